What follows belongs to an exercise in optimizing a design on an open flow for small area, a short achievable clock period and few clock cycles per item; a production flow would make more cautious choices.
Function was checked by simulation only, so behaviour that the tests miss may differ from the original.
Runs are listed by start time; runs that overlapped did not see each other's results, and the first one shown may already differ from the original design.
Not every run is shown, and edits may drop behaviour that the tests do not exercise.
Power and IR drop assume default switching activity.

===== design/flow/run.sh =====
#!/bin/bash
# synth_recipe.tcl (not shown) runs the flow's synth.tcl, then flattens the netlist and writes it again
# the make line also repeats each setting of config.mk as NAME=value (left out here)
make -C /OpenROAD-flow-scripts/flow DESIGN_CONFIG=/design/flow/config.mk WORK_HOME=/design/flow/orfs CLKGATE_MAP_FILE= SYNTH_SCRIPT=/design/flow/synth_recipe.tcl finish

===== design/flow/config.mk =====
export PLATFORM = sky130hd
export DESIGN_NAME = bce_mean_loss
export DESIGN_NICKNAME = bce_mean_loss
export VERILOG_FILES = /design/flow/design.v
export SDC_FILE = /design/flow/constraint.sdc
export NUM_CORES = 4
export LEC_CHECK = 0
export CAP_MARGIN = 20
export CORE_MARGIN = 2
export CORE_UTILIZATION = 40
export SLEW_MARGIN = 20

===== design/flow/constraint.sdc =====
create_clock -name core_clock -period 13.0 [get_ports {clk}]
set_input_delay 2.6000 -clock core_clock [delete_from_list [all_inputs] [get_ports {clk}]]
set_output_delay 2.6000 -clock core_clock [all_outputs]
set_load 0.01 [all_outputs]

===== design/flow/design.v =====
`default_nettype none
package bce_pkg;
  localparam int unsigned ONE_Q = 65536;
  localparam logic [15:0] LN2_Q16 = 16'd45426;
  function automatic logic [15:0] log_tab(input logic [5:0] i);
    logic [15:0] v;
    case (i)
      6'd0: v = 16'd0;
      6'd1: v = 16'd1016;
      6'd2: v = 16'd2017;
      6'd3: v = 16'd3002;
      6'd4: v = 16'd3973;
      6'd5: v = 16'd4930;
      6'd6: v = 16'd5873;
      6'd7: v = 16'd6802;
      6'd8: v = 16'd7719;
      6'd9: v = 16'd8623;
      6'd10: v = 16'd9515;
      6'd11: v = 16'd10394;
      6'd12: v = 16'd11262;
      6'd13: v = 16'd12119;
      6'd14: v = 16'd12965;
      6'd15: v = 16'd13800;
      6'd16: v = 16'd14624;
      6'd17: v = 16'd15438;
      6'd18: v = 16'd16242;
      6'd19: v = 16'd17037;
      6'd20: v = 16'd17821;
      6'd21: v = 16'd18597;
      6'd22: v = 16'd19364;
      6'd23: v = 16'd20121;
      6'd24: v = 16'd20870;
      6'd25: v = 16'd21611;
      6'd26: v = 16'd22343;
      6'd27: v = 16'd23067;
      6'd28: v = 16'd23783;
      6'd29: v = 16'd24492;
      6'd30: v = 16'd25193;
      6'd31: v = 16'd25886;
      6'd32: v = 16'd26573;
      6'd33: v = 16'd27252;
      6'd34: v = 16'd27924;
      6'd35: v = 16'd28589;
      6'd36: v = 16'd29248;
      6'd37: v = 16'd29900;
      6'd38: v = 16'd30546;
      6'd39: v = 16'd31185;
      6'd40: v = 16'd31818;
      6'd41: v = 16'd32445;
      6'd42: v = 16'd33067;
      6'd43: v = 16'd33682;
      6'd44: v = 16'd34292;
      6'd45: v = 16'd34896;
      6'd46: v = 16'd35494;
      6'd47: v = 16'd36087;
      6'd48: v = 16'd36675;
      6'd49: v = 16'd37258;
      6'd50: v = 16'd37835;
      6'd51: v = 16'd38407;
      6'd52: v = 16'd38975;
      6'd53: v = 16'd39537;
      6'd54: v = 16'd40095;
      6'd55: v = 16'd40648;
      6'd56: v = 16'd41196;
      6'd57: v = 16'd41740;
      6'd58: v = 16'd42280;
      6'd59: v = 16'd42815;
      6'd60: v = 16'd43345;
      6'd61: v = 16'd43872;
      6'd62: v = 16'd44394;
      6'd63: v = 16'd44912;
    endcase
    log_tab = v;
  endfunction
  function automatic logic [8:0] slope_tab(input logic [5:0] i);
    logic [8:0] v;
    case (i)
      6'd0: v = 9'd504;
      6'd1: v = 9'd489;
      6'd2: v = 9'd473;
      6'd3: v = 9'd459;
      6'd4: v = 9'd445;
      6'd5: v = 9'd431;
      6'd6: v = 9'd417;
      6'd7: v = 9'd405;
      6'd8: v = 9'd392;
      6'd9: v = 9'd380;
      6'd10: v = 9'd367;
      6'd11: v = 9'd356;
      6'd12: v = 9'd345;
      6'd13: v = 9'd334;
      6'd14: v = 9'd323;
      6'd15: v = 9'd312;
      6'd16: v = 9'd302;
      6'd17: v = 9'd292;
      6'd18: v = 9'd283;
      6'd19: v = 9'd272;
      6'd20: v = 9'd264;
      6'd21: v = 9'd255;
      6'd22: v = 9'd245;
      6'd23: v = 9'd237;
      6'd24: v = 9'd229;
      6'd25: v = 9'd220;
      6'd26: v = 9'd212;
      6'd27: v = 9'd204;
      6'd28: v = 9'd197;
      6'd29: v = 9'd189;
      6'd30: v = 9'd181;
      6'd31: v = 9'd175;
      6'd32: v = 9'd167;
      6'd33: v = 9'd160;
      6'd34: v = 9'd153;
      6'd35: v = 9'd147;
      6'd36: v = 9'd140;
      6'd37: v = 9'd134;
      6'd38: v = 9'd127;
      6'd39: v = 9'd121;
      6'd40: v = 9'd115;
      6'd41: v = 9'd110;
      6'd42: v = 9'd103;
      6'd43: v = 9'd98;
      6'd44: v = 9'd92;
      6'd45: v = 9'd86;
      6'd46: v = 9'd81;
      6'd47: v = 9'd76;
      6'd48: v = 9'd71;
      6'd49: v = 9'd65;
      6'd50: v = 9'd60;
      6'd51: v = 9'd56;
      6'd52: v = 9'd50;
      6'd53: v = 9'd46;
      6'd54: v = 9'd41;
      6'd55: v = 9'd36;
      6'd56: v = 9'd32;
      6'd57: v = 9'd28;
      6'd58: v = 9'd23;
      6'd59: v = 9'd18;
      6'd60: v = 9'd15;
      6'd61: v = 9'd10;
      6'd62: v = 9'd6;
      6'd63: v = 9'd2;
    endcase
    slope_tab = v;
  endfunction
  function automatic logic [19:0] exp_tab(input logic [3:0] i);
    logic [19:0] v;
    case (i)
      4'd0: v = 20'd726816;
      4'd1: v = 20'd681390;
      4'd2: v = 20'd635964;
      4'd3: v = 20'd590538;
      4'd4: v = 20'd545112;
      4'd5: v = 20'd499686;
      4'd6: v = 20'd454260;
      4'd7: v = 20'd408834;
      4'd8: v = 20'd363408;
      4'd9: v = 20'd317982;
      4'd10: v = 20'd272556;
      4'd11: v = 20'd227130;
      4'd12: v = 20'd181704;
      4'd13: v = 20'd136278;
      4'd14: v = 20'd90852;
      4'd15: v = 20'd45426;
    endcase
    exp_tab = v;
  endfunction
endpackage
`default_nettype wire
`default_nettype none
module bce_front (
  input  wire logic        clk,
  input  wire logic        rst_n,
  input  wire logic        in_fire,
  input  wire logic [16:0] prediction,
  input  wire logic [16:0] target,
  input  wire logic        last_element,
  output logic             fr_valid,
  output logic             fr_last,
  output logic [19:0]      fr_loss
);
  function automatic logic [18:0] norm(input logic [15:0] m);
    logic [15:0] x;
    logic [3:0]  s;
    x = m;
    s[3] = (x[15:8] == 8'd0);  if (s[3]) x = {x[7:0], 8'd0};
    s[2] = (x[15:12] == 4'd0); if (s[2]) x = {x[11:0], 4'd0};
    s[1] = (x[15:14] == 2'd0); if (s[1]) x = {x[13:0], 2'd0};
    s[0] = !x[15];             if (s[0]) x = {x[14:0], 1'b0};
    norm = {s, x[14:0]};
  endfunction
  function automatic logic [19:0] neg_ln(input logic [18:0] sn);
    logic [3:0]  s;
    logic [5:0]  idx;
    logic [8:0]  r;
    logic [19:0] a;
    logic [18:0] prod;
    logic [28:0] w;
    s    = sn[18:15];
    idx  = sn[14:9];
    r    = sn[8:0];
    a    = bce_pkg::exp_tab(~s) - 20'(bce_pkg::log_tab(idx));
    prod = {1'b1, bce_pkg::slope_tab(idx)} * r;
    w    = {a, 9'h1FF} - 29'(prod);
    neg_ln = w[28:9];
  endfunction
  logic        v1_r, l1_r, tf1_r;
  logic [15:0] p1_r, t1_r;
  logic        v2_r, l2_r, tf2_r;
  logic [18:0] np2_r, nq2_r;
  logic [15:0] t2_r;
  logic        v3_r, l3_r, tf3_r;
  logic [19:0] lp3_r, lq3_r;
  logic [15:0] t3_r;
  logic        v4_r, l4_r;
  logic [19:0] loss4_r;
  logic [15:0] pc;
  always_comb begin
    if (prediction == 17'd0) pc = 16'd1;
    else if (prediction[16] || prediction[15:0] == 16'hFFFF) pc = 16'hFFFF;
    else pc = prediction[15:0];
  end
  logic [15:0] qc;
  assign qc = 16'd0 - p1_r;
  logic [20:0] dlt;
  logic [35:0] x;
  assign dlt = {1'b0, lp3_r} - {1'b0, lq3_r};
  assign x   = {lq3_r, 16'h8000} + 36'(t3_r * dlt[19:0]) - (dlt[20] ? {t3_r, 20'd0} : 36'd0);
  always_ff @(posedge clk) begin
    if (!rst_n) begin
      v1_r <= 1'b0; v2_r <= 1'b0; v3_r <= 1'b0; v4_r <= 1'b0;
    end else begin
      v1_r <= in_fire; v2_r <= v1_r; v3_r <= v2_r; v4_r <= v3_r;
    end
    p1_r <= pc; t1_r <= target[16] ? 16'd0 : target[15:0];
    tf1_r <= target[16]; l1_r <= last_element;
    np2_r <= norm(p1_r); nq2_r <= norm(qc);
    t2_r <= t1_r; tf2_r <= tf1_r; l2_r <= l1_r;
    lp3_r <= neg_ln(np2_r); lq3_r <= neg_ln(nq2_r);
    t3_r <= t2_r; tf3_r <= tf2_r; l3_r <= l2_r;
    loss4_r <= tf3_r ? lp3_r : x[35:16];
    l4_r <= l3_r;
  end
  assign fr_valid = v4_r;
  assign fr_last  = l4_r;
  assign fr_loss  = loss4_r;
endmodule
`default_nettype wire
`default_nettype none
module bce_fifo #(
  parameter int W = 61
) (
  input  wire logic         clk,
  input  wire logic         rst_n,
  input  wire logic         wr,
  input  wire logic [W-1:0] wr_data,
  output logic              rd_valid,
  input  wire logic         rd,
  output logic [W-1:0]      rd_data
);
  logic [W-1:0] mem0_r, mem1_r;
  logic         wp_r, rp_r;
  logic [1:0]   cnt_r;
  assign rd_valid = cnt_r != 2'd0;
  assign rd_data  = rp_r ? mem1_r : mem0_r;
  always_ff @(posedge clk) begin
    if (!rst_n) begin
      wp_r <= 1'b0; rp_r <= 1'b0; cnt_r <= 2'd0;
    end else begin
      if (wr) wp_r <= !wp_r;
      if (rd) rp_r <= !rp_r;
      cnt_r <= cnt_r + 2'(wr) - 2'(rd);
    end
    if (wr && !wp_r) mem0_r <= wr_data;
    if (wr && wp_r)  mem1_r <= wr_data;
  end
endmodule
`default_nettype wire
`default_nettype none
module bce_back (
  input  wire logic        clk,
  input  wire logic        rst_n,
  input  wire logic        fr_valid,
  input  wire logic        fr_last,
  input  wire logic [19:0] fr_loss,
  input  wire logic        div_mode,
  input  wire logic [12:0] row_len,
  output logic             out_valid,
  input  wire logic        out_ready,
  output logic [31:0]      out_mean_loss,
  output logic [12:0]      out_element_count
);
  logic [47:0] sum_r;
  logic [12:0] cnt_r;
  logic [48:0] s_add;
  logic [47:0] s_sat;
  logic [12:0] c_inc;
  assign s_add = {1'b0, sum_r} + 49'(fr_loss);
  assign s_sat = s_add[48] ? '1 : s_add[47:0];
  assign c_inc = cnt_r[12] ? cnt_r : cnt_r + 13'd1;
  always_ff @(posedge clk) begin
    if (!rst_n) begin
      sum_r <= '0; cnt_r <= '0;
    end else if (fr_valid) begin
      if (fr_last) begin
        sum_r <= '0; cnt_r <= '0;
      end else begin
        sum_r <= s_sat; cnt_r <= c_inc;
      end
    end
  end
  logic        q_valid, q_rd;
  logic [60:0] q_data;
  bce_fifo #(.W(61)) u_fifo (.clk, .rst_n, .wr(fr_valid && fr_last),
    .wr_data({c_inc, s_sat}), .rd_valid(q_valid), .rd(q_rd), .rd_data(q_data));
  logic [47:0] q_sum;
  logic [12:0] q_cnt, q_dvs;
  assign q_sum = q_data[47:0];
  assign q_cnt = q_data[60:48];
  assign q_dvs = div_mode ? ((row_len == 13'd0) ? 13'd1 : row_len) : q_cnt;
  logic        busy_r, done_r, ovf_r;
  logic [3:0]  it_r;
  logic [12:0] rem_r, dvs_r;
  logic [31:0] dq_r;
  logic [13:0] t1, t2;
  logic [12:0] r1, r2;
  assign t1 = {rem_r, dq_r[31]} - {1'b0, dvs_r};
  assign r1 = t1[13] ? {rem_r[11:0], dq_r[31]} : t1[12:0];
  assign t2 = {r1, dq_r[30]} - {1'b0, dvs_r};
  assign r2 = t2[13] ? {r1[11:0], dq_r[30]} : t2[12:0];
  assign q_rd = q_valid && !busy_r && (!done_r || out_ready);
  always_ff @(posedge clk) begin
    if (!rst_n) begin
      busy_r <= 1'b0; done_r <= 1'b0;
    end else begin
      if (done_r && out_ready) done_r <= 1'b0;
      if (q_rd) begin
        busy_r <= 1'b1; it_r <= 4'd0;
      end else if (busy_r) begin
        it_r <= it_r + 4'd1;
        if (it_r == 4'd15) begin
          busy_r <= 1'b0; done_r <= 1'b1;
        end
      end
    end
    if (q_rd) begin
      dvs_r <= q_dvs;
      ovf_r <= q_sum[47:32] >= {3'b0, q_dvs};
      rem_r <= q_sum[44:32];
      dq_r  <= q_sum[31:0];
      out_element_count <= q_cnt;
    end else if (busy_r) begin
      rem_r <= r2;
      dq_r  <= {dq_r[29:0], !t1[13], !t2[13]};
    end
  end
  assign out_valid = done_r;
  assign out_mean_loss = ovf_r ? 32'hFFFFFFFF : dq_r;
endmodule
`default_nettype wire
`default_nettype none
module bce_mean_loss #(
  parameter int MAX_ELEMENTS = 4096
) (
  input  wire logic        clk,
  input  wire logic        rst_n,
  input  wire logic        in_valid,
  output logic             in_ready,
  input  wire logic [16:0] in_prediction,
  input  wire logic [16:0] in_target,
  input  wire logic        in_last_element,
  output logic             out_valid,
  input  wire logic        out_ready,
  output logic [31:0]      out_mean_loss,
  output logic [12:0]      out_element_count,
  input  wire logic        cfg_psel,
  input  wire logic        cfg_penable,
  input  wire logic        cfg_pwrite,
  input  wire logic [2:0]  cfg_paddr,
  input  wire logic [31:0] cfg_pwdata,
  output logic [31:0]      cfg_prdata,
  output logic             cfg_pready
);
  logic        mode_r;
  logic [12:0] rowlen_r;
  logic [12:0] rdata_r;
  assign cfg_pready = 1'b1;
  always_ff @(posedge clk) begin
    if (!rst_n) begin
      mode_r <= 1'b0; rowlen_r <= 13'd1;
    end else if (cfg_psel && cfg_penable && cfg_pwrite) begin
      if (!cfg_paddr[2]) mode_r <= cfg_pwdata[0];
      else rowlen_r <= cfg_pwdata[12:0];
    end
  end
  always_ff @(posedge clk) begin
    if (!rst_n) rdata_r <= cfg_paddr[2] ? 13'd1 : 13'd0;
    else rdata_r <= cfg_paddr[2] ? rowlen_r : {12'd0, mode_r};
  end
  assign cfg_prdata = {19'd0, rdata_r};
  logic [1:0] open_r;
  logic       rdy_r, in_fire, end_fire, out_fire;
  logic [1:0] open_nx;
  assign in_ready = rdy_r;
  assign in_fire  = in_valid && rdy_r;
  assign end_fire = in_fire && in_last_element;
  assign out_fire = out_valid && out_ready;
  assign open_nx  = open_r + 2'(end_fire) - 2'(out_fire);
  always_ff @(posedge clk) begin
    if (!rst_n) begin
      open_r <= 2'd0; rdy_r <= 1'b1;
    end else begin
      open_r <= open_nx; rdy_r <= open_nx != 2'd3;
    end
  end
  logic        fr_valid, fr_last;
  logic [19:0] fr_loss;
  bce_front u_front (.clk, .rst_n, .in_fire,
    .prediction(in_prediction), .target(in_target), .last_element(in_last_element),
    .fr_valid, .fr_last, .fr_loss);
  bce_back u_back (.clk, .rst_n, .fr_valid, .fr_last, .fr_loss,
    .div_mode(mode_r), .row_len(rowlen_r), .out_valid, .out_ready,
    .out_mean_loss, .out_element_count);
endmodule
`default_nettype wire

==> results of run 1 <==
==> sequential cells by signal (all words and copies together), names as in the netlist, 2 cells and up, named ones only <==
name / cells
open_r: 2
rdata_r: 13
rowlen_r: 13
u_back.cnt_r: 13
u_back.dq_r: 32
u_back.dvs_r: 13
u_back.it_r: 4
u_back.out_element_count: 13
u_back.rem_r: 13
u_back.sum_r: 48
u_back.u_fifo.cnt_r: 2
u_back.u_fifo.mem0_r: 61
u_back.u_fifo.mem1_r: 61
u_front.loss4_r: 20
u_front.lp3_r: 20
u_front.lq3_r: 20
u_front.np2_r: 13
u_front.nq2_r: 13
u_front.p1_r: 16
u_front.t1_r: 16
u_front.t2_r: 16
u_front.t3_r: 16
==> metal layers <==
metal  GRT usage, %  vias to the layer above  routed length (um)
met3          2.146                      182                4985
met4          5.415                        0                3182
met5              0                        -                   0
met2          33.58                      849               56380
li1               -                    17140                   -
met1          25.29                    17226               50830
==> critical path: cells and delay by family, from the launching register on <==
kind	cells	cell delay [ns]
AOI/OAI and AO/OA	17	4.62
xor gates and xnor gates	2	0.65
adders and majority gates	8	3.52
buffers and inverters	6	0.35
DFF	1	0.36
muxes	1	0.26
and+or+nand+nor	4	0.79
==> cells in the mapped netlist, types with 50 or more instances <==
master	number	area, um2
a21o_1	50	375.4
ha_1	380	4755
mux2i_1	92	920.9
edfxtp_1	198	5946
and2_1	227	1420
nand2_1	610	2290
o21ai_0	265	1326
nor2_1	297	1115
fa_1	443	8869
nor3_1	86	430.4
dfxtp_1	308	6166
nor2b_1	54	337.8
xnor2_1	127	1112
xor2_1	68	595.6
inv_1	705	2646
nand3_1	78	390.4
a21oi_1	210	1051
or2_2	57	356.6
clkbuf_1	203	762.0
==> through the flow <==
step	instance area, um2	setup slack (ns)	std cells
4_1_cts	51300	1.992	6752
5_1_grt	51320	1.769	6752
3_3_place_gp	49130	2.123	6642
2_1_floorplan	46690	3.726	5215
6_report	51320	2.319	6752
3_5_place_dp	49130	2.097	6642
==> kinds of logic after synthesis <==
kind of cell	Yosys count
other cells	2
compound gates	942
buf+inv	990
fa+ha+maj	823
simple gates	1592
flops	506
mux	147
xor+xnor	195
==> final cells by class <==
| type | instances | area share (%) |
|---|---|---|
| multi-input combinational | 3719 | 60.02 |
| sequential | 506 | 23.61 |
| inverter | 714 | 5.237 |
| tap | 1524 | 3.716 |
| timing repair buffer | 179 | 3.179 |
| clock buffer | 71 | 3.043 |
| clock inverter | 39 | 1.200 |
==> worst min-delay path by stage <==
stage,startpoint,to,slack (ns),depth (start not counted)
2_1_floorplan,u_front.l1_r,u_front.l2_r,0.31,0
3_3_place_gp,u_front.l1_r,u_front.l2_r,0.31,0
3_5_place_dp,u_front.t1_r[7],u_front.t2_r[7],0.31,0
4_1_cts,u_front.t2_r[9],u_front.t3_r[9],0.31,0
5_1_grt,u_front.t2_r[9],u_front.t3_r[9],0.32,0
6_report,u_front.t2_r[9],u_front.t3_r[9],0.31,0
==> layout by cell type, fill, tap and decap left out, drive strengths merged, types with 19 or more instances in the layout <==
cell type,synthesis,final
a22o,34,34
clkdlybuf4s50,0,115
o22ai,19,19
edfxtp,198,198
inv,710,718
clkbuf,204,71
a31oi,39,39
o211ai,45,45
nand2,611,611
nand3,78,78
nor2b,54,54
mux2i,98,98
xor2,68,68
o21ai,279,279
o31ai,19,19
o21a,36,36
mux2,48,48
and2,227,227
nand2b,47,47
dfxtp,308,308
a21o,50,50
buf,72,64
a21oi,213,213
conb,2,20
a211oi,34,34
xnor2,127,127
nor2,304,304
ha,380,380
or2,59,59
nand4,26,26
and3,43,43
nor3,86,86
fa,443,443
==> flow_summary.json, run 1 <==
{
  "grt_pass1_wl_um": 189400,
  "antenna_found_initial": 0,
  "r2r_end": "u_front.loss4_r[19]",
  "synthAdderAreaFrac_pct": 29.22,
  "post_drt_wl_per_cell_um": 17.09,
  "ys_ff_latch": 506,
  "crit_end": "u_front.loss4_r[19]",
  "ys.flop_type": "dfxtp_1",
  "ant_nets": 0,
  "routed_wl_um": 115400,
  "worstMarginPinSlew_ns": 1.092,
  "period_needed_ns": 10.68,
  "initial_core_util_pct": 40.23,
  "rsz0062_at_grt": "no",
  "fin_tns_setup_ns": 0,
  "regArea_um2": 12120,
  "rr_worst_depth": 38,
  "tritoncts.num_buffers": 59,
  "start_kind": "flip-flop",
  "clock_latency_ns": 0.69,
  "report.final.slew_viol_count": 0,
  "post_cts_resized": 0,
  "postCtsSetupBuffers": 0,
  "reg2reg_slack_ns": 2.32,
  "synthSimpleGateAreaFrac_pct": 16.29,
  "r2r-start": "u_front.lq3_r[1]",
  "cts-root-buf": "clkbuf_16",
  "diodes": 0,
  "syn_area_um2": 46630,
  "path_clk_slew_ns": 0.07,
  "rows": 125,
  "maxCapViolCount": 0,
  "slew_headroom_pct": 26.85,
  "cts-htree-levels": 2,
  "hp-class": "flip-flop to flip-flop",
  "synth_compound_area_share_pct": 13.04,
  "drc": 0,
  "multi_input_area_um2": 30800,
  "tritoncts": "done",
  "synthArstFlopShare_pct": 0,
  "worstPathArrival_ns": 11.21,
  "clockBufferDepth": 3,
  "viasPerCell": 5.242,
  "fill_cells": 11270,
  "hold_violations": 0,
  "cpPeakStageDelay_ns": 0.62,
  "overflow": 0,
  "crit_path_top_delay_cell": "o31ai_1",
  "cts_sinks": 506,
  "syn_to_final_growth_pct": 10.06,
  "vias": 35397,
  "endpoint_kind": "flip-flop",
  "cp.required_ns": 13.53,
  "outcome": "complete, no violations",
  "postCtsHoldBufs": 0,
  "whs_ns": 0.3099,
  "synth_edf_count": 198,
  "place.port_buffers": 115,
  "yosys_warnings": 4,
  "grt_pass1_vias": 35619,
  "skew_ns": 0.05454,
  "grt_max_degree": 72,
  "setup_viol": 0,
  "synthDistinctLibCells": 104,
  "drt_iter0_drc": 2668,
  "grt.total_usage_pct": 19.29,
  "dp_hpwl_um": 85220,
  "nNetsFinal": 6079,
  "core_um2": 115900,
  "period_share_pct": 82.16,
  "synth_comb_area_leader": "adder cells",
  "yosysSeqAreaShare_pct": 25.98,
  "die_w_um": 345.4,
  "die_area_um2": 119300,
  "dieHeight_um": 345.4,
  "drive_gt1_share_pct": 6.427,
  "syn_inst": 5197,
  "synth.avg_cell_area_um2": 8.972,
  "num_io_pins": 157,
  "max_freq_mhz": 93.62,
  "critPathLaunch": "u_front.lq3_r[1]",
  "crit_type": "flip-flop to flip-flop",
  "gp_congestion": 0.9107,
  "crit_fanout": 10,
  "synth_xor_area_share_pct": 3.663,
  "utilization_pct": 44.28,
  "dr.pass1.iters": 6,
  "synth_mux_area_share_pct": 3.424
}
Testbench counts, summed over its fixed seeds: cycles 16,920, items 16,000.
Power of run 1 is not shown: default switching activity piles up to over one toggle a cycle in this logic, so the estimate is an artifact.
==> inputs of run 2 (changes only) <==
--- a/design/flow/design.v
+++ b/design/flow/design.v
@@ -176,7 +176,8 @@
   input  wire logic        last_element,
   output logic             fr_valid,
   output logic             fr_last,
-  output logic [19:0]      fr_loss
+  output logic [35:0]      fr_xa,
+  output logic [35:0]      fr_xb
 );
   function automatic logic [18:0] norm(input logic [15:0] m);
     logic [15:0] x;
@@ -188,31 +189,19 @@
     s[0] = !x[15];             if (s[0]) x = {x[14:0], 1'b0};
     norm = {s, x[14:0]};
   endfunction
-  function automatic logic [19:0] neg_ln(input logic [18:0] sn);
-    logic [3:0]  s;
-    logic [5:0]  idx;
-    logic [8:0]  r;
-    logic [19:0] a;
-    logic [18:0] prod;
-    logic [28:0] w;
-    s    = sn[18:15];
-    idx  = sn[14:9];
-    r    = sn[8:0];
-    a    = bce_pkg::exp_tab(~s) - 20'(bce_pkg::log_tab(idx));
-    prod = {1'b1, bce_pkg::slope_tab(idx)} * r;
-    w    = {a, 9'h1FF} - 29'(prod);
-    neg_ln = w[28:9];
-  endfunction
-  logic        v1_r, l1_r, tf1_r;
-  logic [15:0] p1_r, t1_r;
-  logic        v2_r, l2_r, tf2_r;
-  logic [18:0] np2_r, nq2_r;
-  logic [15:0] t2_r;
-  logic        v3_r, l3_r, tf3_r;
+  logic        v1_r, l1_r;
+  logic [15:0] p1_r;
+  logic [16:0] t1_r;
+  logic        v2_r, l2_r;
+  logic [3:0]  sp2_r, sq2_r;
+  logic [15:0] lop2_r, loq2_r;
+  logic [8:0]  slp2_r, slq2_r, rp2_r, rq2_r;
+  logic [16:0] t2_r;
+  logic        v3_r, l3_r;
   logic [19:0] lp3_r, lq3_r;
-  logic [15:0] t3_r;
+  logic [16:0] t3_r;
   logic        v4_r, l4_r;
-  logic [19:0] loss4_r;
+  logic [35:0] xa4_r, xb4_r;
   logic [15:0] pc;
   always_comb begin
     if (prediction == 17'd0) pc = 16'd1;
@@ -220,29 +209,931 @@
     else pc = prediction[15:0];
   end
   logic [15:0] qc;
-  assign qc = 16'd0 - p1_r;
-  logic [20:0] dlt;
-  logic [35:0] x;
-  assign dlt = {1'b0, lp3_r} - {1'b0, lq3_r};
-  assign x   = {lq3_r, 16'h8000} + 36'(t3_r * dlt[19:0]) - (dlt[20] ? {t3_r, 20'd0} : 36'd0);
+  logic [18:0] nmp, nmq;
+  assign qc  = 16'd0 - p1_r;
+  assign nmp = norm(p1_r);
+  assign nmq = norm(qc);
+  logic [28:0] wpa, wpb, wqa, wqb, wp, wq;
+  bce_lnu u_lnp (.kk(bce_pkg::exp_tab(~sp2_r)), .lo(lop2_r), .sl(slp2_r), .r(rp2_r),
+                 .ra(wpa), .rb(wpb));
+  bce_lnu u_lnq (.kk(bce_pkg::exp_tab(~sq2_r)), .lo(loq2_r), .sl(slq2_r), .r(rq2_r),
+                 .ra(wqa), .rb(wqb));
+  assign wp = wpa + wpb;
+  assign wq = wqa + wqb;
+  logic [20:0] dl;
+  logic [35:0] xa, xb;
+  assign dl = {1'b0, lp3_r} - {1'b0, lq3_r};
+  bce_mlt u_mlt (.lq(lq3_r), .d(dl), .t(t3_r), .ra(xa), .rb(xb));
   always_ff @(posedge clk) begin
     if (!rst_n) begin
       v1_r <= 1'b0; v2_r <= 1'b0; v3_r <= 1'b0; v4_r <= 1'b0;
     end else begin
       v1_r <= in_fire; v2_r <= v1_r; v3_r <= v2_r; v4_r <= v3_r;
     end
-    p1_r <= pc; t1_r <= target[16] ? 16'd0 : target[15:0];
-    tf1_r <= target[16]; l1_r <= last_element;
-    np2_r <= norm(p1_r); nq2_r <= norm(qc);
-    t2_r <= t1_r; tf2_r <= tf1_r; l2_r <= l1_r;
-    lp3_r <= neg_ln(np2_r); lq3_r <= neg_ln(nq2_r);
-    t3_r <= t2_r; tf3_r <= tf2_r; l3_r <= l2_r;
-    loss4_r <= tf3_r ? lp3_r : x[35:16];
-    l4_r <= l3_r;
+    p1_r <= pc; t1_r <= target[16] ? 17'h10000 : target; l1_r <= last_element;
+    sp2_r <= nmp[18:15]; lop2_r <= bce_pkg::log_tab(nmp[14:9]);
+    slp2_r <= bce_pkg::slope_tab(nmp[14:9]); rp2_r <= nmp[8:0];
+    sq2_r <= nmq[18:15]; loq2_r <= bce_pkg::log_tab(nmq[14:9]);
+    slq2_r <= bce_pkg::slope_tab(nmq[14:9]); rq2_r <= nmq[8:0];
+    t2_r <= t1_r; l2_r <= l1_r;
+    lp3_r <= wp[28:9]; lq3_r <= wq[28:9];
+    t3_r <= t2_r; l3_r <= l2_r;
+    xa4_r <= xa; xb4_r <= xb; l4_r <= l3_r;
   end
   assign fr_valid = v4_r;
   assign fr_last  = l4_r;
-  assign fr_loss  = loss4_r;
+  assign fr_xa    = xa4_r;
+  assign fr_xb    = xb4_r;
+endmodule
+`default_nettype none
+module bce_lnu (
+  input wire logic [19:0] kk,
+  input wire logic [15:0] lo,
+  input wire logic [8:0] sl,
+  input wire logic [8:0] r,
+  output logic [28:0] ra,
+  output logic [28:0] rb
+);
+  wire w1 = ~(sl[0] & r[8]) ^ ~(sl[1] & r[7]);
+  wire w2 = ~(sl[0] & r[8]) & ~(sl[1] & r[7]);
+  wire w3 = kk[0] ^ ~(lo[0]) ^ ~(r[0]);
+  wire w4 = (kk[0] & ~(lo[0])) | (kk[0] & ~(r[0])) | (~(lo[0]) & ~(r[0]));
+  wire w5 = ~(sl[1] & r[8]) ^ ~(sl[2] & r[7]);
+  wire w6 = ~(sl[1] & r[8]) & ~(sl[2] & r[7]);
+  wire w7 = kk[1] ^ ~(lo[1]) ^ ~(r[1]);
+  wire w8 = (kk[1] & ~(lo[1])) | (kk[1] & ~(r[1])) | (~(lo[1]) & ~(r[1]));
+  wire w9 = ~(sl[2] & r[8]) ^ ~(sl[3] & r[7]);
+  wire w10 = ~(sl[2] & r[8]) & ~(sl[3] & r[7]);
+  wire w11 = kk[2] ^ ~(lo[2]) ^ ~(r[2]);
+  wire w12 = (kk[2] & ~(lo[2])) | (kk[2] & ~(r[2])) | (~(lo[2]) & ~(r[2]));
+  wire w13 = ~(sl[3] & r[8]) ^ ~(sl[4] & r[7]);
+  wire w14 = ~(sl[3] & r[8]) & ~(sl[4] & r[7]);
+  wire w15 = kk[3] ^ ~(lo[3]);
+  wire w16 = kk[3] & ~(lo[3]);
+  wire w17 = ~(sl[0] & r[5]) ^ ~(sl[1] & r[4]);
+  wire w18 = ~(sl[0] & r[5]) & ~(sl[1] & r[4]);
+  wire w19 = ~(sl[0] & r[6]) ^ ~(sl[1] & r[5]) ^ ~(sl[2] & r[4]);
+  wire w20 = (~(sl[0] & r[6]) & ~(sl[1] & r[5])) | (~(sl[0] & r[6]) & ~(sl[2] & r[4])) | (~(sl[1] & r[5]) & ~(sl[2] & r[4]));
+  wire w21 = ~(sl[3] & r[3]) ^ ~(sl[4] & r[2]);
+  wire w22 = ~(sl[3] & r[3]) & ~(sl[4] & r[2]);
+  wire w23 = ~(sl[0] & r[7]) ^ ~(sl[1] & r[6]) ^ ~(sl[2] & r[5]);
+  wire w24 = (~(sl[0] & r[7]) & ~(sl[1] & r[6])) | (~(sl[0] & r[7]) & ~(sl[2] & r[5])) | (~(sl[1] & r[6]) & ~(sl[2] & r[5]));
+  wire w25 = ~(sl[3] & r[4]) ^ ~(sl[4] & r[3]) ^ ~(sl[5] & r[2]);
+  wire w26 = (~(sl[3] & r[4]) & ~(sl[4] & r[3])) | (~(sl[3] & r[4]) & ~(sl[5] & r[2])) | (~(sl[4] & r[3]) & ~(sl[5] & r[2]));
+  wire w27 = ~(sl[6] & r[1]) ^ ~(sl[7] & r[0]);
+  wire w28 = ~(sl[6] & r[1]) & ~(sl[7] & r[0]);
+  wire w29 = ~(sl[2] & r[6]) ^ ~(sl[3] & r[5]) ^ ~(sl[4] & r[4]);
+  wire w30 = (~(sl[2] & r[6]) & ~(sl[3] & r[5])) | (~(sl[2] & r[6]) & ~(sl[4] & r[4])) | (~(sl[3] & r[5]) & ~(sl[4] & r[4]));
+  wire w31 = ~(sl[5] & r[3]) ^ ~(sl[6] & r[2]) ^ ~(sl[7] & r[1]);
+  wire w32 = (~(sl[5] & r[3]) & ~(sl[6] & r[2])) | (~(sl[5] & r[3]) & ~(sl[7] & r[1])) | (~(sl[6] & r[2]) & ~(sl[7] & r[1]));
+  wire w33 = ~(sl[8] & r[0]) ^ 1'b1 ^ w1;
+  wire w34 = (~(sl[8] & r[0]) & 1'b1) | (~(sl[8] & r[0]) & w1) | (1'b1 & w1);
+  wire w35 = ~(sl[3] & r[6]) ^ ~(sl[4] & r[5]) ^ ~(sl[5] & r[4]);
+  wire w36 = (~(sl[3] & r[6]) & ~(sl[4] & r[5])) | (~(sl[3] & r[6]) & ~(sl[5] & r[4])) | (~(sl[4] & r[5]) & ~(sl[5] & r[4]));
+  wire w37 = ~(sl[6] & r[3]) ^ ~(sl[7] & r[2]) ^ ~(sl[8] & r[1]);
+  wire w38 = (~(sl[6] & r[3]) & ~(sl[7] & r[2])) | (~(sl[6] & r[3]) & ~(sl[8] & r[1])) | (~(sl[7] & r[2]) & ~(sl[8] & r[1]));
+  wire w39 = w2 ^ w3 ^ w5;
+  wire w40 = (w2 & w3) | (w2 & w5) | (w3 & w5);
+  wire w41 = ~(sl[4] & r[6]) ^ ~(sl[5] & r[5]) ^ ~(sl[6] & r[4]);
+  wire w42 = (~(sl[4] & r[6]) & ~(sl[5] & r[5])) | (~(sl[4] & r[6]) & ~(sl[6] & r[4])) | (~(sl[5] & r[5]) & ~(sl[6] & r[4]));
+  wire w43 = ~(sl[7] & r[3]) ^ ~(sl[8] & r[2]) ^ w4;
+  wire w44 = (~(sl[7] & r[3]) & ~(sl[8] & r[2])) | (~(sl[7] & r[3]) & w4) | (~(sl[8] & r[2]) & w4);
+  wire w45 = w6 ^ w7 ^ w9;
+  wire w46 = (w6 & w7) | (w6 & w9) | (w7 & w9);
+  wire w47 = ~(sl[5] & r[6]) ^ ~(sl[6] & r[5]) ^ ~(sl[7] & r[4]);
+  wire w48 = (~(sl[5] & r[6]) & ~(sl[6] & r[5])) | (~(sl[5] & r[6]) & ~(sl[7] & r[4])) | (~(sl[6] & r[5]) & ~(sl[7] & r[4]));
+  wire w49 = ~(sl[8] & r[3]) ^ 1'b1 ^ w8;
+  wire w50 = (~(sl[8] & r[3]) & 1'b1) | (~(sl[8] & r[3]) & w8) | (1'b1 & w8);
+  wire w51 = w10 ^ w11 ^ w13;
+  wire w52 = (w10 & w11) | (w10 & w13) | (w11 & w13);
+  wire w53 = ~(r[3]) ^ ~(sl[4] & r[8]) ^ ~(sl[5] & r[7]);
+  wire w54 = (~(r[3]) & ~(sl[4] & r[8])) | (~(r[3]) & ~(sl[5] & r[7])) | (~(sl[4] & r[8]) & ~(sl[5] & r[7]));
+  wire w55 = ~(sl[6] & r[6]) ^ ~(sl[7] & r[5]) ^ ~(sl[8] & r[4]);
+  wire w56 = (~(sl[6] & r[6]) & ~(sl[7] & r[5])) | (~(sl[6] & r[6]) & ~(sl[8] & r[4])) | (~(sl[7] & r[5]) & ~(sl[8] & r[4]));
+  wire w57 = w12 ^ w14 ^ w15;
+  wire w58 = (w12 & w14) | (w12 & w15) | (w14 & w15);
+  wire w59 = kk[4] ^ ~(lo[4]) ^ ~(r[4]);
+  wire w60 = (kk[4] & ~(lo[4])) | (kk[4] & ~(r[4])) | (~(lo[4]) & ~(r[4]));
+  wire w61 = ~(sl[5] & r[8]) ^ ~(sl[6] & r[7]) ^ ~(sl[7] & r[6]);
+  wire w62 = (~(sl[5] & r[8]) & ~(sl[6] & r[7])) | (~(sl[5] & r[8]) & ~(sl[7] & r[6])) | (~(sl[6] & r[7]) & ~(sl[7] & r[6]));
+  wire w63 = ~(sl[8] & r[5]) ^ w16;
+  wire w64 = ~(sl[8] & r[5]) & w16;
+  wire w65 = kk[5] ^ ~(lo[5]) ^ ~(r[5]);
+  wire w66 = (kk[5] & ~(lo[5])) | (kk[5] & ~(r[5])) | (~(lo[5]) & ~(r[5]));
+  wire w67 = ~(sl[6] & r[8]) ^ ~(sl[7] & r[7]);
+  wire w68 = ~(sl[6] & r[8]) & ~(sl[7] & r[7]);
+  wire w69 = kk[6] ^ ~(lo[6]);
+  wire w70 = kk[6] & ~(lo[6]);
+  wire w71 = ~(sl[0] & r[3]) ^ ~(sl[1] & r[2]);
+  wire w72 = ~(sl[0] & r[3]) & ~(sl[1] & r[2]);
+  wire w73 = ~(sl[0] & r[4]) ^ ~(sl[1] & r[3]) ^ ~(sl[2] & r[2]);
+  wire w74 = (~(sl[0] & r[4]) & ~(sl[1] & r[3])) | (~(sl[0] & r[4]) & ~(sl[2] & r[2])) | (~(sl[1] & r[3]) & ~(sl[2] & r[2]));
+  wire w75 = ~(sl[3] & r[1]) ^ ~(sl[4] & r[0]);
+  wire w76 = ~(sl[3] & r[1]) & ~(sl[4] & r[0]);
+  wire w77 = ~(sl[2] & r[3]) ^ ~(sl[3] & r[2]) ^ ~(sl[4] & r[1]);
+  wire w78 = (~(sl[2] & r[3]) & ~(sl[3] & r[2])) | (~(sl[2] & r[3]) & ~(sl[4] & r[1])) | (~(sl[3] & r[2]) & ~(sl[4] & r[1]));
+  wire w79 = ~(sl[5] & r[0]) ^ 1'b1 ^ w17;
+  wire w80 = (~(sl[5] & r[0]) & 1'b1) | (~(sl[5] & r[0]) & w17) | (1'b1 & w17);
+  wire w81 = ~(sl[5] & r[1]) ^ ~(sl[6] & r[0]) ^ 1'b1;
+  wire w82 = (~(sl[5] & r[1]) & ~(sl[6] & r[0])) | (~(sl[5] & r[1]) & 1'b1) | (~(sl[6] & r[0]) & 1'b1);
+  wire w83 = w18 ^ w19 ^ w21;
+  wire w84 = (w18 & w19) | (w18 & w21) | (w19 & w21);
+  wire w85 = 1'b1 ^ w20 ^ w22;
+  wire w86 = (1'b1 & w20) | (1'b1 & w22) | (w20 & w22);
+  wire w87 = w23 ^ w25 ^ w27;
+  wire w88 = (w23 & w25) | (w23 & w27) | (w25 & w27);
+  wire w89 = w24 ^ w26 ^ w28;
+  wire w90 = (w24 & w26) | (w24 & w28) | (w26 & w28);
+  wire w91 = w29 ^ w31 ^ w33;
+  wire w92 = (w29 & w31) | (w29 & w33) | (w31 & w33);
+  wire w93 = w30 ^ w32 ^ w34;
+  wire w94 = (w30 & w32) | (w30 & w34) | (w32 & w34);
+  wire w95 = w35 ^ w37 ^ w39;
+  wire w96 = (w35 & w37) | (w35 & w39) | (w37 & w39);
+  wire w97 = w36 ^ w38 ^ w40;
+  wire w98 = (w36 & w38) | (w36 & w40) | (w38 & w40);
+  wire w99 = w41 ^ w43 ^ w45;
+  wire w100 = (w41 & w43) | (w41 & w45) | (w43 & w45);
+  wire w101 = w42 ^ w44 ^ w46;
+  wire w102 = (w42 & w44) | (w42 & w46) | (w44 & w46);
+  wire w103 = w47 ^ w49 ^ w51;
+  wire w104 = (w47 & w49) | (w47 & w51) | (w49 & w51);
+  wire w105 = w48 ^ w50 ^ w52;
+  wire w106 = (w48 & w50) | (w48 & w52) | (w50 & w52);
+  wire w107 = w53 ^ w55 ^ w57;
+  wire w108 = (w53 & w55) | (w53 & w57) | (w55 & w57);
+  wire w109 = w54 ^ w56 ^ w58;
+  wire w110 = (w54 & w56) | (w54 & w58) | (w56 & w58);
+  wire w111 = w59 ^ w61 ^ w63;
+  wire w112 = (w59 & w61) | (w59 & w63) | (w61 & w63);
+  wire w113 = ~(sl[8] & r[6]) ^ w60 ^ w62;
+  wire w114 = (~(sl[8] & r[6]) & w60) | (~(sl[8] & r[6]) & w62) | (w60 & w62);
+  wire w115 = w64 ^ w65 ^ w67;
+  wire w116 = (w64 & w65) | (w64 & w67) | (w65 & w67);
+  wire w117 = ~(r[6]) ^ ~(sl[7] & r[8]) ^ ~(sl[8] & r[7]);
+  wire w118 = (~(r[6]) & ~(sl[7] & r[8])) | (~(r[6]) & ~(sl[8] & r[7])) | (~(sl[7] & r[8]) & ~(sl[8] & r[7]));
+  wire w119 = w66 ^ w68 ^ w69;
+  wire w120 = (w66 & w68) | (w66 & w69) | (w68 & w69);
+  wire w121 = kk[7] ^ ~(lo[7]) ^ ~(r[7]);
+  wire w122 = (kk[7] & ~(lo[7])) | (kk[7] & ~(r[7])) | (~(lo[7]) & ~(r[7]));
+  wire w123 = ~(sl[8] & r[8]) ^ w70;
+  wire w124 = ~(sl[8] & r[8]) & w70;
+  wire w125 = kk[8] ^ ~(lo[8]);
+  wire w126 = kk[8] & ~(lo[8]);
+  wire w127 = ~(sl[0] & r[2]) ^ ~(sl[1] & r[1]);
+  wire w128 = ~(sl[0] & r[2]) & ~(sl[1] & r[1]);
+  wire w129 = ~(sl[2] & r[1]) ^ ~(sl[3] & r[0]) ^ 1'b1;
+  wire w130 = (~(sl[2] & r[1]) & ~(sl[3] & r[0])) | (~(sl[2] & r[1]) & 1'b1) | (~(sl[3] & r[0]) & 1'b1);
+  wire w131 = 1'b1 ^ w72 ^ w73;
+  wire w132 = (1'b1 & w72) | (1'b1 & w73) | (w72 & w73);
+  wire w133 = w74 ^ w76 ^ w77;
+  wire w134 = (w74 & w76) | (w74 & w77) | (w76 & w77);
+  wire w135 = w78 ^ w80 ^ w81;
+  wire w136 = (w78 & w80) | (w78 & w81) | (w80 & w81);
+  wire w137 = w82 ^ w84 ^ w85;
+  wire w138 = (w82 & w84) | (w82 & w85) | (w84 & w85);
+  wire w139 = w86 ^ w88 ^ w89;
+  wire w140 = (w86 & w88) | (w86 & w89) | (w88 & w89);
+  wire w141 = w90 ^ w92 ^ w93;
+  wire w142 = (w90 & w92) | (w90 & w93) | (w92 & w93);
+  wire w143 = w94 ^ w96 ^ w97;
+  wire w144 = (w94 & w96) | (w94 & w97) | (w96 & w97);
+  wire w145 = w98 ^ w100 ^ w101;
+  wire w146 = (w98 & w100) | (w98 & w101) | (w100 & w101);
+  wire w147 = w102 ^ w104 ^ w105;
+  wire w148 = (w102 & w104) | (w102 & w105) | (w104 & w105);
+  wire w149 = w106 ^ w108 ^ w109;
+  wire w150 = (w106 & w108) | (w106 & w109) | (w108 & w109);
+  wire w151 = w110 ^ w112 ^ w113;
+  wire w152 = (w110 & w112) | (w110 & w113) | (w112 & w113);
+  wire w153 = w114 ^ w116 ^ w117;
+  wire w154 = (w114 & w116) | (w114 & w117) | (w116 & w117);
+  wire w155 = w118 ^ w120 ^ w121;
+  wire w156 = (w118 & w120) | (w118 & w121) | (w120 & w121);
+  wire w157 = ~(r[8]) ^ w122 ^ w124;
+  wire w158 = (~(r[8]) & w122) | (~(r[8]) & w124) | (w122 & w124);
+  wire w159 = kk[9] ^ ~(lo[9]);
+  wire w160 = kk[9] & ~(lo[9]);
+  wire w161 = kk[10] ^ ~(lo[10]);
+  wire w162 = kk[10] & ~(lo[10]);
+  wire w163 = kk[11] ^ ~(lo[11]);
+  wire w164 = kk[11] & ~(lo[11]);
+  wire w165 = kk[12] ^ ~(lo[12]);
+  wire w166 = kk[12] & ~(lo[12]);
+  wire w167 = kk[13] ^ ~(lo[13]);
+  wire w168 = kk[13] & ~(lo[13]);
+  wire w169 = kk[14] ^ ~(lo[14]);
+  wire w170 = kk[14] & ~(lo[14]);
+  wire w171 = kk[15] ^ ~(lo[15]);
+  wire w172 = kk[15] & ~(lo[15]);
+  wire w173 = ~(sl[0] & r[1]) ^ ~(sl[1] & r[0]);
+  wire w174 = ~(sl[0] & r[1]) & ~(sl[1] & r[0]);
+  wire w175 = ~(sl[2] & r[0]) ^ 1'b1 ^ w127;
+  wire w176 = (~(sl[2] & r[0]) & 1'b1) | (~(sl[2] & r[0]) & w127) | (1'b1 & w127);
+  wire w177 = w71 ^ w128 ^ w129;
+  wire w178 = (w71 & w128) | (w71 & w129) | (w128 & w129);
+  wire w179 = w75 ^ w130 ^ w131;
+  wire w180 = (w75 & w130) | (w75 & w131) | (w130 & w131);
+  wire w181 = w79 ^ w132 ^ w133;
+  wire w182 = (w79 & w132) | (w79 & w133) | (w132 & w133);
+  wire w183 = w83 ^ w134 ^ w135;
+  wire w184 = (w83 & w134) | (w83 & w135) | (w134 & w135);
+  wire w185 = w87 ^ w136 ^ w137;
+  wire w186 = (w87 & w136) | (w87 & w137) | (w136 & w137);
+  wire w187 = w91 ^ w138 ^ w139;
+  wire w188 = (w91 & w138) | (w91 & w139) | (w138 & w139);
+  wire w189 = w95 ^ w140 ^ w141;
+  wire w190 = (w95 & w140) | (w95 & w141) | (w140 & w141);
+  wire w191 = w99 ^ w142 ^ w143;
+  wire w192 = (w99 & w142) | (w99 & w143) | (w142 & w143);
+  wire w193 = w103 ^ w144 ^ w145;
+  wire w194 = (w103 & w144) | (w103 & w145) | (w144 & w145);
+  wire w195 = w107 ^ w146 ^ w147;
+  wire w196 = (w107 & w146) | (w107 & w147) | (w146 & w147);
+  wire w197 = w111 ^ w148 ^ w149;
+  wire w198 = (w111 & w148) | (w111 & w149) | (w148 & w149);
+  wire w199 = w115 ^ w150 ^ w151;
+  wire w200 = (w115 & w150) | (w115 & w151) | (w150 & w151);
+  wire w201 = w119 ^ w152 ^ w153;
+  wire w202 = (w119 & w152) | (w119 & w153) | (w152 & w153);
+  wire w203 = w123 ^ w154 ^ w155;
+  wire w204 = (w123 & w154) | (w123 & w155) | (w154 & w155);
+  wire w205 = w125 ^ w156 ^ w157;
+  wire w206 = (w125 & w156) | (w125 & w157) | (w156 & w157);
+  wire w207 = w126 ^ w158 ^ w159;
+  wire w208 = (w126 & w158) | (w126 & w159) | (w158 & w159);
+  wire w209 = 1'b1 ^ w160 ^ w161;
+  wire w210 = (1'b1 & w160) | (1'b1 & w161) | (w160 & w161);
+  wire w211 = 1'b1 ^ w162 ^ w163;
+  wire w212 = (1'b1 & w162) | (1'b1 & w163) | (w162 & w163);
+  wire w213 = 1'b1 ^ w164 ^ w165;
+  wire w214 = (1'b1 & w164) | (1'b1 & w165) | (w164 & w165);
+  wire w215 = 1'b1 ^ w166 ^ w167;
+  wire w216 = (1'b1 & w166) | (1'b1 & w167) | (w166 & w167);
+  wire w217 = 1'b1 ^ w168 ^ w169;
+  wire w218 = (1'b1 & w168) | (1'b1 & w169) | (w168 & w169);
+  wire w219 = 1'b1 ^ w170 ^ w171;
+  wire w220 = (1'b1 & w170) | (1'b1 & w171) | (w170 & w171);
+  wire w221 = kk[16] ^ w172;
+  wire w222 = kk[16] & w172;
+  wire w223 = kk[17] ^ 1'b1;
+  wire w224 = kk[17] & 1'b1;
+  wire w225 = kk[18] ^ 1'b1;
+  wire w226 = kk[18] & 1'b1;
+  wire w227 = kk[19] ^ 1'b1;
+  wire w228 = kk[19] & 1'b1;
+  assign ra = {w226, w224, w222, w220, w218, w216, w214, w212, w210, w208, w206, w204, w202, w200, w198, w196, w194, w192, w190, w188, w186, w184, w182, w180, w178, w176, w174, 1'b1, ~(sl[0] & r[0])};
+  assign rb = {w227, w225, w223, w221, w219, w217, w215, w213, w211, w209, w207, w205, w203, w201, w199, w197, w195, w193, w191, w189, w187, w185, w183, w181, w179, w177, w175, w173, 1'b0};
+endmodule
+module bce_mlt (
+  input wire logic [19:0] lq,
+  input wire logic [20:0] d,
+  input wire logic [16:0] t,
+  output logic [35:0] ra,
+  output logic [35:0] rb
+);
+  wire w1 = t[0] & d[13] ^ t[1] & d[12];
+  wire w2 = t[0] & d[13] & t[1] & d[12];
+  wire w3 = t[0] & d[14] ^ t[1] & d[13] ^ t[2] & d[12];
+  wire w4 = (t[0] & d[14] & t[1] & d[13]) | (t[0] & d[14] & t[2] & d[12]) | (t[1] & d[13] & t[2] & d[12]);
+  wire w5 = t[3] & d[11] ^ t[4] & d[10];
+  wire w6 = t[3] & d[11] & t[4] & d[10];
+  wire w7 = t[0] & d[15] ^ t[1] & d[14] ^ t[2] & d[13];
+  wire w8 = (t[0] & d[15] & t[1] & d[14]) | (t[0] & d[15] & t[2] & d[13]) | (t[1] & d[14] & t[2] & d[13]);
+  wire w9 = t[3] & d[12] ^ t[4] & d[11] ^ t[5] & d[10];
+  wire w10 = (t[3] & d[12] & t[4] & d[11]) | (t[3] & d[12] & t[5] & d[10]) | (t[4] & d[11] & t[5] & d[10]);
+  wire w11 = t[6] & d[9] ^ t[7] & d[8] ^ t[8] & d[7];
+  wire w12 = (t[6] & d[9] & t[7] & d[8]) | (t[6] & d[9] & t[8] & d[7]) | (t[7] & d[8] & t[8] & d[7]);
+  wire w13 = lq[0] ^ t[0] & d[16] ^ t[1] & d[15];
+  wire w14 = (lq[0] & t[0] & d[16]) | (lq[0] & t[1] & d[15]) | (t[0] & d[16] & t[1] & d[15]);
+  wire w15 = t[2] & d[14] ^ t[3] & d[13] ^ t[4] & d[12];
+  wire w16 = (t[2] & d[14] & t[3] & d[13]) | (t[2] & d[14] & t[4] & d[12]) | (t[3] & d[13] & t[4] & d[12]);
+  wire w17 = t[5] & d[11] ^ t[6] & d[10] ^ t[7] & d[9];
+  wire w18 = (t[5] & d[11] & t[6] & d[10]) | (t[5] & d[11] & t[7] & d[9]) | (t[6] & d[10] & t[7] & d[9]);
+  wire w19 = t[8] & d[8] ^ t[9] & d[7] ^ t[10] & d[6];
+  wire w20 = (t[8] & d[8] & t[9] & d[7]) | (t[8] & d[8] & t[10] & d[6]) | (t[9] & d[7] & t[10] & d[6]);
+  wire w21 = lq[1] ^ t[0] & d[17] ^ t[1] & d[16];
+  wire w22 = (lq[1] & t[0] & d[17]) | (lq[1] & t[1] & d[16]) | (t[0] & d[17] & t[1] & d[16]);
+  wire w23 = t[2] & d[15] ^ t[3] & d[14] ^ t[4] & d[13];
+  wire w24 = (t[2] & d[15] & t[3] & d[14]) | (t[2] & d[15] & t[4] & d[13]) | (t[3] & d[14] & t[4] & d[13]);
+  wire w25 = t[5] & d[12] ^ t[6] & d[11] ^ t[7] & d[10];
+  wire w26 = (t[5] & d[12] & t[6] & d[11]) | (t[5] & d[12] & t[7] & d[10]) | (t[6] & d[11] & t[7] & d[10]);
+  wire w27 = t[8] & d[9] ^ t[9] & d[8] ^ t[10] & d[7];
+  wire w28 = (t[8] & d[9] & t[9] & d[8]) | (t[8] & d[9] & t[10] & d[7]) | (t[9] & d[8] & t[10] & d[7]);
+  wire w29 = t[11] & d[6] ^ t[12] & d[5];
+  wire w30 = t[11] & d[6] & t[12] & d[5];
+  wire w31 = lq[2] ^ t[0] & d[18] ^ t[1] & d[17];
+  wire w32 = (lq[2] & t[0] & d[18]) | (lq[2] & t[1] & d[17]) | (t[0] & d[18] & t[1] & d[17]);
+  wire w33 = t[2] & d[16] ^ t[3] & d[15] ^ t[4] & d[14];
+  wire w34 = (t[2] & d[16] & t[3] & d[15]) | (t[2] & d[16] & t[4] & d[14]) | (t[3] & d[15] & t[4] & d[14]);
+  wire w35 = t[5] & d[13] ^ t[6] & d[12] ^ t[7] & d[11];
+  wire w36 = (t[5] & d[13] & t[6] & d[12]) | (t[5] & d[13] & t[7] & d[11]) | (t[6] & d[12] & t[7] & d[11]);
+  wire w37 = t[8] & d[10] ^ t[9] & d[9] ^ t[10] & d[8];
+  wire w38 = (t[8] & d[10] & t[9] & d[9]) | (t[8] & d[10] & t[10] & d[8]) | (t[9] & d[9] & t[10] & d[8]);
+  wire w39 = t[11] & d[7] ^ t[12] & d[6] ^ t[13] & d[5];
+  wire w40 = (t[11] & d[7] & t[12] & d[6]) | (t[11] & d[7] & t[13] & d[5]) | (t[12] & d[6] & t[13] & d[5]);
+  wire w41 = lq[3] ^ t[0] & d[19] ^ t[1] & d[18];
+  wire w42 = (lq[3] & t[0] & d[19]) | (lq[3] & t[1] & d[18]) | (t[0] & d[19] & t[1] & d[18]);
+  wire w43 = t[2] & d[17] ^ t[3] & d[16] ^ t[4] & d[15];
+  wire w44 = (t[2] & d[17] & t[3] & d[16]) | (t[2] & d[17] & t[4] & d[15]) | (t[3] & d[16] & t[4] & d[15]);
+  wire w45 = t[5] & d[14] ^ t[6] & d[13] ^ t[7] & d[12];
+  wire w46 = (t[5] & d[14] & t[6] & d[13]) | (t[5] & d[14] & t[7] & d[12]) | (t[6] & d[13] & t[7] & d[12]);
+  wire w47 = t[8] & d[11] ^ t[9] & d[10] ^ t[10] & d[9];
+  wire w48 = (t[8] & d[11] & t[9] & d[10]) | (t[8] & d[11] & t[10] & d[9]) | (t[9] & d[10] & t[10] & d[9]);
+  wire w49 = t[11] & d[8] ^ t[12] & d[7] ^ t[13] & d[6];
+  wire w50 = (t[11] & d[8] & t[12] & d[7]) | (t[11] & d[8] & t[13] & d[6]) | (t[12] & d[7] & t[13] & d[6]);
+  wire w51 = lq[4] ^ t[1] & d[19] ^ t[2] & d[18];
+  wire w52 = (lq[4] & t[1] & d[19]) | (lq[4] & t[2] & d[18]) | (t[1] & d[19] & t[2] & d[18]);
+  wire w53 = t[3] & d[17] ^ t[4] & d[16] ^ t[5] & d[15];
+  wire w54 = (t[3] & d[17] & t[4] & d[16]) | (t[3] & d[17] & t[5] & d[15]) | (t[4] & d[16] & t[5] & d[15]);
+  wire w55 = t[6] & d[14] ^ t[7] & d[13] ^ t[8] & d[12];
+  wire w56 = (t[6] & d[14] & t[7] & d[13]) | (t[6] & d[14] & t[8] & d[12]) | (t[7] & d[13] & t[8] & d[12]);
+  wire w57 = t[9] & d[11] ^ t[10] & d[10] ^ t[11] & d[9];
+  wire w58 = (t[9] & d[11] & t[10] & d[10]) | (t[9] & d[11] & t[11] & d[9]) | (t[10] & d[10] & t[11] & d[9]);
+  wire w59 = t[12] & d[8] ^ t[13] & d[7] ^ t[14] & d[6];
+  wire w60 = (t[12] & d[8] & t[13] & d[7]) | (t[12] & d[8] & t[14] & d[6]) | (t[13] & d[7] & t[14] & d[6]);
+  wire w61 = t[15] & d[5] ^ t[16] & d[4];
+  wire w62 = t[15] & d[5] & t[16] & d[4];
+  wire w63 = lq[5] ^ t[2] & d[19] ^ t[3] & d[18];
+  wire w64 = (lq[5] & t[2] & d[19]) | (lq[5] & t[3] & d[18]) | (t[2] & d[19] & t[3] & d[18]);
+  wire w65 = t[4] & d[17] ^ t[5] & d[16] ^ t[6] & d[15];
+  wire w66 = (t[4] & d[17] & t[5] & d[16]) | (t[4] & d[17] & t[6] & d[15]) | (t[5] & d[16] & t[6] & d[15]);
+  wire w67 = t[7] & d[14] ^ t[8] & d[13] ^ t[9] & d[12];
+  wire w68 = (t[7] & d[14] & t[8] & d[13]) | (t[7] & d[14] & t[9] & d[12]) | (t[8] & d[13] & t[9] & d[12]);
+  wire w69 = t[10] & d[11] ^ t[11] & d[10] ^ t[12] & d[9];
+  wire w70 = (t[10] & d[11] & t[11] & d[10]) | (t[10] & d[11] & t[12] & d[9]) | (t[11] & d[10] & t[12] & d[9]);
+  wire w71 = t[13] & d[8] ^ t[14] & d[7] ^ t[15] & d[6];
+  wire w72 = (t[13] & d[8] & t[14] & d[7]) | (t[13] & d[8] & t[15] & d[6]) | (t[14] & d[7] & t[15] & d[6]);
+  wire w73 = lq[6] ^ t[3] & d[19] ^ t[4] & d[18];
+  wire w74 = (lq[6] & t[3] & d[19]) | (lq[6] & t[4] & d[18]) | (t[3] & d[19] & t[4] & d[18]);
+  wire w75 = t[5] & d[17] ^ t[6] & d[16] ^ t[7] & d[15];
+  wire w76 = (t[5] & d[17] & t[6] & d[16]) | (t[5] & d[17] & t[7] & d[15]) | (t[6] & d[16] & t[7] & d[15]);
+  wire w77 = t[8] & d[14] ^ t[9] & d[13] ^ t[10] & d[12];
+  wire w78 = (t[8] & d[14] & t[9] & d[13]) | (t[8] & d[14] & t[10] & d[12]) | (t[9] & d[13] & t[10] & d[12]);
+  wire w79 = t[11] & d[11] ^ t[12] & d[10] ^ t[13] & d[9];
+  wire w80 = (t[11] & d[11] & t[12] & d[10]) | (t[11] & d[11] & t[13] & d[9]) | (t[12] & d[10] & t[13] & d[9]);
+  wire w81 = lq[7] ^ t[4] & d[19] ^ t[5] & d[18];
+  wire w82 = (lq[7] & t[4] & d[19]) | (lq[7] & t[5] & d[18]) | (t[4] & d[19] & t[5] & d[18]);
+  wire w83 = t[6] & d[17] ^ t[7] & d[16] ^ t[8] & d[15];
+  wire w84 = (t[6] & d[17] & t[7] & d[16]) | (t[6] & d[17] & t[8] & d[15]) | (t[7] & d[16] & t[8] & d[15]);
+  wire w85 = t[9] & d[14] ^ t[10] & d[13] ^ t[11] & d[12];
+  wire w86 = (t[9] & d[14] & t[10] & d[13]) | (t[9] & d[14] & t[11] & d[12]) | (t[10] & d[13] & t[11] & d[12]);
+  wire w87 = lq[8] ^ t[5] & d[19] ^ t[6] & d[18];
+  wire w88 = (lq[8] & t[5] & d[19]) | (lq[8] & t[6] & d[18]) | (t[5] & d[19] & t[6] & d[18]);
+  wire w89 = t[7] & d[17] ^ t[8] & d[16] ^ t[9] & d[15];
+  wire w90 = (t[7] & d[17] & t[8] & d[16]) | (t[7] & d[17] & t[9] & d[15]) | (t[8] & d[16] & t[9] & d[15]);
+  wire w91 = lq[9] ^ t[6] & d[19] ^ t[7] & d[18];
+  wire w92 = (lq[9] & t[6] & d[19]) | (lq[9] & t[7] & d[18]) | (t[6] & d[19] & t[7] & d[18]);
+  wire w93 = t[0] & d[9] ^ t[1] & d[8];
+  wire w94 = t[0] & d[9] & t[1] & d[8];
+  wire w95 = t[0] & d[10] ^ t[1] & d[9] ^ t[2] & d[8];
+  wire w96 = (t[0] & d[10] & t[1] & d[9]) | (t[0] & d[10] & t[2] & d[8]) | (t[1] & d[9] & t[2] & d[8]);
+  wire w97 = t[3] & d[7] ^ t[4] & d[6];
+  wire w98 = t[3] & d[7] & t[4] & d[6];
+  wire w99 = t[0] & d[11] ^ t[1] & d[10] ^ t[2] & d[9];
+  wire w100 = (t[0] & d[11] & t[1] & d[10]) | (t[0] & d[11] & t[2] & d[9]) | (t[1] & d[10] & t[2] & d[9]);
+  wire w101 = t[3] & d[8] ^ t[4] & d[7] ^ t[5] & d[6];
+  wire w102 = (t[3] & d[8] & t[4] & d[7]) | (t[3] & d[8] & t[5] & d[6]) | (t[4] & d[7] & t[5] & d[6]);
+  wire w103 = t[6] & d[5] ^ t[7] & d[4];
+  wire w104 = t[6] & d[5] & t[7] & d[4];
+  wire w105 = t[0] & d[12] ^ t[1] & d[11] ^ t[2] & d[10];
+  wire w106 = (t[0] & d[12] & t[1] & d[11]) | (t[0] & d[12] & t[2] & d[10]) | (t[1] & d[11] & t[2] & d[10]);
+  wire w107 = t[3] & d[9] ^ t[4] & d[8] ^ t[5] & d[7];
+  wire w108 = (t[3] & d[9] & t[4] & d[8]) | (t[3] & d[9] & t[5] & d[7]) | (t[4] & d[8] & t[5] & d[7]);
+  wire w109 = t[6] & d[6] ^ t[7] & d[5] ^ t[8] & d[4];
+  wire w110 = (t[6] & d[6] & t[7] & d[5]) | (t[6] & d[6] & t[8] & d[4]) | (t[7] & d[5] & t[8] & d[4]);
+  wire w111 = t[9] & d[3] ^ t[10] & d[2];
+  wire w112 = t[9] & d[3] & t[10] & d[2];
+  wire w113 = t[2] & d[11] ^ t[3] & d[10] ^ t[4] & d[9];
+  wire w114 = (t[2] & d[11] & t[3] & d[10]) | (t[2] & d[11] & t[4] & d[9]) | (t[3] & d[10] & t[4] & d[9]);
+  wire w115 = t[5] & d[8] ^ t[6] & d[7] ^ t[7] & d[6];
+  wire w116 = (t[5] & d[8] & t[6] & d[7]) | (t[5] & d[8] & t[7] & d[6]) | (t[6] & d[7] & t[7] & d[6]);
+  wire w117 = t[8] & d[5] ^ t[9] & d[4] ^ t[10] & d[3];
+  wire w118 = (t[8] & d[5] & t[9] & d[4]) | (t[8] & d[5] & t[10] & d[3]) | (t[9] & d[4] & t[10] & d[3]);
+  wire w119 = t[11] & d[2] ^ t[12] & d[1] ^ t[13] & d[0];
+  wire w120 = (t[11] & d[2] & t[12] & d[1]) | (t[11] & d[2] & t[13] & d[0]) | (t[12] & d[1] & t[13] & d[0]);
+  wire w121 = t[5] & d[9] ^ t[6] & d[8] ^ t[7] & d[7];
+  wire w122 = (t[5] & d[9] & t[6] & d[8]) | (t[5] & d[9] & t[7] & d[7]) | (t[6] & d[8] & t[7] & d[7]);
+  wire w123 = t[8] & d[6] ^ t[9] & d[5] ^ t[10] & d[4];
+  wire w124 = (t[8] & d[6] & t[9] & d[5]) | (t[8] & d[6] & t[10] & d[4]) | (t[9] & d[5] & t[10] & d[4]);
+  wire w125 = t[11] & d[3] ^ t[12] & d[2] ^ t[13] & d[1];
+  wire w126 = (t[11] & d[3] & t[12] & d[2]) | (t[11] & d[3] & t[13] & d[1]) | (t[12] & d[2] & t[13] & d[1]);
+  wire w127 = t[14] & d[0] ^ w2 ^ w3;
+  wire w128 = (t[14] & d[0] & w2) | (t[14] & d[0] & w3) | (w2 & w3);
+  wire w129 = t[9] & d[6] ^ t[10] & d[5] ^ t[11] & d[4];
+  wire w130 = (t[9] & d[6] & t[10] & d[5]) | (t[9] & d[6] & t[11] & d[4]) | (t[10] & d[5] & t[11] & d[4]);
+  wire w131 = t[12] & d[3] ^ t[13] & d[2] ^ t[14] & d[1];
+  wire w132 = (t[12] & d[3] & t[13] & d[2]) | (t[12] & d[3] & t[14] & d[1]) | (t[13] & d[2] & t[14] & d[1]);
+  wire w133 = t[15] & d[0] ^ 1'b1 ^ w4;
+  wire w134 = (t[15] & d[0] & 1'b1) | (t[15] & d[0] & w4) | (1'b1 & w4);
+  wire w135 = w6 ^ w7 ^ w9;
+  wire w136 = (w6 & w7) | (w6 & w9) | (w7 & w9);
+  wire w137 = t[11] & d[5] ^ t[12] & d[4] ^ t[13] & d[3];
+  wire w138 = (t[11] & d[5] & t[12] & d[4]) | (t[11] & d[5] & t[13] & d[3]) | (t[12] & d[4] & t[13] & d[3]);
+  wire w139 = t[14] & d[2] ^ t[15] & d[1] ^ t[16] & d[0];
+  wire w140 = (t[14] & d[2] & t[15] & d[1]) | (t[14] & d[2] & t[16] & d[0]) | (t[15] & d[1] & t[16] & d[0]);
+  wire w141 = w8 ^ w10 ^ w12;
+  wire w142 = (w8 & w10) | (w8 & w12) | (w10 & w12);
+  wire w143 = w13 ^ w15 ^ w17;
+  wire w144 = (w13 & w15) | (w13 & w17) | (w15 & w17);
+  wire w145 = t[13] & d[4] ^ t[14] & d[3] ^ t[15] & d[2];
+  wire w146 = (t[13] & d[4] & t[14] & d[3]) | (t[13] & d[4] & t[15] & d[2]) | (t[14] & d[3] & t[15] & d[2]);
+  wire w147 = t[16] & d[1] ^ w14 ^ w16;
+  wire w148 = (t[16] & d[1] & w14) | (t[16] & d[1] & w16) | (w14 & w16);
+  wire w149 = w18 ^ w20 ^ w21;
+  wire w150 = (w18 & w20) | (w18 & w21) | (w20 & w21);
+  wire w151 = w23 ^ w25 ^ w27;
+  wire w152 = (w23 & w25) | (w23 & w27) | (w25 & w27);
+  wire w153 = t[14] & d[4] ^ t[15] & d[3] ^ t[16] & d[2];
+  wire w154 = (t[14] & d[4] & t[15] & d[3]) | (t[14] & d[4] & t[16] & d[2]) | (t[15] & d[3] & t[16] & d[2]);
+  wire w155 = w22 ^ w24 ^ w26;
+  wire w156 = (w22 & w24) | (w22 & w26) | (w24 & w26);
+  wire w157 = w28 ^ w30 ^ w31;
+  wire w158 = (w28 & w30) | (w28 & w31) | (w30 & w31);
+  wire w159 = w33 ^ w35 ^ w37;
+  wire w160 = (w33 & w35) | (w33 & w37) | (w35 & w37);
+  wire w161 = t[14] & d[5] ^ t[15] & d[4] ^ t[16] & d[3];
+  wire w162 = (t[14] & d[5] & t[15] & d[4]) | (t[14] & d[5] & t[16] & d[3]) | (t[15] & d[4] & t[16] & d[3]);
+  wire w163 = w32 ^ w34 ^ w36;
+  wire w164 = (w32 & w34) | (w32 & w36) | (w34 & w36);
+  wire w165 = w38 ^ w40 ^ w41;
+  wire w166 = (w38 & w40) | (w38 & w41) | (w40 & w41);
+  wire w167 = w43 ^ w45 ^ w47;
+  wire w168 = (w43 & w45) | (w43 & w47) | (w45 & w47);
+  wire w169 = ~(t[0] & d[20]) ^ 1'b1 ^ w42;
+  wire w170 = (~(t[0] & d[20]) & 1'b1) | (~(t[0] & d[20]) & w42) | (1'b1 & w42);
+  wire w171 = w44 ^ w46 ^ w48;
+  wire w172 = (w44 & w46) | (w44 & w48) | (w46 & w48);
+  wire w173 = w50 ^ w51 ^ w53;
+  wire w174 = (w50 & w51) | (w50 & w53) | (w51 & w53);
+  wire w175 = w55 ^ w57 ^ w59;
+  wire w176 = (w55 & w57) | (w55 & w59) | (w57 & w59);
+  wire w177 = t[16] & d[5] ^ ~(t[1] & d[20]) ^ w52;
+  wire w178 = (t[16] & d[5] & ~(t[1] & d[20])) | (t[16] & d[5] & w52) | (~(t[1] & d[20]) & w52);
+  wire w179 = w54 ^ w56 ^ w58;
+  wire w180 = (w54 & w56) | (w54 & w58) | (w56 & w58);
+  wire w181 = w60 ^ w62 ^ w63;
+  wire w182 = (w60 & w62) | (w60 & w63) | (w62 & w63);
+  wire w183 = w65 ^ w67 ^ w69;
+  wire w184 = (w65 & w67) | (w65 & w69) | (w67 & w69);
+  wire w185 = t[14] & d[8] ^ t[15] & d[7] ^ t[16] & d[6];
+  wire w186 = (t[14] & d[8] & t[15] & d[7]) | (t[14] & d[8] & t[16] & d[6]) | (t[15] & d[7] & t[16] & d[6]);
+  wire w187 = ~(t[2] & d[20]) ^ w64 ^ w66;
+  wire w188 = (~(t[2] & d[20]) & w64) | (~(t[2] & d[20]) & w66) | (w64 & w66);
+  wire w189 = w68 ^ w70 ^ w72;
+  wire w190 = (w68 & w70) | (w68 & w72) | (w70 & w72);
+  wire w191 = w73 ^ w75 ^ w77;
+  wire w192 = (w73 & w75) | (w73 & w77) | (w75 & w77);
+  wire w193 = t[12] & d[11] ^ t[13] & d[10] ^ t[14] & d[9];
+  wire w194 = (t[12] & d[11] & t[13] & d[10]) | (t[12] & d[11] & t[14] & d[9]) | (t[13] & d[10] & t[14] & d[9]);
+  wire w195 = t[15] & d[8] ^ t[16] & d[7] ^ ~(t[3] & d[20]);
+  wire w196 = (t[15] & d[8] & t[16] & d[7]) | (t[15] & d[8] & ~(t[3] & d[20])) | (t[16] & d[7] & ~(t[3] & d[20]));
+  wire w197 = w74 ^ w76 ^ w78;
+  wire w198 = (w74 & w76) | (w74 & w78) | (w76 & w78);
+  wire w199 = w80 ^ w81 ^ w83;
+  wire w200 = (w80 & w81) | (w80 & w83) | (w81 & w83);
+  wire w201 = t[10] & d[14] ^ t[11] & d[13] ^ t[12] & d[12];
+  wire w202 = (t[10] & d[14] & t[11] & d[13]) | (t[10] & d[14] & t[12] & d[12]) | (t[11] & d[13] & t[12] & d[12]);
+  wire w203 = t[13] & d[11] ^ t[14] & d[10] ^ t[15] & d[9];
+  wire w204 = (t[13] & d[11] & t[14] & d[10]) | (t[13] & d[11] & t[15] & d[9]) | (t[14] & d[10] & t[15] & d[9]);
+  wire w205 = t[16] & d[8] ^ ~(t[4] & d[20]) ^ w82;
+  wire w206 = (t[16] & d[8] & ~(t[4] & d[20])) | (t[16] & d[8] & w82) | (~(t[4] & d[20]) & w82);
+  wire w207 = w84 ^ w86 ^ w87;
+  wire w208 = (w84 & w86) | (w84 & w87) | (w86 & w87);
+  wire w209 = t[8] & d[17] ^ t[9] & d[16] ^ t[10] & d[15];
+  wire w210 = (t[8] & d[17] & t[9] & d[16]) | (t[8] & d[17] & t[10] & d[15]) | (t[9] & d[16] & t[10] & d[15]);
+  wire w211 = t[11] & d[14] ^ t[12] & d[13] ^ t[13] & d[12];
+  wire w212 = (t[11] & d[14] & t[12] & d[13]) | (t[11] & d[14] & t[13] & d[12]) | (t[12] & d[13] & t[13] & d[12]);
+  wire w213 = t[14] & d[11] ^ t[15] & d[10] ^ t[16] & d[9];
+  wire w214 = (t[14] & d[11] & t[15] & d[10]) | (t[14] & d[11] & t[16] & d[9]) | (t[15] & d[10] & t[16] & d[9]);
+  wire w215 = ~(t[5] & d[20]) ^ w88 ^ w90;
+  wire w216 = (~(t[5] & d[20]) & w88) | (~(t[5] & d[20]) & w90) | (w88 & w90);
+  wire w217 = lq[10] ^ t[7] & d[19] ^ t[8] & d[18];
+  wire w218 = (lq[10] & t[7] & d[19]) | (lq[10] & t[8] & d[18]) | (t[7] & d[19] & t[8] & d[18]);
+  wire w219 = t[9] & d[17] ^ t[10] & d[16] ^ t[11] & d[15];
+  wire w220 = (t[9] & d[17] & t[10] & d[16]) | (t[9] & d[17] & t[11] & d[15]) | (t[10] & d[16] & t[11] & d[15]);
+  wire w221 = t[12] & d[14] ^ t[13] & d[13] ^ t[14] & d[12];
+  wire w222 = (t[12] & d[14] & t[13] & d[13]) | (t[12] & d[14] & t[14] & d[12]) | (t[13] & d[13] & t[14] & d[12]);
+  wire w223 = t[15] & d[11] ^ t[16] & d[10] ^ ~(t[6] & d[20]);
+  wire w224 = (t[15] & d[11] & t[16] & d[10]) | (t[15] & d[11] & ~(t[6] & d[20])) | (t[16] & d[10] & ~(t[6] & d[20]));
+  wire w225 = lq[11] ^ t[8] & d[19] ^ t[9] & d[18];
+  wire w226 = (lq[11] & t[8] & d[19]) | (lq[11] & t[9] & d[18]) | (t[8] & d[19] & t[9] & d[18]);
+  wire w227 = t[10] & d[17] ^ t[11] & d[16] ^ t[12] & d[15];
+  wire w228 = (t[10] & d[17] & t[11] & d[16]) | (t[10] & d[17] & t[12] & d[15]) | (t[11] & d[16] & t[12] & d[15]);
+  wire w229 = t[13] & d[14] ^ t[14] & d[13] ^ t[15] & d[12];
+  wire w230 = (t[13] & d[14] & t[14] & d[13]) | (t[13] & d[14] & t[15] & d[12]) | (t[14] & d[13] & t[15] & d[12]);
+  wire w231 = lq[12] ^ t[9] & d[19] ^ t[10] & d[18];
+  wire w232 = (lq[12] & t[9] & d[19]) | (lq[12] & t[10] & d[18]) | (t[9] & d[19] & t[10] & d[18]);
+  wire w233 = t[11] & d[17] ^ t[12] & d[16] ^ t[13] & d[15];
+  wire w234 = (t[11] & d[17] & t[12] & d[16]) | (t[11] & d[17] & t[13] & d[15]) | (t[12] & d[16] & t[13] & d[15]);
+  wire w235 = lq[13] ^ t[10] & d[19] ^ t[11] & d[18];
+  wire w236 = (lq[13] & t[10] & d[19]) | (lq[13] & t[11] & d[18]) | (t[10] & d[19] & t[11] & d[18]);
+  wire w237 = t[0] & d[6] ^ t[1] & d[5];
+  wire w238 = t[0] & d[6] & t[1] & d[5];
+  wire w239 = t[0] & d[7] ^ t[1] & d[6] ^ t[2] & d[5];
+  wire w240 = (t[0] & d[7] & t[1] & d[6]) | (t[0] & d[7] & t[2] & d[5]) | (t[1] & d[6] & t[2] & d[5]);
+  wire w241 = t[3] & d[4] ^ t[4] & d[3];
+  wire w242 = t[3] & d[4] & t[4] & d[3];
+  wire w243 = t[0] & d[8] ^ t[1] & d[7] ^ t[2] & d[6];
+  wire w244 = (t[0] & d[8] & t[1] & d[7]) | (t[0] & d[8] & t[2] & d[6]) | (t[1] & d[7] & t[2] & d[6]);
+  wire w245 = t[3] & d[5] ^ t[4] & d[4] ^ t[5] & d[3];
+  wire w246 = (t[3] & d[5] & t[4] & d[4]) | (t[3] & d[5] & t[5] & d[3]) | (t[4] & d[4] & t[5] & d[3]);
+  wire w247 = t[6] & d[2] ^ t[7] & d[1];
+  wire w248 = t[6] & d[2] & t[7] & d[1];
+  wire w249 = t[2] & d[7] ^ t[3] & d[6] ^ t[4] & d[5];
+  wire w250 = (t[2] & d[7] & t[3] & d[6]) | (t[2] & d[7] & t[4] & d[5]) | (t[3] & d[6] & t[4] & d[5]);
+  wire w251 = t[5] & d[4] ^ t[6] & d[3] ^ t[7] & d[2];
+  wire w252 = (t[5] & d[4] & t[6] & d[3]) | (t[5] & d[4] & t[7] & d[2]) | (t[6] & d[3] & t[7] & d[2]);
+  wire w253 = t[8] & d[1] ^ t[9] & d[0] ^ w93;
+  wire w254 = (t[8] & d[1] & t[9] & d[0]) | (t[8] & d[1] & w93) | (t[9] & d[0] & w93);
+  wire w255 = t[5] & d[5] ^ t[6] & d[4] ^ t[7] & d[3];
+  wire w256 = (t[5] & d[5] & t[6] & d[4]) | (t[5] & d[5] & t[7] & d[3]) | (t[6] & d[4] & t[7] & d[3]);
+  wire w257 = t[8] & d[2] ^ t[9] & d[1] ^ t[10] & d[0];
+  wire w258 = (t[8] & d[2] & t[9] & d[1]) | (t[8] & d[2] & t[10] & d[0]) | (t[9] & d[1] & t[10] & d[0]);
+  wire w259 = w94 ^ w95 ^ w97;
+  wire w260 = (w94 & w95) | (w94 & w97) | (w95 & w97);
+  wire w261 = t[8] & d[3] ^ t[9] & d[2] ^ t[10] & d[1];
+  wire w262 = (t[8] & d[3] & t[9] & d[2]) | (t[8] & d[3] & t[10] & d[1]) | (t[9] & d[2] & t[10] & d[1]);
+  wire w263 = t[11] & d[0] ^ w96 ^ w98;
+  wire w264 = (t[11] & d[0] & w96) | (t[11] & d[0] & w98) | (w96 & w98);
+  wire w265 = w99 ^ w101 ^ w103;
+  wire w266 = (w99 & w101) | (w99 & w103) | (w101 & w103);
+  wire w267 = t[11] & d[1] ^ t[12] & d[0] ^ w100;
+  wire w268 = (t[11] & d[1] & t[12] & d[0]) | (t[11] & d[1] & w100) | (t[12] & d[0] & w100);
+  wire w269 = w102 ^ w104 ^ w105;
+  wire w270 = (w102 & w104) | (w102 & w105) | (w104 & w105);
+  wire w271 = w107 ^ w109 ^ w111;
+  wire w272 = (w107 & w109) | (w107 & w111) | (w109 & w111);
+  wire w273 = w1 ^ w106 ^ w108;
+  wire w274 = (w1 & w106) | (w1 & w108) | (w106 & w108);
+  wire w275 = w110 ^ w112 ^ w113;
+  wire w276 = (w110 & w112) | (w110 & w113) | (w112 & w113);
+  wire w277 = w115 ^ w117 ^ w119;
+  wire w278 = (w115 & w117) | (w115 & w119) | (w117 & w119);
+  wire w279 = w5 ^ w114 ^ w116;
+  wire w280 = (w5 & w114) | (w5 & w116) | (w114 & w116);
+  wire w281 = w118 ^ w120 ^ w121;
+  wire w282 = (w118 & w120) | (w118 & w121) | (w120 & w121);
+  wire w283 = w123 ^ w125 ^ w127;
+  wire w284 = (w123 & w125) | (w123 & w127) | (w125 & w127);
+  wire w285 = w11 ^ w122 ^ w124;
+  wire w286 = (w11 & w122) | (w11 & w124) | (w122 & w124);
+  wire w287 = w126 ^ w128 ^ w129;
+  wire w288 = (w126 & w128) | (w126 & w129) | (w128 & w129);
+  wire w289 = w131 ^ w133 ^ w135;
+  wire w290 = (w131 & w133) | (w131 & w135) | (w133 & w135);
+  wire w291 = w19 ^ w130 ^ w132;
+  wire w292 = (w19 & w130) | (w19 & w132) | (w130 & w132);
+  wire w293 = w134 ^ w136 ^ w137;
+  wire w294 = (w134 & w136) | (w134 & w137) | (w136 & w137);
+  wire w295 = w139 ^ w141 ^ w143;
+  wire w296 = (w139 & w141) | (w139 & w143) | (w141 & w143);
+  wire w297 = w29 ^ w138 ^ w140;
+  wire w298 = (w29 & w138) | (w29 & w140) | (w138 & w140);
+  wire w299 = w142 ^ w144 ^ w145;
+  wire w300 = (w142 & w144) | (w142 & w145) | (w144 & w145);
+  wire w301 = w147 ^ w149 ^ w151;
+  wire w302 = (w147 & w149) | (w147 & w151) | (w149 & w151);
+  wire w303 = w39 ^ w146 ^ w148;
+  wire w304 = (w39 & w146) | (w39 & w148) | (w146 & w148);
+  wire w305 = w150 ^ w152 ^ w153;
+  wire w306 = (w150 & w152) | (w150 & w153) | (w152 & w153);
+  wire w307 = w155 ^ w157 ^ w159;
+  wire w308 = (w155 & w157) | (w155 & w159) | (w157 & w159);
+  wire w309 = w49 ^ w154 ^ w156;
+  wire w310 = (w49 & w154) | (w49 & w156) | (w154 & w156);
+  wire w311 = w158 ^ w160 ^ w161;
+  wire w312 = (w158 & w160) | (w158 & w161) | (w160 & w161);
+  wire w313 = w163 ^ w165 ^ w167;
+  wire w314 = (w163 & w165) | (w163 & w167) | (w165 & w167);
+  wire w315 = w61 ^ w162 ^ w164;
+  wire w316 = (w61 & w162) | (w61 & w164) | (w162 & w164);
+  wire w317 = w166 ^ w168 ^ w169;
+  wire w318 = (w166 & w168) | (w166 & w169) | (w168 & w169);
+  wire w319 = w171 ^ w173 ^ w175;
+  wire w320 = (w171 & w173) | (w171 & w175) | (w173 & w175);
+  wire w321 = w71 ^ w170 ^ w172;
+  wire w322 = (w71 & w170) | (w71 & w172) | (w170 & w172);
+  wire w323 = w174 ^ w176 ^ w177;
+  wire w324 = (w174 & w176) | (w174 & w177) | (w176 & w177);
+  wire w325 = w179 ^ w181 ^ w183;
+  wire w326 = (w179 & w181) | (w179 & w183) | (w181 & w183);
+  wire w327 = w79 ^ w178 ^ w180;
+  wire w328 = (w79 & w178) | (w79 & w180) | (w178 & w180);
+  wire w329 = w182 ^ w184 ^ w185;
+  wire w330 = (w182 & w184) | (w182 & w185) | (w184 & w185);
+  wire w331 = w187 ^ w189 ^ w191;
+  wire w332 = (w187 & w189) | (w187 & w191) | (w189 & w191);
+  wire w333 = w85 ^ w186 ^ w188;
+  wire w334 = (w85 & w186) | (w85 & w188) | (w186 & w188);
+  wire w335 = w190 ^ w192 ^ w193;
+  wire w336 = (w190 & w192) | (w190 & w193) | (w192 & w193);
+  wire w337 = w195 ^ w197 ^ w199;
+  wire w338 = (w195 & w197) | (w195 & w199) | (w197 & w199);
+  wire w339 = w89 ^ w194 ^ w196;
+  wire w340 = (w89 & w194) | (w89 & w196) | (w194 & w196);
+  wire w341 = w198 ^ w200 ^ w201;
+  wire w342 = (w198 & w200) | (w198 & w201) | (w200 & w201);
+  wire w343 = w203 ^ w205 ^ w207;
+  wire w344 = (w203 & w205) | (w203 & w207) | (w205 & w207);
+  wire w345 = w91 ^ w202 ^ w204;
+  wire w346 = (w91 & w202) | (w91 & w204) | (w202 & w204);
+  wire w347 = w206 ^ w208 ^ w209;
+  wire w348 = (w206 & w208) | (w206 & w209) | (w208 & w209);
+  wire w349 = w211 ^ w213 ^ w215;
+  wire w350 = (w211 & w213) | (w211 & w215) | (w213 & w215);
+  wire w351 = w92 ^ w210 ^ w212;
+  wire w352 = (w92 & w210) | (w92 & w212) | (w210 & w212);
+  wire w353 = w214 ^ w216 ^ w217;
+  wire w354 = (w214 & w216) | (w214 & w217) | (w216 & w217);
+  wire w355 = w219 ^ w221 ^ w223;
+  wire w356 = (w219 & w221) | (w219 & w223) | (w221 & w223);
+  wire w357 = t[16] & d[11] ^ ~(t[7] & d[20]) ^ w218;
+  wire w358 = (t[16] & d[11] & ~(t[7] & d[20])) | (t[16] & d[11] & w218) | (~(t[7] & d[20]) & w218);
+  wire w359 = w220 ^ w222 ^ w224;
+  wire w360 = (w220 & w222) | (w220 & w224) | (w222 & w224);
+  wire w361 = w225 ^ w227 ^ w229;
+  wire w362 = (w225 & w227) | (w225 & w229) | (w227 & w229);
+  wire w363 = t[14] & d[14] ^ t[15] & d[13] ^ t[16] & d[12];
+  wire w364 = (t[14] & d[14] & t[15] & d[13]) | (t[14] & d[14] & t[16] & d[12]) | (t[15] & d[13] & t[16] & d[12]);
+  wire w365 = ~(t[8] & d[20]) ^ w226 ^ w228;
+  wire w366 = (~(t[8] & d[20]) & w226) | (~(t[8] & d[20]) & w228) | (w226 & w228);
+  wire w367 = w230 ^ w231 ^ w233;
+  wire w368 = (w230 & w231) | (w230 & w233) | (w231 & w233);
+  wire w369 = t[12] & d[17] ^ t[13] & d[16] ^ t[14] & d[15];
+  wire w370 = (t[12] & d[17] & t[13] & d[16]) | (t[12] & d[17] & t[14] & d[15]) | (t[13] & d[16] & t[14] & d[15]);
+  wire w371 = t[15] & d[14] ^ t[16] & d[13] ^ ~(t[9] & d[20]);
+  wire w372 = (t[15] & d[14] & t[16] & d[13]) | (t[15] & d[14] & ~(t[9] & d[20])) | (t[16] & d[13] & ~(t[9] & d[20]));
+  wire w373 = w232 ^ w234 ^ w235;
+  wire w374 = (w232 & w234) | (w232 & w235) | (w234 & w235);
+  wire w375 = lq[14] ^ t[11] & d[19] ^ t[12] & d[18];
+  wire w376 = (lq[14] & t[11] & d[19]) | (lq[14] & t[12] & d[18]) | (t[11] & d[19] & t[12] & d[18]);
+  wire w377 = t[13] & d[17] ^ t[14] & d[16] ^ t[15] & d[15];
+  wire w378 = (t[13] & d[17] & t[14] & d[16]) | (t[13] & d[17] & t[15] & d[15]) | (t[14] & d[16] & t[15] & d[15]);
+  wire w379 = t[16] & d[14] ^ ~(t[10] & d[20]) ^ w236;
+  wire w380 = (t[16] & d[14] & ~(t[10] & d[20])) | (t[16] & d[14] & w236) | (~(t[10] & d[20]) & w236);
+  wire w381 = lq[15] ^ t[12] & d[19] ^ t[13] & d[18];
+  wire w382 = (lq[15] & t[12] & d[19]) | (lq[15] & t[13] & d[18]) | (t[12] & d[19] & t[13] & d[18]);
+  wire w383 = t[14] & d[17] ^ t[15] & d[16] ^ t[16] & d[15];
+  wire w384 = (t[14] & d[17] & t[15] & d[16]) | (t[14] & d[17] & t[16] & d[15]) | (t[15] & d[16] & t[16] & d[15]);
+  wire w385 = lq[16] ^ t[13] & d[19] ^ t[14] & d[18];
+  wire w386 = (lq[16] & t[13] & d[19]) | (lq[16] & t[14] & d[18]) | (t[13] & d[19] & t[14] & d[18]);
+  wire w387 = t[0] & d[4] ^ t[1] & d[3];
+  wire w388 = t[0] & d[4] & t[1] & d[3];
+  wire w389 = t[0] & d[5] ^ t[1] & d[4] ^ t[2] & d[3];
+  wire w390 = (t[0] & d[5] & t[1] & d[4]) | (t[0] & d[5] & t[2] & d[3]) | (t[1] & d[4] & t[2] & d[3]);
+  wire w391 = t[3] & d[2] ^ t[4] & d[1];
+  wire w392 = t[3] & d[2] & t[4] & d[1];
+  wire w393 = t[2] & d[4] ^ t[3] & d[3] ^ t[4] & d[2];
+  wire w394 = (t[2] & d[4] & t[3] & d[3]) | (t[2] & d[4] & t[4] & d[2]) | (t[3] & d[3] & t[4] & d[2]);
+  wire w395 = t[5] & d[1] ^ t[6] & d[0] ^ w237;
+  wire w396 = (t[5] & d[1] & t[6] & d[0]) | (t[5] & d[1] & w237) | (t[6] & d[0] & w237);
+  wire w397 = t[5] & d[2] ^ t[6] & d[1] ^ t[7] & d[0];
+  wire w398 = (t[5] & d[2] & t[6] & d[1]) | (t[5] & d[2] & t[7] & d[0]) | (t[6] & d[1] & t[7] & d[0]);
+  wire w399 = w238 ^ w239 ^ w241;
+  wire w400 = (w238 & w239) | (w238 & w241) | (w239 & w241);
+  wire w401 = t[8] & d[0] ^ w240 ^ w242;
+  wire w402 = (t[8] & d[0] & w240) | (t[8] & d[0] & w242) | (w240 & w242);
+  wire w403 = w243 ^ w245 ^ w247;
+  wire w404 = (w243 & w245) | (w243 & w247) | (w245 & w247);
+  wire w405 = w244 ^ w246 ^ w248;
+  wire w406 = (w244 & w246) | (w244 & w248) | (w246 & w248);
+  wire w407 = w249 ^ w251 ^ w253;
+  wire w408 = (w249 & w251) | (w249 & w253) | (w251 & w253);
+  wire w409 = w250 ^ w252 ^ w254;
+  wire w410 = (w250 & w252) | (w250 & w254) | (w252 & w254);
+  wire w411 = w255 ^ w257 ^ w259;
+  wire w412 = (w255 & w257) | (w255 & w259) | (w257 & w259);
+  wire w413 = w256 ^ w258 ^ w260;
+  wire w414 = (w256 & w258) | (w256 & w260) | (w258 & w260);
+  wire w415 = w261 ^ w263 ^ w265;
+  wire w416 = (w261 & w263) | (w261 & w265) | (w263 & w265);
+  wire w417 = w262 ^ w264 ^ w266;
+  wire w418 = (w262 & w264) | (w262 & w266) | (w264 & w266);
+  wire w419 = w267 ^ w269 ^ w271;
+  wire w420 = (w267 & w269) | (w267 & w271) | (w269 & w271);
+  wire w421 = w268 ^ w270 ^ w272;
+  wire w422 = (w268 & w270) | (w268 & w272) | (w270 & w272);
+  wire w423 = w273 ^ w275 ^ w277;
+  wire w424 = (w273 & w275) | (w273 & w277) | (w275 & w277);
+  wire w425 = w274 ^ w276 ^ w278;
+  wire w426 = (w274 & w276) | (w274 & w278) | (w276 & w278);
+  wire w427 = w279 ^ w281 ^ w283;
+  wire w428 = (w279 & w281) | (w279 & w283) | (w281 & w283);
+  wire w429 = w280 ^ w282 ^ w284;
+  wire w430 = (w280 & w282) | (w280 & w284) | (w282 & w284);
+  wire w431 = w285 ^ w287 ^ w289;
+  wire w432 = (w285 & w287) | (w285 & w289) | (w287 & w289);
+  wire w433 = w286 ^ w288 ^ w290;
+  wire w434 = (w286 & w288) | (w286 & w290) | (w288 & w290);
+  wire w435 = w291 ^ w293 ^ w295;
+  wire w436 = (w291 & w293) | (w291 & w295) | (w293 & w295);
+  wire w437 = w292 ^ w294 ^ w296;
+  wire w438 = (w292 & w294) | (w292 & w296) | (w294 & w296);
+  wire w439 = w297 ^ w299 ^ w301;
+  wire w440 = (w297 & w299) | (w297 & w301) | (w299 & w301);
+  wire w441 = w298 ^ w300 ^ w302;
+  wire w442 = (w298 & w300) | (w298 & w302) | (w300 & w302);
+  wire w443 = w303 ^ w305 ^ w307;
+  wire w444 = (w303 & w305) | (w303 & w307) | (w305 & w307);
+  wire w445 = w304 ^ w306 ^ w308;
+  wire w446 = (w304 & w306) | (w304 & w308) | (w306 & w308);
+  wire w447 = w309 ^ w311 ^ w313;
+  wire w448 = (w309 & w311) | (w309 & w313) | (w311 & w313);
+  wire w449 = w310 ^ w312 ^ w314;
+  wire w450 = (w310 & w312) | (w310 & w314) | (w312 & w314);
+  wire w451 = w315 ^ w317 ^ w319;
+  wire w452 = (w315 & w317) | (w315 & w319) | (w317 & w319);
+  wire w453 = w316 ^ w318 ^ w320;
+  wire w454 = (w316 & w318) | (w316 & w320) | (w318 & w320);
+  wire w455 = w321 ^ w323 ^ w325;
+  wire w456 = (w321 & w323) | (w321 & w325) | (w323 & w325);
+  wire w457 = w322 ^ w324 ^ w326;
+  wire w458 = (w322 & w324) | (w322 & w326) | (w324 & w326);
+  wire w459 = w327 ^ w329 ^ w331;
+  wire w460 = (w327 & w329) | (w327 & w331) | (w329 & w331);
+  wire w461 = w328 ^ w330 ^ w332;
+  wire w462 = (w328 & w330) | (w328 & w332) | (w330 & w332);
+  wire w463 = w333 ^ w335 ^ w337;
+  wire w464 = (w333 & w335) | (w333 & w337) | (w335 & w337);
+  wire w465 = w334 ^ w336 ^ w338;
+  wire w466 = (w334 & w336) | (w334 & w338) | (w336 & w338);
+  wire w467 = w339 ^ w341 ^ w343;
+  wire w468 = (w339 & w341) | (w339 & w343) | (w341 & w343);
+  wire w469 = w340 ^ w342 ^ w344;
+  wire w470 = (w340 & w342) | (w340 & w344) | (w342 & w344);
+  wire w471 = w345 ^ w347 ^ w349;
+  wire w472 = (w345 & w347) | (w345 & w349) | (w347 & w349);
+  wire w473 = w346 ^ w348 ^ w350;
+  wire w474 = (w346 & w348) | (w346 & w350) | (w348 & w350);
+  wire w475 = w351 ^ w353 ^ w355;
+  wire w476 = (w351 & w353) | (w351 & w355) | (w353 & w355);
+  wire w477 = w352 ^ w354 ^ w356;
+  wire w478 = (w352 & w354) | (w352 & w356) | (w354 & w356);
+  wire w479 = w357 ^ w359 ^ w361;
+  wire w480 = (w357 & w359) | (w357 & w361) | (w359 & w361);
+  wire w481 = w358 ^ w360 ^ w362;
+  wire w482 = (w358 & w360) | (w358 & w362) | (w360 & w362);
+  wire w483 = w363 ^ w365 ^ w367;
+  wire w484 = (w363 & w365) | (w363 & w367) | (w365 & w367);
+  wire w485 = w364 ^ w366 ^ w368;
+  wire w486 = (w364 & w366) | (w364 & w368) | (w366 & w368);
+  wire w487 = w369 ^ w371 ^ w373;
+  wire w488 = (w369 & w371) | (w369 & w373) | (w371 & w373);
+  wire w489 = w370 ^ w372 ^ w374;
+  wire w490 = (w370 & w372) | (w370 & w374) | (w372 & w374);
+  wire w491 = w375 ^ w377 ^ w379;
+  wire w492 = (w375 & w377) | (w375 & w379) | (w377 & w379);
+  wire w493 = ~(t[11] & d[20]) ^ w376 ^ w378;
+  wire w494 = (~(t[11] & d[20]) & w376) | (~(t[11] & d[20]) & w378) | (w376 & w378);
+  wire w495 = w380 ^ w381 ^ w383;
+  wire w496 = (w380 & w381) | (w380 & w383) | (w381 & w383);
+  wire w497 = t[15] & d[17] ^ t[16] & d[16] ^ ~(t[12] & d[20]);
+  wire w498 = (t[15] & d[17] & t[16] & d[16]) | (t[15] & d[17] & ~(t[12] & d[20])) | (t[16] & d[16] & ~(t[12] & d[20]));
+  wire w499 = w382 ^ w384 ^ w385;
+  wire w500 = (w382 & w384) | (w382 & w385) | (w384 & w385);
+  wire w501 = lq[17] ^ t[14] & d[19] ^ t[15] & d[18];
+  wire w502 = (lq[17] & t[14] & d[19]) | (lq[17] & t[15] & d[18]) | (t[14] & d[19] & t[15] & d[18]);
+  wire w503 = t[16] & d[17] ^ ~(t[13] & d[20]) ^ w386;
+  wire w504 = (t[16] & d[17] & ~(t[13] & d[20])) | (t[16] & d[17] & w386) | (~(t[13] & d[20]) & w386);
+  wire w505 = lq[18] ^ t[15] & d[19] ^ t[16] & d[18];
+  wire w506 = (lq[18] & t[15] & d[19]) | (lq[18] & t[16] & d[18]) | (t[15] & d[19] & t[16] & d[18]);
+  wire w507 = t[0] & d[3] ^ t[1] & d[2];
+  wire w508 = t[0] & d[3] & t[1] & d[2];
+  wire w509 = t[2] & d[2] ^ t[3] & d[1] ^ t[4] & d[0];
+  wire w510 = (t[2] & d[2] & t[3] & d[1]) | (t[2] & d[2] & t[4] & d[0]) | (t[3] & d[1] & t[4] & d[0]);
+  wire w511 = t[5] & d[0] ^ w388 ^ w389;
+  wire w512 = (t[5] & d[0] & w388) | (t[5] & d[0] & w389) | (w388 & w389);
+  wire w513 = w390 ^ w392 ^ w393;
+  wire w514 = (w390 & w392) | (w390 & w393) | (w392 & w393);
+  wire w515 = w394 ^ w396 ^ w397;
+  wire w516 = (w394 & w396) | (w394 & w397) | (w396 & w397);
+  wire w517 = w398 ^ w400 ^ w401;
+  wire w518 = (w398 & w400) | (w398 & w401) | (w400 & w401);
+  wire w519 = w402 ^ w404 ^ w405;
+  wire w520 = (w402 & w404) | (w402 & w405) | (w404 & w405);
+  wire w521 = w406 ^ w408 ^ w409;
+  wire w522 = (w406 & w408) | (w406 & w409) | (w408 & w409);
+  wire w523 = w410 ^ w412 ^ w413;
+  wire w524 = (w410 & w412) | (w410 & w413) | (w412 & w413);
+  wire w525 = w414 ^ w416 ^ w417;
+  wire w526 = (w414 & w416) | (w414 & w417) | (w416 & w417);
+  wire w527 = w418 ^ w420 ^ w421;
+  wire w528 = (w418 & w420) | (w418 & w421) | (w420 & w421);
+  wire w529 = w422 ^ w424 ^ w425;
+  wire w530 = (w422 & w424) | (w422 & w425) | (w424 & w425);
+  wire w531 = w426 ^ w428 ^ w429;
+  wire w532 = (w426 & w428) | (w426 & w429) | (w428 & w429);
+  wire w533 = w430 ^ w432 ^ w433;
+  wire w534 = (w430 & w432) | (w430 & w433) | (w432 & w433);
+  wire w535 = w434 ^ w436 ^ w437;
+  wire w536 = (w434 & w436) | (w434 & w437) | (w436 & w437);
+  wire w537 = w438 ^ w440 ^ w441;
+  wire w538 = (w438 & w440) | (w438 & w441) | (w440 & w441);
+  wire w539 = w442 ^ w444 ^ w445;
+  wire w540 = (w442 & w444) | (w442 & w445) | (w444 & w445);
+  wire w541 = w446 ^ w448 ^ w449;
+  wire w542 = (w446 & w448) | (w446 & w449) | (w448 & w449);
+  wire w543 = w450 ^ w452 ^ w453;
+  wire w544 = (w450 & w452) | (w450 & w453) | (w452 & w453);
+  wire w545 = w454 ^ w456 ^ w457;
+  wire w546 = (w454 & w456) | (w454 & w457) | (w456 & w457);
+  wire w547 = w458 ^ w460 ^ w461;
+  wire w548 = (w458 & w460) | (w458 & w461) | (w460 & w461);
+  wire w549 = w462 ^ w464 ^ w465;
+  wire w550 = (w462 & w464) | (w462 & w465) | (w464 & w465);
+  wire w551 = w466 ^ w468 ^ w469;
+  wire w552 = (w466 & w468) | (w466 & w469) | (w468 & w469);
+  wire w553 = w470 ^ w472 ^ w473;
+  wire w554 = (w470 & w472) | (w470 & w473) | (w472 & w473);
+  wire w555 = w474 ^ w476 ^ w477;
+  wire w556 = (w474 & w476) | (w474 & w477) | (w476 & w477);
+  wire w557 = w478 ^ w480 ^ w481;
+  wire w558 = (w478 & w480) | (w478 & w481) | (w480 & w481);
+  wire w559 = w482 ^ w484 ^ w485;
+  wire w560 = (w482 & w484) | (w482 & w485) | (w484 & w485);
+  wire w561 = w486 ^ w488 ^ w489;
+  wire w562 = (w486 & w488) | (w486 & w489) | (w488 & w489);
+  wire w563 = w490 ^ w492 ^ w493;
+  wire w564 = (w490 & w492) | (w490 & w493) | (w492 & w493);
+  wire w565 = w494 ^ w496 ^ w497;
+  wire w566 = (w494 & w496) | (w494 & w497) | (w496 & w497);
+  wire w567 = w498 ^ w500 ^ w501;
+  wire w568 = (w498 & w500) | (w498 & w501) | (w500 & w501);
+  wire w569 = ~(t[14] & d[20]) ^ w502 ^ w504;
+  wire w570 = (~(t[14] & d[20]) & w502) | (~(t[14] & d[20]) & w504) | (w502 & w504);
+  wire w571 = lq[19] ^ t[16] & d[19] ^ ~(t[15] & d[20]);
+  wire w572 = (lq[19] & t[16] & d[19]) | (lq[19] & ~(t[15] & d[20])) | (t[16] & d[19] & ~(t[15] & d[20]));
+  wire w573 = t[0] & d[2] ^ t[1] & d[1];
+  wire w574 = t[0] & d[2] & t[1] & d[1];
+  wire w575 = t[2] & d[1] ^ t[3] & d[0] ^ w507;
+  wire w576 = (t[2] & d[1] & t[3] & d[0]) | (t[2] & d[1] & w507) | (t[3] & d[0] & w507);
+  wire w577 = w387 ^ w508 ^ w509;
+  wire w578 = (w387 & w508) | (w387 & w509) | (w508 & w509);
+  wire w579 = w391 ^ w510 ^ w511;
+  wire w580 = (w391 & w510) | (w391 & w511) | (w510 & w511);
+  wire w581 = w395 ^ w512 ^ w513;
+  wire w582 = (w395 & w512) | (w395 & w513) | (w512 & w513);
+  wire w583 = w399 ^ w514 ^ w515;
+  wire w584 = (w399 & w514) | (w399 & w515) | (w514 & w515);
+  wire w585 = w403 ^ w516 ^ w517;
+  wire w586 = (w403 & w516) | (w403 & w517) | (w516 & w517);
+  wire w587 = w407 ^ w518 ^ w519;
+  wire w588 = (w407 & w518) | (w407 & w519) | (w518 & w519);
+  wire w589 = w411 ^ w520 ^ w521;
+  wire w590 = (w411 & w520) | (w411 & w521) | (w520 & w521);
+  wire w591 = w415 ^ w522 ^ w523;
+  wire w592 = (w415 & w522) | (w415 & w523) | (w522 & w523);
+  wire w593 = w419 ^ w524 ^ w525;
+  wire w594 = (w419 & w524) | (w419 & w525) | (w524 & w525);
+  wire w595 = w423 ^ w526 ^ w527;
+  wire w596 = (w423 & w526) | (w423 & w527) | (w526 & w527);
+  wire w597 = w427 ^ w528 ^ w529;
+  wire w598 = (w427 & w528) | (w427 & w529) | (w528 & w529);
+  wire w599 = w431 ^ w530 ^ w531;
+  wire w600 = (w431 & w530) | (w431 & w531) | (w530 & w531);
+  wire w601 = w435 ^ w532 ^ w533;
+  wire w602 = (w435 & w532) | (w435 & w533) | (w532 & w533);
+  wire w603 = w439 ^ w534 ^ w535;
+  wire w604 = (w439 & w534) | (w439 & w535) | (w534 & w535);
+  wire w605 = w443 ^ w536 ^ w537;
+  wire w606 = (w443 & w536) | (w443 & w537) | (w536 & w537);
+  wire w607 = w447 ^ w538 ^ w539;
+  wire w608 = (w447 & w538) | (w447 & w539) | (w538 & w539);
+  wire w609 = w451 ^ w540 ^ w541;
+  wire w610 = (w451 & w540) | (w451 & w541) | (w540 & w541);
+  wire w611 = w455 ^ w542 ^ w543;
+  wire w612 = (w455 & w542) | (w455 & w543) | (w542 & w543);
+  wire w613 = w459 ^ w544 ^ w545;
+  wire w614 = (w459 & w544) | (w459 & w545) | (w544 & w545);
+  wire w615 = w463 ^ w546 ^ w547;
+  wire w616 = (w463 & w546) | (w463 & w547) | (w546 & w547);
+  wire w617 = w467 ^ w548 ^ w549;
+  wire w618 = (w467 & w548) | (w467 & w549) | (w548 & w549);
+  wire w619 = w471 ^ w550 ^ w551;
+  wire w620 = (w471 & w550) | (w471 & w551) | (w550 & w551);
+  wire w621 = w475 ^ w552 ^ w553;
+  wire w622 = (w475 & w552) | (w475 & w553) | (w552 & w553);
+  wire w623 = w479 ^ w554 ^ w555;
+  wire w624 = (w479 & w554) | (w479 & w555) | (w554 & w555);
+  wire w625 = w483 ^ w556 ^ w557;
+  wire w626 = (w483 & w556) | (w483 & w557) | (w556 & w557);
+  wire w627 = w487 ^ w558 ^ w559;
+  wire w628 = (w487 & w558) | (w487 & w559) | (w558 & w559);
+  wire w629 = w491 ^ w560 ^ w561;
+  wire w630 = (w491 & w560) | (w491 & w561) | (w560 & w561);
+  wire w631 = w495 ^ w562 ^ w563;
+  wire w632 = (w495 & w562) | (w495 & w563) | (w562 & w563);
+  wire w633 = w499 ^ w564 ^ w565;
+  wire w634 = (w499 & w564) | (w499 & w565) | (w564 & w565);
+  wire w635 = w503 ^ w566 ^ w567;
+  wire w636 = (w503 & w566) | (w503 & w567) | (w566 & w567);
+  wire w637 = w505 ^ w568 ^ w569;
+  wire w638 = (w505 & w568) | (w505 & w569) | (w568 & w569);
+  wire w639 = w506 ^ w570 ^ w571;
+  wire w640 = (w506 & w570) | (w506 & w571) | (w570 & w571);
+  assign ra = {w638, w636, w634, w632, w630, w628, w626, w624, w622, w620, w618, w616, w614, w612, w610, w608, w606, w604, w602, w600, w598, w596, w594, w592, w590, w588, w586, w584, w582, w580, w578, w576, w574, t[2] & d[0], t[0] & d[1], t[0] & d[0]};
+  assign rb = {w639, w637, w635, w633, w631, w629, w627, w625, w623, w621, w619, w617, w615, w613, w611, w609, w607, w605, w603, w601, w599, w597, w595, w593, w591, w589, w587, w585, w583, w581, w579, w577, w575, w573, t[1] & d[0], 1'b0};
 endmodule
 `default_nettype wire
 `default_nettype none
@@ -281,7 +1172,8 @@
   input  wire logic        rst_n,
   input  wire logic        fr_valid,
   input  wire logic        fr_last,
-  input  wire logic [19:0] fr_loss,
+  input  wire logic [35:0] fr_xa,
+  input  wire logic [35:0] fr_xb,
   input  wire logic        div_mode,
   input  wire logic [12:0] row_len,
   output logic             out_valid,
@@ -294,6 +1186,10 @@
   logic [48:0] s_add;
   logic [47:0] s_sat;
   logic [12:0] c_inc;
+  logic [35:0] x;
+  logic [19:0] fr_loss;
+  assign x = fr_xa + fr_xb;
+  assign fr_loss = x[35:16];
   assign s_add = {1'b0, sum_r} + 49'(fr_loss);
   assign s_sat = s_add[48] ? '1 : s_add[47:0];
   assign c_inc = cnt_r[12] ? cnt_r : cnt_r + 13'd1;
@@ -320,13 +1216,22 @@
   logic        busy_r, done_r, ovf_r;
   logic [3:0]  it_r;
   logic [12:0] rem_r, dvs_r;
+  logic [14:0] dvs3_r;
   logic [31:0] dq_r;
-  logic [13:0] t1, t2;
-  logic [12:0] r1, r2;
-  assign t1 = {rem_r, dq_r[31]} - {1'b0, dvs_r};
-  assign r1 = t1[13] ? {rem_r[11:0], dq_r[31]} : t1[12:0];
-  assign t2 = {r1, dq_r[30]} - {1'b0, dvs_r};
-  assign r2 = t2[13] ? {r1[11:0], dq_r[30]} : t2[12:0];
+  logic [14:0] xr;
+  logic [15:0] t1, t2, t3;
+  logic [1:0]  qd;
+  logic [12:0] rn;
+  assign xr = {rem_r, dq_r[31:30]};
+  assign t1 = {1'b0, xr} - {3'b0, dvs_r};
+  assign t2 = {1'b0, xr} - {2'b0, dvs_r, 1'b0};
+  assign t3 = {1'b0, xr} - {1'b0, dvs3_r};
+  always_comb begin
+    if (!t3[15]) begin qd = 2'd3; rn = t3[12:0]; end
+    else if (!t2[15]) begin qd = 2'd2; rn = t2[12:0]; end
+    else if (!t1[15]) begin qd = 2'd1; rn = t1[12:0]; end
+    else begin qd = 2'd0; rn = xr[12:0]; end
+  end
   assign q_rd = q_valid && !busy_r && (!done_r || out_ready);
   always_ff @(posedge clk) begin
     if (!rst_n) begin
@@ -344,13 +1249,14 @@
     end
     if (q_rd) begin
       dvs_r <= q_dvs;
+      dvs3_r <= {2'b0, q_dvs} + {1'b0, q_dvs, 1'b0};
       ovf_r <= q_sum[47:32] >= {3'b0, q_dvs};
       rem_r <= q_sum[44:32];
       dq_r  <= q_sum[31:0];
       out_element_count <= q_cnt;
     end else if (busy_r) begin
-      rem_r <= r2;
-      dq_r  <= {dq_r[29:0], !t1[13], !t2[13]};
+      rem_r <= rn;
+      dq_r  <= {dq_r[29:0], qd};
     end
   end
   assign out_valid = done_r;
@@ -413,11 +1319,11 @@
     end
   end
   logic        fr_valid, fr_last;
-  logic [19:0] fr_loss;
+  logic [35:0] fr_xa, fr_xb;
   bce_front u_front (.clk, .rst_n, .in_fire,
     .prediction(in_prediction), .target(in_target), .last_element(in_last_element),
-    .fr_valid, .fr_last, .fr_loss);
-  bce_back u_back (.clk, .rst_n, .fr_valid, .fr_last, .fr_loss,
+    .fr_valid, .fr_last, .fr_xa, .fr_xb);
+  bce_back u_back (.clk, .rst_n, .fr_valid, .fr_last, .fr_xa, .fr_xb,
     .div_mode(mode_r), .row_len(rowlen_r), .out_valid, .out_ready,
     .out_mean_loss, .out_element_count);
 endmodule
==> run 2 against run 1 <==
Synthesized area is 3.0% higher. Clock-buffer cell count is 15 higher. Global-route usage is 0.19 points higher. Highest routed layer is now met5.
==> flow_summary.json, run 2 <==
{
  "outcome": "complete, no violations",
  "antenna_found_initial": 1,
  "dp.cells": 6952,
  "synth_top_area_cell": "dfxtp_1",
  "tritoncts": "done",
  "dr_wl_met3_um": 6398,
  "maxCapViolCount": 0,
  "tritoncts.num_buffers": 67,
  "synthArstFlopShare_pct": 0,
  "synth_common_cells": "nand2_1, inv_1, dfxtp_1, fa_1, ha_1",
  "cts-htree-levels": 3,
  "place.port_buffers": 115,
  "yosysSeqAreaShare_pct": 28.18,
  "viasPerCell": 5.246,
  "synth_edf_count": 212,
  "final_cell_mix": "nand2_1, inv_1, dfxtp_1",
  "endpoint_kind": "flip-flop",
  "fill_cells": 11730,
  "gp_congestion": 0.9132,
  "dieHeight_um": 350.5,
  "wl_met2_um": 56380,
  "routed.top_layer": "met5",
  "crit_fanout": 9,
  "diodes": 0,
  "multi_input_area_um2": 30990,
  "postCtsSetupBuffers": 0,
  "ys_ff_latch": 570,
  "max_freq_mhz": 153.0,
  "setup_slack_ns": 6.464,
  "routed_wl_um": 119700,
  "regArea_um2": 13540,
  "drt-met1-wl_um": 54200,
  "ant_nets": 0,
  "dp_slack_ns": 6.491,
  "r2r-start": "u_front.sp2_r[0]",
  "die_w_um": 350.5,
  "num_io_pins": 157,
  "syn_area_um2": 48030,
  "hold_violations": 0,
  "synth.avg_cell_area_um2": 8.845,
  "slew_headroom_pct": 25.94,
  "syn_to_final_growth_pct": 10.37,
  "cp.required_ns": 13.57,
  "rows": 127,
  "top_regs": "u_back.u_fifo.mem0_r (61), u_back.u_fifo.mem1_r (61), u_back.sum_r (48)",
  "skew_ns": 0.04540,
  "grt.total_usage_pct": 19.48,
  "cts_sinks": 570,
  "rr_worst_depth": 23,
  "yosysMostFrequentCell": "nand2_1",
  "yosys_warnings": 4,
  "setup_viol": 0,
  "holdPathStages": 0,
  "post_drt_wl_per_cell_um": 16.93,
  "dr.pass1.iters": 5,
  "report.final.slew_viol_count": 0,
  "overflow": 0,
  "period_needed_ns": 6.536,
  "hp-class": "flip-flop to flip-flop",
  "clockBufferDepth": 3,
  "drt_iter0_drc": 2903,
  "synthDistinctLibCells": 103,
  "worstMarginPinSlew_ns": 1.109,
  "drc": 0,
  "fin_tns_setup_ns": 0,
  "hp-start": "u_front.l3_r",
  "start_kind": "flip-flop",
  "period_share_pct": 50.28,
  "grt_pass1_wl_um": 195000,
  "core_um2": 119500,
  "worstPathArrival_ns": 7.10,
  "post_cts_resized": 0,
  "grt_max_degree": 72,
  "min_to": "u_front.l4_r",
  "vias": 37092,
  "nNetsFinal": 6151,
  "final_area_um2": 53010,
  "postCtsHoldBufs": 0,
  "drive_gt1_share_pct": 6.468,
  "initial_core_util_pct": 40.19,
  "clock_latency_ns": 0.65,
  "syn_inst": 5430,
  "crit_type": "flip-flop to flip-flop",
  "yosys-top-cells-area": "dfxtp_1, fa_1, edfxtp_1, ha_1, xnor2_1",
  "placed_area_um2": 50620,
  "ys.flop_type": "dfxtp_1",
  "final_common_cell": "nand2_1",
  "final_cells": 7070,
  "rsz0062_at_grt": "no",
  "path_clk_slew_ns": 0.06,
  "grt_pass1_vias": 36963,
  "cts-root-buf": "clkbuf_16",
  "dp_hpwl_um": 86970,
  "reg2reg_slack_ns": 6.46,
  "die_area_um2": 122900,
  "synth_top_area_share_pct": 14.92,
  "r2r_end": "u_front.lp3_r[19]"
}
run 2: cell count changes after synthesis, moves of 57 or more:
cell     delta
maj3_1     +89
a21oi_1    +83
xnor2_1   +176
ha_1       -57
nand2_1    +66
fa_1      -101
inv_1      -71
and2_1     -71
run 2: cell type report:
class                           instances  area share, %
Inverter                              640          4.532
Multi-Input combinational cell       3946          58.47
Clock inverter                         32          1.069
Clock buffer                           86          3.439
Tap cell                             1612          3.805
Sequential cell                       570          25.54
Timing Repair Buffer                  184          3.149
run 2: per-stage QoR:
step,utilization [%],hold slack [ns]
detailed placement,42.36,0.3121
floorplan,-,0.3096
global placement,42.36,0.3108
CTS,44.36,0.3214
global route,44.36,0.3235
finish,44.36,0.3205
run 2: worst max-delay path, cell delays in order (launching register included):
cell,delay (ns)
dfxtp_1,0.55
inv_1,0.16
ha_1,0.41
inv_1,0.12
fa_1,0.54
inv_1,0.05
fa_1,0.51
inv_1,0.06
fa_1,0.35
inv_1,0.08
fa_1,0.41
inv_1,0.08
fa_1,0.40
inv_1,0.07
ha_1,0.27
a2111oi_0,0.38
o31a_1,0.23
o32ai_1,0.16
o41ai_1,0.54
o21ai_0,0.38
o211a_1,0.32
o21a_1,0.18
nor2_1,0.11
xnor2_1,0.12
run 2: worst max-delay path by stage:
stage                     startpoint                 to  slack, ns
finish              u_front.sp2_r[0]  u_front.lp3_r[19]       6.46
global route        u_front.sq2_r[0]  u_front.lq3_r[18]       6.06
detailed placement  u_front.sp2_r[0]  u_front.lp3_r[19]       6.49
floorplan           u_front.sp2_r[0]  u_front.lp3_r[19]       7.20
global placement    u_front.sp2_r[0]  u_front.lp3_r[19]       6.51
CTS                 u_front.sp2_r[0]  u_front.lp3_r[19]       6.44
run 2: logic make-up (layout without fill, tap and decap cells):
| kind of cell | count (synthesis) | after routing | share of synthesized area, % |
|---|---|---|---|
| adder cells (fa/ha/maj) | 754 | 754 | 24.53 |
| buffers and inverters | 932 | 942 | 7.628 |
| XOR/XNOR | 399 | 399 | 7.336 |
| AND/OR/NAND/NOR | 1630 | 1630 | 16.19 |
| multiplexers | 125 | 125 | 2.738 |
| AO/OA/AOI/OAI | 1018 | 1018 | 13.39 |
| other | 2 | 20 | 0.01564 |
| flip-flops | 570 | 570 | 28.18 |
run 2: per-layer routing:
metal	up-vias	track usage, %
met5	-	0
met4	2	5.413
met3	196	2.661
li1	18056	-
met1	17790	26.10
met2	1048	32.82
Testbench counts for the RTL of run 2, summed over its fixed seeds: cycles 16,920, items 16,000.
Power of run 2 is left out for the same reason.
==> inputs of run 3 (changes only) <==
==> design/flow/flow/run.sh (new file) <==
#!/bin/bash
# Standard layout, with timing repair asked to leave 7 ns of setup slack at
# the design's clock period (the constraints themselves are unchanged).
set -o pipefail
export SETUP_SLACK_MARGIN=7
bash standard.sh > standard.log 2>&1
==> design/flow/standard.sh (new file) <==
#!/bin/bash
# synth_recipe.tcl (not shown) runs the flow's synth.tcl, then flattens the netlist and writes it again
# the make line also repeats each setting of config.mk as NAME=value (left out here)
make -C /OpenROAD-flow-scripts/flow DESIGN_CONFIG=/design/flow/config.mk WORK_HOME=/design/flow/orfs CLKGATE_MAP_FILE= SYNTH_SCRIPT=/design/flow/synth_recipe.tcl "${@:-finish}"
removed: design/flow/run.sh
==> run 3 against run 2 <==
Clock-buffer cell count unchanged. Non-clock buffer count up 19. Synthesized area unchanged. Via count up 0.63%. Global-route usage about the same. Critical path depth down 6. Largest cell class unchanged. Hold slack about the same. Highest routed layer unchanged. Routed wire length up 0.61%. Cell count up 0.27%.
==> flow_summary.json, run 3 <==
{
  "slew_headroom_pct": 24.71,
  "synth_mux_area_share_pct": 2.738,
  "syn_inst": 5430,
  "top_regs": "u_back.u_fifo.mem0_r (61), u_back.u_fifo.mem1_r (61), u_back.sum_r (48)",
  "clock_latency_ns": 0.66,
  "ys_ff_latch": 570,
  "num_io_pins": 157,
  "setup_viol": 0,
  "final_common_cell": "nand2_1",
  "cpPeakStageDelay_ns": 0.54,
  "cp.required_ns": 13.50,
  "tritoncts.num_buffers": 67,
  "drc": 0,
  "post_drt_wl_per_cell_um": 16.99,
  "utilization_pct": 44.71,
  "synth_xor_area_share_pct": 7.336,
  "synthDistinctLibCells": 103,
  "die_area_um2": 122900,
  "core_um2": 119500,
  "final_cell_mix": "nand2_1, inv_1, dfxtp_1",
  "start_kind": "flip-flop",
  "grt_max_degree": 72,
  "grt.total_usage_pct": 19.50,
  "antenna_found_initial": 1,
  "cts-root-buf": "clkbuf_16",
  "ys.flop_type": "dfxtp_1",
  "die_w_um": 350.5,
  "synth_top_area_cell": "dfxtp_1",
  "dieHeight_um": 350.5,
  "synth_common_cells": "nand2_1, inv_1, dfxtp_1, fa_1, ha_1",
  "synth_edf_count": 212,
  "crit_path_top_delay_cell": "or4_1",
  "viasPerCell": 5.265,
  "gp_congestion": 0.9132,
  "diodes": 0,
  "ant_nets": 0,
  "postCtsHoldBufs": 0,
  "fin_tns_setup_ns": 0,
  "yosysSeqAreaShare_pct": 28.18,
  "synthSimpleGateAreaFrac_pct": 16.19,
  "overflow": 0,
  "dp_hpwl_um": 86970,
  "yosysMostFrequentCell": "nand2_1",
  "hp-class": "flip-flop to flip-flop",
  "reg2reg_slack_ns": 7.19,
  "skew_ns": 0.04740,
  "outcome": "complete, no violations",
  "routed_wl_um": 120400,
  "synth.avg_cell_area_um2": 8.845,
  "endpoint_kind": "flip-flop",
  "place.port_buffers": 115,
  "cts-htree-levels": 3,
  "yosys-top-cells-area": "dfxtp_1, fa_1, edfxtp_1, ha_1, xnor2_1",
  "holdPathStages": 0,
  "synth_comb_area_leader": "adder cells",
  "period_share_pct": 44.68,
  "grt_pass1_vias": 36973,
  "path_clk_slew_ns": 0.06,
  "synth_top_area_share_pct": 14.92,
  "maxCapViolCount": 0,
  "period_needed_ns": 5.808,
  "cpMostUsedCell": "or4_1",
  "tritoncts": "done",
  "initial_core_util_pct": 40.19,
  "hp-start": "u_front.t1_r[16]",
  "grt_pass1_wl_um": 195100,
  "max_freq_mhz": 172.2,
  "synth_compound_area_share_pct": 13.39,
  "rows": 127,
  "synthAdderAreaFrac_pct": 24.53,
  "synthArstFlopShare_pct": 0,
  "critPathLaunch": "u_front.p1_r[0]",
  "worstPathArrival_ns": 6.30,
  "path_cells": "inv_1 > ha_1 > or3b_1 > or4_1 > and2_1 > a41o_1 > a311o_1 > o21ai_4 > inv_4 > nor3_2 > a31oi_4 > buf_4 > inv_2 > buf_8 > nand2_2 > o221a_1 > or4_1",
  "drt_iter0_drc": 2876,
  "drive_gt1_share_pct": 7.486,
  "rr_worst_depth": 17,
  "worstMarginPinSlew_ns": 1.128,
  "report.final.slew_viol_count": 0,
  "rsz0062_at_grt": "yes",
  "nNetsFinal": 6170,
  "syn_area_um2": 48030,
  "hold_violations": 0,
  "dr.pass1.iters": 6,
  "r2r_end": "u_front.loq2_r[3]",
  "cts_sinks": 570,
  "clockBufferDepth": 3,
  "yosys_warnings": 4,
  "vias": 37325,
  "syn_to_final_growth_pct": 11.25,
  "crit_type": "flip-flop to flip-flop",
  "r2r-start": "u_front.p1_r[0]",
  "crit_fanout": 58,
  "min_to": "u_front.t2_r[16]"
}
## run 3: layout make-up
cell class / instances / area [um2]
fill: 11690 / 66060
multi-input combinational: 3946 / 31240
sequential: 570 / 13550
inverter: 640 / 2405
tap: 1612 / 2017
timing repair buffer: 203 / 1836
clock buffer: 86 / 1823
clock inverter: 32 / 566.8
## run 3: how the worst max path moves through the flow
stage / endpoint / slack [ns] / cells after the start
floorplan: u_front.lp3_r[19] / 7.20 / 23
global placement: u_front.lp3_r[19] / 6.51 / 23
detailed placement: u_front.lp3_r[19] / 6.49 / 23
CTS: u_front.lp3_r[19] / 6.94 / 23
global route: u_front.lq3_r[19] / 6.97 / 25
finish: u_front.loq2_r[3] / 7.19 / 17
## run 3: per-stage QoR
step | setup WS (ns) | hold slack, ns | instances | cell area, um2
after detailed placement | 6.491 | 0.3121 | 6952 | 50620
after CTS | 6.943 | 0.3214 | 7071 | 53070
after global placement | 6.510 | 0.3108 | 6952 | 50620
after floorplan | 7.198 | 0.3096 | 5448 | 48090
after global routing | 6.970 | 0.3235 | 7089 | 53430
final | 7.192 | 0.3204 | 7089 | 53430
## run 3: kinds of logic (layout without fill, tap and decap cells)
family,after synthesis,in the layout
DFF,570,570
and+or+nand+nor,1630,1630
adders and majority gates,754,754
buffers and inverters,932,961
muxes,125,125
AOI/OAI and AO/OA,1018,1018
other,2,20
xor gates and xnor gates,399,399
## run 3: metal layers
| layer | routed length [um] | vias to the layer above | track usage (%) | share of wire (%) |
|---|---|---|---|---|
| met5 | 10 | - | 0 | 0.0083 |
| met4 | 2879 | 2 | 5.457 | 2.4 |
| met3 | 6509 | 210 | 2.667 | 5.4 |
| met2 | 56990 | 1073 | 32.85 | 47 |
| met1 | 54050 | 17942 | 26.09 | 45 |
| li1 | - | 18098 | - | - |
## run 3: critical path, delay by kind of cell, from the launching register on
family / cells / cell delay [ns]
AND/OR/NAND/NOR: 6 / 2.24
AO/OA/AOI/OAI: 5 / 1.39
buffers and inverters: 5 / 1.17
flip-flops: 1 / 0.51
adder cells (fa/ha/maj): 1 / 0.28
## run 3: timing repair
| action | 4_1_cts | 5_1_grt |
|---|---|---|
| gates resized for setup | 13 | 52 |
| pin swaps | 2 | 9 |
| setup buffers | 1 | 17 |
| endpoints found under the setup margin | 23 | 153 |
| gates cloned | 0 | 1 |
| endpoints found under the hold margin | 0 | 0 |
Power of run 3 is left out for the same reason.
==> inputs of run 4 (changes only) <==
==> design/flow/flow/run.sh (replaced) <==
#!/bin/bash
# Standard layout, with timing repair asked to leave 8 ns of setup slack at
# the design's clock period (the constraints themselves are unchanged).
set -o pipefail
export SETUP_SLACK_MARGIN=8
bash standard.sh > standard.log 2>&1
==> run 4 against run 3 <==
Synthesized cell count is the same. Register-to-register slack gained 0.25 ns. Sequential cell count is the same. Sequential share of layout area shrank 1.6 points. Non-clock buffer count grew 148. Critical endpoint is now u_front.xb4_r[24]. Clock-buffer cell count grew 7.
==> flow_summary.json, run 4 <==
{
  "grt_max_degree": 72,
  "setup_slack_ns": 7.442,
  "tritoncts": "done",
  "drt_iter0_drc": 2809,
  "worstPathArrival_ns": 6.13,
  "fin_tns_setup_ns": 0,
  "hp-class": "flip-flop to flip-flop",
  "synthArstFlopShare_pct": 0,
  "rsz0062_at_grt": "yes",
  "synth_top_area_cell": "dfxtp_1",
  "yosys-top-cells-area": "dfxtp_1, fa_1, edfxtp_1, ha_1, xnor2_1",
  "period_needed_ns": 5.558,
  "final_common_cell": "nand2_1",
  "synth_edf_count": 212,
  "final_cells": 7246,
  "final_cell_mix": "nand2_1, inv_1, dfxtp_1",
  "place.port_buffers": 115,
  "synth_common_cells": "nand2_1, inv_1, dfxtp_1, fa_1, ha_1",
  "grt_pass1_vias": 37682,
  "critical_path_buf_inv_count": 3,
  "synth.avg_cell_area_um2": 8.845,
  "clock_latency_ns": 0.65,
  "dp.cells": 6952,
  "crit_fanout": 6,
  "max_freq_mhz": 179.9,
  "syn_inst": 5430,
  "yosysSeqAreaShare_pct": 28.18,
  "start_kind": "flip-flop",
  "grt.total_usage_pct": 20.03,
  "vias": 38439,
  "yosysMostFrequentCell": "nand2_1",
  "postCtsHoldBufs": 0,
  "overflow": 0,
  "drc": 0,
  "routed.top_layer": "met5",
  "top_regs": "u_back.u_fifo.mem0_r (61), u_back.u_fifo.mem1_r (61), u_back.sum_r (48)",
  "syn_area_um2": 48030,
  "setup_viol": 0,
  "drt-met1-wl_um": 55450,
  "tritoncts.num_buffers": 69,
  "grt_pass1_wl_um": 200300,
  "dp_slack_ns": 6.691,
  "cts-htree-levels": 3,
  "wl_met2_um": 61200,
  "syn_to_final_growth_pct": 19.54,
  "slew_headroom_pct": 27.70,
  "hold_violations": 0,
  "dp_hpwl_um": 87170,
  "drive_gt1_share_pct": 18.89,
  "core_um2": 119500,
  "report.final.slew_viol_count": 0,
  "nNetsFinal": 6321,
  "routed_wl_um": 126400,
  "synthDistinctLibCells": 103,
  "maxCapViolCount": 0,
  "ys.flop_type": "dfxtp_1",
  "cts-root-buf": "clkbuf_16",
  "synth_top_area_share_pct": 14.92,
  "yosys_warnings": 4,
  "cpPeakStageDelay_ns": 0.58,
  "skew_ns": 0.03868,
  "cp.required_ns": 13.57,
  "path_clk_slew_ns": 0.05,
  "cp_top_family": "adder cells",
  "dr.pass1.iters": 6,
  "path_cells": "ha_4 > a21o_1 > a21o_1 > or3_4 > o211ai_1 > a31oi_2 > a221oi_4 > xnor2_2 > buf_6 > buf_6 > nand2_4 > maj3_2 > fa_1 > fa_2 > fa_2 > fa_1 > inv_2 > fa_2",
  "viasPerCell": 5.305,
  "clockBufferDepth": 3,
  "die_w_um": 350.5,
  "outcome": "complete, no violations",
  "worstMarginPinSlew_ns": 1.083,
  "endpoint_kind": "flip-flop",
  "cpMostUsedCell": "fa_2",
  "gp_congestion": 0.9136,
  "num_io_pins": 157,
  "antenna_found_initial": 1,
  "crit_type": "flip-flop to flip-flop",
  "dieHeight_um": 350.5,
  "cts_sinks": 570,
  "dr_wl_met3_um": 6741,
  "crit_path_top_delay_cell": "fa_1",
  "ys_ff_latch": 570,
  "post_drt_wl_per_cell_um": 17.44,
  "period_share_pct": 42.76,
  "ant_nets": 0,
  "initial_core_util_pct": 40.19,
  "rows": 127,
  "die_area_um2": 122900
}
run 4: logic make-up after synthesis:
family	count (synthesis)	share of synthesized area, %
AO/OA/AOI/OAI	1018	13.39
flip-flops	570	28.18
other	2	0.01564
multiplexers	125	2.738
adder cells (fa/ha/maj)	754	24.53
XOR/XNOR	399	7.336
AND/OR/NAND/NOR	1630	16.19
buffers and inverters	932	7.628
run 4: path summary, 6_finish.rpt:
kind,from,to,slack (ns),depth (start not counted)
hold / removal,u_front.l2_r,u_front.l3_r,0.31,0
hold reg to reg,u_front.l2_r,u_front.l3_r,0.31,0
setup reg to reg,u_front.lp3_r[8],u_front.xb4_r[24],7.44,18
setup / recovery,u_front.lp3_r[8],u_front.xb4_r[24],7.44,18
run 4: cell type report:
type	count	area (um2)
fill	11206	62090
multi-input combinational	3946	33480
clock buffer	93	1969
inverter	640	2451
timing repair buffer	351	3393
clock inverter	32	446.7
tap	1612	2017
sequential	570	13640
timing repair inverter	1	5.005
antenna	1	2.502
run 4: what timing repair did:
action / CTS / global route
resized for setup: 247 / 414
endpoints found under the setup margin: 247 / 251
cloned: 4 / 7
pin swaps: 123 / 204
setup buffers: 85 / 72
run 4: routing by layer:
layer / up-vias / track usage, %
li1: 18455 / -
met1: 18674 / 26.48
met2: 1100 / 34.41
met3: 208 / 2.481
met4: 2 / 5.466
met5: - / 0
run 4: stage by stage:
| step | cell area [um2] | hold WS (ns) | utilization [%] |
|---|---|---|---|
| floorplan | 48650 | 0.3096 | - |
| global placement | 51080 | 0.3097 | 42.75 |
| detailed placement | 51080 | 0.3121 | 42.75 |
| CTS | 55140 | 0.3150 | 46.15 |
| global route | 57410 | 0.3283 | 48.04 |
| finish | 57410 | 0.3145 | 48.04 |
Power of run 4 is left out for the same reason.
==> inputs of run 5 (changes only) <==
==> design/flow/design.v (replaced) <==
`default_nettype none
package bce_pkg;
  localparam int unsigned ONE_Q = 65536;
  localparam logic [15:0] LN2_Q16 = 16'd45426;
  function automatic logic [15:0] log_tab(input logic [5:0] i);
    logic [63:0] d;
    logic [15:0] v;
    d = 64'd1 << i;
    v[0] = |(d & 64'h187d86895eb86754);
    v[1] = |(d & 64'h485fcd409f063fa8);
    v[2] = |(d & 64'hb58d22fb57a7310);
    v[3] = |(d & 64'h4fd60729ea9a9e0a);
    v[4] = |(d & 64'h9870bac6889438ca);
    v[5] = |(d & 64'hed30d60a7265d74e);
    v[6] = |(d & 64'hf1a5b1f35606b066);
    v[7] = |(d & 64'h1c6daa931f8dade);
    v[8] = |(d & 64'hfe071ccda555b63e);
    v[9] = |(d & 64'haaad4a5b6ccc71fe);
    v[10] = |(d & 64'hccc9936db696a554);
    v[11] = |(d & 64'hf0f1e38e38e73998);
    v[12] = |(d & 64'hfe03f03f07c1e0);
    v[13] = |(d & 64'hff0003ffc007fe00);
    v[14] = |(d & 64'h3fffff80000);
    v[15] = |(d & 64'hfffffc0000000000);
    log_tab = v;
  endfunction
  function automatic logic [8:0] slope_tab(input logic [5:0] i);
    logic [63:0] d;
    logic [8:0] v;
    d = 64'd1 << i;
    v[0] = |(d & 64'h144345cdf1e454fe);
    v[1] = |(d & 64'hfc312f6980256428);
    v[2] = |(d & 64'h56a5b671ffe32eb0);
    v[3] = |(d & 64'h326c92d4aab5b73f);
    v[4] = |(d & 64'he1c71cc666c9295);
    v[5] = |(d & 64'h1fc0fc3e1e38e73);
    v[6] = |(d & 64'h3ffc01fe07e0f);
    v[7] = |(d & 64'h3fffe001ff);
    v[8] = |(d & 64'h1fffff);
    slope_tab = v;
  endfunction
  function automatic logic [19:0] exp_tab(input logic [3:0] i);
    logic [15:0] d;
    logic [19:0] v;
    d = 16'd1 << i;
    v[0] = |(d & 16'h0);
    v[1] = |(d & 16'haaaa);
    v[2] = |(d & 16'h6666);
    v[3] = |(d & 16'h1e1e);
    v[4] = |(d & 16'hab54);
    v[5] = |(d & 16'hcc67);
    v[6] = |(d & 16'hf078);
    v[7] = |(d & 16'h552a);
    v[8] = |(d & 16'h99b3);
    v[9] = |(d & 16'h4b69);
    v[10] = |(d & 16'h38e7);
    v[11] = |(d & 16'h7e0);
    v[12] = |(d & 16'haab5);
    v[13] = |(d & 16'hccc6);
    v[14] = |(d & 16'h5a52);
    v[15] = |(d & 16'h9364);
    v[16] = |(d & 16'h492d);
    v[17] = |(d & 16'h38e3);
    v[18] = |(d & 16'h7e0);
    v[19] = |(d & 16'h1f);
    exp_tab = v;
  endfunction
endpackage
`default_nettype wire
`default_nettype none
module bce_front (
  input  wire logic        clk,
  input  wire logic        rst_n,
  input  wire logic        in_fire,
  input  wire logic [16:0] prediction,
  input  wire logic [16:0] target,
  input  wire logic        last_element,
  output logic             fr_valid,
  output logic             fr_last,
  output logic [35:0]      fr_xa,
  output logic [35:0]      fr_xb
);
  function automatic logic [18:0] norm(input logic [15:0] m);
    logic [15:0] x;
    logic [3:0]  s;
    x = m;
    s[3] = (x[15:8] == 8'd0);  if (s[3]) x = {x[7:0], 8'd0};
    s[2] = (x[15:12] == 4'd0); if (s[2]) x = {x[11:0], 4'd0};
    s[1] = (x[15:14] == 2'd0); if (s[1]) x = {x[13:0], 2'd0};
    s[0] = !x[15];             if (s[0]) x = {x[14:0], 1'b0};
    norm = {s, x[14:0]};
  endfunction
  logic        v1_r, l1_r;
  logic [15:0] p1_r, q1_r;
  logic [16:0] t1_r;
  logic        v2_r, l2_r;
  logic [18:0] np2_r, nq2_r;
  logic [16:0] t2_r;
  logic        v3_r, l3_r;
  logic [19:0] ap3_r, aq3_r;
  logic [8:0]  slp3_r, slq3_r, rp3_r, rq3_r;
  logic [16:0] t3_r;
  logic        v4_r, l4_r;
  logic [19:0] lpa4_r, lpb4_r, lqa4_r, lqb4_r;
  logic        lpc4_r, lqc4_r;
  logic [16:0] t4_r;
  logic        v5_r, l5_r;
  logic [20:0] dl5_r;
  logic [19:0] lq5_r;
  logic [16:0] t5_r;
  logic        v6_r, l6_r;
  logic [35:0] xa6_r, xb6_r;
  logic [15:0] pc, qc, pn;
  assign pn = 16'd0 - prediction[15:0];
  always_comb begin
    if (prediction == 17'd0) begin
      pc = 16'd1; qc = 16'hFFFF;
    end else if (prediction[16] || prediction[15:0] == 16'hFFFF) begin
      pc = 16'hFFFF; qc = 16'd1;
    end else begin
      pc = prediction[15:0]; qc = pn;
    end
  end
  logic [19:0] ap, aq;
  assign ap = bce_pkg::exp_tab(~np2_r[18:15]) - 20'(bce_pkg::log_tab(np2_r[14:9]));
  assign aq = bce_pkg::exp_tab(~nq2_r[18:15]) - 20'(bce_pkg::log_tab(nq2_r[14:9]));
  logic [28:0] wpa, wpb, wqa, wqb;
  logic [9:0]  wpl, wql;
  bce_lnu u_lnp (.a(ap3_r), .sl(slp3_r), .r(rp3_r), .ra(wpa), .rb(wpb));
  bce_lnu u_lnq (.a(aq3_r), .sl(slq3_r), .r(rq3_r), .ra(wqa), .rb(wqb));
  assign wpl = {1'b0, wpa[8:0]} + {1'b0, wpb[8:0]};
  assign wql = {1'b0, wqa[8:0]} + {1'b0, wqb[8:0]};
  logic [20:0] sp, sq;
  logic [21:0] ds;
  logic [19:0] lq;
  logic [20:0] dl;
  assign sp = {1'b0, lpa4_r} + {1'b0, lpb4_r} + 21'(lpc4_r);
  assign sq = {1'b0, lqa4_r} + {1'b0, lqb4_r} + 21'(lqc4_r);
  assign lq = sq[19:0];
  assign ds = {2'b0, lpa4_r} + {2'b0, lpb4_r} + 22'(lpc4_r)
            - {2'b0, lqa4_r} - {2'b0, lqb4_r} - 22'(lqc4_r);
  assign dl = {ds[20] ^ sp[20] ^ sq[20], ds[19:0]};
  logic [35:0] xa, xb;
  bce_mlt u_mlt (.lq(lq5_r), .d(dl5_r), .t(t5_r), .ra(xa), .rb(xb));
  always_ff @(posedge clk) begin
    if (!rst_n) begin
      v1_r <= 1'b0; v2_r <= 1'b0; v3_r <= 1'b0; v4_r <= 1'b0; v5_r <= 1'b0; v6_r <= 1'b0;
    end else begin
      v1_r <= in_fire; v2_r <= v1_r; v3_r <= v2_r; v4_r <= v3_r; v5_r <= v4_r; v6_r <= v5_r;
    end
    p1_r <= pc; q1_r <= qc; t1_r <= target[16] ? 17'h10000 : target; l1_r <= last_element;
    np2_r <= norm(p1_r); nq2_r <= norm(q1_r); t2_r <= t1_r; l2_r <= l1_r;
    ap3_r <= ap; slp3_r <= bce_pkg::slope_tab(np2_r[14:9]); rp3_r <= np2_r[8:0];
    aq3_r <= aq; slq3_r <= bce_pkg::slope_tab(nq2_r[14:9]); rq3_r <= nq2_r[8:0];
    t3_r <= t2_r; l3_r <= l2_r;
    lpa4_r <= wpa[28:9]; lpb4_r <= wpb[28:9]; lpc4_r <= wpl[9];
    lqa4_r <= wqa[28:9]; lqb4_r <= wqb[28:9]; lqc4_r <= wql[9];
    t4_r <= t3_r; l4_r <= l3_r;
    dl5_r <= dl; lq5_r <= lq; t5_r <= t4_r; l5_r <= l4_r;
    xa6_r <= xa; xb6_r <= xb; l6_r <= l5_r;
  end
  assign fr_valid = v6_r;
  assign fr_last  = l6_r;
  assign fr_xa    = xa6_r;
  assign fr_xb    = xb6_r;
endmodule
`default_nettype none
module bce_lnu (
  input wire logic [19:0] a,
  input wire logic [8:0] sl,
  input wire logic [8:0] r,
  output logic [28:0] ra,
  output logic [28:0] rb
);
  wire w1 = ~(sl[0] & r[8]) ^ ~(sl[1] & r[7]);
  wire w2 = ~(sl[0] & r[8]) & ~(sl[1] & r[7]);
  wire w3 = (a[0]) ^ ~(r[0]) ^ ~(sl[1] & r[8]);
  wire w4 = ((a[0]) & ~(r[0])) | ((a[0]) & ~(sl[1] & r[8])) | (~(r[0]) & ~(sl[1] & r[8]));
  wire w5 = ~(sl[2] & r[7]) ^ ~(sl[3] & r[6]);
  wire w6 = ~(sl[2] & r[7]) & ~(sl[3] & r[6]);
  wire w7 = (a[1]) ^ ~(r[1]) ^ ~(sl[2] & r[8]);
  wire w8 = ((a[1]) & ~(r[1])) | ((a[1]) & ~(sl[2] & r[8])) | (~(r[1]) & ~(sl[2] & r[8]));
  wire w9 = ~(sl[3] & r[7]) ^ ~(sl[4] & r[6]);
  wire w10 = ~(sl[3] & r[7]) & ~(sl[4] & r[6]);
  wire w11 = (a[2]) ^ ~(r[2]);
  wire w12 = (a[2]) & ~(r[2]);
  wire w13 = ~(sl[0] & r[5]) ^ ~(sl[1] & r[4]);
  wire w14 = ~(sl[0] & r[5]) & ~(sl[1] & r[4]);
  wire w15 = ~(sl[0] & r[6]) ^ ~(sl[1] & r[5]) ^ ~(sl[2] & r[4]);
  wire w16 = (~(sl[0] & r[6]) & ~(sl[1] & r[5])) | (~(sl[0] & r[6]) & ~(sl[2] & r[4])) | (~(sl[1] & r[5]) & ~(sl[2] & r[4]));
  wire w17 = ~(sl[3] & r[3]) ^ ~(sl[4] & r[2]);
  wire w18 = ~(sl[3] & r[3]) & ~(sl[4] & r[2]);
  wire w19 = ~(sl[0] & r[7]) ^ ~(sl[1] & r[6]) ^ ~(sl[2] & r[5]);
  wire w20 = (~(sl[0] & r[7]) & ~(sl[1] & r[6])) | (~(sl[0] & r[7]) & ~(sl[2] & r[5])) | (~(sl[1] & r[6]) & ~(sl[2] & r[5]));
  wire w21 = ~(sl[3] & r[4]) ^ ~(sl[4] & r[3]) ^ ~(sl[5] & r[2]);
  wire w22 = (~(sl[3] & r[4]) & ~(sl[4] & r[3])) | (~(sl[3] & r[4]) & ~(sl[5] & r[2])) | (~(sl[4] & r[3]) & ~(sl[5] & r[2]));
  wire w23 = ~(sl[6] & r[1]) ^ ~(sl[7] & r[0]);
  wire w24 = ~(sl[6] & r[1]) & ~(sl[7] & r[0]);
  wire w25 = ~(sl[2] & r[6]) ^ ~(sl[3] & r[5]) ^ ~(sl[4] & r[4]);
  wire w26 = (~(sl[2] & r[6]) & ~(sl[3] & r[5])) | (~(sl[2] & r[6]) & ~(sl[4] & r[4])) | (~(sl[3] & r[5]) & ~(sl[4] & r[4]));
  wire w27 = ~(sl[5] & r[3]) ^ ~(sl[6] & r[2]) ^ ~(sl[7] & r[1]);
  wire w28 = (~(sl[5] & r[3]) & ~(sl[6] & r[2])) | (~(sl[5] & r[3]) & ~(sl[7] & r[1])) | (~(sl[6] & r[2]) & ~(sl[7] & r[1]));
  wire w29 = ~(sl[8] & r[0]) ^ 1'b1 ^ w1;
  wire w30 = (~(sl[8] & r[0]) & 1'b1) | (~(sl[8] & r[0]) & w1) | (1'b1 & w1);
  wire w31 = ~(sl[4] & r[5]) ^ ~(sl[5] & r[4]) ^ ~(sl[6] & r[3]);
  wire w32 = (~(sl[4] & r[5]) & ~(sl[5] & r[4])) | (~(sl[4] & r[5]) & ~(sl[6] & r[3])) | (~(sl[5] & r[4]) & ~(sl[6] & r[3]));
  wire w33 = ~(sl[7] & r[2]) ^ ~(sl[8] & r[1]) ^ 1'b1;
  wire w34 = (~(sl[7] & r[2]) & ~(sl[8] & r[1])) | (~(sl[7] & r[2]) & 1'b1) | (~(sl[8] & r[1]) & 1'b1);
  wire w35 = w2 ^ w3 ^ w5;
  wire w36 = (w2 & w3) | (w2 & w5) | (w3 & w5);
  wire w37 = ~(sl[5] & r[5]) ^ ~(sl[6] & r[4]) ^ ~(sl[7] & r[3]);
  wire w38 = (~(sl[5] & r[5]) & ~(sl[6] & r[4])) | (~(sl[5] & r[5]) & ~(sl[7] & r[3])) | (~(sl[6] & r[4]) & ~(sl[7] & r[3]));
  wire w39 = ~(sl[8] & r[2]) ^ 1'b1 ^ w4;
  wire w40 = (~(sl[8] & r[2]) & 1'b1) | (~(sl[8] & r[2]) & w4) | (1'b1 & w4);
  wire w41 = w6 ^ w7 ^ w9;
  wire w42 = (w6 & w7) | (w6 & w9) | (w7 & w9);
  wire w43 = ~(sl[3] & r[8]) ^ ~(sl[4] & r[7]) ^ ~(sl[5] & r[6]);
  wire w44 = (~(sl[3] & r[8]) & ~(sl[4] & r[7])) | (~(sl[3] & r[8]) & ~(sl[5] & r[6])) | (~(sl[4] & r[7]) & ~(sl[5] & r[6]));
  wire w45 = ~(sl[6] & r[5]) ^ ~(sl[7] & r[4]) ^ ~(sl[8] & r[3]);
  wire w46 = (~(sl[6] & r[5]) & ~(sl[7] & r[4])) | (~(sl[6] & r[5]) & ~(sl[8] & r[3])) | (~(sl[7] & r[4]) & ~(sl[8] & r[3]));
  wire w47 = w8 ^ w10 ^ w11;
  wire w48 = (w8 & w10) | (w8 & w11) | (w10 & w11);
  wire w49 = (a[3]) ^ ~(r[3]) ^ ~(sl[4] & r[8]);
  wire w50 = ((a[3]) & ~(r[3])) | ((a[3]) & ~(sl[4] & r[8])) | (~(r[3]) & ~(sl[4] & r[8]));
  wire w51 = ~(sl[5] & r[7]) ^ ~(sl[6] & r[6]) ^ ~(sl[7] & r[5]);
  wire w52 = (~(sl[5] & r[7]) & ~(sl[6] & r[6])) | (~(sl[5] & r[7]) & ~(sl[7] & r[5])) | (~(sl[6] & r[6]) & ~(sl[7] & r[5]));
  wire w53 = ~(sl[8] & r[4]) ^ w12;
  wire w54 = ~(sl[8] & r[4]) & w12;
  wire w55 = (a[4]) ^ ~(r[4]) ^ ~(sl[5] & r[8]);
  wire w56 = ((a[4]) & ~(r[4])) | ((a[4]) & ~(sl[5] & r[8])) | (~(r[4]) & ~(sl[5] & r[8]));
  wire w57 = ~(sl[6] & r[7]) ^ ~(sl[7] & r[6]);
  wire w58 = ~(sl[6] & r[7]) & ~(sl[7] & r[6]);
  wire w59 = (a[5]) ^ ~(r[5]);
  wire w60 = (a[5]) & ~(r[5]);
  wire w61 = ~(sl[0] & r[3]) ^ ~(sl[1] & r[2]);
  wire w62 = ~(sl[0] & r[3]) & ~(sl[1] & r[2]);
  wire w63 = ~(sl[0] & r[4]) ^ ~(sl[1] & r[3]) ^ ~(sl[2] & r[2]);
  wire w64 = (~(sl[0] & r[4]) & ~(sl[1] & r[3])) | (~(sl[0] & r[4]) & ~(sl[2] & r[2])) | (~(sl[1] & r[3]) & ~(sl[2] & r[2]));
  wire w65 = ~(sl[3] & r[1]) ^ ~(sl[4] & r[0]);
  wire w66 = ~(sl[3] & r[1]) & ~(sl[4] & r[0]);
  wire w67 = ~(sl[2] & r[3]) ^ ~(sl[3] & r[2]) ^ ~(sl[4] & r[1]);
  wire w68 = (~(sl[2] & r[3]) & ~(sl[3] & r[2])) | (~(sl[2] & r[3]) & ~(sl[4] & r[1])) | (~(sl[3] & r[2]) & ~(sl[4] & r[1]));
  wire w69 = ~(sl[5] & r[0]) ^ 1'b1 ^ w13;
  wire w70 = (~(sl[5] & r[0]) & 1'b1) | (~(sl[5] & r[0]) & w13) | (1'b1 & w13);
  wire w71 = ~(sl[5] & r[1]) ^ ~(sl[6] & r[0]) ^ 1'b1;
  wire w72 = (~(sl[5] & r[1]) & ~(sl[6] & r[0])) | (~(sl[5] & r[1]) & 1'b1) | (~(sl[6] & r[0]) & 1'b1);
  wire w73 = w14 ^ w15 ^ w17;
  wire w74 = (w14 & w15) | (w14 & w17) | (w15 & w17);
  wire w75 = 1'b1 ^ w16 ^ w18;
  wire w76 = (1'b1 & w16) | (1'b1 & w18) | (w16 & w18);
  wire w77 = w19 ^ w21 ^ w23;
  wire w78 = (w19 & w21) | (w19 & w23) | (w21 & w23);
  wire w79 = w20 ^ w22 ^ w24;
  wire w80 = (w20 & w22) | (w20 & w24) | (w22 & w24);
  wire w81 = w25 ^ w27 ^ w29;
  wire w82 = (w25 & w27) | (w25 & w29) | (w27 & w29);
  wire w83 = w26 ^ w28 ^ w30;
  wire w84 = (w26 & w28) | (w26 & w30) | (w28 & w30);
  wire w85 = w31 ^ w33 ^ w35;
  wire w86 = (w31 & w33) | (w31 & w35) | (w33 & w35);
  wire w87 = w32 ^ w34 ^ w36;
  wire w88 = (w32 & w34) | (w32 & w36) | (w34 & w36);
  wire w89 = w37 ^ w39 ^ w41;
  wire w90 = (w37 & w39) | (w37 & w41) | (w39 & w41);
  wire w91 = w38 ^ w40 ^ w42;
  wire w92 = (w38 & w40) | (w38 & w42) | (w40 & w42);
  wire w93 = w43 ^ w45 ^ w47;
  wire w94 = (w43 & w45) | (w43 & w47) | (w45 & w47);
  wire w95 = w44 ^ w46 ^ w48;
  wire w96 = (w44 & w46) | (w44 & w48) | (w46 & w48);
  wire w97 = w49 ^ w51 ^ w53;
  wire w98 = (w49 & w51) | (w49 & w53) | (w51 & w53);
  wire w99 = ~(sl[8] & r[5]) ^ w50 ^ w52;
  wire w100 = (~(sl[8] & r[5]) & w50) | (~(sl[8] & r[5]) & w52) | (w50 & w52);
  wire w101 = w54 ^ w55 ^ w57;
  wire w102 = (w54 & w55) | (w54 & w57) | (w55 & w57);
  wire w103 = ~(sl[6] & r[8]) ^ ~(sl[7] & r[7]) ^ ~(sl[8] & r[6]);
  wire w104 = (~(sl[6] & r[8]) & ~(sl[7] & r[7])) | (~(sl[6] & r[8]) & ~(sl[8] & r[6])) | (~(sl[7] & r[7]) & ~(sl[8] & r[6]));
  wire w105 = w56 ^ w58 ^ w59;
  wire w106 = (w56 & w58) | (w56 & w59) | (w58 & w59);
  wire w107 = (a[6]) ^ ~(r[6]) ^ ~(sl[7] & r[8]);
  wire w108 = ((a[6]) & ~(r[6])) | ((a[6]) & ~(sl[7] & r[8])) | (~(r[6]) & ~(sl[7] & r[8]));
  wire w109 = ~(sl[8] & r[7]) ^ w60;
  wire w110 = ~(sl[8] & r[7]) & w60;
  wire w111 = (a[7]) ^ ~(r[7]);
  wire w112 = (a[7]) & ~(r[7]);
  wire w113 = ~(sl[0] & r[2]) ^ ~(sl[1] & r[1]);
  wire w114 = ~(sl[0] & r[2]) & ~(sl[1] & r[1]);
  wire w115 = ~(sl[2] & r[1]) ^ ~(sl[3] & r[0]) ^ 1'b1;
  wire w116 = (~(sl[2] & r[1]) & ~(sl[3] & r[0])) | (~(sl[2] & r[1]) & 1'b1) | (~(sl[3] & r[0]) & 1'b1);
  wire w117 = 1'b1 ^ w62 ^ w63;
  wire w118 = (1'b1 & w62) | (1'b1 & w63) | (w62 & w63);
  wire w119 = w64 ^ w66 ^ w67;
  wire w120 = (w64 & w66) | (w64 & w67) | (w66 & w67);
  wire w121 = w68 ^ w70 ^ w71;
  wire w122 = (w68 & w70) | (w68 & w71) | (w70 & w71);
  wire w123 = w72 ^ w74 ^ w75;
  wire w124 = (w72 & w74) | (w72 & w75) | (w74 & w75);
  wire w125 = w76 ^ w78 ^ w79;
  wire w126 = (w76 & w78) | (w76 & w79) | (w78 & w79);
  wire w127 = w80 ^ w82 ^ w83;
  wire w128 = (w80 & w82) | (w80 & w83) | (w82 & w83);
  wire w129 = w84 ^ w86 ^ w87;
  wire w130 = (w84 & w86) | (w84 & w87) | (w86 & w87);
  wire w131 = w88 ^ w90 ^ w91;
  wire w132 = (w88 & w90) | (w88 & w91) | (w90 & w91);
  wire w133 = w92 ^ w94 ^ w95;
  wire w134 = (w92 & w94) | (w92 & w95) | (w94 & w95);
  wire w135 = w96 ^ w98 ^ w99;
  wire w136 = (w96 & w98) | (w96 & w99) | (w98 & w99);
  wire w137 = w100 ^ w102 ^ w103;
  wire w138 = (w100 & w102) | (w100 & w103) | (w102 & w103);
  wire w139 = w104 ^ w106 ^ w107;
  wire w140 = (w104 & w106) | (w104 & w107) | (w106 & w107);
  wire w141 = ~(sl[8] & r[8]) ^ w108 ^ w110;
  wire w142 = (~(sl[8] & r[8]) & w108) | (~(sl[8] & r[8]) & w110) | (w108 & w110);
  wire w143 = (a[8]) ^ ~(r[8]);
  wire w144 = (a[8]) & ~(r[8]);
  wire w145 = ~(sl[0] & r[1]) ^ ~(sl[1] & r[0]);
  wire w146 = ~(sl[0] & r[1]) & ~(sl[1] & r[0]);
  wire w147 = ~(sl[2] & r[0]) ^ 1'b1 ^ w113;
  wire w148 = (~(sl[2] & r[0]) & 1'b1) | (~(sl[2] & r[0]) & w113) | (1'b1 & w113);
  wire w149 = w61 ^ w114 ^ w115;
  wire w150 = (w61 & w114) | (w61 & w115) | (w114 & w115);
  wire w151 = w65 ^ w116 ^ w117;
  wire w152 = (w65 & w116) | (w65 & w117) | (w116 & w117);
  wire w153 = w69 ^ w118 ^ w119;
  wire w154 = (w69 & w118) | (w69 & w119) | (w118 & w119);
  wire w155 = w73 ^ w120 ^ w121;
  wire w156 = (w73 & w120) | (w73 & w121) | (w120 & w121);
  wire w157 = w77 ^ w122 ^ w123;
  wire w158 = (w77 & w122) | (w77 & w123) | (w122 & w123);
  wire w159 = w81 ^ w124 ^ w125;
  wire w160 = (w81 & w124) | (w81 & w125) | (w124 & w125);
  wire w161 = w85 ^ w126 ^ w127;
  wire w162 = (w85 & w126) | (w85 & w127) | (w126 & w127);
  wire w163 = w89 ^ w128 ^ w129;
  wire w164 = (w89 & w128) | (w89 & w129) | (w128 & w129);
  wire w165 = w93 ^ w130 ^ w131;
  wire w166 = (w93 & w130) | (w93 & w131) | (w130 & w131);
  wire w167 = w97 ^ w132 ^ w133;
  wire w168 = (w97 & w132) | (w97 & w133) | (w132 & w133);
  wire w169 = w101 ^ w134 ^ w135;
  wire w170 = (w101 & w134) | (w101 & w135) | (w134 & w135);
  wire w171 = w105 ^ w136 ^ w137;
  wire w172 = (w105 & w136) | (w105 & w137) | (w136 & w137);
  wire w173 = w109 ^ w138 ^ w139;
  wire w174 = (w109 & w138) | (w109 & w139) | (w138 & w139);
  wire w175 = w111 ^ w140 ^ w141;
  wire w176 = (w111 & w140) | (w111 & w141) | (w140 & w141);
  wire w177 = w112 ^ w142 ^ w143;
  wire w178 = (w112 & w142) | (w112 & w143) | (w142 & w143);
  wire w179 = (a[9]) ^ w144;
  wire w180 = (a[9]) & w144;
  wire w181 = (a[10]) ^ 1'b1;
  wire w182 = (a[10]) & 1'b1;
  wire w183 = (a[11]) ^ 1'b1;
  wire w184 = (a[11]) & 1'b1;
  wire w185 = (a[12]) ^ 1'b1;
  wire w186 = (a[12]) & 1'b1;
  wire w187 = (a[13]) ^ 1'b1;
  wire w188 = (a[13]) & 1'b1;
  wire w189 = (a[14]) ^ 1'b1;
  wire w190 = (a[14]) & 1'b1;
  wire w191 = (a[15]) ^ 1'b1;
  wire w192 = (a[15]) & 1'b1;
  wire w193 = (a[16]) ^ 1'b1;
  wire w194 = (a[16]) & 1'b1;
  wire w195 = (a[17]) ^ 1'b1;
  wire w196 = (a[17]) & 1'b1;
  wire w197 = (a[18]) ^ 1'b1;
  wire w198 = (a[18]) & 1'b1;
  wire w199 = (a[19]) ^ 1'b1;
  wire w200 = (a[19]) & 1'b1;
  assign ra = {w198, w196, w194, w192, w190, w188, w186, w184, w182, w180, w178, w176, w174, w172, w170, w168, w166, w164, w162, w160, w158, w156, w154, w152, w150, w148, w146, 1'b1, ~(sl[0] & r[0])};
  assign rb = {w199, w197, w195, w193, w191, w189, w187, w185, w183, w181, w179, w177, w175, w173, w171, w169, w167, w165, w163, w161, w159, w157, w155, w153, w151, w149, w147, w145, 1'b0};
endmodule
module bce_mlt (
  input wire logic [19:0] lq,
  input wire logic [20:0] d,
  input wire logic [16:0] t,
  output logic [35:0] ra,
  output logic [35:0] rb
);
  wire w1 = (t[0] & d[13]) ^ (t[1] & d[12]);
  wire w2 = (t[0] & d[13]) & (t[1] & d[12]);
  wire w3 = (t[0] & d[14]) ^ (t[1] & d[13]) ^ (t[2] & d[12]);
  wire w4 = ((t[0] & d[14]) & (t[1] & d[13])) | ((t[0] & d[14]) & (t[2] & d[12])) | ((t[1] & d[13]) & (t[2] & d[12]));
  wire w5 = (t[3] & d[11]) ^ (t[4] & d[10]);
  wire w6 = (t[3] & d[11]) & (t[4] & d[10]);
  wire w7 = (t[0] & d[15]) ^ (t[1] & d[14]) ^ (t[2] & d[13]);
  wire w8 = ((t[0] & d[15]) & (t[1] & d[14])) | ((t[0] & d[15]) & (t[2] & d[13])) | ((t[1] & d[14]) & (t[2] & d[13]));
  wire w9 = (t[3] & d[12]) ^ (t[4] & d[11]) ^ (t[5] & d[10]);
  wire w10 = ((t[3] & d[12]) & (t[4] & d[11])) | ((t[3] & d[12]) & (t[5] & d[10])) | ((t[4] & d[11]) & (t[5] & d[10]));
  wire w11 = (t[6] & d[9]) ^ (t[7] & d[8]) ^ (t[8] & d[7]);
  wire w12 = ((t[6] & d[9]) & (t[7] & d[8])) | ((t[6] & d[9]) & (t[8] & d[7])) | ((t[7] & d[8]) & (t[8] & d[7]));
  wire w13 = (lq[0]) ^ (t[0] & d[16]) ^ (t[1] & d[15]);
  wire w14 = ((lq[0]) & (t[0] & d[16])) | ((lq[0]) & (t[1] & d[15])) | ((t[0] & d[16]) & (t[1] & d[15]));
  wire w15 = (t[2] & d[14]) ^ (t[3] & d[13]) ^ (t[4] & d[12]);
  wire w16 = ((t[2] & d[14]) & (t[3] & d[13])) | ((t[2] & d[14]) & (t[4] & d[12])) | ((t[3] & d[13]) & (t[4] & d[12]));
  wire w17 = (t[5] & d[11]) ^ (t[6] & d[10]) ^ (t[7] & d[9]);
  wire w18 = ((t[5] & d[11]) & (t[6] & d[10])) | ((t[5] & d[11]) & (t[7] & d[9])) | ((t[6] & d[10]) & (t[7] & d[9]));
  wire w19 = (t[8] & d[8]) ^ (t[9] & d[7]) ^ (t[10] & d[6]);
  wire w20 = ((t[8] & d[8]) & (t[9] & d[7])) | ((t[8] & d[8]) & (t[10] & d[6])) | ((t[9] & d[7]) & (t[10] & d[6]));
  wire w21 = (lq[1]) ^ (t[0] & d[17]) ^ (t[1] & d[16]);
  wire w22 = ((lq[1]) & (t[0] & d[17])) | ((lq[1]) & (t[1] & d[16])) | ((t[0] & d[17]) & (t[1] & d[16]));
  wire w23 = (t[2] & d[15]) ^ (t[3] & d[14]) ^ (t[4] & d[13]);
  wire w24 = ((t[2] & d[15]) & (t[3] & d[14])) | ((t[2] & d[15]) & (t[4] & d[13])) | ((t[3] & d[14]) & (t[4] & d[13]));
  wire w25 = (t[5] & d[12]) ^ (t[6] & d[11]) ^ (t[7] & d[10]);
  wire w26 = ((t[5] & d[12]) & (t[6] & d[11])) | ((t[5] & d[12]) & (t[7] & d[10])) | ((t[6] & d[11]) & (t[7] & d[10]));
  wire w27 = (t[8] & d[9]) ^ (t[9] & d[8]) ^ (t[10] & d[7]);
  wire w28 = ((t[8] & d[9]) & (t[9] & d[8])) | ((t[8] & d[9]) & (t[10] & d[7])) | ((t[9] & d[8]) & (t[10] & d[7]));
  wire w29 = (t[11] & d[6]) ^ (t[12] & d[5]);
  wire w30 = (t[11] & d[6]) & (t[12] & d[5]);
  wire w31 = (lq[2]) ^ (t[0] & d[18]) ^ (t[1] & d[17]);
  wire w32 = ((lq[2]) & (t[0] & d[18])) | ((lq[2]) & (t[1] & d[17])) | ((t[0] & d[18]) & (t[1] & d[17]));
  wire w33 = (t[2] & d[16]) ^ (t[3] & d[15]) ^ (t[4] & d[14]);
  wire w34 = ((t[2] & d[16]) & (t[3] & d[15])) | ((t[2] & d[16]) & (t[4] & d[14])) | ((t[3] & d[15]) & (t[4] & d[14]));
  wire w35 = (t[5] & d[13]) ^ (t[6] & d[12]) ^ (t[7] & d[11]);
  wire w36 = ((t[5] & d[13]) & (t[6] & d[12])) | ((t[5] & d[13]) & (t[7] & d[11])) | ((t[6] & d[12]) & (t[7] & d[11]));
  wire w37 = (t[8] & d[10]) ^ (t[9] & d[9]) ^ (t[10] & d[8]);
  wire w38 = ((t[8] & d[10]) & (t[9] & d[9])) | ((t[8] & d[10]) & (t[10] & d[8])) | ((t[9] & d[9]) & (t[10] & d[8]));
  wire w39 = (t[11] & d[7]) ^ (t[12] & d[6]) ^ (t[13] & d[5]);
  wire w40 = ((t[11] & d[7]) & (t[12] & d[6])) | ((t[11] & d[7]) & (t[13] & d[5])) | ((t[12] & d[6]) & (t[13] & d[5]));
  wire w41 = (lq[3]) ^ (t[0] & d[19]) ^ (t[1] & d[18]);
  wire w42 = ((lq[3]) & (t[0] & d[19])) | ((lq[3]) & (t[1] & d[18])) | ((t[0] & d[19]) & (t[1] & d[18]));
  wire w43 = (t[2] & d[17]) ^ (t[3] & d[16]) ^ (t[4] & d[15]);
  wire w44 = ((t[2] & d[17]) & (t[3] & d[16])) | ((t[2] & d[17]) & (t[4] & d[15])) | ((t[3] & d[16]) & (t[4] & d[15]));
  wire w45 = (t[5] & d[14]) ^ (t[6] & d[13]) ^ (t[7] & d[12]);
  wire w46 = ((t[5] & d[14]) & (t[6] & d[13])) | ((t[5] & d[14]) & (t[7] & d[12])) | ((t[6] & d[13]) & (t[7] & d[12]));
  wire w47 = (t[8] & d[11]) ^ (t[9] & d[10]) ^ (t[10] & d[9]);
  wire w48 = ((t[8] & d[11]) & (t[9] & d[10])) | ((t[8] & d[11]) & (t[10] & d[9])) | ((t[9] & d[10]) & (t[10] & d[9]));
  wire w49 = (t[11] & d[8]) ^ (t[12] & d[7]) ^ (t[13] & d[6]);
  wire w50 = ((t[11] & d[8]) & (t[12] & d[7])) | ((t[11] & d[8]) & (t[13] & d[6])) | ((t[12] & d[7]) & (t[13] & d[6]));
  wire w51 = (lq[4]) ^ (t[1] & d[19]) ^ (t[2] & d[18]);
  wire w52 = ((lq[4]) & (t[1] & d[19])) | ((lq[4]) & (t[2] & d[18])) | ((t[1] & d[19]) & (t[2] & d[18]));
  wire w53 = (t[3] & d[17]) ^ (t[4] & d[16]) ^ (t[5] & d[15]);
  wire w54 = ((t[3] & d[17]) & (t[4] & d[16])) | ((t[3] & d[17]) & (t[5] & d[15])) | ((t[4] & d[16]) & (t[5] & d[15]));
  wire w55 = (t[6] & d[14]) ^ (t[7] & d[13]) ^ (t[8] & d[12]);
  wire w56 = ((t[6] & d[14]) & (t[7] & d[13])) | ((t[6] & d[14]) & (t[8] & d[12])) | ((t[7] & d[13]) & (t[8] & d[12]));
  wire w57 = (t[9] & d[11]) ^ (t[10] & d[10]) ^ (t[11] & d[9]);
  wire w58 = ((t[9] & d[11]) & (t[10] & d[10])) | ((t[9] & d[11]) & (t[11] & d[9])) | ((t[10] & d[10]) & (t[11] & d[9]));
  wire w59 = (t[12] & d[8]) ^ (t[13] & d[7]) ^ (t[14] & d[6]);
  wire w60 = ((t[12] & d[8]) & (t[13] & d[7])) | ((t[12] & d[8]) & (t[14] & d[6])) | ((t[13] & d[7]) & (t[14] & d[6]));
  wire w61 = (t[15] & d[5]) ^ (t[16] & d[4]);
  wire w62 = (t[15] & d[5]) & (t[16] & d[4]);
  wire w63 = (lq[5]) ^ (t[2] & d[19]) ^ (t[3] & d[18]);
  wire w64 = ((lq[5]) & (t[2] & d[19])) | ((lq[5]) & (t[3] & d[18])) | ((t[2] & d[19]) & (t[3] & d[18]));
  wire w65 = (t[4] & d[17]) ^ (t[5] & d[16]) ^ (t[6] & d[15]);
  wire w66 = ((t[4] & d[17]) & (t[5] & d[16])) | ((t[4] & d[17]) & (t[6] & d[15])) | ((t[5] & d[16]) & (t[6] & d[15]));
  wire w67 = (t[7] & d[14]) ^ (t[8] & d[13]) ^ (t[9] & d[12]);
  wire w68 = ((t[7] & d[14]) & (t[8] & d[13])) | ((t[7] & d[14]) & (t[9] & d[12])) | ((t[8] & d[13]) & (t[9] & d[12]));
  wire w69 = (t[10] & d[11]) ^ (t[11] & d[10]) ^ (t[12] & d[9]);
  wire w70 = ((t[10] & d[11]) & (t[11] & d[10])) | ((t[10] & d[11]) & (t[12] & d[9])) | ((t[11] & d[10]) & (t[12] & d[9]));
  wire w71 = (t[13] & d[8]) ^ (t[14] & d[7]) ^ (t[15] & d[6]);
  wire w72 = ((t[13] & d[8]) & (t[14] & d[7])) | ((t[13] & d[8]) & (t[15] & d[6])) | ((t[14] & d[7]) & (t[15] & d[6]));
  wire w73 = (lq[6]) ^ (t[3] & d[19]) ^ (t[4] & d[18]);
  wire w74 = ((lq[6]) & (t[3] & d[19])) | ((lq[6]) & (t[4] & d[18])) | ((t[3] & d[19]) & (t[4] & d[18]));
  wire w75 = (t[5] & d[17]) ^ (t[6] & d[16]) ^ (t[7] & d[15]);
  wire w76 = ((t[5] & d[17]) & (t[6] & d[16])) | ((t[5] & d[17]) & (t[7] & d[15])) | ((t[6] & d[16]) & (t[7] & d[15]));
  wire w77 = (t[8] & d[14]) ^ (t[9] & d[13]) ^ (t[10] & d[12]);
  wire w78 = ((t[8] & d[14]) & (t[9] & d[13])) | ((t[8] & d[14]) & (t[10] & d[12])) | ((t[9] & d[13]) & (t[10] & d[12]));
  wire w79 = (t[11] & d[11]) ^ (t[12] & d[10]) ^ (t[13] & d[9]);
  wire w80 = ((t[11] & d[11]) & (t[12] & d[10])) | ((t[11] & d[11]) & (t[13] & d[9])) | ((t[12] & d[10]) & (t[13] & d[9]));
  wire w81 = (lq[7]) ^ (t[4] & d[19]) ^ (t[5] & d[18]);
  wire w82 = ((lq[7]) & (t[4] & d[19])) | ((lq[7]) & (t[5] & d[18])) | ((t[4] & d[19]) & (t[5] & d[18]));
  wire w83 = (t[6] & d[17]) ^ (t[7] & d[16]) ^ (t[8] & d[15]);
  wire w84 = ((t[6] & d[17]) & (t[7] & d[16])) | ((t[6] & d[17]) & (t[8] & d[15])) | ((t[7] & d[16]) & (t[8] & d[15]));
  wire w85 = (t[9] & d[14]) ^ (t[10] & d[13]) ^ (t[11] & d[12]);
  wire w86 = ((t[9] & d[14]) & (t[10] & d[13])) | ((t[9] & d[14]) & (t[11] & d[12])) | ((t[10] & d[13]) & (t[11] & d[12]));
  wire w87 = (lq[8]) ^ (t[5] & d[19]) ^ (t[6] & d[18]);
  wire w88 = ((lq[8]) & (t[5] & d[19])) | ((lq[8]) & (t[6] & d[18])) | ((t[5] & d[19]) & (t[6] & d[18]));
  wire w89 = (t[7] & d[17]) ^ (t[8] & d[16]) ^ (t[9] & d[15]);
  wire w90 = ((t[7] & d[17]) & (t[8] & d[16])) | ((t[7] & d[17]) & (t[9] & d[15])) | ((t[8] & d[16]) & (t[9] & d[15]));
  wire w91 = (lq[9]) ^ (t[6] & d[19]) ^ (t[7] & d[18]);
  wire w92 = ((lq[9]) & (t[6] & d[19])) | ((lq[9]) & (t[7] & d[18])) | ((t[6] & d[19]) & (t[7] & d[18]));
  wire w93 = (t[0] & d[9]) ^ (t[1] & d[8]);
  wire w94 = (t[0] & d[9]) & (t[1] & d[8]);
  wire w95 = (t[0] & d[10]) ^ (t[1] & d[9]) ^ (t[2] & d[8]);
  wire w96 = ((t[0] & d[10]) & (t[1] & d[9])) | ((t[0] & d[10]) & (t[2] & d[8])) | ((t[1] & d[9]) & (t[2] & d[8]));
  wire w97 = (t[3] & d[7]) ^ (t[4] & d[6]);
  wire w98 = (t[3] & d[7]) & (t[4] & d[6]);
  wire w99 = (t[0] & d[11]) ^ (t[1] & d[10]) ^ (t[2] & d[9]);
  wire w100 = ((t[0] & d[11]) & (t[1] & d[10])) | ((t[0] & d[11]) & (t[2] & d[9])) | ((t[1] & d[10]) & (t[2] & d[9]));
  wire w101 = (t[3] & d[8]) ^ (t[4] & d[7]) ^ (t[5] & d[6]);
  wire w102 = ((t[3] & d[8]) & (t[4] & d[7])) | ((t[3] & d[8]) & (t[5] & d[6])) | ((t[4] & d[7]) & (t[5] & d[6]));
  wire w103 = (t[6] & d[5]) ^ (t[7] & d[4]);
  wire w104 = (t[6] & d[5]) & (t[7] & d[4]);
  wire w105 = (t[0] & d[12]) ^ (t[1] & d[11]) ^ (t[2] & d[10]);
  wire w106 = ((t[0] & d[12]) & (t[1] & d[11])) | ((t[0] & d[12]) & (t[2] & d[10])) | ((t[1] & d[11]) & (t[2] & d[10]));
  wire w107 = (t[3] & d[9]) ^ (t[4] & d[8]) ^ (t[5] & d[7]);
  wire w108 = ((t[3] & d[9]) & (t[4] & d[8])) | ((t[3] & d[9]) & (t[5] & d[7])) | ((t[4] & d[8]) & (t[5] & d[7]));
  wire w109 = (t[6] & d[6]) ^ (t[7] & d[5]) ^ (t[8] & d[4]);
  wire w110 = ((t[6] & d[6]) & (t[7] & d[5])) | ((t[6] & d[6]) & (t[8] & d[4])) | ((t[7] & d[5]) & (t[8] & d[4]));
  wire w111 = (t[9] & d[3]) ^ (t[10] & d[2]);
  wire w112 = (t[9] & d[3]) & (t[10] & d[2]);
  wire w113 = (t[2] & d[11]) ^ (t[3] & d[10]) ^ (t[4] & d[9]);
  wire w114 = ((t[2] & d[11]) & (t[3] & d[10])) | ((t[2] & d[11]) & (t[4] & d[9])) | ((t[3] & d[10]) & (t[4] & d[9]));
  wire w115 = (t[5] & d[8]) ^ (t[6] & d[7]) ^ (t[7] & d[6]);
  wire w116 = ((t[5] & d[8]) & (t[6] & d[7])) | ((t[5] & d[8]) & (t[7] & d[6])) | ((t[6] & d[7]) & (t[7] & d[6]));
  wire w117 = (t[8] & d[5]) ^ (t[9] & d[4]) ^ (t[10] & d[3]);
  wire w118 = ((t[8] & d[5]) & (t[9] & d[4])) | ((t[8] & d[5]) & (t[10] & d[3])) | ((t[9] & d[4]) & (t[10] & d[3]));
  wire w119 = (t[11] & d[2]) ^ (t[12] & d[1]) ^ (t[13] & d[0]);
  wire w120 = ((t[11] & d[2]) & (t[12] & d[1])) | ((t[11] & d[2]) & (t[13] & d[0])) | ((t[12] & d[1]) & (t[13] & d[0]));
  wire w121 = (t[5] & d[9]) ^ (t[6] & d[8]) ^ (t[7] & d[7]);
  wire w122 = ((t[5] & d[9]) & (t[6] & d[8])) | ((t[5] & d[9]) & (t[7] & d[7])) | ((t[6] & d[8]) & (t[7] & d[7]));
  wire w123 = (t[8] & d[6]) ^ (t[9] & d[5]) ^ (t[10] & d[4]);
  wire w124 = ((t[8] & d[6]) & (t[9] & d[5])) | ((t[8] & d[6]) & (t[10] & d[4])) | ((t[9] & d[5]) & (t[10] & d[4]));
  wire w125 = (t[11] & d[3]) ^ (t[12] & d[2]) ^ (t[13] & d[1]);
  wire w126 = ((t[11] & d[3]) & (t[12] & d[2])) | ((t[11] & d[3]) & (t[13] & d[1])) | ((t[12] & d[2]) & (t[13] & d[1]));
  wire w127 = (t[14] & d[0]) ^ w2 ^ w3;
  wire w128 = ((t[14] & d[0]) & w2) | ((t[14] & d[0]) & w3) | (w2 & w3);
  wire w129 = (t[9] & d[6]) ^ (t[10] & d[5]) ^ (t[11] & d[4]);
  wire w130 = ((t[9] & d[6]) & (t[10] & d[5])) | ((t[9] & d[6]) & (t[11] & d[4])) | ((t[10] & d[5]) & (t[11] & d[4]));
  wire w131 = (t[12] & d[3]) ^ (t[13] & d[2]) ^ (t[14] & d[1]);
  wire w132 = ((t[12] & d[3]) & (t[13] & d[2])) | ((t[12] & d[3]) & (t[14] & d[1])) | ((t[13] & d[2]) & (t[14] & d[1]));
  wire w133 = (t[15] & d[0]) ^ 1'b1 ^ w4;
  wire w134 = ((t[15] & d[0]) & 1'b1) | ((t[15] & d[0]) & w4) | (1'b1 & w4);
  wire w135 = w6 ^ w7 ^ w9;
  wire w136 = (w6 & w7) | (w6 & w9) | (w7 & w9);
  wire w137 = (t[11] & d[5]) ^ (t[12] & d[4]) ^ (t[13] & d[3]);
  wire w138 = ((t[11] & d[5]) & (t[12] & d[4])) | ((t[11] & d[5]) & (t[13] & d[3])) | ((t[12] & d[4]) & (t[13] & d[3]));
  wire w139 = (t[14] & d[2]) ^ (t[15] & d[1]) ^ (t[16] & d[0]);
  wire w140 = ((t[14] & d[2]) & (t[15] & d[1])) | ((t[14] & d[2]) & (t[16] & d[0])) | ((t[15] & d[1]) & (t[16] & d[0]));
  wire w141 = w8 ^ w10 ^ w12;
  wire w142 = (w8 & w10) | (w8 & w12) | (w10 & w12);
  wire w143 = w13 ^ w15 ^ w17;
  wire w144 = (w13 & w15) | (w13 & w17) | (w15 & w17);
  wire w145 = (t[13] & d[4]) ^ (t[14] & d[3]) ^ (t[15] & d[2]);
  wire w146 = ((t[13] & d[4]) & (t[14] & d[3])) | ((t[13] & d[4]) & (t[15] & d[2])) | ((t[14] & d[3]) & (t[15] & d[2]));
  wire w147 = (t[16] & d[1]) ^ w14 ^ w16;
  wire w148 = ((t[16] & d[1]) & w14) | ((t[16] & d[1]) & w16) | (w14 & w16);
  wire w149 = w18 ^ w20 ^ w21;
  wire w150 = (w18 & w20) | (w18 & w21) | (w20 & w21);
  wire w151 = w23 ^ w25 ^ w27;
  wire w152 = (w23 & w25) | (w23 & w27) | (w25 & w27);
  wire w153 = (t[14] & d[4]) ^ (t[15] & d[3]) ^ (t[16] & d[2]);
  wire w154 = ((t[14] & d[4]) & (t[15] & d[3])) | ((t[14] & d[4]) & (t[16] & d[2])) | ((t[15] & d[3]) & (t[16] & d[2]));
  wire w155 = w22 ^ w24 ^ w26;
  wire w156 = (w22 & w24) | (w22 & w26) | (w24 & w26);
  wire w157 = w28 ^ w30 ^ w31;
  wire w158 = (w28 & w30) | (w28 & w31) | (w30 & w31);
  wire w159 = w33 ^ w35 ^ w37;
  wire w160 = (w33 & w35) | (w33 & w37) | (w35 & w37);
  wire w161 = (t[14] & d[5]) ^ (t[15] & d[4]) ^ (t[16] & d[3]);
  wire w162 = ((t[14] & d[5]) & (t[15] & d[4])) | ((t[14] & d[5]) & (t[16] & d[3])) | ((t[15] & d[4]) & (t[16] & d[3]));
  wire w163 = w32 ^ w34 ^ w36;
  wire w164 = (w32 & w34) | (w32 & w36) | (w34 & w36);
  wire w165 = w38 ^ w40 ^ w41;
  wire w166 = (w38 & w40) | (w38 & w41) | (w40 & w41);
  wire w167 = w43 ^ w45 ^ w47;
  wire w168 = (w43 & w45) | (w43 & w47) | (w45 & w47);
  wire w169 = ~(t[0] & d[20]) ^ 1'b1 ^ w42;
  wire w170 = (~(t[0] & d[20]) & 1'b1) | (~(t[0] & d[20]) & w42) | (1'b1 & w42);
  wire w171 = w44 ^ w46 ^ w48;
  wire w172 = (w44 & w46) | (w44 & w48) | (w46 & w48);
  wire w173 = w50 ^ w51 ^ w53;
  wire w174 = (w50 & w51) | (w50 & w53) | (w51 & w53);
  wire w175 = w55 ^ w57 ^ w59;
  wire w176 = (w55 & w57) | (w55 & w59) | (w57 & w59);
  wire w177 = (t[16] & d[5]) ^ ~(t[1] & d[20]) ^ w52;
  wire w178 = ((t[16] & d[5]) & ~(t[1] & d[20])) | ((t[16] & d[5]) & w52) | (~(t[1] & d[20]) & w52);
  wire w179 = w54 ^ w56 ^ w58;
  wire w180 = (w54 & w56) | (w54 & w58) | (w56 & w58);
  wire w181 = w60 ^ w62 ^ w63;
  wire w182 = (w60 & w62) | (w60 & w63) | (w62 & w63);
  wire w183 = w65 ^ w67 ^ w69;
  wire w184 = (w65 & w67) | (w65 & w69) | (w67 & w69);
  wire w185 = (t[14] & d[8]) ^ (t[15] & d[7]) ^ (t[16] & d[6]);
  wire w186 = ((t[14] & d[8]) & (t[15] & d[7])) | ((t[14] & d[8]) & (t[16] & d[6])) | ((t[15] & d[7]) & (t[16] & d[6]));
  wire w187 = ~(t[2] & d[20]) ^ w64 ^ w66;
  wire w188 = (~(t[2] & d[20]) & w64) | (~(t[2] & d[20]) & w66) | (w64 & w66);
  wire w189 = w68 ^ w70 ^ w72;
  wire w190 = (w68 & w70) | (w68 & w72) | (w70 & w72);
  wire w191 = w73 ^ w75 ^ w77;
  wire w192 = (w73 & w75) | (w73 & w77) | (w75 & w77);
  wire w193 = (t[12] & d[11]) ^ (t[13] & d[10]) ^ (t[14] & d[9]);
  wire w194 = ((t[12] & d[11]) & (t[13] & d[10])) | ((t[12] & d[11]) & (t[14] & d[9])) | ((t[13] & d[10]) & (t[14] & d[9]));
  wire w195 = (t[15] & d[8]) ^ (t[16] & d[7]) ^ ~(t[3] & d[20]);
  wire w196 = ((t[15] & d[8]) & (t[16] & d[7])) | ((t[15] & d[8]) & ~(t[3] & d[20])) | ((t[16] & d[7]) & ~(t[3] & d[20]));
  wire w197 = w74 ^ w76 ^ w78;
  wire w198 = (w74 & w76) | (w74 & w78) | (w76 & w78);
  wire w199 = w80 ^ w81 ^ w83;
  wire w200 = (w80 & w81) | (w80 & w83) | (w81 & w83);
  wire w201 = (t[10] & d[14]) ^ (t[11] & d[13]) ^ (t[12] & d[12]);
  wire w202 = ((t[10] & d[14]) & (t[11] & d[13])) | ((t[10] & d[14]) & (t[12] & d[12])) | ((t[11] & d[13]) & (t[12] & d[12]));
  wire w203 = (t[13] & d[11]) ^ (t[14] & d[10]) ^ (t[15] & d[9]);
  wire w204 = ((t[13] & d[11]) & (t[14] & d[10])) | ((t[13] & d[11]) & (t[15] & d[9])) | ((t[14] & d[10]) & (t[15] & d[9]));
  wire w205 = (t[16] & d[8]) ^ ~(t[4] & d[20]) ^ w82;
  wire w206 = ((t[16] & d[8]) & ~(t[4] & d[20])) | ((t[16] & d[8]) & w82) | (~(t[4] & d[20]) & w82);
  wire w207 = w84 ^ w86 ^ w87;
  wire w208 = (w84 & w86) | (w84 & w87) | (w86 & w87);
  wire w209 = (t[8] & d[17]) ^ (t[9] & d[16]) ^ (t[10] & d[15]);
  wire w210 = ((t[8] & d[17]) & (t[9] & d[16])) | ((t[8] & d[17]) & (t[10] & d[15])) | ((t[9] & d[16]) & (t[10] & d[15]));
  wire w211 = (t[11] & d[14]) ^ (t[12] & d[13]) ^ (t[13] & d[12]);
  wire w212 = ((t[11] & d[14]) & (t[12] & d[13])) | ((t[11] & d[14]) & (t[13] & d[12])) | ((t[12] & d[13]) & (t[13] & d[12]));
  wire w213 = (t[14] & d[11]) ^ (t[15] & d[10]) ^ (t[16] & d[9]);
  wire w214 = ((t[14] & d[11]) & (t[15] & d[10])) | ((t[14] & d[11]) & (t[16] & d[9])) | ((t[15] & d[10]) & (t[16] & d[9]));
  wire w215 = ~(t[5] & d[20]) ^ w88 ^ w90;
  wire w216 = (~(t[5] & d[20]) & w88) | (~(t[5] & d[20]) & w90) | (w88 & w90);
  wire w217 = (lq[10]) ^ (t[7] & d[19]) ^ (t[8] & d[18]);
  wire w218 = ((lq[10]) & (t[7] & d[19])) | ((lq[10]) & (t[8] & d[18])) | ((t[7] & d[19]) & (t[8] & d[18]));
  wire w219 = (t[9] & d[17]) ^ (t[10] & d[16]) ^ (t[11] & d[15]);
  wire w220 = ((t[9] & d[17]) & (t[10] & d[16])) | ((t[9] & d[17]) & (t[11] & d[15])) | ((t[10] & d[16]) & (t[11] & d[15]));
  wire w221 = (t[12] & d[14]) ^ (t[13] & d[13]) ^ (t[14] & d[12]);
  wire w222 = ((t[12] & d[14]) & (t[13] & d[13])) | ((t[12] & d[14]) & (t[14] & d[12])) | ((t[13] & d[13]) & (t[14] & d[12]));
  wire w223 = (t[15] & d[11]) ^ (t[16] & d[10]) ^ ~(t[6] & d[20]);
  wire w224 = ((t[15] & d[11]) & (t[16] & d[10])) | ((t[15] & d[11]) & ~(t[6] & d[20])) | ((t[16] & d[10]) & ~(t[6] & d[20]));
  wire w225 = (lq[11]) ^ (t[8] & d[19]) ^ (t[9] & d[18]);
  wire w226 = ((lq[11]) & (t[8] & d[19])) | ((lq[11]) & (t[9] & d[18])) | ((t[8] & d[19]) & (t[9] & d[18]));
  wire w227 = (t[10] & d[17]) ^ (t[11] & d[16]) ^ (t[12] & d[15]);
  wire w228 = ((t[10] & d[17]) & (t[11] & d[16])) | ((t[10] & d[17]) & (t[12] & d[15])) | ((t[11] & d[16]) & (t[12] & d[15]));
  wire w229 = (t[13] & d[14]) ^ (t[14] & d[13]) ^ (t[15] & d[12]);
  wire w230 = ((t[13] & d[14]) & (t[14] & d[13])) | ((t[13] & d[14]) & (t[15] & d[12])) | ((t[14] & d[13]) & (t[15] & d[12]));
  wire w231 = (lq[12]) ^ (t[9] & d[19]) ^ (t[10] & d[18]);
  wire w232 = ((lq[12]) & (t[9] & d[19])) | ((lq[12]) & (t[10] & d[18])) | ((t[9] & d[19]) & (t[10] & d[18]));
  wire w233 = (t[11] & d[17]) ^ (t[12] & d[16]) ^ (t[13] & d[15]);
  wire w234 = ((t[11] & d[17]) & (t[12] & d[16])) | ((t[11] & d[17]) & (t[13] & d[15])) | ((t[12] & d[16]) & (t[13] & d[15]));
  wire w235 = (lq[13]) ^ (t[10] & d[19]) ^ (t[11] & d[18]);
  wire w236 = ((lq[13]) & (t[10] & d[19])) | ((lq[13]) & (t[11] & d[18])) | ((t[10] & d[19]) & (t[11] & d[18]));
  wire w237 = (t[0] & d[6]) ^ (t[1] & d[5]);
  wire w238 = (t[0] & d[6]) & (t[1] & d[5]);
  wire w239 = (t[0] & d[7]) ^ (t[1] & d[6]) ^ (t[2] & d[5]);
  wire w240 = ((t[0] & d[7]) & (t[1] & d[6])) | ((t[0] & d[7]) & (t[2] & d[5])) | ((t[1] & d[6]) & (t[2] & d[5]));
  wire w241 = (t[3] & d[4]) ^ (t[4] & d[3]);
  wire w242 = (t[3] & d[4]) & (t[4] & d[3]);
  wire w243 = (t[0] & d[8]) ^ (t[1] & d[7]) ^ (t[2] & d[6]);
  wire w244 = ((t[0] & d[8]) & (t[1] & d[7])) | ((t[0] & d[8]) & (t[2] & d[6])) | ((t[1] & d[7]) & (t[2] & d[6]));
  wire w245 = (t[3] & d[5]) ^ (t[4] & d[4]) ^ (t[5] & d[3]);
  wire w246 = ((t[3] & d[5]) & (t[4] & d[4])) | ((t[3] & d[5]) & (t[5] & d[3])) | ((t[4] & d[4]) & (t[5] & d[3]));
  wire w247 = (t[6] & d[2]) ^ (t[7] & d[1]);
  wire w248 = (t[6] & d[2]) & (t[7] & d[1]);
  wire w249 = (t[2] & d[7]) ^ (t[3] & d[6]) ^ (t[4] & d[5]);
  wire w250 = ((t[2] & d[7]) & (t[3] & d[6])) | ((t[2] & d[7]) & (t[4] & d[5])) | ((t[3] & d[6]) & (t[4] & d[5]));
  wire w251 = (t[5] & d[4]) ^ (t[6] & d[3]) ^ (t[7] & d[2]);
  wire w252 = ((t[5] & d[4]) & (t[6] & d[3])) | ((t[5] & d[4]) & (t[7] & d[2])) | ((t[6] & d[3]) & (t[7] & d[2]));
  wire w253 = (t[8] & d[1]) ^ (t[9] & d[0]) ^ w93;
  wire w254 = ((t[8] & d[1]) & (t[9] & d[0])) | ((t[8] & d[1]) & w93) | ((t[9] & d[0]) & w93);
  wire w255 = (t[5] & d[5]) ^ (t[6] & d[4]) ^ (t[7] & d[3]);
  wire w256 = ((t[5] & d[5]) & (t[6] & d[4])) | ((t[5] & d[5]) & (t[7] & d[3])) | ((t[6] & d[4]) & (t[7] & d[3]));
  wire w257 = (t[8] & d[2]) ^ (t[9] & d[1]) ^ (t[10] & d[0]);
  wire w258 = ((t[8] & d[2]) & (t[9] & d[1])) | ((t[8] & d[2]) & (t[10] & d[0])) | ((t[9] & d[1]) & (t[10] & d[0]));
  wire w259 = w94 ^ w95 ^ w97;
  wire w260 = (w94 & w95) | (w94 & w97) | (w95 & w97);
  wire w261 = (t[8] & d[3]) ^ (t[9] & d[2]) ^ (t[10] & d[1]);
  wire w262 = ((t[8] & d[3]) & (t[9] & d[2])) | ((t[8] & d[3]) & (t[10] & d[1])) | ((t[9] & d[2]) & (t[10] & d[1]));
  wire w263 = (t[11] & d[0]) ^ w96 ^ w98;
  wire w264 = ((t[11] & d[0]) & w96) | ((t[11] & d[0]) & w98) | (w96 & w98);
  wire w265 = w99 ^ w101 ^ w103;
  wire w266 = (w99 & w101) | (w99 & w103) | (w101 & w103);
  wire w267 = (t[11] & d[1]) ^ (t[12] & d[0]) ^ w100;
  wire w268 = ((t[11] & d[1]) & (t[12] & d[0])) | ((t[11] & d[1]) & w100) | ((t[12] & d[0]) & w100);
  wire w269 = w102 ^ w104 ^ w105;
  wire w270 = (w102 & w104) | (w102 & w105) | (w104 & w105);
  wire w271 = w107 ^ w109 ^ w111;
  wire w272 = (w107 & w109) | (w107 & w111) | (w109 & w111);
  wire w273 = w1 ^ w106 ^ w108;
  wire w274 = (w1 & w106) | (w1 & w108) | (w106 & w108);
  wire w275 = w110 ^ w112 ^ w113;
  wire w276 = (w110 & w112) | (w110 & w113) | (w112 & w113);
  wire w277 = w115 ^ w117 ^ w119;
  wire w278 = (w115 & w117) | (w115 & w119) | (w117 & w119);
  wire w279 = w5 ^ w114 ^ w116;
  wire w280 = (w5 & w114) | (w5 & w116) | (w114 & w116);
  wire w281 = w118 ^ w120 ^ w121;
  wire w282 = (w118 & w120) | (w118 & w121) | (w120 & w121);
  wire w283 = w123 ^ w125 ^ w127;
  wire w284 = (w123 & w125) | (w123 & w127) | (w125 & w127);
  wire w285 = w11 ^ w122 ^ w124;
  wire w286 = (w11 & w122) | (w11 & w124) | (w122 & w124);
  wire w287 = w126 ^ w128 ^ w129;
  wire w288 = (w126 & w128) | (w126 & w129) | (w128 & w129);
  wire w289 = w131 ^ w133 ^ w135;
  wire w290 = (w131 & w133) | (w131 & w135) | (w133 & w135);
  wire w291 = w19 ^ w130 ^ w132;
  wire w292 = (w19 & w130) | (w19 & w132) | (w130 & w132);
  wire w293 = w134 ^ w136 ^ w137;
  wire w294 = (w134 & w136) | (w134 & w137) | (w136 & w137);
  wire w295 = w139 ^ w141 ^ w143;
  wire w296 = (w139 & w141) | (w139 & w143) | (w141 & w143);
  wire w297 = w29 ^ w138 ^ w140;
  wire w298 = (w29 & w138) | (w29 & w140) | (w138 & w140);
  wire w299 = w142 ^ w144 ^ w145;
  wire w300 = (w142 & w144) | (w142 & w145) | (w144 & w145);
  wire w301 = w147 ^ w149 ^ w151;
  wire w302 = (w147 & w149) | (w147 & w151) | (w149 & w151);
  wire w303 = w39 ^ w146 ^ w148;
  wire w304 = (w39 & w146) | (w39 & w148) | (w146 & w148);
  wire w305 = w150 ^ w152 ^ w153;
  wire w306 = (w150 & w152) | (w150 & w153) | (w152 & w153);
  wire w307 = w155 ^ w157 ^ w159;
  wire w308 = (w155 & w157) | (w155 & w159) | (w157 & w159);
  wire w309 = w49 ^ w154 ^ w156;
  wire w310 = (w49 & w154) | (w49 & w156) | (w154 & w156);
  wire w311 = w158 ^ w160 ^ w161;
  wire w312 = (w158 & w160) | (w158 & w161) | (w160 & w161);
  wire w313 = w163 ^ w165 ^ w167;
  wire w314 = (w163 & w165) | (w163 & w167) | (w165 & w167);
  wire w315 = w61 ^ w162 ^ w164;
  wire w316 = (w61 & w162) | (w61 & w164) | (w162 & w164);
  wire w317 = w166 ^ w168 ^ w169;
  wire w318 = (w166 & w168) | (w166 & w169) | (w168 & w169);
  wire w319 = w171 ^ w173 ^ w175;
  wire w320 = (w171 & w173) | (w171 & w175) | (w173 & w175);
  wire w321 = w71 ^ w170 ^ w172;
  wire w322 = (w71 & w170) | (w71 & w172) | (w170 & w172);
  wire w323 = w174 ^ w176 ^ w177;
  wire w324 = (w174 & w176) | (w174 & w177) | (w176 & w177);
  wire w325 = w179 ^ w181 ^ w183;
  wire w326 = (w179 & w181) | (w179 & w183) | (w181 & w183);
  wire w327 = w79 ^ w178 ^ w180;
  wire w328 = (w79 & w178) | (w79 & w180) | (w178 & w180);
  wire w329 = w182 ^ w184 ^ w185;
  wire w330 = (w182 & w184) | (w182 & w185) | (w184 & w185);
  wire w331 = w187 ^ w189 ^ w191;
  wire w332 = (w187 & w189) | (w187 & w191) | (w189 & w191);
  wire w333 = w85 ^ w186 ^ w188;
  wire w334 = (w85 & w186) | (w85 & w188) | (w186 & w188);
  wire w335 = w190 ^ w192 ^ w193;
  wire w336 = (w190 & w192) | (w190 & w193) | (w192 & w193);
  wire w337 = w195 ^ w197 ^ w199;
  wire w338 = (w195 & w197) | (w195 & w199) | (w197 & w199);
  wire w339 = w89 ^ w194 ^ w196;
  wire w340 = (w89 & w194) | (w89 & w196) | (w194 & w196);
  wire w341 = w198 ^ w200 ^ w201;
  wire w342 = (w198 & w200) | (w198 & w201) | (w200 & w201);
  wire w343 = w203 ^ w205 ^ w207;
  wire w344 = (w203 & w205) | (w203 & w207) | (w205 & w207);
  wire w345 = w91 ^ w202 ^ w204;
  wire w346 = (w91 & w202) | (w91 & w204) | (w202 & w204);
  wire w347 = w206 ^ w208 ^ w209;
  wire w348 = (w206 & w208) | (w206 & w209) | (w208 & w209);
  wire w349 = w211 ^ w213 ^ w215;
  wire w350 = (w211 & w213) | (w211 & w215) | (w213 & w215);
  wire w351 = w92 ^ w210 ^ w212;
  wire w352 = (w92 & w210) | (w92 & w212) | (w210 & w212);
  wire w353 = w214 ^ w216 ^ w217;
  wire w354 = (w214 & w216) | (w214 & w217) | (w216 & w217);
  wire w355 = w219 ^ w221 ^ w223;
  wire w356 = (w219 & w221) | (w219 & w223) | (w221 & w223);
  wire w357 = (t[16] & d[11]) ^ ~(t[7] & d[20]) ^ w218;
  wire w358 = ((t[16] & d[11]) & ~(t[7] & d[20])) | ((t[16] & d[11]) & w218) | (~(t[7] & d[20]) & w218);
  wire w359 = w220 ^ w222 ^ w224;
  wire w360 = (w220 & w222) | (w220 & w224) | (w222 & w224);
  wire w361 = w225 ^ w227 ^ w229;
  wire w362 = (w225 & w227) | (w225 & w229) | (w227 & w229);
  wire w363 = (t[14] & d[14]) ^ (t[15] & d[13]) ^ (t[16] & d[12]);
  wire w364 = ((t[14] & d[14]) & (t[15] & d[13])) | ((t[14] & d[14]) & (t[16] & d[12])) | ((t[15] & d[13]) & (t[16] & d[12]));
  wire w365 = ~(t[8] & d[20]) ^ w226 ^ w228;
  wire w366 = (~(t[8] & d[20]) & w226) | (~(t[8] & d[20]) & w228) | (w226 & w228);
  wire w367 = w230 ^ w231 ^ w233;
  wire w368 = (w230 & w231) | (w230 & w233) | (w231 & w233);
  wire w369 = (t[12] & d[17]) ^ (t[13] & d[16]) ^ (t[14] & d[15]);
  wire w370 = ((t[12] & d[17]) & (t[13] & d[16])) | ((t[12] & d[17]) & (t[14] & d[15])) | ((t[13] & d[16]) & (t[14] & d[15]));
  wire w371 = (t[15] & d[14]) ^ (t[16] & d[13]) ^ ~(t[9] & d[20]);
  wire w372 = ((t[15] & d[14]) & (t[16] & d[13])) | ((t[15] & d[14]) & ~(t[9] & d[20])) | ((t[16] & d[13]) & ~(t[9] & d[20]));
  wire w373 = w232 ^ w234 ^ w235;
  wire w374 = (w232 & w234) | (w232 & w235) | (w234 & w235);
  wire w375 = (lq[14]) ^ (t[11] & d[19]) ^ (t[12] & d[18]);
  wire w376 = ((lq[14]) & (t[11] & d[19])) | ((lq[14]) & (t[12] & d[18])) | ((t[11] & d[19]) & (t[12] & d[18]));
  wire w377 = (t[13] & d[17]) ^ (t[14] & d[16]) ^ (t[15] & d[15]);
  wire w378 = ((t[13] & d[17]) & (t[14] & d[16])) | ((t[13] & d[17]) & (t[15] & d[15])) | ((t[14] & d[16]) & (t[15] & d[15]));
  wire w379 = (t[16] & d[14]) ^ ~(t[10] & d[20]) ^ w236;
  wire w380 = ((t[16] & d[14]) & ~(t[10] & d[20])) | ((t[16] & d[14]) & w236) | (~(t[10] & d[20]) & w236);
  wire w381 = (lq[15]) ^ (t[12] & d[19]) ^ (t[13] & d[18]);
  wire w382 = ((lq[15]) & (t[12] & d[19])) | ((lq[15]) & (t[13] & d[18])) | ((t[12] & d[19]) & (t[13] & d[18]));
  wire w383 = (t[14] & d[17]) ^ (t[15] & d[16]) ^ (t[16] & d[15]);
  wire w384 = ((t[14] & d[17]) & (t[15] & d[16])) | ((t[14] & d[17]) & (t[16] & d[15])) | ((t[15] & d[16]) & (t[16] & d[15]));
  wire w385 = (lq[16]) ^ (t[13] & d[19]) ^ (t[14] & d[18]);
  wire w386 = ((lq[16]) & (t[13] & d[19])) | ((lq[16]) & (t[14] & d[18])) | ((t[13] & d[19]) & (t[14] & d[18]));
  wire w387 = (t[0] & d[4]) ^ (t[1] & d[3]);
  wire w388 = (t[0] & d[4]) & (t[1] & d[3]);
  wire w389 = (t[0] & d[5]) ^ (t[1] & d[4]) ^ (t[2] & d[3]);
  wire w390 = ((t[0] & d[5]) & (t[1] & d[4])) | ((t[0] & d[5]) & (t[2] & d[3])) | ((t[1] & d[4]) & (t[2] & d[3]));
  wire w391 = (t[3] & d[2]) ^ (t[4] & d[1]);
  wire w392 = (t[3] & d[2]) & (t[4] & d[1]);
  wire w393 = (t[2] & d[4]) ^ (t[3] & d[3]) ^ (t[4] & d[2]);
  wire w394 = ((t[2] & d[4]) & (t[3] & d[3])) | ((t[2] & d[4]) & (t[4] & d[2])) | ((t[3] & d[3]) & (t[4] & d[2]));
  wire w395 = (t[5] & d[1]) ^ (t[6] & d[0]) ^ w237;
  wire w396 = ((t[5] & d[1]) & (t[6] & d[0])) | ((t[5] & d[1]) & w237) | ((t[6] & d[0]) & w237);
  wire w397 = (t[5] & d[2]) ^ (t[6] & d[1]) ^ (t[7] & d[0]);
  wire w398 = ((t[5] & d[2]) & (t[6] & d[1])) | ((t[5] & d[2]) & (t[7] & d[0])) | ((t[6] & d[1]) & (t[7] & d[0]));
  wire w399 = w238 ^ w239 ^ w241;
  wire w400 = (w238 & w239) | (w238 & w241) | (w239 & w241);
  wire w401 = (t[8] & d[0]) ^ w240 ^ w242;
  wire w402 = ((t[8] & d[0]) & w240) | ((t[8] & d[0]) & w242) | (w240 & w242);
  wire w403 = w243 ^ w245 ^ w247;
  wire w404 = (w243 & w245) | (w243 & w247) | (w245 & w247);
  wire w405 = w244 ^ w246 ^ w248;
  wire w406 = (w244 & w246) | (w244 & w248) | (w246 & w248);
  wire w407 = w249 ^ w251 ^ w253;
  wire w408 = (w249 & w251) | (w249 & w253) | (w251 & w253);
  wire w409 = w250 ^ w252 ^ w254;
  wire w410 = (w250 & w252) | (w250 & w254) | (w252 & w254);
  wire w411 = w255 ^ w257 ^ w259;
  wire w412 = (w255 & w257) | (w255 & w259) | (w257 & w259);
  wire w413 = w256 ^ w258 ^ w260;
  wire w414 = (w256 & w258) | (w256 & w260) | (w258 & w260);
  wire w415 = w261 ^ w263 ^ w265;
  wire w416 = (w261 & w263) | (w261 & w265) | (w263 & w265);
  wire w417 = w262 ^ w264 ^ w266;
  wire w418 = (w262 & w264) | (w262 & w266) | (w264 & w266);
  wire w419 = w267 ^ w269 ^ w271;
  wire w420 = (w267 & w269) | (w267 & w271) | (w269 & w271);
  wire w421 = w268 ^ w270 ^ w272;
  wire w422 = (w268 & w270) | (w268 & w272) | (w270 & w272);
  wire w423 = w273 ^ w275 ^ w277;
  wire w424 = (w273 & w275) | (w273 & w277) | (w275 & w277);
  wire w425 = w274 ^ w276 ^ w278;
  wire w426 = (w274 & w276) | (w274 & w278) | (w276 & w278);
  wire w427 = w279 ^ w281 ^ w283;
  wire w428 = (w279 & w281) | (w279 & w283) | (w281 & w283);
  wire w429 = w280 ^ w282 ^ w284;
  wire w430 = (w280 & w282) | (w280 & w284) | (w282 & w284);
  wire w431 = w285 ^ w287 ^ w289;
  wire w432 = (w285 & w287) | (w285 & w289) | (w287 & w289);
  wire w433 = w286 ^ w288 ^ w290;
  wire w434 = (w286 & w288) | (w286 & w290) | (w288 & w290);
  wire w435 = w291 ^ w293 ^ w295;
  wire w436 = (w291 & w293) | (w291 & w295) | (w293 & w295);
  wire w437 = w292 ^ w294 ^ w296;
  wire w438 = (w292 & w294) | (w292 & w296) | (w294 & w296);
  wire w439 = w297 ^ w299 ^ w301;
  wire w440 = (w297 & w299) | (w297 & w301) | (w299 & w301);
  wire w441 = w298 ^ w300 ^ w302;
  wire w442 = (w298 & w300) | (w298 & w302) | (w300 & w302);
  wire w443 = w303 ^ w305 ^ w307;
  wire w444 = (w303 & w305) | (w303 & w307) | (w305 & w307);
  wire w445 = w304 ^ w306 ^ w308;
  wire w446 = (w304 & w306) | (w304 & w308) | (w306 & w308);
  wire w447 = w309 ^ w311 ^ w313;
  wire w448 = (w309 & w311) | (w309 & w313) | (w311 & w313);
  wire w449 = w310 ^ w312 ^ w314;
  wire w450 = (w310 & w312) | (w310 & w314) | (w312 & w314);
  wire w451 = w315 ^ w317 ^ w319;
  wire w452 = (w315 & w317) | (w315 & w319) | (w317 & w319);
  wire w453 = w316 ^ w318 ^ w320;
  wire w454 = (w316 & w318) | (w316 & w320) | (w318 & w320);
  wire w455 = w321 ^ w323 ^ w325;
  wire w456 = (w321 & w323) | (w321 & w325) | (w323 & w325);
  wire w457 = w322 ^ w324 ^ w326;
  wire w458 = (w322 & w324) | (w322 & w326) | (w324 & w326);
  wire w459 = w327 ^ w329 ^ w331;
  wire w460 = (w327 & w329) | (w327 & w331) | (w329 & w331);
  wire w461 = w328 ^ w330 ^ w332;
  wire w462 = (w328 & w330) | (w328 & w332) | (w330 & w332);
  wire w463 = w333 ^ w335 ^ w337;
  wire w464 = (w333 & w335) | (w333 & w337) | (w335 & w337);
  wire w465 = w334 ^ w336 ^ w338;
  wire w466 = (w334 & w336) | (w334 & w338) | (w336 & w338);
  wire w467 = w339 ^ w341 ^ w343;
  wire w468 = (w339 & w341) | (w339 & w343) | (w341 & w343);
  wire w469 = w340 ^ w342 ^ w344;
  wire w470 = (w340 & w342) | (w340 & w344) | (w342 & w344);
  wire w471 = w345 ^ w347 ^ w349;
  wire w472 = (w345 & w347) | (w345 & w349) | (w347 & w349);
  wire w473 = w346 ^ w348 ^ w350;
  wire w474 = (w346 & w348) | (w346 & w350) | (w348 & w350);
  wire w475 = w351 ^ w353 ^ w355;
  wire w476 = (w351 & w353) | (w351 & w355) | (w353 & w355);
  wire w477 = w352 ^ w354 ^ w356;
  wire w478 = (w352 & w354) | (w352 & w356) | (w354 & w356);
  wire w479 = w357 ^ w359 ^ w361;
  wire w480 = (w357 & w359) | (w357 & w361) | (w359 & w361);
  wire w481 = w358 ^ w360 ^ w362;
  wire w482 = (w358 & w360) | (w358 & w362) | (w360 & w362);
  wire w483 = w363 ^ w365 ^ w367;
  wire w484 = (w363 & w365) | (w363 & w367) | (w365 & w367);
  wire w485 = w364 ^ w366 ^ w368;
  wire w486 = (w364 & w366) | (w364 & w368) | (w366 & w368);
  wire w487 = w369 ^ w371 ^ w373;
  wire w488 = (w369 & w371) | (w369 & w373) | (w371 & w373);
  wire w489 = w370 ^ w372 ^ w374;
  wire w490 = (w370 & w372) | (w370 & w374) | (w372 & w374);
  wire w491 = w375 ^ w377 ^ w379;
  wire w492 = (w375 & w377) | (w375 & w379) | (w377 & w379);
  wire w493 = ~(t[11] & d[20]) ^ w376 ^ w378;
  wire w494 = (~(t[11] & d[20]) & w376) | (~(t[11] & d[20]) & w378) | (w376 & w378);
  wire w495 = w380 ^ w381 ^ w383;
  wire w496 = (w380 & w381) | (w380 & w383) | (w381 & w383);
  wire w497 = (t[15] & d[17]) ^ (t[16] & d[16]) ^ ~(t[12] & d[20]);
  wire w498 = ((t[15] & d[17]) & (t[16] & d[16])) | ((t[15] & d[17]) & ~(t[12] & d[20])) | ((t[16] & d[16]) & ~(t[12] & d[20]));
  wire w499 = w382 ^ w384 ^ w385;
  wire w500 = (w382 & w384) | (w382 & w385) | (w384 & w385);
  wire w501 = (lq[17]) ^ (t[14] & d[19]) ^ (t[15] & d[18]);
  wire w502 = ((lq[17]) & (t[14] & d[19])) | ((lq[17]) & (t[15] & d[18])) | ((t[14] & d[19]) & (t[15] & d[18]));
  wire w503 = (t[16] & d[17]) ^ ~(t[13] & d[20]) ^ w386;
  wire w504 = ((t[16] & d[17]) & ~(t[13] & d[20])) | ((t[16] & d[17]) & w386) | (~(t[13] & d[20]) & w386);
  wire w505 = (lq[18]) ^ (t[15] & d[19]) ^ (t[16] & d[18]);
  wire w506 = ((lq[18]) & (t[15] & d[19])) | ((lq[18]) & (t[16] & d[18])) | ((t[15] & d[19]) & (t[16] & d[18]));
  wire w507 = (t[0] & d[3]) ^ (t[1] & d[2]);
  wire w508 = (t[0] & d[3]) & (t[1] & d[2]);
  wire w509 = (t[2] & d[2]) ^ (t[3] & d[1]) ^ (t[4] & d[0]);
  wire w510 = ((t[2] & d[2]) & (t[3] & d[1])) | ((t[2] & d[2]) & (t[4] & d[0])) | ((t[3] & d[1]) & (t[4] & d[0]));
  wire w511 = (t[5] & d[0]) ^ w388 ^ w389;
  wire w512 = ((t[5] & d[0]) & w388) | ((t[5] & d[0]) & w389) | (w388 & w389);
  wire w513 = w390 ^ w392 ^ w393;
  wire w514 = (w390 & w392) | (w390 & w393) | (w392 & w393);
  wire w515 = w394 ^ w396 ^ w397;
  wire w516 = (w394 & w396) | (w394 & w397) | (w396 & w397);
  wire w517 = w398 ^ w400 ^ w401;
  wire w518 = (w398 & w400) | (w398 & w401) | (w400 & w401);
  wire w519 = w402 ^ w404 ^ w405;
  wire w520 = (w402 & w404) | (w402 & w405) | (w404 & w405);
  wire w521 = w406 ^ w408 ^ w409;
  wire w522 = (w406 & w408) | (w406 & w409) | (w408 & w409);
  wire w523 = w410 ^ w412 ^ w413;
  wire w524 = (w410 & w412) | (w410 & w413) | (w412 & w413);
  wire w525 = w414 ^ w416 ^ w417;
  wire w526 = (w414 & w416) | (w414 & w417) | (w416 & w417);
  wire w527 = w418 ^ w420 ^ w421;
  wire w528 = (w418 & w420) | (w418 & w421) | (w420 & w421);
  wire w529 = w422 ^ w424 ^ w425;
  wire w530 = (w422 & w424) | (w422 & w425) | (w424 & w425);
  wire w531 = w426 ^ w428 ^ w429;
  wire w532 = (w426 & w428) | (w426 & w429) | (w428 & w429);
  wire w533 = w430 ^ w432 ^ w433;
  wire w534 = (w430 & w432) | (w430 & w433) | (w432 & w433);
  wire w535 = w434 ^ w436 ^ w437;
  wire w536 = (w434 & w436) | (w434 & w437) | (w436 & w437);
  wire w537 = w438 ^ w440 ^ w441;
  wire w538 = (w438 & w440) | (w438 & w441) | (w440 & w441);
  wire w539 = w442 ^ w444 ^ w445;
  wire w540 = (w442 & w444) | (w442 & w445) | (w444 & w445);
  wire w541 = w446 ^ w448 ^ w449;
  wire w542 = (w446 & w448) | (w446 & w449) | (w448 & w449);
  wire w543 = w450 ^ w452 ^ w453;
  wire w544 = (w450 & w452) | (w450 & w453) | (w452 & w453);
  wire w545 = w454 ^ w456 ^ w457;
  wire w546 = (w454 & w456) | (w454 & w457) | (w456 & w457);
  wire w547 = w458 ^ w460 ^ w461;
  wire w548 = (w458 & w460) | (w458 & w461) | (w460 & w461);
  wire w549 = w462 ^ w464 ^ w465;
  wire w550 = (w462 & w464) | (w462 & w465) | (w464 & w465);
  wire w551 = w466 ^ w468 ^ w469;
  wire w552 = (w466 & w468) | (w466 & w469) | (w468 & w469);
  wire w553 = w470 ^ w472 ^ w473;
  wire w554 = (w470 & w472) | (w470 & w473) | (w472 & w473);
  wire w555 = w474 ^ w476 ^ w477;
  wire w556 = (w474 & w476) | (w474 & w477) | (w476 & w477);
  wire w557 = w478 ^ w480 ^ w481;
  wire w558 = (w478 & w480) | (w478 & w481) | (w480 & w481);
  wire w559 = w482 ^ w484 ^ w485;
  wire w560 = (w482 & w484) | (w482 & w485) | (w484 & w485);
  wire w561 = w486 ^ w488 ^ w489;
  wire w562 = (w486 & w488) | (w486 & w489) | (w488 & w489);
  wire w563 = w490 ^ w492 ^ w493;
  wire w564 = (w490 & w492) | (w490 & w493) | (w492 & w493);
  wire w565 = w494 ^ w496 ^ w497;
  wire w566 = (w494 & w496) | (w494 & w497) | (w496 & w497);
  wire w567 = w498 ^ w500 ^ w501;
  wire w568 = (w498 & w500) | (w498 & w501) | (w500 & w501);
  wire w569 = ~(t[14] & d[20]) ^ w502 ^ w504;
  wire w570 = (~(t[14] & d[20]) & w502) | (~(t[14] & d[20]) & w504) | (w502 & w504);
  wire w571 = (lq[19]) ^ (t[16] & d[19]) ^ ~(t[15] & d[20]);
  wire w572 = ((lq[19]) & (t[16] & d[19])) | ((lq[19]) & ~(t[15] & d[20])) | ((t[16] & d[19]) & ~(t[15] & d[20]));
  wire w573 = (t[0] & d[2]) ^ (t[1] & d[1]);
  wire w574 = (t[0] & d[2]) & (t[1] & d[1]);
  wire w575 = (t[2] & d[1]) ^ (t[3] & d[0]) ^ w507;
  wire w576 = ((t[2] & d[1]) & (t[3] & d[0])) | ((t[2] & d[1]) & w507) | ((t[3] & d[0]) & w507);
  wire w577 = w387 ^ w508 ^ w509;
  wire w578 = (w387 & w508) | (w387 & w509) | (w508 & w509);
  wire w579 = w391 ^ w510 ^ w511;
  wire w580 = (w391 & w510) | (w391 & w511) | (w510 & w511);
  wire w581 = w395 ^ w512 ^ w513;
  wire w582 = (w395 & w512) | (w395 & w513) | (w512 & w513);
  wire w583 = w399 ^ w514 ^ w515;
  wire w584 = (w399 & w514) | (w399 & w515) | (w514 & w515);
  wire w585 = w403 ^ w516 ^ w517;
  wire w586 = (w403 & w516) | (w403 & w517) | (w516 & w517);
  wire w587 = w407 ^ w518 ^ w519;
  wire w588 = (w407 & w518) | (w407 & w519) | (w518 & w519);
  wire w589 = w411 ^ w520 ^ w521;
  wire w590 = (w411 & w520) | (w411 & w521) | (w520 & w521);
  wire w591 = w415 ^ w522 ^ w523;
  wire w592 = (w415 & w522) | (w415 & w523) | (w522 & w523);
  wire w593 = w419 ^ w524 ^ w525;
  wire w594 = (w419 & w524) | (w419 & w525) | (w524 & w525);
  wire w595 = w423 ^ w526 ^ w527;
  wire w596 = (w423 & w526) | (w423 & w527) | (w526 & w527);
  wire w597 = w427 ^ w528 ^ w529;
  wire w598 = (w427 & w528) | (w427 & w529) | (w528 & w529);
  wire w599 = w431 ^ w530 ^ w531;
  wire w600 = (w431 & w530) | (w431 & w531) | (w530 & w531);
  wire w601 = w435 ^ w532 ^ w533;
  wire w602 = (w435 & w532) | (w435 & w533) | (w532 & w533);
  wire w603 = w439 ^ w534 ^ w535;
  wire w604 = (w439 & w534) | (w439 & w535) | (w534 & w535);
  wire w605 = w443 ^ w536 ^ w537;
  wire w606 = (w443 & w536) | (w443 & w537) | (w536 & w537);
  wire w607 = w447 ^ w538 ^ w539;
  wire w608 = (w447 & w538) | (w447 & w539) | (w538 & w539);
  wire w609 = w451 ^ w540 ^ w541;
  wire w610 = (w451 & w540) | (w451 & w541) | (w540 & w541);
  wire w611 = w455 ^ w542 ^ w543;
  wire w612 = (w455 & w542) | (w455 & w543) | (w542 & w543);
  wire w613 = w459 ^ w544 ^ w545;
  wire w614 = (w459 & w544) | (w459 & w545) | (w544 & w545);
  wire w615 = w463 ^ w546 ^ w547;
  wire w616 = (w463 & w546) | (w463 & w547) | (w546 & w547);
  wire w617 = w467 ^ w548 ^ w549;
  wire w618 = (w467 & w548) | (w467 & w549) | (w548 & w549);
  wire w619 = w471 ^ w550 ^ w551;
  wire w620 = (w471 & w550) | (w471 & w551) | (w550 & w551);
  wire w621 = w475 ^ w552 ^ w553;
  wire w622 = (w475 & w552) | (w475 & w553) | (w552 & w553);
  wire w623 = w479 ^ w554 ^ w555;
  wire w624 = (w479 & w554) | (w479 & w555) | (w554 & w555);
  wire w625 = w483 ^ w556 ^ w557;
  wire w626 = (w483 & w556) | (w483 & w557) | (w556 & w557);
  wire w627 = w487 ^ w558 ^ w559;
  wire w628 = (w487 & w558) | (w487 & w559) | (w558 & w559);
  wire w629 = w491 ^ w560 ^ w561;
  wire w630 = (w491 & w560) | (w491 & w561) | (w560 & w561);
  wire w631 = w495 ^ w562 ^ w563;
  wire w632 = (w495 & w562) | (w495 & w563) | (w562 & w563);
  wire w633 = w499 ^ w564 ^ w565;
  wire w634 = (w499 & w564) | (w499 & w565) | (w564 & w565);
  wire w635 = w503 ^ w566 ^ w567;
  wire w636 = (w503 & w566) | (w503 & w567) | (w566 & w567);
  wire w637 = w505 ^ w568 ^ w569;
  wire w638 = (w505 & w568) | (w505 & w569) | (w568 & w569);
  wire w639 = w506 ^ w570 ^ w571;
  wire w640 = (w506 & w570) | (w506 & w571) | (w570 & w571);
  assign ra = {w638, w636, w634, w632, w630, w628, w626, w624, w622, w620, w618, w616, w614, w612, w610, w608, w606, w604, w602, w600, w598, w596, w594, w592, w590, w588, w586, w584, w582, w580, w578, w576, w574, (t[2] & d[0]), (t[0] & d[1]), (t[0] & d[0])};
  assign rb = {w639, w637, w635, w633, w631, w629, w627, w625, w623, w621, w619, w617, w615, w613, w611, w609, w607, w605, w603, w601, w599, w597, w595, w593, w591, w589, w587, w585, w583, w581, w579, w577, w575, w573, (t[1] & d[0]), 1'b0};
endmodule
`default_nettype wire
`default_nettype none
module bce_fifo #(
  parameter int W = 61
) (
  input  wire logic         clk,
  input  wire logic         rst_n,
  input  wire logic         wr,
  input  wire logic [W-1:0] wr_data,
  output logic              rd_valid,
  input  wire logic         rd,
  output logic [W-1:0]      rd_data
);
  logic [W-1:0] mem0_r, mem1_r;
  logic         wp_r, rp_r;
  logic [1:0]   cnt_r;
  assign rd_valid = cnt_r != 2'd0;
  assign rd_data  = rp_r ? mem1_r : mem0_r;
  always_ff @(posedge clk) begin
    if (!rst_n) begin
      wp_r <= 1'b0; rp_r <= 1'b0; cnt_r <= 2'd0;
    end else begin
      if (wr) wp_r <= !wp_r;
      if (rd) rp_r <= !rp_r;
      cnt_r <= cnt_r + 2'(wr) - 2'(rd);
    end
    if (wr && !wp_r) mem0_r <= wr_data;
    if (wr && wp_r)  mem1_r <= wr_data;
  end
endmodule
`default_nettype wire
`default_nettype none
module bce_back (
  input  wire logic        clk,
  input  wire logic        rst_n,
  input  wire logic        fr_valid,
  input  wire logic        fr_last,
  input  wire logic [35:0] fr_xa,
  input  wire logic [35:0] fr_xb,
  input  wire logic        div_mode,
  input  wire logic [12:0] row_len,
  output logic             out_valid,
  input  wire logic        out_ready,
  output logic [31:0]      out_mean_loss,
  output logic [12:0]      out_element_count
);
  logic [47:0] sum_r;
  logic [12:0] cnt_r;
  logic [48:0] s_add;
  logic [47:0] s_sat;
  logic [12:0] c_inc;
  logic [35:0] x;
  logic [19:0] fr_loss;
  logic        lv_r, ll_r;
  assign x = fr_xa + fr_xb;
  always_ff @(posedge clk) begin
    if (!rst_n) lv_r <= 1'b0;
    else lv_r <= fr_valid;
    ll_r <= fr_last; fr_loss <= x[35:16];
  end
  assign s_add = {1'b0, sum_r} + 49'(fr_loss);
  assign s_sat = s_add[48] ? '1 : s_add[47:0];
  assign c_inc = cnt_r[12] ? cnt_r : cnt_r + 13'd1;
  always_ff @(posedge clk) begin
    if (!rst_n) begin
      sum_r <= '0; cnt_r <= '0;
    end else if (lv_r) begin
      if (ll_r) begin
        sum_r <= '0; cnt_r <= '0;
      end else begin
        sum_r <= s_sat; cnt_r <= c_inc;
      end
    end
  end
  logic        q_valid, q_rd;
  logic [60:0] q_data;
  bce_fifo #(.W(61)) u_fifo (.clk, .rst_n, .wr(lv_r && ll_r),
    .wr_data({c_inc, s_sat}), .rd_valid(q_valid), .rd(q_rd), .rd_data(q_data));
  logic [47:0] q_sum;
  logic [12:0] q_cnt, q_dvs;
  assign q_sum = q_data[47:0];
  assign q_cnt = q_data[60:48];
  assign q_dvs = div_mode ? ((row_len == 13'd0) ? 13'd1 : row_len) : q_cnt;
  logic        busy_r, done_r, ovf_r;
  logic [3:0]  it_r;
  logic [12:0] rem_r, dvs_r;
  logic [14:0] dvs3_r;
  logic [31:0] dq_r;
  logic [14:0] xr;
  logic [15:0] t1, t2, t3;
  logic [1:0]  qd;
  logic [12:0] rn;
  assign xr = {rem_r, dq_r[31:30]};
  assign t1 = {1'b0, xr} - {3'b0, dvs_r};
  assign t2 = {1'b0, xr} - {2'b0, dvs_r, 1'b0};
  assign t3 = {1'b0, xr} - {1'b0, dvs3_r};
  always_comb begin
    if (!t3[15]) begin qd = 2'd3; rn = t3[12:0]; end
    else if (!t2[15]) begin qd = 2'd2; rn = t2[12:0]; end
    else if (!t1[15]) begin qd = 2'd1; rn = t1[12:0]; end
    else begin qd = 2'd0; rn = xr[12:0]; end
  end
  assign q_rd = q_valid && !busy_r && (!done_r || out_ready);
  always_ff @(posedge clk) begin
    if (!rst_n) begin
      busy_r <= 1'b0; done_r <= 1'b0;
    end else begin
      if (done_r && out_ready) done_r <= 1'b0;
      if (q_rd) begin
        busy_r <= 1'b1; it_r <= 4'd0;
      end else if (busy_r) begin
        it_r <= it_r + 4'd1;
        if (it_r == 4'd15) begin
          busy_r <= 1'b0; done_r <= 1'b1;
        end
      end
    end
    if (q_rd) begin
      dvs_r <= q_dvs;
      dvs3_r <= {2'b0, q_dvs} + {1'b0, q_dvs, 1'b0};
      ovf_r <= q_sum[47:32] >= {3'b0, q_dvs};
      rem_r <= q_sum[44:32];
      dq_r  <= q_sum[31:0];
      out_element_count <= q_cnt;
    end else if (busy_r) begin
      rem_r <= rn;
      dq_r  <= (it_r == 4'd15 && ovf_r) ? 32'hFFFFFFFF : {dq_r[29:0], qd};
    end
  end
  assign out_valid = done_r;
  assign out_mean_loss = dq_r;
endmodule
`default_nettype wire
`default_nettype none
module bce_mean_loss #(
  parameter int MAX_ELEMENTS = 4096
) (
  input  wire logic        clk,
  input  wire logic        rst_n,
  input  wire logic        in_valid,
  output logic             in_ready,
  input  wire logic [16:0] in_prediction,
  input  wire logic [16:0] in_target,
  input  wire logic        in_last_element,
  output logic             out_valid,
  input  wire logic        out_ready,
  output logic [31:0]      out_mean_loss,
  output logic [12:0]      out_element_count,
  input  wire logic        cfg_psel,
  input  wire logic        cfg_penable,
  input  wire logic        cfg_pwrite,
  input  wire logic [2:0]  cfg_paddr,
  input  wire logic [31:0] cfg_pwdata,
  output logic [31:0]      cfg_prdata,
  output logic             cfg_pready
);
  logic        mode_r;
  logic [12:0] rowlen_r;
  logic [12:0] rdata_r;
  assign cfg_pready = 1'b1;
  always_ff @(posedge clk) begin
    if (!rst_n) begin
      mode_r <= 1'b0; rowlen_r <= 13'd1;
    end else if (cfg_psel && cfg_penable && cfg_pwrite) begin
      if (!cfg_paddr[2]) mode_r <= cfg_pwdata[0];
      else rowlen_r <= cfg_pwdata[12:0];
    end
  end
  always_ff @(posedge clk) begin
    if (!rst_n) rdata_r <= cfg_paddr[2] ? 13'd1 : 13'd0;
    else rdata_r <= cfg_paddr[2] ? rowlen_r : {12'd0, mode_r};
  end
  assign cfg_prdata = {19'd0, rdata_r};
  logic [1:0] open_r;
  logic       rdy_r, in_fire, end_fire, out_fire;
  logic [1:0] open_nx;
  assign in_ready = rdy_r;
  assign in_fire  = in_valid && rdy_r;
  assign end_fire = in_fire && in_last_element;
  assign out_fire = out_valid && out_ready;
  assign open_nx  = open_r + 2'(end_fire) - 2'(out_fire);
  always_ff @(posedge clk) begin
    if (!rst_n) begin
      open_r <= 2'd0; rdy_r <= 1'b1;
    end else begin
      open_r <= open_nx; rdy_r <= open_nx != 2'd3;
    end
  end
  logic        fr_valid, fr_last;
  logic [35:0] fr_xa, fr_xb;
  bce_front u_front (.clk, .rst_n, .in_fire,
    .prediction(in_prediction), .target(in_target), .last_element(in_last_element),
    .fr_valid, .fr_last, .fr_xa, .fr_xb);
  bce_back u_back (.clk, .rst_n, .fr_valid, .fr_last, .fr_xa, .fr_xb,
    .div_mode(mode_r), .row_len(rowlen_r), .out_valid, .out_ready,
    .out_mean_loss, .out_element_count);
endmodule
`default_nettype wire
==> design/flow/run.sh (new file) <==
#!/bin/bash
# synth_recipe.tcl (not shown) runs the flow's synth.tcl, then flattens the netlist and writes it again
# the make line also repeats each setting of config.mk as NAME=value (left out here)
make -C /OpenROAD-flow-scripts/flow DESIGN_CONFIG=/design/flow/config.mk WORK_HOME=/design/flow/orfs CLKGATE_MAP_FILE= SYNTH_SCRIPT=/design/flow/synth_recipe.tcl finish
removed: design/flow/flow/run.sh
removed: design/flow/standard.sh
==> run 5 against run 4 <==
Utilization fell by 3.5 points. Hold slack improved by 0.0071 ns. Synthesized cell count rose by 2.7%. Setup slack improved by 0.14 ns. Critical endpoint is now u_front.aq3_r[18].
==> flow_summary.json, run 5 <==
{
  "synthArstFlopShare_pct": 0,
  "synth_top_area_share_pct": 21.05,
  "yosys_warnings": 4,
  "initial_core_util_pct": 40.18,
  "endpoint_kind": "flip-flop",
  "rsz0062_at_grt": "no",
  "final_cell_mix": "inv_1, dfxtp_1, fa_1",
  "ys.flop_type": "dfxtp_1",
  "report.final.slew_viol_count": 0,
  "synth_edf_count": 212,
  "worstPathArrival_ns": 6.02,
  "setup_viol": 0,
  "hp-class": "flip-flop to flip-flop",
  "synth_top_area_cell": "dfxtp_1",
  "viasPerCell": 5.111,
  "vias": 37806,
  "maxCapViolCount": 0,
  "dr.pass1.iters": 7,
  "ys_ff_latch": 766,
  "drc": 0,
  "die_area_um2": 134700,
  "dieHeight_um": 367.0,
  "period_share_pct": 41.68,
  "holdPathStages": 0,
  "synthDistinctLibCells": 94,
  "core_um2": 131100,
  "post_drt_wl_per_cell_um": 16.71,
  "cts-htree-levels": 3,
  "rr_worst_depth": 17,
  "syn_to_final_growth_pct": 10.89,
  "path_clk_slew_ns": 0.06,
  "slew_headroom_pct": 26.72,
  "cts-root-buf": "clkbuf_16",
  "clock_latency_ns": 0.72,
  "synth_common_cells": "inv_1, dfxtp_1, fa_1, nand2_1, and2_1",
  "outcome": "complete, no violations",
  "fill_cells": 12679,
  "antenna_found_initial": 1,
  "period_needed_ns": 5.419,
  "synthSimpleGateAreaFrac_pct": 15.32,
  "final_common_cell": "inv_1",
  "yosysSeqAreaShare_pct": 33.13,
  "drive_gt1_share_pct": 5.282,
  "grt_max_degree": 84,
  "top_regs": "u_back.u_fifo.mem0_r (61), u_back.u_fifo.mem1_r (61), u_back.sum_r (48)",
  "synth_compound_area_share_pct": 12.71,
  "yosysMostFrequentCell": "inv_1",
  "synth_xor_area_share_pct": 3.175,
  "tritoncts.num_buffers": 87,
  "routed_wl_um": 123600,
  "synth_comb_area_leader": "adder cells",
  "worstMarginPinSlew_ns": 1.098,
  "grt_pass1_wl_um": 203100,
  "yosys-top-cells-area": "dfxtp_1, fa_1, edfxtp_1, ha_1, inv_1",
  "nNetsFinal": 6442,
  "syn_area_um2": 52690,
  "cp.required_ns": 13.60,
  "post_cts_resized": 0,
  "drt_iter0_drc": 2649,
  "place.port_buffers": 115,
  "cts_sinks": 766,
  "tritoncts": "done",
  "synthAdderAreaFrac_pct": 25.78,
  "syn_inst": 5578,
  "start_kind": "flip-flop",
  "grt_pass1_vias": 37812,
  "grt.total_usage_pct": 18.37,
  "num_io_pins": 157,
  "crit_fanout": 38,
  "gp_congestion": 0.8691,
  "synth_mux_area_share_pct": 2.360,
  "synth.avg_cell_area_um2": 9.447,
  "hold_violations": 0,
  "postCtsHoldBufs": 0,
  "fin_tns_setup_ns": 0,
  "ant_nets": 0,
  "postCtsSetupBuffers": 0,
  "regArea_um2": 17460,
  "die_w_um": 367.0,
  "crit_type": "flip-flop to flip-flop",
  "multi_input_area_um2": 31380,
  "skew_ns": 0.05696,
  "rows": 133,
  "clockBufferDepth": 3,
  "max_freq_mhz": 184.5,
  "dp_hpwl_um": 89990,
  "diodes": 0,
  "overflow": 0
}
-- run 5: cell count changes after synthesis, moves of 24 or more --
cell	delta
inv_1	+110
nand2_1	-206
or2_2	-40
xnor2_1	-181
dfxtp_1	+196
a21oi_1	+30
fa_1	+136
xor2_1	-24
and2_1	+238
maj3_1	-88
-- run 5: layer usage --
layer  vias up  global-route usage (%)  wire length [um]
li1      18383                       -                 -
met1     18370                   24.76             55880
met2       887                   30.91             59320
met3       166                   2.645              5902
met4         0                   4.697              2470
met5         -                       0                 0
-- run 5: critical path, stage by stage, from the launching register on --
cell and delay [ns]:
dfxtp_1 0.30, buf_4 0.35, clkinv_1 0.61, nand2_1 0.68
o21ai_0 0.18, a221oi_1 0.28, o221ai_1 0.22, fa_1 0.47
a21o_1 0.21, a31oi_1 0.26, o21ai_0 0.17, a41oi_1 0.31
a21oi_1 0.18, a211o_1 0.29, a21oi_1 0.34, a21oi_1 0.12
o21a_1 0.20, o22ai_1 0.12
-- run 5: cells by family (layout without fill, tap and decap cells) --
family / count (synthesis) / after routing
DFF: 766 / 766
xor gates and xnor gates: 191 / 191
muxes: 118 / 118
other: 2 / 20
AOI/OAI and AO/OA: 1071 / 1071
and+or+nand+nor: 1608 / 1608
adders and majority gates: 799 / 799
buffers and inverters: 1023 / 1069
-- run 5: final cells by class --
type	instances	share of cell area (%)
multi-input cells	3807	53.69
flip-flops and latches	766	29.89
inverters	750	4.820
clock buffers	111	4.017
well taps	1755	3.758
repair buffers	155	2.475
clock inverters	53	1.351
-- run 5: stage by stage --
step | utilization [%] | instance area (um2) | worst slack (ns) | instances | hold WS, ns
3_3_place_gp | 42.17 | 55300 | 7.244 | 7233 | 0.3107
2_1_floorplan | - | 52760 | 7.096 | 5596 | 0.3096
4_1_cts | 44.56 | 58430 | 7.661 | 7397 | 0.3232
5_1_grt | 44.56 | 58430 | 7.224 | 7397 | 0.3282
6_report | 44.56 | 58430 | 7.581 | 7397 | 0.3217
3_5_place_dp | 42.17 | 55300 | 7.194 | 7233 | 0.3121
-- run 5: path summary, 6_finish.rpt --
| path | start | endpoint | slack, ns |
|---|---|---|---|
| worst min register to register | u_front.t3_r[14] | u_front.t4_r[14] | 0.32 |
| worst max register to register | u_front.nq2_r[10] | u_front.aq3_r[18] | 7.58 |
| worst min-delay path | u_front.t3_r[14] | u_front.t4_r[14] | 0.32 |
| worst max-delay path | u_front.nq2_r[10] | u_front.aq3_r[18] | 7.58 |
Testbench counts for the RTL of run 5, summed over its fixed seeds: cycles 17,087, items 16,000.
Power of run 5 is not shown: the default activity estimate is doubtful for this run.
==> inputs of run 6 (changes only) <==
==> design/flow/flow/run.sh (new file) <==
#!/bin/bash
# Standard layout, with timing repair asked to leave 8 ns of setup slack at
# the design's clock period (the constraints themselves are unchanged).
set -o pipefail
export SETUP_SLACK_MARGIN=8
bash standard.sh > standard.log 2>&1
==> design/flow/standard.sh (new file) <==
#!/bin/bash
# synth_recipe.tcl (not shown) runs the flow's synth.tcl, then flattens the netlist and writes it again
# the make line also repeats each setting of config.mk as NAME=value (left out here)
make -C /OpenROAD-flow-scripts/flow DESIGN_CONFIG=/design/flow/config.mk WORK_HOME=/design/flow/orfs CLKGATE_MAP_FILE= SYNTH_SCRIPT=/design/flow/synth_recipe.tcl "${@:-finish}"
removed: design/flow/run.sh
==> run 6 against run 5 <==
Register-to-register slack improved by 0.65 ns. First-iteration DRC count rose by 6.1%. Synthesized area did not move. Highest routed layer unchanged. Still clean on timing, DRC and antenna.
==> flow_summary.json, run 6 <==
{
  "outcome": "complete, no violations",
  "hold_violations": 0,
  "setup_viol": 0,
  "post_drt_wl_per_cell_um": 16.77,
  "cts-htree-levels": 3,
  "num_io_pins": 157,
  "grt_pass1_vias": 37917,
  "cpMostUsedCell": "a21oi_1",
  "place.port_buffers": 115,
  "ys.flop_type": "dfxtp_1",
  "overflow": 0,
  "syn_area_um2": 52690,
  "fin_tns_setup_ns": 0,
  "routed_wl_um": 124200,
  "cp.required_ns": 13.60,
  "core_um2": 131100,
  "endpoint_kind": "flip-flop",
  "slew_headroom_pct": 31.69,
  "synth.avg_cell_area_um2": 9.447,
  "final_cell_mix": "inv_1, dfxtp_1, fa_1",
  "diodes": 0,
  "tritoncts": "done",
  "clock_latency_ns": 0.73,
  "synth_top_area_share_pct": 21.05,
  "routed.top_layer": "met4",
  "grt_pass1_wl_um": 202900,
  "tritoncts.num_buffers": 84,
  "clockBufferDepth": 3,
  "die_area_um2": 134700,
  "rsz0062_at_grt": "yes",
  "drt-met1-wl_um": 55700,
  "rr_worst_depth": 18,
  "path_cells": "clkbuf_8 > clkinvlp_4 > nand2_1 > o21ai_0 > a22o_1 > a21oi_1 > o221ai_1 > ha_1 > and2_1 > nor2_1 > o21ai_0 > a41oi_1 > a21oi_1 > a211o_1 > a21oi_1 > a21oi_1 > o21a_1 > o22ai_1",
  "initial_core_util_pct": 40.18,
  "synthArstFlopShare_pct": 0,
  "synthDistinctLibCells": 94,
  "drive_gt1_share_pct": 5.804,
  "cpPeakStageDelay_ns": 0.38,
  "yosysMostFrequentCell": "inv_1",
  "vias": 38102,
  "yosysSeqAreaShare_pct": 33.13,
  "viasPerCell": 5.145,
  "drt_iter0_drc": 2811,
  "dieHeight_um": 367.0,
  "rows": 133,
  "nNetsFinal": 6455,
  "dr_wl_met3_um": 6669,
  "regArea_um2": 17460,
  "crit_type": "flip-flop to flip-flop",
  "holdPathStages": 0,
  "final_common_cell": "inv_1",
  "worstPathArrival_ns": 5.36,
  "report.final.slew_viol_count": 0,
  "period_share_pct": 36.68,
  "path_clk_slew_ns": 0.06,
  "crit_fanout": 70,
  "utilization_pct": 44.61,
  "yosys_warnings": 4,
  "grt.total_usage_pct": 18.41,
  "grt_max_degree": 84,
  "max_freq_mhz": 209.7,
  "start_kind": "flip-flop",
  "hp-class": "flip-flop to flip-flop",
  "dp_slack_ns": 7.154,
  "antenna_found_initial": 0,
  "multi_input_area_um2": 31400,
  "wl_met2_um": 59400,
  "syn_inst": 5578,
  "top_regs": "u_back.u_fifo.mem0_r (61), u_back.u_fifo.mem1_r (61), u_back.sum_r (48)",
  "cts_sinks": 766,
  "synth_top_area_cell": "dfxtp_1",
  "die_w_um": 367.0,
  "skew_ns": 0.07598,
  "cts-root-buf": "clkbuf_16",
  "syn_to_final_growth_pct": 11.01,
  "synth_common_cells": "inv_1, dfxtp_1, fa_1, nand2_1, and2_1",
  "yosys-top-cells-area": "dfxtp_1, fa_1, edfxtp_1, ha_1, inv_1",
  "ys_ff_latch": 766,
  "fill_cells": 12621,
  "drc": 0,
  "synth_edf_count": 212,
  "crit_path_top_delay_cell": "clkbuf_8",
  "dp_hpwl_um": 89480,
  "setup_slack_ns": 8.232,
  "gp_congestion": 0.8821,
  "period_needed_ns": 4.768,
  "worstMarginPinSlew_ns": 1.021,
  "dr.pass1.iters": 5,
  "maxCapViolCount": 0,
  "ant_nets": 0
}
-- run 6: cell types whose count changed in the layout (fill, tap and decap cells not counted), moves of 3 or more --
cell        change
clkinvlp_2      +3
nand2_1         -3
buf_4           +9
clkinv_1        -5
clkinv_2        -3
clkbuf_1        -3
clkinvlp_4     +12
bufinv_16       -3
inv_1           -6
nand2_2         +3
-- run 6: cell families (layout without fill, tap and decap cells) --
kind of cell	Yosys count	after routing	share of synthesized area [%]
and+or+nand+nor	1608	1608	15.32
AOI/OAI and AO/OA	1071	1071	12.71
buffers and inverters	1023	1078	7.520
adders and majority gates	799	799	25.78
DFF	766	766	33.13
xor gates and xnor gates	191	191	3.175
muxes	118	118	2.360
other	2	20	0.01425
-- run 6: layer usage --
metal / GRT usage, % / vias up
li1: - / 18421
met1: 24.66 / 18496
met2: 31.01 / 998
met3: 2.789 / 187
met4: 4.831 / 0
met5: 0 / -
-- run 6: cell type report --
class                           instances  area share (%)
Clock inverter                         50           1.198
Timing Repair inverter                  3         0.02567
Sequential cell                       766           29.86
Clock buffer                          107           3.932
Multi-Input combinational cell       3807           53.67
Inverter                              750           4.875
Tap cell                             1755           3.754
Timing Repair Buffer                  168           2.684
-- run 6: final timing paths --
| kind | startpoint | to | slack (ns) |
|---|---|---|---|
| min reg2reg | u_front.np2_r[5] | u_front.rp3_r[5] | 0.32 |
| max | u_front.nq2_r[14] | u_front.aq3_r[18] | 8.23 |
| max reg2reg | u_front.nq2_r[14] | u_front.aq3_r[18] | 8.23 |
| min | u_front.np2_r[5] | u_front.rp3_r[5] | 0.32 |
-- run 6: critical path: cells and delay by family, from the launching register on --
kind                     cells  cell delay, ns
flip-flops                   1            0.32
buffers and inverters        2            0.74
AND/OR/NAND/NOR              3            0.64
adder cells (fa/ha/maj)      1            0.37
AO/OA/AOI/OAI               12            2.55
-- run 6: what timing repair did --
item	4_1_cts	5_1_grt
resized for setup	7	16
endpoints found under the setup margin	6	6
setup buffers	0	14
gates cloned	2	1
pin swaps	0	0
hold buffers	0	0
-- run 6: metrics by stage --
step	instance area, um2	hold WS [ns]	instances
5_1_grt	58490	0.3259	7406
2_1_floorplan	52770	0.3096	5596
6_report	58490	0.3165	7406
3_3_place_gp	55290	0.3105	7232
4_1_cts	58320	0.3212	7391
3_5_place_dp	55290	0.3121	7232
Power of run 6 is not shown: the default activity estimate is doubtful for this run.
==> inputs of run 7 (changes only) <==
--- a/design/flow/design.v
+++ b/design/flow/design.v
@@ -97,7 +97,8 @@
   logic [18:0] np2_r, nq2_r;
   logic [16:0] t2_r;
   logic        v3_r, l3_r;
-  logic [19:0] ap3_r, aq3_r;
+  logic [3:0]  sp3_r, sq3_r;
+  logic [15:0] lop3_r, loq3_r;
   logic [8:0]  slp3_r, slq3_r, rp3_r, rq3_r;
   logic [16:0] t3_r;
   logic        v4_r, l4_r;
@@ -121,13 +122,12 @@
       pc = prediction[15:0]; qc = pn;
     end
   end
-  logic [19:0] ap, aq;
-  assign ap = bce_pkg::exp_tab(~np2_r[18:15]) - 20'(bce_pkg::log_tab(np2_r[14:9]));
-  assign aq = bce_pkg::exp_tab(~nq2_r[18:15]) - 20'(bce_pkg::log_tab(nq2_r[14:9]));
   logic [28:0] wpa, wpb, wqa, wqb;
   logic [9:0]  wpl, wql;
-  bce_lnu u_lnp (.a(ap3_r), .sl(slp3_r), .r(rp3_r), .ra(wpa), .rb(wpb));
-  bce_lnu u_lnq (.a(aq3_r), .sl(slq3_r), .r(rq3_r), .ra(wqa), .rb(wqb));
+  bce_lnu u_lnp (.kk(bce_pkg::exp_tab(~sp3_r)), .lo(lop3_r), .sl(slp3_r), .r(rp3_r),
+                 .ra(wpa), .rb(wpb));
+  bce_lnu u_lnq (.kk(bce_pkg::exp_tab(~sq3_r)), .lo(loq3_r), .sl(slq3_r), .r(rq3_r),
+                 .ra(wqa), .rb(wqb));
   assign wpl = {1'b0, wpa[8:0]} + {1'b0, wpb[8:0]};
   assign wql = {1'b0, wqa[8:0]} + {1'b0, wqb[8:0]};
   logic [20:0] sp, sq;
@@ -150,8 +150,8 @@
     end
     p1_r <= pc; q1_r <= qc; t1_r <= target[16] ? 17'h10000 : target; l1_r <= last_element;
     np2_r <= norm(p1_r); nq2_r <= norm(q1_r); t2_r <= t1_r; l2_r <= l1_r;
-    ap3_r <= ap; slp3_r <= bce_pkg::slope_tab(np2_r[14:9]); rp3_r <= np2_r[8:0];
-    aq3_r <= aq; slq3_r <= bce_pkg::slope_tab(nq2_r[14:9]); rq3_r <= nq2_r[8:0];
+    sp3_r <= np2_r[18:15]; lop3_r <= bce_pkg::log_tab(np2_r[14:9]); slp3_r <= bce_pkg::slope_tab(np2_r[14:9]); rp3_r <= np2_r[8:0];
+    sq3_r <= nq2_r[18:15]; loq3_r <= bce_pkg::log_tab(nq2_r[14:9]); slq3_r <= bce_pkg::slope_tab(nq2_r[14:9]); rq3_r <= nq2_r[8:0];
     t3_r <= t2_r; l3_r <= l2_r;
     lpa4_r <= wpa[28:9]; lpb4_r <= wpb[28:9]; lpc4_r <= wpl[9];
     lqa4_r <= wqa[28:9]; lqb4_r <= wqb[28:9]; lqc4_r <= wql[9];
@@ -166,7 +166,8 @@
 endmodule
 `default_nettype none
 module bce_lnu (
-  input wire logic [19:0] a,
+  input wire logic [19:0] kk,
+  input wire logic [15:0] lo,
   input wire logic [8:0] sl,
   input wire logic [8:0] r,
   output logic [28:0] ra,
@@ -174,206 +175,234 @@
 );
   wire w1 = ~(sl[0] & r[8]) ^ ~(sl[1] & r[7]);
   wire w2 = ~(sl[0] & r[8]) & ~(sl[1] & r[7]);
-  wire w3 = (a[0]) ^ ~(r[0]) ^ ~(sl[1] & r[8]);
-  wire w4 = ((a[0]) & ~(r[0])) | ((a[0]) & ~(sl[1] & r[8])) | (~(r[0]) & ~(sl[1] & r[8]));
-  wire w5 = ~(sl[2] & r[7]) ^ ~(sl[3] & r[6]);
-  wire w6 = ~(sl[2] & r[7]) & ~(sl[3] & r[6]);
-  wire w7 = (a[1]) ^ ~(r[1]) ^ ~(sl[2] & r[8]);
-  wire w8 = ((a[1]) & ~(r[1])) | ((a[1]) & ~(sl[2] & r[8])) | (~(r[1]) & ~(sl[2] & r[8]));
-  wire w9 = ~(sl[3] & r[7]) ^ ~(sl[4] & r[6]);
-  wire w10 = ~(sl[3] & r[7]) & ~(sl[4] & r[6]);
-  wire w11 = (a[2]) ^ ~(r[2]);
-  wire w12 = (a[2]) & ~(r[2]);
-  wire w13 = ~(sl[0] & r[5]) ^ ~(sl[1] & r[4]);
-  wire w14 = ~(sl[0] & r[5]) & ~(sl[1] & r[4]);
-  wire w15 = ~(sl[0] & r[6]) ^ ~(sl[1] & r[5]) ^ ~(sl[2] & r[4]);
-  wire w16 = (~(sl[0] & r[6]) & ~(sl[1] & r[5])) | (~(sl[0] & r[6]) & ~(sl[2] & r[4])) | (~(sl[1] & r[5]) & ~(sl[2] & r[4]));
-  wire w17 = ~(sl[3] & r[3]) ^ ~(sl[4] & r[2]);
-  wire w18 = ~(sl[3] & r[3]) & ~(sl[4] & r[2]);
-  wire w19 = ~(sl[0] & r[7]) ^ ~(sl[1] & r[6]) ^ ~(sl[2] & r[5]);
-  wire w20 = (~(sl[0] & r[7]) & ~(sl[1] & r[6])) | (~(sl[0] & r[7]) & ~(sl[2] & r[5])) | (~(sl[1] & r[6]) & ~(sl[2] & r[5]));
-  wire w21 = ~(sl[3] & r[4]) ^ ~(sl[4] & r[3]) ^ ~(sl[5] & r[2]);
-  wire w22 = (~(sl[3] & r[4]) & ~(sl[4] & r[3])) | (~(sl[3] & r[4]) & ~(sl[5] & r[2])) | (~(sl[4] & r[3]) & ~(sl[5] & r[2]));
-  wire w23 = ~(sl[6] & r[1]) ^ ~(sl[7] & r[0]);
-  wire w24 = ~(sl[6] & r[1]) & ~(sl[7] & r[0]);
-  wire w25 = ~(sl[2] & r[6]) ^ ~(sl[3] & r[5]) ^ ~(sl[4] & r[4]);
-  wire w26 = (~(sl[2] & r[6]) & ~(sl[3] & r[5])) | (~(sl[2] & r[6]) & ~(sl[4] & r[4])) | (~(sl[3] & r[5]) & ~(sl[4] & r[4]));
-  wire w27 = ~(sl[5] & r[3]) ^ ~(sl[6] & r[2]) ^ ~(sl[7] & r[1]);
-  wire w28 = (~(sl[5] & r[3]) & ~(sl[6] & r[2])) | (~(sl[5] & r[3]) & ~(sl[7] & r[1])) | (~(sl[6] & r[2]) & ~(sl[7] & r[1]));
-  wire w29 = ~(sl[8] & r[0]) ^ 1'b1 ^ w1;
-  wire w30 = (~(sl[8] & r[0]) & 1'b1) | (~(sl[8] & r[0]) & w1) | (1'b1 & w1);
-  wire w31 = ~(sl[4] & r[5]) ^ ~(sl[5] & r[4]) ^ ~(sl[6] & r[3]);
-  wire w32 = (~(sl[4] & r[5]) & ~(sl[5] & r[4])) | (~(sl[4] & r[5]) & ~(sl[6] & r[3])) | (~(sl[5] & r[4]) & ~(sl[6] & r[3]));
-  wire w33 = ~(sl[7] & r[2]) ^ ~(sl[8] & r[1]) ^ 1'b1;
-  wire w34 = (~(sl[7] & r[2]) & ~(sl[8] & r[1])) | (~(sl[7] & r[2]) & 1'b1) | (~(sl[8] & r[1]) & 1'b1);
-  wire w35 = w2 ^ w3 ^ w5;
-  wire w36 = (w2 & w3) | (w2 & w5) | (w3 & w5);
-  wire w37 = ~(sl[5] & r[5]) ^ ~(sl[6] & r[4]) ^ ~(sl[7] & r[3]);
-  wire w38 = (~(sl[5] & r[5]) & ~(sl[6] & r[4])) | (~(sl[5] & r[5]) & ~(sl[7] & r[3])) | (~(sl[6] & r[4]) & ~(sl[7] & r[3]));
-  wire w39 = ~(sl[8] & r[2]) ^ 1'b1 ^ w4;
-  wire w40 = (~(sl[8] & r[2]) & 1'b1) | (~(sl[8] & r[2]) & w4) | (1'b1 & w4);
-  wire w41 = w6 ^ w7 ^ w9;
-  wire w42 = (w6 & w7) | (w6 & w9) | (w7 & w9);
-  wire w43 = ~(sl[3] & r[8]) ^ ~(sl[4] & r[7]) ^ ~(sl[5] & r[6]);
-  wire w44 = (~(sl[3] & r[8]) & ~(sl[4] & r[7])) | (~(sl[3] & r[8]) & ~(sl[5] & r[6])) | (~(sl[4] & r[7]) & ~(sl[5] & r[6]));
-  wire w45 = ~(sl[6] & r[5]) ^ ~(sl[7] & r[4]) ^ ~(sl[8] & r[3]);
-  wire w46 = (~(sl[6] & r[5]) & ~(sl[7] & r[4])) | (~(sl[6] & r[5]) & ~(sl[8] & r[3])) | (~(sl[7] & r[4]) & ~(sl[8] & r[3]));
-  wire w47 = w8 ^ w10 ^ w11;
-  wire w48 = (w8 & w10) | (w8 & w11) | (w10 & w11);
-  wire w49 = (a[3]) ^ ~(r[3]) ^ ~(sl[4] & r[8]);
-  wire w50 = ((a[3]) & ~(r[3])) | ((a[3]) & ~(sl[4] & r[8])) | (~(r[3]) & ~(sl[4] & r[8]));
-  wire w51 = ~(sl[5] & r[7]) ^ ~(sl[6] & r[6]) ^ ~(sl[7] & r[5]);
-  wire w52 = (~(sl[5] & r[7]) & ~(sl[6] & r[6])) | (~(sl[5] & r[7]) & ~(sl[7] & r[5])) | (~(sl[6] & r[6]) & ~(sl[7] & r[5]));
-  wire w53 = ~(sl[8] & r[4]) ^ w12;
-  wire w54 = ~(sl[8] & r[4]) & w12;
-  wire w55 = (a[4]) ^ ~(r[4]) ^ ~(sl[5] & r[8]);
-  wire w56 = ((a[4]) & ~(r[4])) | ((a[4]) & ~(sl[5] & r[8])) | (~(r[4]) & ~(sl[5] & r[8]));
-  wire w57 = ~(sl[6] & r[7]) ^ ~(sl[7] & r[6]);
-  wire w58 = ~(sl[6] & r[7]) & ~(sl[7] & r[6]);
-  wire w59 = (a[5]) ^ ~(r[5]);
-  wire w60 = (a[5]) & ~(r[5]);
-  wire w61 = ~(sl[0] & r[3]) ^ ~(sl[1] & r[2]);
-  wire w62 = ~(sl[0] & r[3]) & ~(sl[1] & r[2]);
-  wire w63 = ~(sl[0] & r[4]) ^ ~(sl[1] & r[3]) ^ ~(sl[2] & r[2]);
-  wire w64 = (~(sl[0] & r[4]) & ~(sl[1] & r[3])) | (~(sl[0] & r[4]) & ~(sl[2] & r[2])) | (~(sl[1] & r[3]) & ~(sl[2] & r[2]));
-  wire w65 = ~(sl[3] & r[1]) ^ ~(sl[4] & r[0]);
-  wire w66 = ~(sl[3] & r[1]) & ~(sl[4] & r[0]);
-  wire w67 = ~(sl[2] & r[3]) ^ ~(sl[3] & r[2]) ^ ~(sl[4] & r[1]);
-  wire w68 = (~(sl[2] & r[3]) & ~(sl[3] & r[2])) | (~(sl[2] & r[3]) & ~(sl[4] & r[1])) | (~(sl[3] & r[2]) & ~(sl[4] & r[1]));
-  wire w69 = ~(sl[5] & r[0]) ^ 1'b1 ^ w13;
-  wire w70 = (~(sl[5] & r[0]) & 1'b1) | (~(sl[5] & r[0]) & w13) | (1'b1 & w13);
-  wire w71 = ~(sl[5] & r[1]) ^ ~(sl[6] & r[0]) ^ 1'b1;
-  wire w72 = (~(sl[5] & r[1]) & ~(sl[6] & r[0])) | (~(sl[5] & r[1]) & 1'b1) | (~(sl[6] & r[0]) & 1'b1);
-  wire w73 = w14 ^ w15 ^ w17;
-  wire w74 = (w14 & w15) | (w14 & w17) | (w15 & w17);
-  wire w75 = 1'b1 ^ w16 ^ w18;
-  wire w76 = (1'b1 & w16) | (1'b1 & w18) | (w16 & w18);
-  wire w77 = w19 ^ w21 ^ w23;
-  wire w78 = (w19 & w21) | (w19 & w23) | (w21 & w23);
-  wire w79 = w20 ^ w22 ^ w24;
-  wire w80 = (w20 & w22) | (w20 & w24) | (w22 & w24);
-  wire w81 = w25 ^ w27 ^ w29;
-  wire w82 = (w25 & w27) | (w25 & w29) | (w27 & w29);
-  wire w83 = w26 ^ w28 ^ w30;
-  wire w84 = (w26 & w28) | (w26 & w30) | (w28 & w30);
-  wire w85 = w31 ^ w33 ^ w35;
-  wire w86 = (w31 & w33) | (w31 & w35) | (w33 & w35);
-  wire w87 = w32 ^ w34 ^ w36;
-  wire w88 = (w32 & w34) | (w32 & w36) | (w34 & w36);
-  wire w89 = w37 ^ w39 ^ w41;
-  wire w90 = (w37 & w39) | (w37 & w41) | (w39 & w41);
-  wire w91 = w38 ^ w40 ^ w42;
-  wire w92 = (w38 & w40) | (w38 & w42) | (w40 & w42);
-  wire w93 = w43 ^ w45 ^ w47;
-  wire w94 = (w43 & w45) | (w43 & w47) | (w45 & w47);
-  wire w95 = w44 ^ w46 ^ w48;
-  wire w96 = (w44 & w46) | (w44 & w48) | (w46 & w48);
-  wire w97 = w49 ^ w51 ^ w53;
-  wire w98 = (w49 & w51) | (w49 & w53) | (w51 & w53);
-  wire w99 = ~(sl[8] & r[5]) ^ w50 ^ w52;
-  wire w100 = (~(sl[8] & r[5]) & w50) | (~(sl[8] & r[5]) & w52) | (w50 & w52);
-  wire w101 = w54 ^ w55 ^ w57;
-  wire w102 = (w54 & w55) | (w54 & w57) | (w55 & w57);
-  wire w103 = ~(sl[6] & r[8]) ^ ~(sl[7] & r[7]) ^ ~(sl[8] & r[6]);
-  wire w104 = (~(sl[6] & r[8]) & ~(sl[7] & r[7])) | (~(sl[6] & r[8]) & ~(sl[8] & r[6])) | (~(sl[7] & r[7]) & ~(sl[8] & r[6]));
-  wire w105 = w56 ^ w58 ^ w59;
-  wire w106 = (w56 & w58) | (w56 & w59) | (w58 & w59);
-  wire w107 = (a[6]) ^ ~(r[6]) ^ ~(sl[7] & r[8]);
-  wire w108 = ((a[6]) & ~(r[6])) | ((a[6]) & ~(sl[7] & r[8])) | (~(r[6]) & ~(sl[7] & r[8]));
-  wire w109 = ~(sl[8] & r[7]) ^ w60;
-  wire w110 = ~(sl[8] & r[7]) & w60;
-  wire w111 = (a[7]) ^ ~(r[7]);
-  wire w112 = (a[7]) & ~(r[7]);
-  wire w113 = ~(sl[0] & r[2]) ^ ~(sl[1] & r[1]);
-  wire w114 = ~(sl[0] & r[2]) & ~(sl[1] & r[1]);
-  wire w115 = ~(sl[2] & r[1]) ^ ~(sl[3] & r[0]) ^ 1'b1;
-  wire w116 = (~(sl[2] & r[1]) & ~(sl[3] & r[0])) | (~(sl[2] & r[1]) & 1'b1) | (~(sl[3] & r[0]) & 1'b1);
-  wire w117 = 1'b1 ^ w62 ^ w63;
-  wire w118 = (1'b1 & w62) | (1'b1 & w63) | (w62 & w63);
-  wire w119 = w64 ^ w66 ^ w67;
-  wire w120 = (w64 & w66) | (w64 & w67) | (w66 & w67);
-  wire w121 = w68 ^ w70 ^ w71;
-  wire w122 = (w68 & w70) | (w68 & w71) | (w70 & w71);
-  wire w123 = w72 ^ w74 ^ w75;
-  wire w124 = (w72 & w74) | (w72 & w75) | (w74 & w75);
-  wire w125 = w76 ^ w78 ^ w79;
-  wire w126 = (w76 & w78) | (w76 & w79) | (w78 & w79);
-  wire w127 = w80 ^ w82 ^ w83;
-  wire w128 = (w80 & w82) | (w80 & w83) | (w82 & w83);
-  wire w129 = w84 ^ w86 ^ w87;
-  wire w130 = (w84 & w86) | (w84 & w87) | (w86 & w87);
-  wire w131 = w88 ^ w90 ^ w91;
-  wire w132 = (w88 & w90) | (w88 & w91) | (w90 & w91);
-  wire w133 = w92 ^ w94 ^ w95;
-  wire w134 = (w92 & w94) | (w92 & w95) | (w94 & w95);
-  wire w135 = w96 ^ w98 ^ w99;
-  wire w136 = (w96 & w98) | (w96 & w99) | (w98 & w99);
-  wire w137 = w100 ^ w102 ^ w103;
-  wire w138 = (w100 & w102) | (w100 & w103) | (w102 & w103);
-  wire w139 = w104 ^ w106 ^ w107;
-  wire w140 = (w104 & w106) | (w104 & w107) | (w106 & w107);
-  wire w141 = ~(sl[8] & r[8]) ^ w108 ^ w110;
-  wire w142 = (~(sl[8] & r[8]) & w108) | (~(sl[8] & r[8]) & w110) | (w108 & w110);
-  wire w143 = (a[8]) ^ ~(r[8]);
-  wire w144 = (a[8]) & ~(r[8]);
-  wire w145 = ~(sl[0] & r[1]) ^ ~(sl[1] & r[0]);
-  wire w146 = ~(sl[0] & r[1]) & ~(sl[1] & r[0]);
-  wire w147 = ~(sl[2] & r[0]) ^ 1'b1 ^ w113;
-  wire w148 = (~(sl[2] & r[0]) & 1'b1) | (~(sl[2] & r[0]) & w113) | (1'b1 & w113);
-  wire w149 = w61 ^ w114 ^ w115;
-  wire w150 = (w61 & w114) | (w61 & w115) | (w114 & w115);
-  wire w151 = w65 ^ w116 ^ w117;
-  wire w152 = (w65 & w116) | (w65 & w117) | (w116 & w117);
-  wire w153 = w69 ^ w118 ^ w119;
-  wire w154 = (w69 & w118) | (w69 & w119) | (w118 & w119);
-  wire w155 = w73 ^ w120 ^ w121;
-  wire w156 = (w73 & w120) | (w73 & w121) | (w120 & w121);
-  wire w157 = w77 ^ w122 ^ w123;
-  wire w158 = (w77 & w122) | (w77 & w123) | (w122 & w123);
-  wire w159 = w81 ^ w124 ^ w125;
-  wire w160 = (w81 & w124) | (w81 & w125) | (w124 & w125);
-  wire w161 = w85 ^ w126 ^ w127;
-  wire w162 = (w85 & w126) | (w85 & w127) | (w126 & w127);
-  wire w163 = w89 ^ w128 ^ w129;
-  wire w164 = (w89 & w128) | (w89 & w129) | (w128 & w129);
-  wire w165 = w93 ^ w130 ^ w131;
-  wire w166 = (w93 & w130) | (w93 & w131) | (w130 & w131);
-  wire w167 = w97 ^ w132 ^ w133;
-  wire w168 = (w97 & w132) | (w97 & w133) | (w132 & w133);
-  wire w169 = w101 ^ w134 ^ w135;
-  wire w170 = (w101 & w134) | (w101 & w135) | (w134 & w135);
-  wire w171 = w105 ^ w136 ^ w137;
-  wire w172 = (w105 & w136) | (w105 & w137) | (w136 & w137);
-  wire w173 = w109 ^ w138 ^ w139;
-  wire w174 = (w109 & w138) | (w109 & w139) | (w138 & w139);
-  wire w175 = w111 ^ w140 ^ w141;
-  wire w176 = (w111 & w140) | (w111 & w141) | (w140 & w141);
-  wire w177 = w112 ^ w142 ^ w143;
-  wire w178 = (w112 & w142) | (w112 & w143) | (w142 & w143);
-  wire w179 = (a[9]) ^ w144;
-  wire w180 = (a[9]) & w144;
-  wire w181 = (a[10]) ^ 1'b1;
-  wire w182 = (a[10]) & 1'b1;
-  wire w183 = (a[11]) ^ 1'b1;
-  wire w184 = (a[11]) & 1'b1;
-  wire w185 = (a[12]) ^ 1'b1;
-  wire w186 = (a[12]) & 1'b1;
-  wire w187 = (a[13]) ^ 1'b1;
-  wire w188 = (a[13]) & 1'b1;
-  wire w189 = (a[14]) ^ 1'b1;
-  wire w190 = (a[14]) & 1'b1;
-  wire w191 = (a[15]) ^ 1'b1;
-  wire w192 = (a[15]) & 1'b1;
-  wire w193 = (a[16]) ^ 1'b1;
-  wire w194 = (a[16]) & 1'b1;
-  wire w195 = (a[17]) ^ 1'b1;
-  wire w196 = (a[17]) & 1'b1;
-  wire w197 = (a[18]) ^ 1'b1;
-  wire w198 = (a[18]) & 1'b1;
-  wire w199 = (a[19]) ^ 1'b1;
-  wire w200 = (a[19]) & 1'b1;
-  assign ra = {w198, w196, w194, w192, w190, w188, w186, w184, w182, w180, w178, w176, w174, w172, w170, w168, w166, w164, w162, w160, w158, w156, w154, w152, w150, w148, w146, 1'b1, ~(sl[0] & r[0])};
-  assign rb = {w199, w197, w195, w193, w191, w189, w187, w185, w183, w181, w179, w177, w175, w173, w171, w169, w167, w165, w163, w161, w159, w157, w155, w153, w151, w149, w147, w145, 1'b0};
+  wire w3 = (kk[0]) ^ ~(lo[0]) ^ ~(r[0]);
+  wire w4 = ((kk[0]) & ~(lo[0])) | ((kk[0]) & ~(r[0])) | (~(lo[0]) & ~(r[0]));
+  wire w5 = ~(sl[1] & r[8]) ^ ~(sl[2] & r[7]);
+  wire w6 = ~(sl[1] & r[8]) & ~(sl[2] & r[7]);
+  wire w7 = (kk[1]) ^ ~(lo[1]) ^ ~(r[1]);
+  wire w8 = ((kk[1]) & ~(lo[1])) | ((kk[1]) & ~(r[1])) | (~(lo[1]) & ~(r[1]));
+  wire w9 = ~(sl[2] & r[8]) ^ ~(sl[3] & r[7]);
+  wire w10 = ~(sl[2] & r[8]) & ~(sl[3] & r[7]);
+  wire w11 = (kk[2]) ^ ~(lo[2]) ^ ~(r[2]);
+  wire w12 = ((kk[2]) & ~(lo[2])) | ((kk[2]) & ~(r[2])) | (~(lo[2]) & ~(r[2]));
+  wire w13 = ~(sl[3] & r[8]) ^ ~(sl[4] & r[7]);
+  wire w14 = ~(sl[3] & r[8]) & ~(sl[4] & r[7]);
+  wire w15 = (kk[3]) ^ ~(lo[3]);
+  wire w16 = (kk[3]) & ~(lo[3]);
+  wire w17 = ~(sl[0] & r[5]) ^ ~(sl[1] & r[4]);
+  wire w18 = ~(sl[0] & r[5]) & ~(sl[1] & r[4]);
+  wire w19 = ~(sl[0] & r[6]) ^ ~(sl[1] & r[5]) ^ ~(sl[2] & r[4]);
+  wire w20 = (~(sl[0] & r[6]) & ~(sl[1] & r[5])) | (~(sl[0] & r[6]) & ~(sl[2] & r[4])) | (~(sl[1] & r[5]) & ~(sl[2] & r[4]));
+  wire w21 = ~(sl[3] & r[3]) ^ ~(sl[4] & r[2]);
+  wire w22 = ~(sl[3] & r[3]) & ~(sl[4] & r[2]);
+  wire w23 = ~(sl[0] & r[7]) ^ ~(sl[1] & r[6]) ^ ~(sl[2] & r[5]);
+  wire w24 = (~(sl[0] & r[7]) & ~(sl[1] & r[6])) | (~(sl[0] & r[7]) & ~(sl[2] & r[5])) | (~(sl[1] & r[6]) & ~(sl[2] & r[5]));
+  wire w25 = ~(sl[3] & r[4]) ^ ~(sl[4] & r[3]) ^ ~(sl[5] & r[2]);
+  wire w26 = (~(sl[3] & r[4]) & ~(sl[4] & r[3])) | (~(sl[3] & r[4]) & ~(sl[5] & r[2])) | (~(sl[4] & r[3]) & ~(sl[5] & r[2]));
+  wire w27 = ~(sl[6] & r[1]) ^ ~(sl[7] & r[0]);
+  wire w28 = ~(sl[6] & r[1]) & ~(sl[7] & r[0]);
+  wire w29 = ~(sl[2] & r[6]) ^ ~(sl[3] & r[5]) ^ ~(sl[4] & r[4]);
+  wire w30 = (~(sl[2] & r[6]) & ~(sl[3] & r[5])) | (~(sl[2] & r[6]) & ~(sl[4] & r[4])) | (~(sl[3] & r[5]) & ~(sl[4] & r[4]));
+  wire w31 = ~(sl[5] & r[3]) ^ ~(sl[6] & r[2]) ^ ~(sl[7] & r[1]);
+  wire w32 = (~(sl[5] & r[3]) & ~(sl[6] & r[2])) | (~(sl[5] & r[3]) & ~(sl[7] & r[1])) | (~(sl[6] & r[2]) & ~(sl[7] & r[1]));
+  wire w33 = ~(sl[8] & r[0]) ^ 1'b1 ^ w1;
+  wire w34 = (~(sl[8] & r[0]) & 1'b1) | (~(sl[8] & r[0]) & w1) | (1'b1 & w1);
+  wire w35 = ~(sl[3] & r[6]) ^ ~(sl[4] & r[5]) ^ ~(sl[5] & r[4]);
+  wire w36 = (~(sl[3] & r[6]) & ~(sl[4] & r[5])) | (~(sl[3] & r[6]) & ~(sl[5] & r[4])) | (~(sl[4] & r[5]) & ~(sl[5] & r[4]));
+  wire w37 = ~(sl[6] & r[3]) ^ ~(sl[7] & r[2]) ^ ~(sl[8] & r[1]);
+  wire w38 = (~(sl[6] & r[3]) & ~(sl[7] & r[2])) | (~(sl[6] & r[3]) & ~(sl[8] & r[1])) | (~(sl[7] & r[2]) & ~(sl[8] & r[1]));
+  wire w39 = w2 ^ w3 ^ w5;
+  wire w40 = (w2 & w3) | (w2 & w5) | (w3 & w5);
+  wire w41 = ~(sl[4] & r[6]) ^ ~(sl[5] & r[5]) ^ ~(sl[6] & r[4]);
+  wire w42 = (~(sl[4] & r[6]) & ~(sl[5] & r[5])) | (~(sl[4] & r[6]) & ~(sl[6] & r[4])) | (~(sl[5] & r[5]) & ~(sl[6] & r[4]));
+  wire w43 = ~(sl[7] & r[3]) ^ ~(sl[8] & r[2]) ^ w4;
+  wire w44 = (~(sl[7] & r[3]) & ~(sl[8] & r[2])) | (~(sl[7] & r[3]) & w4) | (~(sl[8] & r[2]) & w4);
+  wire w45 = w6 ^ w7 ^ w9;
+  wire w46 = (w6 & w7) | (w6 & w9) | (w7 & w9);
+  wire w47 = ~(sl[5] & r[6]) ^ ~(sl[6] & r[5]) ^ ~(sl[7] & r[4]);
+  wire w48 = (~(sl[5] & r[6]) & ~(sl[6] & r[5])) | (~(sl[5] & r[6]) & ~(sl[7] & r[4])) | (~(sl[6] & r[5]) & ~(sl[7] & r[4]));
+  wire w49 = ~(sl[8] & r[3]) ^ 1'b1 ^ w8;
+  wire w50 = (~(sl[8] & r[3]) & 1'b1) | (~(sl[8] & r[3]) & w8) | (1'b1 & w8);
+  wire w51 = w10 ^ w11 ^ w13;
+  wire w52 = (w10 & w11) | (w10 & w13) | (w11 & w13);
+  wire w53 = ~(r[3]) ^ ~(sl[4] & r[8]) ^ ~(sl[5] & r[7]);
+  wire w54 = (~(r[3]) & ~(sl[4] & r[8])) | (~(r[3]) & ~(sl[5] & r[7])) | (~(sl[4] & r[8]) & ~(sl[5] & r[7]));
+  wire w55 = ~(sl[6] & r[6]) ^ ~(sl[7] & r[5]) ^ ~(sl[8] & r[4]);
+  wire w56 = (~(sl[6] & r[6]) & ~(sl[7] & r[5])) | (~(sl[6] & r[6]) & ~(sl[8] & r[4])) | (~(sl[7] & r[5]) & ~(sl[8] & r[4]));
+  wire w57 = w12 ^ w14 ^ w15;
+  wire w58 = (w12 & w14) | (w12 & w15) | (w14 & w15);
+  wire w59 = (kk[4]) ^ ~(lo[4]) ^ ~(r[4]);
+  wire w60 = ((kk[4]) & ~(lo[4])) | ((kk[4]) & ~(r[4])) | (~(lo[4]) & ~(r[4]));
+  wire w61 = ~(sl[5] & r[8]) ^ ~(sl[6] & r[7]) ^ ~(sl[7] & r[6]);
+  wire w62 = (~(sl[5] & r[8]) & ~(sl[6] & r[7])) | (~(sl[5] & r[8]) & ~(sl[7] & r[6])) | (~(sl[6] & r[7]) & ~(sl[7] & r[6]));
+  wire w63 = ~(sl[8] & r[5]) ^ w16;
+  wire w64 = ~(sl[8] & r[5]) & w16;
+  wire w65 = (kk[5]) ^ ~(lo[5]) ^ ~(r[5]);
+  wire w66 = ((kk[5]) & ~(lo[5])) | ((kk[5]) & ~(r[5])) | (~(lo[5]) & ~(r[5]));
+  wire w67 = ~(sl[6] & r[8]) ^ ~(sl[7] & r[7]);
+  wire w68 = ~(sl[6] & r[8]) & ~(sl[7] & r[7]);
+  wire w69 = (kk[6]) ^ ~(lo[6]);
+  wire w70 = (kk[6]) & ~(lo[6]);
+  wire w71 = ~(sl[0] & r[3]) ^ ~(sl[1] & r[2]);
+  wire w72 = ~(sl[0] & r[3]) & ~(sl[1] & r[2]);
+  wire w73 = ~(sl[0] & r[4]) ^ ~(sl[1] & r[3]) ^ ~(sl[2] & r[2]);
+  wire w74 = (~(sl[0] & r[4]) & ~(sl[1] & r[3])) | (~(sl[0] & r[4]) & ~(sl[2] & r[2])) | (~(sl[1] & r[3]) & ~(sl[2] & r[2]));
+  wire w75 = ~(sl[3] & r[1]) ^ ~(sl[4] & r[0]);
+  wire w76 = ~(sl[3] & r[1]) & ~(sl[4] & r[0]);
+  wire w77 = ~(sl[2] & r[3]) ^ ~(sl[3] & r[2]) ^ ~(sl[4] & r[1]);
+  wire w78 = (~(sl[2] & r[3]) & ~(sl[3] & r[2])) | (~(sl[2] & r[3]) & ~(sl[4] & r[1])) | (~(sl[3] & r[2]) & ~(sl[4] & r[1]));
+  wire w79 = ~(sl[5] & r[0]) ^ 1'b1 ^ w17;
+  wire w80 = (~(sl[5] & r[0]) & 1'b1) | (~(sl[5] & r[0]) & w17) | (1'b1 & w17);
+  wire w81 = ~(sl[5] & r[1]) ^ ~(sl[6] & r[0]) ^ 1'b1;
+  wire w82 = (~(sl[5] & r[1]) & ~(sl[6] & r[0])) | (~(sl[5] & r[1]) & 1'b1) | (~(sl[6] & r[0]) & 1'b1);
+  wire w83 = w18 ^ w19 ^ w21;
+  wire w84 = (w18 & w19) | (w18 & w21) | (w19 & w21);
+  wire w85 = 1'b1 ^ w20 ^ w22;
+  wire w86 = (1'b1 & w20) | (1'b1 & w22) | (w20 & w22);
+  wire w87 = w23 ^ w25 ^ w27;
+  wire w88 = (w23 & w25) | (w23 & w27) | (w25 & w27);
+  wire w89 = w24 ^ w26 ^ w28;
+  wire w90 = (w24 & w26) | (w24 & w28) | (w26 & w28);
+  wire w91 = w29 ^ w31 ^ w33;
+  wire w92 = (w29 & w31) | (w29 & w33) | (w31 & w33);
+  wire w93 = w30 ^ w32 ^ w34;
+  wire w94 = (w30 & w32) | (w30 & w34) | (w32 & w34);
+  wire w95 = w35 ^ w37 ^ w39;
+  wire w96 = (w35 & w37) | (w35 & w39) | (w37 & w39);
+  wire w97 = w36 ^ w38 ^ w40;
+  wire w98 = (w36 & w38) | (w36 & w40) | (w38 & w40);
+  wire w99 = w41 ^ w43 ^ w45;
+  wire w100 = (w41 & w43) | (w41 & w45) | (w43 & w45);
+  wire w101 = w42 ^ w44 ^ w46;
+  wire w102 = (w42 & w44) | (w42 & w46) | (w44 & w46);
+  wire w103 = w47 ^ w49 ^ w51;
+  wire w104 = (w47 & w49) | (w47 & w51) | (w49 & w51);
+  wire w105 = w48 ^ w50 ^ w52;
+  wire w106 = (w48 & w50) | (w48 & w52) | (w50 & w52);
+  wire w107 = w53 ^ w55 ^ w57;
+  wire w108 = (w53 & w55) | (w53 & w57) | (w55 & w57);
+  wire w109 = w54 ^ w56 ^ w58;
+  wire w110 = (w54 & w56) | (w54 & w58) | (w56 & w58);
+  wire w111 = w59 ^ w61 ^ w63;
+  wire w112 = (w59 & w61) | (w59 & w63) | (w61 & w63);
+  wire w113 = ~(sl[8] & r[6]) ^ w60 ^ w62;
+  wire w114 = (~(sl[8] & r[6]) & w60) | (~(sl[8] & r[6]) & w62) | (w60 & w62);
+  wire w115 = w64 ^ w65 ^ w67;
+  wire w116 = (w64 & w65) | (w64 & w67) | (w65 & w67);
+  wire w117 = ~(r[6]) ^ ~(sl[7] & r[8]) ^ ~(sl[8] & r[7]);
+  wire w118 = (~(r[6]) & ~(sl[7] & r[8])) | (~(r[6]) & ~(sl[8] & r[7])) | (~(sl[7] & r[8]) & ~(sl[8] & r[7]));
+  wire w119 = w66 ^ w68 ^ w69;
+  wire w120 = (w66 & w68) | (w66 & w69) | (w68 & w69);
+  wire w121 = (kk[7]) ^ ~(lo[7]) ^ ~(r[7]);
+  wire w122 = ((kk[7]) & ~(lo[7])) | ((kk[7]) & ~(r[7])) | (~(lo[7]) & ~(r[7]));
+  wire w123 = ~(sl[8] & r[8]) ^ w70;
+  wire w124 = ~(sl[8] & r[8]) & w70;
+  wire w125 = (kk[8]) ^ ~(lo[8]);
+  wire w126 = (kk[8]) & ~(lo[8]);
+  wire w127 = ~(sl[0] & r[2]) ^ ~(sl[1] & r[1]);
+  wire w128 = ~(sl[0] & r[2]) & ~(sl[1] & r[1]);
+  wire w129 = ~(sl[2] & r[1]) ^ ~(sl[3] & r[0]) ^ 1'b1;
+  wire w130 = (~(sl[2] & r[1]) & ~(sl[3] & r[0])) | (~(sl[2] & r[1]) & 1'b1) | (~(sl[3] & r[0]) & 1'b1);
+  wire w131 = 1'b1 ^ w72 ^ w73;
+  wire w132 = (1'b1 & w72) | (1'b1 & w73) | (w72 & w73);
+  wire w133 = w74 ^ w76 ^ w77;
+  wire w134 = (w74 & w76) | (w74 & w77) | (w76 & w77);
+  wire w135 = w78 ^ w80 ^ w81;
+  wire w136 = (w78 & w80) | (w78 & w81) | (w80 & w81);
+  wire w137 = w82 ^ w84 ^ w85;
+  wire w138 = (w82 & w84) | (w82 & w85) | (w84 & w85);
+  wire w139 = w86 ^ w88 ^ w89;
+  wire w140 = (w86 & w88) | (w86 & w89) | (w88 & w89);
+  wire w141 = w90 ^ w92 ^ w93;
+  wire w142 = (w90 & w92) | (w90 & w93) | (w92 & w93);
+  wire w143 = w94 ^ w96 ^ w97;
+  wire w144 = (w94 & w96) | (w94 & w97) | (w96 & w97);
+  wire w145 = w98 ^ w100 ^ w101;
+  wire w146 = (w98 & w100) | (w98 & w101) | (w100 & w101);
+  wire w147 = w102 ^ w104 ^ w105;
+  wire w148 = (w102 & w104) | (w102 & w105) | (w104 & w105);
+  wire w149 = w106 ^ w108 ^ w109;
+  wire w150 = (w106 & w108) | (w106 & w109) | (w108 & w109);
+  wire w151 = w110 ^ w112 ^ w113;
+  wire w152 = (w110 & w112) | (w110 & w113) | (w112 & w113);
+  wire w153 = w114 ^ w116 ^ w117;
+  wire w154 = (w114 & w116) | (w114 & w117) | (w116 & w117);
+  wire w155 = w118 ^ w120 ^ w121;
+  wire w156 = (w118 & w120) | (w118 & w121) | (w120 & w121);
+  wire w157 = ~(r[8]) ^ w122 ^ w124;
+  wire w158 = (~(r[8]) & w122) | (~(r[8]) & w124) | (w122 & w124);
+  wire w159 = (kk[9]) ^ ~(lo[9]);
+  wire w160 = (kk[9]) & ~(lo[9]);
+  wire w161 = (kk[10]) ^ ~(lo[10]);
+  wire w162 = (kk[10]) & ~(lo[10]);
+  wire w163 = (kk[11]) ^ ~(lo[11]);
+  wire w164 = (kk[11]) & ~(lo[11]);
+  wire w165 = (kk[12]) ^ ~(lo[12]);
+  wire w166 = (kk[12]) & ~(lo[12]);
+  wire w167 = (kk[13]) ^ ~(lo[13]);
+  wire w168 = (kk[13]) & ~(lo[13]);
+  wire w169 = (kk[14]) ^ ~(lo[14]);
+  wire w170 = (kk[14]) & ~(lo[14]);
+  wire w171 = (kk[15]) ^ ~(lo[15]);
+  wire w172 = (kk[15]) & ~(lo[15]);
+  wire w173 = ~(sl[0] & r[1]) ^ ~(sl[1] & r[0]);
+  wire w174 = ~(sl[0] & r[1]) & ~(sl[1] & r[0]);
+  wire w175 = ~(sl[2] & r[0]) ^ 1'b1 ^ w127;
+  wire w176 = (~(sl[2] & r[0]) & 1'b1) | (~(sl[2] & r[0]) & w127) | (1'b1 & w127);
+  wire w177 = w71 ^ w128 ^ w129;
+  wire w178 = (w71 & w128) | (w71 & w129) | (w128 & w129);
+  wire w179 = w75 ^ w130 ^ w131;
+  wire w180 = (w75 & w130) | (w75 & w131) | (w130 & w131);
+  wire w181 = w79 ^ w132 ^ w133;
+  wire w182 = (w79 & w132) | (w79 & w133) | (w132 & w133);
+  wire w183 = w83 ^ w134 ^ w135;
+  wire w184 = (w83 & w134) | (w83 & w135) | (w134 & w135);
+  wire w185 = w87 ^ w136 ^ w137;
+  wire w186 = (w87 & w136) | (w87 & w137) | (w136 & w137);
+  wire w187 = w91 ^ w138 ^ w139;
+  wire w188 = (w91 & w138) | (w91 & w139) | (w138 & w139);
+  wire w189 = w95 ^ w140 ^ w141;
+  wire w190 = (w95 & w140) | (w95 & w141) | (w140 & w141);
+  wire w191 = w99 ^ w142 ^ w143;
+  wire w192 = (w99 & w142) | (w99 & w143) | (w142 & w143);
+  wire w193 = w103 ^ w144 ^ w145;
+  wire w194 = (w103 & w144) | (w103 & w145) | (w144 & w145);
+  wire w195 = w107 ^ w146 ^ w147;
+  wire w196 = (w107 & w146) | (w107 & w147) | (w146 & w147);
+  wire w197 = w111 ^ w148 ^ w149;
+  wire w198 = (w111 & w148) | (w111 & w149) | (w148 & w149);
+  wire w199 = w115 ^ w150 ^ w151;
+  wire w200 = (w115 & w150) | (w115 & w151) | (w150 & w151);
+  wire w201 = w119 ^ w152 ^ w153;
+  wire w202 = (w119 & w152) | (w119 & w153) | (w152 & w153);
+  wire w203 = w123 ^ w154 ^ w155;
+  wire w204 = (w123 & w154) | (w123 & w155) | (w154 & w155);
+  wire w205 = w125 ^ w156 ^ w157;
+  wire w206 = (w125 & w156) | (w125 & w157) | (w156 & w157);
+  wire w207 = w126 ^ w158 ^ w159;
+  wire w208 = (w126 & w158) | (w126 & w159) | (w158 & w159);
+  wire w209 = 1'b1 ^ w160 ^ w161;
+  wire w210 = (1'b1 & w160) | (1'b1 & w161) | (w160 & w161);
+  wire w211 = 1'b1 ^ w162 ^ w163;
+  wire w212 = (1'b1 & w162) | (1'b1 & w163) | (w162 & w163);
+  wire w213 = 1'b1 ^ w164 ^ w165;
+  wire w214 = (1'b1 & w164) | (1'b1 & w165) | (w164 & w165);
+  wire w215 = 1'b1 ^ w166 ^ w167;
+  wire w216 = (1'b1 & w166) | (1'b1 & w167) | (w166 & w167);
+  wire w217 = 1'b1 ^ w168 ^ w169;
+  wire w218 = (1'b1 & w168) | (1'b1 & w169) | (w168 & w169);
+  wire w219 = 1'b1 ^ w170 ^ w171;
+  wire w220 = (1'b1 & w170) | (1'b1 & w171) | (w170 & w171);
+  wire w221 = (kk[16]) ^ w172;
+  wire w222 = (kk[16]) & w172;
+  wire w223 = (kk[17]) ^ 1'b1;
+  wire w224 = (kk[17]) & 1'b1;
+  wire w225 = (kk[18]) ^ 1'b1;
+  wire w226 = (kk[18]) & 1'b1;
+  wire w227 = (kk[19]) ^ 1'b1;
+  wire w228 = (kk[19]) & 1'b1;
+  assign ra = {w226, w224, w222, w220, w218, w216, w214, w212, w210, w208, w206, w204, w202, w200, w198, w196, w194, w192, w190, w188, w186, w184, w182, w180, w178, w176, w174, 1'b1, ~(sl[0] & r[0])};
+  assign rb = {w227, w225, w223, w221, w219, w217, w215, w213, w211, w209, w207, w205, w203, w201, w199, w197, w195, w193, w191, w189, w187, w185, w183, w181, w179, w177, w175, w173, 1'b0};
 endmodule
 module bce_mlt (
   input wire logic [19:0] lq,
@@ -1108,6 +1137,14 @@
   assign q_sum = q_data[47:0];
   assign q_cnt = q_data[60:48];
   assign q_dvs = div_mode ? ((row_len == 13'd0) ? 13'd1 : row_len) : q_cnt;
+  logic        hd_r, skip_r, ovfh_r;
+  logic [14:0] dvs3h_r;
+  always_ff @(posedge clk) begin
+    hd_r    <= q_valid && !q_rd;
+    skip_r  <= (q_sum[47:31] == 17'd0) && (q_sum[30:18] < q_dvs);
+    ovfh_r  <= q_sum[47:32] >= {3'b0, q_dvs};
+    dvs3h_r <= {2'b0, q_dvs} + {1'b0, q_dvs, 1'b0};
+  end
   logic        busy_r, done_r, ovf_r;
   logic [3:0]  it_r;
   logic [12:0] rem_r, dvs_r;
@@ -1127,14 +1164,14 @@
     else if (!t1[15]) begin qd = 2'd1; rn = t1[12:0]; end
     else begin qd = 2'd0; rn = xr[12:0]; end
   end
-  assign q_rd = q_valid && !busy_r && (!done_r || out_ready);
+  assign q_rd = q_valid && hd_r && !busy_r && (!done_r || out_ready);
   always_ff @(posedge clk) begin
     if (!rst_n) begin
       busy_r <= 1'b0; done_r <= 1'b0;
     end else begin
       if (done_r && out_ready) done_r <= 1'b0;
       if (q_rd) begin
-        busy_r <= 1'b1; it_r <= 4'd0;
+        busy_r <= 1'b1; it_r <= skip_r ? 4'd7 : 4'd0;
       end else if (busy_r) begin
         it_r <= it_r + 4'd1;
         if (it_r == 4'd15) begin
@@ -1144,10 +1181,10 @@
     end
     if (q_rd) begin
       dvs_r <= q_dvs;
-      dvs3_r <= {2'b0, q_dvs} + {1'b0, q_dvs, 1'b0};
-      ovf_r <= q_sum[47:32] >= {3'b0, q_dvs};
-      rem_r <= q_sum[44:32];
-      dq_r  <= q_sum[31:0];
+      dvs3_r <= dvs3h_r;
+      ovf_r <= ovfh_r;
+      rem_r <= skip_r ? q_sum[30:18] : q_sum[44:32];
+      dq_r  <= skip_r ? {q_sum[17:0], 14'd0} : q_sum[31:0];
       out_element_count <= q_cnt;
     end else if (busy_r) begin
       rem_r <= rn;
==> design/flow/flow/run.sh (replaced) <==
#!/bin/bash
# Standard layout, with timing repair asked to leave 8.5 ns of setup slack at
# the design's clock period (the constraints themselves are unchanged).
set -o pipefail
export SETUP_SLACK_MARGIN=8.5
bash standard.sh > standard.log 2>&1
==> run 7 against run 6 <==
Largest cell class unchanged. Die area up 1.1%. Clock-buffer cell count rose by 11. Sequential share of layout area rose by 0.42 points. Cell count up 0.43%. Still clean. Critical path depth decreased by 17. Highest routed layer unchanged. Clock skew fell by 0.033 ns.
==> flow_summary.json, run 7 <==
{
  "fin_tns_setup_ns": 0,
  "setup_viol": 0,
  "drt-met1-wl_um": 58510,
  "setup_slack_ns": 8.627,
  "yosysSeqAreaShare_pct": 33.50,
  "cpPeakStageDelay_ns": 0.59,
  "yosys-top-cells-area": "dfxtp_1, fa_1, edfxtp_1, ha_1, inv_1",
  "grt_pass1_wl_um": 209700,
  "crit_type": "flip-flop to primary output",
  "pwr-share-comb_pct": 58.3,
  "ant_nets": 0,
  "viasPerCell": 5.164,
  "drive_gt1_share_pct": 5.402,
  "regArea_um2": 17860,
  "nNetsFinal": 6509,
  "worstMarginPinSlew_ns": 1.166,
  "gp_congestion": 0.8911,
  "clockBufferDepth": 3,
  "start_kind": "flip-flop",
  "power.density_nw_per_um2": 250.7,
  "grt_max_degree": 83,
  "overflow": 0,
  "synthArstFlopShare_pct": 0,
  "final_cell_mix": "inv_1, dfxtp_1, fa_1",
  "skew_ns": 0.04346,
  "post_drt_wl_per_cell_um": 17.52,
  "rows": 133,
  "cp_top_family": "buffers and inverters",
  "core_um2": 131800,
  "hp-class": "flip-flop to flip-flop",
  "period_share_pct": 33.64,
  "crit_fanout": 4,
  "period_needed_ns": 4.373,
  "routed_wl_um": 130300,
  "final_common_cell": "inv_1",
  "outcome": "complete, no violations",
  "clockPowerShare_pct": 17.1,
  "syn_inst": 5621,
  "report.final.slew_viol_count": 0,
  "ys_ff_latch": 785,
  "reg2reg_slack_ns": 8.64,
  "drt_iter0_drc": 2936,
  "postCtsSetupBuffers": 0,
  "num_io_pins": 157,
  "rsz0062_at_grt": "no",
  "clock_latency_ns": 0.73,
  "synth_edf_count": 213,
  "cts-htree-levels": 3,
  "place.port_buffers": 115,
  "cp.required_ns": 10.40,
  "initial_core_util_pct": 40.42,
  "internal_power_uw": 8304,
  "total_power_uw": 14780,
  "critPathLaunch": "u_back.dq_r[31]",
  "hp-start": "u_front.t4_r[9]",
  "vdd_ir_drop_max_uv": 207.4,
  "grt_pass1_vias": 38462,
  "path_clk_slew_ns": 0.06,
  "swShare_pct": 43.83,
  "dieHeight_um": 369.0,
  "cts-root-buf": "clkbuf_16",
  "max_freq_mhz": 228.7,
  "antenna_found_initial": 1,
  "vias": 38412,
  "maxCapViolCount": 0,
  "die_w_um": 369.0,
  "r2r-start": "u_front.t5_r[0]",
  "dp_hpwl_um": 95020,
  "tritoncts": "done",
  "final_cells": 7438,
  "dr_wl_met3_um": 6706,
  "drc": 0,
  "fill_cells": 12696,
  "grt.total_usage_pct": 19.17,
  "dp.cells": 7275,
  "crit_path_top_delay_cell": "clkdlybuf4s50_1",
  "p_switching_uw": 6480,
  "synth_top_area_share_pct": 21.49,
  "slew_headroom_pct": 22.15,
  "yosys_warnings": 4,
  "whs_ns": 0.3234,
  "cts_sinks": 785,
  "synth.avg_cell_area_um2": 9.478,
  "dp_slack_ns": 7.237,
  "routed.top_layer": "met4",
  "wl_met2_um": 62210,
  "top_regs": "u_back.u_fifo.mem0_r (61), u_back.u_fifo.mem1_r (61), u_back.sum_r (48)",
  "diodes": 0,
  "endpoint_kind": "primary output",
  "dr.pass1.iters": 6,
  "multi_input_area_um2": 31460,
  "synthDistinctLibCells": 97,
  "syn_area_um2": 53280,
  "path_cells": "clkdlybuf4s50_1",
  "ys.flop_type": "dfxtp_1",
  "synth_common_cells": "inv_1, dfxtp_1, fa_1, nand2_1, and2_1",
  "postCtsHoldBufs": 0,
  "worstPathArrival_ns": 1.77,
  "die_area_um2": 136100,
  "seq_power_share_pct": 24.6,
  "critical_path_buf_inv_count": 1,
  "yosysMostFrequentCell": "inv_1",
  "power.leakage_uw": 0.02570,
  "syn_to_final_growth_pct": 10.70,
  "synth_top_area_cell": "dfxtp_1",
  "hold_violations": 0,
  "tritoncts.num_buffers": 88
}
run 7: worst reg2reg max path, cell delays in order, from the launching register on:
cell and delay [ns]:
dfxtp_1 0.89, nand2_1 0.20, fa_1 0.59, inv_1 0.06
fa_1 0.47, inv_1 0.05, fa_1 0.41, fa_1 0.48
fa_1 0.49, inv_1 0.05, fa_1 0.51
run 7: layout make-up:
type / count / share of cell area, %
Multi-Input combinational cell: 3788 / 53.33
Sequential cell: 785 / 30.28
Clock inverter: 44 / 0.9801
Clock buffer: 118 / 4.096
Tap cell: 1755 / 3.723
Inverter: 796 / 5.072
Timing Repair Buffer: 152 / 2.514
run 7: worst paths after layout:
| path | endpoint | cells after the start |
|---|---|---|
| max | out_mean_loss[31] | 1 |
| min | u_front.t5_r[9] | 0 |
| max reg2reg | u_front.xb6_r[19] | 10 |
| min reg2reg | u_front.t5_r[9] | 0 |
run 7: metrics by stage:
stage / utilization (%) / cell area, um2
after floorplan: - / 53350
after global placement: 42.41 / 55890
after detailed placement: 42.41 / 55890
after CTS: 44.70 / 58920
after global routing: 44.75 / 58980
final: 44.75 / 58980
run 7: per-layer routing:
metal / GRT usage, % / vias to the layer above
li1: - / 18495
met1: 25.92 / 18761
met2: 32.08 / 990
met3: 2.534 / 166
met4: 5.432 / 0
met5: 0 / -
run 7: logic make-up after synthesis:
kind of cell	share of synthesized area, %
AO/OA/AOI/OAI	12.41
XOR/XNOR	2.712
adder cells (fa/ha/maj)	26.20
buffers and inverters	7.712
multiplexers	2.529
other	0.01410
flip-flops	33.50
AND/OR/NAND/NOR	14.92
run 7: repair_timing:
item                                    CTS  global route
gates resized for setup                   7             8
endpoints found under the hold margin     0             0
gates cloned                              0             1
endpoints found under the setup margin   68            17
run 7: power by group through the flow:
stage / sequential [uW] / combinational [uW] / clock [uW]
2_1_floorplan: 3360 / 6400 / 0
3_3_place_gp: 3690 / 8540 / 0
3_5_place_dp: 3690 / 8730 / 0
4_1_cts: 3640 / 8760 / 2610
5_1_grt: 3690 / 10000 / 2700
6_report: 3640 / 8620 / 2530
Testbench counts for the RTL of run 7, summed over its fixed seeds: cycles 16,460, items 16,000.
==> inputs of run 8 (changes only) <==
==> design/flow/flow/run.sh (replaced) <==
#!/bin/bash
# Standard layout, with timing repair asked to leave 9 ns of setup slack at
# the design's clock period (the constraints themselves are unchanged).
set -o pipefail
export SETUP_SLACK_MARGIN=9
bash standard.sh > standard.log 2>&1
==> run 8 against run 7 <==
Still clean. Cell count up 0.54%. Hold slack worse by 0.0081 ns. Maximum frequency up 9.5%. Register-to-register slack better by 0.40 ns. Sequential power about the same. Design area up 1.2%. Die area unchanged. Routed wire length up 1.9%. Sequential share of layout area down 0.21 points. First-iteration DRC count up 0.24%. Critical endpoint is now u_back.it_r[3].
==> flow_summary.json, run 8 <==
{
  "power.density_nw_per_um2": 255.3,
  "slew_headroom_pct": 33.18,
  "holdPathStages": 0,
  "setup_slack_ns": 9.007,
  "diodes": 0,
  "core_um2": 131800,
  "overflow": 0,
  "clock_latency_ns": 0.74,
  "ys_ff_latch": 785,
  "dr_wl_met3_um": 6717,
  "top_regs": "u_back.u_fifo.mem0_r (61), u_back.u_fifo.mem1_r (61), u_back.sum_r (48)",
  "total_power_uw": 15240,
  "clockBufferDepth": 3,
  "dp_hpwl_um": 95380,
  "dieHeight_um": 369.0,
  "critPathLaunch": "out_ready",
  "post_drt_wl_per_cell_um": 17.75,
  "dr.pass1.iters": 6,
  "drc": 0,
  "vias": 38786,
  "rsz0062_at_grt": "yes",
  "path_cells": "clkdlybuf4s50_1 > nand2b_4 > and3b_2 > o21ai_4 > buf_12 > buf_4 > nand2b_4 > and2_1",
  "outcome": "complete, no violations",
  "drt_iter0_drc": 2943,
  "r2r-start": "u_front.t5_r[10]",
  "worstMarginPinSlew_ns": 0.9986,
  "path_clk_slew_ns": 0.06,
  "cpMostUsedCell": "nand2b_4",
  "crit_fanout": 23,
  "grt_pass1_wl_um": 212800,
  "ant_nets": 0,
  "cts-htree-levels": 3,
  "setup_viol": 0,
  "skew_ns": 0.06229,
  "cp.required_ns": 13.43,
  "final_common_cell": "inv_1",
  "crit_path_top_delay_cell": "clkdlybuf4s50_1",
  "hp-start": "u_front.t1_r[1]",
  "routed_wl_um": 132700,
  "max_freq_mhz": 250.4,
  "min_to": "u_front.t2_r[1]",
  "fin_tns_setup_ns": 0,
  "dp_slack_ns": 7.456,
  "period_share_pct": 30.72,
  "cts_sinks": 785,
  "tritoncts.num_buffers": 87,
  "cp_top_family": "simple AND/OR/NAND/NOR gates",
  "rows": 133,
  "syn_to_final_growth_pct": 12.08,
  "yosysSeqAreaShare_pct": 33.50,
  "grt_max_degree": 83,
  "place.port_buffers": 115,
  "synthArstFlopShare_pct": 0,
  "yosys_warnings": 4,
  "period_needed_ns": 3.993,
  "worstPathArrival_ns": 4.42,
  "yosys-top-cells-area": "dfxtp_1, fa_1, edfxtp_1, ha_1, inv_1",
  "routed.top_layer": "met5",
  "endpoint_kind": "flip-flop",
  "ys.flop_type": "dfxtp_1",
  "syn_inst": 5621,
  "maxCapViolCount": 0,
  "synthDistinctLibCells": 97,
  "postCtsHoldBufs": 0,
  "nNetsFinal": 6548,
  "synth_common_cells": "inv_1, dfxtp_1, fa_1, nand2_1, and2_1",
  "synth_top_area_cell": "dfxtp_1",
  "critical_path_buf_inv_count": 3,
  "rr_worst_depth": 9,
  "num_io_pins": 157,
  "hp-class": "flip-flop to flip-flop",
  "power.leakage_uw": 0.02615,
  "grt_pass1_vias": 38969,
  "hold_violations": 0,
  "reg2reg_slack_ns": 9.04,
  "cpPeakStageDelay_ns": 0.50,
  "utilization_pct": 45.31,
  "viasPerCell": 5.187,
  "tritoncts": "done",
  "final_cell_mix": "inv_1, dfxtp_1, nand2_1, fa_1, and2_1",
  "vdd_ir_drop_max_uv": 225.2,
  "gp_congestion": 0.8854,
  "synth_edf_count": 213,
  "crit_type": "input pin to flip-flop",
  "yosysMostFrequentCell": "inv_1",
  "die_w_um": 369.0,
  "synth_top_area_share_pct": 21.49,
  "grt.total_usage_pct": 19.47,
  "start_kind": "input pin",
  "drive_gt1_share_pct": 8.003,
  "synth.avg_cell_area_um2": 9.478,
  "antenna_found_initial": 1,
  "drt-met1-wl_um": 59440,
  "cts-root-buf": "clkbuf_16",
  "die_area_um2": 136100,
  "r2r_end": "u_front.xb6_r[21]",
  "wl_met2_um": 63090,
  "initial_core_util_pct": 40.42,
  "report.final.slew_viol_count": 0,
  "syn_area_um2": 53280
}
run 8: where the power goes:
| part | switching, uW | total [uW] | leakage, uW | internal (uW) |
|---|---|---|---|---|
| sequential | 502 | 3660 | 0.00682 | 3160 |
| combinational | 5110 | 9030 | 0.0179 | 3920 |
| clock | 1080 | 2550 | 0.00146 | 1470 |
run 8: worst max path at each step:
stage / to / slack [ns] / cells past startpoint
after floorplan: u_back.u_fifo.cnt_r[0] / 8.90 / 9
after global placement: u_back.u_fifo.cnt_r[0] / 7.45 / 11
after detailed placement: u_back.u_fifo.cnt_r[0] / 7.46 / 11
after CTS: out_mean_loss[21] / 8.92 / 1
after global routing: u_back.busy_r / 8.94 / 9
final: u_back.it_r[3] / 9.01 / 8
run 8: through the flow:
stage	instance area (um2)	cells	hold WS [ns]
detailed placement	55980	7276	0.3121
finish	59710	7478	0.3153
global placement	55980	7276	0.3099
CTS	59280	7463	0.3242
floorplan	53480	5639	0.3096
global route	59710	7478	0.3157
run 8: timing repair:
| action | 4_1_cts | 5_1_grt |
|---|---|---|
| resized for setup | 259 | 66 |
| setup buffers | 20 | 12 |
| gates cloned | 5 | 3 |
| setup endpoints to repair | 301 | 88 |
| pin swaps | 8 | 16 |
run 8: area by class of cell:
class	count	area, um2
clock inverter	41	568.0
multi-input combinational	3789	31720
inverter	796	3002
fill	12549	72090
timing repair buffer	191	1813
tap	1755	2196
clock buffer	121	2456
sequential	785	17950
run 8: routing by layer:
metal | vias up | global-route usage [%]
met2 | 1003 | 32.76
met1 | 18980 | 26.11
met4 | 2 | 5.659
met5 | - | 0
li1 | 18596 | -
met3 | 205 | 2.567
run 8: cell families (layout without fill, tap and decap cells):
logic type / count (synthesis) / after routing / share of synthesized area (%)
compound gates: 1053 / 1053 / 12.41
other cells: 2 / 20 / 0.01410
mux: 125 / 125 / 2.529
xor+xnor: 165 / 165 / 2.712
fa+ha+maj: 821 / 821 / 26.20
buf+inv: 1066 / 1149 / 7.712
simple gates: 1604 / 1605 / 14.92
flops: 785 / 785 / 33.50
==> inputs of run 9 (changes only) <==
==> design/flow/flow/run.sh (replaced) <==
#!/bin/bash
# Standard layout, with timing repair asked to leave 9.3 ns of setup slack at
# the design's clock period (the constraints themselves are unchanged).
set -o pipefail
export SETUP_SLACK_MARGIN=9.3
bash standard.sh > standard.log 2>&1
==> run 9 against run 8 <==
Die area stayed put. Still clean on timing, DRC and antenna. Critical endpoint is now out_mean_loss[21]. Synthesized cell count stayed put. Critical path type is now flip-flop to primary output. Clock-buffer cell count is 14 lower. Largest cell class unchanged. Sequential share of layout area is 0.70 points lower.
==> flow_summary.json, run 9 <==
{
  "post_drt_wl_per_cell_um": 18.29,
  "maxCapViolCount": 0,
  "antenna_found_initial": 1,
  "top_regs": "u_back.u_fifo.mem0_r (61), u_back.u_fifo.mem1_r (61), u_back.sum_r (48)",
  "syn_inst": 5621,
  "rsz0062_at_grt": "yes",
  "nNetsFinal": 6649,
  "tritoncts": "done",
  "core_um2": 131800,
  "yosys_warnings": 4,
  "place.port_buffers": 115,
  "path_clk_slew_ns": 0.07,
  "hold_violations": 0,
  "cp_top_family": "flip-flops",
  "synth.avg_cell_area_um2": 9.478,
  "synth_top_area_cell": "dfxtp_1",
  "max_freq_mhz": 249.3,
  "synth_common_cells": "inv_1, dfxtp_1, fa_1, nand2_1, and2_1",
  "path_cells": "buf_2",
  "synthDistinctLibCells": 97,
  "rows": 133,
  "final_cell_mix": "inv_1, dfxtp_1, nand2_1",
  "final_common_cell": "inv_1",
  "period_needed_ns": 4.011,
  "grt_max_degree": 83,
  "final_cells": 7579,
  "num_io_pins": 157,
  "worstMarginPinSlew_ns": 1.005,
  "syn_area_um2": 53280,
  "syn_to_final_growth_pct": 15.14,
  "crit_type": "flip-flop to primary output",
  "drt_iter0_drc": 3141,
  "yosysSeqAreaShare_pct": 33.50,
  "endpoint_kind": "primary output",
  "ys.flop_type": "dfxtp_1",
  "grt_pass1_vias": 39527,
  "cts_sinks": 785,
  "yosysMostFrequentCell": "inv_1",
  "vias": 39349,
  "skew_ns": 0.05384,
  "cp.required_ns": 10.40,
  "initial_core_util_pct": 40.42,
  "setup_viol": 0,
  "worstPathArrival_ns": 1.41,
  "dp_hpwl_um": 95590,
  "clock_latency_ns": 0.72,
  "gp_congestion": 0.8992,
  "cpPeakStageDelay_ns": 0.49,
  "dp_slack_ns": 7.438,
  "synth_top_area_share_pct": 21.49,
  "utilization_pct": 46.54,
  "overflow": 0,
  "tritoncts.num_buffers": 87,
  "clockBufferDepth": 3,
  "drive_gt1_share_pct": 12.88,
  "viasPerCell": 5.192,
  "die_area_um2": 136100,
  "routed_wl_um": 138700,
  "cts-root-buf": "clkbuf_16",
  "cts-htree-levels": 3,
  "die_w_um": 369.0,
  "fin_tns_setup_ns": 0,
  "grt.total_usage_pct": 20.20,
  "dr.pass1.iters": 6,
  "report.final.slew_viol_count": 0,
  "setup_slack_ns": 8.989,
  "start_kind": "flip-flop",
  "grt_pass1_wl_um": 218500,
  "ant_nets": 0,
  "synth_edf_count": 213,
  "dp.cells": 7275,
  "crit_path_top_delay_cell": "edfxtp_1",
  "yosys-top-cells-area": "dfxtp_1, fa_1, edfxtp_1, ha_1, inv_1",
  "crit_fanout": 2,
  "period_share_pct": 30.86,
  "dieHeight_um": 369.0,
  "hp-class": "flip-flop to flip-flop",
  "synthArstFlopShare_pct": 0,
  "drc": 0,
  "critical_path_buf_inv_count": 1,
  "ys_ff_latch": 785,
  "outcome": "complete, no violations",
  "slew_headroom_pct": 32.77
}
[run 9: cell counts after synthesis]
No cell type changed its count.
[run 9: cell families (layout without fill, tap and decap cells)]
logic type / Yosys count / after routing / synth area share (%)
AOI/OAI and AO/OA: 1053 / 1054 / 12.41
other: 2 / 21 / 0.01410
buffers and inverters: 1066 / 1248 / 7.712
muxes: 125 / 125 / 2.529
and+or+nand+nor: 1604 / 1605 / 14.92
adders and majority gates: 821 / 821 / 26.20
DFF: 785 / 785 / 33.50
xor gates and xnor gates: 165 / 165 / 2.712
[run 9: layer usage]
metal	vias to the layer above	wire length, um	GRT usage [%]
li1	18801	-	-
met1	19246	60480	26.68
met2	1065	66360	33.94
met3	237	7721	3.114
met4	0	4092	6.311
met5	-	0	0
[run 9: repair_timing]
item	CTS	global route
resized for setup	469	167
pin swaps	52	92
setup endpoints to repair	393	224
setup buffers	95	29
cloned	15	3
hold buffers	0	0
[run 9: cell type report]
cell class / instances / area [um2]
Multi-Input combinational cell: 3790 / 32250
Antenna cell: 1 / 2.502
Clock inverter: 54 / 648.1
Inverter: 796 / 3002
Clock buffer: 107 / 2312
Timing Repair Buffer: 291 / 2919
Sequential cell: 785 / 18010
Fill cell: 12447 / 70450
Tap cell: 1755 / 2196
[run 9: per-stage QoR]
step | hold WS (ns) | cell area [um2]
floorplan | 0.3096 | 53580
global placement | 0.3097 | 56030
detailed placement | 0.3121 | 56030
CTS | 0.2991 | 60640
global route | 0.3043 | 61340
finish | 0.2977 | 61340
[run 9: final timing paths]
path	slack (ns)	depth (start not counted)	endpoint	from
min	0.30	0	u_front.t5_r[14]	u_front.t4_r[14]
max	8.99	1	out_mean_loss[21]	u_back.dq_r[21]
min reg2reg	0.30	0	u_front.t5_r[14]	u_front.t4_r[14]
max reg2reg	9.16	11	u_front.xb6_r[17]	u_front.dl5_r[15]
Power of run 9 is not shown: the default activity estimate is doubtful for this run.
==> inputs of run 10 (changes only) <==
==> design/flow/flow/run.sh (replaced) <==
#!/bin/bash
# Standard layout, with timing repair asked to leave 9 ns of setup slack at
# the design's clock period (the constraints themselves are unchanged).
set -o pipefail
export SETUP_SLACK_MARGIN=9
bash standard.sh > standard.log 2>&1
--- a/design/flow/config.mk
+++ b/design/flow/config.mk
@@ -7,5 +7,6 @@
 export LEC_CHECK = 0
 export CAP_MARGIN = 20
 export CORE_MARGIN = 2
-export CORE_UTILIZATION = 40
+export CORE_UTILIZATION = 55
+export PLACE_DENSITY = 0.7
 export SLEW_MARGIN = 20
==> run 10 against run 9 <==
Global-route usage is 6.0 points higher. Utilization is 14 points higher. Sequential cell count stayed put. Register-to-register slack worse by 0.09 ns. Critical endpoint is now out_mean_loss[31]. Largest cell class unchanged. Clock-buffer cell count is 5 lower.
==> flow_summary.json, run 10 <==
{
  "synth_top_area_share_pct": 21.49,
  "dp_hpwl_um": 93290,
  "synthAdderAreaFrac_pct": 26.20,
  "whs_ns": 0.3102,
  "routed_wl_um": 129900,
  "rr_worst_depth": 15,
  "crit_path_top_delay_cell": "edfxtp_1",
  "synth_top_area_cell": "dfxtp_1",
  "synth_xor_area_share_pct": 2.712,
  "syn_inst": 5621,
  "cp_top_family": "flip-flops",
  "fill_cells": 8066,
  "path_cells": "buf_6",
  "drc": 0,
  "vdd_ir_drop_max_uv": 291.2,
  "grt_max_degree": 83,
  "maxCapViolCount": 0,
  "worstPathArrival_ns": 1.37,
  "worstMarginPinSlew_ns": 0.9944,
  "syn_area_um2": 53280,
  "skew_ns": 0.03136,
  "drt_iter0_drc": 3699,
  "synthArstFlopShare_pct": 0,
  "max_freq_mhz": 251.7,
  "min_to": "u_front.t3_r[2]",
  "cpPeakStageDelay_ns": 0.52,
  "synth_edf_count": 213,
  "multi_input_area_um2": 31720,
  "report.final.slew_viol_count": 0,
  "cp.required_ns": 10.40,
  "grt_pass1_vias": 39029,
  "place.port_buffers": 115,
  "clockBufferDepth": 3,
  "viasPerCell": 5.613,
  "final_common_cell": "inv_1",
  "postCtsHoldBufs": 0,
  "regArea_um2": 17960,
  "holdPathStages": 0,
  "dr.pass1.iters": 8,
  "swShare_pct": 43.92,
  "post_drt_wl_per_cell_um": 18.64,
  "synth_compound_area_share_pct": 12.41,
  "critical_path_buf_inv_count": 1,
  "slew_headroom_pct": 33.46,
  "ant_nets": 0,
  "setup_viol": 0,
  "cts-root-buf": "clkbuf_16",
  "path_clk_slew_ns": 0.07,
  "nNetsFinal": 6526,
  "seq_power_share_pct": 24.3,
  "pwr-share-comb_pct": 59.9,
  "synth_common_cells": "inv_1, dfxtp_1, fa_1, nand2_1, and2_1",
  "crit_fanout": 4,
  "yosys_warnings": 4,
  "rows": 114,
  "p_switching_uw": 6645,
  "die_w_um": 315.2,
  "overflow": 0,
  "hp-class": "flip-flop to flip-flop",
  "clock_latency_ns": 0.67,
  "synthSimpleGateAreaFrac_pct": 14.92,
  "synth.avg_cell_area_um2": 9.478,
  "power.leakage_uw": 0.02599,
  "start_kind": "flip-flop",
  "initial_core_util_pct": 55.34,
  "grt.total_usage_pct": 26.25,
  "setup_slack_ns": 9.026,
  "gp_congestion": 0.9018,
  "antenna_found_initial": 4,
  "crit_type": "flip-flop to primary output",
  "ys.flop_type": "dfxtp_1",
  "r2r_end": "u_back.dvs3h_r[13]",
  "outcome": "complete, no violations",
  "num_io_pins": 157,
  "tritoncts": "done",
  "yosys-top-cells-area": "dfxtp_1, fa_1, edfxtp_1, ha_1, inv_1",
  "dp_slack_ns": 7.502,
  "hold_violations": 0,
  "core_um2": 96280,
  "power.density_nw_per_um2": 257.9,
  "ys_ff_latch": 785,
  "fin_tns_setup_ns": 0,
  "final_cell_mix": "inv_1, dfxtp_1, fa_1",
  "dieHeight_um": 315.2,
  "clockPowerShare_pct": 15.8,
  "period_share_pct": 30.57,
  "rsz0062_at_grt": "yes",
  "synth_comb_area_leader": "adder cells",
  "cts_sinks": 785,
  "synthDistinctLibCells": 97,
  "top_regs": "u_back.u_fifo.mem0_r (61), u_back.u_fifo.mem1_r (61), u_back.sum_r (48)",
  "die_area_um2": 99370,
  "drive_gt1_share_pct": 7.218,
  "internal_power_uw": 8483,
  "r2r-start": "u_back.u_fifo.rp_r",
  "yosysSeqAreaShare_pct": 33.50,
  "yosysMostFrequentCell": "inv_1",
  "period_needed_ns": 3.974,
  "grt_pass1_wl_um": 208600,
  "vias": 39135,
  "cts-htree-levels": 3,
  "endpoint_kind": "primary output",
  "reg2reg_slack_ns": 9.07,
  "syn_to_final_growth_pct": 10.09,
  "synth_mux_area_share_pct": 2.529,
  "tritoncts.num_buffers": 82,
  "hp-start": "u_front.t2_r[2]"
}
run 10: metrics by stage:
step,utilization [%],area [um2],power [uW],cells
finish,60.92,58650,15130,6972
global route,60.91,58650,16680,6970
CTS,60.55,58300,15020,6953
detailed placement,57.44,55300,12470,6787
global placement,57.44,55300,12160,6787
floorplan,-,53480,9764,5639
run 10: repair_timing:
item,CTS,global route
pin swaps,2,17
resized for setup,197,44
hold endpoints to repair,0,0
setup buffers,12,15
cloned,4,1
endpoints found under the setup margin,248,103
run 10: per-layer routing:
layer	vias to the layer above	global-route usage (%)	wire length (um)
met5	-	0	16
met4	2	8.474	3617
met3	232	3.967	8466
met2	1297	43.06	61590
met1	19095	35.78	56250
li1	18509	-	-
run 10: how the worst max path moves through the flow:
stage / startpoint / depth (start not counted) / to
floorplan: out_ready / 9 / u_back.u_fifo.cnt_r[0]
global placement: out_ready / 9 / u_back.rem_r[6]
detailed placement: out_ready / 9 / u_back.rem_r[6]
CTS: out_ready / 9 / u_back.rem_r[6]
global route: u_back.u_fifo.rp_r / 15 / u_back.dvs3h_r[13]
finish: u_back.dq_r[31] / 1 / out_mean_loss[31]
run 10: layout make-up:
type | count | area share, %
clock buffers | 102 | 3.833
flip-flops and latches | 785 | 30.62
well taps | 1276 | 2.722
repair inverters | 1 | 0.01493
repair buffers | 173 | 2.694
clock inverters | 48 | 0.8895
diodes | 2 | 0.008533
multi-input cells | 3789 | 54.08
inverters | 796 | 5.141
run 10: logic make-up (layout without fill, tap and decap cells):
logic type,after synthesis,count (layout)
AOI/OAI and AO/OA,1053,1053
xor gates and xnor gates,165,165
adders and majority gates,821,821
buffers and inverters,1066,1120
DFF,785,785
muxes,125,125
other,2,22
and+or+nand+nor,1604,1605
run 10: power by group through the flow:
stage	sequential, uW	combinational (uW)	clock, uW
after detailed placement	3700	8770	0
after global placement	3690	8460	0
final	3670	9070	2390
after CTS	3650	8920	2440
after global routing	3710	10400	2530
after floorplan	3360	6400	0
==> inputs of run 11 (changes only) <==
--- a/design/flow/config.mk
+++ b/design/flow/config.mk
@@ -7,6 +7,6 @@
 export LEC_CHECK = 0
 export CAP_MARGIN = 20
 export CORE_MARGIN = 2
-export CORE_UTILIZATION = 55
-export PLACE_DENSITY = 0.7
+export CORE_UTILIZATION = 40
+export CTS_BUF_LIST = sky130_fd_sc_hd__clkbuf_8
 export SLEW_MARGIN = 20
==> run 11 against run 10 <==
Die area up 37%. Design area rose by 1.6%. Setup slack got worse by 0.15 ns. Power about the same. Synthesized cell count unchanged. Clock-buffer cell count is 54 higher. Non-clock buffer count rose by 25. Clock power is 2% lower. Hold slack lost 0.024 ns. Sequential cell count stayed put. Register-to-register slack hardly changed. Critical endpoint is now out_mean_loss[21]. Largest power group unchanged. Highest routed layer is now met4.
==> flow_summary.json, run 11 <==
{
  "outcome": "complete, no violations",
  "critPathLaunch": "u_back.dq_r[21]",
  "max_freq_mhz": 242.6,
  "grt_pass1_vias": 39307,
  "die_area_um2": 136100,
  "seq_power_share_pct": 24.2,
  "core_um2": 131800,
  "worstPathArrival_ns": 1.52,
  "internal_power_uw": 8442,
  "dp_hpwl_um": 95380,
  "maxCapViolCount": 0,
  "path_clk_slew_ns": 0.07,
  "tritoncts": "done",
  "synth_top_area_share_pct": 21.49,
  "crit_end": "out_mean_loss[21]",
  "drt_iter0_drc": 2839,
  "fin_tns_setup_ns": 0,
  "final_area_um2": 59590,
  "final_cell_mix": "inv_1, dfxtp_1, nand2_1",
  "post_drt_wl_per_cell_um": 17.58,
  "cts-root-buf": "clkbuf_8",
  "cpPeakStageDelay_ns": 0.47,
  "clockPowerShare_pct": 15.5,
  "die_w_um": 369.0,
  "nNetsFinal": 6605,
  "clockBufferDepth": 3,
  "synth_common_cells": "inv_1, dfxtp_1, fa_1, nand2_1, and2_1",
  "ant_nets": 0,
  "setup_viol": 0,
  "cts_sinks": 785,
  "yosys_warnings": 4,
  "grt.total_usage_pct": 19.44,
  "syn_to_final_growth_pct": 11.85,
  "clock_latency_ns": 0.88,
  "skew_ns": 0.05528,
  "path_depth": 1,
  "dieHeight_um": 369.0,
  "drive_gt1_share_pct": 9.515,
  "synth_edf_count": 213,
  "crit_type": "flip-flop to primary output",
  "crit_path_top_delay_cell": "edfxtp_1",
  "r2r-start": "u_front.t5_r[6]",
  "place.port_buffers": 115,
  "grt_pass1_wl_um": 212100,
  "period_needed_ns": 4.122,
  "tritoncts.num_buffers": 137,
  "ys_ff_latch": 785,
  "grt_max_degree": 83,
  "vdd_ir_drop_max_uv": 250.4,
  "worstMarginPinSlew_ns": 0.9631,
  "ys.flop_type": "dfxtp_1",
  "rsz0062_at_grt": "yes",
  "drc": 0,
  "start_kind": "flip-flop",
  "endpoint_kind": "primary output",
  "power.leakage_uw": 0.02627,
  "power.density_nw_per_um2": 253.7,
  "swShare_pct": 44.16,
  "viasPerCell": 5.147,
  "yosysMostFrequentCell": "inv_1",
  "cts-htree-levels": 4,
  "dr.pass1.iters": 7,
  "cp_top_family": "flip-flops",
  "report.final.slew_viol_count": 0,
  "yosysSeqAreaShare_pct": 33.50,
  "reg2reg_slack_ns": 9.06,
  "syn_inst": 5621,
  "synth_top_area_cell": "dfxtp_1",
  "placed_area_um2": 55980,
  "rows": 133,
  "routed_wl_um": 133100,
  "rr_worst_depth": 10,
  "period_share_pct": 31.71,
  "setup_slack_ns": 8.878,
  "synthDistinctLibCells": 97,
  "slew_headroom_pct": 34.95,
  "holdPathStages": 0,
  "cp.required_ns": 10.40,
  "antenna_found_initial": 2,
  "initial_core_util_pct": 40.42,
  "final_common_cell": "inv_1",
  "hp-class": "flip-flop to flip-flop",
  "syn_area_um2": 53280,
  "dp_slack_ns": 7.456,
  "yosys-top-cells-area": "dfxtp_1, fa_1, edfxtp_1, ha_1, inv_1",
  "postCtsHoldBufs": 0,
  "hold_violations": 0,
  "p_switching_uw": 6677,
  "crit_fanout": 2,
  "num_io_pins": 157,
  "overflow": 0,
  "synth.avg_cell_area_um2": 9.478,
  "vias": 38954,
  "path_cells": "buf_2",
  "gp_congestion": 0.8854,
  "r2r_end": "u_front.xb6_r[21]",
  "critical_path_buf_inv_count": 1,
  "top_regs": "u_back.u_fifo.mem0_r (61), u_back.u_fifo.mem1_r (61), u_back.sum_r (48)",
  "synthArstFlopShare_pct": 0,
  "pwr-share-comb_pct": 60.3
}
## run 11: cell counts after synthesis
Identical to the previous run, type by type.
## run 11: power groups by stage
stage / clock [uW] / combinational, uW / sequential [uW]
floorplan: 0 / 6400 / 3360
global placement: 0 / 8540 / 3690
detailed placement: 0 / 8740 / 3690
CTS: 2440 / 8970 / 3650
global route: 2540 / 10500 / 3710
finish: 2350 / 9120 / 3660
## run 11: area by class of cell
| type | count | area [um2] |
|---|---|---|
| inverters | 796 | 2997 |
| clock inverters | 88 | 733.2 |
| diodes | 1 | 2.502 |
| multi-input cells | 3789 | 31730 |
| repair buffers | 198 | 1818 |
| clock buffers | 156 | 2147 |
| well taps | 1755 | 2196 |
| flip-flops and latches | 785 | 17960 |
| fillers | 12643 | 72210 |
## run 11: per-stage QoR
step / hold WS [ns] / std cells / util [%] / power, uW
6_report: 0.2863 / 7568 / 45.21 / 15120
5_1_grt: 0.3093 / 7568 / 45.21 / 16770
4_1_cts: 0.2876 / 7542 / 44.76 / 15060
3_5_place_dp: 0.3121 / 7276 / 42.48 / 12430
3_3_place_gp: 0.3099 / 7276 / 42.48 / 12230
2_1_floorplan: 0.3096 / 5639 / - / 9764
## run 11: cell families (layout without fill, tap and decap cells)
family | Yosys count | in the layout | share of synthesized area [%]
fa+ha+maj | 821 | 821 | 26.20
compound gates | 1053 | 1053 | 12.41
flops | 785 | 785 | 33.50
buf+inv | 1066 | 1238 | 7.712
mux | 125 | 125 | 2.529
other cells | 2 | 21 | 0.01410
xor+xnor | 165 | 165 | 2.712
simple gates | 1604 | 1605 | 14.92
## run 11: layer usage
metal	vias up	share of wire [%]	GRT usage [%]
li1	18725	-	-
met1	19004	45	25.89
met2	1011	48	32.49
met3	214	5.4	2.957
met4	0	2.4	5.934
met5	-	0	0
## run 11: worst min path at each step
stage	from	end	slack [ns]
after floorplan	u_front.l6_r	u_back.ll_r	0.31
after global placement	u_front.t3_r[5]	u_front.t4_r[5]	0.31
after detailed placement	u_front.nq2_r[18]	u_front.sq3_r[3]	0.31
after CTS	u_front.t4_r[5]	u_front.t5_r[5]	0.29
after global routing	u_front.t4_r[13]	u_front.t5_r[13]	0.31
final	u_front.t4_r[5]	u_front.t5_r[5]	0.29
## run 11: what timing repair did
| action | in CTS | in global routing |
|---|---|---|
| setup endpoints to repair | 235 | 113 |
| setup buffers | 21 | 18 |
| cloned | 1 | 7 |
| pin swaps | 10 | 27 |
| gates resized for setup | 321 | 68 |
==> inputs of run 12 (changes only) <==
--- a/design/flow/config.mk
+++ b/design/flow/config.mk
@@ -7,6 +7,6 @@
 export LEC_CHECK = 0
 export CAP_MARGIN = 20
 export CORE_MARGIN = 2
-export CORE_UTILIZATION = 40
-export CTS_BUF_LIST = sky130_fd_sc_hd__clkbuf_8
+export CORE_UTILIZATION = 65
+export PLACE_DENSITY = 0.78
 export SLEW_MARGIN = 20
==> run 12 against run 11 <==
Global-route usage increased by 12 points. Cell count decreased by 11%. Sequential cell count unchanged. Critical path type is now input pin to flip-flop. Clock-buffer cell count decreased by 50. Non-clock buffer count decreased by 14. Hold slack improved by 0.024 ns. Combinational power decreased by 1%.
==> flow_summary.json, run 12 <==
{
  "outcome": "complete, no violations",
  "ys_ff_latch": 785,
  "gp_congestion": 0.9484,
  "ys.flop_type": "dfxtp_1",
  "slew_headroom_pct": 30.52,
  "synthDistinctLibCells": 97,
  "synth_edf_count": 213,
  "num_io_pins": 157,
  "skew_ns": 0.02756,
  "antenna_found_initial": 0,
  "power.leakage_uw": 0.02606,
  "syn_inst": 5621,
  "final_cell_mix": "inv_1, dfxtp_1, fa_1",
  "clock_latency_ns": 0.66,
  "synth_top_area_cell": "dfxtp_1",
  "crit_type": "input pin to flip-flop",
  "ant_nets": 0,
  "worstPathArrival_ns": 4.29,
  "final_common_cell": "inv_1",
  "dp_slack_ns": 7.505,
  "total_power_uw": 15070,
  "drc": 0,
  "diodes": 0,
  "final_area_um2": 58630,
  "tritoncts.num_buffers": 83,
  "cp.required_ns": 13.29,
  "report.final.slew_viol_count": 0,
  "grt.total_usage_pct": 31.05,
  "path_clk_slew_ns": 0.06,
  "yosysSeqAreaShare_pct": 33.50,
  "period_needed_ns": 4.003,
  "placed_area_um2": 55080,
  "rows": 104,
  "synth_common_cells": "inv_1, dfxtp_1, fa_1, nand2_1, and2_1",
  "clockBufferDepth": 3,
  "die_area_um2": 84270,
  "dp_hpwl_um": 92040,
  "worstMarginPinSlew_ns": 1.034,
  "hp-class": "flip-flop to flip-flop",
  "grt_pass1_wl_um": 211500,
  "endpoint_kind": "flip-flop",
  "nNetsFinal": 6539,
  "fill_cells": 5883,
  "overflow": 0,
  "grt_max_degree": 83,
  "post_drt_wl_per_cell_um": 19.33,
  "max_freq_mhz": 249.8,
  "yosys-top-cells-area": "dfxtp_1, fa_1, edfxtp_1, ha_1, inv_1",
  "vdd_ir_drop_max_uv": 256.2,
  "syn_area_um2": 53280,
  "die_w_um": 290.3,
  "power.density_nw_per_um2": 257.1,
  "maxCapViolCount": 0,
  "crit_fanout": 23,
  "drive_gt1_share_pct": 7.361,
  "cts_sinks": 785,
  "drt_iter0_drc": 3792,
  "start_kind": "input pin",
  "dr.pass1.iters": 7,
  "top_regs": "u_back.u_fifo.mem0_r (61), u_back.u_fifo.mem1_r (61), u_back.sum_r (48)",
  "viasPerCell": 5.941,
  "period_share_pct": 30.79,
  "crit_path_top_delay_cell": "clkdlybuf4s50_1",
  "tritoncts": "done",
  "synth_top_area_share_pct": 21.49,
  "synthArstFlopShare_pct": 0,
  "cts-htree-levels": 3,
  "path_cells": "clkdlybuf4s50_1 > nand2b_4 > and3b_2 > o21ai_4 > buf_12 > buf_4 > nand2b_2",
  "postCtsHoldBufs": 0,
  "setup_slack_ns": 8.997,
  "place.port_buffers": 115,
  "rsz0062_at_grt": "yes",
  "setup_viol": 0,
  "dieHeight_um": 290.3,
  "syn_to_final_growth_pct": 10.04,
  "core_um2": 80810,
  "whs_ns": 0.3103,
  "cts-root-buf": "clkbuf_16",
  "yosys_warnings": 4,
  "fin_tns_setup_ns": 0,
  "cpPeakStageDelay_ns": 0.47,
  "vias": 40196,
  "initial_core_util_pct": 65.93,
  "routed_wl_um": 130800,
  "synth.avg_cell_area_um2": 9.478,
  "grt_pass1_vias": 40353,
  "hold_violations": 0,
  "yosysMostFrequentCell": "inv_1"
}
run 12: worst max-delay path: cells and delay by family:
kind	cells	cell delay, ns
AOI/OAI and AO/OA	1	0.10
buffers and inverters	3	0.78
and+or+nand+nor	3	0.78
run 12: path summary, 6_finish.rpt:
check | start | endpoint | slack, ns | cells after the start
setup / recovery | out_ready | u_back.dq_r[27] | 9.00 | 7
hold / removal | u_front.t1_r[13] | u_front.t2_r[13] | 0.31 | 0
setup reg to reg | u_front.dl5_r[8] | u_front.xb6_r[18] | 9.07 | 11
hold reg to reg | u_front.t1_r[13] | u_front.t2_r[13] | 0.31 | 0
run 12: timing repair:
| action | 4_1_cts | 5_1_grt |
|---|---|---|
| cloned | 5 | 2 |
| pin swaps | 6 | 14 |
| setup buffers | 13 | 21 |
| resized for setup | 166 | 66 |
| endpoints found under the setup margin | 263 | 102 |
run 12: metal layers:
layer | global-route usage [%] | up-vias | wire (um)
li1 | - | 18548 | -
met1 | 40.96 | 19460 | 52570
met2 | 52.23 | 1847 | 62500
met3 | 4.581 | 341 | 11070
met4 | 11.38 | 0 | 4633
met5 | 0 | - | 0
run 12: layout make-up:
class,count,area (um2),area share [%]
sequential,785,17950,30.61
timing repair inverter,2,20.02,0.03415
clock inverter,44,471.7,0.8046
clock buffer,106,2317,3.952
tap,1060,1326,2.262
multi-input combinational,3789,31810,54.26
inverter,796,3015,5.143
timing repair buffer,184,1723,2.939
run 12: power by group:
part | switching [uW] | internal (uW)
clock | 1020 | 1380
sequential | 507 | 3150
combinational | 5130 | 3890
total | 6650 | 8420
run 12: stage by stage:
step                      instances  util [%]
after CTS                      6743     71.94
after global placement         6575     68.16
after detailed placement       6575     68.16
after global routing           6766     72.55
after floorplan                5639         -
final                          6766     72.55
run 12: logic make-up (layout without fill, tap and decap cells):
logic type	Yosys count	after routing	share of synthesized area (%)
AND/OR/NAND/NOR	1604	1605	14.92
buffers and inverters	1066	1132	7.712
AO/OA/AOI/OAI	1053	1053	12.41
adder cells (fa/ha/maj)	821	821	26.20
flip-flops	785	785	33.50
XOR/XNOR	165	165	2.712
multiplexers	125	125	2.529
other	2	20	0.01410

## port drivers added, routing unchanged
No port has a modelled driver above. Below, the same layouts with a new extraction and two added sets of constraints.
Step 1 assumes that a clkbuf_16 drives the clock port and a buf_2 every other input.
Step 2 also shifts input and output timing later by t, the mid clock arrival at the registers, as if the neighbouring blocks saw the same clock.
a / b / c = no drivers / after step 1 / after step 2; a / b = the first two.
run	shift t [ns]	slack for setup (ns)	worst hold slack (ns)
run 1	0.724	2.319 / 2.319 / 2.319	0.310 / 0.310 / 0.310
run 2	0.700	6.464 / 6.464 / 6.464	0.320 / 0.320 / 0.320
run 3	0.706	7.192 / 7.192 / 7.192	0.320 / 0.320 / 0.320
run 4	0.698	7.442 / 7.442 / 7.442	0.315 / 0.315 / 0.315
run 5	0.762	7.581 / 7.581 / 7.481	0.322 / 0.322 / 0.322
run 6	0.764	8.232 / 8.232 / 7.592	0.316 / 0.316 / 0.316
run 7	0.779	8.627 / 8.555 / 7.917	0.323 / 0.323 / 0.323
run 8	0.780	9.007 / 8.945 / 8.273	0.315 / 0.315 / 0.315
run 9	0.770	8.989 / 8.913 / 8.606	0.298 / 0.298 / 0.298
run 10	0.726	9.026 / 8.953 / 8.368	0.310 / 0.310 / 0.310
run 11	0.914	8.878 / 8.810 / 8.126	0.286 / 0.286 / 0.286
run 12	0.712	8.997 / 8.964 / 8.326	0.310 / 0.310 / 0.310
After both steps every run listed still meets setup and hold. For run 11, which loses most, drivers alone change the setup slack by -0.068 ns; drivers and shift together by -0.752 ns.
